Source: an optimization exercise on an open RTL-to-GDS flow (aim: small area, a short achievable clock period and few clock cycles per item). Production flows keep margins and buffers that such runs may drop.
At most, simulation tests tie the RTL to the original design; equivalence was not proved.
Runs are listed by start time; runs that overlapped did not see each other's results, and the first one shown may already differ from the original design.
Some runs may be left out. An edit can pass the tests and still lose a function that they never use.
For run 11, only the layout was checked, not whether the RTL still works.
Power and IR drop assume default switching activity.

**design/flow/run.sh**
```bash
#!/bin/bash
# synth_recipe.tcl (not shown) runs the flow's synth.tcl, then flattens the netlist and writes it again
# the make line also repeats each setting of config.mk as NAME=value (left out here)
make -C /OpenROAD-flow-scripts/flow DESIGN_CONFIG=/design/flow/config.mk WORK_HOME=/design/flow/orfs CLKGATE_MAP_FILE= SYNTH_SCRIPT=/design/flow/synth_recipe.tcl finish
```
**design/flow/config.mk**
```make
export PLATFORM = sky130hd
export DESIGN_NAME = apsel_top
export DESIGN_NICKNAME = apsel_top
export VERILOG_FILES = /design/flow/design.v
export SDC_FILE = /design/flow/constraint.sdc
export NUM_CORES = 4
export LEC_CHECK = 0
export CAP_MARGIN = 20
export CORE_MARGIN = 2
export CORE_UTILIZATION = 40
export SLEW_MARGIN = 20
```
**design/flow/constraint.sdc**
```tcl
create_clock -name core_clock -period 14.0 [get_ports {clk}]
set_input_delay 2.8000 -clock core_clock [delete_from_list [all_inputs] [get_ports {clk}]]
set_output_delay 2.8000 -clock core_clock [all_outputs]
set_load 0.01 [all_outputs]
```
**design/flow/design.v**
```verilog
`default_nettype none
package apsel_pkg;
  localparam int NUM_ARMS = 8;
  localparam int ARM_W    = (NUM_ARMS > 1) ? $clog2(NUM_ARMS) : 1;
  localparam int Q_W      = 16;
  localparam int PMIN_W   = 13;
  localparam int FIELD_W  = 3;
  localparam int Q_ONE_INT  = 65536;
  localparam int SHARE_INT  = Q_ONE_INT / NUM_ARMS;
  localparam logic [Q_W-1:0] PROB_RESET =
    Q_W'((SHARE_INT > Q_ONE_INT - 1) ? (Q_ONE_INT - 1) : SHARE_INT);
  localparam logic [PMIN_W-1:0] PMIN_RESET  = PMIN_W'(655);
  localparam logic [Q_W-1:0]    ALPHA_RESET = Q_W'(52429);
  localparam logic CMD_WRITE  = 1'b0;
  localparam logic CMD_SELECT = 1'b1;
  localparam logic REG_MIN_PROB   = 1'b0;
  localparam logic REG_LEARN_RATE = 1'b1;
  typedef struct packed {
    logic               cmd;
    logic [FIELD_W-1:0] arm;
    logic [Q_W-1:0]     reward;
    logic [Q_W-1:0]     random_draw;
  } req_t;
  typedef struct packed {
    logic [FIELD_W-1:0] chosen_arm;
    logic [FIELD_W-1:0] best_arm;
  } res_t;
endpackage
`default_nettype wire
`default_nettype none
module adaptive_pursuit_selector_core (
  input  wire logic               clk,
  input  wire logic               rst,
  input  wire logic               req_valid,
  output logic                    req_stall,
  input  wire apsel_pkg::req_t    req,
  output logic                    res_valid,
  input  wire logic               res_stall,
  output apsel_pkg::res_t         res,
  input  wire logic               psel,
  input  wire logic               penable,
  input  wire logic               pwrite,
  input  wire logic [2:0]         paddr,
  input  wire logic [31:0]        pwdata,
  output logic [31:0]             prdata,
  output logic                    pready
);
  localparam int Q_W    = apsel_pkg::Q_W;
  localparam int PMIN_W = apsel_pkg::PMIN_W;
  logic [PMIN_W-1:0]   min_probability;
  logic [Q_W-1:0]      learning_rate;
  logic [Q_W-1:0]      pmax;
  logic [Q_W-1:0]      reward_estimate [8];
  logic [Q_W-1:0]      grp_p [4];      
  logic [Q_W-1:0]      pipe_p [4];     
  logic [16:0]         pipe_d [4];     
  logic                ph;             
  logic                upd_a;          
  logic                upd_b;          
  logic                upd2;           
  logic                rou_a;          
  logic                rou_b;          
  logic [2:0]          sel_best;
  logic [Q_W-1:0]      draw;
  logic [2:0]          rou_best;
  logic [Q_W-1:0]      rou_rem;        
  logic                rou_found;
  logic [1:0]          rou_arm;
  logic [5:0]          q_mem [4];
  logic [1:0]          q_wr;
  logic [1:0]          q_rd;
  logic [2:0]          q_cnt;
  logic [1:0]          outs;           
  logic                cfg_wr;
  logic                sel_acc;
  logic                wr_acc;
  logic                res_take;
  assign pready  = 1'b1;
  assign cfg_wr  = psel && penable && pwrite;
  assign prdata  = paddr[2] ? 32'(learning_rate) : 32'(min_probability);
  assign req_stall = req.cmd && (!ph || (outs == 2'd3));
  assign sel_acc   = req_valid && req.cmd && ph && (outs != 2'd3);
  assign wr_acc    = req_valid && !req.cmd;
  assign res_valid      = (q_cnt != 3'd0);
  assign res.chosen_arm = q_mem[q_rd][5:3];
  assign res.best_arm   = q_mem[q_rd][2:0];
  assign res_take       = res_valid && !res_stall;
  logic [2:0]     b01, b23, b45, b67, b03, b47, best_now;
  logic [Q_W-1:0] v01, v23, v45, v67, v03, v47;
  always_comb begin
    b01 = (reward_estimate[1] >= reward_estimate[0]) ? 3'd1 : 3'd0;
    v01 = (reward_estimate[1] >= reward_estimate[0]) ? reward_estimate[1] : reward_estimate[0];
    b23 = (reward_estimate[3] >= reward_estimate[2]) ? 3'd3 : 3'd2;
    v23 = (reward_estimate[3] >= reward_estimate[2]) ? reward_estimate[3] : reward_estimate[2];
    b45 = (reward_estimate[5] >= reward_estimate[4]) ? 3'd5 : 3'd4;
    v45 = (reward_estimate[5] >= reward_estimate[4]) ? reward_estimate[5] : reward_estimate[4];
    b67 = (reward_estimate[7] >= reward_estimate[6]) ? 3'd7 : 3'd6;
    v67 = (reward_estimate[7] >= reward_estimate[6]) ? reward_estimate[7] : reward_estimate[6];
    b03 = (v23 >= v01) ? b23 : b01;
    v03 = (v23 >= v01) ? v23 : v01;
    b47 = (v67 >= v45) ? b67 : b45;
    v47 = (v67 >= v45) ? v67 : v45;
    best_now = (v47 >= v03) ? b47 : b03;
  end
  logic [8:0] bo_one, bo_two, bo_neg;
  always_comb begin
    logic [18:0] ax;
    ax = {2'b00, learning_rate, 1'b0};
    for (int j = 0; j < 9; j++) begin
      bo_one[j] = upd2 & (ax[2*j+1] ^ ax[2*j]);
      bo_two[j] = upd2 & ((ax[2*j+2] & ~ax[2*j+1] & ~ax[2*j]) | (~ax[2*j+2] & ax[2*j+1] & ax[2*j]));
      bo_neg[j] = upd2 & ax[2*j+2] & ~(ax[2*j+1] & ax[2*j]);
    end
  end
  logic [16:0]    d_now [4];
  logic [Q_W-1:0] p_next [4];
  always_comb begin
    for (int j = 0; j < 4; j++) begin
      logic [Q_W-1:0] t;
      t = (sel_best == {ph, 2'(j)}) ? pmax : Q_W'(min_probability);
      d_now[j] = {1'b0, t} - {1'b0, grp_p[j]};
    end
  end
  for (genvar j = 0; j < 4; j++) begin : g_upd
    apsel_pupd u_pupd (
      .p    (pipe_p[j]),
      .d    (pipe_d[j]),
      .corr (upd2 & pipe_d[j][16]),
      .one  (bo_one),
      .two  (bo_two),
      .neg  (bo_neg),
      .pn   (p_next[j])
    );
  end
  logic [17:0] psum [4];
  logic [3:0]  hit;
  logic [1:0]  hit_arm;
  always_comb begin
    psum[0] = 18'(grp_p[0]);
    psum[1] = 18'(grp_p[0]) + 18'(grp_p[1]);
    psum[2] = psum[1] + 18'(grp_p[2]);
    psum[3] = psum[1] + 18'(grp_p[2]) + 18'(grp_p[3]);
    for (int i = 0; i < 4; i++) hit[i] = (psum[i] > 18'(rou_rem));
    hit_arm = hit[0] ? 2'd0 : hit[1] ? 2'd1 : hit[2] ? 2'd2 : 2'd3;
  end
  always_ff @(posedge clk) begin
    if (rst) begin
      min_probability <= apsel_pkg::PMIN_RESET;
      learning_rate   <= apsel_pkg::ALPHA_RESET;
      pmax            <= 16'(65536 - 7 * 655);
      ph              <= 1'b0;
      upd_a           <= 1'b0;
      upd_b           <= 1'b0;
      upd2            <= 1'b0;
      rou_a           <= 1'b0;
      rou_b           <= 1'b0;
      q_wr            <= '0;
      q_rd            <= '0;
      q_cnt           <= '0;
      outs            <= '0;
      for (int i = 0; i < 8; i++) reward_estimate[i] <= '0;
      for (int j = 0; j < 4; j++) begin
        grp_p[j]  <= apsel_pkg::PROB_RESET;
        pipe_p[j] <= apsel_pkg::PROB_RESET;
      end
    end else begin
      if (cfg_wr) begin
        if (!paddr[2]) begin
          min_probability <= pwdata[PMIN_W-1:0];
          pmax <= (pwdata[PMIN_W-1:0] == '0) ? 16'hFFFF
                : 16'(17'h10000 - 17'(pwdata[PMIN_W-1:0]) * 17'd7);
        end else begin
          learning_rate <= pwdata[Q_W-1:0];
        end
      end
      if (wr_acc) begin
        reward_estimate[req.arm] <= req.reward;
      end
      ph    <= !ph;
      upd_a <= sel_acc;
      upd_b <= upd_a;
      upd2  <= upd_a || upd_b;
      rou_a <= upd_b;
      rou_b <= rou_a;
      for (int j = 0; j < 4; j++) begin
        pipe_p[j] <= grp_p[j];
        grp_p[j]  <= p_next[j];
      end
      if (rou_b) begin
        q_wr <= q_wr + 2'd1;
      end
      if (res_take) begin
        q_rd <= q_rd + 2'd1;
      end
      q_cnt <= q_cnt + 3'(rou_b) - 3'(res_take);
      outs  <= outs + 2'(sel_acc) - 2'(res_take);
    end
  end
  always_ff @(posedge clk) begin
    for (int j = 0; j < 4; j++) pipe_d[j] <= d_now[j];
    if (sel_acc) begin
      sel_best <= best_now;
      draw     <= req.random_draw;
    end
    if (upd_b) begin
      rou_best <= sel_best;
      rou_rem  <= draw;
    end
    if (rou_a) begin
      rou_rem   <= rou_rem - psum[3][Q_W-1:0];
      rou_found <= |hit;
      rou_arm   <= hit_arm;
    end
    if (rou_b) begin
      q_mem[q_wr] <= {rou_found ? {1'b0, rou_arm} : (|hit ? {1'b1, hit_arm} : 3'd0), rou_best};
    end
  end
endmodule
`default_nettype wire
`default_nettype none
module apsel_pupd (
  input  wire logic [15:0] p,
  input  wire logic [16:0] d,
  input  wire logic        corr,
  input  wire logic [8:0]  one,
  input  wire logic [8:0]  two,
  input  wire logic [8:0]  neg,
  output logic      [15:0] pn
);
  wire pp1 = (one[0] & d[0]) ^ neg[0];
  wire pp2 = ((one[0] & d[1]) | (two[0] & d[0])) ^ neg[0];
  wire pp3 = ((one[0] & d[2]) | (two[0] & d[1])) ^ neg[0];
  wire pp4 = ((one[0] & d[3]) | (two[0] & d[2])) ^ neg[0];
  wire pp5 = ((one[0] & d[4]) | (two[0] & d[3])) ^ neg[0];
  wire pp6 = ((one[0] & d[5]) | (two[0] & d[4])) ^ neg[0];
  wire pp7 = ((one[0] & d[6]) | (two[0] & d[5])) ^ neg[0];
  wire pp8 = ((one[0] & d[7]) | (two[0] & d[6])) ^ neg[0];
  wire pp9 = ((one[0] & d[8]) | (two[0] & d[7])) ^ neg[0];
  wire pp10 = ((one[0] & d[9]) | (two[0] & d[8])) ^ neg[0];
  wire pp11 = ((one[0] & d[10]) | (two[0] & d[9])) ^ neg[0];
  wire pp12 = ((one[0] & d[11]) | (two[0] & d[10])) ^ neg[0];
  wire pp13 = ((one[0] & d[12]) | (two[0] & d[11])) ^ neg[0];
  wire pp14 = ((one[0] & d[13]) | (two[0] & d[12])) ^ neg[0];
  wire pp15 = ((one[0] & d[14]) | (two[0] & d[13])) ^ neg[0];
  wire pp16 = ((one[0] & d[15]) | (two[0] & d[14])) ^ neg[0];
  wire pp17 = ((one[0] & d[16]) | (two[0] & d[15])) ^ neg[0];
  wire pp18 = ~(((one[0] & d[16]) | (two[0] & d[16])) ^ neg[0]);
  wire pp19 = (one[1] & d[0]) ^ neg[1];
  wire pp20 = ((one[1] & d[1]) | (two[1] & d[0])) ^ neg[1];
  wire pp21 = ((one[1] & d[2]) | (two[1] & d[1])) ^ neg[1];
  wire pp22 = ((one[1] & d[3]) | (two[1] & d[2])) ^ neg[1];
  wire pp23 = ((one[1] & d[4]) | (two[1] & d[3])) ^ neg[1];
  wire pp24 = ((one[1] & d[5]) | (two[1] & d[4])) ^ neg[1];
  wire pp25 = ((one[1] & d[6]) | (two[1] & d[5])) ^ neg[1];
  wire pp26 = ((one[1] & d[7]) | (two[1] & d[6])) ^ neg[1];
  wire pp27 = ((one[1] & d[8]) | (two[1] & d[7])) ^ neg[1];
  wire pp28 = ((one[1] & d[9]) | (two[1] & d[8])) ^ neg[1];
  wire pp29 = ((one[1] & d[10]) | (two[1] & d[9])) ^ neg[1];
  wire pp30 = ((one[1] & d[11]) | (two[1] & d[10])) ^ neg[1];
  wire pp31 = ((one[1] & d[12]) | (two[1] & d[11])) ^ neg[1];
  wire pp32 = ((one[1] & d[13]) | (two[1] & d[12])) ^ neg[1];
  wire pp33 = ((one[1] & d[14]) | (two[1] & d[13])) ^ neg[1];
  wire pp34 = ((one[1] & d[15]) | (two[1] & d[14])) ^ neg[1];
  wire pp35 = ((one[1] & d[16]) | (two[1] & d[15])) ^ neg[1];
  wire pp36 = ~(((one[1] & d[16]) | (two[1] & d[16])) ^ neg[1]);
  wire pp37 = (one[2] & d[0]) ^ neg[2];
  wire pp38 = ((one[2] & d[1]) | (two[2] & d[0])) ^ neg[2];
  wire pp39 = ((one[2] & d[2]) | (two[2] & d[1])) ^ neg[2];
  wire pp40 = ((one[2] & d[3]) | (two[2] & d[2])) ^ neg[2];
  wire pp41 = ((one[2] & d[4]) | (two[2] & d[3])) ^ neg[2];
  wire pp42 = ((one[2] & d[5]) | (two[2] & d[4])) ^ neg[2];
  wire pp43 = ((one[2] & d[6]) | (two[2] & d[5])) ^ neg[2];
  wire pp44 = ((one[2] & d[7]) | (two[2] & d[6])) ^ neg[2];
  wire pp45 = ((one[2] & d[8]) | (two[2] & d[7])) ^ neg[2];
  wire pp46 = ((one[2] & d[9]) | (two[2] & d[8])) ^ neg[2];
  wire pp47 = ((one[2] & d[10]) | (two[2] & d[9])) ^ neg[2];
  wire pp48 = ((one[2] & d[11]) | (two[2] & d[10])) ^ neg[2];
  wire pp49 = ((one[2] & d[12]) | (two[2] & d[11])) ^ neg[2];
  wire pp50 = ((one[2] & d[13]) | (two[2] & d[12])) ^ neg[2];
  wire pp51 = ((one[2] & d[14]) | (two[2] & d[13])) ^ neg[2];
  wire pp52 = ((one[2] & d[15]) | (two[2] & d[14])) ^ neg[2];
  wire pp53 = ((one[2] & d[16]) | (two[2] & d[15])) ^ neg[2];
  wire pp54 = ~(((one[2] & d[16]) | (two[2] & d[16])) ^ neg[2]);
  wire pp55 = (one[3] & d[0]) ^ neg[3];
  wire pp56 = ((one[3] & d[1]) | (two[3] & d[0])) ^ neg[3];
  wire pp57 = ((one[3] & d[2]) | (two[3] & d[1])) ^ neg[3];
  wire pp58 = ((one[3] & d[3]) | (two[3] & d[2])) ^ neg[3];
  wire pp59 = ((one[3] & d[4]) | (two[3] & d[3])) ^ neg[3];
  wire pp60 = ((one[3] & d[5]) | (two[3] & d[4])) ^ neg[3];
  wire pp61 = ((one[3] & d[6]) | (two[3] & d[5])) ^ neg[3];
  wire pp62 = ((one[3] & d[7]) | (two[3] & d[6])) ^ neg[3];
  wire pp63 = ((one[3] & d[8]) | (two[3] & d[7])) ^ neg[3];
  wire pp64 = ((one[3] & d[9]) | (two[3] & d[8])) ^ neg[3];
  wire pp65 = ((one[3] & d[10]) | (two[3] & d[9])) ^ neg[3];
  wire pp66 = ((one[3] & d[11]) | (two[3] & d[10])) ^ neg[3];
  wire pp67 = ((one[3] & d[12]) | (two[3] & d[11])) ^ neg[3];
  wire pp68 = ((one[3] & d[13]) | (two[3] & d[12])) ^ neg[3];
  wire pp69 = ((one[3] & d[14]) | (two[3] & d[13])) ^ neg[3];
  wire pp70 = ((one[3] & d[15]) | (two[3] & d[14])) ^ neg[3];
  wire pp71 = ((one[3] & d[16]) | (two[3] & d[15])) ^ neg[3];
  wire pp72 = ~(((one[3] & d[16]) | (two[3] & d[16])) ^ neg[3]);
  wire pp73 = (one[4] & d[0]) ^ neg[4];
  wire pp74 = ((one[4] & d[1]) | (two[4] & d[0])) ^ neg[4];
  wire pp75 = ((one[4] & d[2]) | (two[4] & d[1])) ^ neg[4];
  wire pp76 = ((one[4] & d[3]) | (two[4] & d[2])) ^ neg[4];
  wire pp77 = ((one[4] & d[4]) | (two[4] & d[3])) ^ neg[4];
  wire pp78 = ((one[4] & d[5]) | (two[4] & d[4])) ^ neg[4];
  wire pp79 = ((one[4] & d[6]) | (two[4] & d[5])) ^ neg[4];
  wire pp80 = ((one[4] & d[7]) | (two[4] & d[6])) ^ neg[4];
  wire pp81 = ((one[4] & d[8]) | (two[4] & d[7])) ^ neg[4];
  wire pp82 = ((one[4] & d[9]) | (two[4] & d[8])) ^ neg[4];
  wire pp83 = ((one[4] & d[10]) | (two[4] & d[9])) ^ neg[4];
  wire pp84 = ((one[4] & d[11]) | (two[4] & d[10])) ^ neg[4];
  wire pp85 = ((one[4] & d[12]) | (two[4] & d[11])) ^ neg[4];
  wire pp86 = ((one[4] & d[13]) | (two[4] & d[12])) ^ neg[4];
  wire pp87 = ((one[4] & d[14]) | (two[4] & d[13])) ^ neg[4];
  wire pp88 = ((one[4] & d[15]) | (two[4] & d[14])) ^ neg[4];
  wire pp89 = ((one[4] & d[16]) | (two[4] & d[15])) ^ neg[4];
  wire pp90 = ~(((one[4] & d[16]) | (two[4] & d[16])) ^ neg[4]);
  wire pp91 = (one[5] & d[0]) ^ neg[5];
  wire pp92 = ((one[5] & d[1]) | (two[5] & d[0])) ^ neg[5];
  wire pp93 = ((one[5] & d[2]) | (two[5] & d[1])) ^ neg[5];
  wire pp94 = ((one[5] & d[3]) | (two[5] & d[2])) ^ neg[5];
  wire pp95 = ((one[5] & d[4]) | (two[5] & d[3])) ^ neg[5];
  wire pp96 = ((one[5] & d[5]) | (two[5] & d[4])) ^ neg[5];
  wire pp97 = ((one[5] & d[6]) | (two[5] & d[5])) ^ neg[5];
  wire pp98 = ((one[5] & d[7]) | (two[5] & d[6])) ^ neg[5];
  wire pp99 = ((one[5] & d[8]) | (two[5] & d[7])) ^ neg[5];
  wire pp100 = ((one[5] & d[9]) | (two[5] & d[8])) ^ neg[5];
  wire pp101 = ((one[5] & d[10]) | (two[5] & d[9])) ^ neg[5];
  wire pp102 = ((one[5] & d[11]) | (two[5] & d[10])) ^ neg[5];
  wire pp103 = ((one[5] & d[12]) | (two[5] & d[11])) ^ neg[5];
  wire pp104 = ((one[5] & d[13]) | (two[5] & d[12])) ^ neg[5];
  wire pp105 = ((one[5] & d[14]) | (two[5] & d[13])) ^ neg[5];
  wire pp106 = ((one[5] & d[15]) | (two[5] & d[14])) ^ neg[5];
  wire pp107 = ((one[5] & d[16]) | (two[5] & d[15])) ^ neg[5];
  wire pp108 = ~(((one[5] & d[16]) | (two[5] & d[16])) ^ neg[5]);
  wire pp109 = (one[6] & d[0]) ^ neg[6];
  wire pp110 = ((one[6] & d[1]) | (two[6] & d[0])) ^ neg[6];
  wire pp111 = ((one[6] & d[2]) | (two[6] & d[1])) ^ neg[6];
  wire pp112 = ((one[6] & d[3]) | (two[6] & d[2])) ^ neg[6];
  wire pp113 = ((one[6] & d[4]) | (two[6] & d[3])) ^ neg[6];
  wire pp114 = ((one[6] & d[5]) | (two[6] & d[4])) ^ neg[6];
  wire pp115 = ((one[6] & d[6]) | (two[6] & d[5])) ^ neg[6];
  wire pp116 = ((one[6] & d[7]) | (two[6] & d[6])) ^ neg[6];
  wire pp117 = ((one[6] & d[8]) | (two[6] & d[7])) ^ neg[6];
  wire pp118 = ((one[6] & d[9]) | (two[6] & d[8])) ^ neg[6];
  wire pp119 = ((one[6] & d[10]) | (two[6] & d[9])) ^ neg[6];
  wire pp120 = ((one[6] & d[11]) | (two[6] & d[10])) ^ neg[6];
  wire pp121 = ((one[6] & d[12]) | (two[6] & d[11])) ^ neg[6];
  wire pp122 = ((one[6] & d[13]) | (two[6] & d[12])) ^ neg[6];
  wire pp123 = ((one[6] & d[14]) | (two[6] & d[13])) ^ neg[6];
  wire pp124 = ((one[6] & d[15]) | (two[6] & d[14])) ^ neg[6];
  wire pp125 = ((one[6] & d[16]) | (two[6] & d[15])) ^ neg[6];
  wire pp126 = ~(((one[6] & d[16]) | (two[6] & d[16])) ^ neg[6]);
  wire pp127 = (one[7] & d[0]) ^ neg[7];
  wire pp128 = ((one[7] & d[1]) | (two[7] & d[0])) ^ neg[7];
  wire pp129 = ((one[7] & d[2]) | (two[7] & d[1])) ^ neg[7];
  wire pp130 = ((one[7] & d[3]) | (two[7] & d[2])) ^ neg[7];
  wire pp131 = ((one[7] & d[4]) | (two[7] & d[3])) ^ neg[7];
  wire pp132 = ((one[7] & d[5]) | (two[7] & d[4])) ^ neg[7];
  wire pp133 = ((one[7] & d[6]) | (two[7] & d[5])) ^ neg[7];
  wire pp134 = ((one[7] & d[7]) | (two[7] & d[6])) ^ neg[7];
  wire pp135 = ((one[7] & d[8]) | (two[7] & d[7])) ^ neg[7];
  wire pp136 = ((one[7] & d[9]) | (two[7] & d[8])) ^ neg[7];
  wire pp137 = ((one[7] & d[10]) | (two[7] & d[9])) ^ neg[7];
  wire pp138 = ((one[7] & d[11]) | (two[7] & d[10])) ^ neg[7];
  wire pp139 = ((one[7] & d[12]) | (two[7] & d[11])) ^ neg[7];
  wire pp140 = ((one[7] & d[13]) | (two[7] & d[12])) ^ neg[7];
  wire pp141 = ((one[7] & d[14]) | (two[7] & d[13])) ^ neg[7];
  wire pp142 = ((one[7] & d[15]) | (two[7] & d[14])) ^ neg[7];
  wire pp143 = ((one[7] & d[16]) | (two[7] & d[15])) ^ neg[7];
  wire pp144 = ((one[7] & d[16]) | (two[7] & d[16])) ^ neg[7];
  wire pp145 = one[8] & d[0];
  wire pp146 = one[8] & d[1];
  wire pp147 = one[8] & d[2];
  wire pp148 = one[8] & d[3];
  wire pp149 = one[8] & d[4];
  wire pp150 = one[8] & d[5];
  wire pp151 = one[8] & d[6];
  wire pp152 = one[8] & d[7];
  wire pp153 = one[8] & d[8];
  wire pp154 = one[8] & d[9];
  wire pp155 = one[8] & d[10];
  wire pp156 = one[8] & d[11];
  wire pp157 = one[8] & d[12];
  wire pp158 = one[8] & d[13];
  wire pp159 = one[8] & d[14];
  wire pp160 = one[8] & d[15];
  wire s161 = pp15 ^ pp31;
  wire c162 = pp15 & pp31;
  wire s163 = pp16 ^ pp32;
  wire c164 = pp16 & pp32;
  wire s165 = pp17 ^ pp33 ^ pp49;
  wire c166 = (pp17 & pp33) | (pp17 & pp49) | (pp33 & pp49);
  wire s167 = 1'b1 ^ pp18 ^ pp34;
  wire c168 = (1'b1 & pp18) | (1'b1 & pp34) | (pp18 & pp34);
  wire s169 = pp50 ^ pp66;
  wire c170 = pp50 & pp66;
  wire s171 = 1'b1 ^ pp35 ^ pp51;
  wire c172 = (1'b1 & pp35) | (1'b1 & pp51) | (pp35 & pp51);
  wire s173 = pp67 ^ pp83;
  wire c174 = pp67 & pp83;
  wire s175 = pp36 ^ pp52 ^ pp68;
  wire c176 = (pp36 & pp52) | (pp36 & pp68) | (pp52 & pp68);
  wire s177 = 1'b1 ^ pp53;
  wire c178 = 1'b1 & pp53;
  wire s179 = pp9 ^ pp25;
  wire c180 = pp9 & pp25;
  wire s181 = pp10 ^ pp26;
  wire c182 = pp10 & pp26;
  wire s183 = pp11 ^ pp27 ^ pp43;
  wire c184 = (pp11 & pp27) | (pp11 & pp43) | (pp27 & pp43);
  wire s185 = pp59 ^ pp75;
  wire c186 = pp59 & pp75;
  wire s187 = pp12 ^ pp28 ^ pp44;
  wire c188 = (pp12 & pp28) | (pp12 & pp44) | (pp28 & pp44);
  wire s189 = pp60 ^ pp76;
  wire c190 = pp60 & pp76;
  wire s191 = pp13 ^ pp29 ^ pp45;
  wire c192 = (pp13 & pp29) | (pp13 & pp45) | (pp29 & pp45);
  wire s193 = pp61 ^ pp77 ^ pp93;
  wire c194 = (pp61 & pp77) | (pp61 & pp93) | (pp77 & pp93);
  wire s195 = pp109 ^ neg[6];
  wire c196 = pp109 & neg[6];
  wire s197 = pp14 ^ pp30 ^ pp46;
  wire c198 = (pp14 & pp30) | (pp14 & pp46) | (pp30 & pp46);
  wire s199 = pp62 ^ pp78 ^ pp94;
  wire c200 = (pp62 & pp78) | (pp62 & pp94) | (pp78 & pp94);
  wire s201 = pp110 ^ corr;
  wire c202 = pp110 & corr;
  wire s203 = s161 ^ pp47 ^ pp63;
  wire c204 = (s161 & pp47) | (s161 & pp63) | (pp47 & pp63);
  wire s205 = pp79 ^ pp95 ^ pp111;
  wire c206 = (pp79 & pp95) | (pp79 & pp111) | (pp95 & pp111);
  wire s207 = pp127 ^ neg[7] ^ corr;
  wire c208 = (pp127 & neg[7]) | (pp127 & corr) | (neg[7] & corr);
  wire s209 = s163 ^ pp48 ^ pp64;
  wire c210 = (s163 & pp48) | (s163 & pp64) | (pp48 & pp64);
  wire s211 = pp80 ^ pp96 ^ pp112;
  wire c212 = (pp80 & pp96) | (pp80 & pp112) | (pp96 & pp112);
  wire s213 = pp128 ^ corr ^ c162;
  wire c214 = (pp128 & corr) | (pp128 & c162) | (corr & c162);
  wire s215 = s165 ^ pp65 ^ pp81;
  wire c216 = (s165 & pp65) | (s165 & pp81) | (pp65 & pp81);
  wire s217 = pp97 ^ pp113 ^ pp129;
  wire c218 = (pp97 & pp113) | (pp97 & pp129) | (pp113 & pp129);
  wire s219 = pp145 ^ p[0] ^ c164;
  wire c220 = (pp145 & p[0]) | (pp145 & c164) | (p[0] & c164);
  wire s221 = s167 ^ s169 ^ pp82;
  wire c222 = (s167 & s169) | (s167 & pp82) | (s169 & pp82);
  wire s223 = pp98 ^ pp114 ^ pp130;
  wire c224 = (pp98 & pp114) | (pp98 & pp130) | (pp114 & pp130);
  wire s225 = pp146 ^ p[1] ^ c166;
  wire c226 = (pp146 & p[1]) | (pp146 & c166) | (p[1] & c166);
  wire s227 = s171 ^ s173 ^ pp99;
  wire c228 = (s171 & s173) | (s171 & pp99) | (s173 & pp99);
  wire s229 = pp115 ^ pp131 ^ pp147;
  wire c230 = (pp115 & pp131) | (pp115 & pp147) | (pp131 & pp147);
  wire s231 = p[2] ^ c168 ^ c170;
  wire c232 = (p[2] & c168) | (p[2] & c170) | (c168 & c170);
  wire s233 = s175 ^ pp84 ^ pp100;
  wire c234 = (s175 & pp84) | (s175 & pp100) | (pp84 & pp100);
  wire s235 = pp116 ^ pp132 ^ pp148;
  wire c236 = (pp116 & pp132) | (pp116 & pp148) | (pp132 & pp148);
  wire s237 = p[3] ^ c172 ^ c174;
  wire c238 = (p[3] & c172) | (p[3] & c174) | (c172 & c174);
  wire s239 = s177 ^ pp69 ^ pp85;
  wire c240 = (s177 & pp69) | (s177 & pp85) | (pp69 & pp85);
  wire s241 = pp101 ^ pp117 ^ pp133;
  wire c242 = (pp101 & pp117) | (pp101 & pp133) | (pp117 & pp133);
  wire s243 = pp149 ^ p[4] ^ c176;
  wire c244 = (pp149 & p[4]) | (pp149 & c176) | (p[4] & c176);
  wire s245 = pp54 ^ pp70 ^ pp86;
  wire c246 = (pp54 & pp70) | (pp54 & pp86) | (pp70 & pp86);
  wire s247 = pp102 ^ pp118 ^ pp134;
  wire c248 = (pp102 & pp118) | (pp102 & pp134) | (pp118 & pp134);
  wire s249 = pp150 ^ p[5] ^ c178;
  wire c250 = (pp150 & p[5]) | (pp150 & c178) | (p[5] & c178);
  wire s251 = 1'b1 ^ pp71 ^ pp87;
  wire c252 = (1'b1 & pp71) | (1'b1 & pp87) | (pp71 & pp87);
  wire s253 = pp103 ^ pp119 ^ pp135;
  wire c254 = (pp103 & pp119) | (pp103 & pp135) | (pp119 & pp135);
  wire s255 = pp151 ^ p[6];
  wire c256 = pp151 & p[6];
  wire s257 = pp72 ^ pp88 ^ pp104;
  wire c258 = (pp72 & pp88) | (pp72 & pp104) | (pp88 & pp104);
  wire s259 = pp120 ^ pp136 ^ pp152;
  wire c260 = (pp120 & pp136) | (pp120 & pp152) | (pp136 & pp152);
  wire s261 = 1'b1 ^ pp89 ^ pp105;
  wire c262 = (1'b1 & pp89) | (1'b1 & pp105) | (pp89 & pp105);
  wire s263 = pp121 ^ pp137;
  wire c264 = pp121 & pp137;
  wire s265 = pp90 ^ pp106 ^ pp122;
  wire c266 = (pp90 & pp106) | (pp90 & pp122) | (pp106 & pp122);
  wire s267 = 1'b1 ^ pp107;
  wire c268 = 1'b1 & pp107;
  wire s269 = pp5 ^ pp21;
  wire c270 = pp5 & pp21;
  wire s271 = pp6 ^ pp22;
  wire c272 = pp6 & pp22;
  wire s273 = pp7 ^ pp23 ^ pp39;
  wire c274 = (pp7 & pp23) | (pp7 & pp39) | (pp23 & pp39);
  wire s275 = pp55 ^ neg[3];
  wire c276 = pp55 & neg[3];
  wire s277 = pp8 ^ pp24 ^ pp40;
  wire c278 = (pp8 & pp24) | (pp8 & pp40) | (pp24 & pp40);
  wire s279 = pp56 ^ corr;
  wire c280 = pp56 & corr;
  wire s281 = s179 ^ pp41 ^ pp57;
  wire c282 = (s179 & pp41) | (s179 & pp57) | (pp41 & pp57);
  wire s283 = pp73 ^ neg[4] ^ corr;
  wire c284 = (pp73 & neg[4]) | (pp73 & corr) | (neg[4] & corr);
  wire s285 = s181 ^ pp42 ^ pp58;
  wire c286 = (s181 & pp42) | (s181 & pp58) | (pp42 & pp58);
  wire s287 = pp74 ^ corr ^ c180;
  wire c288 = (pp74 & corr) | (pp74 & c180) | (corr & c180);
  wire s289 = s183 ^ s185 ^ pp91;
  wire c290 = (s183 & s185) | (s183 & pp91) | (s185 & pp91);
  wire s291 = neg[5] ^ corr ^ c182;
  wire c292 = (neg[5] & corr) | (neg[5] & c182) | (corr & c182);
  wire s293 = s187 ^ s189 ^ pp92;
  wire c294 = (s187 & s189) | (s187 & pp92) | (s189 & pp92);
  wire s295 = corr ^ c184 ^ c186;
  wire c296 = (corr & c184) | (corr & c186) | (c184 & c186);
  wire s297 = s191 ^ s193 ^ s195;
  wire c298 = (s191 & s193) | (s191 & s195) | (s193 & s195);
  wire s299 = corr ^ c188 ^ c190;
  wire c300 = (corr & c188) | (corr & c190) | (c188 & c190);
  wire s301 = s197 ^ s199 ^ s201;
  wire c302 = (s197 & s199) | (s197 & s201) | (s199 & s201);
  wire s303 = c192 ^ c194 ^ c196;
  wire c304 = (c192 & c194) | (c192 & c196) | (c194 & c196);
  wire s305 = s203 ^ s205 ^ s207;
  wire c306 = (s203 & s205) | (s203 & s207) | (s205 & s207);
  wire s307 = c198 ^ c200 ^ c202;
  wire c308 = (c198 & c200) | (c198 & c202) | (c200 & c202);
  wire s309 = s209 ^ s211 ^ s213;
  wire c310 = (s209 & s211) | (s209 & s213) | (s211 & s213);
  wire s311 = c204 ^ c206 ^ c208;
  wire c312 = (c204 & c206) | (c204 & c208) | (c206 & c208);
  wire s313 = s215 ^ s217 ^ s219;
  wire c314 = (s215 & s217) | (s215 & s219) | (s217 & s219);
  wire s315 = c210 ^ c212 ^ c214;
  wire c316 = (c210 & c212) | (c210 & c214) | (c212 & c214);
  wire s317 = s221 ^ s223 ^ s225;
  wire c318 = (s221 & s223) | (s221 & s225) | (s223 & s225);
  wire s319 = c216 ^ c218 ^ c220;
  wire c320 = (c216 & c218) | (c216 & c220) | (c218 & c220);
  wire s321 = s227 ^ s229 ^ s231;
  wire c322 = (s227 & s229) | (s227 & s231) | (s229 & s231);
  wire s323 = c222 ^ c224 ^ c226;
  wire c324 = (c222 & c224) | (c222 & c226) | (c224 & c226);
  wire s325 = s233 ^ s235 ^ s237;
  wire c326 = (s233 & s235) | (s233 & s237) | (s235 & s237);
  wire s327 = c228 ^ c230 ^ c232;
  wire c328 = (c228 & c230) | (c228 & c232) | (c230 & c232);
  wire s329 = s239 ^ s241 ^ s243;
  wire c330 = (s239 & s241) | (s239 & s243) | (s241 & s243);
  wire s331 = c234 ^ c236 ^ c238;
  wire c332 = (c234 & c236) | (c234 & c238) | (c236 & c238);
  wire s333 = s245 ^ s247 ^ s249;
  wire c334 = (s245 & s247) | (s245 & s249) | (s247 & s249);
  wire s335 = c240 ^ c242 ^ c244;
  wire c336 = (c240 & c242) | (c240 & c244) | (c242 & c244);
  wire s337 = s251 ^ s253 ^ s255;
  wire c338 = (s251 & s253) | (s251 & s255) | (s253 & s255);
  wire s339 = c246 ^ c248 ^ c250;
  wire c340 = (c246 & c248) | (c246 & c250) | (c248 & c250);
  wire s341 = s257 ^ s259 ^ p[7];
  wire c342 = (s257 & s259) | (s257 & p[7]) | (s259 & p[7]);
  wire s343 = c252 ^ c254 ^ c256;
  wire c344 = (c252 & c254) | (c252 & c256) | (c254 & c256);
  wire s345 = s261 ^ s263 ^ pp153;
  wire c346 = (s261 & s263) | (s261 & pp153) | (s263 & pp153);
  wire s347 = p[8] ^ c258 ^ c260;
  wire c348 = (p[8] & c258) | (p[8] & c260) | (c258 & c260);
  wire s349 = s265 ^ pp138 ^ pp154;
  wire c350 = (s265 & pp138) | (s265 & pp154) | (pp138 & pp154);
  wire s351 = p[9] ^ c262 ^ c264;
  wire c352 = (p[9] & c262) | (p[9] & c264) | (c262 & c264);
  wire s353 = s267 ^ pp123 ^ pp139;
  wire c354 = (s267 & pp123) | (s267 & pp139) | (pp123 & pp139);
  wire s355 = pp155 ^ p[10] ^ c266;
  wire c356 = (pp155 & p[10]) | (pp155 & c266) | (p[10] & c266);
  wire s357 = pp108 ^ pp124 ^ pp140;
  wire c358 = (pp108 & pp124) | (pp108 & pp140) | (pp124 & pp140);
  wire s359 = pp156 ^ p[11] ^ c268;
  wire c360 = (pp156 & p[11]) | (pp156 & c268) | (p[11] & c268);
  wire s361 = 1'b1 ^ pp125 ^ pp141;
  wire c362 = (1'b1 & pp125) | (1'b1 & pp141) | (pp125 & pp141);
  wire s363 = pp157 ^ p[12];
  wire c364 = pp157 & p[12];
  wire s365 = pp126 ^ pp142 ^ pp158;
  wire c366 = (pp126 & pp142) | (pp126 & pp158) | (pp142 & pp158);
  wire s367 = 1'b1 ^ pp143;
  wire c368 = 1'b1 & pp143;
  wire s369 = 1'b1 ^ pp144;
  wire c370 = 1'b1 & pp144;
  wire s371 = pp3 ^ pp19;
  wire c372 = pp3 & pp19;
  wire s373 = pp4 ^ pp20;
  wire c374 = pp4 & pp20;
  wire s375 = s269 ^ pp37 ^ neg[2];
  wire c376 = (s269 & pp37) | (s269 & neg[2]) | (pp37 & neg[2]);
  wire s377 = s271 ^ pp38 ^ corr;
  wire c378 = (s271 & pp38) | (s271 & corr) | (pp38 & corr);
  wire s379 = s273 ^ s275 ^ corr;
  wire c380 = (s273 & s275) | (s273 & corr) | (s275 & corr);
  wire s381 = s277 ^ s279 ^ c274;
  wire c382 = (s277 & s279) | (s277 & c274) | (s279 & c274);
  wire s383 = s281 ^ s283 ^ c278;
  wire c384 = (s281 & s283) | (s281 & c278) | (s283 & c278);
  wire s385 = s285 ^ s287 ^ c282;
  wire c386 = (s285 & s287) | (s285 & c282) | (s287 & c282);
  wire s387 = s289 ^ s291 ^ c286;
  wire c388 = (s289 & s291) | (s289 & c286) | (s291 & c286);
  wire s389 = s293 ^ s295 ^ c290;
  wire c390 = (s293 & s295) | (s293 & c290) | (s295 & c290);
  wire s391 = s297 ^ s299 ^ c294;
  wire c392 = (s297 & s299) | (s297 & c294) | (s299 & c294);
  wire s393 = s301 ^ s303 ^ c298;
  wire c394 = (s301 & s303) | (s301 & c298) | (s303 & c298);
  wire s395 = s305 ^ s307 ^ c302;
  wire c396 = (s305 & s307) | (s305 & c302) | (s307 & c302);
  wire s397 = s309 ^ s311 ^ c306;
  wire c398 = (s309 & s311) | (s309 & c306) | (s311 & c306);
  wire s399 = s313 ^ s315 ^ c310;
  wire c400 = (s313 & s315) | (s313 & c310) | (s315 & c310);
  wire s401 = s317 ^ s319 ^ c314;
  wire c402 = (s317 & s319) | (s317 & c314) | (s319 & c314);
  wire s403 = s321 ^ s323 ^ c318;
  wire c404 = (s321 & s323) | (s321 & c318) | (s323 & c318);
  wire s405 = s325 ^ s327 ^ c322;
  wire c406 = (s325 & s327) | (s325 & c322) | (s327 & c322);
  wire s407 = s329 ^ s331 ^ c326;
  wire c408 = (s329 & s331) | (s329 & c326) | (s331 & c326);
  wire s409 = s333 ^ s335 ^ c330;
  wire c410 = (s333 & s335) | (s333 & c330) | (s335 & c330);
  wire s411 = s337 ^ s339 ^ c334;
  wire c412 = (s337 & s339) | (s337 & c334) | (s339 & c334);
  wire s413 = s341 ^ s343 ^ c338;
  wire c414 = (s341 & s343) | (s341 & c338) | (s343 & c338);
  wire s415 = s345 ^ s347 ^ c342;
  wire c416 = (s345 & s347) | (s345 & c342) | (s347 & c342);
  wire s417 = s349 ^ s351 ^ c346;
  wire c418 = (s349 & s351) | (s349 & c346) | (s351 & c346);
  wire s419 = s353 ^ s355 ^ c350;
  wire c420 = (s353 & s355) | (s353 & c350) | (s355 & c350);
  wire s421 = s357 ^ s359 ^ c354;
  wire c422 = (s357 & s359) | (s357 & c354) | (s359 & c354);
  wire s423 = s361 ^ s363 ^ c358;
  wire c424 = (s361 & s363) | (s361 & c358) | (s363 & c358);
  wire s425 = s365 ^ p[13] ^ c362;
  wire c426 = (s365 & p[13]) | (s365 & c362) | (p[13] & c362);
  wire s427 = s367 ^ pp159 ^ p[14];
  wire c428 = (s367 & pp159) | (s367 & p[14]) | (pp159 & p[14]);
  wire s429 = s369 ^ pp160 ^ p[15];
  wire c430 = (s369 & pp160) | (s369 & p[15]) | (pp160 & p[15]);
  wire s431 = pp1 ^ neg[0];
  wire c432 = pp1 & neg[0];
  wire s433 = pp2 ^ corr;
  wire c434 = pp2 & corr;
  wire s435 = s371 ^ neg[1] ^ corr;
  wire c436 = (s371 & neg[1]) | (s371 & corr) | (neg[1] & corr);
  wire s437 = s373 ^ corr ^ c372;
  wire c438 = (s373 & corr) | (s373 & c372) | (corr & c372);
  wire s439 = s375 ^ corr ^ c374;
  wire c440 = (s375 & corr) | (s375 & c374) | (corr & c374);
  wire s441 = s377 ^ c270 ^ c376;
  wire c442 = (s377 & c270) | (s377 & c376) | (c270 & c376);
  wire s443 = s379 ^ c272 ^ c378;
  wire c444 = (s379 & c272) | (s379 & c378) | (c272 & c378);
  wire s445 = s381 ^ c276 ^ c380;
  wire c446 = (s381 & c276) | (s381 & c380) | (c276 & c380);
  wire s447 = s383 ^ c280 ^ c382;
  wire c448 = (s383 & c280) | (s383 & c382) | (c280 & c382);
  wire s449 = s385 ^ c284 ^ c384;
  wire c450 = (s385 & c284) | (s385 & c384) | (c284 & c384);
  wire s451 = s387 ^ c288 ^ c386;
  wire c452 = (s387 & c288) | (s387 & c386) | (c288 & c386);
  wire s453 = s389 ^ c292 ^ c388;
  wire c454 = (s389 & c292) | (s389 & c388) | (c292 & c388);
  wire s455 = s391 ^ c296 ^ c390;
  wire c456 = (s391 & c296) | (s391 & c390) | (c296 & c390);
  wire s457 = s393 ^ c300 ^ c392;
  wire c458 = (s393 & c300) | (s393 & c392) | (c300 & c392);
  wire s459 = s395 ^ c304 ^ c394;
  wire c460 = (s395 & c304) | (s395 & c394) | (c304 & c394);
  wire s461 = s397 ^ c308 ^ c396;
  wire c462 = (s397 & c308) | (s397 & c396) | (c308 & c396);
  wire s463 = s399 ^ c312 ^ c398;
  wire c464 = (s399 & c312) | (s399 & c398) | (c312 & c398);
  wire s465 = s401 ^ c316 ^ c400;
  wire c466 = (s401 & c316) | (s401 & c400) | (c316 & c400);
  wire s467 = s403 ^ c320 ^ c402;
  wire c468 = (s403 & c320) | (s403 & c402) | (c320 & c402);
  wire s469 = s405 ^ c324 ^ c404;
  wire c470 = (s405 & c324) | (s405 & c404) | (c324 & c404);
  wire s471 = s407 ^ c328 ^ c406;
  wire c472 = (s407 & c328) | (s407 & c406) | (c328 & c406);
  wire s473 = s409 ^ c332 ^ c408;
  wire c474 = (s409 & c332) | (s409 & c408) | (c332 & c408);
  wire s475 = s411 ^ c336 ^ c410;
  wire c476 = (s411 & c336) | (s411 & c410) | (c336 & c410);
  wire s477 = s413 ^ c340 ^ c412;
  wire c478 = (s413 & c340) | (s413 & c412) | (c340 & c412);
  wire s479 = s415 ^ c344 ^ c414;
  wire c480 = (s415 & c344) | (s415 & c414) | (c344 & c414);
  wire s481 = s417 ^ c348 ^ c416;
  wire c482 = (s417 & c348) | (s417 & c416) | (c348 & c416);
  wire s483 = s419 ^ c352 ^ c418;
  wire c484 = (s419 & c352) | (s419 & c418) | (c352 & c418);
  wire s485 = s421 ^ c356 ^ c420;
  wire c486 = (s421 & c356) | (s421 & c420) | (c356 & c420);
  wire s487 = s423 ^ c360 ^ c422;
  wire c488 = (s423 & c360) | (s423 & c422) | (c360 & c422);
  wire s489 = s425 ^ c364 ^ c424;
  wire c490 = (s425 & c364) | (s425 & c424) | (c364 & c424);
  wire s491 = s427 ^ c366 ^ c426;
  wire c492 = (s427 & c366) | (s427 & c426) | (c366 & c426);
  wire s493 = s429 ^ c368 ^ c428;
  wire c494 = (s429 & c368) | (s429 & c428) | (c368 & c428);
  wire g495 = s431 & corr;
  wire x496 = s431 ^ corr;
  wire g497 = s433 & c432;
  wire x498 = s433 ^ c432;
  wire g499 = s435 & c434;
  wire x500 = s435 ^ c434;
  wire g501 = s437 & c436;
  wire x502 = s437 ^ c436;
  wire g503 = s439 & c438;
  wire x504 = s439 ^ c438;
  wire g505 = s441 & c440;
  wire x506 = s441 ^ c440;
  wire g507 = s443 & c442;
  wire x508 = s443 ^ c442;
  wire g509 = s445 & c444;
  wire x510 = s445 ^ c444;
  wire g511 = s447 & c446;
  wire x512 = s447 ^ c446;
  wire g513 = s449 & c448;
  wire x514 = s449 ^ c448;
  wire g515 = s451 & c450;
  wire x516 = s451 ^ c450;
  wire g517 = s453 & c452;
  wire x518 = s453 ^ c452;
  wire g519 = s455 & c454;
  wire x520 = s455 ^ c454;
  wire g521 = s457 & c456;
  wire x522 = s457 ^ c456;
  wire g523 = s459 & c458;
  wire x524 = s459 ^ c458;
  wire g525 = s461 & c460;
  wire x526 = s461 ^ c460;
  wire g527 = s463 & c462;
  wire x528 = s463 ^ c462;
  wire g529 = s465 & c464;
  wire x530 = s465 ^ c464;
  wire g531 = s467 & c466;
  wire x532 = s467 ^ c466;
  wire g533 = s469 & c468;
  wire x534 = s469 ^ c468;
  wire g535 = s471 & c470;
  wire x536 = s471 ^ c470;
  wire g537 = s473 & c472;
  wire x538 = s473 ^ c472;
  wire g539 = s475 & c474;
  wire x540 = s475 ^ c474;
  wire g541 = s477 & c476;
  wire x542 = s477 ^ c476;
  wire g543 = s479 & c478;
  wire x544 = s479 ^ c478;
  wire g545 = s481 & c480;
  wire x546 = s481 ^ c480;
  wire g547 = s483 & c482;
  wire x548 = s483 ^ c482;
  wire g549 = s485 & c484;
  wire x550 = s485 ^ c484;
  wire g551 = s487 & c486;
  wire x552 = s487 ^ c486;
  wire g553 = s489 & c488;
  wire x554 = s489 ^ c488;
  wire g555 = s491 & c490;
  wire x556 = s491 ^ c490;
  wire g557 = s493 & c492;
  wire x558 = s493 ^ c492;
  wire G559 = g497 | (x498 & g495);
  wire P560 = x498 & x496;
  wire G561 = g501 | (x502 & g499);
  wire P562 = x502 & x500;
  wire G563 = g505 | (x506 & g503);
  wire P564 = x506 & x504;
  wire G565 = g509 | (x510 & g507);
  wire P566 = x510 & x508;
  wire G567 = g513 | (x514 & g511);
  wire P568 = x514 & x512;
  wire G569 = g517 | (x518 & g515);
  wire P570 = x518 & x516;
  wire G571 = g521 | (x522 & g519);
  wire P572 = x522 & x520;
  wire G573 = g525 | (x526 & g523);
  wire P574 = x526 & x524;
  wire G575 = G561 | (P562 & G559);
  wire P576 = P562 & P560;
  wire G577 = G565 | (P566 & G563);
  wire P578 = P566 & P564;
  wire G579 = G569 | (P570 & G567);
  wire P580 = P570 & P568;
  wire G581 = G573 | (P574 & G571);
  wire P582 = P574 & P572;
  wire G583 = G577 | (P578 & G575);
  wire P584 = P578 & P576;
  wire G585 = G581 | (P582 & G579);
  wire P586 = P582 & P580;
  wire G587 = G585 | (P586 & G583);
  wire P588 = P586 & P584;
  wire G589 = g527 | (x528 & G587);
  wire G590 = g529 | (x530 & G589);
  wire P591 = x530 & 1'b0;
  wire G592 = g533 | (x534 & g531);
  wire P593 = x534 & x532;
  wire G594 = g537 | (x538 & g535);
  wire P595 = x538 & x536;
  wire G596 = g541 | (x542 & g539);
  wire P597 = x542 & x540;
  wire G598 = g545 | (x546 & g543);
  wire P599 = x546 & x544;
  wire G600 = g549 | (x550 & g547);
  wire P601 = x550 & x548;
  wire G602 = g553 | (x554 & g551);
  wire P603 = x554 & x552;
  wire G604 = g557 | (x558 & g555);
  wire P605 = x558 & x556;
  wire G606 = g531 | (x532 & G590);
  wire P607 = x532 & P591;
  wire G608 = G592 | (P593 & G590);
  wire P609 = P593 & P591;
  wire G610 = g539 | (x540 & G594);
  wire P611 = x540 & P595;
  wire G612 = G596 | (P597 & G594);
  wire P613 = P597 & P595;
  wire G614 = g547 | (x548 & G598);
  wire P615 = x548 & P599;
  wire G616 = G600 | (P601 & G598);
  wire P617 = P601 & P599;
  wire G618 = g555 | (x556 & G602);
  wire P619 = x556 & P603;
  wire G620 = G604 | (P605 & G602);
  wire P621 = P605 & P603;
  wire G622 = g535 | (x536 & G608);
  wire P623 = x536 & P609;
  wire G624 = G594 | (P595 & G608);
  wire P625 = P595 & P609;
  wire G626 = G610 | (P611 & G608);
  wire P627 = P611 & P609;
  wire G628 = G612 | (P613 & G608);
  wire P629 = P613 & P609;
  wire G630 = g551 | (x552 & G616);
  wire P631 = x552 & P617;
  wire G632 = G602 | (P603 & G616);
  wire P633 = P603 & P617;
  wire G634 = G618 | (P619 & G616);
  wire P635 = P619 & P617;
  wire G636 = G620 | (P621 & G616);
  wire P637 = P621 & P617;
  wire G638 = g543 | (x544 & G628);
  wire P639 = x544 & P629;
  wire G640 = G598 | (P599 & G628);
  wire P641 = P599 & P629;
  wire G642 = G614 | (P615 & G628);
  wire P643 = P615 & P629;
  wire G644 = G616 | (P617 & G628);
  wire P645 = P617 & P629;
  wire G646 = G630 | (P631 & G628);
  wire P647 = P631 & P629;
  wire G648 = G632 | (P633 & G628);
  wire P649 = P633 & P629;
  wire G650 = G634 | (P635 & G628);
  wire P651 = P635 & P629;
  wire G652 = G636 | (P637 & G628);
  wire P653 = P637 & P629;
  assign pn[0] = x528 ^ G587;
  assign pn[1] = x530 ^ G589;
  assign pn[2] = x532 ^ G590;
  assign pn[3] = x534 ^ G606;
  assign pn[4] = x536 ^ G608;
  assign pn[5] = x538 ^ G622;
  assign pn[6] = x540 ^ G624;
  assign pn[7] = x542 ^ G626;
  assign pn[8] = x544 ^ G628;
  assign pn[9] = x546 ^ G638;
  assign pn[10] = x548 ^ G640;
  assign pn[11] = x550 ^ G642;
  assign pn[12] = x552 ^ G644;
  assign pn[13] = x554 ^ G646;
  assign pn[14] = x556 ^ G648;
  assign pn[15] = x558 ^ G650;
endmodule
`default_nettype wire
`default_nettype none
module apsel_top (
  input  wire logic        clk,
  input  wire logic        rst,
  input  wire logic        req_valid,
  output logic             req_stall,
  input  wire logic        req_cmd,
  input  wire logic [2:0]  req_arm,
  input  wire logic [15:0] req_reward,
  input  wire logic [15:0] req_draw,
  output logic             res_valid,
  input  wire logic        res_stall,
  output logic [2:0]       res_chosen_arm,
  output logic [2:0]       res_best_arm,
  input  wire logic        psel,
  input  wire logic        penable,
  input  wire logic        pwrite,
  input  wire logic [2:0]  paddr,
  input  wire logic [31:0] pwdata,
  output logic [31:0]      prdata,
  output logic             pready
);
  apsel_pkg::req_t req;
  apsel_pkg::res_t res;
  assign req.cmd         = req_cmd;
  assign req.arm         = req_arm;
  assign req.reward      = req_reward;
  assign req.random_draw = req_draw;
  assign res_chosen_arm = res.chosen_arm;
  assign res_best_arm   = res.best_arm;
  adaptive_pursuit_selector_core u_core (
    .clk       (clk),
    .rst       (rst),
    .req_valid (req_valid),
    .req_stall (req_stall),
    .req       (req),
    .res_valid (res_valid),
    .res_stall (res_stall),
    .res       (res),
    .psel      (psel),
    .penable   (penable),
    .pwrite    (pwrite),
    .paddr     (paddr),
    .pwdata    (pwdata),
    .prdata    (prdata),
    .pready    (pready)
  );
endmodule
`default_nettype wire
```
==> results.cfg, run 1 <==
[critical_path]
cp_num_cells = 31
reg2reg_depth = 31
cp_slowest_cell = buf_4
crit_top_cell = fa_1
cp-end-kind = register
cp.required_ns = 14.51
critPathArrivalTime_ns = 9.97
path_class = reg2reg
crit_family = adder cells
crit_start = u_core.upd2
worst_r2r_startpoint = u_core.upd2
timing.rr.end = u_core.grp_p[1][15]
reg2reg_slack_ns = 4.54
critical_path.max_stage_delay_ns = 0.76
cp_max_fo = 120
endpoint = u_core.grp_p[1][15]
startpoint_type = register
path_buf_inv = 6

[logic_synthesis]
synth-simple-area-share_pct = 9.28
synthAdderAreaFrac_pct = 32.5
synth_compound_area_share_pct = 14.7
yosys_warnings = 12
avgSynthCellArea_sq_um = 9.25
synth_edf_count = 193
syn-cell-area_sq_um = 56600
ys_types = 82
synth_comb_area_leader = adder cells
synth_xor_area_share_pct = 11.5
async_flop_share_pct = 0
synth_cells = 6118
muxShareOfSynthArea_pct = 3.43
yosys_most_used_dff = dfxtp_1
ys_seq_elements = 451
seq_area_frac_synth_pct = 19.4

[clock_network]
clkLatencyLatePin_ns = 0.65
cts_setup_buffers = 0
cts_tree = done
cts_made_buffers = 51
root_buffer = clkbuf_16
ctsResizeCount = 0
htreeDepth = 2
cts.hold.buffers_added = 0
cts.sinks = 451
clockBufferDepth = 3
path_clk_slew_ns = 0.07

[outcome]
outcome = no timing/DRC/antenna violations

[sta]
tns_ns = 0
slew_headroom_pct = 26.7
setup_viol = 0
holdWs_ns = 0.447
fmaxAchievable_mhz = 106
clock_skew_ns = 0.0349
min_period_over_period_pct = 67.6
setup_slack_ns = 4.54
period_needed_ns = 9.46
hold_viol = 0
drv_slew = 0
rsz0062_at_grt = no
worstMarginPinSlew_ns = 1.10

[detailed_routing]
drtAntennaViolNets = 0
vias_per_cell = 5.49
drt-total-wl_microns = 169000
initialDrtViolationCount = 3430
drtPass1Iterations = 8
drc = 0
wl_per_cell_microns = 21.4
num_vias = 43400

[place]
pre_cts_ws_ns = 4.67
io_buffers = 83
place_hpwl_microns = 119000
gp_congestion = 0.887

[pwr]
ir_worst_vdd_mv = 0.281
p_clk_share_pct = 12.8
intPower_mw = 5.76
design_power_total_mw = 11.5
cellLeakagePower_nw = 26.2
power_frac_seq_pct = 18.0
switchingPower_mw = 5.72
comb_power_share_pct = 69.2
switching_share_pct = 49.8
p_per_area_nw_per_um2 = 188

[global_routing]
grt_pass1_vias = 44200
grt_max_degree = 121
overflow = 0
antenna_found_initial = 3
grt_pass1_wl_microns = 262000
grt_usage_pct = 23.2

[layout]
drive_gt1_share_pct = 6.73
area_growth_pct = 7.73
multi_input_area_sq_um = 40600
fill_cells = 13700
final_core_util_pct = 43.2
seqCellArea_sq_um = 11000
layout.nets = 7165

[floorplan]
ioPinCount = 119
die_w_microns = 380
core_sq_um = 141000
die_area_sq_um = 145000
rows = 138
die_h_microns = 380
start_util_pct = 40.1

[min_path]
min_path_type = reg2reg

[job]
max_cap_violations = 0
## per-stage QoR
step / cell area, sq um / std cells
3_3_place_gp: 59100 / 7795
5_1_grt: 61000 / 7891
3_5_place_dp: 59100 / 7795
2_1_floorplan: 56700 / 6133
4_1_cts: 61000 / 7891
6_report: 61000 / 7896
## how the worst min path moves through the flow
stage	slack, ns	end	cells after the start	from
2_1_floorplan	0.41	u_core.ph	1	u_core.ph
3_3_place_gp	0.42	u_core.ph	1	u_core.ph
3_5_place_dp	0.43	u_core.ph	1	u_core.ph
4_1_cts	0.45	u_core.ph	1	u_core.ph
5_1_grt	0.47	u_core.upd_b	1	u_core.upd_a
6_report	0.45	u_core.ph	1	u_core.ph
## sequential cells by signal, summed over array words and instances, names as in the netlist, 3 cells and up, named ones only
register / count
u_core.pipe_d: 68
u_core.rou_rem: 16
u_core.min_probability: 13
u_core.sel_best: 3
u_core.q_cnt: 3
u_core.pmax: 16
u_core.pipe_p: 64
u_core.q_mem: 24
u_core.grp_p: 64
u_core.draw: 16
u_core.reward_estimate: 128
u_core.learning_rate: 16
u_core.rou_best: 3
## cells in the mapped netlist, drive strengths merged (42+ instances only)
| master | n | area, sq um |
|---|---|---|
| inv | 918 | 3450 |
| fa | 570 | 11400 |
| a21oi | 262 | 1340 |
| o21ai | 182 | 918 |
| buf | 106 | 534 |
| and3 | 50 | 313 |
| a22oi | 445 | 3340 |
| edfxtp | 193 | 5800 |
| nor2b | 115 | 719 |
| a21o | 85 | 638 |
| mux2 | 102 | 1150 |
| o21a | 42 | 317 |
| and2 | 164 | 1030 |
| dfxtp | 258 | 5160 |
| xor2 | 278 | 2430 |
| nor3 | 51 | 260 |
| ha | 559 | 6990 |
| nor2 | 256 | 961 |
| clkbuf | 325 | 1220 |
| xnor2 | 466 | 4080 |
| mux2i | 66 | 661 |
| nand2b | 43 | 269 |
| nand2 | 220 | 826 |
## kinds of logic after synthesis
group | Yosys count
adders and majority gates | 1129
DFF | 451
muxes | 174
and+or+nand+nor | 1042
xor gates and xnor gates | 744
AOI/OAI and AO/OA | 1226
other | 2
buffers and inverters | 1350
## power by group through the flow
stage / Sequential, mW / Combinational (mW) / Clock [mW]
6_report: 2.06 / 7.94 / 1.47
5_1_grt: 2.07 / 8.87 / 1.54
3_3_place_gp: 2.07 / 7.68 / 0
3_5_place_dp: 2.07 / 7.80 / 0
4_1_cts: 2.04 / 7.90 / 1.50
2_1_floorplan: 1.79 / 6.05 / 0
## routing by layer
layer	vias to the layer above	part of all wire, %	track usage (%)
li1	19900	-	-
met1	21400	42	30.4
met2	1676	46	38.1
met3	354	7.3	3.79
met4	2	4.3	9.24
met5	-	0.0077	0
## area by class of cell
class / instances / share of cell area (%)
inverter: 919 / 5.66
clock buffer: 66 / 2.37
tap: 1890 / 3.88
timing repair buffer: 203 / 2.92
clock inverter: 30 / 0.616
sequential: 451 / 18.0
multi-input combinational: 4332 / 66.5
antenna: 5 / 0.0205
## layout by cell type, fill, tap and decap left out, types with 161 or more instances in the layout
cell,instances
nand2_1,219
a22oi_1,445
fa_1,570
edfxtp_1,193
xor2_1,278
xnor2_1,466
inv_1,917
ha_1,559
a21oi_1,258
o21ai_0,161
nor2_1,254
dfxtp_1,255
Testbench counts, summed over its fixed seeds: cycles 2,447, items 1,200.
==> run 2: changes to the inputs <==
==> design/flow/design.v (replaced) <==
`default_nettype none
package apsel_pkg;
  localparam int NUM_ARMS = 8;
  localparam int ARM_W    = (NUM_ARMS > 1) ? $clog2(NUM_ARMS) : 1;
  localparam int Q_W      = 16;
  localparam int PMIN_W   = 13;
  localparam int FIELD_W  = 3;
  localparam int Q_ONE_INT  = 65536;
  localparam int SHARE_INT  = Q_ONE_INT / NUM_ARMS;
  localparam logic [Q_W-1:0] PROB_RESET =
    Q_W'((SHARE_INT > Q_ONE_INT - 1) ? (Q_ONE_INT - 1) : SHARE_INT);
  localparam logic [PMIN_W-1:0] PMIN_RESET  = PMIN_W'(655);
  localparam logic [Q_W-1:0]    ALPHA_RESET = Q_W'(52429);
  localparam logic CMD_WRITE  = 1'b0;
  localparam logic CMD_SELECT = 1'b1;
  localparam logic REG_MIN_PROB   = 1'b0;
  localparam logic REG_LEARN_RATE = 1'b1;
  typedef struct packed {
    logic               cmd;
    logic [FIELD_W-1:0] arm;
    logic [Q_W-1:0]     reward;
    logic [Q_W-1:0]     random_draw;
  } req_t;
  typedef struct packed {
    logic [FIELD_W-1:0] chosen_arm;
    logic [FIELD_W-1:0] best_arm;
  } res_t;
endpackage
`default_nettype wire
`default_nettype none
module adaptive_pursuit_selector_core (
  input  wire logic               clk,
  input  wire logic               rst,
  input  wire logic               req_valid,
  output logic                    req_stall,
  input  wire apsel_pkg::req_t    req,
  output logic                    res_valid,
  input  wire logic               res_stall,
  output apsel_pkg::res_t         res,
  input  wire logic               psel,
  input  wire logic               penable,
  input  wire logic               pwrite,
  input  wire logic [2:0]         paddr,
  input  wire logic [31:0]        pwdata,
  output logic [31:0]             prdata,
  output logic                    pready
);
  localparam int Q_W    = apsel_pkg::Q_W;
  localparam int PMIN_W = apsel_pkg::PMIN_W;
  logic [PMIN_W-1:0]   min_probability;
  logic [Q_W-1:0]      learning_rate;
  logic [Q_W-1:0]      pmax;
  logic [Q_W-1:0]      reward_estimate [8];
  logic [Q_W-1:0]      grp_p [4];      
  logic [Q_W-1:0]      pipe_p [4];     
  logic [16:0]         pipe_d [4];     
  logic                ph;             
  logic                upd_a;          
  logic                upd_b;          
  logic                upd2;           
  logic                rou_a;          
  logic                rou_b;          
  logic [2:0]          sel_best;
  logic [Q_W-1:0]      draw;
  logic [2:0]          rou_best;
  logic [Q_W-1:0]      rou_rem;        
  logic                rou_found;
  logic [1:0]          rou_arm;
  logic [5:0]          q_mem [4];
  logic [1:0]          q_wr;
  logic [1:0]          q_rd;
  logic [2:0]          q_cnt;
  logic [1:0]          outs;           
  function automatic logic [16:0] add16(input logic [15:0] a, input logic [15:0] b,
                                        input logic cin);
    logic [15:0] g, p, gg, pp;
    g  = a & b;
    p  = a ^ b;
    gg = g;
    pp = p;
    gg[0] = g[0] | (p[0] & cin);
    for (int l = 0; l < 4; l++) begin
      for (int i = 0; i < 16; i++) begin
        if (((i >> l) & 1) == 1) begin
          gg[i] = gg[i] | (pp[i] & gg[((i >> l) << l) - 1]);
          pp[i] = pp[i] & pp[((i >> l) << l) - 1];
        end
      end
    end
    add16 = {gg[15], p ^ {gg[14:0], cin}};
  endfunction
  function automatic logic ge16(input logic [15:0] a, input logic [15:0] b);
    logic [16:0] r;
    r = add16(a, ~b, 1'b1);
    ge16 = r[16];
  endfunction
  logic                cfg_wr;
  logic                sel_acc;
  logic                wr_acc;
  logic                res_take;
  assign pready  = 1'b1;
  assign cfg_wr  = psel && penable && pwrite;
  assign prdata  = paddr[2] ? 32'(learning_rate) : 32'(min_probability);
  assign req_stall = req.cmd && (!ph || (outs == 2'd3));
  assign sel_acc   = req_valid && req.cmd && ph && (outs != 2'd3);
  assign wr_acc    = req_valid && !req.cmd;
  assign res_valid      = (q_cnt != 3'd0);
  assign res.chosen_arm = q_mem[q_rd][5:3];
  assign res.best_arm   = q_mem[q_rd][2:0];
  assign res_take       = res_valid && !res_stall;
  logic [2:0]     b01, b23, b45, b67, b03, b47, best_now;
  logic [Q_W-1:0] v01, v23, v45, v67, v03, v47;
  always_comb begin
    b01 = ge16(reward_estimate[1], reward_estimate[0]) ? 3'd1 : 3'd0;
    v01 = ge16(reward_estimate[1], reward_estimate[0]) ? reward_estimate[1] : reward_estimate[0];
    b23 = ge16(reward_estimate[3], reward_estimate[2]) ? 3'd3 : 3'd2;
    v23 = ge16(reward_estimate[3], reward_estimate[2]) ? reward_estimate[3] : reward_estimate[2];
    b45 = ge16(reward_estimate[5], reward_estimate[4]) ? 3'd5 : 3'd4;
    v45 = ge16(reward_estimate[5], reward_estimate[4]) ? reward_estimate[5] : reward_estimate[4];
    b67 = ge16(reward_estimate[7], reward_estimate[6]) ? 3'd7 : 3'd6;
    v67 = ge16(reward_estimate[7], reward_estimate[6]) ? reward_estimate[7] : reward_estimate[6];
    b03 = ge16(v23, v01) ? b23 : b01;
    v03 = ge16(v23, v01) ? v23 : v01;
    b47 = ge16(v67, v45) ? b67 : b45;
    v47 = ge16(v67, v45) ? v67 : v45;
    best_now = ge16(v47, v03) ? b47 : b03;
  end
  logic [8:0] bo_one, bo_two, bo_neg;      
  logic [8:0] bn_one, bn_two, bn_neg;      
  always_comb begin
    logic [18:0] ax;
    ax = {2'b00, learning_rate, 1'b0};
    for (int j = 0; j < 9; j++) begin
      bn_one[j] = ax[2*j+1] ^ ax[2*j];
      bn_two[j] = (ax[2*j+2] & ~ax[2*j+1] & ~ax[2*j]) | (~ax[2*j+2] & ax[2*j+1] & ax[2*j]);
      bn_neg[j] = ax[2*j+2] & ~(ax[2*j+1] & ax[2*j]);
    end
  end
  logic [16:0]    d_now [4];
  logic [Q_W-1:0] p_next [4];
  always_comb begin
    for (int j = 0; j < 4; j++) begin
      logic [Q_W-1:0] t;
      t = (sel_best == {ph, 2'(j)}) ? pmax : Q_W'(min_probability);
      d_now[j] = add16(t, ~grp_p[j], 1'b1) ^ 17'h10000;
    end
  end
  for (genvar j = 0; j < 4; j++) begin : g_upd
    apsel_pupd u_pupd (
      .p    (pipe_p[j]),
      .d    (pipe_d[j]),
      .corr (upd2 & pipe_d[j][16]),
      .one  (bo_one),
      .two  (bo_two),
      .neg  (bo_neg),
      .pn   (p_next[j])
    );
  end
  logic [Q_W-1:0] rem [5];
  logic [3:0]     hit;
  logic [1:0]     hit_arm;
  always_comb begin
    rem[0] = rou_rem;
    for (int i = 0; i < 4; i++) begin
      logic [Q_W:0] r;
      r = add16(rem[i], ~grp_p[i], 1'b1);
      hit[i]   = !r[Q_W];
      rem[i+1] = r[Q_W-1:0];
    end
    hit_arm = hit[0] ? 2'd0 : hit[1] ? 2'd1 : hit[2] ? 2'd2 : 2'd3;
  end
  always_ff @(posedge clk) begin
    if (rst) begin
      min_probability <= apsel_pkg::PMIN_RESET;
      learning_rate   <= apsel_pkg::ALPHA_RESET;
      pmax            <= 16'(65536 - 7 * 655);
      ph              <= 1'b0;
      upd_a           <= 1'b0;
      upd_b           <= 1'b0;
      upd2            <= 1'b0;
      bo_one          <= '0;
      bo_two          <= '0;
      bo_neg          <= '0;
      rou_a           <= 1'b0;
      rou_b           <= 1'b0;
      q_wr            <= '0;
      q_rd            <= '0;
      q_cnt           <= '0;
      outs            <= '0;
      for (int i = 0; i < 8; i++) reward_estimate[i] <= '0;
      for (int j = 0; j < 4; j++) begin
        grp_p[j]  <= apsel_pkg::PROB_RESET;
        pipe_p[j] <= apsel_pkg::PROB_RESET;
      end
    end else begin
      if (cfg_wr) begin
        if (!paddr[2]) begin
          min_probability <= pwdata[PMIN_W-1:0];
          pmax <= (pwdata[PMIN_W-1:0] == '0) ? 16'hFFFF
                : 16'(17'h10000 - 17'(pwdata[PMIN_W-1:0]) * 17'd7);
        end else begin
          learning_rate <= pwdata[Q_W-1:0];
        end
      end
      if (wr_acc) begin
        reward_estimate[req.arm] <= req.reward;
      end
      ph    <= !ph;
      upd_a <= sel_acc;
      upd_b <= upd_a;
      upd2  <= upd_a || upd_b;
      bo_one <= (upd_a || upd_b) ? bn_one : '0;
      bo_two <= (upd_a || upd_b) ? bn_two : '0;
      bo_neg <= (upd_a || upd_b) ? bn_neg : '0;
      rou_a <= upd_b;
      rou_b <= rou_a;
      for (int j = 0; j < 4; j++) begin
        pipe_p[j] <= grp_p[j];
        grp_p[j]  <= p_next[j];
      end
      if (rou_b) begin
        q_wr <= q_wr + 2'd1;
      end
      if (res_take) begin
        q_rd <= q_rd + 2'd1;
      end
      q_cnt <= q_cnt + 3'(rou_b) - 3'(res_take);
      outs  <= outs + 2'(sel_acc) - 2'(res_take);
    end
  end
  always_ff @(posedge clk) begin
    for (int j = 0; j < 4; j++) pipe_d[j] <= d_now[j];
    if (sel_acc) begin
      sel_best <= best_now;
      draw     <= req.random_draw;
    end
    if (upd_b) begin
      rou_best <= sel_best;
      rou_rem  <= draw;
    end
    if (rou_a) begin
      rou_rem   <= rem[4];
      rou_found <= |hit;
      rou_arm   <= hit_arm;
    end
    if (rou_b) begin
      q_mem[q_wr] <= {rou_found ? {1'b0, rou_arm} : (|hit ? {1'b1, hit_arm} : 3'd0), rou_best};
    end
  end
endmodule
`default_nettype wire
`default_nettype none
module apsel_pupd (
  input  wire logic [15:0] p,
  input  wire logic [16:0] d,
  input  wire logic        corr,
  input  wire logic [8:0]  one,
  input  wire logic [8:0]  two,
  input  wire logic [8:0]  neg,
  output logic      [15:0] pn
);
  wire pp1 = (one[0] & d[0]) ^ neg[0];
  wire pp2 = ((one[0] & d[1]) | (two[0] & d[0])) ^ neg[0];
  wire pp3 = ((one[0] & d[2]) | (two[0] & d[1])) ^ neg[0];
  wire pp4 = ((one[0] & d[3]) | (two[0] & d[2])) ^ neg[0];
  wire pp5 = ((one[0] & d[4]) | (two[0] & d[3])) ^ neg[0];
  wire pp6 = ((one[0] & d[5]) | (two[0] & d[4])) ^ neg[0];
  wire pp7 = ((one[0] & d[6]) | (two[0] & d[5])) ^ neg[0];
  wire pp8 = ((one[0] & d[7]) | (two[0] & d[6])) ^ neg[0];
  wire pp9 = ((one[0] & d[8]) | (two[0] & d[7])) ^ neg[0];
  wire pp10 = ((one[0] & d[9]) | (two[0] & d[8])) ^ neg[0];
  wire pp11 = ((one[0] & d[10]) | (two[0] & d[9])) ^ neg[0];
  wire pp12 = ((one[0] & d[11]) | (two[0] & d[10])) ^ neg[0];
  wire pp13 = ((one[0] & d[12]) | (two[0] & d[11])) ^ neg[0];
  wire pp14 = ((one[0] & d[13]) | (two[0] & d[12])) ^ neg[0];
  wire pp15 = ((one[0] & d[14]) | (two[0] & d[13])) ^ neg[0];
  wire pp16 = ((one[0] & d[15]) | (two[0] & d[14])) ^ neg[0];
  wire pp17 = ((one[0] & d[16]) | (two[0] & d[15])) ^ neg[0];
  wire pp18 = ~(((one[0] & d[16]) | (two[0] & d[16])) ^ neg[0]);
  wire pp19 = (one[1] & d[0]) ^ neg[1];
  wire pp20 = ((one[1] & d[1]) | (two[1] & d[0])) ^ neg[1];
  wire pp21 = ((one[1] & d[2]) | (two[1] & d[1])) ^ neg[1];
  wire pp22 = ((one[1] & d[3]) | (two[1] & d[2])) ^ neg[1];
  wire pp23 = ((one[1] & d[4]) | (two[1] & d[3])) ^ neg[1];
  wire pp24 = ((one[1] & d[5]) | (two[1] & d[4])) ^ neg[1];
  wire pp25 = ((one[1] & d[6]) | (two[1] & d[5])) ^ neg[1];
  wire pp26 = ((one[1] & d[7]) | (two[1] & d[6])) ^ neg[1];
  wire pp27 = ((one[1] & d[8]) | (two[1] & d[7])) ^ neg[1];
  wire pp28 = ((one[1] & d[9]) | (two[1] & d[8])) ^ neg[1];
  wire pp29 = ((one[1] & d[10]) | (two[1] & d[9])) ^ neg[1];
  wire pp30 = ((one[1] & d[11]) | (two[1] & d[10])) ^ neg[1];
  wire pp31 = ((one[1] & d[12]) | (two[1] & d[11])) ^ neg[1];
  wire pp32 = ((one[1] & d[13]) | (two[1] & d[12])) ^ neg[1];
  wire pp33 = ((one[1] & d[14]) | (two[1] & d[13])) ^ neg[1];
  wire pp34 = ((one[1] & d[15]) | (two[1] & d[14])) ^ neg[1];
  wire pp35 = ((one[1] & d[16]) | (two[1] & d[15])) ^ neg[1];
  wire pp36 = ~(((one[1] & d[16]) | (two[1] & d[16])) ^ neg[1]);
  wire pp37 = (one[2] & d[0]) ^ neg[2];
  wire pp38 = ((one[2] & d[1]) | (two[2] & d[0])) ^ neg[2];
  wire pp39 = ((one[2] & d[2]) | (two[2] & d[1])) ^ neg[2];
  wire pp40 = ((one[2] & d[3]) | (two[2] & d[2])) ^ neg[2];
  wire pp41 = ((one[2] & d[4]) | (two[2] & d[3])) ^ neg[2];
  wire pp42 = ((one[2] & d[5]) | (two[2] & d[4])) ^ neg[2];
  wire pp43 = ((one[2] & d[6]) | (two[2] & d[5])) ^ neg[2];
  wire pp44 = ((one[2] & d[7]) | (two[2] & d[6])) ^ neg[2];
  wire pp45 = ((one[2] & d[8]) | (two[2] & d[7])) ^ neg[2];
  wire pp46 = ((one[2] & d[9]) | (two[2] & d[8])) ^ neg[2];
  wire pp47 = ((one[2] & d[10]) | (two[2] & d[9])) ^ neg[2];
  wire pp48 = ((one[2] & d[11]) | (two[2] & d[10])) ^ neg[2];
  wire pp49 = ((one[2] & d[12]) | (two[2] & d[11])) ^ neg[2];
  wire pp50 = ((one[2] & d[13]) | (two[2] & d[12])) ^ neg[2];
  wire pp51 = ((one[2] & d[14]) | (two[2] & d[13])) ^ neg[2];
  wire pp52 = ((one[2] & d[15]) | (two[2] & d[14])) ^ neg[2];
  wire pp53 = ((one[2] & d[16]) | (two[2] & d[15])) ^ neg[2];
  wire pp54 = ~(((one[2] & d[16]) | (two[2] & d[16])) ^ neg[2]);
  wire pp55 = (one[3] & d[0]) ^ neg[3];
  wire pp56 = ((one[3] & d[1]) | (two[3] & d[0])) ^ neg[3];
  wire pp57 = ((one[3] & d[2]) | (two[3] & d[1])) ^ neg[3];
  wire pp58 = ((one[3] & d[3]) | (two[3] & d[2])) ^ neg[3];
  wire pp59 = ((one[3] & d[4]) | (two[3] & d[3])) ^ neg[3];
  wire pp60 = ((one[3] & d[5]) | (two[3] & d[4])) ^ neg[3];
  wire pp61 = ((one[3] & d[6]) | (two[3] & d[5])) ^ neg[3];
  wire pp62 = ((one[3] & d[7]) | (two[3] & d[6])) ^ neg[3];
  wire pp63 = ((one[3] & d[8]) | (two[3] & d[7])) ^ neg[3];
  wire pp64 = ((one[3] & d[9]) | (two[3] & d[8])) ^ neg[3];
  wire pp65 = ((one[3] & d[10]) | (two[3] & d[9])) ^ neg[3];
  wire pp66 = ((one[3] & d[11]) | (two[3] & d[10])) ^ neg[3];
  wire pp67 = ((one[3] & d[12]) | (two[3] & d[11])) ^ neg[3];
  wire pp68 = ((one[3] & d[13]) | (two[3] & d[12])) ^ neg[3];
  wire pp69 = ((one[3] & d[14]) | (two[3] & d[13])) ^ neg[3];
  wire pp70 = ((one[3] & d[15]) | (two[3] & d[14])) ^ neg[3];
  wire pp71 = ((one[3] & d[16]) | (two[3] & d[15])) ^ neg[3];
  wire pp72 = ~(((one[3] & d[16]) | (two[3] & d[16])) ^ neg[3]);
  wire pp73 = (one[4] & d[0]) ^ neg[4];
  wire pp74 = ((one[4] & d[1]) | (two[4] & d[0])) ^ neg[4];
  wire pp75 = ((one[4] & d[2]) | (two[4] & d[1])) ^ neg[4];
  wire pp76 = ((one[4] & d[3]) | (two[4] & d[2])) ^ neg[4];
  wire pp77 = ((one[4] & d[4]) | (two[4] & d[3])) ^ neg[4];
  wire pp78 = ((one[4] & d[5]) | (two[4] & d[4])) ^ neg[4];
  wire pp79 = ((one[4] & d[6]) | (two[4] & d[5])) ^ neg[4];
  wire pp80 = ((one[4] & d[7]) | (two[4] & d[6])) ^ neg[4];
  wire pp81 = ((one[4] & d[8]) | (two[4] & d[7])) ^ neg[4];
  wire pp82 = ((one[4] & d[9]) | (two[4] & d[8])) ^ neg[4];
  wire pp83 = ((one[4] & d[10]) | (two[4] & d[9])) ^ neg[4];
  wire pp84 = ((one[4] & d[11]) | (two[4] & d[10])) ^ neg[4];
  wire pp85 = ((one[4] & d[12]) | (two[4] & d[11])) ^ neg[4];
  wire pp86 = ((one[4] & d[13]) | (two[4] & d[12])) ^ neg[4];
  wire pp87 = ((one[4] & d[14]) | (two[4] & d[13])) ^ neg[4];
  wire pp88 = ((one[4] & d[15]) | (two[4] & d[14])) ^ neg[4];
  wire pp89 = ((one[4] & d[16]) | (two[4] & d[15])) ^ neg[4];
  wire pp90 = ~(((one[4] & d[16]) | (two[4] & d[16])) ^ neg[4]);
  wire pp91 = (one[5] & d[0]) ^ neg[5];
  wire pp92 = ((one[5] & d[1]) | (two[5] & d[0])) ^ neg[5];
  wire pp93 = ((one[5] & d[2]) | (two[5] & d[1])) ^ neg[5];
  wire pp94 = ((one[5] & d[3]) | (two[5] & d[2])) ^ neg[5];
  wire pp95 = ((one[5] & d[4]) | (two[5] & d[3])) ^ neg[5];
  wire pp96 = ((one[5] & d[5]) | (two[5] & d[4])) ^ neg[5];
  wire pp97 = ((one[5] & d[6]) | (two[5] & d[5])) ^ neg[5];
  wire pp98 = ((one[5] & d[7]) | (two[5] & d[6])) ^ neg[5];
  wire pp99 = ((one[5] & d[8]) | (two[5] & d[7])) ^ neg[5];
  wire pp100 = ((one[5] & d[9]) | (two[5] & d[8])) ^ neg[5];
  wire pp101 = ((one[5] & d[10]) | (two[5] & d[9])) ^ neg[5];
  wire pp102 = ((one[5] & d[11]) | (two[5] & d[10])) ^ neg[5];
  wire pp103 = ((one[5] & d[12]) | (two[5] & d[11])) ^ neg[5];
  wire pp104 = ((one[5] & d[13]) | (two[5] & d[12])) ^ neg[5];
  wire pp105 = ((one[5] & d[14]) | (two[5] & d[13])) ^ neg[5];
  wire pp106 = ((one[5] & d[15]) | (two[5] & d[14])) ^ neg[5];
  wire pp107 = ((one[5] & d[16]) | (two[5] & d[15])) ^ neg[5];
  wire pp108 = ~(((one[5] & d[16]) | (two[5] & d[16])) ^ neg[5]);
  wire pp109 = (one[6] & d[0]) ^ neg[6];
  wire pp110 = ((one[6] & d[1]) | (two[6] & d[0])) ^ neg[6];
  wire pp111 = ((one[6] & d[2]) | (two[6] & d[1])) ^ neg[6];
  wire pp112 = ((one[6] & d[3]) | (two[6] & d[2])) ^ neg[6];
  wire pp113 = ((one[6] & d[4]) | (two[6] & d[3])) ^ neg[6];
  wire pp114 = ((one[6] & d[5]) | (two[6] & d[4])) ^ neg[6];
  wire pp115 = ((one[6] & d[6]) | (two[6] & d[5])) ^ neg[6];
  wire pp116 = ((one[6] & d[7]) | (two[6] & d[6])) ^ neg[6];
  wire pp117 = ((one[6] & d[8]) | (two[6] & d[7])) ^ neg[6];
  wire pp118 = ((one[6] & d[9]) | (two[6] & d[8])) ^ neg[6];
  wire pp119 = ((one[6] & d[10]) | (two[6] & d[9])) ^ neg[6];
  wire pp120 = ((one[6] & d[11]) | (two[6] & d[10])) ^ neg[6];
  wire pp121 = ((one[6] & d[12]) | (two[6] & d[11])) ^ neg[6];
  wire pp122 = ((one[6] & d[13]) | (two[6] & d[12])) ^ neg[6];
  wire pp123 = ((one[6] & d[14]) | (two[6] & d[13])) ^ neg[6];
  wire pp124 = ((one[6] & d[15]) | (two[6] & d[14])) ^ neg[6];
  wire pp125 = ((one[6] & d[16]) | (two[6] & d[15])) ^ neg[6];
  wire pp126 = ~(((one[6] & d[16]) | (two[6] & d[16])) ^ neg[6]);
  wire pp127 = (one[7] & d[0]) ^ neg[7];
  wire pp128 = ((one[7] & d[1]) | (two[7] & d[0])) ^ neg[7];
  wire pp129 = ((one[7] & d[2]) | (two[7] & d[1])) ^ neg[7];
  wire pp130 = ((one[7] & d[3]) | (two[7] & d[2])) ^ neg[7];
  wire pp131 = ((one[7] & d[4]) | (two[7] & d[3])) ^ neg[7];
  wire pp132 = ((one[7] & d[5]) | (two[7] & d[4])) ^ neg[7];
  wire pp133 = ((one[7] & d[6]) | (two[7] & d[5])) ^ neg[7];
  wire pp134 = ((one[7] & d[7]) | (two[7] & d[6])) ^ neg[7];
  wire pp135 = ((one[7] & d[8]) | (two[7] & d[7])) ^ neg[7];
  wire pp136 = ((one[7] & d[9]) | (two[7] & d[8])) ^ neg[7];
  wire pp137 = ((one[7] & d[10]) | (two[7] & d[9])) ^ neg[7];
  wire pp138 = ((one[7] & d[11]) | (two[7] & d[10])) ^ neg[7];
  wire pp139 = ((one[7] & d[12]) | (two[7] & d[11])) ^ neg[7];
  wire pp140 = ((one[7] & d[13]) | (two[7] & d[12])) ^ neg[7];
  wire pp141 = ((one[7] & d[14]) | (two[7] & d[13])) ^ neg[7];
  wire pp142 = ((one[7] & d[15]) | (two[7] & d[14])) ^ neg[7];
  wire pp143 = ((one[7] & d[16]) | (two[7] & d[15])) ^ neg[7];
  wire pp144 = ((one[7] & d[16]) | (two[7] & d[16])) ^ neg[7];
  wire pp145 = one[8] & d[0];
  wire pp146 = one[8] & d[1];
  wire pp147 = one[8] & d[2];
  wire pp148 = one[8] & d[3];
  wire pp149 = one[8] & d[4];
  wire pp150 = one[8] & d[5];
  wire pp151 = one[8] & d[6];
  wire pp152 = one[8] & d[7];
  wire pp153 = one[8] & d[8];
  wire pp154 = one[8] & d[9];
  wire pp155 = one[8] & d[10];
  wire pp156 = one[8] & d[11];
  wire pp157 = one[8] & d[12];
  wire pp158 = one[8] & d[13];
  wire pp159 = one[8] & d[14];
  wire pp160 = one[8] & d[15];
  wire s161 = pp15 ^ pp31;
  wire c162 = pp15 & pp31;
  wire s163 = pp16 ^ pp32;
  wire c164 = pp16 & pp32;
  wire x165 = pp17 ^ pp33;
  wire s166 = x165 ^ pp49;
  wire c167 = (pp17 & pp33) | (pp49 & x165);
  wire x168 = 1'b1 ^ pp18;
  wire s169 = x168 ^ pp34;
  wire c170 = (1'b1 & pp18) | (pp34 & x168);
  wire s171 = pp50 ^ pp66;
  wire c172 = pp50 & pp66;
  wire x173 = 1'b1 ^ pp35;
  wire s174 = x173 ^ pp51;
  wire c175 = (1'b1 & pp35) | (pp51 & x173);
  wire s176 = pp67 ^ pp83;
  wire c177 = pp67 & pp83;
  wire x178 = pp36 ^ pp52;
  wire s179 = x178 ^ pp68;
  wire c180 = (pp36 & pp52) | (pp68 & x178);
  wire s181 = 1'b1 ^ pp53;
  wire c182 = 1'b1 & pp53;
  wire s183 = pp9 ^ pp25;
  wire c184 = pp9 & pp25;
  wire s185 = pp10 ^ pp26;
  wire c186 = pp10 & pp26;
  wire x187 = pp11 ^ pp27;
  wire s188 = x187 ^ pp43;
  wire c189 = (pp11 & pp27) | (pp43 & x187);
  wire s190 = pp59 ^ pp75;
  wire c191 = pp59 & pp75;
  wire x192 = pp12 ^ pp28;
  wire s193 = x192 ^ pp44;
  wire c194 = (pp12 & pp28) | (pp44 & x192);
  wire s195 = pp60 ^ pp76;
  wire c196 = pp60 & pp76;
  wire x197 = pp13 ^ pp29;
  wire s198 = x197 ^ pp45;
  wire c199 = (pp13 & pp29) | (pp45 & x197);
  wire x200 = pp61 ^ pp77;
  wire s201 = x200 ^ pp93;
  wire c202 = (pp61 & pp77) | (pp93 & x200);
  wire s203 = pp109 ^ neg[6];
  wire c204 = pp109 & neg[6];
  wire x205 = pp14 ^ pp30;
  wire s206 = x205 ^ pp46;
  wire c207 = (pp14 & pp30) | (pp46 & x205);
  wire x208 = pp62 ^ pp78;
  wire s209 = x208 ^ pp94;
  wire c210 = (pp62 & pp78) | (pp94 & x208);
  wire s211 = pp110 ^ corr;
  wire c212 = pp110 & corr;
  wire x213 = s161 ^ pp47;
  wire s214 = x213 ^ pp63;
  wire c215 = (s161 & pp47) | (pp63 & x213);
  wire x216 = pp79 ^ pp95;
  wire s217 = x216 ^ pp111;
  wire c218 = (pp79 & pp95) | (pp111 & x216);
  wire x219 = pp127 ^ neg[7];
  wire s220 = x219 ^ corr;
  wire c221 = (pp127 & neg[7]) | (corr & x219);
  wire x222 = s163 ^ pp48;
  wire s223 = x222 ^ pp64;
  wire c224 = (s163 & pp48) | (pp64 & x222);
  wire x225 = pp80 ^ pp96;
  wire s226 = x225 ^ pp112;
  wire c227 = (pp80 & pp96) | (pp112 & x225);
  wire x228 = pp128 ^ corr;
  wire s229 = x228 ^ c162;
  wire c230 = (pp128 & corr) | (c162 & x228);
  wire x231 = s166 ^ pp65;
  wire s232 = x231 ^ pp81;
  wire c233 = (s166 & pp65) | (pp81 & x231);
  wire x234 = pp97 ^ pp113;
  wire s235 = x234 ^ pp129;
  wire c236 = (pp97 & pp113) | (pp129 & x234);
  wire x237 = pp145 ^ p[0];
  wire s238 = x237 ^ c164;
  wire c239 = (pp145 & p[0]) | (c164 & x237);
  wire x240 = s169 ^ s171;
  wire s241 = x240 ^ pp82;
  wire c242 = (s169 & s171) | (pp82 & x240);
  wire x243 = pp98 ^ pp114;
  wire s244 = x243 ^ pp130;
  wire c245 = (pp98 & pp114) | (pp130 & x243);
  wire x246 = pp146 ^ p[1];
  wire s247 = x246 ^ c167;
  wire c248 = (pp146 & p[1]) | (c167 & x246);
  wire x249 = s174 ^ s176;
  wire s250 = x249 ^ pp99;
  wire c251 = (s174 & s176) | (pp99 & x249);
  wire x252 = pp115 ^ pp131;
  wire s253 = x252 ^ pp147;
  wire c254 = (pp115 & pp131) | (pp147 & x252);
  wire x255 = p[2] ^ c170;
  wire s256 = x255 ^ c172;
  wire c257 = (p[2] & c170) | (c172 & x255);
  wire x258 = s179 ^ pp84;
  wire s259 = x258 ^ pp100;
  wire c260 = (s179 & pp84) | (pp100 & x258);
  wire x261 = pp116 ^ pp132;
  wire s262 = x261 ^ pp148;
  wire c263 = (pp116 & pp132) | (pp148 & x261);
  wire x264 = p[3] ^ c175;
  wire s265 = x264 ^ c177;
  wire c266 = (p[3] & c175) | (c177 & x264);
  wire x267 = s181 ^ pp69;
  wire s268 = x267 ^ pp85;
  wire c269 = (s181 & pp69) | (pp85 & x267);
  wire x270 = pp101 ^ pp117;
  wire s271 = x270 ^ pp133;
  wire c272 = (pp101 & pp117) | (pp133 & x270);
  wire x273 = pp149 ^ p[4];
  wire s274 = x273 ^ c180;
  wire c275 = (pp149 & p[4]) | (c180 & x273);
  wire x276 = pp54 ^ pp70;
  wire s277 = x276 ^ pp86;
  wire c278 = (pp54 & pp70) | (pp86 & x276);
  wire x279 = pp102 ^ pp118;
  wire s280 = x279 ^ pp134;
  wire c281 = (pp102 & pp118) | (pp134 & x279);
  wire x282 = pp150 ^ p[5];
  wire s283 = x282 ^ c182;
  wire c284 = (pp150 & p[5]) | (c182 & x282);
  wire x285 = 1'b1 ^ pp71;
  wire s286 = x285 ^ pp87;
  wire c287 = (1'b1 & pp71) | (pp87 & x285);
  wire x288 = pp103 ^ pp119;
  wire s289 = x288 ^ pp135;
  wire c290 = (pp103 & pp119) | (pp135 & x288);
  wire s291 = pp151 ^ p[6];
  wire c292 = pp151 & p[6];
  wire x293 = pp72 ^ pp88;
  wire s294 = x293 ^ pp104;
  wire c295 = (pp72 & pp88) | (pp104 & x293);
  wire x296 = pp120 ^ pp136;
  wire s297 = x296 ^ pp152;
  wire c298 = (pp120 & pp136) | (pp152 & x296);
  wire x299 = 1'b1 ^ pp89;
  wire s300 = x299 ^ pp105;
  wire c301 = (1'b1 & pp89) | (pp105 & x299);
  wire s302 = pp121 ^ pp137;
  wire c303 = pp121 & pp137;
  wire x304 = pp90 ^ pp106;
  wire s305 = x304 ^ pp122;
  wire c306 = (pp90 & pp106) | (pp122 & x304);
  wire s307 = 1'b1 ^ pp107;
  wire c308 = 1'b1 & pp107;
  wire s309 = pp5 ^ pp21;
  wire c310 = pp5 & pp21;
  wire s311 = pp6 ^ pp22;
  wire c312 = pp6 & pp22;
  wire x313 = pp7 ^ pp23;
  wire s314 = x313 ^ pp39;
  wire c315 = (pp7 & pp23) | (pp39 & x313);
  wire s316 = pp55 ^ neg[3];
  wire c317 = pp55 & neg[3];
  wire x318 = pp8 ^ pp24;
  wire s319 = x318 ^ pp40;
  wire c320 = (pp8 & pp24) | (pp40 & x318);
  wire s321 = pp56 ^ corr;
  wire c322 = pp56 & corr;
  wire x323 = s183 ^ pp41;
  wire s324 = x323 ^ pp57;
  wire c325 = (s183 & pp41) | (pp57 & x323);
  wire x326 = pp73 ^ neg[4];
  wire s327 = x326 ^ corr;
  wire c328 = (pp73 & neg[4]) | (corr & x326);
  wire x329 = s185 ^ pp42;
  wire s330 = x329 ^ pp58;
  wire c331 = (s185 & pp42) | (pp58 & x329);
  wire x332 = pp74 ^ corr;
  wire s333 = x332 ^ c184;
  wire c334 = (pp74 & corr) | (c184 & x332);
  wire x335 = s188 ^ s190;
  wire s336 = x335 ^ pp91;
  wire c337 = (s188 & s190) | (pp91 & x335);
  wire x338 = neg[5] ^ corr;
  wire s339 = x338 ^ c186;
  wire c340 = (neg[5] & corr) | (c186 & x338);
  wire x341 = s193 ^ s195;
  wire s342 = x341 ^ pp92;
  wire c343 = (s193 & s195) | (pp92 & x341);
  wire x344 = corr ^ c189;
  wire s345 = x344 ^ c191;
  wire c346 = (corr & c189) | (c191 & x344);
  wire x347 = s198 ^ s201;
  wire s348 = x347 ^ s203;
  wire c349 = (s198 & s201) | (s203 & x347);
  wire x350 = corr ^ c194;
  wire s351 = x350 ^ c196;
  wire c352 = (corr & c194) | (c196 & x350);
  wire x353 = s206 ^ s209;
  wire s354 = x353 ^ s211;
  wire c355 = (s206 & s209) | (s211 & x353);
  wire x356 = c199 ^ c202;
  wire s357 = x356 ^ c204;
  wire c358 = (c199 & c202) | (c204 & x356);
  wire x359 = s214 ^ s217;
  wire s360 = x359 ^ s220;
  wire c361 = (s214 & s217) | (s220 & x359);
  wire x362 = c207 ^ c210;
  wire s363 = x362 ^ c212;
  wire c364 = (c207 & c210) | (c212 & x362);
  wire x365 = s223 ^ s226;
  wire s366 = x365 ^ s229;
  wire c367 = (s223 & s226) | (s229 & x365);
  wire x368 = c215 ^ c218;
  wire s369 = x368 ^ c221;
  wire c370 = (c215 & c218) | (c221 & x368);
  wire x371 = s232 ^ s235;
  wire s372 = x371 ^ s238;
  wire c373 = (s232 & s235) | (s238 & x371);
  wire x374 = c224 ^ c227;
  wire s375 = x374 ^ c230;
  wire c376 = (c224 & c227) | (c230 & x374);
  wire x377 = s241 ^ s244;
  wire s378 = x377 ^ s247;
  wire c379 = (s241 & s244) | (s247 & x377);
  wire x380 = c233 ^ c236;
  wire s381 = x380 ^ c239;
  wire c382 = (c233 & c236) | (c239 & x380);
  wire x383 = s250 ^ s253;
  wire s384 = x383 ^ s256;
  wire c385 = (s250 & s253) | (s256 & x383);
  wire x386 = c242 ^ c245;
  wire s387 = x386 ^ c248;
  wire c388 = (c242 & c245) | (c248 & x386);
  wire x389 = s259 ^ s262;
  wire s390 = x389 ^ s265;
  wire c391 = (s259 & s262) | (s265 & x389);
  wire x392 = c251 ^ c254;
  wire s393 = x392 ^ c257;
  wire c394 = (c251 & c254) | (c257 & x392);
  wire x395 = s268 ^ s271;
  wire s396 = x395 ^ s274;
  wire c397 = (s268 & s271) | (s274 & x395);
  wire x398 = c260 ^ c263;
  wire s399 = x398 ^ c266;
  wire c400 = (c260 & c263) | (c266 & x398);
  wire x401 = s277 ^ s280;
  wire s402 = x401 ^ s283;
  wire c403 = (s277 & s280) | (s283 & x401);
  wire x404 = c269 ^ c272;
  wire s405 = x404 ^ c275;
  wire c406 = (c269 & c272) | (c275 & x404);
  wire x407 = s286 ^ s289;
  wire s408 = x407 ^ s291;
  wire c409 = (s286 & s289) | (s291 & x407);
  wire x410 = c278 ^ c281;
  wire s411 = x410 ^ c284;
  wire c412 = (c278 & c281) | (c284 & x410);
  wire x413 = s294 ^ s297;
  wire s414 = x413 ^ p[7];
  wire c415 = (s294 & s297) | (p[7] & x413);
  wire x416 = c287 ^ c290;
  wire s417 = x416 ^ c292;
  wire c418 = (c287 & c290) | (c292 & x416);
  wire x419 = s300 ^ s302;
  wire s420 = x419 ^ pp153;
  wire c421 = (s300 & s302) | (pp153 & x419);
  wire x422 = p[8] ^ c295;
  wire s423 = x422 ^ c298;
  wire c424 = (p[8] & c295) | (c298 & x422);
  wire x425 = s305 ^ pp138;
  wire s426 = x425 ^ pp154;
  wire c427 = (s305 & pp138) | (pp154 & x425);
  wire x428 = p[9] ^ c301;
  wire s429 = x428 ^ c303;
  wire c430 = (p[9] & c301) | (c303 & x428);
  wire x431 = s307 ^ pp123;
  wire s432 = x431 ^ pp139;
  wire c433 = (s307 & pp123) | (pp139 & x431);
  wire x434 = pp155 ^ p[10];
  wire s435 = x434 ^ c306;
  wire c436 = (pp155 & p[10]) | (c306 & x434);
  wire x437 = pp108 ^ pp124;
  wire s438 = x437 ^ pp140;
  wire c439 = (pp108 & pp124) | (pp140 & x437);
  wire x440 = pp156 ^ p[11];
  wire s441 = x440 ^ c308;
  wire c442 = (pp156 & p[11]) | (c308 & x440);
  wire x443 = 1'b1 ^ pp125;
  wire s444 = x443 ^ pp141;
  wire c445 = (1'b1 & pp125) | (pp141 & x443);
  wire s446 = pp157 ^ p[12];
  wire c447 = pp157 & p[12];
  wire x448 = pp126 ^ pp142;
  wire s449 = x448 ^ pp158;
  wire c450 = (pp126 & pp142) | (pp158 & x448);
  wire s451 = 1'b1 ^ pp143;
  wire c452 = 1'b1 & pp143;
  wire s453 = 1'b1 ^ pp144;
  wire c454 = 1'b1 & pp144;
  wire s455 = pp3 ^ pp19;
  wire c456 = pp3 & pp19;
  wire s457 = pp4 ^ pp20;
  wire c458 = pp4 & pp20;
  wire x459 = s309 ^ pp37;
  wire s460 = x459 ^ neg[2];
  wire c461 = (s309 & pp37) | (neg[2] & x459);
  wire x462 = s311 ^ pp38;
  wire s463 = x462 ^ corr;
  wire c464 = (s311 & pp38) | (corr & x462);
  wire x465 = s314 ^ s316;
  wire s466 = x465 ^ corr;
  wire c467 = (s314 & s316) | (corr & x465);
  wire x468 = s319 ^ s321;
  wire s469 = x468 ^ c315;
  wire c470 = (s319 & s321) | (c315 & x468);
  wire x471 = s324 ^ s327;
  wire s472 = x471 ^ c320;
  wire c473 = (s324 & s327) | (c320 & x471);
  wire x474 = s330 ^ s333;
  wire s475 = x474 ^ c325;
  wire c476 = (s330 & s333) | (c325 & x474);
  wire x477 = s336 ^ s339;
  wire s478 = x477 ^ c331;
  wire c479 = (s336 & s339) | (c331 & x477);
  wire x480 = s342 ^ s345;
  wire s481 = x480 ^ c337;
  wire c482 = (s342 & s345) | (c337 & x480);
  wire x483 = s348 ^ s351;
  wire s484 = x483 ^ c343;
  wire c485 = (s348 & s351) | (c343 & x483);
  wire x486 = s354 ^ s357;
  wire s487 = x486 ^ c349;
  wire c488 = (s354 & s357) | (c349 & x486);
  wire x489 = s360 ^ s363;
  wire s490 = x489 ^ c355;
  wire c491 = (s360 & s363) | (c355 & x489);
  wire x492 = s366 ^ s369;
  wire s493 = x492 ^ c361;
  wire c494 = (s366 & s369) | (c361 & x492);
  wire x495 = s372 ^ s375;
  wire s496 = x495 ^ c367;
  wire c497 = (s372 & s375) | (c367 & x495);
  wire x498 = s378 ^ s381;
  wire s499 = x498 ^ c373;
  wire c500 = (s378 & s381) | (c373 & x498);
  wire x501 = s384 ^ s387;
  wire s502 = x501 ^ c379;
  wire c503 = (s384 & s387) | (c379 & x501);
  wire x504 = s390 ^ s393;
  wire s505 = x504 ^ c385;
  wire c506 = (s390 & s393) | (c385 & x504);
  wire x507 = s396 ^ s399;
  wire s508 = x507 ^ c391;
  wire c509 = (s396 & s399) | (c391 & x507);
  wire x510 = s402 ^ s405;
  wire s511 = x510 ^ c397;
  wire c512 = (s402 & s405) | (c397 & x510);
  wire x513 = s408 ^ s411;
  wire s514 = x513 ^ c403;
  wire c515 = (s408 & s411) | (c403 & x513);
  wire x516 = s414 ^ s417;
  wire s517 = x516 ^ c409;
  wire c518 = (s414 & s417) | (c409 & x516);
  wire x519 = s420 ^ s423;
  wire s520 = x519 ^ c415;
  wire c521 = (s420 & s423) | (c415 & x519);
  wire x522 = s426 ^ s429;
  wire s523 = x522 ^ c421;
  wire c524 = (s426 & s429) | (c421 & x522);
  wire x525 = s432 ^ s435;
  wire s526 = x525 ^ c427;
  wire c527 = (s432 & s435) | (c427 & x525);
  wire x528 = s438 ^ s441;
  wire s529 = x528 ^ c433;
  wire c530 = (s438 & s441) | (c433 & x528);
  wire x531 = s444 ^ s446;
  wire s532 = x531 ^ c439;
  wire c533 = (s444 & s446) | (c439 & x531);
  wire x534 = s449 ^ p[13];
  wire s535 = x534 ^ c445;
  wire c536 = (s449 & p[13]) | (c445 & x534);
  wire x537 = s451 ^ pp159;
  wire s538 = x537 ^ p[14];
  wire c539 = (s451 & pp159) | (p[14] & x537);
  wire x540 = s453 ^ pp160;
  wire s541 = x540 ^ p[15];
  wire c542 = (s453 & pp160) | (p[15] & x540);
  wire s543 = pp1 ^ neg[0];
  wire c544 = pp1 & neg[0];
  wire s545 = pp2 ^ corr;
  wire c546 = pp2 & corr;
  wire x547 = s455 ^ neg[1];
  wire s548 = x547 ^ corr;
  wire c549 = (s455 & neg[1]) | (corr & x547);
  wire x550 = s457 ^ corr;
  wire s551 = x550 ^ c456;
  wire c552 = (s457 & corr) | (c456 & x550);
  wire x553 = s460 ^ corr;
  wire s554 = x553 ^ c458;
  wire c555 = (s460 & corr) | (c458 & x553);
  wire x556 = s463 ^ c310;
  wire s557 = x556 ^ c461;
  wire c558 = (s463 & c310) | (c461 & x556);
  wire x559 = s466 ^ c312;
  wire s560 = x559 ^ c464;
  wire c561 = (s466 & c312) | (c464 & x559);
  wire x562 = s469 ^ c317;
  wire s563 = x562 ^ c467;
  wire c564 = (s469 & c317) | (c467 & x562);
  wire x565 = s472 ^ c322;
  wire s566 = x565 ^ c470;
  wire c567 = (s472 & c322) | (c470 & x565);
  wire x568 = s475 ^ c328;
  wire s569 = x568 ^ c473;
  wire c570 = (s475 & c328) | (c473 & x568);
  wire x571 = s478 ^ c334;
  wire s572 = x571 ^ c476;
  wire c573 = (s478 & c334) | (c476 & x571);
  wire x574 = s481 ^ c340;
  wire s575 = x574 ^ c479;
  wire c576 = (s481 & c340) | (c479 & x574);
  wire x577 = s484 ^ c346;
  wire s578 = x577 ^ c482;
  wire c579 = (s484 & c346) | (c482 & x577);
  wire x580 = s487 ^ c352;
  wire s581 = x580 ^ c485;
  wire c582 = (s487 & c352) | (c485 & x580);
  wire x583 = s490 ^ c358;
  wire s584 = x583 ^ c488;
  wire c585 = (s490 & c358) | (c488 & x583);
  wire x586 = s493 ^ c364;
  wire s587 = x586 ^ c491;
  wire c588 = (s493 & c364) | (c491 & x586);
  wire x589 = s496 ^ c370;
  wire s590 = x589 ^ c494;
  wire c591 = (s496 & c370) | (c494 & x589);
  wire x592 = s499 ^ c376;
  wire s593 = x592 ^ c497;
  wire c594 = (s499 & c376) | (c497 & x592);
  wire x595 = s502 ^ c382;
  wire s596 = x595 ^ c500;
  wire c597 = (s502 & c382) | (c500 & x595);
  wire x598 = s505 ^ c388;
  wire s599 = x598 ^ c503;
  wire c600 = (s505 & c388) | (c503 & x598);
  wire x601 = s508 ^ c394;
  wire s602 = x601 ^ c506;
  wire c603 = (s508 & c394) | (c506 & x601);
  wire x604 = s511 ^ c400;
  wire s605 = x604 ^ c509;
  wire c606 = (s511 & c400) | (c509 & x604);
  wire x607 = s514 ^ c406;
  wire s608 = x607 ^ c512;
  wire c609 = (s514 & c406) | (c512 & x607);
  wire x610 = s517 ^ c412;
  wire s611 = x610 ^ c515;
  wire c612 = (s517 & c412) | (c515 & x610);
  wire x613 = s520 ^ c418;
  wire s614 = x613 ^ c518;
  wire c615 = (s520 & c418) | (c518 & x613);
  wire x616 = s523 ^ c424;
  wire s617 = x616 ^ c521;
  wire c618 = (s523 & c424) | (c521 & x616);
  wire x619 = s526 ^ c430;
  wire s620 = x619 ^ c524;
  wire c621 = (s526 & c430) | (c524 & x619);
  wire x622 = s529 ^ c436;
  wire s623 = x622 ^ c527;
  wire c624 = (s529 & c436) | (c527 & x622);
  wire x625 = s532 ^ c442;
  wire s626 = x625 ^ c530;
  wire c627 = (s532 & c442) | (c530 & x625);
  wire x628 = s535 ^ c447;
  wire s629 = x628 ^ c533;
  wire c630 = (s535 & c447) | (c533 & x628);
  wire x631 = s538 ^ c450;
  wire s632 = x631 ^ c536;
  wire c633 = (s538 & c450) | (c536 & x631);
  wire x634 = s541 ^ c452;
  wire s635 = x634 ^ c539;
  wire c636 = (s541 & c452) | (c539 & x634);
  wire g637 = s543 & corr;
  wire x638 = s543 ^ corr;
  wire g639 = s545 & c544;
  wire x640 = s545 ^ c544;
  wire g641 = s548 & c546;
  wire x642 = s548 ^ c546;
  wire g643 = s551 & c549;
  wire x644 = s551 ^ c549;
  wire g645 = s554 & c552;
  wire x646 = s554 ^ c552;
  wire g647 = s557 & c555;
  wire x648 = s557 ^ c555;
  wire g649 = s560 & c558;
  wire x650 = s560 ^ c558;
  wire g651 = s563 & c561;
  wire x652 = s563 ^ c561;
  wire g653 = s566 & c564;
  wire x654 = s566 ^ c564;
  wire g655 = s569 & c567;
  wire x656 = s569 ^ c567;
  wire g657 = s572 & c570;
  wire x658 = s572 ^ c570;
  wire g659 = s575 & c573;
  wire x660 = s575 ^ c573;
  wire g661 = s578 & c576;
  wire x662 = s578 ^ c576;
  wire g663 = s581 & c579;
  wire x664 = s581 ^ c579;
  wire g665 = s584 & c582;
  wire x666 = s584 ^ c582;
  wire g667 = s587 & c585;
  wire x668 = s587 ^ c585;
  wire g669 = s590 & c588;
  wire x670 = s590 ^ c588;
  wire g671 = s593 & c591;
  wire x672 = s593 ^ c591;
  wire g673 = s596 & c594;
  wire x674 = s596 ^ c594;
  wire g675 = s599 & c597;
  wire x676 = s599 ^ c597;
  wire g677 = s602 & c600;
  wire x678 = s602 ^ c600;
  wire g679 = s605 & c603;
  wire x680 = s605 ^ c603;
  wire g681 = s608 & c606;
  wire x682 = s608 ^ c606;
  wire g683 = s611 & c609;
  wire x684 = s611 ^ c609;
  wire g685 = s614 & c612;
  wire x686 = s614 ^ c612;
  wire g687 = s617 & c615;
  wire x688 = s617 ^ c615;
  wire g689 = s620 & c618;
  wire x690 = s620 ^ c618;
  wire g691 = s623 & c621;
  wire x692 = s623 ^ c621;
  wire g693 = s626 & c624;
  wire x694 = s626 ^ c624;
  wire g695 = s629 & c627;
  wire x696 = s629 ^ c627;
  wire g697 = s632 & c630;
  wire x698 = s632 ^ c630;
  wire g699 = s635 & c633;
  wire x700 = s635 ^ c633;
  wire G701 = g639 | (x640 & g637);
  wire P702 = x640 & x638;
  wire G703 = g643 | (x644 & g641);
  wire P704 = x644 & x642;
  wire G705 = g647 | (x648 & g645);
  wire P706 = x648 & x646;
  wire G707 = g651 | (x652 & g649);
  wire P708 = x652 & x650;
  wire G709 = g655 | (x656 & g653);
  wire P710 = x656 & x654;
  wire G711 = g659 | (x660 & g657);
  wire P712 = x660 & x658;
  wire G713 = g663 | (x664 & g661);
  wire P714 = x664 & x662;
  wire G715 = g667 | (x668 & g665);
  wire P716 = x668 & x666;
  wire G717 = G703 | (P704 & G701);
  wire P718 = P704 & P702;
  wire G719 = G707 | (P708 & G705);
  wire P720 = P708 & P706;
  wire G721 = G711 | (P712 & G709);
  wire P722 = P712 & P710;
  wire G723 = G715 | (P716 & G713);
  wire P724 = P716 & P714;
  wire G725 = G719 | (P720 & G717);
  wire P726 = P720 & P718;
  wire G727 = G723 | (P724 & G721);
  wire P728 = P724 & P722;
  wire G729 = G727 | (P728 & G725);
  wire P730 = P728 & P726;
  wire G731 = g669 | (x670 & G729);
  wire G732 = g671 | (x672 & G731);
  wire P733 = x672 & 1'b0;
  wire G734 = g675 | (x676 & g673);
  wire P735 = x676 & x674;
  wire G736 = g679 | (x680 & g677);
  wire P737 = x680 & x678;
  wire G738 = g683 | (x684 & g681);
  wire P739 = x684 & x682;
  wire G740 = g687 | (x688 & g685);
  wire P741 = x688 & x686;
  wire G742 = g691 | (x692 & g689);
  wire P743 = x692 & x690;
  wire G744 = g695 | (x696 & g693);
  wire P745 = x696 & x694;
  wire G746 = g699 | (x700 & g697);
  wire P747 = x700 & x698;
  wire G748 = g673 | (x674 & G732);
  wire P749 = x674 & P733;
  wire G750 = G734 | (P735 & G732);
  wire P751 = P735 & P733;
  wire G752 = g681 | (x682 & G736);
  wire P753 = x682 & P737;
  wire G754 = G738 | (P739 & G736);
  wire P755 = P739 & P737;
  wire G756 = g689 | (x690 & G740);
  wire P757 = x690 & P741;
  wire G758 = G742 | (P743 & G740);
  wire P759 = P743 & P741;
  wire G760 = g697 | (x698 & G744);
  wire P761 = x698 & P745;
  wire G762 = G746 | (P747 & G744);
  wire P763 = P747 & P745;
  wire G764 = g677 | (x678 & G750);
  wire P765 = x678 & P751;
  wire G766 = G736 | (P737 & G750);
  wire P767 = P737 & P751;
  wire G768 = G752 | (P753 & G750);
  wire P769 = P753 & P751;
  wire G770 = G754 | (P755 & G750);
  wire P771 = P755 & P751;
  wire G772 = g693 | (x694 & G758);
  wire P773 = x694 & P759;
  wire G774 = G744 | (P745 & G758);
  wire P775 = P745 & P759;
  wire G776 = G760 | (P761 & G758);
  wire P777 = P761 & P759;
  wire G778 = G762 | (P763 & G758);
  wire P779 = P763 & P759;
  wire G780 = g685 | (x686 & G770);
  wire P781 = x686 & P771;
  wire G782 = G740 | (P741 & G770);
  wire P783 = P741 & P771;
  wire G784 = G756 | (P757 & G770);
  wire P785 = P757 & P771;
  wire G786 = G758 | (P759 & G770);
  wire P787 = P759 & P771;
  wire G788 = G772 | (P773 & G770);
  wire P789 = P773 & P771;
  wire G790 = G774 | (P775 & G770);
  wire P791 = P775 & P771;
  wire G792 = G776 | (P777 & G770);
  wire P793 = P777 & P771;
  wire G794 = G778 | (P779 & G770);
  wire P795 = P779 & P771;
  assign pn[0] = x670 ^ G729;
  assign pn[1] = x672 ^ G731;
  assign pn[2] = x674 ^ G732;
  assign pn[3] = x676 ^ G748;
  assign pn[4] = x678 ^ G750;
  assign pn[5] = x680 ^ G764;
  assign pn[6] = x682 ^ G766;
  assign pn[7] = x684 ^ G768;
  assign pn[8] = x686 ^ G770;
  assign pn[9] = x688 ^ G780;
  assign pn[10] = x690 ^ G782;
  assign pn[11] = x692 ^ G784;
  assign pn[12] = x694 ^ G786;
  assign pn[13] = x696 ^ G788;
  assign pn[14] = x698 ^ G790;
  assign pn[15] = x700 ^ G792;
endmodule
`default_nettype wire
`default_nettype none
module apsel_top (
  input  wire logic        clk,
  input  wire logic        rst,
  input  wire logic        req_valid,
  output logic             req_stall,
  input  wire logic        req_cmd,
  input  wire logic [2:0]  req_arm,
  input  wire logic [15:0] req_reward,
  input  wire logic [15:0] req_draw,
  output logic             res_valid,
  input  wire logic        res_stall,
  output logic [2:0]       res_chosen_arm,
  output logic [2:0]       res_best_arm,
  input  wire logic        psel,
  input  wire logic        penable,
  input  wire logic        pwrite,
  input  wire logic [2:0]  paddr,
  input  wire logic [31:0] pwdata,
  output logic [31:0]      prdata,
  output logic             pready
);
  apsel_pkg::req_t req;
  apsel_pkg::res_t res;
  assign req.cmd         = req_cmd;
  assign req.arm         = req_arm;
  assign req.reward      = req_reward;
  assign req.random_draw = req_draw;
  assign res_chosen_arm = res.chosen_arm;
  assign res_best_arm   = res.best_arm;
  adaptive_pursuit_selector_core u_core (
    .clk       (clk),
    .rst       (rst),
    .req_valid (req_valid),
    .req_stall (req_stall),
    .req       (req),
    .res_valid (res_valid),
    .res_stall (res_stall),
    .res       (res),
    .psel      (psel),
    .penable   (penable),
    .pwrite    (pwrite),
    .paddr     (paddr),
    .pwdata    (pwdata),
    .prdata    (prdata),
    .pready    (pready)
  );
endmodule
`default_nettype wire
--- a/design/flow/config.mk
+++ b/design/flow/config.mk
@@ -5,7 +5,9 @@
 export SDC_FILE = /design/flow/constraint.sdc
 export NUM_CORES = 4
 export LEC_CHECK = 0
+export ABC_AREA = 1
 export CAP_MARGIN = 20
 export CORE_MARGIN = 2
 export CORE_UTILIZATION = 40
+export SETUP_SLACK_MARGIN = 5
 export SLEW_MARGIN = 20
==> results.cfg, run 2 <==
[global_routing]
grt_max_degree = 69
overflow = 0
antenna_found_initial = 1
grt_pass1_wl_microns = 233000
grt_pass1_vias = 40500
grt_usage_pct = 22.6

[logic_synthesis]
synth_edf_count = 193
synth.top_cell.area_share_pct = 23.0
avgSynthCellArea_sq_um = 8.88
ys_seq_elements = 476
synth_top_cell_by_area = fa_1
synth_most_common_cell = inv_1
yosys_most_used_dff = dfxtp_1
yosys_warnings = 12
seq_area_frac_synth_pct = 22.2
async_flop_share_pct = 0
yosys-top-cells-area = fa_1 23%, ha_1 12%, edfxtp_1 11%
ys_types = 55
syn-cell-area_sq_um = 51700
synth_common_cells = 1,025 x inv_1, 631 x xor2_1, 594 x fa_1
synth_cells = 5823

[clock_network]
clkLatencyLatePin_ns = 0.65
path_clk_slew_ns = 0.06
cts_tree = done
cts.hold.buffers_added = 0
clockBufferDepth = 3
cts_made_buffers = 56
cts.sinks = 476
htreeDepth = 2
root_buffer = clkbuf_16

[place]
dpl_cell_area_sq_um = 54100
place_hpwl_microns = 109000
placed_cells = 7405
gp_congestion = 0.881
pre_cts_ws_ns = 5.61
io_buffers = 83

[layout]
layout_commonest_cell = inv_1
fin_cells = 7512
fin_area_sq_um = 56100
layout.nets = 6893
area_growth_pct = 8.53
reg_top3 = u_core.reward_estimate: 128 flops, u_core.pipe_d: 68 flops
largest_reg_flops = 128
regMostFlops = u_core.reward_estimate
final_core_util_pct = 43.9
drive_gt1_share_pct = 5.36
most-common-layout-cells = 1,025 x inv_1, 631 x xor2_1, 594 x fa_1
fill_cells = 12400

[pwr]
ir_worst_vdd_mv = 0.389
design_power_total_mw = 10.2
cellLeakagePower_nw = 28.1
p_per_area_nw_per_um2 = 182

[detailed_routing]
drtPass1Iterations = 6
vias_per_cell = 5.27
initialDrtViolationCount = 3283
top_layer = met4
drt-total-wl_microns = 148000
num_vias = 39600
drc = 0
wl_met3_microns = 11100
met2WireLength_microns = 71100
wl_per_cell_microns = 19.7
wl_met1_microns = 60100
drtAntennaViolNets = 0

[sta]
drv_slew = 0
setup_slack_ns = 5.46
holdWs_ns = 0.456
fmaxAchievable_mhz = 117
clock_skew_ns = 0.0263
rsz0062_at_grt = no
slew_headroom_pct = 18.3
worstMarginPinSlew_ns = 1.22
tns_ns = 0
hold_viol = 0
setup_viol = 0
min_period_over_period_pct = 61.0
period_needed_ns = 8.54

[floorplan]
core_sq_um = 128000
ioPinCount = 119
start_util_pct = 40.4
die_area_sq_um = 132000
die_h_microns = 364
rows = 131
die_w_microns = 364

[critical_path]
crit_top_cell = nand2_1
path_class = reg2reg
cp.required_ns = 14.48
cp-end-kind = register
critical_path.max_stage_delay_ns = 0.56
cp_slowest_cell = buf_4
startpoint_type = register
critPathArrivalTime_ns = 9.02
cp_max_fo = 48

[job]
max_cap_violations = 0

[outcome]
outcome = no timing/DRC/antenna violations

[min_path]
min_path_type = reg2reg
[run 2: changes by cell type after synthesis, sizes merged, moves of 158 or more]
cell	before	now
a22oi	445	0
and2	164	0
nand2	220	562
nor2	256	414
o22ai	12	521
xnor2	466	76
xor2	278	631
[run 2: power by group]
part / switching, mW / total (mW) / internal, mW
Combinational: 4.10 / 6.73 / 2.64
Sequential: 0.158 / 1.90 / 1.74
Clock: 0.655 / 1.59 / 0.931
Total: 4.91 / 10.2 / 5.31
[run 2: worst paths after layout]
check	slack [ns]	end	start	cells past startpoint
worst max-delay path	5.46	u_core.grp_p[1][15]	u_core.bo_one[0]	42
worst min register to register	0.46	u_core.pipe_p[1][13]	u_core.grp_p[1][13]	2
worst max register to register	5.46	u_core.grp_p[1][15]	u_core.bo_one[0]	42
worst min-delay path	0.46	u_core.pipe_p[1][13]	u_core.grp_p[1][13]	2
[run 2: cells by family after synthesis]
kind of cell / count (synthesis) / share of synthesized area [%]
flops: 476 / 22.2
fa+ha+maj: 1081 / 34.8
xor+xnor: 707 / 12.0
buf+inv: 1391 / 10.2
simple gates: 1085 / 8.53
compound gates: 1081 / 12.3
other cells: 2 / 0.0145
[run 2: what timing repair did]
action / in CTS / in global routing
hold endpoints to repair: 0 / 0
gates resized for setup: 0 / 1
setup buffers: 0 / 0
endpoints found under the setup margin: 0 / 1
[run 2: final cells by class]
cell class              instances  area (sq um)  area share (%)
diodes                          1          2.50         0.00446
clock buffers                  68          1530            2.73
clock inverters                38           455           0.811
inverters                    1061          3980            7.09
multi-input cells            3971         35000            62.4
flip-flops and latches        476         11500            20.5
well taps                    1729          2160            3.85
repair buffers                168          1470            2.61
[run 2: critical path: cells and delay by family, from the launching register on]
kind / cells / cell delay, ns
compound gates: 6 / 1.07
simple gates: 18 / 1.64
buf+inv: 9 / 1.28
flops: 1 / 0.53
xor+xnor: 1 / 0.19
fa+ha+maj: 8 / 3.62
[run 2: routing by layer]
layer  up-vias  GRT usage, %
li1      18500             -
met1     19200          28.9
met3       319          4.07
met2      1578          38.5
met4         0          7.86
met5         -             0
Testbench counts for the RTL of run 2, summed over its fixed seeds: cycles 2,447, items 1,200.
==> run 3: changes to the inputs <==
==> design/flow/flow/run.sh (new file) <==
#!/bin/bash
# Layout: the standard flow (standard synthesis, floorplan, placement, CTS,
# routing), with plain buffers on the ports and a tighter setup target for the
# timing repair steps. The SDC is the design's, unchanged.
set -uo pipefail
bash standard.sh finish \
  SETUP_SLACK_MARGIN=7.0 \
  "BUFFER_PORTS_ARGS=-buffer_cell sky130_fd_sc_hd__buf_2" \
  > standard_flow.log 2>&1
status=$?
cp -r orfs/logs flow_logs 2>/dev/null || true
exit $status
==> design/flow/standard.sh (new file) <==
#!/bin/bash
# synth_recipe.tcl (not shown) runs the flow's synth.tcl, then flattens the netlist and writes it again
# the make line also repeats each setting of config.mk as NAME=value (left out here)
make -C /OpenROAD-flow-scripts/flow DESIGN_CONFIG=/design/flow/config.mk WORK_HOME=/design/flow/orfs CLKGATE_MAP_FILE= SYNTH_SCRIPT=/design/flow/synth_recipe.tcl "${@:-finish}"
--- a/design/flow/config.mk
+++ b/design/flow/config.mk
@@ -9,5 +9,4 @@
 export CAP_MARGIN = 20
 export CORE_MARGIN = 2
 export CORE_UTILIZATION = 40
-export SETUP_SLACK_MARGIN = 5
 export SLEW_MARGIN = 20
removed: design/flow/run.sh
==> results.cfg, run 3 <==
[sta]
hold_viol = 0
setup_viol = 0
tns_ns = 0
setup_slack_ns = 6.70
worstMarginPinSlew_ns = 1.14
slew_headroom_pct = 23.9
period_needed_ns = 7.30
holdWs_ns = 0.459
rsz0062_at_grt = yes
clock_skew_ns = 0.0603
fmaxAchievable_mhz = 137
drv_slew = 0
min_period_over_period_pct = 52.2

[logic_synthesis]
synth_common_cells = 1,025 x inv_1, 631 x xor2_1, 594 x fa_1
seq_area_frac_synth_pct = 22.2
avgSynthCellArea_sq_um = 8.88
yosys_warnings = 12
synth.top_cell.area_share_pct = 23.0
synth_edf_count = 193
ys_seq_elements = 476
async_flop_share_pct = 0
synth_most_common_cell = inv_1
synth_cells = 5823
syn-cell-area_sq_um = 51700
yosys-top-cells-area = fa_1 23%, ha_1 12%, edfxtp_1 11%
yosys_most_used_dff = dfxtp_1
ys_types = 55
synth_top_cell_by_area = fa_1

[layout]
fill_cells = 12200
drive_gt1_share_pct = 13.2
most-common-layout-cells = 978 x inv_1, 621 x xor2_1, 576 x fa_1
reg_top3 = u_core.reward_estimate: 128 flops, u_core.pipe_d: 68 flops
layout_commonest_cell = inv_1
multi_input_area_sq_um = 36000
layout.nets = 7078
area_growth_pct = 15.5
largest_reg_flops = 128
regMostFlops = u_core.reward_estimate
antennaDiodeCount = 0
seqCellArea_sq_um = 11500

[pwr]
p_per_area_nw_per_um2 = 183
cellLeakagePower_nw = 29.6
ir_worst_vdd_mv = 0.334

[clock_network]
path_clk_slew_ns = 0.06
htreeDepth = 2
root_buffer = clkbuf_16
clkLatencyLatePin_ns = 0.67
cts.sinks = 476
cts.hold.buffers_added = 0
clockBufferDepth = 3
cts_tree = done
cts_made_buffers = 54

[global_routing]
grt_pass1_wl_microns = 251000
antenna_found_initial = 0
grt_usage_pct = 25.0
grt_pass1_vias = 42200
grt_max_degree = 73
overflow = 0

[floorplan]
ioPinCount = 119
die_w_microns = 364
die_area_sq_um = 132000
die_h_microns = 364
start_util_pct = 40.4
rows = 131
core_sq_um = 128000

[critical_path]
endpoint = u_core.grp_p[1][15]
critical_path.max_stage_delay_ns = 0.58
cp.required_ns = 14.47
worst_r2r_startpoint = u_core.bo_one[0]
path_buf_inv = 11
cp_num_cells = 41
crit_family = adder cells
reg2reg_depth = 41
cp_slowest_cell = fa_1
critPathArrivalTime_ns = 7.77
startpoint_type = register
reg2reg_slack_ns = 6.70
cp_max_fo = 5
timing.rr.end = u_core.grp_p[1][15]
cp-end-kind = register
crit_start = u_core.bo_one[0]
path_class = reg2reg

[detailed_routing]
wl_per_cell_microns = 21.6
vias_per_cell = 5.37
initialDrtViolationCount = 3850
drt-total-wl_microns = 166000
num_vias = 41300
drtAntennaViolNets = 0
drc = 0
drtPass1Iterations = 6

[place]
pre_cts_ws_ns = 5.55
place_hpwl_microns = 108000
io_buffers = 83
gp_congestion = 0.876

[job]
max_cap_violations = 0

[min_path]
min_path_type = reg2reg

[outcome]
outcome = no timing/DRC/antenna violations
[run 3: changes by cell type in the layout (fill, tap and decap cells not counted), moves of 22 or more]
cell,delta
buf_4,+88
buf_2,+82
clkdlybuf4s50_1,-82
o22ai_1,-52
inv_1,-47
o22ai_2,+38
buf_12,+33
clkinvlp_4,+31
buf_16,+22
[run 3: how the worst min path moves through the flow]
| stage | from | to | slack, ns | depth (start not counted) |
|---|---|---|---|---|
| after global placement | u_core.grp_p[1][13] | u_core.pipe_p[1][13] | 0.44 | 2 |
| after floorplan | u_core.upd_a | u_core.upd_b | 0.40 | 2 |
| after CTS | u_core.grp_p[0][13] | u_core.pipe_p[0][13] | 0.47 | 2 |
| final | u_core.grp_p[1][11] | u_core.pipe_p[1][11] | 0.46 | 2 |
| after global routing | u_core.upd_a | u_core.upd_b | 0.49 | 2 |
| after detailed placement | u_core.grp_p[1][13] | u_core.pipe_p[1][13] | 0.45 | 2 |
[run 3: what timing repair did]
| action | in CTS | in global routing |
|---|---|---|
| setup buffers | 126 | 38 |
| setup endpoints to repair | 40 | 28 |
| gates resized for setup | 276 | 147 |
| pin swaps | 137 | 127 |
| gates cloned | 23 | 5 |
[run 3: kinds of logic after synthesis]
| family | count (synthesis) | share of synthesized area (%) |
|---|---|---|
| XOR/XNOR | 707 | 12.0 |
| AO/OA/AOI/OAI | 1081 | 12.3 |
| buffers and inverters | 1391 | 10.2 |
| other | 2 | 0.0145 |
| flip-flops | 476 | 22.2 |
| AND/OR/NAND/NOR | 1085 | 8.53 |
| adder cells (fa/ha/maj) | 1081 | 34.8 |
[run 3: final cells by class]
class                   count  share of cell area (%)
multi-input cells        3971                    60.3
flip-flops and latches    476                    19.3
inverters                1061                    7.13
repair buffers            353                    6.44
well taps                1729                    3.62
clock buffers              75                    2.65
clock inverters            25                   0.509
repair inverters            2                  0.0293
[run 3: worst register-to-register path, delay by kind of cell, from the launching register on]
family          cells  cell delay, ns
simple gates       15            1.33
flops               1            0.34
xor+xnor            1            0.19
buf+inv            11            0.86
fa+ha+maj           8            3.37
compound gates      6            1.00
[run 3: where the power goes]
part	leakage, nW	switching (mW)	internal [mW]
sequential	4.16	0.195	1.74
combinational	24.5	4.40	3.04
clock	0.926	0.631	0.901
total	29.6	5.23	5.68
[run 3: layer usage]
layer / track usage [%] / share of wire (%) / vias up
met1: 30.5 / 38 / 20000
met2: 41.4 / 47 / 1907
li1: - / - / 18900
met5: 0 / 0 / -
met4: 12.5 / 6.2 / 0
met3: 5.75 / 8.8 / 570
[run 3: stage by stage]
step | std cells | utilization, % | power [mW] | area [sq um]
3_3_place_gp | 7400 | 41.9 | 8.44 | 53700
3_5_place_dp | 7400 | 41.9 | 8.55 | 53700
2_1_floorplan | 5838 | - | 6.97 | 51800
6_report | 7692 | 46.6 | 10.9 | 59700
4_1_cts | 7649 | 45.7 | 10.6 | 58500
5_1_grt | 7692 | 46.6 | 11.9 | 59700
==> run 4: changes to the inputs <==
==> design/flow/design.v (replaced) <==
`default_nettype none
package apsel_pkg;
  localparam int NUM_ARMS = 8;
  localparam int ARM_W    = (NUM_ARMS > 1) ? $clog2(NUM_ARMS) : 1;
  localparam int Q_W      = 16;
  localparam int PMIN_W   = 13;
  localparam int FIELD_W  = 3;
  localparam int Q_ONE_INT  = 65536;
  localparam int SHARE_INT  = Q_ONE_INT / NUM_ARMS;
  localparam logic [Q_W-1:0] PROB_RESET =
    Q_W'((SHARE_INT > Q_ONE_INT - 1) ? (Q_ONE_INT - 1) : SHARE_INT);
  localparam logic [PMIN_W-1:0] PMIN_RESET  = PMIN_W'(655);
  localparam logic [Q_W-1:0]    ALPHA_RESET = Q_W'(52429);
  localparam logic CMD_WRITE  = 1'b0;
  localparam logic CMD_SELECT = 1'b1;
  localparam logic REG_MIN_PROB   = 1'b0;
  localparam logic REG_LEARN_RATE = 1'b1;
  typedef struct packed {
    logic               cmd;
    logic [FIELD_W-1:0] arm;
    logic [Q_W-1:0]     reward;
    logic [Q_W-1:0]     random_draw;
  } req_t;
  typedef struct packed {
    logic [FIELD_W-1:0] chosen_arm;
    logic [FIELD_W-1:0] best_arm;
  } res_t;
endpackage
`default_nettype wire
`default_nettype none
module adaptive_pursuit_selector_core (
  input  wire logic               clk,
  input  wire logic               rst,
  input  wire logic               req_valid,
  output logic                    req_stall,
  input  wire apsel_pkg::req_t    req,
  output logic                    res_valid,
  input  wire logic               res_stall,
  output apsel_pkg::res_t         res,
  input  wire logic               psel,
  input  wire logic               penable,
  input  wire logic               pwrite,
  input  wire logic [2:0]         paddr,
  input  wire logic [31:0]        pwdata,
  output logic [31:0]             prdata,
  output logic                    pready
);
  localparam int Q_W    = apsel_pkg::Q_W;
  localparam int PMIN_W = apsel_pkg::PMIN_W;
  logic [PMIN_W-1:0]   min_probability;
  logic [Q_W-1:0]      learning_rate;
  logic [Q_W-1:0]      pmax;
  logic [Q_W-1:0]      reward_estimate [8];
  logic [Q_W-1:0]      grp_p [4];      
  logic [16:0]         pipe_d [4];     
  logic [3:0]          pipe_tmax;      
  logic [3:0]          pipe_tmin;      
  logic                ph;             
  logic                upd_a;          
  logic                upd_b;          
  logic                rou_a;          
  logic                rou_b;          
  logic [2:0]          sel_best;
  logic [Q_W-1:0]      draw;
  logic [2:0]          rou_best;
  logic [Q_W-1:0]      rou_rem;        
  logic                rou_found;
  logic [1:0]          rou_arm;
  logic [5:0]          q_mem [4];
  logic [1:0]          q_wr;
  logic [1:0]          q_rd;
  logic [2:0]          q_cnt;
  logic [1:0]          outs;           
  function automatic logic [16:0] add16(input logic [15:0] a, input logic [15:0] b,
                                        input logic cin);
    logic [15:0] g, p, gg, pp;
    g  = a & b;
    p  = a ^ b;
    gg = g;
    pp = p;
    gg[0] = g[0] | (p[0] & cin);
    for (int l = 0; l < 4; l++) begin
      for (int i = 0; i < 16; i++) begin
        if (((i >> l) & 1) == 1) begin
          gg[i] = gg[i] | (pp[i] & gg[((i >> l) << l) - 1]);
          pp[i] = pp[i] & pp[((i >> l) << l) - 1];
        end
      end
    end
    add16 = {gg[15], p ^ {gg[14:0], cin}};
  endfunction
  function automatic logic ge16(input logic [15:0] a, input logic [15:0] b);
    logic [16:0] r;
    r = add16(a, ~b, 1'b1);
    ge16 = r[16];
  endfunction
  logic                cfg_wr;
  logic                sel_acc;
  logic                wr_acc;
  logic                res_take;
  assign pready  = 1'b1;
  assign cfg_wr  = psel && penable && pwrite;
  assign prdata  = paddr[2] ? 32'(learning_rate) : 32'(min_probability);
  assign req_stall = req.cmd && (!ph || (outs == 2'd3));
  assign sel_acc   = req_valid && req.cmd && ph && (outs != 2'd3);
  assign wr_acc    = req_valid && !req.cmd;
  assign res_valid      = (q_cnt != 3'd0);
  assign res.chosen_arm = q_mem[q_rd][5:3];
  assign res.best_arm   = q_mem[q_rd][2:0];
  assign res_take       = res_valid && !res_stall;
  logic [2:0]     b01, b23, b45, b67, b03, b47, best_now;
  logic [Q_W-1:0] v01, v23, v45, v67, v03, v47;
  always_comb begin
    b01 = ge16(reward_estimate[1], reward_estimate[0]) ? 3'd1 : 3'd0;
    v01 = ge16(reward_estimate[1], reward_estimate[0]) ? reward_estimate[1] : reward_estimate[0];
    b23 = ge16(reward_estimate[3], reward_estimate[2]) ? 3'd3 : 3'd2;
    v23 = ge16(reward_estimate[3], reward_estimate[2]) ? reward_estimate[3] : reward_estimate[2];
    b45 = ge16(reward_estimate[5], reward_estimate[4]) ? 3'd5 : 3'd4;
    v45 = ge16(reward_estimate[5], reward_estimate[4]) ? reward_estimate[5] : reward_estimate[4];
    b67 = ge16(reward_estimate[7], reward_estimate[6]) ? 3'd7 : 3'd6;
    v67 = ge16(reward_estimate[7], reward_estimate[6]) ? reward_estimate[7] : reward_estimate[6];
    b03 = ge16(v23, v01) ? b23 : b01;
    v03 = ge16(v23, v01) ? v23 : v01;
    b47 = ge16(v67, v45) ? b67 : b45;
    v47 = ge16(v67, v45) ? v67 : v45;
    best_now = ge16(v47, v03) ? b47 : b03;
  end
  logic [8:0] bo_one, bo_two, bo_neg;      
  logic [8:0] bn_one, bn_two, bn_neg;      
  always_comb begin
    logic [18:0] ax;
    ax = {2'b11, (upd_a || upd_b) ? learning_rate : 16'h0000, 1'b0};
    for (int j = 0; j < 9; j++) begin
      bn_one[j] = ax[2*j+1] ^ ax[2*j];
      bn_two[j] = (ax[2*j+2] & ~ax[2*j+1] & ~ax[2*j]) | (~ax[2*j+2] & ax[2*j+1] & ax[2*j]);
      bn_neg[j] = ax[2*j+2] & ~(ax[2*j+1] & ax[2*j]);
    end
  end
  logic [16:0]    d_now [4];
  logic [3:0]     tmax_now, tmin_now;
  logic [Q_W-1:0] t2 [4];
  logic [Q_W-1:0] p_next [4];
  always_comb begin
    for (int j = 0; j < 4; j++) begin
      logic [Q_W-1:0] t;
      tmax_now[j] = (upd_a || upd_b) && (sel_best == {ph, 2'(j)});
      tmin_now[j] = (upd_a || upd_b) && (sel_best != {ph, 2'(j)});
      t = ({Q_W{tmax_now[j]}} & pmax) | ({Q_W{tmin_now[j]}} & Q_W'(min_probability));
      d_now[j] = add16(t, ~grp_p[j], 1'b1) ^ 17'h10000;
      t2[j] = ({Q_W{pipe_tmax[j]}} & pmax) | ({Q_W{pipe_tmin[j]}} & Q_W'(min_probability));
    end
  end
  for (genvar j = 0; j < 4; j++) begin : g_upd
    apsel_pupd u_pupd (
      .t    (t2[j]),
      .d    (pipe_d[j]),
      .corr (pipe_d[j][16]),
      .one  (bo_one),
      .two  (bo_two),
      .neg  (bo_neg),
      .pn   (p_next[j])
    );
  end
  logic [Q_W-1:0] rem [5];
  logic [3:0]     hit;
  logic [1:0]     hit_arm;
  always_comb begin
    rem[0] = rou_rem;
    for (int i = 0; i < 4; i++) begin
      logic [Q_W:0] r;
      r = add16(rem[i], ~grp_p[i], 1'b1);
      hit[i]   = !r[Q_W];
      rem[i+1] = r[Q_W-1:0];
    end
    hit_arm = hit[0] ? 2'd0 : hit[1] ? 2'd1 : hit[2] ? 2'd2 : 2'd3;
  end
  always_ff @(posedge clk) begin
    if (rst) begin
      min_probability <= apsel_pkg::PMIN_RESET;
      learning_rate   <= apsel_pkg::ALPHA_RESET;
      pmax            <= 16'(65536 - 7 * 655);
      ph              <= 1'b0;
      upd_a           <= 1'b0;
      upd_b           <= 1'b0;
      bo_one          <= 9'h100;
      bo_two          <= '0;
      bo_neg          <= 9'h100;
      pipe_tmax       <= '0;
      pipe_tmin       <= '0;
      rou_a           <= 1'b0;
      rou_b           <= 1'b0;
      q_wr            <= '0;
      q_rd            <= '0;
      q_cnt           <= '0;
      outs            <= '0;
      for (int i = 0; i < 8; i++) reward_estimate[i] <= '0;
      for (int j = 0; j < 4; j++) begin
        grp_p[j]  <= apsel_pkg::PROB_RESET;
        pipe_d[j] <= 17'h20000 - 17'(apsel_pkg::PROB_RESET);
      end
    end else begin
      if (cfg_wr) begin
        if (!paddr[2]) begin
          min_probability <= pwdata[PMIN_W-1:0];
          pmax <= (pwdata[PMIN_W-1:0] == '0) ? 16'hFFFF
                : 16'(17'h10000 - 17'(pwdata[PMIN_W-1:0]) * 17'd7);
        end else begin
          learning_rate <= pwdata[Q_W-1:0];
        end
      end
      if (wr_acc) begin
        reward_estimate[req.arm] <= req.reward;
      end
      ph    <= !ph;
      upd_a <= sel_acc;
      upd_b <= upd_a;
      bo_one <= bn_one;
      bo_two <= bn_two;
      bo_neg <= bn_neg;
      pipe_tmax <= tmax_now;
      pipe_tmin <= tmin_now;
      rou_a <= upd_b;
      rou_b <= rou_a;
      for (int j = 0; j < 4; j++) begin
        pipe_d[j] <= d_now[j];
        grp_p[j]  <= p_next[j];
      end
      if (rou_b) begin
        q_wr <= q_wr + 2'd1;
      end
      if (res_take) begin
        q_rd <= q_rd + 2'd1;
      end
      q_cnt <= q_cnt + 3'(rou_b) - 3'(res_take);
      outs  <= outs + 2'(sel_acc) - 2'(res_take);
    end
  end
  always_ff @(posedge clk) begin
    if (sel_acc) begin
      sel_best <= best_now;
      draw     <= req.random_draw;
    end
    if (upd_b) begin
      rou_best <= sel_best;
      rou_rem  <= draw;
    end
    if (rou_a) begin
      rou_rem   <= rem[4];
      rou_found <= |hit;
      rou_arm   <= hit_arm;
    end
    if (rou_b) begin
      q_mem[q_wr] <= {rou_found ? {1'b0, rou_arm} : (|hit ? {1'b1, hit_arm} : 3'd0), rou_best};
    end
  end
endmodule
`default_nettype wire
`default_nettype none
module apsel_pupd (
  input  wire logic [15:0] t,
  input  wire logic [16:0] d,
  input  wire logic        corr,
  input  wire logic [8:0]  one,
  input  wire logic [8:0]  two,
  input  wire logic [8:0]  neg,
  output logic      [15:0] pn
);
  wire pp1 = (one[0] & d[0]) ^ neg[0];
  wire pp2 = ((one[0] & d[1]) | (two[0] & d[0])) ^ neg[0];
  wire pp3 = ((one[0] & d[2]) | (two[0] & d[1])) ^ neg[0];
  wire pp4 = ((one[0] & d[3]) | (two[0] & d[2])) ^ neg[0];
  wire pp5 = ((one[0] & d[4]) | (two[0] & d[3])) ^ neg[0];
  wire pp6 = ((one[0] & d[5]) | (two[0] & d[4])) ^ neg[0];
  wire pp7 = ((one[0] & d[6]) | (two[0] & d[5])) ^ neg[0];
  wire pp8 = ((one[0] & d[7]) | (two[0] & d[6])) ^ neg[0];
  wire pp9 = ((one[0] & d[8]) | (two[0] & d[7])) ^ neg[0];
  wire pp10 = ((one[0] & d[9]) | (two[0] & d[8])) ^ neg[0];
  wire pp11 = ((one[0] & d[10]) | (two[0] & d[9])) ^ neg[0];
  wire pp12 = ((one[0] & d[11]) | (two[0] & d[10])) ^ neg[0];
  wire pp13 = ((one[0] & d[12]) | (two[0] & d[11])) ^ neg[0];
  wire pp14 = ((one[0] & d[13]) | (two[0] & d[12])) ^ neg[0];
  wire pp15 = ((one[0] & d[14]) | (two[0] & d[13])) ^ neg[0];
  wire pp16 = ((one[0] & d[15]) | (two[0] & d[14])) ^ neg[0];
  wire pp17 = ((one[0] & d[16]) | (two[0] & d[15])) ^ neg[0];
  wire pp18 = ~(((one[0] & d[16]) | (two[0] & d[16])) ^ neg[0]);
  wire pp19 = (one[1] & d[0]) ^ neg[1];
  wire pp20 = ((one[1] & d[1]) | (two[1] & d[0])) ^ neg[1];
  wire pp21 = ((one[1] & d[2]) | (two[1] & d[1])) ^ neg[1];
  wire pp22 = ((one[1] & d[3]) | (two[1] & d[2])) ^ neg[1];
  wire pp23 = ((one[1] & d[4]) | (two[1] & d[3])) ^ neg[1];
  wire pp24 = ((one[1] & d[5]) | (two[1] & d[4])) ^ neg[1];
  wire pp25 = ((one[1] & d[6]) | (two[1] & d[5])) ^ neg[1];
  wire pp26 = ((one[1] & d[7]) | (two[1] & d[6])) ^ neg[1];
  wire pp27 = ((one[1] & d[8]) | (two[1] & d[7])) ^ neg[1];
  wire pp28 = ((one[1] & d[9]) | (two[1] & d[8])) ^ neg[1];
  wire pp29 = ((one[1] & d[10]) | (two[1] & d[9])) ^ neg[1];
  wire pp30 = ((one[1] & d[11]) | (two[1] & d[10])) ^ neg[1];
  wire pp31 = ((one[1] & d[12]) | (two[1] & d[11])) ^ neg[1];
  wire pp32 = ((one[1] & d[13]) | (two[1] & d[12])) ^ neg[1];
  wire pp33 = ((one[1] & d[14]) | (two[1] & d[13])) ^ neg[1];
  wire pp34 = ((one[1] & d[15]) | (two[1] & d[14])) ^ neg[1];
  wire pp35 = ((one[1] & d[16]) | (two[1] & d[15])) ^ neg[1];
  wire pp36 = ~(((one[1] & d[16]) | (two[1] & d[16])) ^ neg[1]);
  wire pp37 = (one[2] & d[0]) ^ neg[2];
  wire pp38 = ((one[2] & d[1]) | (two[2] & d[0])) ^ neg[2];
  wire pp39 = ((one[2] & d[2]) | (two[2] & d[1])) ^ neg[2];
  wire pp40 = ((one[2] & d[3]) | (two[2] & d[2])) ^ neg[2];
  wire pp41 = ((one[2] & d[4]) | (two[2] & d[3])) ^ neg[2];
  wire pp42 = ((one[2] & d[5]) | (two[2] & d[4])) ^ neg[2];
  wire pp43 = ((one[2] & d[6]) | (two[2] & d[5])) ^ neg[2];
  wire pp44 = ((one[2] & d[7]) | (two[2] & d[6])) ^ neg[2];
  wire pp45 = ((one[2] & d[8]) | (two[2] & d[7])) ^ neg[2];
  wire pp46 = ((one[2] & d[9]) | (two[2] & d[8])) ^ neg[2];
  wire pp47 = ((one[2] & d[10]) | (two[2] & d[9])) ^ neg[2];
  wire pp48 = ((one[2] & d[11]) | (two[2] & d[10])) ^ neg[2];
  wire pp49 = ((one[2] & d[12]) | (two[2] & d[11])) ^ neg[2];
  wire pp50 = ((one[2] & d[13]) | (two[2] & d[12])) ^ neg[2];
  wire pp51 = ((one[2] & d[14]) | (two[2] & d[13])) ^ neg[2];
  wire pp52 = ((one[2] & d[15]) | (two[2] & d[14])) ^ neg[2];
  wire pp53 = ((one[2] & d[16]) | (two[2] & d[15])) ^ neg[2];
  wire pp54 = ~(((one[2] & d[16]) | (two[2] & d[16])) ^ neg[2]);
  wire pp55 = (one[3] & d[0]) ^ neg[3];
  wire pp56 = ((one[3] & d[1]) | (two[3] & d[0])) ^ neg[3];
  wire pp57 = ((one[3] & d[2]) | (two[3] & d[1])) ^ neg[3];
  wire pp58 = ((one[3] & d[3]) | (two[3] & d[2])) ^ neg[3];
  wire pp59 = ((one[3] & d[4]) | (two[3] & d[3])) ^ neg[3];
  wire pp60 = ((one[3] & d[5]) | (two[3] & d[4])) ^ neg[3];
  wire pp61 = ((one[3] & d[6]) | (two[3] & d[5])) ^ neg[3];
  wire pp62 = ((one[3] & d[7]) | (two[3] & d[6])) ^ neg[3];
  wire pp63 = ((one[3] & d[8]) | (two[3] & d[7])) ^ neg[3];
  wire pp64 = ((one[3] & d[9]) | (two[3] & d[8])) ^ neg[3];
  wire pp65 = ((one[3] & d[10]) | (two[3] & d[9])) ^ neg[3];
  wire pp66 = ((one[3] & d[11]) | (two[3] & d[10])) ^ neg[3];
  wire pp67 = ((one[3] & d[12]) | (two[3] & d[11])) ^ neg[3];
  wire pp68 = ((one[3] & d[13]) | (two[3] & d[12])) ^ neg[3];
  wire pp69 = ((one[3] & d[14]) | (two[3] & d[13])) ^ neg[3];
  wire pp70 = ((one[3] & d[15]) | (two[3] & d[14])) ^ neg[3];
  wire pp71 = ((one[3] & d[16]) | (two[3] & d[15])) ^ neg[3];
  wire pp72 = ~(((one[3] & d[16]) | (two[3] & d[16])) ^ neg[3]);
  wire pp73 = (one[4] & d[0]) ^ neg[4];
  wire pp74 = ((one[4] & d[1]) | (two[4] & d[0])) ^ neg[4];
  wire pp75 = ((one[4] & d[2]) | (two[4] & d[1])) ^ neg[4];
  wire pp76 = ((one[4] & d[3]) | (two[4] & d[2])) ^ neg[4];
  wire pp77 = ((one[4] & d[4]) | (two[4] & d[3])) ^ neg[4];
  wire pp78 = ((one[4] & d[5]) | (two[4] & d[4])) ^ neg[4];
  wire pp79 = ((one[4] & d[6]) | (two[4] & d[5])) ^ neg[4];
  wire pp80 = ((one[4] & d[7]) | (two[4] & d[6])) ^ neg[4];
  wire pp81 = ((one[4] & d[8]) | (two[4] & d[7])) ^ neg[4];
  wire pp82 = ((one[4] & d[9]) | (two[4] & d[8])) ^ neg[4];
  wire pp83 = ((one[4] & d[10]) | (two[4] & d[9])) ^ neg[4];
  wire pp84 = ((one[4] & d[11]) | (two[4] & d[10])) ^ neg[4];
  wire pp85 = ((one[4] & d[12]) | (two[4] & d[11])) ^ neg[4];
  wire pp86 = ((one[4] & d[13]) | (two[4] & d[12])) ^ neg[4];
  wire pp87 = ((one[4] & d[14]) | (two[4] & d[13])) ^ neg[4];
  wire pp88 = ((one[4] & d[15]) | (two[4] & d[14])) ^ neg[4];
  wire pp89 = ((one[4] & d[16]) | (two[4] & d[15])) ^ neg[4];
  wire pp90 = ~(((one[4] & d[16]) | (two[4] & d[16])) ^ neg[4]);
  wire pp91 = (one[5] & d[0]) ^ neg[5];
  wire pp92 = ((one[5] & d[1]) | (two[5] & d[0])) ^ neg[5];
  wire pp93 = ((one[5] & d[2]) | (two[5] & d[1])) ^ neg[5];
  wire pp94 = ((one[5] & d[3]) | (two[5] & d[2])) ^ neg[5];
  wire pp95 = ((one[5] & d[4]) | (two[5] & d[3])) ^ neg[5];
  wire pp96 = ((one[5] & d[5]) | (two[5] & d[4])) ^ neg[5];
  wire pp97 = ((one[5] & d[6]) | (two[5] & d[5])) ^ neg[5];
  wire pp98 = ((one[5] & d[7]) | (two[5] & d[6])) ^ neg[5];
  wire pp99 = ((one[5] & d[8]) | (two[5] & d[7])) ^ neg[5];
  wire pp100 = ((one[5] & d[9]) | (two[5] & d[8])) ^ neg[5];
  wire pp101 = ((one[5] & d[10]) | (two[5] & d[9])) ^ neg[5];
  wire pp102 = ((one[5] & d[11]) | (two[5] & d[10])) ^ neg[5];
  wire pp103 = ((one[5] & d[12]) | (two[5] & d[11])) ^ neg[5];
  wire pp104 = ((one[5] & d[13]) | (two[5] & d[12])) ^ neg[5];
  wire pp105 = ((one[5] & d[14]) | (two[5] & d[13])) ^ neg[5];
  wire pp106 = ((one[5] & d[15]) | (two[5] & d[14])) ^ neg[5];
  wire pp107 = ((one[5] & d[16]) | (two[5] & d[15])) ^ neg[5];
  wire pp108 = ~(((one[5] & d[16]) | (two[5] & d[16])) ^ neg[5]);
  wire pp109 = (one[6] & d[0]) ^ neg[6];
  wire pp110 = ((one[6] & d[1]) | (two[6] & d[0])) ^ neg[6];
  wire pp111 = ((one[6] & d[2]) | (two[6] & d[1])) ^ neg[6];
  wire pp112 = ((one[6] & d[3]) | (two[6] & d[2])) ^ neg[6];
  wire pp113 = ((one[6] & d[4]) | (two[6] & d[3])) ^ neg[6];
  wire pp114 = ((one[6] & d[5]) | (two[6] & d[4])) ^ neg[6];
  wire pp115 = ((one[6] & d[6]) | (two[6] & d[5])) ^ neg[6];
  wire pp116 = ((one[6] & d[7]) | (two[6] & d[6])) ^ neg[6];
  wire pp117 = ((one[6] & d[8]) | (two[6] & d[7])) ^ neg[6];
  wire pp118 = ((one[6] & d[9]) | (two[6] & d[8])) ^ neg[6];
  wire pp119 = ((one[6] & d[10]) | (two[6] & d[9])) ^ neg[6];
  wire pp120 = ((one[6] & d[11]) | (two[6] & d[10])) ^ neg[6];
  wire pp121 = ((one[6] & d[12]) | (two[6] & d[11])) ^ neg[6];
  wire pp122 = ((one[6] & d[13]) | (two[6] & d[12])) ^ neg[6];
  wire pp123 = ((one[6] & d[14]) | (two[6] & d[13])) ^ neg[6];
  wire pp124 = ((one[6] & d[15]) | (two[6] & d[14])) ^ neg[6];
  wire pp125 = ((one[6] & d[16]) | (two[6] & d[15])) ^ neg[6];
  wire pp126 = ~(((one[6] & d[16]) | (two[6] & d[16])) ^ neg[6]);
  wire pp127 = (one[7] & d[0]) ^ neg[7];
  wire pp128 = ((one[7] & d[1]) | (two[7] & d[0])) ^ neg[7];
  wire pp129 = ((one[7] & d[2]) | (two[7] & d[1])) ^ neg[7];
  wire pp130 = ((one[7] & d[3]) | (two[7] & d[2])) ^ neg[7];
  wire pp131 = ((one[7] & d[4]) | (two[7] & d[3])) ^ neg[7];
  wire pp132 = ((one[7] & d[5]) | (two[7] & d[4])) ^ neg[7];
  wire pp133 = ((one[7] & d[6]) | (two[7] & d[5])) ^ neg[7];
  wire pp134 = ((one[7] & d[7]) | (two[7] & d[6])) ^ neg[7];
  wire pp135 = ((one[7] & d[8]) | (two[7] & d[7])) ^ neg[7];
  wire pp136 = ((one[7] & d[9]) | (two[7] & d[8])) ^ neg[7];
  wire pp137 = ((one[7] & d[10]) | (two[7] & d[9])) ^ neg[7];
  wire pp138 = ((one[7] & d[11]) | (two[7] & d[10])) ^ neg[7];
  wire pp139 = ((one[7] & d[12]) | (two[7] & d[11])) ^ neg[7];
  wire pp140 = ((one[7] & d[13]) | (two[7] & d[12])) ^ neg[7];
  wire pp141 = ((one[7] & d[14]) | (two[7] & d[13])) ^ neg[7];
  wire pp142 = ((one[7] & d[15]) | (two[7] & d[14])) ^ neg[7];
  wire pp143 = ((one[7] & d[16]) | (two[7] & d[15])) ^ neg[7];
  wire pp144 = ((one[7] & d[16]) | (two[7] & d[16])) ^ neg[7];
  wire pp145 = neg[8] & ~d[0];
  wire pp146 = neg[8] & ~d[1];
  wire pp147 = neg[8] & ~d[2];
  wire pp148 = neg[8] & ~d[3];
  wire pp149 = neg[8] & ~d[4];
  wire pp150 = neg[8] & ~d[5];
  wire pp151 = neg[8] & ~d[6];
  wire pp152 = neg[8] & ~d[7];
  wire pp153 = neg[8] & ~d[8];
  wire pp154 = neg[8] & ~d[9];
  wire pp155 = neg[8] & ~d[10];
  wire pp156 = neg[8] & ~d[11];
  wire pp157 = neg[8] & ~d[12];
  wire pp158 = neg[8] & ~d[13];
  wire pp159 = neg[8] & ~d[14];
  wire pp160 = neg[8] & ~d[15];
  wire s161 = pp15 ^ pp31;
  wire c162 = pp15 & pp31;
  wire s163 = pp16 ^ pp32;
  wire c164 = pp16 & pp32;
  wire x165 = pp17 ^ pp33;
  wire s166 = x165 ^ pp49;
  wire c167 = (pp17 & pp33) | (pp49 & x165);
  wire s168 = pp65 ^ pp81;
  wire c169 = pp65 & pp81;
  wire x170 = 1'b1 ^ pp18;
  wire s171 = x170 ^ pp34;
  wire c172 = (1'b1 & pp18) | (pp34 & x170);
  wire x173 = pp50 ^ pp66;
  wire s174 = x173 ^ pp82;
  wire c175 = (pp50 & pp66) | (pp82 & x173);
  wire x176 = 1'b1 ^ pp35;
  wire s177 = x176 ^ pp51;
  wire c178 = (1'b1 & pp35) | (pp51 & x176);
  wire s179 = pp67 ^ pp83;
  wire c180 = pp67 & pp83;
  wire x181 = pp36 ^ pp52;
  wire s182 = x181 ^ pp68;
  wire c183 = (pp36 & pp52) | (pp68 & x181);
  wire s184 = 1'b1 ^ pp53;
  wire c185 = 1'b1 & pp53;
  wire s186 = pp9 ^ pp25;
  wire c187 = pp9 & pp25;
  wire s188 = pp10 ^ pp26;
  wire c189 = pp10 & pp26;
  wire x190 = pp11 ^ pp27;
  wire s191 = x190 ^ pp43;
  wire c192 = (pp11 & pp27) | (pp43 & x190);
  wire s193 = pp59 ^ pp75;
  wire c194 = pp59 & pp75;
  wire x195 = pp12 ^ pp28;
  wire s196 = x195 ^ pp44;
  wire c197 = (pp12 & pp28) | (pp44 & x195);
  wire s198 = pp60 ^ pp76;
  wire c199 = pp60 & pp76;
  wire x200 = pp13 ^ pp29;
  wire s201 = x200 ^ pp45;
  wire c202 = (pp13 & pp29) | (pp45 & x200);
  wire x203 = pp61 ^ pp77;
  wire s204 = x203 ^ pp93;
  wire c205 = (pp61 & pp77) | (pp93 & x203);
  wire s206 = pp109 ^ neg[6];
  wire c207 = pp109 & neg[6];
  wire x208 = pp14 ^ pp30;
  wire s209 = x208 ^ pp46;
  wire c210 = (pp14 & pp30) | (pp46 & x208);
  wire x211 = pp62 ^ pp78;
  wire s212 = x211 ^ pp94;
  wire c213 = (pp62 & pp78) | (pp94 & x211);
  wire s214 = pp110 ^ corr;
  wire c215 = pp110 & corr;
  wire x216 = s161 ^ pp47;
  wire s217 = x216 ^ pp63;
  wire c218 = (s161 & pp47) | (pp63 & x216);
  wire x219 = pp79 ^ pp95;
  wire s220 = x219 ^ pp111;
  wire c221 = (pp79 & pp95) | (pp111 & x219);
  wire x222 = pp127 ^ neg[7];
  wire s223 = x222 ^ corr;
  wire c224 = (pp127 & neg[7]) | (corr & x222);
  wire x225 = s163 ^ pp48;
  wire s226 = x225 ^ pp64;
  wire c227 = (s163 & pp48) | (pp64 & x225);
  wire x228 = pp80 ^ pp96;
  wire s229 = x228 ^ pp112;
  wire c230 = (pp80 & pp96) | (pp112 & x228);
  wire x231 = pp128 ^ corr;
  wire s232 = x231 ^ c162;
  wire c233 = (pp128 & corr) | (c162 & x231);
  wire x234 = s166 ^ s168;
  wire s235 = x234 ^ pp97;
  wire c236 = (s166 & s168) | (pp97 & x234);
  wire x237 = pp113 ^ pp129;
  wire s238 = x237 ^ pp145;
  wire c239 = (pp113 & pp129) | (pp145 & x237);
  wire x240 = neg[8] ^ t[0];
  wire s241 = x240 ^ c164;
  wire c242 = (neg[8] & t[0]) | (c164 & x240);
  wire x243 = s171 ^ s174;
  wire s244 = x243 ^ pp98;
  wire c245 = (s171 & s174) | (pp98 & x243);
  wire x246 = pp114 ^ pp130;
  wire s247 = x246 ^ pp146;
  wire c248 = (pp114 & pp130) | (pp146 & x246);
  wire x249 = t[1] ^ c167;
  wire s250 = x249 ^ c169;
  wire c251 = (t[1] & c167) | (c169 & x249);
  wire x252 = s177 ^ s179;
  wire s253 = x252 ^ pp99;
  wire c254 = (s177 & s179) | (pp99 & x252);
  wire x255 = pp115 ^ pp131;
  wire s256 = x255 ^ pp147;
  wire c257 = (pp115 & pp131) | (pp147 & x255);
  wire x258 = t[2] ^ c172;
  wire s259 = x258 ^ c175;
  wire c260 = (t[2] & c172) | (c175 & x258);
  wire x261 = s182 ^ pp84;
  wire s262 = x261 ^ pp100;
  wire c263 = (s182 & pp84) | (pp100 & x261);
  wire x264 = pp116 ^ pp132;
  wire s265 = x264 ^ pp148;
  wire c266 = (pp116 & pp132) | (pp148 & x264);
  wire x267 = t[3] ^ c178;
  wire s268 = x267 ^ c180;
  wire c269 = (t[3] & c178) | (c180 & x267);
  wire x270 = s184 ^ pp69;
  wire s271 = x270 ^ pp85;
  wire c272 = (s184 & pp69) | (pp85 & x270);
  wire x273 = pp101 ^ pp117;
  wire s274 = x273 ^ pp133;
  wire c275 = (pp101 & pp117) | (pp133 & x273);
  wire x276 = pp149 ^ t[4];
  wire s277 = x276 ^ c183;
  wire c278 = (pp149 & t[4]) | (c183 & x276);
  wire x279 = pp54 ^ pp70;
  wire s280 = x279 ^ pp86;
  wire c281 = (pp54 & pp70) | (pp86 & x279);
  wire x282 = pp102 ^ pp118;
  wire s283 = x282 ^ pp134;
  wire c284 = (pp102 & pp118) | (pp134 & x282);
  wire x285 = pp150 ^ t[5];
  wire s286 = x285 ^ c185;
  wire c287 = (pp150 & t[5]) | (c185 & x285);
  wire x288 = 1'b1 ^ pp71;
  wire s289 = x288 ^ pp87;
  wire c290 = (1'b1 & pp71) | (pp87 & x288);
  wire x291 = pp103 ^ pp119;
  wire s292 = x291 ^ pp135;
  wire c293 = (pp103 & pp119) | (pp135 & x291);
  wire s294 = pp151 ^ t[6];
  wire c295 = pp151 & t[6];
  wire x296 = pp72 ^ pp88;
  wire s297 = x296 ^ pp104;
  wire c298 = (pp72 & pp88) | (pp104 & x296);
  wire x299 = pp120 ^ pp136;
  wire s300 = x299 ^ pp152;
  wire c301 = (pp120 & pp136) | (pp152 & x299);
  wire x302 = 1'b1 ^ pp89;
  wire s303 = x302 ^ pp105;
  wire c304 = (1'b1 & pp89) | (pp105 & x302);
  wire s305 = pp121 ^ pp137;
  wire c306 = pp121 & pp137;
  wire x307 = pp90 ^ pp106;
  wire s308 = x307 ^ pp122;
  wire c309 = (pp90 & pp106) | (pp122 & x307);
  wire s310 = 1'b1 ^ pp107;
  wire c311 = 1'b1 & pp107;
  wire s312 = pp5 ^ pp21;
  wire c313 = pp5 & pp21;
  wire s314 = pp6 ^ pp22;
  wire c315 = pp6 & pp22;
  wire x316 = pp7 ^ pp23;
  wire s317 = x316 ^ pp39;
  wire c318 = (pp7 & pp23) | (pp39 & x316);
  wire s319 = pp55 ^ neg[3];
  wire c320 = pp55 & neg[3];
  wire x321 = pp8 ^ pp24;
  wire s322 = x321 ^ pp40;
  wire c323 = (pp8 & pp24) | (pp40 & x321);
  wire s324 = pp56 ^ corr;
  wire c325 = pp56 & corr;
  wire x326 = s186 ^ pp41;
  wire s327 = x326 ^ pp57;
  wire c328 = (s186 & pp41) | (pp57 & x326);
  wire x329 = pp73 ^ neg[4];
  wire s330 = x329 ^ corr;
  wire c331 = (pp73 & neg[4]) | (corr & x329);
  wire x332 = s188 ^ pp42;
  wire s333 = x332 ^ pp58;
  wire c334 = (s188 & pp42) | (pp58 & x332);
  wire x335 = pp74 ^ corr;
  wire s336 = x335 ^ c187;
  wire c337 = (pp74 & corr) | (c187 & x335);
  wire x338 = s191 ^ s193;
  wire s339 = x338 ^ pp91;
  wire c340 = (s191 & s193) | (pp91 & x338);
  wire x341 = neg[5] ^ corr;
  wire s342 = x341 ^ c189;
  wire c343 = (neg[5] & corr) | (c189 & x341);
  wire x344 = s196 ^ s198;
  wire s345 = x344 ^ pp92;
  wire c346 = (s196 & s198) | (pp92 & x344);
  wire x347 = corr ^ c192;
  wire s348 = x347 ^ c194;
  wire c349 = (corr & c192) | (c194 & x347);
  wire x350 = s201 ^ s204;
  wire s351 = x350 ^ s206;
  wire c352 = (s201 & s204) | (s206 & x350);
  wire x353 = corr ^ c197;
  wire s354 = x353 ^ c199;
  wire c355 = (corr & c197) | (c199 & x353);
  wire x356 = s209 ^ s212;
  wire s357 = x356 ^ s214;
  wire c358 = (s209 & s212) | (s214 & x356);
  wire x359 = c202 ^ c205;
  wire s360 = x359 ^ c207;
  wire c361 = (c202 & c205) | (c207 & x359);
  wire x362 = s217 ^ s220;
  wire s363 = x362 ^ s223;
  wire c364 = (s217 & s220) | (s223 & x362);
  wire x365 = c210 ^ c213;
  wire s366 = x365 ^ c215;
  wire c367 = (c210 & c213) | (c215 & x365);
  wire x368 = s226 ^ s229;
  wire s369 = x368 ^ s232;
  wire c370 = (s226 & s229) | (s232 & x368);
  wire x371 = c218 ^ c221;
  wire s372 = x371 ^ c224;
  wire c373 = (c218 & c221) | (c224 & x371);
  wire x374 = s235 ^ s238;
  wire s375 = x374 ^ s241;
  wire c376 = (s235 & s238) | (s241 & x374);
  wire x377 = c227 ^ c230;
  wire s378 = x377 ^ c233;
  wire c379 = (c227 & c230) | (c233 & x377);
  wire x380 = s244 ^ s247;
  wire s381 = x380 ^ s250;
  wire c382 = (s244 & s247) | (s250 & x380);
  wire x383 = c236 ^ c239;
  wire s384 = x383 ^ c242;
  wire c385 = (c236 & c239) | (c242 & x383);
  wire x386 = s253 ^ s256;
  wire s387 = x386 ^ s259;
  wire c388 = (s253 & s256) | (s259 & x386);
  wire x389 = c245 ^ c248;
  wire s390 = x389 ^ c251;
  wire c391 = (c245 & c248) | (c251 & x389);
  wire x392 = s262 ^ s265;
  wire s393 = x392 ^ s268;
  wire c394 = (s262 & s265) | (s268 & x392);
  wire x395 = c254 ^ c257;
  wire s396 = x395 ^ c260;
  wire c397 = (c254 & c257) | (c260 & x395);
  wire x398 = s271 ^ s274;
  wire s399 = x398 ^ s277;
  wire c400 = (s271 & s274) | (s277 & x398);
  wire x401 = c263 ^ c266;
  wire s402 = x401 ^ c269;
  wire c403 = (c263 & c266) | (c269 & x401);
  wire x404 = s280 ^ s283;
  wire s405 = x404 ^ s286;
  wire c406 = (s280 & s283) | (s286 & x404);
  wire x407 = c272 ^ c275;
  wire s408 = x407 ^ c278;
  wire c409 = (c272 & c275) | (c278 & x407);
  wire x410 = s289 ^ s292;
  wire s411 = x410 ^ s294;
  wire c412 = (s289 & s292) | (s294 & x410);
  wire x413 = c281 ^ c284;
  wire s414 = x413 ^ c287;
  wire c415 = (c281 & c284) | (c287 & x413);
  wire x416 = s297 ^ s300;
  wire s417 = x416 ^ t[7];
  wire c418 = (s297 & s300) | (t[7] & x416);
  wire x419 = c290 ^ c293;
  wire s420 = x419 ^ c295;
  wire c421 = (c290 & c293) | (c295 & x419);
  wire x422 = s303 ^ s305;
  wire s423 = x422 ^ pp153;
  wire c424 = (s303 & s305) | (pp153 & x422);
  wire x425 = t[8] ^ c298;
  wire s426 = x425 ^ c301;
  wire c427 = (t[8] & c298) | (c301 & x425);
  wire x428 = s308 ^ pp138;
  wire s429 = x428 ^ pp154;
  wire c430 = (s308 & pp138) | (pp154 & x428);
  wire x431 = t[9] ^ c304;
  wire s432 = x431 ^ c306;
  wire c433 = (t[9] & c304) | (c306 & x431);
  wire x434 = s310 ^ pp123;
  wire s435 = x434 ^ pp139;
  wire c436 = (s310 & pp123) | (pp139 & x434);
  wire x437 = pp155 ^ t[10];
  wire s438 = x437 ^ c309;
  wire c439 = (pp155 & t[10]) | (c309 & x437);
  wire x440 = pp108 ^ pp124;
  wire s441 = x440 ^ pp140;
  wire c442 = (pp108 & pp124) | (pp140 & x440);
  wire x443 = pp156 ^ t[11];
  wire s444 = x443 ^ c311;
  wire c445 = (pp156 & t[11]) | (c311 & x443);
  wire x446 = 1'b1 ^ pp125;
  wire s447 = x446 ^ pp141;
  wire c448 = (1'b1 & pp125) | (pp141 & x446);
  wire s449 = pp157 ^ t[12];
  wire c450 = pp157 & t[12];
  wire x451 = pp126 ^ pp142;
  wire s452 = x451 ^ pp158;
  wire c453 = (pp126 & pp142) | (pp158 & x451);
  wire s454 = 1'b1 ^ pp143;
  wire c455 = 1'b1 & pp143;
  wire s456 = 1'b1 ^ pp144;
  wire c457 = 1'b1 & pp144;
  wire s458 = pp3 ^ pp19;
  wire c459 = pp3 & pp19;
  wire s460 = pp4 ^ pp20;
  wire c461 = pp4 & pp20;
  wire x462 = s312 ^ pp37;
  wire s463 = x462 ^ neg[2];
  wire c464 = (s312 & pp37) | (neg[2] & x462);
  wire x465 = s314 ^ pp38;
  wire s466 = x465 ^ corr;
  wire c467 = (s314 & pp38) | (corr & x465);
  wire x468 = s317 ^ s319;
  wire s469 = x468 ^ corr;
  wire c470 = (s317 & s319) | (corr & x468);
  wire x471 = s322 ^ s324;
  wire s472 = x471 ^ c318;
  wire c473 = (s322 & s324) | (c318 & x471);
  wire x474 = s327 ^ s330;
  wire s475 = x474 ^ c323;
  wire c476 = (s327 & s330) | (c323 & x474);
  wire x477 = s333 ^ s336;
  wire s478 = x477 ^ c328;
  wire c479 = (s333 & s336) | (c328 & x477);
  wire x480 = s339 ^ s342;
  wire s481 = x480 ^ c334;
  wire c482 = (s339 & s342) | (c334 & x480);
  wire x483 = s345 ^ s348;
  wire s484 = x483 ^ c340;
  wire c485 = (s345 & s348) | (c340 & x483);
  wire x486 = s351 ^ s354;
  wire s487 = x486 ^ c346;
  wire c488 = (s351 & s354) | (c346 & x486);
  wire x489 = s357 ^ s360;
  wire s490 = x489 ^ c352;
  wire c491 = (s357 & s360) | (c352 & x489);
  wire x492 = s363 ^ s366;
  wire s493 = x492 ^ c358;
  wire c494 = (s363 & s366) | (c358 & x492);
  wire x495 = s369 ^ s372;
  wire s496 = x495 ^ c364;
  wire c497 = (s369 & s372) | (c364 & x495);
  wire x498 = s375 ^ s378;
  wire s499 = x498 ^ c370;
  wire c500 = (s375 & s378) | (c370 & x498);
  wire x501 = s381 ^ s384;
  wire s502 = x501 ^ c376;
  wire c503 = (s381 & s384) | (c376 & x501);
  wire x504 = s387 ^ s390;
  wire s505 = x504 ^ c382;
  wire c506 = (s387 & s390) | (c382 & x504);
  wire x507 = s393 ^ s396;
  wire s508 = x507 ^ c388;
  wire c509 = (s393 & s396) | (c388 & x507);
  wire x510 = s399 ^ s402;
  wire s511 = x510 ^ c394;
  wire c512 = (s399 & s402) | (c394 & x510);
  wire x513 = s405 ^ s408;
  wire s514 = x513 ^ c400;
  wire c515 = (s405 & s408) | (c400 & x513);
  wire x516 = s411 ^ s414;
  wire s517 = x516 ^ c406;
  wire c518 = (s411 & s414) | (c406 & x516);
  wire x519 = s417 ^ s420;
  wire s520 = x519 ^ c412;
  wire c521 = (s417 & s420) | (c412 & x519);
  wire x522 = s423 ^ s426;
  wire s523 = x522 ^ c418;
  wire c524 = (s423 & s426) | (c418 & x522);
  wire x525 = s429 ^ s432;
  wire s526 = x525 ^ c424;
  wire c527 = (s429 & s432) | (c424 & x525);
  wire x528 = s435 ^ s438;
  wire s529 = x528 ^ c430;
  wire c530 = (s435 & s438) | (c430 & x528);
  wire x531 = s441 ^ s444;
  wire s532 = x531 ^ c436;
  wire c533 = (s441 & s444) | (c436 & x531);
  wire x534 = s447 ^ s449;
  wire s535 = x534 ^ c442;
  wire c536 = (s447 & s449) | (c442 & x534);
  wire x537 = s452 ^ t[13];
  wire s538 = x537 ^ c448;
  wire c539 = (s452 & t[13]) | (c448 & x537);
  wire x540 = s454 ^ pp159;
  wire s541 = x540 ^ t[14];
  wire c542 = (s454 & pp159) | (t[14] & x540);
  wire x543 = s456 ^ pp160;
  wire s544 = x543 ^ t[15];
  wire c545 = (s456 & pp160) | (t[15] & x543);
  wire s546 = pp1 ^ neg[0];
  wire c547 = pp1 & neg[0];
  wire s548 = pp2 ^ corr;
  wire c549 = pp2 & corr;
  wire x550 = s458 ^ neg[1];
  wire s551 = x550 ^ corr;
  wire c552 = (s458 & neg[1]) | (corr & x550);
  wire x553 = s460 ^ corr;
  wire s554 = x553 ^ c459;
  wire c555 = (s460 & corr) | (c459 & x553);
  wire x556 = s463 ^ corr;
  wire s557 = x556 ^ c461;
  wire c558 = (s463 & corr) | (c461 & x556);
  wire x559 = s466 ^ c313;
  wire s560 = x559 ^ c464;
  wire c561 = (s466 & c313) | (c464 & x559);
  wire x562 = s469 ^ c315;
  wire s563 = x562 ^ c467;
  wire c564 = (s469 & c315) | (c467 & x562);
  wire x565 = s472 ^ c320;
  wire s566 = x565 ^ c470;
  wire c567 = (s472 & c320) | (c470 & x565);
  wire x568 = s475 ^ c325;
  wire s569 = x568 ^ c473;
  wire c570 = (s475 & c325) | (c473 & x568);
  wire x571 = s478 ^ c331;
  wire s572 = x571 ^ c476;
  wire c573 = (s478 & c331) | (c476 & x571);
  wire x574 = s481 ^ c337;
  wire s575 = x574 ^ c479;
  wire c576 = (s481 & c337) | (c479 & x574);
  wire x577 = s484 ^ c343;
  wire s578 = x577 ^ c482;
  wire c579 = (s484 & c343) | (c482 & x577);
  wire x580 = s487 ^ c349;
  wire s581 = x580 ^ c485;
  wire c582 = (s487 & c349) | (c485 & x580);
  wire x583 = s490 ^ c355;
  wire s584 = x583 ^ c488;
  wire c585 = (s490 & c355) | (c488 & x583);
  wire x586 = s493 ^ c361;
  wire s587 = x586 ^ c491;
  wire c588 = (s493 & c361) | (c491 & x586);
  wire x589 = s496 ^ c367;
  wire s590 = x589 ^ c494;
  wire c591 = (s496 & c367) | (c494 & x589);
  wire x592 = s499 ^ c373;
  wire s593 = x592 ^ c497;
  wire c594 = (s499 & c373) | (c497 & x592);
  wire x595 = s502 ^ c379;
  wire s596 = x595 ^ c500;
  wire c597 = (s502 & c379) | (c500 & x595);
  wire x598 = s505 ^ c385;
  wire s599 = x598 ^ c503;
  wire c600 = (s505 & c385) | (c503 & x598);
  wire x601 = s508 ^ c391;
  wire s602 = x601 ^ c506;
  wire c603 = (s508 & c391) | (c506 & x601);
  wire x604 = s511 ^ c397;
  wire s605 = x604 ^ c509;
  wire c606 = (s511 & c397) | (c509 & x604);
  wire x607 = s514 ^ c403;
  wire s608 = x607 ^ c512;
  wire c609 = (s514 & c403) | (c512 & x607);
  wire x610 = s517 ^ c409;
  wire s611 = x610 ^ c515;
  wire c612 = (s517 & c409) | (c515 & x610);
  wire x613 = s520 ^ c415;
  wire s614 = x613 ^ c518;
  wire c615 = (s520 & c415) | (c518 & x613);
  wire x616 = s523 ^ c421;
  wire s617 = x616 ^ c521;
  wire c618 = (s523 & c421) | (c521 & x616);
  wire x619 = s526 ^ c427;
  wire s620 = x619 ^ c524;
  wire c621 = (s526 & c427) | (c524 & x619);
  wire x622 = s529 ^ c433;
  wire s623 = x622 ^ c527;
  wire c624 = (s529 & c433) | (c527 & x622);
  wire x625 = s532 ^ c439;
  wire s626 = x625 ^ c530;
  wire c627 = (s532 & c439) | (c530 & x625);
  wire x628 = s535 ^ c445;
  wire s629 = x628 ^ c533;
  wire c630 = (s535 & c445) | (c533 & x628);
  wire x631 = s538 ^ c450;
  wire s632 = x631 ^ c536;
  wire c633 = (s538 & c450) | (c536 & x631);
  wire x634 = s541 ^ c453;
  wire s635 = x634 ^ c539;
  wire c636 = (s541 & c453) | (c539 & x634);
  wire x637 = s544 ^ c455;
  wire s638 = x637 ^ c542;
  wire c639 = (s544 & c455) | (c542 & x637);
  wire g640 = s546 & corr;
  wire x641 = s546 ^ corr;
  wire g642 = s548 & c547;
  wire x643 = s548 ^ c547;
  wire g644 = s551 & c549;
  wire x645 = s551 ^ c549;
  wire g646 = s554 & c552;
  wire x647 = s554 ^ c552;
  wire g648 = s557 & c555;
  wire x649 = s557 ^ c555;
  wire g650 = s560 & c558;
  wire x651 = s560 ^ c558;
  wire g652 = s563 & c561;
  wire x653 = s563 ^ c561;
  wire g654 = s566 & c564;
  wire x655 = s566 ^ c564;
  wire g656 = s569 & c567;
  wire x657 = s569 ^ c567;
  wire g658 = s572 & c570;
  wire x659 = s572 ^ c570;
  wire g660 = s575 & c573;
  wire x661 = s575 ^ c573;
  wire g662 = s578 & c576;
  wire x663 = s578 ^ c576;
  wire g664 = s581 & c579;
  wire x665 = s581 ^ c579;
  wire g666 = s584 & c582;
  wire x667 = s584 ^ c582;
  wire g668 = s587 & c585;
  wire x669 = s587 ^ c585;
  wire g670 = s590 & c588;
  wire x671 = s590 ^ c588;
  wire g672 = s593 & c591;
  wire x673 = s593 ^ c591;
  wire g674 = s596 & c594;
  wire x675 = s596 ^ c594;
  wire g676 = s599 & c597;
  wire x677 = s599 ^ c597;
  wire g678 = s602 & c600;
  wire x679 = s602 ^ c600;
  wire g680 = s605 & c603;
  wire x681 = s605 ^ c603;
  wire g682 = s608 & c606;
  wire x683 = s608 ^ c606;
  wire g684 = s611 & c609;
  wire x685 = s611 ^ c609;
  wire g686 = s614 & c612;
  wire x687 = s614 ^ c612;
  wire g688 = s617 & c615;
  wire x689 = s617 ^ c615;
  wire g690 = s620 & c618;
  wire x691 = s620 ^ c618;
  wire g692 = s623 & c621;
  wire x693 = s623 ^ c621;
  wire g694 = s626 & c624;
  wire x695 = s626 ^ c624;
  wire g696 = s629 & c627;
  wire x697 = s629 ^ c627;
  wire g698 = s632 & c630;
  wire x699 = s632 ^ c630;
  wire g700 = s635 & c633;
  wire x701 = s635 ^ c633;
  wire g702 = s638 & c636;
  wire x703 = s638 ^ c636;
  wire G704 = g642 | (x643 & g640);
  wire P705 = x643 & x641;
  wire G706 = g646 | (x647 & g644);
  wire P707 = x647 & x645;
  wire G708 = g650 | (x651 & g648);
  wire P709 = x651 & x649;
  wire G710 = g654 | (x655 & g652);
  wire P711 = x655 & x653;
  wire G712 = g658 | (x659 & g656);
  wire P713 = x659 & x657;
  wire G714 = g662 | (x663 & g660);
  wire P715 = x663 & x661;
  wire G716 = g666 | (x667 & g664);
  wire P717 = x667 & x665;
  wire G718 = g670 | (x671 & g668);
  wire P719 = x671 & x669;
  wire G720 = G706 | (P707 & G704);
  wire P721 = P707 & P705;
  wire G722 = G710 | (P711 & G708);
  wire P723 = P711 & P709;
  wire G724 = G714 | (P715 & G712);
  wire P725 = P715 & P713;
  wire G726 = G718 | (P719 & G716);
  wire P727 = P719 & P717;
  wire G728 = G722 | (P723 & G720);
  wire P729 = P723 & P721;
  wire G730 = G726 | (P727 & G724);
  wire P731 = P727 & P725;
  wire G732 = G730 | (P731 & G728);
  wire P733 = P731 & P729;
  wire G734 = g674 | (x675 & g672);
  wire P735 = x675 & x673;
  wire G736 = g678 | (x679 & g676);
  wire P737 = x679 & x677;
  wire G738 = g682 | (x683 & g680);
  wire P739 = x683 & x681;
  wire G740 = g686 | (x687 & g684);
  wire P741 = x687 & x685;
  wire G742 = g690 | (x691 & g688);
  wire P743 = x691 & x689;
  wire G744 = g694 | (x695 & g692);
  wire P745 = x695 & x693;
  wire G746 = g698 | (x699 & g696);
  wire P747 = x699 & x697;
  wire G748 = g702 | (x703 & g700);
  wire P749 = x703 & x701;
  wire G750 = g676 | (x677 & G734);
  wire P751 = x677 & P735;
  wire G752 = G736 | (P737 & G734);
  wire P753 = P737 & P735;
  wire G754 = g684 | (x685 & G738);
  wire P755 = x685 & P739;
  wire G756 = G740 | (P741 & G738);
  wire P757 = P741 & P739;
  wire G758 = g692 | (x693 & G742);
  wire P759 = x693 & P743;
  wire G760 = G744 | (P745 & G742);
  wire P761 = P745 & P743;
  wire G762 = g700 | (x701 & G746);
  wire P763 = x701 & P747;
  wire G764 = G748 | (P749 & G746);
  wire P765 = P749 & P747;
  wire G766 = g680 | (x681 & G752);
  wire P767 = x681 & P753;
  wire G768 = G738 | (P739 & G752);
  wire P769 = P739 & P753;
  wire G770 = G754 | (P755 & G752);
  wire P771 = P755 & P753;
  wire G772 = G756 | (P757 & G752);
  wire P773 = P757 & P753;
  wire G774 = g696 | (x697 & G760);
  wire P775 = x697 & P761;
  wire G776 = G746 | (P747 & G760);
  wire P777 = P747 & P761;
  wire G778 = G762 | (P763 & G760);
  wire P779 = P763 & P761;
  wire G780 = G764 | (P765 & G760);
  wire P781 = P765 & P761;
  wire G782 = g688 | (x689 & G772);
  wire P783 = x689 & P773;
  wire G784 = G742 | (P743 & G772);
  wire P785 = P743 & P773;
  wire G786 = G758 | (P759 & G772);
  wire P787 = P759 & P773;
  wire G788 = G760 | (P761 & G772);
  wire P789 = P761 & P773;
  wire G790 = G774 | (P775 & G772);
  wire P791 = P775 & P773;
  wire G792 = G776 | (P777 & G772);
  wire P793 = P777 & P773;
  wire G794 = G778 | (P779 & G772);
  wire P795 = P779 & P773;
  wire G796 = G780 | (P781 & G772);
  wire P797 = P781 & P773;
  wire C798 = g672 | (x673 & G732);
  wire C799 = G734 | (P735 & G732);
  wire C800 = G750 | (P751 & G732);
  wire C801 = G752 | (P753 & G732);
  wire C802 = G766 | (P767 & G732);
  wire C803 = G768 | (P769 & G732);
  wire C804 = G770 | (P771 & G732);
  wire C805 = G772 | (P773 & G732);
  wire C806 = G782 | (P783 & G732);
  wire C807 = G784 | (P785 & G732);
  wire C808 = G786 | (P787 & G732);
  wire C809 = G788 | (P789 & G732);
  wire C810 = G790 | (P791 & G732);
  wire C811 = G792 | (P793 & G732);
  wire C812 = G794 | (P795 & G732);
  assign pn[0] = x673 ^ G732;
  assign pn[1] = x675 ^ C798;
  assign pn[2] = x677 ^ C799;
  assign pn[3] = x679 ^ C800;
  assign pn[4] = x681 ^ C801;
  assign pn[5] = x683 ^ C802;
  assign pn[6] = x685 ^ C803;
  assign pn[7] = x687 ^ C804;
  assign pn[8] = x689 ^ C805;
  assign pn[9] = x691 ^ C806;
  assign pn[10] = x693 ^ C807;
  assign pn[11] = x695 ^ C808;
  assign pn[12] = x697 ^ C809;
  assign pn[13] = x699 ^ C810;
  assign pn[14] = x701 ^ C811;
  assign pn[15] = x703 ^ C812;
endmodule
`default_nettype wire
`default_nettype none
module apsel_top (
  input  wire logic        clk,
  input  wire logic        rst,
  input  wire logic        req_valid,
  output logic             req_stall,
  input  wire logic        req_cmd,
  input  wire logic [2:0]  req_arm,
  input  wire logic [15:0] req_reward,
  input  wire logic [15:0] req_draw,
  output logic             res_valid,
  input  wire logic        res_stall,
  output logic [2:0]       res_chosen_arm,
  output logic [2:0]       res_best_arm,
  input  wire logic        psel,
  input  wire logic        penable,
  input  wire logic        pwrite,
  input  wire logic [2:0]  paddr,
  input  wire logic [31:0] pwdata,
  output logic [31:0]      prdata,
  output logic             pready
);
  apsel_pkg::req_t req;
  apsel_pkg::res_t res;
  assign req.cmd         = req_cmd;
  assign req.arm         = req_arm;
  assign req.reward      = req_reward;
  assign req.random_draw = req_draw;
  assign res_chosen_arm = res.chosen_arm;
  assign res_best_arm   = res.best_arm;
  adaptive_pursuit_selector_core u_core (
    .clk       (clk),
    .rst       (rst),
    .req_valid (req_valid),
    .req_stall (req_stall),
    .req       (req),
    .res_valid (res_valid),
    .res_stall (res_stall),
    .res       (res),
    .psel      (psel),
    .penable   (penable),
    .pwrite    (pwrite),
    .paddr     (paddr),
    .pwdata    (pwdata),
    .prdata    (prdata),
    .pready    (pready)
  );
endmodule
`default_nettype wire
==> design/flow/run.sh (new file) <==
#!/bin/bash
# synth_recipe.tcl (not shown) runs the flow's synth.tcl, then flattens the netlist and writes it again
# the make line also repeats each setting of config.mk as NAME=value (left out here)
make -C /OpenROAD-flow-scripts/flow DESIGN_CONFIG=/design/flow/config.mk WORK_HOME=/design/flow/orfs CLKGATE_MAP_FILE= SYNTH_SCRIPT=/design/flow/synth_recipe.tcl finish
--- a/design/flow/config.mk
+++ b/design/flow/config.mk
@@ -9,4 +9,5 @@
 export CAP_MARGIN = 20
 export CORE_MARGIN = 2
 export CORE_UTILIZATION = 40
+export SETUP_SLACK_MARGIN = 5
 export SLEW_MARGIN = 20
removed: design/flow/flow/run.sh
removed: design/flow/standard.sh
==> results.cfg, run 4 <==
[outcome]
outcome = no timing/DRC/antenna violations

[min_path]
min_from = u_core.upd_a
hold_end = u_core.upd_b
hold_depth = 2
min_path_type = reg2reg

[sta]
setup_viol = 0
rsz0062_at_grt = no
worstMarginPinSlew_ns = 1.03
drv_slew = 0
holdWs_ns = 0.435
period_needed_ns = 7.38
clock_skew_ns = 0.0307
hold_viol = 0
setup_slack_ns = 6.62
min_period_over_period_pct = 52.7
fmaxAchievable_mhz = 135
slew_headroom_pct = 31.3
tns_ns = 0

[detailed_routing]
wl_per_cell_microns = 20.7
drc = 0
drtAntennaViolNets = 0
initialDrtViolationCount = 3477
drtPass1Iterations = 7
vias_per_cell = 5.44
num_vias = 42300
drt-total-wl_microns = 161000

[logic_synthesis]
yosys_most_used_dff = dfxtp_1
syn-cell-area_sq_um = 51900
seq_area_frac_synth_pct = 19.9
synth_cells = 6108
avgSynthCellArea_sq_um = 8.49
yosys-top-cells-area = fa_1 22%, ha_1 12%, edfxtp_1 11%
synth_edf_count = 193
async_flop_share_pct = 0
synth.top_cell.area_share_pct = 22.5
ys_seq_elements = 419
yosys_warnings = 13
synth_top_cell_by_area = fa_1
ys_types = 50
synth_most_common_cell = inv_1
synth_common_cells = 1,089 x inv_1, 621 x o22ai_1, 585 x nand2_1, 585 x xor2_1, 582 x fa_1

[critical_path]
cp_max_fo = 47
reg2reg_slack_ns = 6.62
cp-end-kind = register
cp_cell_sequence = inv_2 -> buf_4 -> o22ai_1 -> xor2_1 -> fa_1 -> inv_1 -> fa_1 -> fa_1 -> fa_1 -> fa_1 -> inv_1 -> ha_1 -> nand2_1 -> nor2_1 -> a211oi_1 -> o21ai_0 -> a21oi_1 -> o21ai_0 -> a21oi_1 -> nor2_1 -> nor2_1 -> o21ai_0 -> a21oi_1
cp_slowest_cell = buf_4
timing.rr.end = u_core.grp_p[0][15]
crit_top_cell = fa_1
path_buf_inv = 4
crit_start = u_core.bo_one[3]
path_class = reg2reg
worst_r2r_startpoint = u_core.bo_one[3]
critical_path.max_stage_delay_ns = 0.74
cp.required_ns = 14.55
critPathArrivalTime_ns = 7.93
reg2reg_depth = 23
crit_family = adder cells
startpoint_type = register

[clock_network]
cts_made_buffers = 50
cts_setup_buffers = 0
ctsResizeCount = 0
clkLatencyLatePin_ns = 0.64
path_clk_slew_ns = 0.07
cts.hold.buffers_added = 0
root_buffer = clkbuf_16
cts.sinks = 419
htreeDepth = 2
cts_tree = done
clockBufferDepth = 3

[layout]
fill_cells = 12800
final_core_util_pct = 43.4
layout_commonest_cell = inv_1
reg_top3 = u_core.reward_estimate: 128 flops, u_core.pipe_d: 68 flops, u_core.grp_p: 64 flops
most-common-layout-cells = 1,088 x inv_1, 621 x o22ai_1, 585 x nand2_1, 585 x xor2_1, 582 x fa_1
regMostFlops = u_core.reward_estimate
largest_reg_flops = 128
layout.nets = 7162
drive_gt1_share_pct = 4.89
area_growth_pct = 8.11

[pwr]
p_per_area_nw_per_um2 = 194
ir_worst_vdd_mv = 0.274
cellLeakagePower_nw = 27.7

[place]
gp_congestion = 0.933
io_buffers = 83
place_hpwl_microns = 116000
pre_cts_ws_ns = 6.84

[floorplan]
die_h_microns = 364
die_w_microns = 364
rows = 132
start_util_pct = 40.2
ioPinCount = 119
die_area_sq_um = 133000
core_sq_um = 129000

[global_routing]
grt_max_degree = 70
grt_pass1_wl_microns = 251000
grt_usage_pct = 24.5
antenna_found_initial = 1
grt_pass1_vias = 43500
overflow = 0

[job]
max_cap_violations = 0
-- run 4: cell types whose count changed after synthesis, sizes merged, moves of 9 or more --
cell | previous run | this run
buf | 64 | 80
fa | 594 | 582
o21ai | 240 | 273
inv | 1055 | 1136
nand3 | 59 | 71
a211oi | 7 | 16
dfxtp | 283 | 226
xor2 | 631 | 585
o22ai | 521 | 621
nand2 | 562 | 612
clkinv | 6 | 45
nor2 | 414 | 451
-- run 4: worst max-delay path by stage --
| stage | end | cells past startpoint |
|---|---|---|
| after floorplan | prdata[0] | 4 |
| after global placement | prdata[4] | 5 |
| after detailed placement | prdata[2] | 5 |
| after CTS | prdata[4] | 5 |
| after global routing | u_core.grp_p[0][15] | 23 |
| final | u_core.grp_p[0][15] | 23 |
-- run 4: per-layer routing --
layer	GRT usage [%]	wire [microns]	up-vias	share of wire, %
li1	-	-	19500	-
met1	30.1	64000	20500	40
met2	41.1	75000	1864	46
met3	4.52	12900	496	8.0
met4	12.0	9510	4	5.9
met5	0	50	-	0.031
-- run 4: worst min-delay path, stage by stage, from the launching register on --
cell,delay [ns]
dfxtp_1,0.32
inv_1,0.05
nor2_1,0.03
-- run 4: cell families (layout without fill, tap and decap cells) --
family	Yosys count	after routing	synth area share, %
buffers and inverters	1522	1447	11.1
AOI/OAI and AO/OA	1223	1223	14.0
and+or+nand+nor	1203	1203	9.39
adders and majority gates	1077	1077	34.4
xor gates and xnor gates	662	662	11.2
DFF	419	419	19.9
other	2	18	0.0145
-- run 4: stage by stage --
stage          instance area [sq um]  instances  power (mW)
4_1_cts                        56100       7790        10.9
3_5_place_dp                   54300       7697        9.38
2_1_floorplan                  51900       6123        7.51
3_3_place_gp                   54300       7697        9.25
6_report                       56100       7791        10.9
5_1_grt                        56100       7790        12.1
-- run 4: cell type report --
type / instances / area, sq um / area share (%)
clock buffers: 63 / 1330 / 2.37
repair buffers: 173 / 1500 / 2.68
inverters: 1181 / 4440 / 7.92
diodes: 1 / 2.50 / 0.00446
well taps: 1742 / 2180 / 3.89
flip-flops and latches: 419 / 10300 / 18.4
clock inverters: 30 / 439 / 0.783
multi-input cells: 4182 / 35800 / 63.9
-- run 4: power breakdown --
| part | leakage, nW | total, mW | switching, mW | internal, mW |
|---|---|---|---|---|
| logic | 23.2 | 7.84 | 4.81 | 3.03 |
| clock network | 0.842 | 1.43 | 0.581 | 0.845 |
| registers | 3.68 | 1.63 | 0.113 | 1.51 |
| total | 27.7 | 10.9 | 5.50 | 5.39 |
Testbench counts for the RTL of run 4, summed over its fixed seeds: cycles 2,447, items 1,200.
==> run 5: changes to the inputs <==
==> design/flow/flow/run.sh (new file) <==
#!/bin/bash
# Layout: the standard flow (standard synthesis, floorplan, placement, CTS,
# routing), with plain buffers on the ports and a tighter setup target for the
# timing repair steps. The SDC is the design's, unchanged.
set -uo pipefail
bash standard.sh finish \
  SETUP_SLACK_MARGIN=7.5 \
  "BUFFER_PORTS_ARGS=-buffer_cell sky130_fd_sc_hd__buf_2" \
  > standard_flow.log 2>&1
status=$?
cp -r orfs/logs flow_logs 2>/dev/null || true
exit $status
==> design/flow/standard.sh (new file) <==
#!/bin/bash
# synth_recipe.tcl (not shown) runs the flow's synth.tcl, then flattens the netlist and writes it again
# the make line also repeats each setting of config.mk as NAME=value (left out here)
make -C /OpenROAD-flow-scripts/flow DESIGN_CONFIG=/design/flow/config.mk WORK_HOME=/design/flow/orfs CLKGATE_MAP_FILE= SYNTH_SCRIPT=/design/flow/synth_recipe.tcl "${@:-finish}"
--- a/design/flow/config.mk
+++ b/design/flow/config.mk
@@ -9,5 +9,4 @@
 export CAP_MARGIN = 20
 export CORE_MARGIN = 2
 export CORE_UTILIZATION = 40
-export SETUP_SLACK_MARGIN = 5
 export SLEW_MARGIN = 20
removed: design/flow/run.sh
==> results.cfg, run 5 <==
[sta]
fmaxAchievable_mhz = 157
holdWs_ns = 0.433
tns_ns = 0
period_needed_ns = 6.36
clock_skew_ns = 0.0362
min_period_over_period_pct = 45.5
rsz0062_at_grt = yes
drv_slew = 0
setup_viol = 0
slew_headroom_pct = 32.8
worstMarginPinSlew_ns = 1.01
hold_viol = 0

[place]
io_buffers = 83
gp_congestion = 0.913
place_hpwl_microns = 116000

[logic_synthesis]
muxShareOfSynthArea_pct = 0
synth.top_cell.area_share_pct = 22.5
syn-cell-area_sq_um = 51900
avgSynthCellArea_sq_um = 8.49
synth_most_common_cell = inv_1
ys_seq_elements = 419
async_flop_share_pct = 0
synth-simple-area-share_pct = 9.39
synth_top_cell_by_area = fa_1
synth_cells = 6108
yosys-top-cells-area = fa_1 22%, ha_1 12%, edfxtp_1 11%
synth_comb_area_leader = adder cells
ys_types = 50
synth_xor_area_share_pct = 11.2
synthAdderAreaFrac_pct = 34.4
synth_common_cells = 1,089 x inv_1, 621 x o22ai_1, 585 x nand2_1, 585 x xor2_1, 582 x fa_1
yosys_warnings = 13
yosys_most_used_dff = dfxtp_1
synth_edf_count = 193
synth_compound_area_share_pct = 14.0
seq_area_frac_synth_pct = 19.9

[min_path]
hold_depth = 2
hold_end = u_core.upd_b
min_from = u_core.upd_a
min_path_type = reg2reg

[pwr]
cellLeakagePower_nw = 27.8
design_power_total_mw = 11.1
p_per_area_nw_per_um2 = 199
ir_worst_vdd_mv = 0.308

[global_routing]
grt_pass1_vias = 43100
grt_pass1_wl_microns = 249000
grt_usage_pct = 24.3
grt_max_degree = 68
antenna_found_initial = 3
overflow = 0

[detailed_routing]
num_vias = 42500
initialDrtViolationCount = 3516
drt-total-wl_microns = 162000
drtPass1Iterations = 6
wl_per_cell_microns = 20.7
drtAntennaViolNets = 0
vias_per_cell = 5.45
drc = 0

[clock_network]
path_clk_slew_ns = 0.06
cts.sinks = 419
root_buffer = clkbuf_16
cts_tree = done
cts.hold.buffers_added = 0
htreeDepth = 2
cts_made_buffers = 49
clockBufferDepth = 3
clkLatencyLatePin_ns = 0.64

[critical_path]
worst_r2r_startpoint = u_core.bo_two[3]
path_class = in2out
reg2reg_slack_ns = 7.68
startpoint_type = input port
timing.rr.end = u_core.grp_p[0][15]
reg2reg_depth = 22
cp_max_fo = 31
critPathArrivalTime_ns = 3.56
cp.required_ns = 11.20
cp-end-kind = output port

[floorplan]
die_area_sq_um = 133000
ioPinCount = 119
die_h_microns = 364
core_sq_um = 129000
rows = 132
die_w_microns = 364
start_util_pct = 40.2

[layout]
area_growth_pct = 7.89
drive_gt1_share_pct = 7.03
layout.nets = 7174
largest_reg_flops = 128
regMostFlops = u_core.reward_estimate
most-common-layout-cells = 1,084 x inv_1, 621 x o22ai_1, 582 x nand2_1, 582 x xor2_1, 577 x fa_1
layout_commonest_cell = inv_1
reg_top3 = u_core.reward_estimate: 128 flops, u_core.pipe_d: 68 flops, u_core.grp_p: 64 flops

[job]
max_cap_violations = 0

[outcome]
outcome = no timing/DRC/antenna violations
## run 5: cell counts after synthesis
No cell type changed its count.
## run 5: worst max-delay path, stage by stage
cell and delay (ns):
buf_4 0.22, o21ai_0 0.33, buf_2 0.20
## run 5: area by class of cell
class	count	area, sq um
fillers	12800	73200
multi-input cells	4182	36000
flip-flops and latches	419	10400
inverters	1181	4510
well taps	1742	2180
clock buffers	68	1370
repair buffers	186	1340
clock inverters	23	214
diodes	2	5.00
## run 5: logic make-up after synthesis
group	after synthesis
DFF	419
and+or+nand+nor	1203
buffers and inverters	1522
xor gates and xnor gates	662
other	2
AOI/OAI and AO/OA	1223
adders and majority gates	1077
## run 5: worst max path at each step
stage | startpoint | to | slack (ns) | cells after the start
global route | u_core.pipe_d[0][16] | u_core.grp_p[0][15] | 7.47 | 23
floorplan | paddr[2] | prdata[0] | 7.70 | 4
detailed placement | u_core.rou_rem[0] | u_core.q_mem[0][4] | 7.00 | 37
CTS | u_core.pipe_d[0][13] | u_core.grp_p[0][15] | 7.51 | 21
finish | paddr[2] | prdata[8] | 7.64 | 3
global placement | u_core.rou_rem[0] | u_core.q_mem[0][4] | 7.07 | 37
## run 5: through the flow
stage	setup slack, ns	instances	util, %	instance area, sq um
2_1_floorplan	7.70	6123	-	51900
3_3_place_gp	7.07	7702	41.7	53900
3_5_place_dp	7.00	7702	41.7	53900
4_1_cts	7.51	7796	43.1	55700
5_1_grt	7.47	7801	43.3	55900
6_report	7.64	7803	43.3	55900
## run 5: power by group
group          internal, mW  leakage (nW)  switching (mW)
registers              1.51          3.68           0.113
clock network         0.726         0.767           0.574
logic                  3.22          23.3            4.97
## run 5: layer usage
layer | vias to the layer above | share of wire (%) | routed length (microns) | global-route usage [%]
met2 | 1901 | 47 | 76200 | 41.0
met5 | - | 0.0043 | 7 | 0
met3 | 444 | 8.0 | 12900 | 3.99
met1 | 20700 | 39 | 63800 | 30.5
li1 | 19500 | - | - | -
met4 | 2 | 5.4 | 8720 | 11.0
## run 5: repair_timing
action                                  CTS  global route
pin swaps                                 5            16
setup buffers                             3             5
endpoints found under the setup margin   45            44
resized for setup                        36            70
==> run 6: changes to the inputs <==
--- a/design/flow/flow/run.sh
+++ b/design/flow/flow/run.sh
@@ -4,7 +4,7 @@
 # timing repair steps. The SDC is the design's, unchanged.
 set -uo pipefail
 bash standard.sh finish \
-  SETUP_SLACK_MARGIN=7.5 \
+  SETUP_SLACK_MARGIN=8.0 \
   "BUFFER_PORTS_ARGS=-buffer_cell sky130_fd_sc_hd__buf_2" \
   > standard_flow.log 2>&1
 status=$?
==> results.cfg, run 6 <==
[global_routing]
antenna_found_initial = 1
overflow = 0
grt_max_degree = 66
grt_usage_pct = 24.6
grt_pass1_wl_microns = 252000
grt_pass1_vias = 43300

[critical_path]
cp_num_cells = 38
crit_family = adder cells
path_buf_inv = 6
startpoint_type = register
critical_path.max_stage_delay_ns = 0.51
timing.rr.end = u_core.q_mem[3][3]
cp_slowest_cell = fa_2
cp_max_fo = 4
crit_top_cell = nand2_2
reg2reg_depth = 38
reg2reg_slack_ns = 7.82
crit_start = u_core.rou_rem[0]
critPathArrivalTime_ns = 6.65
path_class = reg2reg
cp-end-kind = register
worst_r2r_startpoint = u_core.rou_rem[0]
cp.required_ns = 14.46

[floorplan]
die_w_microns = 364
die_area_sq_um = 133000
core_sq_um = 129000
rows = 132
die_h_microns = 364
start_util_pct = 40.2
ioPinCount = 119

[sta]
clock_skew_ns = 0.0478
slew_headroom_pct = 19.6
tns_ns = 0
setup_viol = 0
worstMarginPinSlew_ns = 1.19
drv_slew = 0
fmaxAchievable_mhz = 162
period_needed_ns = 6.18
hold_viol = 0
min_period_over_period_pct = 44.2
rsz0062_at_grt = yes

[logic_synthesis]
async_flop_share_pct = 0
seq_area_frac_synth_pct = 19.9
yosys_warnings = 13
syn-cell-area_sq_um = 51900
synth_cells = 6108
synth_top_cell_by_area = fa_1
synth_most_common_cell = inv_1
ys_seq_elements = 419
synth_common_cells = 1,089 x inv_1, 621 x o22ai_1, 585 x nand2_1, 585 x xor2_1, 582 x fa_1
yosys_most_used_dff = dfxtp_1
avgSynthCellArea_sq_um = 8.49
yosys-top-cells-area = fa_1 22%, ha_1 12%, edfxtp_1 11%
synth.top_cell.area_share_pct = 22.5
synth_edf_count = 193
ys_types = 50

[place]
gp_congestion = 0.933
placed_cells = 7695
place_hpwl_microns = 115000
io_buffers = 83

[pwr]
p_per_area_nw_per_um2 = 220
cellLeakagePower_nw = 28.5
ir_worst_vdd_mv = 0.370

[min_path]
hold_depth = 2
min_path_type = reg2reg
hold_end = u_core.upd_b
min_from = u_core.upd_a

[clock_network]
root_buffer = clkbuf_16
clkLatencyLatePin_ns = 0.65
cts_made_buffers = 50
path_clk_slew_ns = 0.06
cts.sinks = 419
cts_tree = done
htreeDepth = 2
clockBufferDepth = 3

[detailed_routing]
initialDrtViolationCount = 4132
vias_per_cell = 5.46
drtPass1Iterations = 6
drtAntennaViolNets = 0
num_vias = 42900
wl_per_cell_microns = 21.2
drc = 0
drt-total-wl_microns = 166000

[layout]
layout_commonest_cell = inv_1
most-common-layout-cells = 1,073 x inv_1, 617 x o22ai_1, 580 x xor2_1
reg_top3 = u_core.reward_estimate: 128 flops, u_core.pipe_d: 68 flops, u_core.grp_p: 64 flops
drive_gt1_share_pct = 9.59
area_growth_pct = 11.5
antennaDiodeCount = 0
largest_reg_flops = 128
fill_cells = 12800
regMostFlops = u_core.reward_estimate
fin_cells = 7843
layout.nets = 7214

[job]
max_cap_violations = 0

[outcome]
outcome = no timing/DRC/antenna violations
[run 6: changes by cell type in the layout (fill, tap and decap cells not counted), moves of 11 or more]
cell / delta
inv_1: -11
buf_16: +13
a21oi_1: -11
nand2_1: -25
buf_12: +14
o21ai_0: -20
nand2_2: +17
[run 6: worst min-delay path: stages (launching register included)]
cell     delay (ns)
dfxtp_1        0.31
inv_1          0.05
nor2_1         0.03
[run 6: how the worst max path moves through the flow]
stage	end	slack (ns)
2_1_floorplan	prdata[10]	7.97
3_3_place_gp	u_core.grp_p[0][15]	6.93
3_5_place_dp	u_core.grp_p[0][15]	6.87
4_1_cts	u_core.q_mem[3][3]	7.83
5_1_grt	u_core.q_mem[3][3]	7.62
6_report	u_core.q_mem[3][3]	7.82
[run 6: metrics by stage]
step | setup WS (ns) | util, % | power, mW | instance area (sq um) | hold WS [ns]
6_report | 7.82 | 44.8 | 12.7 | 57800 | 0.436
5_1_grt | 7.62 | 44.8 | 13.8 | 57800 | 0.449
4_1_cts | 7.83 | 43.9 | 11.8 | 56700 | 0.440
3_5_place_dp | 6.87 | 41.7 | 9.39 | 53900 | 0.430
3_3_place_gp | 6.93 | 41.7 | 9.22 | 53900 | 0.420
2_1_floorplan | 7.97 | - | 7.52 | 52000 | 0.403
[run 6: cell families (layout without fill, tap and decap cells)]
kind of cell | after synthesis | count (layout) | synth area share (%)
buffers and inverters | 1522 | 1500 | 11.1
AO/OA/AOI/OAI | 1223 | 1223 | 14.0
AND/OR/NAND/NOR | 1203 | 1203 | 9.39
adder cells (fa/ha/maj) | 1077 | 1077 | 34.4
XOR/XNOR | 662 | 662 | 11.2
flip-flops | 419 | 419 | 19.9
other | 2 | 17 | 0.0145
[run 6: layout make-up]
cell class	instances	area [sq um]	share of cell area, %
inverters	1181	4590	7.94
repair inverters	1	7.51	0.0130
multi-input cells	4182	36500	63.2
flip-flops and latches	419	10400	17.9
clock buffers	62	1420	2.46
repair buffers	224	2230	3.85
well taps	1742	2180	3.77
clock inverters	32	502	0.868
[run 6: report_power, final]
part / total, mW / internal, mW / switching [mW]
clock: 1.54 / 0.944 / 0.591
combinational: 9.54 / 4.07 / 5.47
sequential: 1.63 / 1.51 / 0.119
[run 6: repair_timing]
action                                  in CTS  in global routing
pin swaps                                   40                 35
gates cloned                                 4                  6
resized for setup                          189                181
setup buffers                               17                 27
endpoints found under the setup margin      99                 77
hold buffers                                 0                  0
[run 6: per-layer routing]
layer  GRT usage [%]  up-vias  share of wire (%)  wire length, microns
li1                -    19600                  -                     -
met2            41.5     1947                 47                 78200
met1            30.5    20800                 39                 64700
met4            12.3        2                6.0                  9900
met5               0        -             0.0066                    11
met3            3.88      489                8.0                 13300
==> run 7: changes to the inputs <==
--- a/design/flow/design.v
+++ b/design/flow/design.v
@@ -66,10 +66,10 @@
   logic [Q_W-1:0]      rou_rem;        
   logic                rou_found;
   logic [1:0]          rou_arm;
-  logic [5:0]          q_mem [4];
-  logic [1:0]          q_wr;
-  logic [1:0]          q_rd;
-  logic [2:0]          q_cnt;
+  logic [5:0]          q_e [3];        
+  logic [1:0]          q_cnt;
+  logic                rst_d;          
+  logic                pipe_tres;      
   logic [1:0]          outs;           
   function automatic logic [16:0] add16(input logic [15:0] a, input logic [15:0] b,
                                         input logic cin);
@@ -104,9 +104,9 @@
   assign req_stall = req.cmd && (!ph || (outs == 2'd3));
   assign sel_acc   = req_valid && req.cmd && ph && (outs != 2'd3);
   assign wr_acc    = req_valid && !req.cmd;
-  assign res_valid      = (q_cnt != 3'd0);
-  assign res.chosen_arm = q_mem[q_rd][5:3];
-  assign res.best_arm   = q_mem[q_rd][2:0];
+  assign res_valid      = (q_cnt != 2'd0);
+  assign res.chosen_arm = q_e[0][5:3];
+  assign res.best_arm   = q_e[0][2:0];
   assign res_take       = res_valid && !res_stall;
   logic [2:0]     b01, b23, b45, b67, b03, b47, best_now;
   logic [Q_W-1:0] v01, v23, v45, v67, v03, v47;
@@ -147,7 +147,8 @@
       tmin_now[j] = (upd_a || upd_b) && (sel_best != {ph, 2'(j)});
       t = ({Q_W{tmax_now[j]}} & pmax) | ({Q_W{tmin_now[j]}} & Q_W'(min_probability));
       d_now[j] = add16(t, ~grp_p[j], 1'b1) ^ 17'h10000;
-      t2[j] = ({Q_W{pipe_tmax[j]}} & pmax) | ({Q_W{pipe_tmin[j]}} & Q_W'(min_probability));
+      t2[j] = ({Q_W{pipe_tmax[j]}} & pmax) | ({Q_W{pipe_tmin[j]}} & Q_W'(min_probability))
+            | ({Q_W{pipe_tres}} & apsel_pkg::PROB_RESET);
     end
   end
   for (genvar j = 0; j < 4; j++) begin : g_upd
@@ -182,23 +183,20 @@
       ph              <= 1'b0;
       upd_a           <= 1'b0;
       upd_b           <= 1'b0;
-      bo_one          <= 9'h100;
+      rst_d           <= 1'b1;
+      bo_one          <= '0;
       bo_two          <= '0;
-      bo_neg          <= 9'h100;
+      bo_neg          <= '0;
       pipe_tmax       <= '0;
       pipe_tmin       <= '0;
+      pipe_tres       <= 1'b1;
       rou_a           <= 1'b0;
       rou_b           <= 1'b0;
-      q_wr            <= '0;
-      q_rd            <= '0;
       q_cnt           <= '0;
       outs            <= '0;
       for (int i = 0; i < 8; i++) reward_estimate[i] <= '0;
-      for (int j = 0; j < 4; j++) begin
-        grp_p[j]  <= apsel_pkg::PROB_RESET;
-        pipe_d[j] <= 17'h20000 - 17'(apsel_pkg::PROB_RESET);
-      end
     end else begin
+      rst_d <= 1'b0;
       if (cfg_wr) begin
         if (!paddr[2]) begin
           min_probability <= pwdata[PMIN_W-1:0];
@@ -214,28 +212,33 @@
       ph    <= !ph;
       upd_a <= sel_acc;
       upd_b <= upd_a;
-      bo_one <= bn_one;
-      bo_two <= bn_two;
-      bo_neg <= bn_neg;
-      pipe_tmax <= tmax_now;
-      pipe_tmin <= tmin_now;
+      bo_one <= rst_d ? '0 : bn_one;
+      bo_two <= rst_d ? '0 : bn_two;
+      bo_neg <= rst_d ? '0 : bn_neg;
+      pipe_tmax <= rst_d ? '0 : tmax_now;
+      pipe_tmin <= rst_d ? '0 : tmin_now;
+      pipe_tres <= rst_d;
       rou_a <= upd_b;
       rou_b <= rou_a;
-      for (int j = 0; j < 4; j++) begin
-        pipe_d[j] <= d_now[j];
-        grp_p[j]  <= p_next[j];
-      end
-      if (rou_b) begin
-        q_wr <= q_wr + 2'd1;
-      end
-      if (res_take) begin
-        q_rd <= q_rd + 2'd1;
-      end
-      q_cnt <= q_cnt + 3'(rou_b) - 3'(res_take);
+      q_cnt <= q_cnt + 2'(rou_b) - 2'(res_take);
       outs  <= outs + 2'(sel_acc) - 2'(res_take);
     end
   end
+  logic [5:0] q_new;
+  assign q_new = {rou_found ? {1'b0, rou_arm} : (|hit ? {1'b1, hit_arm} : 3'd0), rou_best};
   always_ff @(posedge clk) begin
+    for (int j = 0; j < 4; j++) begin
+      pipe_d[j] <= d_now[j];
+      grp_p[j]  <= p_next[j];
+    end
+    for (int i = 0; i < 3; i++) begin
+      if (res_take) begin
+        if (i < 2 && 2'(i + 1) < q_cnt) q_e[i] <= q_e[i+1];
+        else if (rou_b && 2'(i + 1) == q_cnt) q_e[i] <= q_new;
+      end else if (rou_b && 2'(i) == q_cnt) begin
+        q_e[i] <= q_new;
+      end
+    end
     if (sel_acc) begin
       sel_best <= best_now;
       draw     <= req.random_draw;
@@ -249,9 +252,6 @@
       rou_found <= |hit;
       rou_arm   <= hit_arm;
     end
-    if (rou_b) begin
-      q_mem[q_wr] <= {rou_found ? {1'b0, rou_arm} : (|hit ? {1'b1, hit_arm} : 3'd0), rou_best};
-    end
   end
 endmodule
 `default_nettype wire
--- a/design/flow/flow/run.sh
+++ b/design/flow/flow/run.sh
@@ -4,7 +4,7 @@
 # timing repair steps. The SDC is the design's, unchanged.
 set -uo pipefail
 bash standard.sh finish \
-  SETUP_SLACK_MARGIN=8.0 \
+  SETUP_SLACK_MARGIN=7.5 \
   "BUFFER_PORTS_ARGS=-buffer_cell sky130_fd_sc_hd__buf_2" \
   > standard_flow.log 2>&1
 status=$?
==> results.cfg, run 7 <==
[logic_synthesis]
synth_most_common_cell = inv_1
synth_common_cells = 1,049 x inv_1, 668 x xor2_1, 614 x o22ai_1
async_flop_share_pct = 0
yosys_most_used_dff = dfxtp_1
yosys-top-cells-area = fa_1 23%, ha_1 12%, xor2_1 12%
synth_edf_count = 187
seq_area_frac_synth_pct = 19.8
yosys_warnings = 14
ys_types = 46
synth_top_cell_by_area = fa_1
avgSynthCellArea_sq_um = 8.71
syn-cell-area_sq_um = 50600
synth_cells = 5811
synth.top_cell.area_share_pct = 23.0
ys_seq_elements = 408

[critical_path]
cp-end-kind = output port
startpoint_type = input port
worst_r2r_startpoint = u_core.rou_rem[0]
timing.rr.end = u_core.q_e[0][3]
endpoint = req_stall
reg2reg_depth = 42
critPathArrivalTime_ns = 3.66
crit_start = req_cmd
reg2reg_slack_ns = 7.66
path_class = in2out
cp.required_ns = 11.20
cp_max_fo = 4

[sta]
min_period_over_period_pct = 46.2
fmaxAchievable_mhz = 155
hold_viol = 0
clock_skew_ns = 0.0495
period_needed_ns = 6.46
slew_headroom_pct = 21.1
setup_viol = 0
drv_slew = 0
tns_ns = 0
rsz0062_at_grt = yes
worstMarginPinSlew_ns = 1.17

[detailed_routing]
drt-total-wl_microns = 153000
drtAntennaViolNets = 0
wl_per_cell_microns = 20.6
initialDrtViolationCount = 3350
drc = 0
drtPass1Iterations = 5
vias_per_cell = 5.46
num_vias = 40600

[clock_network]
clkLatencyLatePin_ns = 0.65
root_buffer = clkbuf_16
cts_tree = done
cts.hold.buffers_added = 0
clockBufferDepth = 3
htreeDepth = 2
path_clk_slew_ns = 0.06
cts_made_buffers = 48
cts.sinks = 408

[layout]
largest_reg_flops = 128
most-common-layout-cells = 1,043 x inv_1, 668 x xor2_1, 614 x o22ai_1
area_growth_pct = 8.23
regMostFlops = u_core.reward_estimate
antennaDiodeCount = 0
layout.nets = 6887
layout_commonest_cell = inv_1
reg_top3 = u_core.reward_estimate: 128 flops, u_core.pipe_d: 68 flops, u_core.grp_p: 64 flops
drive_gt1_share_pct = 6.96

[pwr]
switching_share_pct = 48.8
power_frac_seq_pct = 15.8
p_per_area_nw_per_um2 = 191
comb_power_share_pct = 71.0
design_power_total_mw = 10.5
p_clk_share_pct = 13.2
cellLeakagePower_nw = 27.3
switchingPower_mw = 5.11
intPower_mw = 5.36
ir_worst_vdd_mv = 0.346

[floorplan]
die_w_microns = 360
core_sq_um = 126000
start_util_pct = 40.3
die_area_sq_um = 129000
die_h_microns = 360
rows = 130
ioPinCount = 119

[min_path]
min_from = u_core.upd_a
min_path_type = reg2reg

[job]
max_cap_violations = 0

[place]
io_buffers = 83
gp_congestion = 0.905
place_hpwl_microns = 111000

[global_routing]
grt_pass1_wl_microns = 237000
grt_pass1_vias = 41300
grt_usage_pct = 23.5
grt_max_degree = 65
antenna_found_initial = 3
overflow = 0

[outcome]
outcome = no timing/DRC/antenna violations
==> run 7: cell types whose count changed after synthesis, moves of 7 or more <==
cell      previous run  this run
clkbuf_1           261       245
o21a_1              12         1
inv_2               47        26
nand2_2             27        20
nand2_1            585       483
a21oi_1            225       216
xor2_1             585       668
o22ai_1            621       614
inv_1             1089      1049
o21bai_1            13        24
o21ai_0            261       219
xnor2_1             77        70
nor2_1             438       363
nor3_1              32        18
==> run 7: layout make-up <==
cell class,count,area [sq um]
inverters,1118,4250
clock buffers,57,1310
fillers,12400,70800
flip-flops and latches,408,10100
multi-input cells,3978,35400
repair buffers,183,1310
clock inverters,32,412
well taps,1650,2060
==> run 7: how the worst min path moves through the flow <==
stage,to,slack [ns],cells after the start
floorplan,u_core.upd_b,0.40,2
global placement,u_core.upd_b,0.43,2
detailed placement,u_core.upd_b,0.43,2
CTS,u_core.upd_b,0.39,2
global route,u_core.upd_b,0.45,2
finish,u_core.upd_b,0.40,2
==> run 7: logic make-up after synthesis <==
family | Yosys count | synth area share [%]
fa+ha+maj | 1072 | 35.1
xor+xnor | 738 | 12.8
other cells | 2 | 0.0148
buf+inv | 1440 | 10.8
flops | 408 | 19.8
compound gates | 1154 | 13.6
simple gates | 997 | 7.94
==> run 7: stage by stage <==
| step | utilization [%] | setup WS, ns | hold slack, ns | instances | area (sq um) |
|---|---|---|---|---|---|
| 3_3_place_gp | 41.8 | 7.13 | 0.427 | 7316 | 52500 |
| 2_1_floorplan | - | 7.70 | 0.403 | 5826 | 50700 |
| 3_5_place_dp | 41.8 | 7.08 | 0.429 | 7316 | 52500 |
| 6_report | 43.6 | 7.54 | 0.400 | 7426 | 54800 |
| 4_1_cts | 43.3 | 7.44 | 0.394 | 7414 | 54400 |
| 5_1_grt | 43.6 | 7.34 | 0.448 | 7426 | 54800 |
==> run 7: power groups by stage <==
| stage | combinational, mW | clock [mW] | sequential (mW) |
|---|---|---|---|
| global route | 8.25 | 1.45 | 1.68 |
| CTS | 6.84 | 1.40 | 1.65 |
| floorplan | 5.00 | 0 | 1.61 |
| detailed placement | 6.52 | 0 | 1.67 |
| global placement | 6.44 | 0 | 1.67 |
| finish | 7.44 | 1.38 | 1.66 |
==> run 7: repair_timing <==
| item | in CTS | in global routing |
|---|---|---|
| endpoints found under the setup margin | 47 | 49 |
| setup buffers | 9 | 12 |
| gates cloned | 0 | 0 |
| pin swaps | 15 | 34 |
| gates resized for setup | 31 | 86 |
==> run 7: worst max-delay path, cell delays in order <==
cell and delay [ns]:
buf_2 0.08, inv_1 0.17, a21oi_2 0.39, buf_2 0.22
==> run 7: layer usage <==
layer	global-route usage [%]	part of all wire, %	vias to the layer above
met3	4.28	8.0	413
li1	-	-	18600
met5	0	0.018	-
met2	39.4	47	1724
met1	29.3	40	19800
met4	10.5	5.1	4
Testbench counts for the RTL of run 7, summed over its fixed seeds: cycles 2,447, items 1,200.
==> run 8: changes to the inputs <==
--- a/design/flow/config.mk
+++ b/design/flow/config.mk
@@ -8,5 +8,5 @@
 export ABC_AREA = 1
 export CAP_MARGIN = 20
 export CORE_MARGIN = 2
-export CORE_UTILIZATION = 40
+export CORE_UTILIZATION = 60
 export SLEW_MARGIN = 20
==> results.cfg, run 8 <==
[clock_network]
htreeDepth = 2
root_buffer = clkbuf_16
cts.hold.buffers_added = 0
clkLatencyLatePin_ns = 0.63
cts.sinks = 408
path_clk_slew_ns = 0.06
cts_made_buffers = 49
clockBufferDepth = 3
cts_tree = done

[sta]
tns_ns = 0
slew_headroom_pct = 22.6
setup_viol = 0
fmaxAchievable_mhz = 155
worstMarginPinSlew_ns = 1.15
hold_viol = 0
period_needed_ns = 6.44
min_period_over_period_pct = 46.0
setup_slack_ns = 7.56
rsz0062_at_grt = yes
holdWs_ns = 0.439
drv_slew = 0
clock_skew_ns = 0.0246

[global_routing]
overflow = 0
grt_pass1_wl_microns = 240000
grt_usage_pct = 36.4
grt_max_degree = 65
antenna_found_initial = 5
grt_pass1_vias = 41100

[min_path]
min_from = u_core.upd_a
min_path_type = reg2reg
hold_end = u_core.upd_b
hold_depth = 2

[job]
max_cap_violations = 0

[logic_synthesis]
syn-cell-area_sq_um = 50600
yosys_warnings = 14
synth_common_cells = 1,049 x inv_1, 668 x xor2_1, 614 x o22ai_1
avgSynthCellArea_sq_um = 8.71
synth.top_cell.area_share_pct = 23.0
ys_types = 46
yosys_most_used_dff = dfxtp_1
synth_edf_count = 187
synth_cells = 5811
yosys-top-cells-area = fa_1 23%, ha_1 12%, xor2_1 12%
synth_top_cell_by_area = fa_1
async_flop_share_pct = 0
seq_area_frac_synth_pct = 19.8
ys_seq_elements = 408
synth_most_common_cell = inv_1

[pwr]
design_power_total_mw = 10.7
p_clk_share_pct = 12.9
p_per_area_nw_per_um2 = 198
switchingPower_mw = 5.27
comb_power_share_pct = 71.6
switching_share_pct = 49.1
intPower_mw = 5.47
ir_worst_vdd_mv = 0.402
power_frac_seq_pct = 15.5
cellLeakagePower_nw = 27.4

[floorplan]
die_h_microns = 295
start_util_pct = 60.6
die_area_sq_um = 86700
core_sq_um = 83600
die_w_microns = 295
rows = 106
ioPinCount = 119

[detailed_routing]
drc = 0
vias_per_cell = 5.98
num_vias = 41000
drt-total-wl_microns = 156000
initialDrtViolationCount = 3631
drtAntennaViolNets = 0
drtPass1Iterations = 6
wl_per_cell_microns = 22.7

[critical_path]
path_class = reg2reg
path_buf_inv = 4
crit_family = adder cells
critical_path.max_stage_delay_ns = 0.58
cp-end-kind = register
timing.rr.end = u_core.q_e[0][3]
startpoint_type = register
critPathArrivalTime_ns = 6.93
cp_slowest_cell = fa_2
worst_r2r_startpoint = u_core.rou_rem[0]
reg2reg_slack_ns = 7.56
cp.required_ns = 14.50
reg2reg_depth = 41
crit_top_cell = nand2_2
cp_max_fo = 3

[layout]
layout_commonest_cell = inv_1
layout.nets = 6890
fill_cells = 7250
fin_area_sq_um = 54200
multi_input_area_sq_um = 35400
largest_reg_flops = 128
regMostFlops = u_core.reward_estimate
area_growth_pct = 7.02
antennaDiodeCount = 0
most-common-layout-cells = 1,043 x inv_1, 668 x xor2_1, 614 x o22ai_1
seqCellArea_sq_um = 10100
final_core_util_pct = 64.9
reg_top3 = u_core.reward_estimate: 128 flops, u_core.pipe_d: 68 flops, u_core.grp_p: 64 flops
fin_cells = 6861
drive_gt1_share_pct = 7.09

[outcome]
outcome = no timing/DRC/antenna violations

[place]
gp_congestion = 0.908
pre_cts_ws_ns = 6.87
io_buffers = 83
dpl_cell_area_sq_um = 51800
place_hpwl_microns = 111000
placed_cells = 6741
run 8: cell counts after synthesis:
Identical to the previous run, type by type.
run 8: power groups by stage:
stage	clock (mW)	sequential (mW)	combinational, mW
final	1.39	1.67	7.68
after global routing	1.45	1.68	8.41
after CTS	1.40	1.66	6.79
after detailed placement	0	1.68	6.54
after global placement	0	1.68	6.41
after floorplan	0	1.61	5.00
run 8: repair_timing:
item	CTS	global route
gates resized for setup	27	93
setup buffers	14	14
pin swaps	12	46
endpoints found under the setup margin	43	47
run 8: cell families (layout without fill, tap and decap cells):
family	after synthesis	in the layout	share of synthesized area (%)
xor gates and xnor gates	738	738	12.8
buffers and inverters	1440	1395	10.8
adders and majority gates	1072	1072	35.1
AOI/OAI and AO/OA	1154	1154	13.6
DFF	408	408	19.8
other	2	17	0.0148
and+or+nand+nor	997	997	7.94
run 8: worst register-to-register path: cells and delay by family, from the launching register on:
family	cells	cell delay [ns]
and+or+nand+nor	21	1.61
buffers and inverters	4	0.24
AOI/OAI and AO/OA	6	0.91
adders and majority gates	8	2.69
DFF	1	0.44
xor gates and xnor gates	2	0.41
run 8: area by class of cell:
cell class,count,share of cell area [%]
flip-flops and latches,408,18.6
clock inverters,26,0.563
repair buffers,185,2.45
multi-input cells,3978,65.4
inverters,1118,7.83
clock buffers,66,2.69
well taps,1080,2.49
run 8: how the worst max path moves through the flow:
stage | start | end | slack [ns] | cells past startpoint
finish | u_core.rou_rem[0] | u_core.q_e[0][3] | 7.56 | 41
global placement | u_core.pipe_d[3][16] | u_core.grp_p[3][10] | 6.91 | 23
CTS | u_core.bo_one[0] | u_core.grp_p[2][10] | 7.50 | 23
global route | u_core.rou_rem[0] | u_core.q_e[0][3] | 7.26 | 41
floorplan | paddr[2] | prdata[0] | 7.70 | 4
detailed placement | u_core.pipe_d[3][16] | u_core.grp_p[3][10] | 6.87 | 23
run 8: per-layer routing:
metal | track usage [%] | vias up | wire length (microns)
met5 | 0 | - | 30
met4 | 15.9 | 4 | 7660
met3 | 8.75 | 452 | 16700
met2 | 57.1 | 2059 | 69300
met1 | 48.2 | 19900 | 62400
li1 | - | 18600 | -
==> run 9: changes to the inputs <==
--- a/design/flow/design.v
+++ b/design/flow/design.v
@@ -194,7 +194,6 @@
       rou_b           <= 1'b0;
       q_cnt           <= '0;
       outs            <= '0;
-      for (int i = 0; i < 8; i++) reward_estimate[i] <= '0;
     end else begin
       rst_d <= 1'b0;
       if (cfg_wr) begin
@@ -206,9 +205,6 @@
           learning_rate <= pwdata[Q_W-1:0];
         end
       end
-      if (wr_acc) begin
-        reward_estimate[req.arm] <= req.reward;
-      end
       ph    <= !ph;
       upd_a <= sel_acc;
       upd_b <= upd_a;
@@ -224,6 +220,13 @@
       outs  <= outs + 2'(sel_acc) - 2'(res_take);
     end
   end
+  logic [Q_W-1:0] rew_wdata;
+  assign rew_wdata = rst ? '0 : req.reward;
+  always_ff @(posedge clk) begin
+    for (int i = 0; i < 8; i++) begin
+      if (rst || (wr_acc && req.arm == 3'(i))) reward_estimate[i] <= rew_wdata;
+    end
+  end
   logic [5:0] q_new;
   assign q_new = {rou_found ? {1'b0, rou_arm} : (|hit ? {1'b1, hit_arm} : 3'd0), rou_best};
   always_ff @(posedge clk) begin
--- a/design/flow/config.mk
+++ b/design/flow/config.mk
@@ -8,5 +8,5 @@
 export ABC_AREA = 1
 export CAP_MARGIN = 20
 export CORE_MARGIN = 2
-export CORE_UTILIZATION = 60
+export CORE_UTILIZATION = 40
 export SLEW_MARGIN = 20
==> results.cfg, run 9 <==
[layout]
drive_gt1_share_pct = 7.07
layout.nets = 6780
area_growth_pct = 8.35
layout_commonest_cell = inv_1
largest_reg_flops = 128
regMostFlops = u_core.reward_estimate
fill_cells = 12000
reg_top3 = u_core.reward_estimate: 128 flops, u_core.pipe_d: 68 flops, u_core.grp_p: 64 flops
most-common-layout-cells = 1,048 x inv_1, 668 x xor2_1, 615 x o22ai_1
fin_area_sq_um = 54400

[sta]
drv_slew = 0
fmaxAchievable_mhz = 155
hold_viol = 0
rsz0062_at_grt = yes
clock_skew_ns = 0.0571
tns_ns = 0
min_period_over_period_pct = 46.2
worstMarginPinSlew_ns = 1.03
period_needed_ns = 6.46
setup_viol = 0
slew_headroom_pct = 31.0

[logic_synthesis]
async_flop_share_pct = 0
synth_common_cells = 1,055 x inv_1, 668 x xor2_1, 615 x o22ai_1
synth_cells = 5692
synth.top_cell.area_share_pct = 23.2
yosys_most_used_dff = dfxtp_1
synth_most_common_cell = inv_1
syn-cell-area_sq_um = 50200
avgSynthCellArea_sq_um = 8.82
yosys-top-cells-area = fa_1 23%, ha_1 12%, xor2_1 12%
ys_types = 49
synth_top_cell_by_area = fa_1
yosys_warnings = 16
synth_edf_count = 187
seq_area_frac_synth_pct = 20.0
ys_seq_elements = 408

[floorplan]
core_sq_um = 124000
rows = 129
die_area_sq_um = 128000
start_util_pct = 40.5
die_h_microns = 358
ioPinCount = 119
die_w_microns = 358

[critical_path]
worst_r2r_startpoint = u_core.rou_rem[0]
critPathArrivalTime_ns = 6.92
cp-end-kind = register
path_class = reg2reg
startpoint_type = register
crit_top_cell = nand2_2
crit_family = adder cells
path_buf_inv = 6
cp_slowest_cell = fa_2
critical_path.max_stage_delay_ns = 0.40
crit_start = u_core.rou_rem[0]
cp.required_ns = 14.46
cp_max_fo = 3

[detailed_routing]
initialDrtViolationCount = 3447
vias_per_cell = 5.52
drt-total-wl_microns = 151000
num_vias = 40300
wl_per_cell_microns = 20.6
drc = 0
drtAntennaViolNets = 0
drtPass1Iterations = 9

[clock_network]
cts_made_buffers = 49
path_clk_slew_ns = 0.06
htreeDepth = 2
cts.sinks = 408
clockBufferDepth = 3
clkLatencyLatePin_ns = 0.64
root_buffer = clkbuf_16
cts_tree = done

[global_routing]
grt_pass1_wl_microns = 235000
grt_usage_pct = 23.6
overflow = 0
grt_pass1_vias = 41100
grt_max_degree = 65
antenna_found_initial = 6

[min_path]
min_path_type = reg2reg
min_from = u_core.upd_a

[place]
gp_congestion = 0.909
dpl_cell_area_sq_um = 52100
io_buffers = 83
place_hpwl_microns = 109000

[pwr]
ir_worst_vdd_mv = 0.440
cellLeakagePower_nw = 27.1
p_per_area_nw_per_um2 = 196

[job]
max_cap_violations = 0

[outcome]
outcome = no timing/DRC/antenna violations
==> run 9: changes by cell type after synthesis, sizes merged, moves of 5 or more <==
cell    delta
buf        +5
clkbuf    -11
inv        +7
nand2     -10
nor2     -111
o21ai      +6
==> run 9: cell families after synthesis <==
| group | Yosys count | synth area share, % |
|---|---|---|
| adders and majority gates | 1072 | 35.4 |
| buffers and inverters | 1440 | 10.9 |
| AOI/OAI and AO/OA | 1158 | 13.7 |
| and+or+nand+nor | 871 | 7.07 |
| other | 2 | 0.0150 |
| xor gates and xnor gates | 741 | 12.9 |
| DFF | 408 | 20.0 |
==> run 9: area by class of cell <==
| cell class | instances | area [sq um] | share of cell area [%] |
|---|---|---|---|
| Sequential cell | 408 | 10100 | 18.5 |
| Multi-Input combinational cell | 3859 | 34900 | 64.1 |
| Tap cell | 1637 | 2050 | 3.76 |
| Inverter | 1124 | 4270 | 7.84 |
| Antenna cell | 2 | 5.00 | 0.00920 |
| Timing Repair Buffer | 188 | 1370 | 2.52 |
| Clock buffer | 58 | 1300 | 2.39 |
| Clock inverter | 32 | 449 | 0.826 |
==> run 9: tightest hold or removal path, delay by kind of cell (launching register included) <==
kind / cells / cell delay, ns
flip-flops: 1 / 0.32
AND/OR/NAND/NOR: 1 / 0.03
buffers and inverters: 1 / 0.05
==> run 9: power by group <==
| group | switching, mW | total, mW | internal, mW |
|---|---|---|---|
| clock network | 0.573 | 1.39 | 0.820 |
| logic | 4.57 | 7.61 | 3.04 |
| registers | 0.135 | 1.67 | 1.53 |
| total | 5.27 | 10.7 | 5.39 |
==> run 9: repair_timing <==
item | in CTS | in global routing
hold buffers | 0 | 0
setup buffers | 6 | 18
endpoints found under the setup margin | 51 | 46
pin swaps | 6 | 27
gates resized for setup | 24 | 77
==> run 9: worst paths after layout <==
| path | end | depth (start not counted) | slack, ns |
|---|---|---|---|
| hold / removal | u_core.upd_b | 2 | 0.44 |
| setup / recovery | u_core.q_e[0][5] | 41 | 7.54 |
| setup reg to reg | u_core.q_e[0][5] | 41 | 7.54 |
| hold reg to reg | u_core.upd_b | 2 | 0.44 |
==> run 9: per-layer routing <==
metal / part of all wire, % / GRT usage [%] / vias up
li1: - / - / 18300
met1: 41 / 30.7 / 19800
met2: 46 / 38.8 / 1767
met3: 8.2 / 4.20 / 429
met4: 4.8 / 9.79 / 6
met5: 0.029 / 0 / -
==> run 9: metrics by stage <==
step	total power, mW	hold slack, ns	setup slack (ns)	cells	utilization (%)
after floorplan	6.69	0.403	7.70	5707	-
after global placement	8.31	0.427	7.14	7190	42.0
after detailed placement	8.44	0.434	7.09	7192	42.0
after CTS	10.1	0.444	7.51	7288	43.5
after global routing	11.6	0.470	7.16	7307	43.8
final	10.7	0.440	7.54	7308	43.8
Testbench counts for the RTL of run 9, summed over its fixed seeds: cycles 2,447, items 1,200.
==> run 10: changes to the inputs <==
==> design/flow/design.v (replaced) <==
`default_nettype none
package apsel_pkg;
  localparam int NUM_ARMS = 8;
  localparam int ARM_W    = (NUM_ARMS > 1) ? $clog2(NUM_ARMS) : 1;
  localparam int Q_W      = 16;
  localparam int PMIN_W   = 13;
  localparam int FIELD_W  = 3;
  localparam int Q_ONE_INT  = 65536;
  localparam int SHARE_INT  = Q_ONE_INT / NUM_ARMS;
  localparam logic [Q_W-1:0] PROB_RESET =
    Q_W'((SHARE_INT > Q_ONE_INT - 1) ? (Q_ONE_INT - 1) : SHARE_INT);
  localparam logic [PMIN_W-1:0] PMIN_RESET  = PMIN_W'(655);
  localparam logic [Q_W-1:0]    ALPHA_RESET = Q_W'(52429);
  localparam logic CMD_WRITE  = 1'b0;
  localparam logic CMD_SELECT = 1'b1;
  localparam logic REG_MIN_PROB   = 1'b0;
  localparam logic REG_LEARN_RATE = 1'b1;
  typedef struct packed {
    logic               cmd;
    logic [FIELD_W-1:0] arm;
    logic [Q_W-1:0]     reward;
    logic [Q_W-1:0]     random_draw;
  } req_t;
  typedef struct packed {
    logic [FIELD_W-1:0] chosen_arm;
    logic [FIELD_W-1:0] best_arm;
  } res_t;
endpackage
`default_nettype wire
`default_nettype none
module adaptive_pursuit_selector_core (
  input  wire logic               clk,
  input  wire logic               rst,
  input  wire logic               req_valid,
  output logic                    req_stall,
  input  wire apsel_pkg::req_t    req,
  output logic                    res_valid,
  input  wire logic               res_stall,
  output apsel_pkg::res_t         res,
  input  wire logic               psel,
  input  wire logic               penable,
  input  wire logic               pwrite,
  input  wire logic [2:0]         paddr,
  input  wire logic [31:0]        pwdata,
  output logic [31:0]             prdata,
  output logic                    pready
);
  localparam int Q_W    = apsel_pkg::Q_W;
  localparam int PMIN_W = apsel_pkg::PMIN_W;
  logic [PMIN_W-1:0]   min_probability;
  logic [Q_W-1:0]      learning_rate;
  logic [Q_W-1:0]      pmax;
  logic [Q_W-1:0]      reward_estimate [8];
  logic [Q_W-1:0]      grp_pn [4];     
  logic [16:0]         pipe_d [4];     
  logic [3:0]          pipe_tmax;      
  logic [3:0]          pipe_tmin;      
  logic                ph;             
  logic                upd_a;          
  logic                upd_b;          
  logic                rou_a;          
  logic                rou_b;          
  logic [2:0]          sel_best;
  logic [Q_W-1:0]      draw;
  logic [2:0]          rou_best;
  logic [Q_W-1:0]      rou_rem;        
  logic                rou_found;
  logic [1:0]          rou_arm;
  logic [5:0]          q_e [3];        
  logic [1:0]          q_cnt;
  logic                rst_d;          
  logic                pipe_tres;      
  logic [1:0]          outs;           
  function automatic logic [16:0] add16(input logic [15:0] a, input logic [15:0] b,
                                        input logic cin);
    logic [15:0] g, p, gg, pp;
    g  = a & b;
    p  = a ^ b;
    gg = g;
    pp = p;
    gg[0] = g[0] | (p[0] & cin);
    for (int l = 0; l < 4; l++) begin
      for (int i = 0; i < 16; i++) begin
        if (((i >> l) & 1) == 1) begin
          gg[i] = gg[i] | (pp[i] & gg[((i >> l) << l) - 1]);
          pp[i] = pp[i] & pp[((i >> l) << l) - 1];
        end
      end
    end
    add16 = {gg[15], p ^ {gg[14:0], cin}};
  endfunction
  function automatic logic ge16(input logic [15:0] a, input logic [15:0] b);
    logic [16:0] r;
    r = add16(a, ~b, 1'b1);
    ge16 = r[16];
  endfunction
  logic                cfg_wr;
  logic                sel_acc;
  logic                wr_acc;
  logic                res_take;
  assign pready  = 1'b1;
  assign cfg_wr  = psel && penable && pwrite;
  assign prdata  = paddr[2] ? 32'(learning_rate) : 32'(min_probability);
  assign req_stall = req.cmd && (!ph || (outs == 2'd3));
  assign sel_acc   = req_valid && req.cmd && ph && (outs != 2'd3);
  assign wr_acc    = req_valid && !req.cmd;
  assign res_valid      = (q_cnt != 2'd0);
  assign res.chosen_arm = q_e[0][5:3];
  assign res.best_arm   = q_e[0][2:0];
  assign res_take       = res_valid && !res_stall;
  logic [2:0]     b01, b23, b45, b67, b03, b47, best_now;
  logic [Q_W-1:0] v01, v23, v45, v67, v03, v47;
  always_comb begin
    b01 = ge16(reward_estimate[1], reward_estimate[0]) ? 3'd1 : 3'd0;
    v01 = ge16(reward_estimate[1], reward_estimate[0]) ? reward_estimate[1] : reward_estimate[0];
    b23 = ge16(reward_estimate[3], reward_estimate[2]) ? 3'd3 : 3'd2;
    v23 = ge16(reward_estimate[3], reward_estimate[2]) ? reward_estimate[3] : reward_estimate[2];
    b45 = ge16(reward_estimate[5], reward_estimate[4]) ? 3'd5 : 3'd4;
    v45 = ge16(reward_estimate[5], reward_estimate[4]) ? reward_estimate[5] : reward_estimate[4];
    b67 = ge16(reward_estimate[7], reward_estimate[6]) ? 3'd7 : 3'd6;
    v67 = ge16(reward_estimate[7], reward_estimate[6]) ? reward_estimate[7] : reward_estimate[6];
    b03 = ge16(v23, v01) ? b23 : b01;
    v03 = ge16(v23, v01) ? v23 : v01;
    b47 = ge16(v67, v45) ? b67 : b45;
    v47 = ge16(v67, v45) ? v67 : v45;
    best_now = ge16(v47, v03) ? b47 : b03;
  end
  logic [7:0] bo_one, bo_two, bo_neg;      
  logic       bo_neg8;                     
  logic [7:0] bn_one, bn_two, bn_neg;      
  logic       bn_neg8;
  always_comb begin
    logic [15:0] ae;
    logic        c;
    logic [2:0]  v;
    ae = (upd_a || upd_b) ? learning_rate : 16'h0000;
    c  = 1'b0;
    for (int k = 0; k < 8; k++) begin
      v = {1'b0, ae[2*k+1], 1'b0} + {2'b00, ae[2*k]} + {2'b00, c};
      bn_one[k] = (v == 3'd1);
      bn_two[k] = (v == 3'd2);
      bn_neg[k] = (v == 3'd3);
      c = ae[2*k+1] & (ae[2*k] | c);
    end
    bn_neg8 = !c;
  end
  logic [16:0]    d_now [4];
  logic [3:0]     tmax_now, tmin_now;
  logic [Q_W-1:0] t2 [4];
  logic [Q_W-1:0] p_next_n [4];
  always_comb begin
    for (int j = 0; j < 4; j++) begin
      logic [Q_W-1:0] t;
      tmax_now[j] = (upd_a || upd_b) && (sel_best == {ph, 2'(j)});
      tmin_now[j] = (upd_a || upd_b) && (sel_best != {ph, 2'(j)});
      t = ({Q_W{tmax_now[j]}} & pmax) | ({Q_W{tmin_now[j]}} & Q_W'(min_probability));
      d_now[j] = add16(t, grp_pn[j], 1'b1) ^ 17'h10000;
      t2[j] = ({Q_W{pipe_tmax[j]}} & pmax) | ({Q_W{pipe_tmin[j]}} & Q_W'(min_probability))
            | ({Q_W{pipe_tres}} & apsel_pkg::PROB_RESET);
    end
  end
  for (genvar j = 0; j < 4; j++) begin : g_upd
    apsel_pupd u_pupd (
      .tn   (~t2[j]),
      .d    (pipe_d[j]),
      .dn   (~pipe_d[j]),
      .one  (bo_one),
      .two  (bo_two),
      .neg  (bo_neg),
      .neg8 (bo_neg8),
      .qn   (p_next_n[j])
    );
  end
  logic [Q_W-1:0] rem [5];
  logic [3:0]     hit;
  logic [1:0]     hit_arm;
  always_comb begin
    rem[0] = rou_rem;
    for (int i = 0; i < 4; i++) begin
      logic [Q_W:0] r;
      r = add16(rem[i], grp_pn[i], 1'b1);
      hit[i]   = !r[Q_W];
      rem[i+1] = r[Q_W-1:0];
    end
    hit_arm = hit[0] ? 2'd0 : hit[1] ? 2'd1 : hit[2] ? 2'd2 : 2'd3;
  end
  always_ff @(posedge clk) begin
    if (rst) begin
      min_probability <= apsel_pkg::PMIN_RESET;
      learning_rate   <= apsel_pkg::ALPHA_RESET;
      pmax            <= 16'(65536 - 7 * 655);
      ph              <= 1'b0;
      upd_a           <= 1'b0;
      upd_b           <= 1'b0;
      rst_d           <= 1'b1;
      bo_one          <= '0;
      bo_two          <= '0;
      bo_neg          <= '0;
      bo_neg8         <= 1'b0;
      pipe_tmax       <= '0;
      pipe_tmin       <= '0;
      pipe_tres       <= 1'b1;
      rou_a           <= 1'b0;
      rou_b           <= 1'b0;
      q_cnt           <= '0;
      outs            <= '0;
    end else begin
      rst_d <= 1'b0;
      if (cfg_wr) begin
        if (!paddr[2]) begin
          min_probability <= pwdata[PMIN_W-1:0];
          pmax <= (pwdata[PMIN_W-1:0] == '0) ? 16'hFFFF
                : 16'(17'h10000 - 17'(pwdata[PMIN_W-1:0]) * 17'd7);
        end else begin
          learning_rate <= pwdata[Q_W-1:0];
        end
      end
      ph    <= !ph;
      upd_a <= sel_acc;
      upd_b <= upd_a;
      bo_one <= rst_d ? '0 : bn_one;
      bo_two <= rst_d ? '0 : bn_two;
      bo_neg <= rst_d ? '0 : bn_neg;
      bo_neg8 <= rst_d ? 1'b0 : bn_neg8;
      pipe_tmax <= rst_d ? '0 : tmax_now;
      pipe_tmin <= rst_d ? '0 : tmin_now;
      pipe_tres <= rst_d;
      rou_a <= upd_b;
      rou_b <= rou_a;
      q_cnt <= q_cnt + 2'(rou_b) - 2'(res_take);
      outs  <= outs + 2'(sel_acc) - 2'(res_take);
    end
  end
  logic [Q_W-1:0] rew_wdata;
  assign rew_wdata = rst ? '0 : req.reward;
  always_ff @(posedge clk) begin
    for (int i = 0; i < 8; i++) begin
      if (rst || (wr_acc && req.arm == 3'(i))) reward_estimate[i] <= rew_wdata;
    end
  end
  logic [5:0] q_new;
  assign q_new = {rou_found ? {1'b0, rou_arm} : (|hit ? {1'b1, hit_arm} : 3'd0), rou_best};
  always_ff @(posedge clk) begin
    for (int j = 0; j < 4; j++) begin
      pipe_d[j] <= d_now[j];
      grp_pn[j] <= p_next_n[j];
    end
    for (int i = 0; i < 3; i++) begin
      if (res_take) begin
        if (i < 2 && 2'(i + 1) < q_cnt) q_e[i] <= q_e[i+1];
        else if (rou_b && 2'(i + 1) == q_cnt) q_e[i] <= q_new;
      end else if (rou_b && 2'(i) == q_cnt) begin
        q_e[i] <= q_new;
      end
    end
    if (sel_acc) begin
      sel_best <= best_now;
      draw     <= req.random_draw;
    end
    if (upd_b) begin
      rou_best <= sel_best;
      rou_rem  <= draw;
    end
    if (rou_a) begin
      rou_rem   <= rem[4];
      rou_found <= |hit;
      rou_arm   <= hit_arm;
    end
  end
endmodule
`default_nettype wire
`default_nettype none
module apsel_pupd (
  input  wire logic [15:0] tn,
  input  wire logic [16:0] d,
  input  wire logic [16:0] dn,
  input  wire logic [7:0]  one,
  input  wire logic [7:0]  two,
  input  wire logic [7:0]  neg,
  input  wire logic        neg8,
  output logic      [15:0] qn
);
  wire y1 = ~((one[0] & d[0]) | (neg[0] & dn[0]));
  wire y2 = ~((one[0] & d[1]) | (two[0] & d[0]) | (neg[0] & dn[1]));
  wire y3 = ~((one[0] & d[2]) | (two[0] & d[1]) | (neg[0] & dn[2]));
  wire y4 = ~((one[0] & d[3]) | (two[0] & d[2]) | (neg[0] & dn[3]));
  wire y5 = ~((one[0] & d[4]) | (two[0] & d[3]) | (neg[0] & dn[4]));
  wire y6 = ~((one[0] & d[5]) | (two[0] & d[4]) | (neg[0] & dn[5]));
  wire y7 = ~((one[0] & d[6]) | (two[0] & d[5]) | (neg[0] & dn[6]));
  wire y8 = ~((one[0] & d[7]) | (two[0] & d[6]) | (neg[0] & dn[7]));
  wire y9 = ~((one[0] & d[8]) | (two[0] & d[7]) | (neg[0] & dn[8]));
  wire y10 = ~((one[0] & d[9]) | (two[0] & d[8]) | (neg[0] & dn[9]));
  wire y11 = ~((one[0] & d[10]) | (two[0] & d[9]) | (neg[0] & dn[10]));
  wire y12 = ~((one[0] & d[11]) | (two[0] & d[10]) | (neg[0] & dn[11]));
  wire y13 = ~((one[0] & d[12]) | (two[0] & d[11]) | (neg[0] & dn[12]));
  wire y14 = ~((one[0] & d[13]) | (two[0] & d[12]) | (neg[0] & dn[13]));
  wire y15 = ~((one[0] & d[14]) | (two[0] & d[13]) | (neg[0] & dn[14]));
  wire y16 = ~((one[0] & d[15]) | (two[0] & d[14]) | (neg[0] & dn[15]));
  wire y17 = ~((one[0] & d[16]) | (two[0] & d[15]) | (neg[0] & dn[16]));
  wire y18 = ~((one[0] & d[16]) | (two[0] & d[16]) | (neg[0] & dn[16]));
  wire s19 = ~y18;
  wire y20 = ~((one[1] & d[0]) | (neg[1] & dn[0]));
  wire y21 = ~((one[1] & d[1]) | (two[1] & d[0]) | (neg[1] & dn[1]));
  wire y22 = ~((one[1] & d[2]) | (two[1] & d[1]) | (neg[1] & dn[2]));
  wire y23 = ~((one[1] & d[3]) | (two[1] & d[2]) | (neg[1] & dn[3]));
  wire y24 = ~((one[1] & d[4]) | (two[1] & d[3]) | (neg[1] & dn[4]));
  wire y25 = ~((one[1] & d[5]) | (two[1] & d[4]) | (neg[1] & dn[5]));
  wire y26 = ~((one[1] & d[6]) | (two[1] & d[5]) | (neg[1] & dn[6]));
  wire y27 = ~((one[1] & d[7]) | (two[1] & d[6]) | (neg[1] & dn[7]));
  wire y28 = ~((one[1] & d[8]) | (two[1] & d[7]) | (neg[1] & dn[8]));
  wire y29 = ~((one[1] & d[9]) | (two[1] & d[8]) | (neg[1] & dn[9]));
  wire y30 = ~((one[1] & d[10]) | (two[1] & d[9]) | (neg[1] & dn[10]));
  wire y31 = ~((one[1] & d[11]) | (two[1] & d[10]) | (neg[1] & dn[11]));
  wire y32 = ~((one[1] & d[12]) | (two[1] & d[11]) | (neg[1] & dn[12]));
  wire y33 = ~((one[1] & d[13]) | (two[1] & d[12]) | (neg[1] & dn[13]));
  wire y34 = ~((one[1] & d[14]) | (two[1] & d[13]) | (neg[1] & dn[14]));
  wire y35 = ~((one[1] & d[15]) | (two[1] & d[14]) | (neg[1] & dn[15]));
  wire y36 = ~((one[1] & d[16]) | (two[1] & d[15]) | (neg[1] & dn[16]));
  wire y37 = ~((one[1] & d[16]) | (two[1] & d[16]) | (neg[1] & dn[16]));
  wire s38 = ~y37;
  wire y39 = ~((one[2] & d[0]) | (neg[2] & dn[0]));
  wire y40 = ~((one[2] & d[1]) | (two[2] & d[0]) | (neg[2] & dn[1]));
  wire y41 = ~((one[2] & d[2]) | (two[2] & d[1]) | (neg[2] & dn[2]));
  wire y42 = ~((one[2] & d[3]) | (two[2] & d[2]) | (neg[2] & dn[3]));
  wire y43 = ~((one[2] & d[4]) | (two[2] & d[3]) | (neg[2] & dn[4]));
  wire y44 = ~((one[2] & d[5]) | (two[2] & d[4]) | (neg[2] & dn[5]));
  wire y45 = ~((one[2] & d[6]) | (two[2] & d[5]) | (neg[2] & dn[6]));
  wire y46 = ~((one[2] & d[7]) | (two[2] & d[6]) | (neg[2] & dn[7]));
  wire y47 = ~((one[2] & d[8]) | (two[2] & d[7]) | (neg[2] & dn[8]));
  wire y48 = ~((one[2] & d[9]) | (two[2] & d[8]) | (neg[2] & dn[9]));
  wire y49 = ~((one[2] & d[10]) | (two[2] & d[9]) | (neg[2] & dn[10]));
  wire y50 = ~((one[2] & d[11]) | (two[2] & d[10]) | (neg[2] & dn[11]));
  wire y51 = ~((one[2] & d[12]) | (two[2] & d[11]) | (neg[2] & dn[12]));
  wire y52 = ~((one[2] & d[13]) | (two[2] & d[12]) | (neg[2] & dn[13]));
  wire y53 = ~((one[2] & d[14]) | (two[2] & d[13]) | (neg[2] & dn[14]));
  wire y54 = ~((one[2] & d[15]) | (two[2] & d[14]) | (neg[2] & dn[15]));
  wire y55 = ~((one[2] & d[16]) | (two[2] & d[15]) | (neg[2] & dn[16]));
  wire y56 = ~((one[2] & d[16]) | (two[2] & d[16]) | (neg[2] & dn[16]));
  wire s57 = ~y56;
  wire y58 = ~((one[3] & d[0]) | (neg[3] & dn[0]));
  wire y59 = ~((one[3] & d[1]) | (two[3] & d[0]) | (neg[3] & dn[1]));
  wire y60 = ~((one[3] & d[2]) | (two[3] & d[1]) | (neg[3] & dn[2]));
  wire y61 = ~((one[3] & d[3]) | (two[3] & d[2]) | (neg[3] & dn[3]));
  wire y62 = ~((one[3] & d[4]) | (two[3] & d[3]) | (neg[3] & dn[4]));
  wire y63 = ~((one[3] & d[5]) | (two[3] & d[4]) | (neg[3] & dn[5]));
  wire y64 = ~((one[3] & d[6]) | (two[3] & d[5]) | (neg[3] & dn[6]));
  wire y65 = ~((one[3] & d[7]) | (two[3] & d[6]) | (neg[3] & dn[7]));
  wire y66 = ~((one[3] & d[8]) | (two[3] & d[7]) | (neg[3] & dn[8]));
  wire y67 = ~((one[3] & d[9]) | (two[3] & d[8]) | (neg[3] & dn[9]));
  wire y68 = ~((one[3] & d[10]) | (two[3] & d[9]) | (neg[3] & dn[10]));
  wire y69 = ~((one[3] & d[11]) | (two[3] & d[10]) | (neg[3] & dn[11]));
  wire y70 = ~((one[3] & d[12]) | (two[3] & d[11]) | (neg[3] & dn[12]));
  wire y71 = ~((one[3] & d[13]) | (two[3] & d[12]) | (neg[3] & dn[13]));
  wire y72 = ~((one[3] & d[14]) | (two[3] & d[13]) | (neg[3] & dn[14]));
  wire y73 = ~((one[3] & d[15]) | (two[3] & d[14]) | (neg[3] & dn[15]));
  wire y74 = ~((one[3] & d[16]) | (two[3] & d[15]) | (neg[3] & dn[16]));
  wire y75 = ~((one[3] & d[16]) | (two[3] & d[16]) | (neg[3] & dn[16]));
  wire s76 = ~y75;
  wire y77 = ~((one[4] & d[0]) | (neg[4] & dn[0]));
  wire y78 = ~((one[4] & d[1]) | (two[4] & d[0]) | (neg[4] & dn[1]));
  wire y79 = ~((one[4] & d[2]) | (two[4] & d[1]) | (neg[4] & dn[2]));
  wire y80 = ~((one[4] & d[3]) | (two[4] & d[2]) | (neg[4] & dn[3]));
  wire y81 = ~((one[4] & d[4]) | (two[4] & d[3]) | (neg[4] & dn[4]));
  wire y82 = ~((one[4] & d[5]) | (two[4] & d[4]) | (neg[4] & dn[5]));
  wire y83 = ~((one[4] & d[6]) | (two[4] & d[5]) | (neg[4] & dn[6]));
  wire y84 = ~((one[4] & d[7]) | (two[4] & d[6]) | (neg[4] & dn[7]));
  wire y85 = ~((one[4] & d[8]) | (two[4] & d[7]) | (neg[4] & dn[8]));
  wire y86 = ~((one[4] & d[9]) | (two[4] & d[8]) | (neg[4] & dn[9]));
  wire y87 = ~((one[4] & d[10]) | (two[4] & d[9]) | (neg[4] & dn[10]));
  wire y88 = ~((one[4] & d[11]) | (two[4] & d[10]) | (neg[4] & dn[11]));
  wire y89 = ~((one[4] & d[12]) | (two[4] & d[11]) | (neg[4] & dn[12]));
  wire y90 = ~((one[4] & d[13]) | (two[4] & d[12]) | (neg[4] & dn[13]));
  wire y91 = ~((one[4] & d[14]) | (two[4] & d[13]) | (neg[4] & dn[14]));
  wire y92 = ~((one[4] & d[15]) | (two[4] & d[14]) | (neg[4] & dn[15]));
  wire y93 = ~((one[4] & d[16]) | (two[4] & d[15]) | (neg[4] & dn[16]));
  wire y94 = ~((one[4] & d[16]) | (two[4] & d[16]) | (neg[4] & dn[16]));
  wire s95 = ~y94;
  wire y96 = ~((one[5] & d[0]) | (neg[5] & dn[0]));
  wire y97 = ~((one[5] & d[1]) | (two[5] & d[0]) | (neg[5] & dn[1]));
  wire y98 = ~((one[5] & d[2]) | (two[5] & d[1]) | (neg[5] & dn[2]));
  wire y99 = ~((one[5] & d[3]) | (two[5] & d[2]) | (neg[5] & dn[3]));
  wire y100 = ~((one[5] & d[4]) | (two[5] & d[3]) | (neg[5] & dn[4]));
  wire y101 = ~((one[5] & d[5]) | (two[5] & d[4]) | (neg[5] & dn[5]));
  wire y102 = ~((one[5] & d[6]) | (two[5] & d[5]) | (neg[5] & dn[6]));
  wire y103 = ~((one[5] & d[7]) | (two[5] & d[6]) | (neg[5] & dn[7]));
  wire y104 = ~((one[5] & d[8]) | (two[5] & d[7]) | (neg[5] & dn[8]));
  wire y105 = ~((one[5] & d[9]) | (two[5] & d[8]) | (neg[5] & dn[9]));
  wire y106 = ~((one[5] & d[10]) | (two[5] & d[9]) | (neg[5] & dn[10]));
  wire y107 = ~((one[5] & d[11]) | (two[5] & d[10]) | (neg[5] & dn[11]));
  wire y108 = ~((one[5] & d[12]) | (two[5] & d[11]) | (neg[5] & dn[12]));
  wire y109 = ~((one[5] & d[13]) | (two[5] & d[12]) | (neg[5] & dn[13]));
  wire y110 = ~((one[5] & d[14]) | (two[5] & d[13]) | (neg[5] & dn[14]));
  wire y111 = ~((one[5] & d[15]) | (two[5] & d[14]) | (neg[5] & dn[15]));
  wire y112 = ~((one[5] & d[16]) | (two[5] & d[15]) | (neg[5] & dn[16]));
  wire y113 = ~((one[5] & d[16]) | (two[5] & d[16]) | (neg[5] & dn[16]));
  wire s114 = ~y113;
  wire y115 = ~((one[6] & d[0]) | (neg[6] & dn[0]));
  wire y116 = ~((one[6] & d[1]) | (two[6] & d[0]) | (neg[6] & dn[1]));
  wire y117 = ~((one[6] & d[2]) | (two[6] & d[1]) | (neg[6] & dn[2]));
  wire y118 = ~((one[6] & d[3]) | (two[6] & d[2]) | (neg[6] & dn[3]));
  wire y119 = ~((one[6] & d[4]) | (two[6] & d[3]) | (neg[6] & dn[4]));
  wire y120 = ~((one[6] & d[5]) | (two[6] & d[4]) | (neg[6] & dn[5]));
  wire y121 = ~((one[6] & d[6]) | (two[6] & d[5]) | (neg[6] & dn[6]));
  wire y122 = ~((one[6] & d[7]) | (two[6] & d[6]) | (neg[6] & dn[7]));
  wire y123 = ~((one[6] & d[8]) | (two[6] & d[7]) | (neg[6] & dn[8]));
  wire y124 = ~((one[6] & d[9]) | (two[6] & d[8]) | (neg[6] & dn[9]));
  wire y125 = ~((one[6] & d[10]) | (two[6] & d[9]) | (neg[6] & dn[10]));
  wire y126 = ~((one[6] & d[11]) | (two[6] & d[10]) | (neg[6] & dn[11]));
  wire y127 = ~((one[6] & d[12]) | (two[6] & d[11]) | (neg[6] & dn[12]));
  wire y128 = ~((one[6] & d[13]) | (two[6] & d[12]) | (neg[6] & dn[13]));
  wire y129 = ~((one[6] & d[14]) | (two[6] & d[13]) | (neg[6] & dn[14]));
  wire y130 = ~((one[6] & d[15]) | (two[6] & d[14]) | (neg[6] & dn[15]));
  wire y131 = ~((one[6] & d[16]) | (two[6] & d[15]) | (neg[6] & dn[16]));
  wire y132 = ~((one[6] & d[16]) | (two[6] & d[16]) | (neg[6] & dn[16]));
  wire s133 = ~y132;
  wire y134 = ~((one[7] & d[0]) | (neg[7] & dn[0]));
  wire y135 = ~((one[7] & d[1]) | (two[7] & d[0]) | (neg[7] & dn[1]));
  wire y136 = ~((one[7] & d[2]) | (two[7] & d[1]) | (neg[7] & dn[2]));
  wire y137 = ~((one[7] & d[3]) | (two[7] & d[2]) | (neg[7] & dn[3]));
  wire y138 = ~((one[7] & d[4]) | (two[7] & d[3]) | (neg[7] & dn[4]));
  wire y139 = ~((one[7] & d[5]) | (two[7] & d[4]) | (neg[7] & dn[5]));
  wire y140 = ~((one[7] & d[6]) | (two[7] & d[5]) | (neg[7] & dn[6]));
  wire y141 = ~((one[7] & d[7]) | (two[7] & d[6]) | (neg[7] & dn[7]));
  wire y142 = ~((one[7] & d[8]) | (two[7] & d[7]) | (neg[7] & dn[8]));
  wire y143 = ~((one[7] & d[9]) | (two[7] & d[8]) | (neg[7] & dn[9]));
  wire y144 = ~((one[7] & d[10]) | (two[7] & d[9]) | (neg[7] & dn[10]));
  wire y145 = ~((one[7] & d[11]) | (two[7] & d[10]) | (neg[7] & dn[11]));
  wire y146 = ~((one[7] & d[12]) | (two[7] & d[11]) | (neg[7] & dn[12]));
  wire y147 = ~((one[7] & d[13]) | (two[7] & d[12]) | (neg[7] & dn[13]));
  wire y148 = ~((one[7] & d[14]) | (two[7] & d[13]) | (neg[7] & dn[14]));
  wire y149 = ~((one[7] & d[15]) | (two[7] & d[14]) | (neg[7] & dn[15]));
  wire y150 = ~((one[7] & d[16]) | (two[7] & d[15]) | (neg[7] & dn[16]));
  wire y151 = ~((one[7] & d[16]) | (two[7] & d[16]) | (neg[7] & dn[16]));
  wire r152 = ~neg8 | d[0];
  wire r153 = ~neg8 | d[1];
  wire r154 = ~neg8 | d[2];
  wire r155 = ~neg8 | d[3];
  wire r156 = ~neg8 | d[4];
  wire r157 = ~neg8 | d[5];
  wire r158 = ~neg8 | d[6];
  wire r159 = ~neg8 | d[7];
  wire r160 = ~neg8 | d[8];
  wire r161 = ~neg8 | d[9];
  wire r162 = ~neg8 | d[10];
  wire r163 = ~neg8 | d[11];
  wire r164 = ~neg8 | d[12];
  wire r165 = ~neg8 | d[13];
  wire r166 = ~neg8 | d[14];
  wire r167 = ~neg8 | d[15];
  wire s168 = y15 ^ y32;
  wire c169 = y15 & y32;
  wire s170 = y16 ^ y33;
  wire c171 = y16 & y33;
  wire x172 = y17 ^ y34;
  wire s173 = x172 ^ y51;
  wire c174 = (y17 & y34) | (y51 & x172);
  wire s175 = y68 ^ y85;
  wire c176 = y68 & y85;
  wire x177 = 1'b1 ^ s19;
  wire s178 = x177 ^ y35;
  wire c179 = (1'b1 & s19) | (y35 & x177);
  wire x180 = y52 ^ y69;
  wire s181 = x180 ^ y86;
  wire c182 = (y52 & y69) | (y86 & x180);
  wire x183 = 1'b1 ^ y36;
  wire s184 = x183 ^ y53;
  wire c185 = (1'b1 & y36) | (y53 & x183);
  wire s186 = y70 ^ y87;
  wire c187 = y70 & y87;
  wire x188 = s38 ^ y54;
  wire s189 = x188 ^ y71;
  wire c190 = (s38 & y54) | (y71 & x188);
  wire s191 = 1'b1 ^ y55;
  wire c192 = 1'b1 & y55;
  wire s193 = y9 ^ y26;
  wire c194 = y9 & y26;
  wire s195 = y10 ^ y27;
  wire c196 = y10 & y27;
  wire x197 = y11 ^ y28;
  wire s198 = x197 ^ y45;
  wire c199 = (y11 & y28) | (y45 & x197);
  wire s200 = y62 ^ y79;
  wire c201 = y62 & y79;
  wire x202 = y12 ^ y29;
  wire s203 = x202 ^ y46;
  wire c204 = (y12 & y29) | (y46 & x202);
  wire s205 = y63 ^ y80;
  wire c206 = y63 & y80;
  wire x207 = y13 ^ y30;
  wire s208 = x207 ^ y47;
  wire c209 = (y13 & y30) | (y47 & x207);
  wire x210 = y64 ^ y81;
  wire s211 = x210 ^ y98;
  wire c212 = (y64 & y81) | (y98 & x210);
  wire s213 = y115 ^ ~neg[6];
  wire c214 = y115 & ~neg[6];
  wire x215 = y14 ^ y31;
  wire s216 = x215 ^ y48;
  wire c217 = (y14 & y31) | (y48 & x215);
  wire x218 = y65 ^ y82;
  wire s219 = x218 ^ y99;
  wire c220 = (y65 & y82) | (y99 & x218);
  wire s221 = y116 ^ dn[16];
  wire c222 = y116 & dn[16];
  wire x223 = s168 ^ y49;
  wire s224 = x223 ^ y66;
  wire c225 = (s168 & y49) | (y66 & x223);
  wire x226 = y83 ^ y100;
  wire s227 = x226 ^ y117;
  wire c228 = (y83 & y100) | (y117 & x226);
  wire x229 = y134 ^ ~neg[7];
  wire s230 = x229 ^ dn[16];
  wire c231 = (y134 & ~neg[7]) | (dn[16] & x229);
  wire x232 = s170 ^ y50;
  wire s233 = x232 ^ y67;
  wire c234 = (s170 & y50) | (y67 & x232);
  wire x235 = y84 ^ y101;
  wire s236 = x235 ^ y118;
  wire c237 = (y84 & y101) | (y118 & x235);
  wire x238 = y135 ^ dn[16];
  wire s239 = x238 ^ c169;
  wire c240 = (y135 & dn[16]) | (c169 & x238);
  wire x241 = s173 ^ s175;
  wire s242 = x241 ^ y102;
  wire c243 = (s173 & s175) | (y102 & x241);
  wire x244 = y119 ^ y136;
  wire s245 = x244 ^ r152;
  wire c246 = (y119 & y136) | (r152 & x244);
  wire x247 = ~neg8 ^ tn[0];
  wire s248 = x247 ^ c171;
  wire c249 = (~neg8 & tn[0]) | (c171 & x247);
  wire x250 = s178 ^ s181;
  wire s251 = x250 ^ y103;
  wire c252 = (s178 & s181) | (y103 & x250);
  wire x253 = y120 ^ y137;
  wire s254 = x253 ^ r153;
  wire c255 = (y120 & y137) | (r153 & x253);
  wire x256 = tn[1] ^ c174;
  wire s257 = x256 ^ c176;
  wire c258 = (tn[1] & c174) | (c176 & x256);
  wire x259 = s184 ^ s186;
  wire s260 = x259 ^ y104;
  wire c261 = (s184 & s186) | (y104 & x259);
  wire x262 = y121 ^ y138;
  wire s263 = x262 ^ r154;
  wire c264 = (y121 & y138) | (r154 & x262);
  wire x265 = tn[2] ^ c179;
  wire s266 = x265 ^ c182;
  wire c267 = (tn[2] & c179) | (c182 & x265);
  wire x268 = s189 ^ y88;
  wire s269 = x268 ^ y105;
  wire c270 = (s189 & y88) | (y105 & x268);
  wire x271 = y122 ^ y139;
  wire s272 = x271 ^ r155;
  wire c273 = (y122 & y139) | (r155 & x271);
  wire x274 = tn[3] ^ c185;
  wire s275 = x274 ^ c187;
  wire c276 = (tn[3] & c185) | (c187 & x274);
  wire x277 = s191 ^ y72;
  wire s278 = x277 ^ y89;
  wire c279 = (s191 & y72) | (y89 & x277);
  wire x280 = y106 ^ y123;
  wire s281 = x280 ^ y140;
  wire c282 = (y106 & y123) | (y140 & x280);
  wire x283 = r156 ^ tn[4];
  wire s284 = x283 ^ c190;
  wire c285 = (r156 & tn[4]) | (c190 & x283);
  wire x286 = s57 ^ y73;
  wire s287 = x286 ^ y90;
  wire c288 = (s57 & y73) | (y90 & x286);
  wire x289 = y107 ^ y124;
  wire s290 = x289 ^ y141;
  wire c291 = (y107 & y124) | (y141 & x289);
  wire x292 = r157 ^ tn[5];
  wire s293 = x292 ^ c192;
  wire c294 = (r157 & tn[5]) | (c192 & x292);
  wire x295 = 1'b1 ^ y74;
  wire s296 = x295 ^ y91;
  wire c297 = (1'b1 & y74) | (y91 & x295);
  wire x298 = y108 ^ y125;
  wire s299 = x298 ^ y142;
  wire c300 = (y108 & y125) | (y142 & x298);
  wire s301 = r158 ^ tn[6];
  wire c302 = r158 & tn[6];
  wire x303 = s76 ^ y92;
  wire s304 = x303 ^ y109;
  wire c305 = (s76 & y92) | (y109 & x303);
  wire x306 = y126 ^ y143;
  wire s307 = x306 ^ r159;
  wire c308 = (y126 & y143) | (r159 & x306);
  wire x309 = 1'b1 ^ y93;
  wire s310 = x309 ^ y110;
  wire c311 = (1'b1 & y93) | (y110 & x309);
  wire s312 = y127 ^ y144;
  wire c313 = y127 & y144;
  wire x314 = s95 ^ y111;
  wire s315 = x314 ^ y128;
  wire c316 = (s95 & y111) | (y128 & x314);
  wire s317 = 1'b1 ^ y112;
  wire c318 = 1'b1 & y112;
  wire s319 = y5 ^ y22;
  wire c320 = y5 & y22;
  wire s321 = y6 ^ y23;
  wire c322 = y6 & y23;
  wire x323 = y7 ^ y24;
  wire s324 = x323 ^ y41;
  wire c325 = (y7 & y24) | (y41 & x323);
  wire s326 = y58 ^ ~neg[3];
  wire c327 = y58 & ~neg[3];
  wire x328 = y8 ^ y25;
  wire s329 = x328 ^ y42;
  wire c330 = (y8 & y25) | (y42 & x328);
  wire s331 = y59 ^ dn[16];
  wire c332 = y59 & dn[16];
  wire x333 = s193 ^ y43;
  wire s334 = x333 ^ y60;
  wire c335 = (s193 & y43) | (y60 & x333);
  wire x336 = y77 ^ ~neg[4];
  wire s337 = x336 ^ dn[16];
  wire c338 = (y77 & ~neg[4]) | (dn[16] & x336);
  wire x339 = s195 ^ y44;
  wire s340 = x339 ^ y61;
  wire c341 = (s195 & y44) | (y61 & x339);
  wire x342 = y78 ^ dn[16];
  wire s343 = x342 ^ c194;
  wire c344 = (y78 & dn[16]) | (c194 & x342);
  wire x345 = s198 ^ s200;
  wire s346 = x345 ^ y96;
  wire c347 = (s198 & s200) | (y96 & x345);
  wire x348 = ~neg[5] ^ dn[16];
  wire s349 = x348 ^ c196;
  wire c350 = (~neg[5] & dn[16]) | (c196 & x348);
  wire x351 = s203 ^ s205;
  wire s352 = x351 ^ y97;
  wire c353 = (s203 & s205) | (y97 & x351);
  wire x354 = dn[16] ^ c199;
  wire s355 = x354 ^ c201;
  wire c356 = (dn[16] & c199) | (c201 & x354);
  wire x357 = s208 ^ s211;
  wire s358 = x357 ^ s213;
  wire c359 = (s208 & s211) | (s213 & x357);
  wire x360 = dn[16] ^ c204;
  wire s361 = x360 ^ c206;
  wire c362 = (dn[16] & c204) | (c206 & x360);
  wire x363 = s216 ^ s219;
  wire s364 = x363 ^ s221;
  wire c365 = (s216 & s219) | (s221 & x363);
  wire x366 = c209 ^ c212;
  wire s367 = x366 ^ c214;
  wire c368 = (c209 & c212) | (c214 & x366);
  wire x369 = s224 ^ s227;
  wire s370 = x369 ^ s230;
  wire c371 = (s224 & s227) | (s230 & x369);
  wire x372 = c217 ^ c220;
  wire s373 = x372 ^ c222;
  wire c374 = (c217 & c220) | (c222 & x372);
  wire x375 = s233 ^ s236;
  wire s376 = x375 ^ s239;
  wire c377 = (s233 & s236) | (s239 & x375);
  wire x378 = c225 ^ c228;
  wire s379 = x378 ^ c231;
  wire c380 = (c225 & c228) | (c231 & x378);
  wire x381 = s242 ^ s245;
  wire s382 = x381 ^ s248;
  wire c383 = (s242 & s245) | (s248 & x381);
  wire x384 = c234 ^ c237;
  wire s385 = x384 ^ c240;
  wire c386 = (c234 & c237) | (c240 & x384);
  wire x387 = s251 ^ s254;
  wire s388 = x387 ^ s257;
  wire c389 = (s251 & s254) | (s257 & x387);
  wire x390 = c243 ^ c246;
  wire s391 = x390 ^ c249;
  wire c392 = (c243 & c246) | (c249 & x390);
  wire x393 = s260 ^ s263;
  wire s394 = x393 ^ s266;
  wire c395 = (s260 & s263) | (s266 & x393);
  wire x396 = c252 ^ c255;
  wire s397 = x396 ^ c258;
  wire c398 = (c252 & c255) | (c258 & x396);
  wire x399 = s269 ^ s272;
  wire s400 = x399 ^ s275;
  wire c401 = (s269 & s272) | (s275 & x399);
  wire x402 = c261 ^ c264;
  wire s403 = x402 ^ c267;
  wire c404 = (c261 & c264) | (c267 & x402);
  wire x405 = s278 ^ s281;
  wire s406 = x405 ^ s284;
  wire c407 = (s278 & s281) | (s284 & x405);
  wire x408 = c270 ^ c273;
  wire s409 = x408 ^ c276;
  wire c410 = (c270 & c273) | (c276 & x408);
  wire x411 = s287 ^ s290;
  wire s412 = x411 ^ s293;
  wire c413 = (s287 & s290) | (s293 & x411);
  wire x414 = c279 ^ c282;
  wire s415 = x414 ^ c285;
  wire c416 = (c279 & c282) | (c285 & x414);
  wire x417 = s296 ^ s299;
  wire s418 = x417 ^ s301;
  wire c419 = (s296 & s299) | (s301 & x417);
  wire x420 = c288 ^ c291;
  wire s421 = x420 ^ c294;
  wire c422 = (c288 & c291) | (c294 & x420);
  wire x423 = s304 ^ s307;
  wire s424 = x423 ^ tn[7];
  wire c425 = (s304 & s307) | (tn[7] & x423);
  wire x426 = c297 ^ c300;
  wire s427 = x426 ^ c302;
  wire c428 = (c297 & c300) | (c302 & x426);
  wire x429 = s310 ^ s312;
  wire s430 = x429 ^ r160;
  wire c431 = (s310 & s312) | (r160 & x429);
  wire x432 = tn[8] ^ c305;
  wire s433 = x432 ^ c308;
  wire c434 = (tn[8] & c305) | (c308 & x432);
  wire x435 = s315 ^ y145;
  wire s436 = x435 ^ r161;
  wire c437 = (s315 & y145) | (r161 & x435);
  wire x438 = tn[9] ^ c311;
  wire s439 = x438 ^ c313;
  wire c440 = (tn[9] & c311) | (c313 & x438);
  wire x441 = s317 ^ y129;
  wire s442 = x441 ^ y146;
  wire c443 = (s317 & y129) | (y146 & x441);
  wire x444 = r162 ^ tn[10];
  wire s445 = x444 ^ c316;
  wire c446 = (r162 & tn[10]) | (c316 & x444);
  wire x447 = s114 ^ y130;
  wire s448 = x447 ^ y147;
  wire c449 = (s114 & y130) | (y147 & x447);
  wire x450 = r163 ^ tn[11];
  wire s451 = x450 ^ c318;
  wire c452 = (r163 & tn[11]) | (c318 & x450);
  wire x453 = 1'b1 ^ y131;
  wire s454 = x453 ^ y148;
  wire c455 = (1'b1 & y131) | (y148 & x453);
  wire s456 = r164 ^ tn[12];
  wire c457 = r164 & tn[12];
  wire x458 = s133 ^ y149;
  wire s459 = x458 ^ r165;
  wire c460 = (s133 & y149) | (r165 & x458);
  wire s461 = 1'b1 ^ y150;
  wire c462 = 1'b1 & y150;
  wire s463 = 1'b1 ^ y151;
  wire c464 = 1'b1 & y151;
  wire s465 = y3 ^ y20;
  wire c466 = y3 & y20;
  wire s467 = y4 ^ y21;
  wire c468 = y4 & y21;
  wire x469 = s319 ^ y39;
  wire s470 = x469 ^ ~neg[2];
  wire c471 = (s319 & y39) | (~neg[2] & x469);
  wire x472 = s321 ^ y40;
  wire s473 = x472 ^ dn[16];
  wire c474 = (s321 & y40) | (dn[16] & x472);
  wire x475 = s324 ^ s326;
  wire s476 = x475 ^ dn[16];
  wire c477 = (s324 & s326) | (dn[16] & x475);
  wire x478 = s329 ^ s331;
  wire s479 = x478 ^ c325;
  wire c480 = (s329 & s331) | (c325 & x478);
  wire x481 = s334 ^ s337;
  wire s482 = x481 ^ c330;
  wire c483 = (s334 & s337) | (c330 & x481);
  wire x484 = s340 ^ s343;
  wire s485 = x484 ^ c335;
  wire c486 = (s340 & s343) | (c335 & x484);
  wire x487 = s346 ^ s349;
  wire s488 = x487 ^ c341;
  wire c489 = (s346 & s349) | (c341 & x487);
  wire x490 = s352 ^ s355;
  wire s491 = x490 ^ c347;
  wire c492 = (s352 & s355) | (c347 & x490);
  wire x493 = s358 ^ s361;
  wire s494 = x493 ^ c353;
  wire c495 = (s358 & s361) | (c353 & x493);
  wire x496 = s364 ^ s367;
  wire s497 = x496 ^ c359;
  wire c498 = (s364 & s367) | (c359 & x496);
  wire x499 = s370 ^ s373;
  wire s500 = x499 ^ c365;
  wire c501 = (s370 & s373) | (c365 & x499);
  wire x502 = s376 ^ s379;
  wire s503 = x502 ^ c371;
  wire c504 = (s376 & s379) | (c371 & x502);
  wire x505 = s382 ^ s385;
  wire s506 = x505 ^ c377;
  wire c507 = (s382 & s385) | (c377 & x505);
  wire x508 = s388 ^ s391;
  wire s509 = x508 ^ c383;
  wire c510 = (s388 & s391) | (c383 & x508);
  wire x511 = s394 ^ s397;
  wire s512 = x511 ^ c389;
  wire c513 = (s394 & s397) | (c389 & x511);
  wire x514 = s400 ^ s403;
  wire s515 = x514 ^ c395;
  wire c516 = (s400 & s403) | (c395 & x514);
  wire x517 = s406 ^ s409;
  wire s518 = x517 ^ c401;
  wire c519 = (s406 & s409) | (c401 & x517);
  wire x520 = s412 ^ s415;
  wire s521 = x520 ^ c407;
  wire c522 = (s412 & s415) | (c407 & x520);
  wire x523 = s418 ^ s421;
  wire s524 = x523 ^ c413;
  wire c525 = (s418 & s421) | (c413 & x523);
  wire x526 = s424 ^ s427;
  wire s527 = x526 ^ c419;
  wire c528 = (s424 & s427) | (c419 & x526);
  wire x529 = s430 ^ s433;
  wire s530 = x529 ^ c425;
  wire c531 = (s430 & s433) | (c425 & x529);
  wire x532 = s436 ^ s439;
  wire s533 = x532 ^ c431;
  wire c534 = (s436 & s439) | (c431 & x532);
  wire x535 = s442 ^ s445;
  wire s536 = x535 ^ c437;
  wire c537 = (s442 & s445) | (c437 & x535);
  wire x538 = s448 ^ s451;
  wire s539 = x538 ^ c443;
  wire c540 = (s448 & s451) | (c443 & x538);
  wire x541 = s454 ^ s456;
  wire s542 = x541 ^ c449;
  wire c543 = (s454 & s456) | (c449 & x541);
  wire x544 = s459 ^ tn[13];
  wire s545 = x544 ^ c455;
  wire c546 = (s459 & tn[13]) | (c455 & x544);
  wire x547 = s461 ^ r166;
  wire s548 = x547 ^ tn[14];
  wire c549 = (s461 & r166) | (tn[14] & x547);
  wire x550 = s463 ^ r167;
  wire s551 = x550 ^ tn[15];
  wire c552 = (s463 & r167) | (tn[15] & x550);
  wire s553 = y1 ^ ~neg[0];
  wire c554 = y1 & ~neg[0];
  wire s555 = y2 ^ dn[16];
  wire c556 = y2 & dn[16];
  wire x557 = s465 ^ ~neg[1];
  wire s558 = x557 ^ dn[16];
  wire c559 = (s465 & ~neg[1]) | (dn[16] & x557);
  wire x560 = s467 ^ dn[16];
  wire s561 = x560 ^ c466;
  wire c562 = (s467 & dn[16]) | (c466 & x560);
  wire x563 = s470 ^ dn[16];
  wire s564 = x563 ^ c468;
  wire c565 = (s470 & dn[16]) | (c468 & x563);
  wire x566 = s473 ^ c320;
  wire s567 = x566 ^ c471;
  wire c568 = (s473 & c320) | (c471 & x566);
  wire x569 = s476 ^ c322;
  wire s570 = x569 ^ c474;
  wire c571 = (s476 & c322) | (c474 & x569);
  wire x572 = s479 ^ c327;
  wire s573 = x572 ^ c477;
  wire c574 = (s479 & c327) | (c477 & x572);
  wire x575 = s482 ^ c332;
  wire s576 = x575 ^ c480;
  wire c577 = (s482 & c332) | (c480 & x575);
  wire x578 = s485 ^ c338;
  wire s579 = x578 ^ c483;
  wire c580 = (s485 & c338) | (c483 & x578);
  wire x581 = s488 ^ c344;
  wire s582 = x581 ^ c486;
  wire c583 = (s488 & c344) | (c486 & x581);
  wire x584 = s491 ^ c350;
  wire s585 = x584 ^ c489;
  wire c586 = (s491 & c350) | (c489 & x584);
  wire x587 = s494 ^ c356;
  wire s588 = x587 ^ c492;
  wire c589 = (s494 & c356) | (c492 & x587);
  wire x590 = s497 ^ c362;
  wire s591 = x590 ^ c495;
  wire c592 = (s497 & c362) | (c495 & x590);
  wire x593 = s500 ^ c368;
  wire s594 = x593 ^ c498;
  wire c595 = (s500 & c368) | (c498 & x593);
  wire x596 = s503 ^ c374;
  wire s597 = x596 ^ c501;
  wire c598 = (s503 & c374) | (c501 & x596);
  wire x599 = s506 ^ c380;
  wire s600 = x599 ^ c504;
  wire c601 = (s506 & c380) | (c504 & x599);
  wire x602 = s509 ^ c386;
  wire s603 = x602 ^ c507;
  wire c604 = (s509 & c386) | (c507 & x602);
  wire x605 = s512 ^ c392;
  wire s606 = x605 ^ c510;
  wire c607 = (s512 & c392) | (c510 & x605);
  wire x608 = s515 ^ c398;
  wire s609 = x608 ^ c513;
  wire c610 = (s515 & c398) | (c513 & x608);
  wire x611 = s518 ^ c404;
  wire s612 = x611 ^ c516;
  wire c613 = (s518 & c404) | (c516 & x611);
  wire x614 = s521 ^ c410;
  wire s615 = x614 ^ c519;
  wire c616 = (s521 & c410) | (c519 & x614);
  wire x617 = s524 ^ c416;
  wire s618 = x617 ^ c522;
  wire c619 = (s524 & c416) | (c522 & x617);
  wire x620 = s527 ^ c422;
  wire s621 = x620 ^ c525;
  wire c622 = (s527 & c422) | (c525 & x620);
  wire x623 = s530 ^ c428;
  wire s624 = x623 ^ c528;
  wire c625 = (s530 & c428) | (c528 & x623);
  wire x626 = s533 ^ c434;
  wire s627 = x626 ^ c531;
  wire c628 = (s533 & c434) | (c531 & x626);
  wire x629 = s536 ^ c440;
  wire s630 = x629 ^ c534;
  wire c631 = (s536 & c440) | (c534 & x629);
  wire x632 = s539 ^ c446;
  wire s633 = x632 ^ c537;
  wire c634 = (s539 & c446) | (c537 & x632);
  wire x635 = s542 ^ c452;
  wire s636 = x635 ^ c540;
  wire c637 = (s542 & c452) | (c540 & x635);
  wire x638 = s545 ^ c457;
  wire s639 = x638 ^ c543;
  wire c640 = (s545 & c457) | (c543 & x638);
  wire x641 = s548 ^ c460;
  wire s642 = x641 ^ c546;
  wire c643 = (s548 & c460) | (c546 & x641);
  wire x644 = s551 ^ c462;
  wire s645 = x644 ^ c549;
  wire c646 = (s551 & c462) | (c549 & x644);
  wire g647 = s553 & dn[16];
  wire x648 = s553 ^ dn[16];
  wire g649 = s555 & c554;
  wire x650 = s555 ^ c554;
  wire g651 = s558 & c556;
  wire x652 = s558 ^ c556;
  wire g653 = s561 & c559;
  wire x654 = s561 ^ c559;
  wire g655 = s564 & c562;
  wire x656 = s564 ^ c562;
  wire g657 = s567 & c565;
  wire x658 = s567 ^ c565;
  wire g659 = s570 & c568;
  wire x660 = s570 ^ c568;
  wire g661 = s573 & c571;
  wire x662 = s573 ^ c571;
  wire g663 = s576 & c574;
  wire x664 = s576 ^ c574;
  wire g665 = s579 & c577;
  wire x666 = s579 ^ c577;
  wire g667 = s582 & c580;
  wire x668 = s582 ^ c580;
  wire g669 = s585 & c583;
  wire x670 = s585 ^ c583;
  wire g671 = s588 & c586;
  wire x672 = s588 ^ c586;
  wire g673 = s591 & c589;
  wire x674 = s591 ^ c589;
  wire g675 = s594 & c592;
  wire x676 = s594 ^ c592;
  wire g677 = s597 & c595;
  wire x678 = s597 ^ c595;
  wire g679 = s600 & c598;
  wire x680 = s600 ^ c598;
  wire g681 = s603 & c601;
  wire x682 = s603 ^ c601;
  wire g683 = s606 & c604;
  wire x684 = s606 ^ c604;
  wire g685 = s609 & c607;
  wire x686 = s609 ^ c607;
  wire g687 = s612 & c610;
  wire x688 = s612 ^ c610;
  wire g689 = s615 & c613;
  wire x690 = s615 ^ c613;
  wire g691 = s618 & c616;
  wire x692 = s618 ^ c616;
  wire g693 = s621 & c619;
  wire x694 = s621 ^ c619;
  wire g695 = s624 & c622;
  wire x696 = s624 ^ c622;
  wire g697 = s627 & c625;
  wire x698 = s627 ^ c625;
  wire g699 = s630 & c628;
  wire x700 = s630 ^ c628;
  wire g701 = s633 & c631;
  wire x702 = s633 ^ c631;
  wire g703 = s636 & c634;
  wire x704 = s636 ^ c634;
  wire g705 = s639 & c637;
  wire x706 = s639 ^ c637;
  wire g707 = s642 & c640;
  wire x708 = s642 ^ c640;
  wire g709 = s645 & c643;
  wire x710 = s645 ^ c643;
  wire G711 = g649 | (x650 & g647);
  wire P712 = x650 & x648;
  wire G713 = g653 | (x654 & g651);
  wire P714 = x654 & x652;
  wire G715 = g657 | (x658 & g655);
  wire P716 = x658 & x656;
  wire G717 = g661 | (x662 & g659);
  wire P718 = x662 & x660;
  wire G719 = g665 | (x666 & g663);
  wire P720 = x666 & x664;
  wire G721 = g669 | (x670 & g667);
  wire P722 = x670 & x668;
  wire G723 = g673 | (x674 & g671);
  wire P724 = x674 & x672;
  wire G725 = g677 | (x678 & g675);
  wire P726 = x678 & x676;
  wire G727 = G713 | (P714 & G711);
  wire P728 = P714 & P712;
  wire G729 = G717 | (P718 & G715);
  wire P730 = P718 & P716;
  wire G731 = G721 | (P722 & G719);
  wire P732 = P722 & P720;
  wire G733 = G725 | (P726 & G723);
  wire P734 = P726 & P724;
  wire G735 = G729 | (P730 & G727);
  wire P736 = P730 & P728;
  wire G737 = G733 | (P734 & G731);
  wire P738 = P734 & P732;
  wire G739 = G737 | (P738 & G735);
  wire P740 = P738 & P736;
  wire G741 = g681 | (x682 & g679);
  wire P742 = x682 & x680;
  wire G743 = g685 | (x686 & g683);
  wire P744 = x686 & x684;
  wire G745 = g689 | (x690 & g687);
  wire P746 = x690 & x688;
  wire G747 = g693 | (x694 & g691);
  wire P748 = x694 & x692;
  wire G749 = g697 | (x698 & g695);
  wire P750 = x698 & x696;
  wire G751 = g701 | (x702 & g699);
  wire P752 = x702 & x700;
  wire G753 = g705 | (x706 & g703);
  wire P754 = x706 & x704;
  wire G755 = g709 | (x710 & g707);
  wire P756 = x710 & x708;
  wire G757 = g683 | (x684 & G741);
  wire P758 = x684 & P742;
  wire G759 = G743 | (P744 & G741);
  wire P760 = P744 & P742;
  wire G761 = g691 | (x692 & G745);
  wire P762 = x692 & P746;
  wire G763 = G747 | (P748 & G745);
  wire P764 = P748 & P746;
  wire G765 = g699 | (x700 & G749);
  wire P766 = x700 & P750;
  wire G767 = G751 | (P752 & G749);
  wire P768 = P752 & P750;
  wire G769 = g707 | (x708 & G753);
  wire P770 = x708 & P754;
  wire G771 = G755 | (P756 & G753);
  wire P772 = P756 & P754;
  wire G773 = g687 | (x688 & G759);
  wire P774 = x688 & P760;
  wire G775 = G745 | (P746 & G759);
  wire P776 = P746 & P760;
  wire G777 = G761 | (P762 & G759);
  wire P778 = P762 & P760;
  wire G779 = G763 | (P764 & G759);
  wire P780 = P764 & P760;
  wire G781 = g703 | (x704 & G767);
  wire P782 = x704 & P768;
  wire G783 = G753 | (P754 & G767);
  wire P784 = P754 & P768;
  wire G785 = G769 | (P770 & G767);
  wire P786 = P770 & P768;
  wire G787 = G771 | (P772 & G767);
  wire P788 = P772 & P768;
  wire G789 = g695 | (x696 & G779);
  wire P790 = x696 & P780;
  wire G791 = G749 | (P750 & G779);
  wire P792 = P750 & P780;
  wire G793 = G765 | (P766 & G779);
  wire P794 = P766 & P780;
  wire G795 = G767 | (P768 & G779);
  wire P796 = P768 & P780;
  wire G797 = G781 | (P782 & G779);
  wire P798 = P782 & P780;
  wire G799 = G783 | (P784 & G779);
  wire P800 = P784 & P780;
  wire G801 = G785 | (P786 & G779);
  wire P802 = P786 & P780;
  wire G803 = G787 | (P788 & G779);
  wire P804 = P788 & P780;
  wire C805 = g679 | (x680 & G739);
  wire C806 = G741 | (P742 & G739);
  wire C807 = G757 | (P758 & G739);
  wire C808 = G759 | (P760 & G739);
  wire C809 = G773 | (P774 & G739);
  wire C810 = G775 | (P776 & G739);
  wire C811 = G777 | (P778 & G739);
  wire C812 = G779 | (P780 & G739);
  wire C813 = G789 | (P790 & G739);
  wire C814 = G791 | (P792 & G739);
  wire C815 = G793 | (P794 & G739);
  wire C816 = G795 | (P796 & G739);
  wire C817 = G797 | (P798 & G739);
  wire C818 = G799 | (P800 & G739);
  wire C819 = G801 | (P802 & G739);
  assign qn[0] = x680 ^ G739;
  assign qn[1] = x682 ^ C805;
  assign qn[2] = x684 ^ C806;
  assign qn[3] = x686 ^ C807;
  assign qn[4] = x688 ^ C808;
  assign qn[5] = x690 ^ C809;
  assign qn[6] = x692 ^ C810;
  assign qn[7] = x694 ^ C811;
  assign qn[8] = x696 ^ C812;
  assign qn[9] = x698 ^ C813;
  assign qn[10] = x700 ^ C814;
  assign qn[11] = x702 ^ C815;
  assign qn[12] = x704 ^ C816;
  assign qn[13] = x706 ^ C817;
  assign qn[14] = x708 ^ C818;
  assign qn[15] = x710 ^ C819;
endmodule
`default_nettype wire
`default_nettype none
module apsel_top (
  input  wire logic        clk,
  input  wire logic        rst,
  input  wire logic        req_valid,
  output logic             req_stall,
  input  wire logic        req_cmd,
  input  wire logic [2:0]  req_arm,
  input  wire logic [15:0] req_reward,
  input  wire logic [15:0] req_draw,
  output logic             res_valid,
  input  wire logic        res_stall,
  output logic [2:0]       res_chosen_arm,
  output logic [2:0]       res_best_arm,
  input  wire logic        psel,
  input  wire logic        penable,
  input  wire logic        pwrite,
  input  wire logic [2:0]  paddr,
  input  wire logic [31:0] pwdata,
  output logic [31:0]      prdata,
  output logic             pready
);
  apsel_pkg::req_t req;
  apsel_pkg::res_t res;
  assign req.cmd         = req_cmd;
  assign req.arm         = req_arm;
  assign req.reward      = req_reward;
  assign req.random_draw = req_draw;
  assign res_chosen_arm = res.chosen_arm;
  assign res_best_arm   = res.best_arm;
  adaptive_pursuit_selector_core u_core (
    .clk       (clk),
    .rst       (rst),
    .req_valid (req_valid),
    .req_stall (req_stall),
    .req       (req),
    .res_valid (res_valid),
    .res_stall (res_stall),
    .res       (res),
    .psel      (psel),
    .penable   (penable),
    .pwrite    (pwrite),
    .paddr     (paddr),
    .pwdata    (pwdata),
    .prdata    (prdata),
    .pready    (pready)
  );
endmodule
`default_nettype wire
==> results.cfg, run 10 <==
[detailed_routing]
wl_per_cell_microns = 22.1
drc = 0
drtPass1Iterations = 10
vias_per_cell = 5.72
num_vias = 41700
initialDrtViolationCount = 4645
drt-total-wl_microns = 161000
drtAntennaViolNets = 0

[logic_synthesis]
synth.top_cell.area_share_pct = 24.1
synth_cells = 5756
seq_area_frac_synth_pct = 20.4
syn-cell-area_sq_um = 49300
yosys-top-cells-area = fa_1 24%, ha_1 13%, edfxtp_1 11%
synth_most_common_cell = inv_1
synth_top_cell_by_area = fa_1
yosys_warnings = 16
ys_types = 50
synth_common_cells = 1,029 x inv_1, 652 x nand2_1, 593 x fa_1
async_flop_share_pct = 0
avgSynthCellArea_sq_um = 8.56
ys_seq_elements = 408
synth_edf_count = 187
yosys_most_used_dff = dfxtp_1

[floorplan]
core_sq_um = 122000
die_w_microns = 355
rows = 128
ioPinCount = 119
die_h_microns = 355
start_util_pct = 40.4
die_area_sq_um = 126000

[sta]
hold_viol = 0
setup_viol = 0
slew_headroom_pct = 33.9
tns_ns = 0
min_period_over_period_pct = 45.8
worstMarginPinSlew_ns = 0.991
fmaxAchievable_mhz = 156
period_needed_ns = 6.41
rsz0062_at_grt = yes
clock_skew_ns = 0.0502
drv_slew = 0

[place]
gp_congestion = 0.954
place_hpwl_microns = 115000
placed_cells = 7200
io_buffers = 83

[layout]
layout.nets = 6822
largest_reg_flops = 128
regMostFlops = u_core.reward_estimate
fill_cells = 12000
drive_gt1_share_pct = 7.84
area_growth_pct = 7.89
most-common-layout-cells = 1,017 x inv_1, 649 x nand2_1, 588 x fa_1
reg_top3 = u_core.reward_estimate: 128 flops, u_core.pipe_d: 68 flops, u_core.grp_pn: 64 flops
layout_commonest_cell = inv_1
multi_input_area_sq_um = 33800
seqCellArea_sq_um = 10100
fin_cells = 7303

[global_routing]
grt.met3_usage_pct = 6.12
grt_pass1_vias = 41400
grt_util_met2_pct = 39.9
grt_pass1_wl_microns = 248000
overflow = 0
antenna_found_initial = 9
grt_usage_pct = 25.5
grt.busiest_layer = met2
use_met1_pct = 33.6
grt_max_degree = 52

[clock_network]
root_buffer = clkbuf_16
path_clk_slew_ns = 0.07
cts.sinks = 408
clockBufferDepth = 3
clkLatencyLatePin_ns = 0.64
cts_tree = done
cts_made_buffers = 47
htreeDepth = 2

[min_path]
hold_end = u_core.upd_b
min_path_type = reg2reg
min_from = u_core.upd_a
hold_depth = 2

[critical_path]
reg2reg_slack_ns = 7.59
reg2reg_depth = 18
cp.required_ns = 14.47
critPathArrivalTime_ns = 6.88
path_class = reg2reg
timing.rr.end = u_core.grp_pn[0][15]
cp-end-kind = register
startpoint_type = register
worst_r2r_startpoint = u_core.bo_neg8
cp_max_fo = 33

[pwr]
ir_worst_vdd_mv = 0.447
p_per_area_nw_per_um2 = 231
switchingPower_mw = 6.42
comb_power_share_pct = 72.4
intPower_mw = 5.84
power_frac_seq_pct = 16.9
switching_share_pct = 52.3
p_clk_share_pct = 10.7
cellLeakagePower_nw = 24.0

[job]
max_cap_violations = 0

[outcome]
outcome = no timing/DRC/antenna violations
-- run 10: power by group through the flow --
stage                     sequential [mW]  combinational [mW]  clock [mW]
after detailed placement             2.06                8.30           0
after floorplan                      1.69                6.41           0
final                                2.07                8.87        1.32
after global placement               2.05                8.21           0
after CTS                            2.03                8.49        1.34
after global routing                 2.09                9.87        1.39
-- run 10: critical path: stages (launching register included) --
cell	delay, ns
dfxtp_1	0.31
buf_4	0.58
clkinv_2	0.72
buf_4	0.46
nor2_1	0.16
fa_1	0.46
fa_1	0.53
fa_1	0.53
fa_1	0.55
inv_1	0.04
ha_1	0.34
inv_1	0.07
nor3_1	0.21
nand2_1	0.10
o221ai_2	0.39
nand4_1	0.26
o21ai_0	0.20
o21ai_0	0.12
xor2_1	0.16
-- run 10: repair_timing --
action                                  CTS  global route
resized for setup                        15            70
hold buffers                              0             0
endpoints found under the setup margin   36            46
setup buffers                             5            10
pin swaps                                 3            19
-- run 10: cell type report --
type	instances	area share, %
Clock inverter	28	0.643
Multi-Input combinational cell	3898	63.7
Tap cell	1625	3.83
Sequential cell	408	18.9
Antenna cell	1	0.00471
Timing Repair Buffer	216	2.82
Clock buffer	59	2.43
Inverter	1068	7.66
-- run 10: metal layers --
layer	routed length (microns)	part of all wire (%)	vias to the layer above
li1	-	-	18900
met1	65300	40	20000
met2	70700	44	2314
met3	17300	11	523
met4	7970	4.9	12
met5	67	0.042	-
-- run 10: logic make-up after synthesis --
group | synth area share [%]
buffers and inverters | 11.3
DFF | 20.4
and+or+nand+nor | 9.21
AOI/OAI and AO/OA | 18.7
xor gates and xnor gates | 3.25
adders and majority gates | 37.1
other | 0.0152
-- run 10: metrics by stage --
step | setup WS, ns | util, % | power [mW] | area, sq um | hold slack [ns]
floorplan | 7.70 | - | 8.10 | 49300 | 0.403
global placement | 7.04 | 41.9 | 10.3 | 51100 | 0.413
detailed placement | 7.03 | 41.9 | 10.4 | 51100 | 0.414
CTS | 7.48 | 43.3 | 11.9 | 52800 | 0.422
global route | 7.45 | 43.6 | 13.3 | 53200 | 0.438
finish | 7.59 | 43.6 | 12.3 | 53200 | 0.420
-- run 10: worst max-delay path by stage --
| stage | start | endpoint | depth (start not counted) |
|---|---|---|---|
| finish | u_core.bo_neg8 | u_core.grp_pn[0][15] | 18 |
| global route | u_core.rou_rem[0] | u_core.q_e[0][3] | 38 |
| CTS | u_core.bo_neg[1] | u_core.grp_pn[0][15] | 22 |
| detailed placement | u_core.bo_neg[6] | u_core.grp_pn[0][15] | 20 |
| global placement | u_core.bo_neg[6] | u_core.grp_pn[0][12] | 20 |
| floorplan | paddr[2] | prdata[0] | 4 |
Testbench counts for the RTL of run 10, summed over its fixed seeds: cycles 2,447, items 1,200.
==> run 11: changes to the inputs <==
--- a/design/flow/design.v
+++ b/design/flow/design.v
@@ -67,6 +67,8 @@
   logic                rou_found;
   logic [1:0]          rou_arm;
   logic [5:0]          q_e [3];        
+  logic [1:0]          q_wr;
+  logic [1:0]          q_rd;
   logic [1:0]          q_cnt;
   logic                rst_d;          
   logic                pipe_tres;      
@@ -89,6 +91,24 @@
     end
     add16 = {gg[15], p ^ {gg[14:0], cin}};
   endfunction
+  function automatic logic sum_ge(input logic [18:0] a, input logic [18:0] b,
+                                  input logic [18:0] k);
+    logic [19:0] x, y;
+    logic [18:0] g, p;
+    x = {1'b0, a ^ b ^ k};
+    y = {(a & b) | ((a | b) & k), 1'b0};
+    g = x[18:0] & y[18:0];
+    p = x[18:0] ^ y[18:0];
+    for (int l = 0; l < 5; l++) begin
+      for (int i = 0; i < 19; i++) begin
+        if (((i >> l) & 1) == 1) begin
+          g[i] = g[i] | (p[i] & g[((i >> l) << l) - 1]);
+          p[i] = p[i] & p[((i >> l) << l) - 1];
+        end
+      end
+    end
+    sum_ge = x[19] ^ y[19] ^ g[18];
+  endfunction
   function automatic logic ge16(input logic [15:0] a, input logic [15:0] b);
     logic [16:0] r;
     r = add16(a, ~b, 1'b1);
@@ -105,8 +125,8 @@
   assign sel_acc   = req_valid && req.cmd && ph && (outs != 2'd3);
   assign wr_acc    = req_valid && !req.cmd;
   assign res_valid      = (q_cnt != 2'd0);
-  assign res.chosen_arm = q_e[0][5:3];
-  assign res.best_arm   = q_e[0][2:0];
+  assign res.chosen_arm = q_e[q_rd][5:3];
+  assign res.best_arm   = q_e[q_rd][2:0];
   assign res_take       = res_valid && !res_stall;
   logic [2:0]     b01, b23, b45, b67, b03, b47, best_now;
   logic [Q_W-1:0] v01, v23, v45, v67, v03, v47;
@@ -171,18 +191,32 @@
       .qn   (p_next_n[j])
     );
   end
-  logic [Q_W-1:0] rem [5];
+  logic [18:0]    sa [4];
+  logic [18:0]    sb [4];
   logic [3:0]     hit;
   logic [1:0]     hit_arm;
+  logic [Q_W-1:0] rem_next;
   always_comb begin
-    rem[0] = rou_rem;
+    logic [18:0] pn;
+    sa[0] = 19'(rou_rem);
+    sb[0] = 19'(grp_pn[0]);
+    for (int i = 1; i < 4; i++) begin
+      pn    = 19'(grp_pn[i]);
+      sa[i] = sa[i-1] ^ sb[i-1] ^ pn;
+      sb[i] = ((sa[i-1] & sb[i-1]) | (sa[i-1] & pn) | (sb[i-1] & pn)) << 1;
+    end
     for (int i = 0; i < 4; i++) begin
-      logic [Q_W:0] r;
-      r = add16(rem[i], grp_pn[i], 1'b1);
-      hit[i]   = !r[Q_W];
-      rem[i+1] = r[Q_W-1:0];
+      hit[i] = !sum_ge(sa[i], sb[i], 19'(20'h80000 - 20'((i + 1) * 65535)));
+    end
+    begin
+      logic [18:0] x, y;
+      logic [16:0] r;
+      x = sa[3] ^ sb[3] ^ 19'd4;
+      y = ((sa[3] & sb[3]) | ((sa[3] | sb[3]) & 19'd4)) << 1;
+      r = add16(x[15:0], y[15:0], 1'b0);
+      rem_next = r[Q_W-1:0];
     end
-    hit_arm = hit[0] ? 2'd0 : hit[1] ? 2'd1 : hit[2] ? 2'd2 : 2'd3;
+    hit_arm  = hit[0] ? 2'd0 : hit[1] ? 2'd1 : hit[2] ? 2'd2 : 2'd3;
   end
   always_ff @(posedge clk) begin
     if (rst) begin
@@ -203,6 +237,8 @@
       rou_a           <= 1'b0;
       rou_b           <= 1'b0;
       q_cnt           <= '0;
+      q_wr            <= '0;
+      q_rd            <= '0;
       outs            <= '0;
     end else begin
       rst_d <= 1'b0;
@@ -228,6 +264,8 @@
       rou_a <= upd_b;
       rou_b <= rou_a;
       q_cnt <= q_cnt + 2'(rou_b) - 2'(res_take);
+      if (rou_b) q_wr <= (q_wr == 2'd2) ? 2'd0 : q_wr + 2'd1;
+      if (res_take) q_rd <= (q_rd == 2'd2) ? 2'd0 : q_rd + 2'd1;
       outs  <= outs + 2'(sel_acc) - 2'(res_take);
     end
   end
@@ -245,14 +283,7 @@
       pipe_d[j] <= d_now[j];
       grp_pn[j] <= p_next_n[j];
     end
-    for (int i = 0; i < 3; i++) begin
-      if (res_take) begin
-        if (i < 2 && 2'(i + 1) < q_cnt) q_e[i] <= q_e[i+1];
-        else if (rou_b && 2'(i + 1) == q_cnt) q_e[i] <= q_new;
-      end else if (rou_b && 2'(i) == q_cnt) begin
-        q_e[i] <= q_new;
-      end
-    end
+    if (rou_b) q_e[q_wr] <= q_new;
     if (sel_acc) begin
       sel_best <= best_now;
       draw     <= req.random_draw;
@@ -262,7 +293,7 @@
       rou_rem  <= draw;
     end
     if (rou_a) begin
-      rou_rem   <= rem[4];
+      rou_rem   <= rem_next;
       rou_found <= |hit;
       rou_arm   <= hit_arm;
     end
==> results.cfg, run 11 <==
[logic_synthesis]
async_flop_share_pct = 0
yosys_most_used_dff = dfxtp_1
avgSynthCellArea_sq_um = 8.72
ys_seq_elements = 414
synth_top_cell_by_area = fa_1
synth_most_common_cell = inv_1
synth_cells = 5770
ys_types = 51
synth_edf_count = 187
synth.top_cell.area_share_pct = 25.0
syn-cell-area_sq_um = 50300
synth_common_cells = 979 x inv_1, 627 x fa_1, 594 x nand2_1
seq_area_frac_synth_pct = 20.2
yosys-top-cells-area = fa_1 25%, ha_1 14%, edfxtp_1 11%
yosys_warnings = 16

[clock_network]
root_buffer = clkbuf_16
clockBufferDepth = 3
clkLatencyLatePin_ns = 0.64
cts_made_buffers = 46
htreeDepth = 2
path_clk_slew_ns = 0.06
cts.sinks = 414
cts.hold.buffers_added = 0
cts_tree = done

[critical_path]
path_buf_inv = 2
timing.rr.end = u_core.grp_pn[0][12]
worst_r2r_startpoint = u_core.bo_two[3]
startpoint_type = input port
crit_family = buffers and inverters
reg2reg_slack_ns = 7.59
reg2reg_depth = 21
cp-end-kind = output port
cp_max_fo = 31
cp_cell_sequence = buf_4 -> o21ai_0 -> buf_2
critical_path.max_stage_delay_ns = 0.40
critPathArrivalTime_ns = 3.65
path_class = in2out
cp.required_ns = 11.20
cp_slowest_cell = o21ai_0

[sta]
slew_headroom_pct = 30.6
setup_slack_ns = 7.55
min_period_over_period_pct = 46.0
setup_viol = 0
worstMarginPinSlew_ns = 1.04
hold_viol = 0
period_needed_ns = 6.45
fmaxAchievable_mhz = 155
rsz0062_at_grt = no
tns_ns = 0
clock_skew_ns = 0.0314
drv_slew = 0

[layout]
area_growth_pct = 7.19
final_core_util_pct = 43.0
layout_commonest_cell = inv_1
fin_area_sq_um = 53900
drive_gt1_share_pct = 6.84
reg_top3 = u_core.reward_estimate: 128 flops, u_core.pipe_d: 68 flops, u_core.grp_pn: 64 flops
multi_input_area_sq_um = 34800
most-common-layout-cells = 972 x inv_1, 627 x fa_1, 594 x nand2_1
regMostFlops = u_core.reward_estimate
largest_reg_flops = 128
layout.nets = 6904
fill_cells = 12400
seqCellArea_sq_um = 10200

[floorplan]
die_h_microns = 359
die_w_microns = 359
die_area_sq_um = 129000
ioPinCount = 119
rows = 130
core_sq_um = 125000
start_util_pct = 40.2

[min_path]
min_from = u_core.upd_a
hold_end = u_core.upd_b
hold_depth = 2
min_path_type = reg2reg

[global_routing]
grt_pass1_vias = 41800
antenna_found_initial = 2
grt_usage_pct = 25.8
overflow = 0
grt_max_degree = 52
grt_pass1_wl_microns = 253000

[place]
place_hpwl_microns = 121000
gp_congestion = 0.913
pre_cts_ws_ns = 6.79
dpl_cell_area_sq_um = 52000
io_buffers = 83

[pwr]
design_power_total_mw = 11.0
ir_worst_vdd_mv = 0.179
cellLeakagePower_nw = 24.2
p_per_area_nw_per_um2 = 205

[detailed_routing]
initialDrtViolationCount = 4779
wl_per_cell_microns = 22.6
top_layer = met5
drtAntennaViolNets = 0
drtPass1Iterations = 9
met2WireLength_microns = 74800
wl_met1_microns = 65600
wl_met3_microns = 15800
vias_per_cell = 5.72
drc = 0
num_vias = 41800
drt-total-wl_microns = 165000

[outcome]
outcome = no timing/DRC/antenna violations

[job]
max_cap_violations = 0
==> run 11: cell count changes after synthesis, sizes merged, moves of 17 or more <==
| cell | before | now |
|---|---|---|
| nand2 | 688 | 615 |
| a21oi | 391 | 432 |
| xor2 | 113 | 96 |
| fa | 593 | 627 |
| xnor2 | 70 | 51 |
| nor2 | 292 | 314 |
| ha | 512 | 577 |
| inv | 1032 | 996 |
==> run 11: what timing repair did <==
| item | in CTS | in global routing |
|---|---|---|
| endpoints found under the setup margin | 33 | 27 |
| resized for setup | 12 | 38 |
| pin swaps | 0 | 1 |
| setup buffers | 0 | 3 |
==> run 11: power breakdown <==
part           total [mW]  internal [mW]  leakage [nW]  switching (mW)
Combinational        7.37           3.02          19.7            4.36
Sequential           2.31           1.58          3.67           0.729
Clock                1.36          0.786         0.819           0.576
==> run 11: cell type report <==
class                   instances  area share (%)
inverters                    1034            7.26
multi-input cells            3942            64.6
clock inverters                26           0.585
diodes                          1         0.00464
clock buffers                  60            2.58
flip-flops and latches        414            18.9
well taps                    1650            3.83
repair buffers                184            2.27
==> run 11: how the worst max path moves through the flow <==
stage,startpoint,endpoint,slack [ns],cells past startpoint
2_1_floorplan,paddr[2],prdata[1],7.70,4
3_3_place_gp,u_core.bo_two[3],u_core.grp_pn[0][12],6.73,21
3_5_place_dp,u_core.bo_two[3],u_core.grp_pn[0][12],6.79,21
4_1_cts,u_core.bo_two[3],u_core.grp_pn[0][12],7.52,21
5_1_grt,u_core.bo_one[3],u_core.grp_pn[0][15],7.51,20
6_report,paddr[2],prdata[2],7.55,3
==> run 11: logic make-up (layout without fill, tap and decap cells) <==
group                      after synthesis  after routing  synth area share, %
AOI/OAI and AO/OA                     1523           1523                 18.7
xor gates and xnor gates               147            147                 2.56
adders and majority gates             1204           1204                 39.3
buffers and inverters                 1429           1304                 10.8
DFF                                    414            414                 20.2
other                                    2             18               0.0149
and+or+nand+nor                       1051           1051                 8.42
==> run 11: routing by layer <==
metal,track usage [%],up-vias
li1,-,19000
met1,33.6,20200
met2,41.7,2204
met3,4.80,444
met4,11.9,4
met5,0,-
==> run 11: through the flow <==
stage	hold slack [ns]	instances
floorplan	0.403	5785
global placement	0.411	7221
detailed placement	0.414	7221
CTS	0.423	7307
global route	0.468	7310
finish	0.423	7311
==> run 11: worst reg2reg max path, stage by stage (launching register included) <==
cell and delay, ns:
dfxtp_1 0.33, clkbuf_8 0.40, clkinv_4 0.32, buf_4 0.33, o22ai_1 0.20, a21oi_1 0.09
fa_1 0.51, fa_1 0.53, inv_1 0.06, fa_1 0.51, fa_1 0.52, fa_1 0.54
inv_1 0.04, ha_1 0.32, a21oi_1 0.20, nor2_1 0.06, a211oi_1 0.32, o311ai_0 0.19
a21oi_2 0.33, o21ai_0 0.20, a21oi_1 0.20, xor2_1 0.16
==> run 12: changes to the inputs <==
--- a/design/flow/design.v
+++ b/design/flow/design.v
@@ -147,6 +147,8 @@
   end
   logic [7:0] bo_one, bo_two, bo_neg;      
   logic       bo_neg8;                     
+  logic [7:0] bc_one_n, bc_two_n, bc_neg_n;
+  logic       bc_neg8_n;
   logic [7:0] bn_one, bn_two, bn_neg;      
   logic       bn_neg8;
   always_comb begin
@@ -184,10 +186,10 @@
       .tn   (~t2[j]),
       .d    (pipe_d[j]),
       .dn   (~pipe_d[j]),
-      .one  (bo_one),
-      .two  (bo_two),
-      .neg  (bo_neg),
-      .neg8 (bo_neg8),
+      .one  (j < 2 ? bo_one : ~bc_one_n),
+      .two  (j < 2 ? bo_two : ~bc_two_n),
+      .neg  (j < 2 ? bo_neg : ~bc_neg_n),
+      .neg8 (j < 2 ? bo_neg8 : ~bc_neg8_n),
       .qn   (p_next_n[j])
     );
   end
@@ -231,6 +233,10 @@
       bo_two          <= '0;
       bo_neg          <= '0;
       bo_neg8         <= 1'b0;
+      bc_one_n        <= '1;
+      bc_two_n        <= '1;
+      bc_neg_n        <= '1;
+      bc_neg8_n       <= 1'b1;
       pipe_tmax       <= '0;
       pipe_tmin       <= '0;
       pipe_tres       <= 1'b1;
@@ -258,6 +264,10 @@
       bo_two <= rst_d ? '0 : bn_two;
       bo_neg <= rst_d ? '0 : bn_neg;
       bo_neg8 <= rst_d ? 1'b0 : bn_neg8;
+      bc_one_n <= rst_d ? '1 : ~bn_one;
+      bc_two_n <= rst_d ? '1 : ~bn_two;
+      bc_neg_n <= rst_d ? '1 : ~bn_neg;
+      bc_neg8_n <= rst_d ? 1'b1 : ~bn_neg8;
       pipe_tmax <= rst_d ? '0 : tmax_now;
       pipe_tmin <= rst_d ? '0 : tmin_now;
       pipe_tres <= rst_d;
==> results.cfg, run 12 <==
[global_routing]
overflow = 0
grt_pass1_vias = 42100
grt_usage_pct = 25.4
grt_max_degree = 48
grt_pass1_wl_microns = 254000
antenna_found_initial = 9

[critical_path]
cp-end-kind = output port
cp_slowest_cell = buf_4
cp_max_fo = 31
critical_path.max_stage_delay_ns = 0.26
cp_cell_sequence = buf_4 -> nand2_1 -> inv_1 -> buf_2
cp.required_ns = 11.20
path_class = in2out
startpoint_type = input port
critPathArrivalTime_ns = 3.60

[sta]
clock_skew_ns = 0.0454
tns_ns = 0
min_period_over_period_pct = 45.7
period_needed_ns = 6.40
drv_slew = 0
worstMarginPinSlew_ns = 1.06
rsz0062_at_grt = no
slew_headroom_pct = 28.6
hold_viol = 0
setup_viol = 0
fmaxAchievable_mhz = 156

[floorplan]
start_util_pct = 40.4
core_sq_um = 126000
die_w_microns = 361
die_area_sq_um = 130000
rows = 130
die_h_microns = 361
ioPinCount = 119

[logic_synthesis]
synth.top_cell.area_share_pct = 24.6
avgSynthCellArea_sq_um = 8.71
seq_area_frac_synth_pct = 20.9
synth_most_common_cell = inv_1
ys_seq_elements = 439
async_flop_share_pct = 0
yosys-top-cells-area = fa_1 25%, ha_1 14%, edfxtp_1 11%
synth_edf_count = 187
yosys_warnings = 16
synth_top_cell_by_area = fa_1
syn-cell-area_sq_um = 50900
yosys_most_used_dff = dfxtp_1
synth_cells = 5850
ys_types = 52
synth_common_cells = 1,057 x inv_1, 718 x nand2_1, 627 x fa_1

[clock_network]
cts.sinks = 439
path_clk_slew_ns = 0.06
cts_made_buffers = 52
cts_tree = done
clockBufferDepth = 3
htreeDepth = 2
clkLatencyLatePin_ns = 0.66
root_buffer = clkbuf_16

[layout]
antennaDiodeCount = 0
fill_cells = 12400
drive_gt1_share_pct = 6.50
largest_reg_flops = 128
fin_area_sq_um = 54700
reg_top3 = u_core.reward_estimate: 128 flops, u_core.pipe_d: 68 flops, u_core.grp_pn: 64 flops
area_growth_pct = 7.42
layout_commonest_cell = inv_1
layout.nets = 7021
regMostFlops = u_core.reward_estimate
most-common-layout-cells = 1,052 x inv_1, 718 x nand2_1, 627 x fa_1

[outcome]
outcome = no timing/DRC/antenna violations

[detailed_routing]
initialDrtViolationCount = 4161
num_vias = 42000
drtAntennaViolNets = 0
drtPass1Iterations = 6
drt-total-wl_microns = 164000
vias_per_cell = 5.65
drc = 0
wl_per_cell_microns = 22.1

[min_path]
min_path_type = reg2reg

[pwr]
p_per_area_nw_per_um2 = 205
cellLeakagePower_nw = 24.9
ir_worst_vdd_mv = 0.314

[place]
io_buffers = 83
gp_congestion = 0.956
dpl_cell_area_sq_um = 52800
place_hpwl_microns = 126000

[job]
max_cap_violations = 0
[run 12: cell types whose count changed after synthesis, moves of 10 or more]
cell      previous run  this run
a221oi_1            94        65
nor2_1             313       240
dfxtp_1            227       252
inv_1              979      1057
a22oi_1            142        60
nand2_1            594       718
o21ai_0            360       315
o221ai_1            50       138
o22ai_1            276       307
clkbuf_1           324       314
[run 12: cell families after synthesis]
family | count (synthesis) | share of synthesized area (%)
flip-flops | 439 | 20.9
other | 2 | 0.0147
XOR/XNOR | 147 | 2.53
buffers and inverters | 1486 | 11.1
AO/OA/AOI/OAI | 1476 | 18.0
adder cells (fa/ha/maj) | 1204 | 38.8
AND/OR/NAND/NOR | 1096 | 8.61
[run 12: worst paths after layout]
check / start / end / slack [ns] / cells past startpoint
setup / recovery: paddr[2] / prdata[13] / 7.60 / 4
hold / removal: u_core.upd_a / u_core.upd_b / 0.45 / 2
setup reg to reg: u_core.pipe_d[2][14] / u_core.grp_pn[2][12] / 7.80 / 19
hold reg to reg: u_core.upd_a / u_core.upd_b / 0.45 / 2
[run 12: final cells by class]
type | count | area [sq um] | share of cell area (%)
clock inverters | 20 | 262 | 0.478
flip-flops and latches | 439 | 10700 | 19.5
multi-input cells | 3940 | 34700 | 63.4
repair buffers | 195 | 1260 | 2.31
clock buffers | 76 | 1530 | 2.79
well taps | 1650 | 2060 | 3.77
inverters | 1111 | 4200 | 7.68
[run 12: repair_timing]
action / in CTS / in global routing
pin swaps: 0 / 0
setup endpoints to repair: 7 / 27
hold buffers: 0 / 0
resized for setup: 3 / 30
setup buffers: 0 / 7
[run 12: critical path: cells and delay by family]
kind	cells	cell delay, ns
buffers and inverters	3	0.53
AND/OR/NAND/NOR	1	0.25
[run 12: through the flow]
step | hold WS [ns] | instances | utilization, % | setup WS [ns] | power (mW)
after floorplan | 0.403 | 5865 | - | 7.70 | 7.63
after global placement | 0.438 | 7328 | 41.9 | 7.37 | 9.49
after detailed placement | 0.442 | 7328 | 41.9 | 7.34 | 9.67
after CTS | 0.453 | 7424 | 43.3 | 7.55 | 11.2
after global routing | 0.482 | 7431 | 43.4 | 7.48 | 12.4
final | 0.448 | 7431 | 43.4 | 7.60 | 11.2
[run 12: where the power goes]
| part | leakage [nW] | total, mW | internal [mW] | switching [mW] |
|---|---|---|---|---|
| registers | 3.86 | 2.29 | 1.65 | 0.638 |
| logic | 20.2 | 7.49 | 3.02 | 4.47 |
| clock network | 0.868 | 1.42 | 0.838 | 0.584 |
[run 12: layer usage]
metal | global-route usage [%] | vias up | share of wire, %
met5 | 0 | - | 0.056
met1 | 33.6 | 20300 | 40
met2 | 39.4 | 2003 | 44
met3 | 4.69 | 481 | 9.4
li1 | - | 19200 | -
met4 | 13.3 | 18 | 6.1
Testbench counts for the RTL of run 12, summed over its fixed seeds: cycles 2,447, items 1,200.
==> run 13: changes to the inputs <==
==> design/flow/design.v: back to that of run 10 <==
--- a/design/flow/flow/run.sh
+++ b/design/flow/flow/run.sh
@@ -4,7 +4,7 @@
 # timing repair steps. The SDC is the design's, unchanged.
 set -uo pipefail
 bash standard.sh finish \
-  SETUP_SLACK_MARGIN=7.5 \
+  SETUP_SLACK_MARGIN=8.0 \
   "BUFFER_PORTS_ARGS=-buffer_cell sky130_fd_sc_hd__buf_2" \
   > standard_flow.log 2>&1
 status=$?
==> results.cfg, run 13 <==
[outcome]
outcome = no timing/DRC/antenna violations

[place]
io_buffers = 83
placed_cells = 7193
gp_congestion = 0.944
place_hpwl_microns = 115000
dpl_cell_area_sq_um = 51100

[logic_synthesis]
async_flop_share_pct = 0
yosys-top-cells-area = fa_1 24%, ha_1 13%, edfxtp_1 11%
yosys_most_used_dff = dfxtp_1
seq_area_frac_synth_pct = 20.4
avgSynthCellArea_sq_um = 8.56
ys_types = 50
yosys_warnings = 16
synth_top_cell_by_area = fa_1
synth_edf_count = 187
synth_cells = 5756
ys_seq_elements = 408
synth_most_common_cell = inv_1
synth.top_cell.area_share_pct = 24.1
synth_common_cells = 1,029 x inv_1, 652 x nand2_1, 593 x fa_1
syn-cell-area_sq_um = 49300

[global_routing]
overflow = 0
antenna_found_initial = 5
grt_usage_pct = 25.6
grt_util_met2_pct = 40.3
grt_max_degree = 52
grt_pass1_wl_microns = 248000
use_met1_pct = 34.1
grt_pass1_vias = 41200
grt.met3_usage_pct = 5.13
grt.busiest_layer = met2

[sta]
setup_viol = 0
drv_slew = 0
hold_viol = 0
tns_ns = 0
worstMarginPinSlew_ns = 0.975
period_needed_ns = 6.07
min_period_over_period_pct = 43.4
holdWs_ns = 0.417
fmaxAchievable_mhz = 165
rsz0062_at_grt = yes
slew_headroom_pct = 34.9
clock_skew_ns = 0.0407

[floorplan]
die_h_microns = 355
die_w_microns = 355
rows = 128
core_sq_um = 122000
die_area_sq_um = 126000
ioPinCount = 119
start_util_pct = 40.4

[detailed_routing]
vias_per_cell = 5.69
wl_per_cell_microns = 22.3
drc = 0
drt-total-wl_microns = 164000
num_vias = 41800
drtPass1Iterations = 8
drtAntennaViolNets = 0
initialDrtViolationCount = 5126

[layout]
most-common-layout-cells = 1,000 x inv_1, 630 x nand2_1, 585 x fa_1
reg_top3 = u_core.reward_estimate: 128 flops, u_core.pipe_d: 68 flops, u_core.grp_pn: 64 flops
antennaDiodeCount = 0
layout_commonest_cell = inv_1
regMostFlops = u_core.reward_estimate
layout.nets = 6872
area_growth_pct = 10.6
drive_gt1_share_pct = 10.5
fin_area_sq_um = 54500
largest_reg_flops = 128
fin_cells = 7353

[min_path]
min_path_type = reg2reg
min_from = u_core.upd_a

[pwr]
p_per_area_nw_per_um2 = 248
cellLeakagePower_nw = 24.5
design_power_total_mw = 13.5
ir_worst_vdd_mv = 0.379

[clock_network]
path_clk_slew_ns = 0.07
cts_tree = done
root_buffer = clkbuf_16
cts.hold.buffers_added = 0
cts.sinks = 408
clkLatencyLatePin_ns = 0.63
htreeDepth = 2
clockBufferDepth = 3
cts_made_buffers = 48

[critical_path]
cp.required_ns = 14.38
cp-end-kind = register
cp_max_fo = 3
worst_r2r_startpoint = u_core.rou_rem[0]
path_class = reg2reg
critical_path.max_stage_delay_ns = 0.42
cp_slowest_cell = fa_2
critPathArrivalTime_ns = 6.45
crit_top_cell = nand2_2
crit_start = u_core.rou_rem[0]
startpoint_type = register

[job]
max_cap_violations = 0
==> run 13: timing repair <==
action                     in CTS  in global routing
gates resized for setup       128                173
pin swaps                      47                 48
setup buffers                  28                 34
setup endpoints to repair      88                 69
gates cloned                    3                  6
hold endpoints to repair        0                  0
==> run 13: logic make-up (layout without fill, tap and decap cells) <==
logic type	after synthesis	count (layout)	share of synthesized area (%)
adders and majority gates	1105	1105	37.1
and+or+nand+nor	1105	1105	9.21
DFF	408	408	20.4
xor gates and xnor gates	183	183	3.25
AOI/OAI and AO/OA	1488	1488	18.7
other	2	17	0.0152
buffers and inverters	1465	1422	11.3
==> run 13: cell type report <==
type	instances	area (sq um)
fillers	11900	67500
multi-input cells	3898	34300
flip-flops and latches	408	10100
inverters	1068	4150
repair buffers	265	2300
well taps	1625	2030
clock buffers	55	1250
clock inverters	34	425
==> run 13: stage by stage <==
step           utilization, %  setup slack [ns]
2_1_floorplan               -              7.97
3_3_place_gp             41.9              7.01
3_5_place_dp             41.9              7.00
4_1_cts                  43.8              7.93
5_1_grt                  44.7              7.62
6_report                 44.7              7.93
==> run 13: final timing paths <==
check | cells after the start | slack, ns | endpoint
max | 38 | 7.93 | u_core.q_e[1][3]
min | 2 | 0.42 | u_core.upd_b
min reg2reg | 2 | 0.42 | u_core.upd_b
max reg2reg | 38 | 7.93 | u_core.q_e[1][3]
==> run 13: layer usage <==
layer / wire length, microns / vias up
met4: 9550 / 6
li1: - / 19000
met1: 65500 / 20000
met3: 16700 / 562
met5: 41 / -
met2: 72400 / 2255
==> run 13: critical path: cells and delay by family, from the launching register on <==
kind	cells	cell delay, ns
AOI/OAI and AO/OA	4	0.69
adders and majority gates	8	2.65
DFF	1	0.38
and+or+nand+nor	22	1.49
buffers and inverters	1	0.08
xor gates and xnor gates	3	0.53
==> run 13: power by group <==
| group | switching, mW | total [mW] | internal (mW) |
|---|---|---|---|
| logic | 5.75 | 10.0 | 4.30 |
| clock network | 0.567 | 1.35 | 0.780 |
| registers | 0.534 | 2.11 | 1.57 |
Testbench counts for the RTL of run 13, summed over its fixed seeds: cycles 2,447, items 1,200.
==> run 14: changes to the inputs <==
==> design/flow/design.v: back to that of run 12 <==
==> results.cfg, run 14 <==
[critical_path]
timing.rr.end = u_core.q_e[1][4]
cp.required_ns = 11.20
crit_family = buffers and inverters
reg2reg_depth = 30
startpoint_type = input port
critical_path.max_stage_delay_ns = 0.14
cp_num_cells = 4
path_buf_inv = 3
cp-end-kind = output port
critPathArrivalTime_ns = 3.34
cp_cell_sequence = buf_16 -> buf_4 -> o21ai_4 -> buf_6
cp_slowest_cell = buf_4
path_class = in2out
reg2reg_slack_ns = 8.09
worst_r2r_startpoint = u_core.rou_rem[1]
cp_max_fo = 8

[layout]
regMostFlops = u_core.reward_estimate
area_growth_pct = 8.72
most-common-layout-cells = 1,040 x inv_1, 705 x nand2_1, 626 x fa_1
largest_reg_flops = 128
reg_top3 = u_core.reward_estimate: 128 flops, u_core.pipe_d: 68 flops, u_core.grp_pn: 64 flops
fin_area_sq_um = 55400
drive_gt1_share_pct = 8.45
layout_commonest_cell = inv_1
layout.nets = 7052

[logic_synthesis]
synth_comb_area_leader = adder cells
synth_top_cell_by_area = fa_1
yosys-top-cells-area = fa_1 25%, ha_1 14%, edfxtp_1 11%
seq_area_frac_synth_pct = 20.9
yosys_most_used_dff = dfxtp_1
synth_cells = 5850
synth.top_cell.area_share_pct = 24.6
synth_edf_count = 187
ys_types = 52
synth_compound_area_share_pct = 18.0
async_flop_share_pct = 0
avgSynthCellArea_sq_um = 8.71
synth_xor_area_share_pct = 2.53
muxShareOfSynthArea_pct = 0
synthAdderAreaFrac_pct = 38.8
yosys_warnings = 16
synth-simple-area-share_pct = 8.61
synth_common_cells = 1,057 x inv_1, 718 x nand2_1, 627 x fa_1
synth_most_common_cell = inv_1
ys_seq_elements = 439
syn-cell-area_sq_um = 50900

[place]
gp_congestion = 0.958
io_buffers = 83
place_hpwl_microns = 126000
dpl_cell_area_sq_um = 52800

[clock_network]
cts.sinks = 439
path_clk_slew_ns = 0.06
clockBufferDepth = 3
root_buffer = clkbuf_16
clkLatencyLatePin_ns = 0.63
htreeDepth = 2
cts_made_buffers = 51
cts_tree = done

[floorplan]
die_w_microns = 361
core_sq_um = 126000
die_h_microns = 361
rows = 130
ioPinCount = 119
start_util_pct = 40.4
die_area_sq_um = 130000

[sta]
fmaxAchievable_mhz = 163
rsz0062_at_grt = yes
worstMarginPinSlew_ns = 1.09
drv_slew = 0
clock_skew_ns = 0.0240
min_period_over_period_pct = 43.9
tns_ns = 0
hold_viol = 0
slew_headroom_pct = 26.5
period_needed_ns = 6.14
setup_viol = 0

[global_routing]
grt_usage_pct = 25.7
grt_max_degree = 48
grt_pass1_wl_microns = 257000
antenna_found_initial = 7
overflow = 0
grt_pass1_vias = 42400

[outcome]
outcome = no timing/DRC/antenna violations

[job]
max_cap_violations = 0

[min_path]
min_path_type = reg2reg
min_from = u_core.upd_a
hold_end = u_core.upd_b
hold_depth = 2

[pwr]
ir_worst_vdd_mv = 0.284
p_per_area_nw_per_um2 = 203
cellLeakagePower_nw = 25.1

[detailed_routing]
wl_per_cell_microns = 22.4
initialDrtViolationCount = 4195
vias_per_cell = 5.68
drtPass1Iterations = 8
drtAntennaViolNets = 0
drt-total-wl_microns = 167000
num_vias = 42400
drc = 0
-- run 14: worst max-delay path by stage --
| stage | to | from |
|---|---|---|
| 2_1_floorplan | prdata[0] | paddr[2] |
| 5_1_grt | prdata[11] | paddr[2] |
| 6_report | prdata[0] | paddr[2] |
| 3_3_place_gp | u_core.grp_pn[2][12] | u_core.pipe_d[2][16] |
| 3_5_place_dp | u_core.grp_pn[2][12] | u_core.pipe_d[2][16] |
| 4_1_cts | prdata[11] | paddr[2] |
-- run 14: kinds of logic after synthesis --
group	Yosys count
buf+inv	1486
compound gates	1476
fa+ha+maj	1204
simple gates	1096
flops	439
xor+xnor	147
other cells	2
-- run 14: tightest hold or removal path, delay by kind of cell, from the launching register on --
| family | cells | cell delay (ns) |
|---|---|---|
| and+or+nand+nor | 1 | 0.03 |
| buffers and inverters | 1 | 0.05 |
| DFF | 1 | 0.32 |
-- run 14: final cells by class --
type	count	area (sq um)
Multi-Input combinational cell	3940	34900
Clock buffer	75	1470
Timing Repair Buffer	222	1590
Antenna cell	3	7.51
Clock inverter	20	245
Fill cell	12300	70700
Tap cell	1650	2060
Timing Repair inverter	5	32.5
Sequential cell	439	10700
Inverter	1111	4280
-- run 14: timing repair --
action / in CTS / in global routing
setup buffers: 11 / 19
gates resized for setup: 66 / 109
hold buffers: 0 / 0
endpoints found under the setup margin: 60 / 59
pin swaps: 8 / 5
cloned: 4 / 3
-- run 14: through the flow --
| step | setup slack (ns) | total power, mW | instances | utilization [%] | hold slack, ns |
|---|---|---|---|---|---|
| after floorplan | 7.97 | 7.63 | 5865 | - | 0.403 |
| after global placement | 7.17 | 9.47 | 7330 | 41.9 | 0.422 |
| after detailed placement | 7.08 | 9.63 | 7330 | 41.9 | 0.427 |
| after CTS | 7.86 | 11.1 | 7440 | 43.5 | 0.437 |
| after global routing | 7.82 | 12.4 | 7463 | 43.9 | 0.476 |
| final | 7.86 | 11.2 | 7465 | 43.9 | 0.437 |
-- run 14: routing by layer --
| metal | global-route usage (%) | share of wire [%] | up-vias |
|---|---|---|---|
| met3 | 5.26 | 9.5 | 517 |
| met5 | 0 | 0.025 | - |
| met1 | 33.5 | 40 | 20400 |
| li1 | - | - | 19400 |
| met4 | 13.4 | 6.1 | 8 |
| met2 | 40.4 | 45 | 2100 |
-- run 14: where the power goes --
group          leakage (nW)  internal, mW  total [mW]  switching (mW)
Combinational          20.4          3.06        7.60            4.54
Sequential             3.86          1.66        2.28           0.616
Clock                 0.835         0.806        1.37           0.568
Total                  25.1          5.53        11.2            5.72
Testbench counts for the RTL of run 14, summed over its fixed seeds: cycles 2,447, items 1,200.
==> run 15: changes to the inputs <==
--- a/design/flow/config.mk
+++ b/design/flow/config.mk
@@ -9,4 +9,5 @@
 export CAP_MARGIN = 20
 export CORE_MARGIN = 2
 export CORE_UTILIZATION = 40
+export CTS_BUF_LIST = sky130_fd_sc_hd__clkbuf_4 sky130_fd_sc_hd__clkbuf_8
 export SLEW_MARGIN = 20
==> results.cfg, run 15 <==
[layout]
fin_cells = 7511
most-common-layout-cells = 1,041 x inv_1, 705 x nand2_1, 627 x fa_1
seqCellArea_sq_um = 10700
area_growth_pct = 8.80
multi_input_area_sq_um = 34900
drive_gt1_share_pct = 9.25
largest_reg_flops = 128
fill_cells = 12300
regMostFlops = u_core.reward_estimate
final_core_util_pct = 44.0
layout_commonest_cell = inv_1
reg_top3 = u_core.reward_estimate: 128 flops, u_core.pipe_d: 68 flops, u_core.grp_pn: 64 flops
layout.nets = 7081
fin_area_sq_um = 55400

[global_routing]
overflow = 0
grt_max_degree = 48
antenna_found_initial = 6
grt_pass1_wl_microns = 258000
grt_pass1_vias = 42500
grt_usage_pct = 25.8

[floorplan]
die_h_microns = 361
core_sq_um = 126000
ioPinCount = 119
die_w_microns = 361
die_area_sq_um = 130000
rows = 130
start_util_pct = 40.4

[critical_path]
worst_r2r_startpoint = u_core.rou_rem[1]
reg2reg_depth = 30
path_class = in2out
critPathArrivalTime_ns = 3.34
timing.rr.end = u_core.q_e[1][4]
cp-end-kind = output port
crit_start = paddr[2]
reg2reg_slack_ns = 8.10
endpoint = prdata[0]
cp_slowest_cell = buf_4
critical_path.max_stage_delay_ns = 0.14
cp_max_fo = 8
cp.required_ns = 11.20
cp_cell_sequence = buf_16 -> buf_4 -> o21ai_4 -> buf_6
startpoint_type = input port

[logic_synthesis]
ys_seq_elements = 439
synth_top_cell_by_area = fa_1
yosys-top-cells-area = fa_1 25%, ha_1 14%, edfxtp_1 11%
yosys_most_used_dff = dfxtp_1
synth.top_cell.area_share_pct = 24.6
synth_common_cells = 1,057 x inv_1, 718 x nand2_1, 627 x fa_1
yosys_warnings = 16
synth_most_common_cell = inv_1
async_flop_share_pct = 0
ys_types = 52
seq_area_frac_synth_pct = 20.9
avgSynthCellArea_sq_um = 8.71
synth_edf_count = 187
synth_cells = 5850
syn-cell-area_sq_um = 50900

[detailed_routing]
initialDrtViolationCount = 4208
num_vias = 42600
drtPass1Iterations = 7
wl_per_cell_microns = 22.3
drt-total-wl_microns = 168000
drc = 0
vias_per_cell = 5.67
drtAntennaViolNets = 0

[sta]
period_needed_ns = 6.14
drv_slew = 0
worstMarginPinSlew_ns = 1.05
min_period_over_period_pct = 43.9
rsz0062_at_grt = yes
fmaxAchievable_mhz = 163
slew_headroom_pct = 29.3
clock_skew_ns = 0.0625
setup_viol = 0
tns_ns = 0
hold_viol = 0

[clock_network]
cts_made_buffers = 79
clkLatencyLatePin_ns = 0.73
htreeDepth = 3
clockBufferDepth = 3
path_clk_slew_ns = 0.06
cts.hold.buffers_added = 0
cts.sinks = 439
cts_tree = done
root_buffer = clkbuf_8

[place]
gp_congestion = 0.958
place_hpwl_microns = 126000
placed_cells = 7330
dpl_cell_area_sq_um = 52800
io_buffers = 83

[outcome]
outcome = no timing/DRC/antenna violations

[pwr]
cellLeakagePower_nw = 25.2
p_per_area_nw_per_um2 = 203
ir_worst_vdd_mv = 0.284

[job]
max_cap_violations = 0

[min_path]
min_path_type = reg2reg
## run 15: cell counts after synthesis
Identical to the previous run, type by type.
## run 15: per-stage QoR
stage          hold WS (ns)  power, mW  worst slack, ns
2_1_floorplan         0.403       7.63             7.97
3_3_place_gp          0.422       9.47             7.17
3_5_place_dp          0.427       9.63             7.08
4_1_cts               0.442       11.1             7.86
5_1_grt               0.474       12.4             7.82
6_report              0.440       11.2             7.86
## run 15: worst max-delay path: cells and delay by family
family / cells / cell delay (ns)
AO/OA/AOI/OAI: 1 / 0.14
buffers and inverters: 3 / 0.40
## run 15: final cells by class
type / count / share of cell area (%)
antenna: 3 / 0.0135
timing repair buffer: 224 / 2.93
sequential: 439 / 19.4
tap: 1650 / 3.73
inverter: 1111 / 7.73
multi-input combinational: 3940 / 63.1
timing repair inverter: 4 / 0.0497
clock buffer: 121 / 2.71
clock inverter: 19 / 0.402
## run 15: timing repair
action / 4_1_cts / 5_1_grt
pin swaps: 7 / 5
resized for setup: 63 / 113
gates cloned: 4 / 2
setup buffers: 6 / 26
endpoints found under the setup margin: 59 / 58
## run 15: worst min-delay path by stage
| stage | from | end | slack, ns | cells past startpoint |
|---|---|---|---|---|
| final | u_core.upd_a | u_core.upd_b | 0.44 | 2 |
| after global routing | u_core.upd_a | u_core.upd_b | 0.47 | 2 |
| after CTS | u_core.upd_a | u_core.upd_b | 0.44 | 2 |
| after detailed placement | u_core.upd_a | u_core.upd_b | 0.43 | 2 |
| after global placement | u_core.upd_a | u_core.upd_b | 0.42 | 2 |
| after floorplan | u_core.upd_a | u_core.upd_b | 0.40 | 2 |
## run 15: logic make-up after synthesis
family                     count (synthesis)  synth area share [%]
DFF                                      439                  20.9
and+or+nand+nor                         1096                  8.61
adders and majority gates               1204                  38.8
other                                      2                0.0147
buffers and inverters                   1486                  11.1
AOI/OAI and AO/OA                       1476                  18.0
xor gates and xnor gates                 147                  2.53
## run 15: power breakdown
group / internal [mW] / leakage, nW / switching (mW) / total, mW
registers: 1.66 / 3.86 / 0.614 / 2.28
logic: 3.06 / 20.4 / 4.54 / 7.60
clock network: 0.774 / 0.912 / 0.573 / 1.35
## run 15: routing by layer
layer / up-vias / track usage (%) / wire (microns) / share of wire, %
li1: 19400 / - / - / -
met1: 20500 / 33.5 / 66800 / 40
met2: 2080 / 40.5 / 74700 / 45
met3: 546 / 5.34 / 15700 / 9.4
met4: 8 / 13.7 / 10200 / 6.1
met5: - / 0 / 42 / 0.025
==> run 16: changes to the inputs <==
==> design/flow/design.v: back to that of run 10 <==
==> results.cfg, run 16 <==
[outcome]
outcome = no timing/DRC/antenna violations

[floorplan]
die_area_sq_um = 126000
die_h_microns = 355
core_sq_um = 122000
die_w_microns = 355
start_util_pct = 40.4
ioPinCount = 119
rows = 128

[sta]
setup_viol = 0
rsz0062_at_grt = yes
min_period_over_period_pct = 43.4
clock_skew_ns = 0.0573
hold_viol = 0
period_needed_ns = 6.08
drv_slew = 0
worstMarginPinSlew_ns = 1.00
slew_headroom_pct = 33.2
fmaxAchievable_mhz = 164
tns_ns = 0

[global_routing]
grt_pass1_vias = 41300
grt_usage_pct = 25.6
grt_max_degree = 52
grt_pass1_wl_microns = 248000
overflow = 0
antenna_found_initial = 3

[critical_path]
cp.required_ns = 14.43
cp-end-kind = register
cp_slowest_cell = fa_2
reg2reg_depth = 38
worst_r2r_startpoint = u_core.rou_rem[0]
startpoint_type = register
crit_top_cell = nand2_2
critPathArrivalTime_ns = 6.51
crit_start = u_core.rou_rem[0]
critical_path.max_stage_delay_ns = 0.42
path_class = reg2reg
cp_max_fo = 3

[logic_synthesis]
syn-cell-area_sq_um = 49300
synth_top_cell_by_area = fa_1
synth_edf_count = 187
ys_types = 50
synth.top_cell.area_share_pct = 24.1
yosys-top-cells-area = fa_1 24%, ha_1 13%, edfxtp_1 11%
synth_most_common_cell = inv_1
avgSynthCellArea_sq_um = 8.56
synth_cells = 5756
yosys_most_used_dff = dfxtp_1
seq_area_frac_synth_pct = 20.4
synth_common_cells = 1,029 x inv_1, 652 x nand2_1, 593 x fa_1
yosys_warnings = 16
async_flop_share_pct = 0
ys_seq_elements = 408

[detailed_routing]
num_vias = 42000
drtPass1Iterations = 7
wl_per_cell_microns = 22.1
drt-total-wl_microns = 163000
drtAntennaViolNets = 0
initialDrtViolationCount = 4959
drc = 0
vias_per_cell = 5.68

[min_path]
hold_depth = 2
min_from = u_core.upd_a
min_path_type = reg2reg

[layout]
multi_input_area_sq_um = 34300
most-common-layout-cells = 1,004 x inv_1, 630 x nand2_1, 586 x fa_1
layout_commonest_cell = inv_1
layout.nets = 6889
seqCellArea_sq_um = 10100
drive_gt1_share_pct = 10.9
largest_reg_flops = 128
reg_top3 = u_core.reward_estimate: 128 flops, u_core.pipe_d: 68 flops, u_core.grp_pn: 64 flops
fill_cells = 12000
final_core_util_pct = 44.6
area_growth_pct = 10.4
regMostFlops = u_core.reward_estimate

[pwr]
p_per_area_nw_per_um2 = 243
ir_worst_vdd_mv = 0.343
cellLeakagePower_nw = 24.5

[clock_network]
clkLatencyLatePin_ns = 0.72
cts_tree = done
path_clk_slew_ns = 0.06
root_buffer = clkbuf_8
htreeDepth = 3
cts_made_buffers = 75
cts.hold.buffers_added = 0
cts.sinks = 408
clockBufferDepth = 3

[job]
max_cap_violations = 0

[place]
io_buffers = 83
place_hpwl_microns = 115000
gp_congestion = 0.944
==> run 16: changes by cell type after synthesis, moves of 28 or more <==
cell      change
nor2_1       +48
o22ai_1      -31
a22oi_1      +75
a21oi_1      -37
o21ai_0      +60
fa_1         -34
ha_1         -65
dfxtp_1      -31
o221ai_1     -79
inv_1        -28
a221oi_1     +31
nand2_1      -66
==> run 16: what timing repair did <==
action | CTS | global route
setup buffers | 24 | 29
pin swaps | 44 | 50
setup endpoints to repair | 87 | 69
resized for setup | 133 | 152
gates cloned | 3 | 5
==> run 16: final cells by class <==
type / count / share of cell area, %
diodes: 2 / 0.00920
clock buffers: 106 / 2.49
clock inverters: 27 / 0.527
inverters: 1068 / 7.60
multi-input cells: 3898 / 63.0
flip-flops and latches: 408 / 18.6
well taps: 1625 / 3.74
repair buffers: 255 / 4.01
==> run 16: worst paths after layout <==
check	end	slack [ns]
max reg2reg	u_core.q_e[0][3]	7.92
max	u_core.q_e[0][3]	7.92
min reg2reg	u_core.upd_b	0.42
min	u_core.upd_b	0.42
==> run 16: logic make-up after synthesis <==
| group | after synthesis | synth area share (%) |
|---|---|---|
| AOI/OAI and AO/OA | 1488 | 18.7 |
| xor gates and xnor gates | 183 | 3.25 |
| adders and majority gates | 1105 | 37.1 |
| buffers and inverters | 1465 | 11.3 |
| DFF | 408 | 20.4 |
| other | 2 | 0.0152 |
| and+or+nand+nor | 1105 | 9.21 |
==> run 16: layer usage <==
layer / GRT usage (%) / vias up / wire (microns)
met5: 0.0377 / - / 21
met3: 5.42 / 525 / 17400
met1: 33.9 / 20100 / 64900
met2: 40.1 / 2362 / 72100
li1: - / 19000 / -
met4: 11.4 / 4 / 8970
==> run 16: metrics by stage <==
| step | cell area, sq um | hold slack (ns) | instances | worst slack [ns] | power, mW |
|---|---|---|---|---|---|
| global route | 54400 | 0.443 | 7388 | 7.63 | 14.4 |
| detailed placement | 51100 | 0.412 | 7193 | 7.00 | 10.4 |
| CTS | 53500 | 0.421 | 7353 | 7.91 | 12.4 |
| floorplan | 49400 | 0.403 | 5771 | 7.97 | 8.10 |
| global placement | 51100 | 0.413 | 7193 | 7.01 | 10.3 |
| finish | 54400 | 0.418 | 7389 | 7.92 | 13.2 |
==> run 16: where the power goes <==
group          switching [mW]  total [mW]  leakage [nW]  internal [mW]
registers               0.533        2.10          3.62           1.57
logic                    5.71        9.82          20.1           4.11
clock network           0.558        1.26         0.863          0.705
==> run 16: critical path, delay by kind of cell, from the launching register on <==
kind            cells  cell delay (ns)
fa+ha+maj           8             2.65
buf+inv             1             0.09
flops               1             0.35
compound gates      4             0.70
xor+xnor            3             0.53
simple gates       22             1.49
Testbench counts for the RTL of run 16, summed over its fixed seeds: cycles 2,447, items 1,200.
==> run 17: changes to the inputs <==
--- a/design/flow/design.v
+++ b/design/flow/design.v
@@ -67,6 +67,8 @@
   logic                rou_found;
   logic [1:0]          rou_arm;
   logic [5:0]          q_e [3];        
+  logic [1:0]          q_wr;
+  logic [1:0]          q_rd;
   logic [1:0]          q_cnt;
   logic                rst_d;          
   logic                pipe_tres;      
@@ -105,8 +107,8 @@
   assign sel_acc   = req_valid && req.cmd && ph && (outs != 2'd3);
   assign wr_acc    = req_valid && !req.cmd;
   assign res_valid      = (q_cnt != 2'd0);
-  assign res.chosen_arm = q_e[0][5:3];
-  assign res.best_arm   = q_e[0][2:0];
+  assign res.chosen_arm = q_e[q_rd][5:3];
+  assign res.best_arm   = q_e[q_rd][2:0];
   assign res_take       = res_valid && !res_stall;
   logic [2:0]     b01, b23, b45, b67, b03, b47, best_now;
   logic [Q_W-1:0] v01, v23, v45, v67, v03, v47;
@@ -203,6 +205,8 @@
       rou_a           <= 1'b0;
       rou_b           <= 1'b0;
       q_cnt           <= '0;
+      q_wr            <= '0;
+      q_rd            <= '0;
       outs            <= '0;
     end else begin
       rst_d <= 1'b0;
@@ -228,6 +232,8 @@
       rou_a <= upd_b;
       rou_b <= rou_a;
       q_cnt <= q_cnt + 2'(rou_b) - 2'(res_take);
+      if (rou_b) q_wr <= (q_wr == 2'd2) ? 2'd0 : q_wr + 2'd1;
+      if (res_take) q_rd <= (q_rd == 2'd2) ? 2'd0 : q_rd + 2'd1;
       outs  <= outs + 2'(sel_acc) - 2'(res_take);
     end
   end
@@ -245,14 +251,7 @@
       pipe_d[j] <= d_now[j];
       grp_pn[j] <= p_next_n[j];
     end
-    for (int i = 0; i < 3; i++) begin
-      if (res_take) begin
-        if (i < 2 && 2'(i + 1) < q_cnt) q_e[i] <= q_e[i+1];
-        else if (rou_b && 2'(i + 1) == q_cnt) q_e[i] <= q_new;
-      end else if (rou_b && 2'(i) == q_cnt) begin
-        q_e[i] <= q_new;
-      end
-    end
+    if (rou_b) q_e[q_wr] <= q_new;
     if (sel_acc) begin
       sel_best <= best_now;
       draw     <= req.random_draw;
--- a/design/flow/config.mk
+++ b/design/flow/config.mk
@@ -9,5 +9,4 @@
 export CAP_MARGIN = 20
 export CORE_MARGIN = 2
 export CORE_UTILIZATION = 40
-export CTS_BUF_LIST = sky130_fd_sc_hd__clkbuf_4 sky130_fd_sc_hd__clkbuf_8
 export SLEW_MARGIN = 20
==> results.cfg, run 17 <==
[outcome]
outcome = no timing/DRC/antenna violations

[critical_path]
cp_cell_sequence = buf_16 -> o21ai_2 -> buf_2
path_buf_inv = 2
path_class = in2out
cp-end-kind = output port
cp_max_fo = 7
critPathArrivalTime_ns = 3.22
crit_family = buffers and inverters
startpoint_type = input port
cp_slowest_cell = buf_2
reg2reg_slack_ns = 8.13
cp.required_ns = 11.20
critical_path.max_stage_delay_ns = 0.15

[layout]
drive_gt1_share_pct = 10.7
layout.nets = 6876
fill_cells = 11900
reg_top3 = u_core.reward_estimate: 128 flops, u_core.pipe_d: 68 flops, u_core.grp_pn: 64 flops
multi_input_area_sq_um = 34300
most-common-layout-cells = 1,001 x inv_1, 605 x nand2_1, 584 x fa_1
largest_reg_flops = 128
regMostFlops = u_core.reward_estimate
layout_commonest_cell = inv_1
final_core_util_pct = 45.0
area_growth_pct = 11.2
seqCellArea_sq_um = 10200

[floorplan]
ioPinCount = 119
die_area_sq_um = 126000
die_w_microns = 355
core_sq_um = 122000
die_h_microns = 355
start_util_pct = 40.4
rows = 128

[place]
place_hpwl_microns = 116000
gp_congestion = 0.933
io_buffers = 83

[detailed_routing]
drtPass1Iterations = 8
vias_per_cell = 5.77
wl_per_cell_microns = 22.8
num_vias = 42400
initialDrtViolationCount = 5428
drt-total-wl_microns = 168000
drtAntennaViolNets = 0
drc = 0

[pwr]
comb_power_share_pct = 72.5
p_per_area_nw_per_um2 = 237
ir_worst_vdd_mv = 0.423
switchingPower_mw = 6.71
power_frac_seq_pct = 16.7
p_clk_share_pct = 10.8
switching_share_pct = 51.5
cellLeakagePower_nw = 24.7
intPower_mw = 6.33

[clock_network]
cts_tree = done
root_buffer = clkbuf_16
htreeDepth = 2
cts.hold.buffers_added = 0
clkLatencyLatePin_ns = 0.67
cts_made_buffers = 50
clockBufferDepth = 3
path_clk_slew_ns = 0.06
cts.sinks = 414

[logic_synthesis]
avgSynthCellArea_sq_um = 8.58
synth_common_cells = 1,024 x inv_1, 626 x nand2_1, 593 x fa_1
syn-cell-area_sq_um = 49400
synth_cells = 5758
synth_top_cell_by_area = fa_1
seq_area_frac_synth_pct = 20.6
synth_edf_count = 187
synth_most_common_cell = inv_1
yosys-top-cells-area = fa_1 24%, ha_1 13%, edfxtp_1 11%
yosys_warnings = 14
yosys_most_used_dff = dfxtp_1
synth.top_cell.area_share_pct = 24.0
async_flop_share_pct = 0
ys_seq_elements = 414
ys_types = 55

[sta]
hold_viol = 0
tns_ns = 0
worstMarginPinSlew_ns = 0.979
drv_slew = 0
period_needed_ns = 6.02
rsz0062_at_grt = yes
setup_viol = 0
min_period_over_period_pct = 43.0
fmaxAchievable_mhz = 166
clock_skew_ns = 0.0747
slew_headroom_pct = 34.6

[global_routing]
grt_pass1_vias = 41200
overflow = 0
antenna_found_initial = 0
grt_pass1_wl_microns = 250000
grt_usage_pct = 25.8
grt_max_degree = 56

[min_path]
min_path_type = reg2reg

[job]
max_cap_violations = 0
==> run 17: changes by cell type after synthesis, sizes merged, moves of 7 or more <==
cell / previous run / this run
nand2: 688 / 659
nand3: 44 / 52
buf: 74 / 66
a21oi: 391 / 407
xor2: 113 / 106
clkbuf: 323 / 331
==> run 17: metal layers <==
metal	vias to the layer above	track usage, %	wire length, microns
met3	569	5.97	18400
met4	0	11.9	10300
met1	20300	33.6	65500
met5	-	0.151	0
li1	19000	-	-
met2	2564	40.5	73300
==> run 17: worst min-delay path, delay by kind of cell (launching register included) <==
family	cells	cell delay [ns]
DFF	1	0.31
buffers and inverters	1	0.05
and+or+nand+nor	1	0.03
==> run 17: layout make-up <==
type	count	area share, %
Antenna cell	2	0.00911
Clock buffer	58	2.39
Clock inverter	36	0.827
Inverter	1074	7.60
Multi-Input combinational cell	3889	62.4
Sequential cell	414	18.6
Tap cell	1625	3.70
Timing Repair Buffer	263	4.44
Timing Repair inverter	1	0.00683
==> run 17: timing repair <==
item	in CTS	in global routing
cloned	8	10
resized for setup	129	159
endpoints found under the setup margin	95	67
pin swaps	34	41
setup buffers	22	39
==> run 17: path summary, 6_finish.rpt <==
check                             from              endpoint  depth (start not counted)
setup / recovery              paddr[2]             prdata[5]                          3
hold / removal            u_core.upd_a          u_core.upd_b                          2
setup reg to reg  u_core.pipe_d[2][13]  u_core.grp_pn[2][10]                         19
hold reg to reg           u_core.upd_a          u_core.upd_b                          2
==> run 17: through the flow <==
step / instance area (sq um) / power [mW] / cells / hold slack [ns] / worst slack (ns)
after global routing: 54900 / 14.1 / 7360 / 0.443 / 7.93
after detailed placement: 51200 / 10.3 / 7186 / 0.413 / 6.75
final: 54900 / 13.0 / 7362 / 0.420 / 7.98
after global placement: 51200 / 10.2 / 7186 / 0.415 / 6.81
after CTS: 53800 / 12.2 / 7310 / 0.423 / 7.97
after floorplan: 49500 / 7.99 / 5773 / 0.403 / 7.97
==> run 17: power by group through the flow <==
| stage | clock [mW] | sequential, mW | combinational, mW |
|---|---|---|---|
| global route | 1.48 | 2.18 | 10.5 |
| finish | 1.41 | 2.17 | 9.45 |
| floorplan | 0 | 1.71 | 6.29 |
| detailed placement | 0 | 2.13 | 8.16 |
| global placement | 0 | 2.13 | 8.06 |
| CTS | 1.43 | 2.11 | 8.69 |
==> run 17: cells by family after synthesis <==
kind of cell / count (synthesis) / synth area share [%]
adders and majority gates: 1105 / 37.0
buffers and inverters: 1471 / 11.3
other: 2 / 0.0152
and+or+nand+nor: 1075 / 8.88
xor gates and xnor gates: 182 / 3.23
AOI/OAI and AO/OA: 1509 / 19.0
DFF: 414 / 20.6
Testbench counts for the RTL of run 17, summed over its fixed seeds: cycles 2,447, items 1,200.
==> run 18: changes to the inputs <==
==> design/flow/design.v (replaced) <==
`default_nettype none
package apsel_pkg;
  localparam int NUM_ARMS = 8;
  localparam int ARM_W    = (NUM_ARMS > 1) ? $clog2(NUM_ARMS) : 1;
  localparam int Q_W      = 16;
  localparam int PMIN_W   = 13;
  localparam int FIELD_W  = 3;
  localparam int Q_ONE_INT  = 65536;
  localparam int SHARE_INT  = Q_ONE_INT / NUM_ARMS;
  localparam logic [Q_W-1:0] PROB_RESET =
    Q_W'((SHARE_INT > Q_ONE_INT - 1) ? (Q_ONE_INT - 1) : SHARE_INT);
  localparam logic [PMIN_W-1:0] PMIN_RESET  = PMIN_W'(655);
  localparam logic [Q_W-1:0]    ALPHA_RESET = Q_W'(52429);
  localparam logic CMD_WRITE  = 1'b0;
  localparam logic CMD_SELECT = 1'b1;
  localparam logic REG_MIN_PROB   = 1'b0;
  localparam logic REG_LEARN_RATE = 1'b1;
  typedef struct packed {
    logic               cmd;
    logic [FIELD_W-1:0] arm;
    logic [Q_W-1:0]     reward;
    logic [Q_W-1:0]     random_draw;
  } req_t;
  typedef struct packed {
    logic [FIELD_W-1:0] chosen_arm;
    logic [FIELD_W-1:0] best_arm;
  } res_t;
endpackage
`default_nettype wire
`default_nettype none
module adaptive_pursuit_selector_core (
  input  wire logic               clk,
  input  wire logic               rst,
  input  wire logic               req_valid,
  output logic                    req_stall,
  input  wire apsel_pkg::req_t    req,
  output logic                    res_valid,
  input  wire logic               res_stall,
  output apsel_pkg::res_t         res,
  input  wire logic               psel,
  input  wire logic               penable,
  input  wire logic               pwrite,
  input  wire logic [2:0]         paddr,
  input  wire logic [31:0]        pwdata,
  output logic [31:0]             prdata,
  output logic                    pready
);
  localparam int Q_W    = apsel_pkg::Q_W;
  localparam int PMIN_W = apsel_pkg::PMIN_W;
  logic [PMIN_W-1:0]   min_probability;
  logic [Q_W-1:0]      learning_rate;
  logic [Q_W-1:0]      pmax;
  logic [Q_W-1:0]      reward_estimate [8];
  logic [Q_W-1:0]      grp_pn [4];     
  logic [16:0]         pipe_d [4];     
  logic [3:0]          pipe_tmax;      
  logic [3:0]          pipe_tmin;      
  logic                ph;             
  logic                upd_a;          
  logic                upd_b;          
  logic                rou_a;          
  logic                rou_b;          
  logic [2:0]          sel_best;
  logic [Q_W-1:0]      draw;
  logic [2:0]          rou_best;
  logic [Q_W-1:0]      rou_rem;        
  logic                rou_found;
  logic [1:0]          rou_arm;
  logic [5:0]          q_e [3];        
  logic [1:0]          q_wr;
  logic [1:0]          q_rd;
  logic [1:0]          q_cnt;
  logic                rst_d;          
  logic                pipe_tres;      
  logic [1:0]          outs;           
  function automatic logic [16:0] add16(input logic [15:0] a, input logic [15:0] b,
                                        input logic cin);
    logic [15:0] g, p, gg, pp;
    g  = a & b;
    p  = a ^ b;
    gg = g;
    pp = p;
    gg[0] = g[0] | (p[0] & cin);
    for (int l = 0; l < 4; l++) begin
      for (int i = 0; i < 16; i++) begin
        if (((i >> l) & 1) == 1) begin
          gg[i] = gg[i] | (pp[i] & gg[((i >> l) << l) - 1]);
          pp[i] = pp[i] & pp[((i >> l) << l) - 1];
        end
      end
    end
    add16 = {gg[15], p ^ {gg[14:0], cin}};
  endfunction
  function automatic logic ge16(input logic [15:0] a, input logic [15:0] b);
    logic [16:0] r;
    r = add16(a, ~b, 1'b1);
    ge16 = r[16];
  endfunction
  logic                cfg_wr;
  logic                sel_acc;
  logic                wr_acc;
  logic                res_take;
  assign pready  = 1'b1;
  assign cfg_wr  = psel && penable && pwrite;
  assign prdata  = paddr[2] ? 32'(learning_rate) : 32'(min_probability);
  assign req_stall = req.cmd && (!ph || (outs == 2'd3));
  assign sel_acc   = req_valid && req.cmd && ph && (outs != 2'd3);
  assign wr_acc    = req_valid && !req.cmd;
  assign res_valid      = (q_cnt != 2'd0);
  assign res.chosen_arm = q_e[q_rd][5:3];
  assign res.best_arm   = q_e[q_rd][2:0];
  assign res_take       = res_valid && !res_stall;
  logic [2:0]     b01, b23, b45, b67, b03, b47, best_now;
  logic [Q_W-1:0] v01, v23, v45, v67, v03, v47;
  always_comb begin
    b01 = ge16(reward_estimate[1], reward_estimate[0]) ? 3'd1 : 3'd0;
    v01 = ge16(reward_estimate[1], reward_estimate[0]) ? reward_estimate[1] : reward_estimate[0];
    b23 = ge16(reward_estimate[3], reward_estimate[2]) ? 3'd3 : 3'd2;
    v23 = ge16(reward_estimate[3], reward_estimate[2]) ? reward_estimate[3] : reward_estimate[2];
    b45 = ge16(reward_estimate[5], reward_estimate[4]) ? 3'd5 : 3'd4;
    v45 = ge16(reward_estimate[5], reward_estimate[4]) ? reward_estimate[5] : reward_estimate[4];
    b67 = ge16(reward_estimate[7], reward_estimate[6]) ? 3'd7 : 3'd6;
    v67 = ge16(reward_estimate[7], reward_estimate[6]) ? reward_estimate[7] : reward_estimate[6];
    b03 = ge16(v23, v01) ? b23 : b01;
    v03 = ge16(v23, v01) ? v23 : v01;
    b47 = ge16(v67, v45) ? b67 : b45;
    v47 = ge16(v67, v45) ? v67 : v45;
    best_now = ge16(v47, v03) ? b47 : b03;
  end
  logic [7:0] bo_one, bo_two, bo_neg;      
  logic       bo_neg8;                     
  logic [7:0] bn_one, bn_two, bn_neg;      
  logic       bn_neg8;
  always_comb begin
    logic [15:0] ae;
    logic        c;
    logic [2:0]  v;
    ae = (upd_a || upd_b) ? learning_rate : 16'h0000;
    c  = 1'b0;
    for (int k = 0; k < 8; k++) begin
      v = {1'b0, ae[2*k+1], 1'b0} + {2'b00, ae[2*k]} + {2'b00, c};
      bn_one[k] = (v == 3'd1);
      bn_two[k] = (v == 3'd2);
      bn_neg[k] = (v == 3'd3);
      c = ae[2*k+1] & (ae[2*k] | c);
    end
    bn_neg8 = !c;
  end
  logic [16:0]    d_now [4];
  logic [3:0]     tmax_now, tmin_now;
  logic [Q_W-1:0] t2 [4];
  logic [Q_W-1:0] p_next_n [4];
  always_comb begin
    for (int j = 0; j < 4; j++) begin
      logic [Q_W-1:0] t;
      tmax_now[j] = (upd_a || upd_b) && (sel_best == {ph, 2'(j)});
      tmin_now[j] = (upd_a || upd_b) && (sel_best != {ph, 2'(j)});
      t = ({Q_W{tmax_now[j]}} & pmax) | ({Q_W{tmin_now[j]}} & Q_W'(min_probability));
      d_now[j] = add16(t, grp_pn[j], 1'b1) ^ 17'h10000;
      t2[j] = ({Q_W{pipe_tmax[j]}} & pmax) | ({Q_W{pipe_tmin[j]}} & Q_W'(min_probability))
            | ({Q_W{pipe_tres}} & apsel_pkg::PROB_RESET);
    end
  end
  for (genvar j = 0; j < 4; j++) begin : g_upd
    apsel_pupd u_pupd (
      .tn   (~t2[j]),
      .d    (pipe_d[j]),
      .dn   (~pipe_d[j]),
      .one  (bo_one),
      .two  (bo_two),
      .neg  (bo_neg),
      .neg8 (bo_neg8),
      .qn   (p_next_n[j])
    );
  end
  logic [Q_W-1:0] rem [5];
  logic [3:0]     hit;
  logic [1:0]     hit_arm;
  always_comb begin
    rem[0] = rou_rem;
    for (int i = 0; i < 4; i++) begin
      logic [Q_W:0] r;
      r = add16(rem[i], grp_pn[i], 1'b1);
      hit[i]   = !r[Q_W];
      rem[i+1] = r[Q_W-1:0];
    end
    hit_arm = hit[0] ? 2'd0 : hit[1] ? 2'd1 : hit[2] ? 2'd2 : 2'd3;
  end
  always_ff @(posedge clk) begin
    if (rst) begin
      min_probability <= apsel_pkg::PMIN_RESET;
      learning_rate   <= apsel_pkg::ALPHA_RESET;
      pmax            <= 16'(65536 - 7 * 655);
      ph              <= 1'b0;
      upd_a           <= 1'b0;
      upd_b           <= 1'b0;
      rst_d           <= 1'b1;
      bo_one          <= '0;
      bo_two          <= '0;
      bo_neg          <= '0;
      bo_neg8         <= 1'b0;
      pipe_tmax       <= '0;
      pipe_tmin       <= '0;
      pipe_tres       <= 1'b1;
      rou_a           <= 1'b0;
      rou_b           <= 1'b0;
      q_cnt           <= '0;
      q_wr            <= '0;
      q_rd            <= '0;
      outs            <= '0;
    end else begin
      rst_d <= 1'b0;
      if (cfg_wr) begin
        if (!paddr[2]) begin
          min_probability <= pwdata[PMIN_W-1:0];
          pmax <= (pwdata[PMIN_W-1:0] == '0) ? 16'hFFFF
                : 16'(17'h10000 - 17'(pwdata[PMIN_W-1:0]) * 17'd7);
        end else begin
          learning_rate <= pwdata[Q_W-1:0];
        end
      end
      ph    <= !ph;
      upd_a <= sel_acc;
      upd_b <= upd_a;
      bo_one <= rst_d ? '0 : bn_one;
      bo_two <= rst_d ? '0 : bn_two;
      bo_neg <= rst_d ? '0 : bn_neg;
      bo_neg8 <= rst_d ? 1'b0 : bn_neg8;
      pipe_tmax <= rst_d ? '0 : tmax_now;
      pipe_tmin <= rst_d ? '0 : tmin_now;
      pipe_tres <= rst_d;
      rou_a <= upd_b;
      rou_b <= rou_a;
      q_cnt <= q_cnt + 2'(rou_b) - 2'(res_take);
      if (rou_b) q_wr <= (q_wr == 2'd2) ? 2'd0 : q_wr + 2'd1;
      if (res_take) q_rd <= (q_rd == 2'd2) ? 2'd0 : q_rd + 2'd1;
      outs  <= outs + 2'(sel_acc) - 2'(res_take);
    end
  end
  logic [Q_W-1:0] rew_wdata;
  assign rew_wdata = rst ? '0 : req.reward;
  always_ff @(posedge clk) begin
    for (int i = 0; i < 8; i++) begin
      if (rst || (wr_acc && req.arm == 3'(i))) reward_estimate[i] <= rew_wdata;
    end
  end
  logic [5:0] q_new;
  assign q_new = {rou_found ? {1'b0, rou_arm} : (|hit ? {1'b1, hit_arm} : 3'd0), rou_best};
  always_ff @(posedge clk) begin
    for (int j = 0; j < 4; j++) begin
      pipe_d[j] <= d_now[j];
      grp_pn[j] <= p_next_n[j];
    end
    if (rou_b) q_e[q_wr] <= q_new;
    if (sel_acc) begin
      sel_best <= best_now;
      draw     <= req.random_draw;
    end
    if (upd_b) begin
      rou_best <= sel_best;
      rou_rem  <= draw;
    end
    if (rou_a) begin
      rou_rem   <= rem[4];
      rou_found <= |hit;
      rou_arm   <= hit_arm;
    end
  end
endmodule
`default_nettype wire
`default_nettype none
module apsel_pupd (
  input  wire logic [15:0] tn,
  input  wire logic [16:0] d,
  input  wire logic [16:0] dn,
  input  wire logic [7:0]  one,
  input  wire logic [7:0]  two,
  input  wire logic [7:0]  neg,
  input  wire logic        neg8,
  output logic      [15:0] qn
);
  wire y1 = ~((one[0] & d[0]) | (neg[0] & dn[0]));
  wire y2 = ~((one[0] & d[1]) | (two[0] & d[0]) | (neg[0] & dn[1]));
  wire y3 = ~((one[0] & d[2]) | (two[0] & d[1]) | (neg[0] & dn[2]));
  wire y4 = ~((one[0] & d[3]) | (two[0] & d[2]) | (neg[0] & dn[3]));
  wire y5 = ~((one[0] & d[4]) | (two[0] & d[3]) | (neg[0] & dn[4]));
  wire y6 = ~((one[0] & d[5]) | (two[0] & d[4]) | (neg[0] & dn[5]));
  wire y7 = ~((one[0] & d[6]) | (two[0] & d[5]) | (neg[0] & dn[6]));
  wire y8 = ~((one[0] & d[7]) | (two[0] & d[6]) | (neg[0] & dn[7]));
  wire y9 = ~((one[0] & d[8]) | (two[0] & d[7]) | (neg[0] & dn[8]));
  wire y10 = ~((one[0] & d[9]) | (two[0] & d[8]) | (neg[0] & dn[9]));
  wire y11 = ~((one[0] & d[10]) | (two[0] & d[9]) | (neg[0] & dn[10]));
  wire y12 = ~((one[0] & d[11]) | (two[0] & d[10]) | (neg[0] & dn[11]));
  wire y13 = ~((one[0] & d[12]) | (two[0] & d[11]) | (neg[0] & dn[12]));
  wire y14 = ~((one[0] & d[13]) | (two[0] & d[12]) | (neg[0] & dn[13]));
  wire y15 = ~((one[0] & d[14]) | (two[0] & d[13]) | (neg[0] & dn[14]));
  wire y16 = ~((one[0] & d[15]) | (two[0] & d[14]) | (neg[0] & dn[15]));
  wire y17 = ~((one[0] & d[16]) | (two[0] & d[15]) | (neg[0] & dn[16]));
  wire y18 = ~((one[0] & d[16]) | (two[0] & d[16]) | (neg[0] & dn[16]));
  wire s19 = ~y18;
  wire y20 = ~((one[1] & d[0]) | (neg[1] & dn[0]));
  wire y21 = ~((one[1] & d[1]) | (two[1] & d[0]) | (neg[1] & dn[1]));
  wire y22 = ~((one[1] & d[2]) | (two[1] & d[1]) | (neg[1] & dn[2]));
  wire y23 = ~((one[1] & d[3]) | (two[1] & d[2]) | (neg[1] & dn[3]));
  wire y24 = ~((one[1] & d[4]) | (two[1] & d[3]) | (neg[1] & dn[4]));
  wire y25 = ~((one[1] & d[5]) | (two[1] & d[4]) | (neg[1] & dn[5]));
  wire y26 = ~((one[1] & d[6]) | (two[1] & d[5]) | (neg[1] & dn[6]));
  wire y27 = ~((one[1] & d[7]) | (two[1] & d[6]) | (neg[1] & dn[7]));
  wire y28 = ~((one[1] & d[8]) | (two[1] & d[7]) | (neg[1] & dn[8]));
  wire y29 = ~((one[1] & d[9]) | (two[1] & d[8]) | (neg[1] & dn[9]));
  wire y30 = ~((one[1] & d[10]) | (two[1] & d[9]) | (neg[1] & dn[10]));
  wire y31 = ~((one[1] & d[11]) | (two[1] & d[10]) | (neg[1] & dn[11]));
  wire y32 = ~((one[1] & d[12]) | (two[1] & d[11]) | (neg[1] & dn[12]));
  wire y33 = ~((one[1] & d[13]) | (two[1] & d[12]) | (neg[1] & dn[13]));
  wire y34 = ~((one[1] & d[14]) | (two[1] & d[13]) | (neg[1] & dn[14]));
  wire y35 = ~((one[1] & d[15]) | (two[1] & d[14]) | (neg[1] & dn[15]));
  wire y36 = ~((one[1] & d[16]) | (two[1] & d[15]) | (neg[1] & dn[16]));
  wire y37 = ~((one[1] & d[16]) | (two[1] & d[16]) | (neg[1] & dn[16]));
  wire s38 = ~y37;
  wire y39 = ~((one[2] & d[0]) | (neg[2] & dn[0]));
  wire y40 = ~((one[2] & d[1]) | (two[2] & d[0]) | (neg[2] & dn[1]));
  wire y41 = ~((one[2] & d[2]) | (two[2] & d[1]) | (neg[2] & dn[2]));
  wire y42 = ~((one[2] & d[3]) | (two[2] & d[2]) | (neg[2] & dn[3]));
  wire y43 = ~((one[2] & d[4]) | (two[2] & d[3]) | (neg[2] & dn[4]));
  wire y44 = ~((one[2] & d[5]) | (two[2] & d[4]) | (neg[2] & dn[5]));
  wire y45 = ~((one[2] & d[6]) | (two[2] & d[5]) | (neg[2] & dn[6]));
  wire y46 = ~((one[2] & d[7]) | (two[2] & d[6]) | (neg[2] & dn[7]));
  wire y47 = ~((one[2] & d[8]) | (two[2] & d[7]) | (neg[2] & dn[8]));
  wire y48 = ~((one[2] & d[9]) | (two[2] & d[8]) | (neg[2] & dn[9]));
  wire y49 = ~((one[2] & d[10]) | (two[2] & d[9]) | (neg[2] & dn[10]));
  wire y50 = ~((one[2] & d[11]) | (two[2] & d[10]) | (neg[2] & dn[11]));
  wire y51 = ~((one[2] & d[12]) | (two[2] & d[11]) | (neg[2] & dn[12]));
  wire y52 = ~((one[2] & d[13]) | (two[2] & d[12]) | (neg[2] & dn[13]));
  wire y53 = ~((one[2] & d[14]) | (two[2] & d[13]) | (neg[2] & dn[14]));
  wire y54 = ~((one[2] & d[15]) | (two[2] & d[14]) | (neg[2] & dn[15]));
  wire y55 = ~((one[2] & d[16]) | (two[2] & d[15]) | (neg[2] & dn[16]));
  wire y56 = ~((one[2] & d[16]) | (two[2] & d[16]) | (neg[2] & dn[16]));
  wire s57 = ~y56;
  wire y58 = ~((one[3] & d[0]) | (neg[3] & dn[0]));
  wire y59 = ~((one[3] & d[1]) | (two[3] & d[0]) | (neg[3] & dn[1]));
  wire y60 = ~((one[3] & d[2]) | (two[3] & d[1]) | (neg[3] & dn[2]));
  wire y61 = ~((one[3] & d[3]) | (two[3] & d[2]) | (neg[3] & dn[3]));
  wire y62 = ~((one[3] & d[4]) | (two[3] & d[3]) | (neg[3] & dn[4]));
  wire y63 = ~((one[3] & d[5]) | (two[3] & d[4]) | (neg[3] & dn[5]));
  wire y64 = ~((one[3] & d[6]) | (two[3] & d[5]) | (neg[3] & dn[6]));
  wire y65 = ~((one[3] & d[7]) | (two[3] & d[6]) | (neg[3] & dn[7]));
  wire y66 = ~((one[3] & d[8]) | (two[3] & d[7]) | (neg[3] & dn[8]));
  wire y67 = ~((one[3] & d[9]) | (two[3] & d[8]) | (neg[3] & dn[9]));
  wire y68 = ~((one[3] & d[10]) | (two[3] & d[9]) | (neg[3] & dn[10]));
  wire y69 = ~((one[3] & d[11]) | (two[3] & d[10]) | (neg[3] & dn[11]));
  wire y70 = ~((one[3] & d[12]) | (two[3] & d[11]) | (neg[3] & dn[12]));
  wire y71 = ~((one[3] & d[13]) | (two[3] & d[12]) | (neg[3] & dn[13]));
  wire y72 = ~((one[3] & d[14]) | (two[3] & d[13]) | (neg[3] & dn[14]));
  wire y73 = ~((one[3] & d[15]) | (two[3] & d[14]) | (neg[3] & dn[15]));
  wire y74 = ~((one[3] & d[16]) | (two[3] & d[15]) | (neg[3] & dn[16]));
  wire y75 = ~((one[3] & d[16]) | (two[3] & d[16]) | (neg[3] & dn[16]));
  wire s76 = ~y75;
  wire y77 = ~((one[4] & d[0]) | (neg[4] & dn[0]));
  wire y78 = ~((one[4] & d[1]) | (two[4] & d[0]) | (neg[4] & dn[1]));
  wire y79 = ~((one[4] & d[2]) | (two[4] & d[1]) | (neg[4] & dn[2]));
  wire y80 = ~((one[4] & d[3]) | (two[4] & d[2]) | (neg[4] & dn[3]));
  wire y81 = ~((one[4] & d[4]) | (two[4] & d[3]) | (neg[4] & dn[4]));
  wire y82 = ~((one[4] & d[5]) | (two[4] & d[4]) | (neg[4] & dn[5]));
  wire y83 = ~((one[4] & d[6]) | (two[4] & d[5]) | (neg[4] & dn[6]));
  wire y84 = ~((one[4] & d[7]) | (two[4] & d[6]) | (neg[4] & dn[7]));
  wire y85 = ~((one[4] & d[8]) | (two[4] & d[7]) | (neg[4] & dn[8]));
  wire y86 = ~((one[4] & d[9]) | (two[4] & d[8]) | (neg[4] & dn[9]));
  wire y87 = ~((one[4] & d[10]) | (two[4] & d[9]) | (neg[4] & dn[10]));
  wire y88 = ~((one[4] & d[11]) | (two[4] & d[10]) | (neg[4] & dn[11]));
  wire y89 = ~((one[4] & d[12]) | (two[4] & d[11]) | (neg[4] & dn[12]));
  wire y90 = ~((one[4] & d[13]) | (two[4] & d[12]) | (neg[4] & dn[13]));
  wire y91 = ~((one[4] & d[14]) | (two[4] & d[13]) | (neg[4] & dn[14]));
  wire y92 = ~((one[4] & d[15]) | (two[4] & d[14]) | (neg[4] & dn[15]));
  wire y93 = ~((one[4] & d[16]) | (two[4] & d[15]) | (neg[4] & dn[16]));
  wire y94 = ~((one[4] & d[16]) | (two[4] & d[16]) | (neg[4] & dn[16]));
  wire s95 = ~y94;
  wire y96 = ~((one[5] & d[0]) | (neg[5] & dn[0]));
  wire y97 = ~((one[5] & d[1]) | (two[5] & d[0]) | (neg[5] & dn[1]));
  wire y98 = ~((one[5] & d[2]) | (two[5] & d[1]) | (neg[5] & dn[2]));
  wire y99 = ~((one[5] & d[3]) | (two[5] & d[2]) | (neg[5] & dn[3]));
  wire y100 = ~((one[5] & d[4]) | (two[5] & d[3]) | (neg[5] & dn[4]));
  wire y101 = ~((one[5] & d[5]) | (two[5] & d[4]) | (neg[5] & dn[5]));
  wire y102 = ~((one[5] & d[6]) | (two[5] & d[5]) | (neg[5] & dn[6]));
  wire y103 = ~((one[5] & d[7]) | (two[5] & d[6]) | (neg[5] & dn[7]));
  wire y104 = ~((one[5] & d[8]) | (two[5] & d[7]) | (neg[5] & dn[8]));
  wire y105 = ~((one[5] & d[9]) | (two[5] & d[8]) | (neg[5] & dn[9]));
  wire y106 = ~((one[5] & d[10]) | (two[5] & d[9]) | (neg[5] & dn[10]));
  wire y107 = ~((one[5] & d[11]) | (two[5] & d[10]) | (neg[5] & dn[11]));
  wire y108 = ~((one[5] & d[12]) | (two[5] & d[11]) | (neg[5] & dn[12]));
  wire y109 = ~((one[5] & d[13]) | (two[5] & d[12]) | (neg[5] & dn[13]));
  wire y110 = ~((one[5] & d[14]) | (two[5] & d[13]) | (neg[5] & dn[14]));
  wire y111 = ~((one[5] & d[15]) | (two[5] & d[14]) | (neg[5] & dn[15]));
  wire y112 = ~((one[5] & d[16]) | (two[5] & d[15]) | (neg[5] & dn[16]));
  wire y113 = ~((one[5] & d[16]) | (two[5] & d[16]) | (neg[5] & dn[16]));
  wire s114 = ~y113;
  wire y115 = ~((one[6] & d[0]) | (neg[6] & dn[0]));
  wire y116 = ~((one[6] & d[1]) | (two[6] & d[0]) | (neg[6] & dn[1]));
  wire y117 = ~((one[6] & d[2]) | (two[6] & d[1]) | (neg[6] & dn[2]));
  wire y118 = ~((one[6] & d[3]) | (two[6] & d[2]) | (neg[6] & dn[3]));
  wire y119 = ~((one[6] & d[4]) | (two[6] & d[3]) | (neg[6] & dn[4]));
  wire y120 = ~((one[6] & d[5]) | (two[6] & d[4]) | (neg[6] & dn[5]));
  wire y121 = ~((one[6] & d[6]) | (two[6] & d[5]) | (neg[6] & dn[6]));
  wire y122 = ~((one[6] & d[7]) | (two[6] & d[6]) | (neg[6] & dn[7]));
  wire y123 = ~((one[6] & d[8]) | (two[6] & d[7]) | (neg[6] & dn[8]));
  wire y124 = ~((one[6] & d[9]) | (two[6] & d[8]) | (neg[6] & dn[9]));
  wire y125 = ~((one[6] & d[10]) | (two[6] & d[9]) | (neg[6] & dn[10]));
  wire y126 = ~((one[6] & d[11]) | (two[6] & d[10]) | (neg[6] & dn[11]));
  wire y127 = ~((one[6] & d[12]) | (two[6] & d[11]) | (neg[6] & dn[12]));
  wire y128 = ~((one[6] & d[13]) | (two[6] & d[12]) | (neg[6] & dn[13]));
  wire y129 = ~((one[6] & d[14]) | (two[6] & d[13]) | (neg[6] & dn[14]));
  wire y130 = ~((one[6] & d[15]) | (two[6] & d[14]) | (neg[6] & dn[15]));
  wire y131 = ~((one[6] & d[16]) | (two[6] & d[15]) | (neg[6] & dn[16]));
  wire y132 = ~((one[6] & d[16]) | (two[6] & d[16]) | (neg[6] & dn[16]));
  wire s133 = ~y132;
  wire y134 = ~((one[7] & d[0]) | (neg[7] & dn[0]));
  wire y135 = ~((one[7] & d[1]) | (two[7] & d[0]) | (neg[7] & dn[1]));
  wire y136 = ~((one[7] & d[2]) | (two[7] & d[1]) | (neg[7] & dn[2]));
  wire y137 = ~((one[7] & d[3]) | (two[7] & d[2]) | (neg[7] & dn[3]));
  wire y138 = ~((one[7] & d[4]) | (two[7] & d[3]) | (neg[7] & dn[4]));
  wire y139 = ~((one[7] & d[5]) | (two[7] & d[4]) | (neg[7] & dn[5]));
  wire y140 = ~((one[7] & d[6]) | (two[7] & d[5]) | (neg[7] & dn[6]));
  wire y141 = ~((one[7] & d[7]) | (two[7] & d[6]) | (neg[7] & dn[7]));
  wire y142 = ~((one[7] & d[8]) | (two[7] & d[7]) | (neg[7] & dn[8]));
  wire y143 = ~((one[7] & d[9]) | (two[7] & d[8]) | (neg[7] & dn[9]));
  wire y144 = ~((one[7] & d[10]) | (two[7] & d[9]) | (neg[7] & dn[10]));
  wire y145 = ~((one[7] & d[11]) | (two[7] & d[10]) | (neg[7] & dn[11]));
  wire y146 = ~((one[7] & d[12]) | (two[7] & d[11]) | (neg[7] & dn[12]));
  wire y147 = ~((one[7] & d[13]) | (two[7] & d[12]) | (neg[7] & dn[13]));
  wire y148 = ~((one[7] & d[14]) | (two[7] & d[13]) | (neg[7] & dn[14]));
  wire y149 = ~((one[7] & d[15]) | (two[7] & d[14]) | (neg[7] & dn[15]));
  wire y150 = ~((one[7] & d[16]) | (two[7] & d[15]) | (neg[7] & dn[16]));
  wire y151 = ~((one[7] & d[16]) | (two[7] & d[16]) | (neg[7] & dn[16]));
  wire r152 = ~neg8 | d[0];
  wire r153 = ~neg8 | d[1];
  wire r154 = ~neg8 | d[2];
  wire r155 = ~neg8 | d[3];
  wire r156 = ~neg8 | d[4];
  wire r157 = ~neg8 | d[5];
  wire r158 = ~neg8 | d[6];
  wire r159 = ~neg8 | d[7];
  wire r160 = ~neg8 | d[8];
  wire r161 = ~neg8 | d[9];
  wire r162 = ~neg8 | d[10];
  wire r163 = ~neg8 | d[11];
  wire r164 = ~neg8 | d[12];
  wire r165 = ~neg8 | d[13];
  wire r166 = ~neg8 | d[14];
  wire r167 = ~neg8 | d[15];
  wire s168 = 1'b1 ^ y15;
  wire c169 = 1'b1 & y15;
  wire s170 = 1'b1 ^ y16;
  wire c171 = 1'b1 & y16;
  wire x172 = 1'b1 ^ y17;
  wire s173 = x172 ^ y34;
  wire c174 = (1'b1 & y17) | (y34 & x172);
  wire x175 = y51 ^ y68;
  wire s176 = x175 ^ y85;
  wire c177 = (y51 & y68) | (y85 & x175);
  wire s178 = y102 ^ y119;
  wire c179 = y102 & y119;
  wire x180 = s19 ^ y35;
  wire s181 = x180 ^ y52;
  wire c182 = (s19 & y35) | (y52 & x180);
  wire x183 = y69 ^ y86;
  wire s184 = x183 ^ y103;
  wire c185 = (y69 & y86) | (y103 & x183);
  wire x186 = 1'b1 ^ y36;
  wire s187 = x186 ^ y53;
  wire c188 = (1'b1 & y36) | (y53 & x186);
  wire s189 = y70 ^ y87;
  wire c190 = y70 & y87;
  wire x191 = s38 ^ y54;
  wire s192 = x191 ^ y71;
  wire c193 = (s38 & y54) | (y71 & x191);
  wire s194 = 1'b1 ^ y55;
  wire c195 = 1'b1 & y55;
  wire s196 = 1'b1 ^ y9;
  wire c197 = 1'b1 & y9;
  wire s198 = 1'b1 ^ y10;
  wire c199 = 1'b1 & y10;
  wire x200 = 1'b1 ^ y11;
  wire s201 = x200 ^ y28;
  wire c202 = (1'b1 & y11) | (y28 & x200);
  wire s203 = y45 ^ y62;
  wire c204 = y45 & y62;
  wire x205 = 1'b1 ^ y12;
  wire s206 = x205 ^ y29;
  wire c207 = (1'b1 & y12) | (y29 & x205);
  wire s208 = y46 ^ y63;
  wire c209 = y46 & y63;
  wire x210 = 1'b1 ^ y13;
  wire s211 = x210 ^ y30;
  wire c212 = (1'b1 & y13) | (y30 & x210);
  wire x213 = y47 ^ y64;
  wire s214 = x213 ^ y81;
  wire c215 = (y47 & y64) | (y81 & x213);
  wire s216 = y98 ^ y115;
  wire c217 = y98 & y115;
  wire x218 = 1'b1 ^ y14;
  wire s219 = x218 ^ y31;
  wire c220 = (1'b1 & y14) | (y31 & x218);
  wire x221 = y48 ^ y65;
  wire s222 = x221 ^ y82;
  wire c223 = (y48 & y65) | (y82 & x221);
  wire s224 = y99 ^ y116;
  wire c225 = y99 & y116;
  wire x226 = s168 ^ y32;
  wire s227 = x226 ^ y49;
  wire c228 = (s168 & y32) | (y49 & x226);
  wire x229 = y66 ^ y83;
  wire s230 = x229 ^ y100;
  wire c231 = (y66 & y83) | (y100 & x229);
  wire x232 = y117 ^ y134;
  wire s233 = x232 ^ ~neg[7];
  wire c234 = (y117 & y134) | (~neg[7] & x232);
  wire x235 = s170 ^ y33;
  wire s236 = x235 ^ y50;
  wire c237 = (s170 & y33) | (y50 & x235);
  wire x238 = y67 ^ y84;
  wire s239 = x238 ^ y101;
  wire c240 = (y67 & y84) | (y101 & x238);
  wire x241 = y118 ^ y135;
  wire s242 = x241 ^ c169;
  wire c243 = (y118 & y135) | (c169 & x241);
  wire x244 = s173 ^ s176;
  wire s245 = x244 ^ s178;
  wire c246 = (s173 & s176) | (s178 & x244);
  wire x247 = y136 ^ r152;
  wire s248 = x247 ^ ~neg8;
  wire c249 = (y136 & r152) | (~neg8 & x247);
  wire x250 = tn[0] ^ dn[16];
  wire s251 = x250 ^ c171;
  wire c252 = (tn[0] & dn[16]) | (c171 & x250);
  wire x253 = s181 ^ s184;
  wire s254 = x253 ^ y120;
  wire c255 = (s181 & s184) | (y120 & x253);
  wire x256 = y137 ^ r153;
  wire s257 = x256 ^ tn[1];
  wire c258 = (y137 & r153) | (tn[1] & x256);
  wire x259 = c174 ^ c177;
  wire s260 = x259 ^ c179;
  wire c261 = (c174 & c177) | (c179 & x259);
  wire x262 = s187 ^ s189;
  wire s263 = x262 ^ y104;
  wire c264 = (s187 & s189) | (y104 & x262);
  wire x265 = y121 ^ y138;
  wire s266 = x265 ^ r154;
  wire c267 = (y121 & y138) | (r154 & x265);
  wire x268 = tn[2] ^ c182;
  wire s269 = x268 ^ c185;
  wire c270 = (tn[2] & c182) | (c185 & x268);
  wire x271 = s192 ^ y88;
  wire s272 = x271 ^ y105;
  wire c273 = (s192 & y88) | (y105 & x271);
  wire x274 = y122 ^ y139;
  wire s275 = x274 ^ r155;
  wire c276 = (y122 & y139) | (r155 & x274);
  wire x277 = tn[3] ^ c188;
  wire s278 = x277 ^ c190;
  wire c279 = (tn[3] & c188) | (c190 & x277);
  wire x280 = s194 ^ y72;
  wire s281 = x280 ^ y89;
  wire c282 = (s194 & y72) | (y89 & x280);
  wire x283 = y106 ^ y123;
  wire s284 = x283 ^ y140;
  wire c285 = (y106 & y123) | (y140 & x283);
  wire x286 = r156 ^ tn[4];
  wire s287 = x286 ^ c193;
  wire c288 = (r156 & tn[4]) | (c193 & x286);
  wire x289 = s57 ^ y73;
  wire s290 = x289 ^ y90;
  wire c291 = (s57 & y73) | (y90 & x289);
  wire x292 = y107 ^ y124;
  wire s293 = x292 ^ y141;
  wire c294 = (y107 & y124) | (y141 & x292);
  wire x295 = r157 ^ tn[5];
  wire s296 = x295 ^ c195;
  wire c297 = (r157 & tn[5]) | (c195 & x295);
  wire x298 = 1'b1 ^ y74;
  wire s299 = x298 ^ y91;
  wire c300 = (1'b1 & y74) | (y91 & x298);
  wire x301 = y108 ^ y125;
  wire s302 = x301 ^ y142;
  wire c303 = (y108 & y125) | (y142 & x301);
  wire s304 = r158 ^ tn[6];
  wire c305 = r158 & tn[6];
  wire x306 = s76 ^ y92;
  wire s307 = x306 ^ y109;
  wire c308 = (s76 & y92) | (y109 & x306);
  wire x309 = y126 ^ y143;
  wire s310 = x309 ^ r159;
  wire c311 = (y126 & y143) | (r159 & x309);
  wire x312 = 1'b1 ^ y93;
  wire s313 = x312 ^ y110;
  wire c314 = (1'b1 & y93) | (y110 & x312);
  wire s315 = y127 ^ y144;
  wire c316 = y127 & y144;
  wire x317 = s95 ^ y111;
  wire s318 = x317 ^ y128;
  wire c319 = (s95 & y111) | (y128 & x317);
  wire s320 = 1'b1 ^ y112;
  wire c321 = 1'b1 & y112;
  wire s322 = 1'b1 ^ y5;
  wire c323 = 1'b1 & y5;
  wire s324 = 1'b1 ^ y6;
  wire c325 = 1'b1 & y6;
  wire x326 = 1'b1 ^ y7;
  wire s327 = x326 ^ y24;
  wire c328 = (1'b1 & y7) | (y24 & x326);
  wire s329 = y41 ^ y58;
  wire c330 = y41 & y58;
  wire x331 = 1'b1 ^ y8;
  wire s332 = x331 ^ y25;
  wire c333 = (1'b1 & y8) | (y25 & x331);
  wire s334 = y42 ^ y59;
  wire c335 = y42 & y59;
  wire x336 = s196 ^ y26;
  wire s337 = x336 ^ y43;
  wire c338 = (s196 & y26) | (y43 & x336);
  wire x339 = y60 ^ y77;
  wire s340 = x339 ^ ~neg[4];
  wire c341 = (y60 & y77) | (~neg[4] & x339);
  wire x342 = s198 ^ y27;
  wire s343 = x342 ^ y44;
  wire c344 = (s198 & y27) | (y44 & x342);
  wire x345 = y61 ^ y78;
  wire s346 = x345 ^ c197;
  wire c347 = (y61 & y78) | (c197 & x345);
  wire x348 = s201 ^ s203;
  wire s349 = x348 ^ y79;
  wire c350 = (s201 & s203) | (y79 & x348);
  wire x351 = y96 ^ ~neg[5];
  wire s352 = x351 ^ c199;
  wire c353 = (y96 & ~neg[5]) | (c199 & x351);
  wire x354 = s206 ^ s208;
  wire s355 = x354 ^ y80;
  wire c356 = (s206 & s208) | (y80 & x354);
  wire x357 = y97 ^ c202;
  wire s358 = x357 ^ c204;
  wire c359 = (y97 & c202) | (c204 & x357);
  wire x360 = s211 ^ s214;
  wire s361 = x360 ^ s216;
  wire c362 = (s211 & s214) | (s216 & x360);
  wire x363 = ~neg[6] ^ c207;
  wire s364 = x363 ^ c209;
  wire c365 = (~neg[6] & c207) | (c209 & x363);
  wire x366 = s219 ^ s222;
  wire s367 = x366 ^ s224;
  wire c368 = (s219 & s222) | (s224 & x366);
  wire x369 = c212 ^ c215;
  wire s370 = x369 ^ c217;
  wire c371 = (c212 & c215) | (c217 & x369);
  wire x372 = s227 ^ s230;
  wire s373 = x372 ^ s233;
  wire c374 = (s227 & s230) | (s233 & x372);
  wire x375 = c220 ^ c223;
  wire s376 = x375 ^ c225;
  wire c377 = (c220 & c223) | (c225 & x375);
  wire x378 = s236 ^ s239;
  wire s379 = x378 ^ s242;
  wire c380 = (s236 & s239) | (s242 & x378);
  wire x381 = c228 ^ c231;
  wire s382 = x381 ^ c234;
  wire c383 = (c228 & c231) | (c234 & x381);
  wire x384 = s245 ^ s248;
  wire s385 = x384 ^ s251;
  wire c386 = (s245 & s248) | (s251 & x384);
  wire x387 = c237 ^ c240;
  wire s388 = x387 ^ c243;
  wire c389 = (c237 & c240) | (c243 & x387);
  wire x390 = s254 ^ s257;
  wire s391 = x390 ^ s260;
  wire c392 = (s254 & s257) | (s260 & x390);
  wire x393 = c246 ^ c249;
  wire s394 = x393 ^ c252;
  wire c395 = (c246 & c249) | (c252 & x393);
  wire x396 = s263 ^ s266;
  wire s397 = x396 ^ s269;
  wire c398 = (s263 & s266) | (s269 & x396);
  wire x399 = c255 ^ c258;
  wire s400 = x399 ^ c261;
  wire c401 = (c255 & c258) | (c261 & x399);
  wire x402 = s272 ^ s275;
  wire s403 = x402 ^ s278;
  wire c404 = (s272 & s275) | (s278 & x402);
  wire x405 = c264 ^ c267;
  wire s406 = x405 ^ c270;
  wire c407 = (c264 & c267) | (c270 & x405);
  wire x408 = s281 ^ s284;
  wire s409 = x408 ^ s287;
  wire c410 = (s281 & s284) | (s287 & x408);
  wire x411 = c273 ^ c276;
  wire s412 = x411 ^ c279;
  wire c413 = (c273 & c276) | (c279 & x411);
  wire x414 = s290 ^ s293;
  wire s415 = x414 ^ s296;
  wire c416 = (s290 & s293) | (s296 & x414);
  wire x417 = c282 ^ c285;
  wire s418 = x417 ^ c288;
  wire c419 = (c282 & c285) | (c288 & x417);
  wire x420 = s299 ^ s302;
  wire s421 = x420 ^ s304;
  wire c422 = (s299 & s302) | (s304 & x420);
  wire x423 = c291 ^ c294;
  wire s424 = x423 ^ c297;
  wire c425 = (c291 & c294) | (c297 & x423);
  wire x426 = s307 ^ s310;
  wire s427 = x426 ^ tn[7];
  wire c428 = (s307 & s310) | (tn[7] & x426);
  wire x429 = c300 ^ c303;
  wire s430 = x429 ^ c305;
  wire c431 = (c300 & c303) | (c305 & x429);
  wire x432 = s313 ^ s315;
  wire s433 = x432 ^ r160;
  wire c434 = (s313 & s315) | (r160 & x432);
  wire x435 = tn[8] ^ c308;
  wire s436 = x435 ^ c311;
  wire c437 = (tn[8] & c308) | (c311 & x435);
  wire x438 = s318 ^ y145;
  wire s439 = x438 ^ r161;
  wire c440 = (s318 & y145) | (r161 & x438);
  wire x441 = tn[9] ^ c314;
  wire s442 = x441 ^ c316;
  wire c443 = (tn[9] & c314) | (c316 & x441);
  wire x444 = s320 ^ y129;
  wire s445 = x444 ^ y146;
  wire c446 = (s320 & y129) | (y146 & x444);
  wire x447 = r162 ^ tn[10];
  wire s448 = x447 ^ c319;
  wire c449 = (r162 & tn[10]) | (c319 & x447);
  wire x450 = s114 ^ y130;
  wire s451 = x450 ^ y147;
  wire c452 = (s114 & y130) | (y147 & x450);
  wire x453 = r163 ^ tn[11];
  wire s454 = x453 ^ c321;
  wire c455 = (r163 & tn[11]) | (c321 & x453);
  wire x456 = 1'b1 ^ y131;
  wire s457 = x456 ^ y148;
  wire c458 = (1'b1 & y131) | (y148 & x456);
  wire s459 = r164 ^ tn[12];
  wire c460 = r164 & tn[12];
  wire x461 = s133 ^ y149;
  wire s462 = x461 ^ r165;
  wire c463 = (s133 & y149) | (r165 & x461);
  wire s464 = 1'b1 ^ y150;
  wire c465 = 1'b1 & y150;
  wire s466 = 1'b1 ^ y151;
  wire c467 = 1'b1 & y151;
  wire s468 = 1'b1 ^ y1;
  wire c469 = 1'b1 & y1;
  wire s470 = 1'b1 ^ y3;
  wire c471 = 1'b1 & y3;
  wire s472 = 1'b1 ^ y4;
  wire c473 = 1'b1 & y4;
  wire x474 = s322 ^ y22;
  wire s475 = x474 ^ y39;
  wire c476 = (s322 & y22) | (y39 & x474);
  wire x477 = s324 ^ y23;
  wire s478 = x477 ^ y40;
  wire c479 = (s324 & y23) | (y40 & x477);
  wire x480 = s327 ^ s329;
  wire s481 = x480 ^ ~neg[3];
  wire c482 = (s327 & s329) | (~neg[3] & x480);
  wire x483 = s332 ^ s334;
  wire s484 = x483 ^ c328;
  wire c485 = (s332 & s334) | (c328 & x483);
  wire x486 = s337 ^ s340;
  wire s487 = x486 ^ c333;
  wire c488 = (s337 & s340) | (c333 & x486);
  wire x489 = s343 ^ s346;
  wire s490 = x489 ^ c338;
  wire c491 = (s343 & s346) | (c338 & x489);
  wire x492 = s349 ^ s352;
  wire s493 = x492 ^ c344;
  wire c494 = (s349 & s352) | (c344 & x492);
  wire x495 = s355 ^ s358;
  wire s496 = x495 ^ c350;
  wire c497 = (s355 & s358) | (c350 & x495);
  wire x498 = s361 ^ s364;
  wire s499 = x498 ^ c356;
  wire c500 = (s361 & s364) | (c356 & x498);
  wire x501 = s367 ^ s370;
  wire s502 = x501 ^ c362;
  wire c503 = (s367 & s370) | (c362 & x501);
  wire x504 = s373 ^ s376;
  wire s505 = x504 ^ c368;
  wire c506 = (s373 & s376) | (c368 & x504);
  wire x507 = s379 ^ s382;
  wire s508 = x507 ^ c374;
  wire c509 = (s379 & s382) | (c374 & x507);
  wire x510 = s385 ^ s388;
  wire s511 = x510 ^ c380;
  wire c512 = (s385 & s388) | (c380 & x510);
  wire x513 = s391 ^ s394;
  wire s514 = x513 ^ c386;
  wire c515 = (s391 & s394) | (c386 & x513);
  wire x516 = s397 ^ s400;
  wire s517 = x516 ^ c392;
  wire c518 = (s397 & s400) | (c392 & x516);
  wire x519 = s403 ^ s406;
  wire s520 = x519 ^ c398;
  wire c521 = (s403 & s406) | (c398 & x519);
  wire x522 = s409 ^ s412;
  wire s523 = x522 ^ c404;
  wire c524 = (s409 & s412) | (c404 & x522);
  wire x525 = s415 ^ s418;
  wire s526 = x525 ^ c410;
  wire c527 = (s415 & s418) | (c410 & x525);
  wire x528 = s421 ^ s424;
  wire s529 = x528 ^ c416;
  wire c530 = (s421 & s424) | (c416 & x528);
  wire x531 = s427 ^ s430;
  wire s532 = x531 ^ c422;
  wire c533 = (s427 & s430) | (c422 & x531);
  wire x534 = s433 ^ s436;
  wire s535 = x534 ^ c428;
  wire c536 = (s433 & s436) | (c428 & x534);
  wire x537 = s439 ^ s442;
  wire s538 = x537 ^ c434;
  wire c539 = (s439 & s442) | (c434 & x537);
  wire x540 = s445 ^ s448;
  wire s541 = x540 ^ c440;
  wire c542 = (s445 & s448) | (c440 & x540);
  wire x543 = s451 ^ s454;
  wire s544 = x543 ^ c446;
  wire c545 = (s451 & s454) | (c446 & x543);
  wire x546 = s457 ^ s459;
  wire s547 = x546 ^ c452;
  wire c548 = (s457 & s459) | (c452 & x546);
  wire x549 = s462 ^ tn[13];
  wire s550 = x549 ^ c458;
  wire c551 = (s462 & tn[13]) | (c458 & x549);
  wire x552 = s464 ^ r166;
  wire s553 = x552 ^ tn[14];
  wire c554 = (s464 & r166) | (tn[14] & x552);
  wire x555 = s466 ^ r167;
  wire s556 = x555 ^ tn[15];
  wire c557 = (s466 & r167) | (tn[15] & x555);
  wire s558 = s468 ^ ~neg[0];
  wire c559 = s468 & ~neg[0];
  wire x560 = 1'b1 ^ y2;
  wire s561 = x560 ^ c469;
  wire c562 = (1'b1 & y2) | (c469 & x560);
  wire x563 = s470 ^ y20;
  wire s564 = x563 ^ ~neg[1];
  wire c565 = (s470 & y20) | (~neg[1] & x563);
  wire x566 = s472 ^ y21;
  wire s567 = x566 ^ c471;
  wire c568 = (s472 & y21) | (c471 & x566);
  wire x569 = s475 ^ ~neg[2];
  wire s570 = x569 ^ c473;
  wire c571 = (s475 & ~neg[2]) | (c473 & x569);
  wire x572 = s478 ^ c323;
  wire s573 = x572 ^ c476;
  wire c574 = (s478 & c323) | (c476 & x572);
  wire x575 = s481 ^ c325;
  wire s576 = x575 ^ c479;
  wire c577 = (s481 & c325) | (c479 & x575);
  wire x578 = s484 ^ c330;
  wire s579 = x578 ^ c482;
  wire c580 = (s484 & c330) | (c482 & x578);
  wire x581 = s487 ^ c335;
  wire s582 = x581 ^ c485;
  wire c583 = (s487 & c335) | (c485 & x581);
  wire x584 = s490 ^ c341;
  wire s585 = x584 ^ c488;
  wire c586 = (s490 & c341) | (c488 & x584);
  wire x587 = s493 ^ c347;
  wire s588 = x587 ^ c491;
  wire c589 = (s493 & c347) | (c491 & x587);
  wire x590 = s496 ^ c353;
  wire s591 = x590 ^ c494;
  wire c592 = (s496 & c353) | (c494 & x590);
  wire x593 = s499 ^ c359;
  wire s594 = x593 ^ c497;
  wire c595 = (s499 & c359) | (c497 & x593);
  wire x596 = s502 ^ c365;
  wire s597 = x596 ^ c500;
  wire c598 = (s502 & c365) | (c500 & x596);
  wire x599 = s505 ^ c371;
  wire s600 = x599 ^ c503;
  wire c601 = (s505 & c371) | (c503 & x599);
  wire x602 = s508 ^ c377;
  wire s603 = x602 ^ c506;
  wire c604 = (s508 & c377) | (c506 & x602);
  wire x605 = s511 ^ c383;
  wire s606 = x605 ^ c509;
  wire c607 = (s511 & c383) | (c509 & x605);
  wire x608 = s514 ^ c389;
  wire s609 = x608 ^ c512;
  wire c610 = (s514 & c389) | (c512 & x608);
  wire x611 = s517 ^ c395;
  wire s612 = x611 ^ c515;
  wire c613 = (s517 & c395) | (c515 & x611);
  wire x614 = s520 ^ c401;
  wire s615 = x614 ^ c518;
  wire c616 = (s520 & c401) | (c518 & x614);
  wire x617 = s523 ^ c407;
  wire s618 = x617 ^ c521;
  wire c619 = (s523 & c407) | (c521 & x617);
  wire x620 = s526 ^ c413;
  wire s621 = x620 ^ c524;
  wire c622 = (s526 & c413) | (c524 & x620);
  wire x623 = s529 ^ c419;
  wire s624 = x623 ^ c527;
  wire c625 = (s529 & c419) | (c527 & x623);
  wire x626 = s532 ^ c425;
  wire s627 = x626 ^ c530;
  wire c628 = (s532 & c425) | (c530 & x626);
  wire x629 = s535 ^ c431;
  wire s630 = x629 ^ c533;
  wire c631 = (s535 & c431) | (c533 & x629);
  wire x632 = s538 ^ c437;
  wire s633 = x632 ^ c536;
  wire c634 = (s538 & c437) | (c536 & x632);
  wire x635 = s541 ^ c443;
  wire s636 = x635 ^ c539;
  wire c637 = (s541 & c443) | (c539 & x635);
  wire x638 = s544 ^ c449;
  wire s639 = x638 ^ c542;
  wire c640 = (s544 & c449) | (c542 & x638);
  wire x641 = s547 ^ c455;
  wire s642 = x641 ^ c545;
  wire c643 = (s547 & c455) | (c545 & x641);
  wire x644 = s550 ^ c460;
  wire s645 = x644 ^ c548;
  wire c646 = (s550 & c460) | (c548 & x644);
  wire x647 = s553 ^ c463;
  wire s648 = x647 ^ c551;
  wire c649 = (s553 & c463) | (c551 & x647);
  wire x650 = s556 ^ c465;
  wire s651 = x650 ^ c554;
  wire c652 = (s556 & c465) | (c554 & x650);
  wire g653 = s558 & d[16];
  wire x654 = s558 ^ d[16];
  wire g655 = s561 & c559;
  wire x656 = s561 ^ c559;
  wire g657 = s564 & c562;
  wire x658 = s564 ^ c562;
  wire g659 = s567 & c565;
  wire x660 = s567 ^ c565;
  wire g661 = s570 & c568;
  wire x662 = s570 ^ c568;
  wire g663 = s573 & c571;
  wire x664 = s573 ^ c571;
  wire g665 = s576 & c574;
  wire x666 = s576 ^ c574;
  wire g667 = s579 & c577;
  wire x668 = s579 ^ c577;
  wire g669 = s582 & c580;
  wire x670 = s582 ^ c580;
  wire g671 = s585 & c583;
  wire x672 = s585 ^ c583;
  wire g673 = s588 & c586;
  wire x674 = s588 ^ c586;
  wire g675 = s591 & c589;
  wire x676 = s591 ^ c589;
  wire g677 = s594 & c592;
  wire x678 = s594 ^ c592;
  wire g679 = s597 & c595;
  wire x680 = s597 ^ c595;
  wire g681 = s600 & c598;
  wire x682 = s600 ^ c598;
  wire g683 = s603 & c601;
  wire x684 = s603 ^ c601;
  wire g685 = s606 & c604;
  wire x686 = s606 ^ c604;
  wire g687 = s609 & c607;
  wire x688 = s609 ^ c607;
  wire g689 = s612 & c610;
  wire x690 = s612 ^ c610;
  wire g691 = s615 & c613;
  wire x692 = s615 ^ c613;
  wire g693 = s618 & c616;
  wire x694 = s618 ^ c616;
  wire g695 = s621 & c619;
  wire x696 = s621 ^ c619;
  wire g697 = s624 & c622;
  wire x698 = s624 ^ c622;
  wire g699 = s627 & c625;
  wire x700 = s627 ^ c625;
  wire g701 = s630 & c628;
  wire x702 = s630 ^ c628;
  wire g703 = s633 & c631;
  wire x704 = s633 ^ c631;
  wire g705 = s636 & c634;
  wire x706 = s636 ^ c634;
  wire g707 = s639 & c637;
  wire x708 = s639 ^ c637;
  wire g709 = s642 & c640;
  wire x710 = s642 ^ c640;
  wire g711 = s645 & c643;
  wire x712 = s645 ^ c643;
  wire g713 = s648 & c646;
  wire x714 = s648 ^ c646;
  wire g715 = s651 & c649;
  wire x716 = s651 ^ c649;
  wire G717 = g655 | (x656 & g653);
  wire P718 = x656 & x654;
  wire G719 = g659 | (x660 & g657);
  wire P720 = x660 & x658;
  wire G721 = g663 | (x664 & g661);
  wire P722 = x664 & x662;
  wire G723 = g667 | (x668 & g665);
  wire P724 = x668 & x666;
  wire G725 = g671 | (x672 & g669);
  wire P726 = x672 & x670;
  wire G727 = g675 | (x676 & g673);
  wire P728 = x676 & x674;
  wire G729 = g679 | (x680 & g677);
  wire P730 = x680 & x678;
  wire G731 = g683 | (x684 & g681);
  wire P732 = x684 & x682;
  wire G733 = G719 | (P720 & G717);
  wire P734 = P720 & P718;
  wire G735 = G723 | (P724 & G721);
  wire P736 = P724 & P722;
  wire G737 = G727 | (P728 & G725);
  wire P738 = P728 & P726;
  wire G739 = G731 | (P732 & G729);
  wire P740 = P732 & P730;
  wire G741 = G735 | (P736 & G733);
  wire P742 = P736 & P734;
  wire G743 = G739 | (P740 & G737);
  wire P744 = P740 & P738;
  wire G745 = G743 | (P744 & G741);
  wire P746 = P744 & P742;
  wire G747 = g687 | (x688 & g685);
  wire P748 = x688 & x686;
  wire G749 = g691 | (x692 & g689);
  wire P750 = x692 & x690;
  wire G751 = g695 | (x696 & g693);
  wire P752 = x696 & x694;
  wire G753 = g699 | (x700 & g697);
  wire P754 = x700 & x698;
  wire G755 = g703 | (x704 & g701);
  wire P756 = x704 & x702;
  wire G757 = g707 | (x708 & g705);
  wire P758 = x708 & x706;
  wire G759 = g711 | (x712 & g709);
  wire P760 = x712 & x710;
  wire G761 = g715 | (x716 & g713);
  wire P762 = x716 & x714;
  wire G763 = g689 | (x690 & G747);
  wire P764 = x690 & P748;
  wire G765 = G749 | (P750 & G747);
  wire P766 = P750 & P748;
  wire G767 = g697 | (x698 & G751);
  wire P768 = x698 & P752;
  wire G769 = G753 | (P754 & G751);
  wire P770 = P754 & P752;
  wire G771 = g705 | (x706 & G755);
  wire P772 = x706 & P756;
  wire G773 = G757 | (P758 & G755);
  wire P774 = P758 & P756;
  wire G775 = g713 | (x714 & G759);
  wire P776 = x714 & P760;
  wire G777 = G761 | (P762 & G759);
  wire P778 = P762 & P760;
  wire G779 = g693 | (x694 & G765);
  wire P780 = x694 & P766;
  wire G781 = G751 | (P752 & G765);
  wire P782 = P752 & P766;
  wire G783 = G767 | (P768 & G765);
  wire P784 = P768 & P766;
  wire G785 = G769 | (P770 & G765);
  wire P786 = P770 & P766;
  wire G787 = g709 | (x710 & G773);
  wire P788 = x710 & P774;
  wire G789 = G759 | (P760 & G773);
  wire P790 = P760 & P774;
  wire G791 = G775 | (P776 & G773);
  wire P792 = P776 & P774;
  wire G793 = G777 | (P778 & G773);
  wire P794 = P778 & P774;
  wire G795 = g701 | (x702 & G785);
  wire P796 = x702 & P786;
  wire G797 = G755 | (P756 & G785);
  wire P798 = P756 & P786;
  wire G799 = G771 | (P772 & G785);
  wire P800 = P772 & P786;
  wire G801 = G773 | (P774 & G785);
  wire P802 = P774 & P786;
  wire G803 = G787 | (P788 & G785);
  wire P804 = P788 & P786;
  wire G805 = G789 | (P790 & G785);
  wire P806 = P790 & P786;
  wire G807 = G791 | (P792 & G785);
  wire P808 = P792 & P786;
  wire G809 = G793 | (P794 & G785);
  wire P810 = P794 & P786;
  wire C811 = g685 | (x686 & G745);
  wire C812 = G747 | (P748 & G745);
  wire C813 = G763 | (P764 & G745);
  wire C814 = G765 | (P766 & G745);
  wire C815 = G779 | (P780 & G745);
  wire C816 = G781 | (P782 & G745);
  wire C817 = G783 | (P784 & G745);
  wire C818 = G785 | (P786 & G745);
  wire C819 = G795 | (P796 & G745);
  wire C820 = G797 | (P798 & G745);
  wire C821 = G799 | (P800 & G745);
  wire C822 = G801 | (P802 & G745);
  wire C823 = G803 | (P804 & G745);
  wire C824 = G805 | (P806 & G745);
  wire C825 = G807 | (P808 & G745);
  assign qn[0] = x686 ^ G745;
  assign qn[1] = x688 ^ C811;
  assign qn[2] = x690 ^ C812;
  assign qn[3] = x692 ^ C813;
  assign qn[4] = x694 ^ C814;
  assign qn[5] = x696 ^ C815;
  assign qn[6] = x698 ^ C816;
  assign qn[7] = x700 ^ C817;
  assign qn[8] = x702 ^ C818;
  assign qn[9] = x704 ^ C819;
  assign qn[10] = x706 ^ C820;
  assign qn[11] = x708 ^ C821;
  assign qn[12] = x710 ^ C822;
  assign qn[13] = x712 ^ C823;
  assign qn[14] = x714 ^ C824;
  assign qn[15] = x716 ^ C825;
endmodule
`default_nettype wire
`default_nettype none
module apsel_top (
  input  wire logic        clk,
  input  wire logic        rst,
  input  wire logic        req_valid,
  output logic             req_stall,
  input  wire logic        req_cmd,
  input  wire logic [2:0]  req_arm,
  input  wire logic [15:0] req_reward,
  input  wire logic [15:0] req_draw,
  output logic             res_valid,
  input  wire logic        res_stall,
  output logic [2:0]       res_chosen_arm,
  output logic [2:0]       res_best_arm,
  input  wire logic        psel,
  input  wire logic        penable,
  input  wire logic        pwrite,
  input  wire logic [2:0]  paddr,
  input  wire logic [31:0] pwdata,
  output logic [31:0]      prdata,
  output logic             pready
);
  apsel_pkg::req_t req;
  apsel_pkg::res_t res;
  assign req.cmd         = req_cmd;
  assign req.arm         = req_arm;
  assign req.reward      = req_reward;
  assign req.random_draw = req_draw;
  assign res_chosen_arm = res.chosen_arm;
  assign res_best_arm   = res.best_arm;
  adaptive_pursuit_selector_core u_core (
    .clk       (clk),
    .rst       (rst),
    .req_valid (req_valid),
    .req_stall (req_stall),
    .req       (req),
    .res_valid (res_valid),
    .res_stall (res_stall),
    .res       (res),
    .psel      (psel),
    .penable   (penable),
    .pwrite    (pwrite),
    .paddr     (paddr),
    .pwdata    (pwdata),
    .prdata    (prdata),
    .pready    (pready)
  );
endmodule
`default_nettype wire
==> results.cfg, run 18 <==
[min_path]
min_path_type = reg2reg
min_from = u_core.upd_a

[logic_synthesis]
ys_types = 53
synth_most_common_cell = inv_1
synth_cells = 5807
synth.top_cell.area_share_pct = 23.4
yosys_most_used_dff = dfxtp_1
syn-cell-area_sq_um = 49100
async_flop_share_pct = 0
avgSynthCellArea_sq_um = 8.46
yosys_warnings = 14
yosys-top-cells-area = fa_1 23%, ha_1 13%, edfxtp_1 11%
synth_top_cell_by_area = fa_1
ys_seq_elements = 414
synth_common_cells = 1,073 x inv_1, 680 x nand2_1, 573 x fa_1
seq_area_frac_synth_pct = 20.7
synth_edf_count = 187

[clock_network]
clkLatencyLatePin_ns = 0.64
cts_made_buffers = 48
root_buffer = clkbuf_16
clockBufferDepth = 3
cts_tree = done
path_clk_slew_ns = 0.06
cts.sinks = 414
htreeDepth = 2
cts.hold.buffers_added = 0

[critical_path]
cp_max_fo = 7
crit_family = buffers and inverters
critical_path.max_stage_delay_ns = 0.17
cp_cell_sequence = buf_16 -> o21ai_2 -> buf_2
worst_r2r_startpoint = u_core.bo_one[3]
crit_start = paddr[2]
path_class = in2out
cp_slowest_cell = buf_2
cp.required_ns = 11.20
critPathArrivalTime_ns = 3.22
startpoint_type = input port
reg2reg_slack_ns = 8.12
path_buf_inv = 2
cp-end-kind = output port

[detailed_routing]
drtAntennaViolNets = 0
initialDrtViolationCount = 5463
vias_per_cell = 5.69
num_vias = 42100
drc = 0
drt-total-wl_microns = 167000
drtPass1Iterations = 7
wl_per_cell_microns = 22.6

[pwr]
intPower_mw = 5.98
p_per_area_nw_per_um2 = 226
ir_worst_vdd_mv = 0.387
power_frac_seq_pct = 17.1
switchingPower_mw = 6.26
switching_share_pct = 51.2
p_clk_share_pct = 11.0
cellLeakagePower_nw = 24.4
design_power_total_mw = 12.2
comb_power_share_pct = 71.9

[sta]
min_period_over_period_pct = 43.0
clock_skew_ns = 0.0470
period_needed_ns = 6.02
fmaxAchievable_mhz = 166
rsz0062_at_grt = yes
slew_headroom_pct = 27.6
worstMarginPinSlew_ns = 1.08
drv_slew = 0
tns_ns = 0
setup_viol = 0
hold_viol = 0

[outcome]
outcome = no timing/DRC/antenna violations

[layout]
area_growth_pct = 10.1
layout_commonest_cell = inv_1
regMostFlops = u_core.reward_estimate
largest_reg_flops = 128
layout.nets = 6883
drive_gt1_share_pct = 10.3
final_core_util_pct = 44.4
reg_top3 = u_core.reward_estimate: 128 flops, u_core.pipe_d: 68 flops, u_core.grp_pn: 64 flops
most-common-layout-cells = 1,047 x inv_1, 662 x nand2_1, 567 x fa_1

[global_routing]
grt_pass1_vias = 41600
grt_pass1_wl_microns = 251000
grt_max_degree = 52
antenna_found_initial = 1
grt_usage_pct = 26.0
overflow = 0

[floorplan]
die_w_microns = 354
core_sq_um = 122000
start_util_pct = 40.3
ioPinCount = 119
die_h_microns = 354
rows = 128
die_area_sq_um = 126000

[job]
max_cap_violations = 0

[place]
gp_congestion = 0.956
place_hpwl_microns = 118000
io_buffers = 83
-- run 18: cell type report --
class	count	area, sq um
fill	11800	67800
multi-input combinational	3885	33700
sequential	414	10200
inverter	1127	4370
timing repair buffer	252	2070
tap	1625	2030
clock buffer	62	1340
clock inverter	25	327
timing repair inverter	4	26.3
antenna	1	2.50
-- run 18: repair_timing --
item / CTS / global route
pin swaps: 29 / 15
setup buffers: 15 / 38
resized for setup: 100 / 157
gates cloned: 4 / 6
endpoints found under the setup margin: 87 / 70
-- run 18: layer usage --
| layer | GRT usage (%) | vias to the layer above | share of wire, % |
|---|---|---|---|
| met1 | 34.3 | 20000 | 40 |
| li1 | - | 19000 | - |
| met2 | 41.0 | 2427 | 44 |
| met4 | 11.6 | 0 | 5.4 |
| met5 | 0 | - | 0 |
| met3 | 5.64 | 545 | 11 |
-- run 18: tightest hold or removal path: cells and delay by family (launching register included) --
kind,cells,cell delay [ns]
buffers and inverters,1,0.05
flip-flops,1,0.31
AND/OR/NAND/NOR,1,0.03
-- run 18: power groups by stage --
| stage | registers (mW) | clock network, mW | logic [mW] |
|---|---|---|---|
| 2_1_floorplan | 1.71 | 0 | 5.95 |
| 3_3_place_gp | 2.06 | 0 | 7.59 |
| 3_5_place_dp | 2.06 | 0 | 7.71 |
| 4_1_cts | 2.04 | 1.37 | 8.21 |
| 5_1_grt | 2.10 | 1.41 | 9.76 |
| 6_report | 2.10 | 1.34 | 8.80 |
-- run 18: worst paths after layout --
path                                to  depth (start not counted)
setup reg to reg  u_core.grp_pn[1][12]                         20
hold reg to reg           u_core.upd_b                          2
hold / removal            u_core.upd_b                          2
setup / recovery             prdata[6]                          3
-- run 18: cells by family (layout without fill, tap and decap cells) --
group	count (synthesis)	in the layout	share of synthesized area, %
AO/OA/AOI/OAI	1532	1532	19.1
buffers and inverters	1523	1470	11.8
AND/OR/NAND/NOR	1081	1081	9.10
adder cells (fa/ha/maj)	1073	1073	36.1
flip-flops	414	414	20.7
XOR/XNOR	182	182	3.24
other	2	18	0.0153
-- run 18: through the flow --
step / instances / hold slack [ns] / setup WS (ns) / instance area [sq um]
floorplan: 5822 / 0.403 / 7.97 / 49200
global placement: 7244 / 0.412 / 7.07 / 51000
detailed placement: 7244 / 0.417 / 6.96 / 51000
CTS: 7350 / 0.457 / 7.98 / 53100
global route: 7394 / 0.489 / 7.87 / 54100
finish: 7395 / 0.443 / 7.98 / 54100
Testbench counts for the RTL of run 18, summed over its fixed seeds: cycles 2,447, items 1,200.
==> run 19: changes to the inputs <==
--- a/design/flow/config.mk
+++ b/design/flow/config.mk
@@ -9,4 +9,6 @@
 export CAP_MARGIN = 20
 export CORE_MARGIN = 2
 export CORE_UTILIZATION = 40
+export CTS_CLUSTER_DIAMETER = 100
+export CTS_CLUSTER_SIZE = 20
 export SLEW_MARGIN = 20
==> results.cfg, run 19 <==
[outcome]
outcome = no timing/DRC/antenna violations

[sta]
drv_slew = 0
hold_viol = 0
holdWs_ns = 0.438
period_needed_ns = 6.02
clock_skew_ns = 0.0434
tns_ns = 0
worstMarginPinSlew_ns = 1.09
rsz0062_at_grt = yes
setup_slack_ns = 7.98
fmaxAchievable_mhz = 166
min_period_over_period_pct = 43.0
setup_viol = 0
slew_headroom_pct = 27.0

[layout]
fin_area_sq_um = 53200
final_core_util_pct = 43.6
seqCellArea_sq_um = 10200
most-common-layout-cells = 1,050 x inv_1, 662 x nand2_1, 567 x fa_1
reg_top3 = u_core.reward_estimate: 128 flops, u_core.pipe_d: 68 flops, u_core.grp_pn: 64 flops
drive_gt1_share_pct = 9.52
fill_cells = 11900
layout_commonest_cell = inv_1
layout.nets = 6856
area_growth_pct = 8.21
largest_reg_flops = 128
fin_cells = 7348
regMostFlops = u_core.reward_estimate
multi_input_area_sq_um = 33700

[critical_path]
cp_cell_sequence = buf_16 -> o21ai_2 -> buf_2
cp_slowest_cell = buf_2
critPathArrivalTime_ns = 3.22
cp-end-kind = output port
cp.required_ns = 11.20
path_buf_inv = 2
cp_max_fo = 7
crit_family = buffers and inverters
startpoint_type = input port
path_class = in2out
critical_path.max_stage_delay_ns = 0.17

[logic_synthesis]
synth_most_common_cell = inv_1
synth_xor_area_share_pct = 3.24
async_flop_share_pct = 0
ys_seq_elements = 414
avgSynthCellArea_sq_um = 8.46
syn-cell-area_sq_um = 49100
synth-simple-area-share_pct = 9.10
synth_edf_count = 187
synth_comb_area_leader = adder cells
synth_cells = 5807
yosys-top-cells-area = fa_1 23%, ha_1 13%, edfxtp_1 11%
yosys_warnings = 14
synth_compound_area_share_pct = 19.1
synth_common_cells = 1,073 x inv_1, 680 x nand2_1, 573 x fa_1
synth.top_cell.area_share_pct = 23.4
synth_top_cell_by_area = fa_1
ys_types = 53
seq_area_frac_synth_pct = 20.7
muxShareOfSynthArea_pct = 0
yosys_most_used_dff = dfxtp_1
synthAdderAreaFrac_pct = 36.1

[place]
gp_congestion = 0.956
dpl_cell_area_sq_um = 51000
place_hpwl_microns = 118000
pre_cts_ws_ns = 6.96
io_buffers = 83
placed_cells = 7244

[clock_network]
cts.sinks = 414
cts_tree = done
cts.hold.buffers_added = 0
clkLatencyLatePin_ns = 0.65
clockBufferDepth = 3
path_clk_slew_ns = 0.09
root_buffer = clkbuf_16
cts_made_buffers = 26
htreeDepth = 1

[floorplan]
ioPinCount = 119
die_w_microns = 354
rows = 128
core_sq_um = 122000
start_util_pct = 40.3
die_h_microns = 354
die_area_sq_um = 126000

[pwr]
ir_worst_vdd_mv = 0.368
design_power_total_mw = 11.7
p_per_area_nw_per_um2 = 220
cellLeakagePower_nw = 24.0

[global_routing]
grt_pass1_wl_microns = 250000
grt_pass1_vias = 41300
grt_usage_pct = 25.9
overflow = 0
antenna_found_initial = 1
grt_max_degree = 52

[min_path]
min_path_type = reg2reg

[detailed_routing]
drtAntennaViolNets = 0
initialDrtViolationCount = 5190
drc = 0
wl_per_cell_microns = 22.6
vias_per_cell = 5.70
drt-total-wl_microns = 166000
num_vias = 41900
drtPass1Iterations = 7

[job]
max_cap_violations = 0
-- run 19: cell type report --
class,instances,share of cell area [%]
Multi-Input combinational cell,3885,63.4
Sequential cell,414,19.2
Inverter,1127,8.23
Timing Repair Buffer,249,3.85
Tap cell,1625,3.82
Clock buffer,39,1.33
Clock inverter,6,0.158
Timing Repair inverter,2,0.0188
Antenna cell,1,0.00471
-- run 19: final timing paths --
kind	startpoint	end	slack, ns	cells past startpoint
max reg2reg	u_core.rou_rem[0]	u_core.q_e[1][3]	8.06	35
min reg2reg	u_core.upd_a	u_core.upd_b	0.44	2
min	u_core.upd_a	u_core.upd_b	0.44	2
max	paddr[2]	prdata[4]	7.98	3
-- run 19: worst min-delay path: stages, from the launching register on --
cell	delay (ns)
dfxtp_1	0.31
inv_1	0.05
nor2_1	0.03
-- run 19: layer usage --
layer	track usage, %	up-vias	part of all wire, %
met1	34.5	20000	40
met4	11.6	0	5.7
met5	0	-	0
li1	-	19000	-
met2	40.7	2442	44
met3	5.09	540	10
-- run 19: report_power, final --
part / total [mW] / switching, mW / internal, mW
combinational: 8.78 / 5.17 / 3.60
sequential: 2.09 / 0.511 / 1.58
clock: 0.835 / 0.473 / 0.361
-- run 19: cells by family (layout without fill, tap and decap cells) --
family,after synthesis,after routing
compound gates,1532,1532
xor+xnor,182,182
fa+ha+maj,1073,1073
buf+inv,1523,1423
flops,414,414
other cells,2,18
simple gates,1081,1081
-- run 19: what timing repair did --
item                                    4_1_cts  5_1_grt
gates cloned                                  4        4
setup buffers                                14       36
endpoints found under the setup margin       87       67
pin swaps                                    27        9
hold endpoints to repair                      0        0
gates resized for setup                     105      150
==> run 20: changes to the inputs <==
--- a/design/flow/config.mk
+++ b/design/flow/config.mk
@@ -9,6 +9,6 @@
 export CAP_MARGIN = 20
 export CORE_MARGIN = 2
 export CORE_UTILIZATION = 40
-export CTS_CLUSTER_DIAMETER = 100
-export CTS_CLUSTER_SIZE = 20
+export CTS_CLUSTER_DIAMETER = 80
+export CTS_CLUSTER_SIZE = 16
 export SLEW_MARGIN = 20
==> results.cfg, run 20 <==
[outcome]
outcome = no timing/DRC/antenna violations

[pwr]
p_per_area_nw_per_um2 = 222
design_power_total_mw = 11.9
ir_worst_vdd_mv = 0.375
cellLeakagePower_nw = 24.1

[logic_synthesis]
synth-simple-area-share_pct = 9.10
ys_seq_elements = 414
synth_xor_area_share_pct = 3.24
synth.top_cell.area_share_pct = 23.4
synth_comb_area_leader = adder cells
yosys_most_used_dff = dfxtp_1
synth_top_cell_by_area = fa_1
synthAdderAreaFrac_pct = 36.1
synth_most_common_cell = inv_1
yosys_warnings = 14
synth_compound_area_share_pct = 19.1
synth_edf_count = 187
synth_common_cells = 1,073 x inv_1, 680 x nand2_1, 573 x fa_1
ys_types = 53
synth_cells = 5807
syn-cell-area_sq_um = 49100
avgSynthCellArea_sq_um = 8.46
seq_area_frac_synth_pct = 20.7
async_flop_share_pct = 0
muxShareOfSynthArea_pct = 0
yosys-top-cells-area = fa_1 23%, ha_1 13%, edfxtp_1 11%

[min_path]
min_from = u_core.upd_a
hold_depth = 2
min_path_type = reg2reg
hold_end = u_core.upd_b

[floorplan]
die_area_sq_um = 126000
die_h_microns = 354
die_w_microns = 354
ioPinCount = 119
rows = 128
start_util_pct = 40.3
core_sq_um = 122000

[sta]
hold_viol = 0
tns_ns = 0
clock_skew_ns = 0.0460
worstMarginPinSlew_ns = 1.11
rsz0062_at_grt = yes
holdWs_ns = 0.452
drv_slew = 0
min_period_over_period_pct = 43.0
slew_headroom_pct = 25.6
period_needed_ns = 6.02
fmaxAchievable_mhz = 166
setup_viol = 0

[global_routing]
use_met1_pct = 34.4
grt.busiest_layer = met2
grt.met3_usage_pct = 5.39
grt_util_met2_pct = 40.8
overflow = 0
grt_pass1_vias = 41500
grt_usage_pct = 25.9
grt_pass1_wl_microns = 250000
grt_max_degree = 52
antenna_found_initial = 1

[clock_network]
path_clk_slew_ns = 0.07
htreeDepth = 2
cts_tree = done
cts_made_buffers = 34
cts.hold.buffers_added = 0
root_buffer = clkbuf_16
cts.sinks = 414
clockBufferDepth = 3
clkLatencyLatePin_ns = 0.62

[layout]
drive_gt1_share_pct = 9.93
largest_reg_flops = 128
area_growth_pct = 8.80
layout_commonest_cell = inv_1
reg_top3 = u_core.reward_estimate: 128 flops, u_core.pipe_d: 68 flops, u_core.grp_pn: 64 flops
regMostFlops = u_core.reward_estimate
seqCellArea_sq_um = 10200
final_core_util_pct = 43.9
most-common-layout-cells = 1,044 x inv_1, 662 x nand2_1, 567 x fa_1
multi_input_area_sq_um = 33700
fill_cells = 11800
layout.nets = 6872

[critical_path]
path_class = in2out
reg2reg_slack_ns = 8.14
cp.required_ns = 11.20
critPathArrivalTime_ns = 3.22
timing.rr.end = u_core.q_e[0][3]
cp_max_fo = 8
reg2reg_depth = 35
startpoint_type = input port
worst_r2r_startpoint = u_core.rou_rem[0]
cp-end-kind = output port

[detailed_routing]
wl_per_cell_microns = 22.6
initialDrtViolationCount = 5241
drc = 0
vias_per_cell = 5.74
drtPass1Iterations = 8
drt-total-wl_microns = 166000
num_vias = 42300
drtAntennaViolNets = 0

[place]
io_buffers = 83
gp_congestion = 0.956
place_hpwl_microns = 118000

[job]
max_cap_violations = 0
-- run 20: cell counts after synthesis --
Identical to the previous run, type by type.
-- run 20: cell type report --
| cell class | instances | share of cell area (%) |
|---|---|---|
| Sequential cell | 414 | 19.1 |
| Clock inverter | 9 | 0.183 |
| Timing Repair Buffer | 256 | 3.93 |
| Multi-Input combinational cell | 3885 | 63.0 |
| Antenna cell | 2 | 0.00936 |
| Inverter | 1127 | 8.18 |
| Timing Repair inverter | 3 | 0.0351 |
| Tap cell | 1625 | 3.80 |
| Clock buffer | 48 | 1.69 |
-- run 20: worst max-delay path, stage by stage --
cell	delay, ns
buf_16	0.13
o21ai_2	0.12
buf_2	0.16
-- run 20: per-stage QoR --
stage | setup slack [ns] | instances | instance area, sq um
global placement | 7.07 | 7244 | 51000
floorplan | 7.97 | 5822 | 49200
finish | 7.98 | 7369 | 53400
global route | 7.85 | 7367 | 53400
CTS | 7.98 | 7319 | 52500
detailed placement | 6.96 | 7244 | 51000
-- run 20: worst max-delay path by stage --
| stage | to | depth (start not counted) | startpoint | slack, ns |
|---|---|---|---|---|
| 2_1_floorplan | prdata[10] | 2 | paddr[2] | 7.97 |
| 3_3_place_gp | u_core.grp_pn[0][12] | 21 | u_core.bo_neg[2] | 7.07 |
| 3_5_place_dp | u_core.grp_pn[0][12] | 21 | u_core.bo_neg[2] | 6.96 |
| 4_1_cts | prdata[6] | 3 | paddr[2] | 7.98 |
| 5_1_grt | u_core.q_e[0][3] | 35 | u_core.rou_rem[0] | 7.85 |
| 6_report | prdata[12] | 3 | paddr[2] | 7.98 |
-- run 20: report_power, final --
| part | switching, mW | total (mW) | leakage (nW) | internal (mW) |
|---|---|---|---|---|
| Clock | 0.494 | 0.957 | 0.485 | 0.462 |
| Sequential | 0.513 | 2.09 | 3.67 | 1.58 |
| Combinational | 5.19 | 8.81 | 19.9 | 3.62 |
-- run 20: cell families after synthesis --
family	after synthesis
AO/OA/AOI/OAI	1532
buffers and inverters	1523
AND/OR/NAND/NOR	1081
adder cells (fa/ha/maj)	1073
flip-flops	414
XOR/XNOR	182
other	2
-- run 20: routing by layer --
layer,up-vias,share of wire (%)
met5,-,0
met4,0,5.8
met3,574,11
met2,2562,44
met1,20100,39
li1,19000,-
-- run 20: what timing repair did --
item,in CTS,in global routing
gates cloned,4,5
setup buffers,14,43
gates resized for setup,104,157
pin swaps,27,18
setup endpoints to repair,87,68

==> afterwards: timing with drivers on the ports <==
In the flow no input, the clock included, has a driving cell. The finished layouts below were timed again as built, in two steps.
Step 1: set_driving_cell puts a clkbuf_16 on clk and a buf_2 on each other input, an assumption about the parent block.
Step 2 adds t to the input delays and takes it off the output delays; t is the mean of the earliest and latest rising clock arrival at the registers after step 1. Input paths then give back, and output paths get back, about the clock's delay inside the block.
Three values: no drivers, after step 1, after step 2; two values: the first two.
| run | t, ns | setup slack, ns | clock arrival spread, ns |
|---|---|---|---|
| run 1 | 0.688 | 4.539 / 4.539 / 4.539 | 0.036 / 0.036 |
| run 2 | 0.702 | 5.462 / 5.462 / 5.462 | 0.028 / 0.028 |
| run 3 | 0.712 | 6.695 / 6.695 / 6.695 | 0.060 / 0.061 |
| run 4 | 0.689 | 6.618 / 6.618 / 6.618 | 0.032 / 0.032 |
| run 5 | 0.690 | 7.636 / 7.614 / 7.521 | 0.038 / 0.038 |
| run 6 | 0.684 | 7.819 / 7.694 / 7.667 | 0.048 / 0.048 |
| run 7 | 0.694 | 7.538 / 7.517 / 7.517 | 0.050 / 0.050 |
| run 8 | 0.680 | 7.562 / 7.562 / 7.562 | 0.026 / 0.026 |
| run 9 | 0.681 | 7.538 / 7.519 / 7.485 | 0.058 / 0.058 |
| run 10 | 0.674 | 7.588 / 7.588 / 7.588 | 0.052 / 0.051 |
| run 11 | 0.691 | 7.554 / 7.533 / 7.450 | 0.031 / 0.031 |
| run 12 | 0.703 | 7.604 / 7.580 / 7.580 | 0.047 / 0.048 |
| run 13 | 0.675 | 7.925 / 7.712 / 7.710 | 0.041 / 0.041 |
| run 14 | 0.681 | 7.857 / 7.675 / 7.644 | 0.024 / 0.024 |
| run 15 | 0.760 | 7.857 / 7.661 / 7.588 | 0.068 / 0.067 |
| run 16 | 0.750 | 7.919 / 7.715 / 7.649 | 0.057 / 0.058 |
| run 17 | 0.698 | 7.984 / 7.704 / 7.637 | 0.075 / 0.075 |
| run 18 | 0.684 | 7.975 / 7.694 / 7.694 | 0.047 / 0.047 |
| run 19 | 0.699 | 7.977 / 7.689 / 7.689 | 0.048 / 0.048 |
| run 20 | 0.657 | 7.980 / 7.673 / 7.673 | 0.051 / 0.051 |
After both steps every run listed still meets setup and hold. The setup slack of run 17, which loses most, moves by -0.280 ns with the drivers and by -0.347 ns with both steps.
